Source: an optimization exercise on an open RTL-to-GDS flow (aim: small area, a short achievable clock period and few clock cycles). Production flows keep margins and buffers that such runs may drop. Only simulation tests tie the RTL to the original design; equivalence was not proved. Runs are listed by start time; runs that overlapped did not see each other's results, and the first one shown may already differ from the original design. Not every run is shown, and edits may drop behaviour that the tests do not exercise. Power and IR drop assume default switching activity.

`flow/constraint.sdc`:
```
create_clock -name core_clock -period 6.5 [get_ports {clk_i}]
set_input_delay 1.3000 -clock core_clock [delete_from_list [all_inputs] [get_ports {clk_i}]]
set_output_delay 1.3000 -clock core_clock [all_outputs]
set_load 0.01 [all_outputs]
```
`flow/config.mk`:
```
export PLATFORM = sky130hd
export DESIGN_NAME = systolic_array_tile
export DESIGN_NICKNAME = systolic_array_tile
export VERILOG_FILES = /design/flow/design.v
export SDC_FILE = /design/flow/constraint.sdc
export NUM_CORES = 4
export LEC_CHECK = 0
export CAP_MARGIN = 20
export CORE_MARGIN = 2
export CORE_UTILIZATION = 40
export SLEW_MARGIN = 20
```
`flow/design.v`:
```
module systolic_array_tile #(
    parameter int unsigned ROWS   = 4,
    parameter int unsigned COLS   = 4,
    parameter int unsigned DATA_W = 8,
    parameter int unsigned ACC_W  = 32,
    parameter int unsigned MAX_K  = 256,
    parameter int unsigned K_W    = $clog2(MAX_K + 1),
    localparam int unsigned ROW_W = (ROWS > 1) ? $clog2(ROWS) : 1
) (
    input  logic                    clk_i,
    input  logic                    rst_ni,
    input  logic                    start_i,
    input  logic [K_W-1:0]          k_len_i,
    output logic                    busy_o,
    input  logic                    op_valid_i,
    output logic                    op_ready_o,
    input  logic [ROWS*DATA_W-1:0]  a_i,
    input  logic [COLS*DATA_W-1:0]  b_i,
    output logic                    c_valid_o,
    input  logic                    c_ready_i,
    output logic [COLS*ACC_W-1:0]   c_o,
    output logic [ROW_W-1:0]        c_row_o,
    output logic                    c_last_o,
    output logic                    done_o
);
    localparam int unsigned PROD_W = 2 * DATA_W;
    localparam int unsigned SUM_W  = ACC_W + 1;
    localparam int unsigned CNT_W  = $clog2(MAX_K + ROWS + COLS);
    localparam logic [CNT_W-1:0] FLUSH_LAST = CNT_W'(ROWS + COLS - 2);
    localparam logic [ROW_W-1:0] LAST_ROW   = ROW_W'(ROWS - 1);
    typedef enum logic [1:0] {StIdle, StFeed, StFlush, StDrain} state_t;
    state_t             r_state;
    logic [K_W-1:0]     r_klen;
    logic [CNT_W-1:0]   r_cnt;
    logic [ROW_W-1:0]   r_row;
    logic               r_op_ready;
    logic               r_busy;
    logic               r_c_valid;
    logic               r_done;
    logic               w_accept;
    logic               w_clr;
    logic               w_acc_en;
    logic [DATA_W-1:0]  w_a   [ROWS][COLS];
    logic [DATA_W-1:0]  w_b   [ROWS][COLS];
    logic [ACC_W-1:0]   w_acc [ROWS][COLS];
    logic [COLS*ACC_W-1:0] w_c;
    assign w_accept = r_op_ready && op_valid_i;
    assign w_clr    = (r_state == StIdle) && start_i;
    assign w_acc_en = (r_state == StFeed) || (r_state == StFlush);
    always_ff @(posedge clk_i or negedge rst_ni) begin
        if (!rst_ni) begin
            r_state    <= StIdle;
            r_klen     <= '0;
            r_cnt      <= '0;
            r_row      <= '0;
            r_op_ready <= 1'b0;
            r_busy     <= 1'b0;
            r_c_valid  <= 1'b0;
            r_done     <= 1'b0;
        end else begin
            r_done <= 1'b0;
            unique case (r_state)
                StIdle: begin
                    if (start_i) begin
                        r_busy <= 1'b1;
                        r_row  <= '0;
                        r_cnt  <= '0;
                        if (k_len_i != '0) begin
                            r_klen     <= k_len_i;
                            r_op_ready <= 1'b1;
                            r_state    <= StFeed;
                        end else begin
                            r_c_valid <= 1'b1;
                            r_state   <= StDrain;
                        end
                    end
                end
                StFeed: begin
                    if (w_accept) begin
                        if (r_cnt == CNT_W'(r_klen - 1'b1)) begin
                            r_cnt      <= '0;
                            r_op_ready <= 1'b0;
                            r_state    <= StFlush;
                        end else begin
                            r_cnt <= r_cnt + 1'b1;
                        end
                    end
                end
                StFlush: begin
                    if (r_cnt == FLUSH_LAST) begin
                        r_c_valid <= 1'b1;
                        r_row     <= '0;
                        r_state   <= StDrain;
                    end else begin
                        r_cnt <= r_cnt + 1'b1;
                    end
                end
                StDrain: begin
                    if (c_ready_i) begin
                        if (r_row == LAST_ROW) begin
                            r_c_valid <= 1'b0;
                            r_busy    <= 1'b0;
                            r_done    <= 1'b1;
                            r_state   <= StIdle;
                        end else begin
                            r_row <= r_row + 1'b1;
                        end
                    end
                end
                default: r_state <= StIdle;
            endcase
        end
    end
    for (genvar r = 0; r < ROWS; r++) begin : g_a_skew
        logic [DATA_W-1:0] w_lane;
        assign w_lane = w_accept ? a_i[r*DATA_W +: DATA_W] : '0;
        if (r == 0) begin : g_direct
            assign w_a[r][0] = w_lane;
        end else begin : g_delay
            logic [DATA_W-1:0] r_dly [r];
            always_ff @(posedge clk_i or negedge rst_ni) begin
                if (!rst_ni) begin
                    for (int i = 0; i < r; i++) r_dly[i] <= '0;
                end else begin
                    r_dly[0] <= w_lane;
                    for (int i = 1; i < r; i++) r_dly[i] <= r_dly[i-1];
                end
            end
            assign w_a[r][0] = r_dly[r-1];
        end
    end
    for (genvar c = 0; c < COLS; c++) begin : g_b_skew
        logic [DATA_W-1:0] w_lane;
        assign w_lane = w_accept ? b_i[c*DATA_W +: DATA_W] : '0;
        if (c == 0) begin : g_direct
            assign w_b[0][c] = w_lane;
        end else begin : g_delay
            logic [DATA_W-1:0] r_dly [c];
            always_ff @(posedge clk_i or negedge rst_ni) begin
                if (!rst_ni) begin
                    for (int i = 0; i < c; i++) r_dly[i] <= '0;
                end else begin
                    r_dly[0] <= w_lane;
                    for (int i = 1; i < c; i++) r_dly[i] <= r_dly[i-1];
                end
            end
            assign w_b[0][c] = r_dly[c-1];
        end
    end
    for (genvar r = 0; r < ROWS; r++) begin : g_row
        for (genvar c = 0; c < COLS; c++) begin : g_col
            logic signed [DATA_W-1:0] w_a_s;
            logic signed [DATA_W-1:0] w_b_s;
            logic signed [PROD_W-1:0] w_prod;
            logic signed [ACC_W-1:0]  w_prod_ext;
            logic signed [ACC_W-1:0]  w_acc_nxt;
            logic signed [ACC_W-1:0]  r_acc;
            assign w_a_s      = w_a[r][c];
            assign w_b_s      = w_b[r][c];
            assign w_prod     = PROD_W'(w_a_s) * PROD_W'(w_b_s);
            assign w_prod_ext = ACC_W'(w_prod);
            assign w_acc_nxt = r_acc + w_prod_ext;
            always_ff @(posedge clk_i or negedge rst_ni) begin
                if (!rst_ni) begin
                    r_acc <= '0;
                end else if (w_clr) begin
                    r_acc <= '0;
                end else if (w_acc_en) begin
                    r_acc <= w_acc_nxt;
                end
            end
            assign w_acc[r][c] = r_acc;
            if (c < COLS - 1) begin : g_pass_a
                logic [DATA_W-1:0] r_a;
                always_ff @(posedge clk_i or negedge rst_ni) begin
                    if (!rst_ni) r_a <= '0;
                    else         r_a <= w_a[r][c];
                end
                assign w_a[r][c+1] = r_a;
            end
            if (r < ROWS - 1) begin : g_pass_b
                logic [DATA_W-1:0] r_b;
                always_ff @(posedge clk_i or negedge rst_ni) begin
                    if (!rst_ni) r_b <= '0;
                    else         r_b <= w_b[r][c];
                end
                assign w_b[r+1][c] = r_b;
            end
        end
    end
    always_comb begin
        w_c = '0;
        for (int r = 0; r < ROWS; r++) begin
            if (r_row == ROW_W'(r)) begin
                for (int c = 0; c < COLS; c++) w_c[c*ACC_W +: ACC_W] = w_acc[r][c];
            end
        end
    end
    assign busy_o     = r_busy;
    assign op_ready_o = r_op_ready;
    assign c_valid_o  = r_c_valid;
    assign c_o        = w_c;
    assign c_row_o    = r_row;
    assign c_last_o   = r_c_valid && (r_row == LAST_ROW);
    assign done_o     = r_done;
endmodule
```
`flow/run.sh`:
```
#!/bin/bash
# synth_recipe.tcl (not shown) runs the flow's synth.tcl, then flattens the netlist and writes it again
# the make line also repeats each setting of config.mk as NAME=value (left out here)
make -C /OpenROAD-flow-scripts/flow DESIGN_CONFIG=/design/flow/config.mk WORK_HOME=/design/flow/orfs CLKGATE_MAP_FILE= SYNTH_SCRIPT=/design/flow/synth_recipe.tcl finish
```
==> results.yml, run 1 <==
grt:
  grt_pass1_vias: 90400
  track_usage_pct: 20.9
  grt_util_met3_pct: 1.80
  overflow: 0
  grt_max_degree: 128
  met1_usage_pct: 28.5
  busiest_layer: "met2"
  grt_pass1_wl_mm: 502
  antenna_found_initial: 18
  grt_use_met2_pct: 35.9
yosys:
  ys_ff_latch: 826
  synth_edf_count: 0
  yosysWarnings: 10
  synth_cells: 12500
  synth_cell_type_count: 78
  ys_seq_area_share_pct: 17.2
  yosysTopAreaCell: "fa_1"
  synth_top_area_share_pct: 36.3
  netlist_area_sq_mm: 0.120
  synth_ff_type: "dfrtp_1"
  synth.net_count: 15900
  async_flop_share_pct: 100
  syn_area_per_cell_sq_um: 9.58
  yosys-top-cells-area: "fa_1 36%, dfrtp_1 17%, ha_1 12%"
timing:
  finalSetupViolCount: 0
  tightest_slew_ns: 1.06
  skew_ns: 0.0460
  setup_tns_ns: 0
  slew_viol_final: 0
  fin_crit_ns: 6.27
  finalHoldViolations: 0
  maxClockFrequency_ghz: 0.160
  fin_ws_ns: 0.232
  rsz0062_at_grt: "false"
  min_period_over_period_pct: 96.4
  whs_ns: 0.342
  slew-limit-headroom_pct: 27.5
finish:
  multiInputGateArea_sq_mm: 0.0878
  post-route-util_pct: 44.7
  seq_area_sq_mm: 0.0207
  fillers: 29000
  drive_gt1_share_pct: 5.58
  area_growth_pct: 11.6
  final_cells: 17100
  nNetsFinal: 16400
hold_path:
  min_delay_path_depth: 0
  hold_path_class: "reg -> reg"
clock_tree:
  ctsRootBufferMaster: "clkbuf_16"
  clk_path_buf_depth: 3
  clk_pin_slew_ns: 0.07
  cts_tree: "built"
  numCtsBuffers: 107
  htree_levels: 3
  clock_latency_ns: 0.77
  clock-sinks: 826
route:
  first_pass_iters: 6
  drc: 0
  via_per_inst: 4.94
  wl_per_cell_microns: 17.9
  antenna_left: 0
  vias: 84300
  routed_wl_mm: 306
  dr.first_iter.drc_count: 4431
power_and_ir_drop:
  ir_worst_vdd_mv: 0.327
  swShare_pct: 50.4
  p_clk_share_pct: 11.9
  p_switching_uw: 28500
  combPwrFrac_pct: 73.5
  p_leak_uw: 0.0710
  power_frac_seq_pct: 14.6
  power.density_mw_per_mm2: 423
  intPower_uw: 28100
floorplanning:
  fp.coreArea_sq_mm: 0.299
  rows: 201
  io_pins: 213
  dieArea_sq_mm: 0.304
  die_y_microns: 552
  die_x_microns: 552
  start_util_pct: 40.1
setup_path:
  crit_fanout: 5
  critical_path_class: "in -> reg"
  crit_required_ns: 7.10
  r2r_cells: 20
  cp-start-kind: "primary input"
  worstPathArrival_ns: 6.86
  cp-end-kind: "register"
outcome:
  status: "no timing/DRC/antenna violations"
placed_design:
  place_hpwl_mm: 251
  place_ws_ns: -0.817
  place_congestion: 0.896
  dp.cells: 16800
  portBuffers: 212
job:
  drv_cap: 0
through the flow:
stage,power [uW],instance area [sq um]
after floorplan,37400,120000
after global placement,49400,130000
after detailed placement,50000,130000
after CTS,57200,134000
after global routing,63300,134000
final,56600,134000
cells in the mapped netlist (all sizes together) (29+ instances only):
cell,instances
o31ai,55
o21ai,717
a21oi,612
a31oi,29
and2,557
fa,2176
a21o,174
nor2,439
dfrtp,826
inv,2852
ha,1131
nand2,1177
xnor2,281
nand2b,89
nor2b,129
xor2,213
nor3,43
o21bai,41
o21a,72
and3,102
nand3,61
a22o,111
clkbuf,254
a211oi,44
critical path, cell delays in order:
cell             delay (ns)
clkdlybuf4s50_1        0.52
or2_2                  0.35
fa_1                   0.46
fa_1                   0.50
inv_1                  0.06
fa_1                   0.55
fa_1                   0.43
fa_1                   0.44
ha_1                   0.33
o21ai_2                0.09
o21bai_2               0.11
o41ai_2                0.22
buf_4                  0.17
o31ai_2                0.09
a31o_2                 0.30
a31o_2                 0.26
o41a_1                 0.33
a21oi_2                0.13
xor2_1                 0.14
o21ai_0                0.08
cell type report:
| class | count | share of cell area, % |
|---|---|---|
| Clock inverter | 63 | 0.684 |
| Sequential cell | 826 | 15.4 |
| Multi-Input combinational cell | 8578 | 65.6 |
| Timing Repair Buffer | 636 | 4.29 |
| Clock buffer | 140 | 2.25 |
| Tap cell | 3958 | 3.70 |
| Antenna cell | 7 | 0.0131 |
| Inverter | 2852 | 8.01 |
final timing paths:
path / start / to / slack (ns)
setup / recovery: a_i[0] / g_row[0].g_col[0].r_acc[29]$_DFFE_PN0P_ / 0.23
hold / removal: g_a_skew[2].g_delay.r_dly[0][3]$_DFF_PN0_ / g_a_skew[2].g_delay.r_dly[1][3]$_DFF_PN0_ / 0.34
setup reg to reg: g_a_skew[2].g_delay.r_dly[1][5]$_DFF_PN0_ / g_row[2].g_col[0].r_acc[30]$_DFFE_PN0P_ / 0.27
hold reg to reg: g_a_skew[2].g_delay.r_dly[0][3]$_DFF_PN0_ / g_a_skew[2].g_delay.r_dly[1][3]$_DFF_PN0_ / 0.34
max in group asynchronous: rst_ni / g_row[3].g_col[3].r_acc[25]$_DFFE_PN0P_ / 4.73
min in group asynchronous: rst_ni / g_row[2].g_col[0].r_acc[20]$_DFFE_PN0P_ / 0.52
sequential cells by signal (all words and copies together) (netlist names):
| register | count |
|---|---|
| g_row.g_col.g_pass_a.r_a | 96 |
| g_b_skew.g_delay.r_dly | 48 |
| r_row | 2 |
| g_a_skew.g_delay.r_dly | 48 |
| r_klen | 9 |
| r_busy | 1 |
| r_state | 2 |
| r_op_ready | 1 |
| r_cnt | 9 |
| g_row.g_col.r_acc | 512 |
| r_done | 1 |
| r_c_valid | 1 |
| g_row.g_col.g_pass_b.r_b | 96 |
routing by layer:
metal / vias to the layer above / routed length (microns)
li1: 39800 / -
met1: 42700 / 138000
met2: 1385 / 150000
met3: 351 / 10400
met4: 0 / 8200
met5: - / 0
power by group through the flow:
stage                     logic, uW  clock network [uW]  registers [uW]
after floorplan               29700                   0            7680
after global placement        41100                   0            8320
after detailed placement      41600                   0            8340
after CTS                     42000                6930            8260
after global routing          47700                7120            8460
final                         41600                6740            8250
cells by family after synthesis:
| kind of cell | after synthesis | synth area share, % |
|---|---|---|
| AO/OA/AOI/OAI | 2056 | 10.4 |
| AND/OR/NAND/NOR | 2692 | 10.6 |
| XOR/XNOR | 494 | 3.61 |
| flip-flops | 826 | 17.2 |
| buffers and inverters | 3121 | 9.76 |
| multiplexers | 29 | 0.265 |
| adder cells (fa/ha/maj) | 3307 | 48.1 |
cell usage in the layout, fill, tap and decap left out, types with 42 or more instances in the layout:
cell type and n:
o21a_1 72, fa_1 2170, ha_1 1126, clkdlybuf4s50_1 210, clkbuf_16 109, nand2_1 1166
a21o_1 174, xor2_1 213, a211oi_1 42, nor2_1 439, nand3_1 61, a22o_1 111
and2_1 553, and3_1 100, nand2b_1 89, a21oi_1 607, inv_1 2847, xnor2_1 281
dfrtp_1 822, o31ai_1 52, nor3_1 43, nor2b_1 128, buf_4 388, o21ai_0 707
timing repair:
action / 4_1_cts / 5_1_grt
endpoints found under the setup margin: 0 / 28
setup buffers: 0 / 7
hold buffers: 0 / 0
gates resized for setup: 0 / 25
Testbench counts, summed over its fixed seeds: cycles 12,080.
==> run 2: changes to the inputs <==
==> flow/design.v (replaced) <==
module systolic_array_tile #(
    parameter int unsigned ROWS   = 4,
    parameter int unsigned COLS   = 4,
    parameter int unsigned DATA_W = 8,
    parameter int unsigned ACC_W  = 32,
    parameter int unsigned MAX_K  = 256,
    parameter int unsigned K_W    = $clog2(MAX_K + 1),
    localparam int unsigned ROW_W = (ROWS > 1) ? $clog2(ROWS) : 1
) (
    input  logic                    clk_i,
    input  logic                    rst_ni,
    input  logic                    start_i,
    input  logic [K_W-1:0]          k_len_i,
    output logic                    busy_o,
    input  logic                    op_valid_i,
    output logic                    op_ready_o,
    input  logic [ROWS*DATA_W-1:0]  a_i,
    input  logic [COLS*DATA_W-1:0]  b_i,
    output logic                    c_valid_o,
    input  logic                    c_ready_i,
    output logic [COLS*ACC_W-1:0]   c_o,
    output logic [ROW_W-1:0]        c_row_o,
    output logic                    c_last_o,
    output logic                    done_o
);
    localparam int unsigned RES_W = 24;    
    localparam logic [ROW_W-1:0] LAST_ROW = ROW_W'(ROWS - 1);
    logic               r_busy;
    logic               r_op_ready;
    logic               r_c_valid;
    logic               r_c_last;
    logic               r_done;
    logic               r_pend;      
    logic [K_W-1:0]     r_cnt;       
    logic [ROW_W-1:0]   r_row;
    logic [ROWS-1:0]    r_sel;       
    logic w_start, w_accept, w_last_beat, w_take_row;
    assign w_start     = !r_busy && start_i;
    assign w_accept    = r_op_ready && op_valid_i;
    assign w_last_beat = w_accept && (r_cnt == K_W'(1));
    assign w_take_row  = r_c_valid && c_ready_i;
    always_ff @(posedge clk_i or negedge rst_ni) begin
        if (!rst_ni) begin
            r_busy     <= 1'b0;
            r_op_ready <= 1'b0;
            r_c_valid  <= 1'b0;
            r_c_last   <= 1'b0;
            r_done     <= 1'b0;
            r_pend     <= 1'b0;
            r_cnt      <= '0;
            r_row      <= '0;
            r_sel      <= '0;
        end else begin
            r_done <= 1'b0;
            r_pend <= (w_start && (k_len_i == '0)) || w_last_beat;
            if (w_start) begin
                r_busy     <= 1'b1;
                r_cnt      <= k_len_i;
                r_op_ready <= (k_len_i != '0);
            end
            if (w_accept) begin
                r_cnt <= r_cnt - 1'b1;
                if (w_last_beat) r_op_ready <= 1'b0;
            end
            if (r_pend) begin
                r_c_valid <= 1'b1;
                r_c_last  <= (LAST_ROW == '0);
                r_row     <= '0;
                r_sel     <= ROWS'(1);
            end
            if (w_take_row) begin
                r_row    <= r_row + 1'b1;
                r_sel    <= r_sel << 1;
                r_c_last <= (r_row == LAST_ROW - 1'b1);
                if (r_row == LAST_ROW) begin
                    r_c_valid <= 1'b0;
                    r_c_last  <= 1'b0;
                    r_busy    <= 1'b0;
                    r_done    <= 1'b1;
                end
            end
        end
    end
    logic [DATA_W-1:0] r_a  [ROWS];
    logic [3:0]        r_bo [COLS];
    logic [3:0]        r_bt [COLS];
    logic [3:0]        r_bn [COLS];
    always_ff @(posedge clk_i) begin
        for (int r = 0; r < ROWS; r++) r_a[r] <= a_i[r*DATA_W +: DATA_W];
    end
    for (genvar c = 0; c < COLS; c++) begin : g_benc
        logic [DATA_W:0] w_bx;    
        logic [3:0]      w_bo, w_bt, w_bn;
        assign w_bx = {b_i[c*DATA_W +: DATA_W], 1'b0};
        for (genvar m = 0; m < 4; m++) begin : g_dig
            assign w_bo[m] = w_bx[2*m+1] ^ w_bx[2*m];
            assign w_bt[m] = (w_bx[2*m+2] & ~w_bx[2*m+1] & ~w_bx[2*m])
                           | (~w_bx[2*m+2] & w_bx[2*m+1] & w_bx[2*m]);
            assign w_bn[m] = w_bx[2*m+2];
        end
        always_ff @(posedge clk_i or negedge rst_ni) begin
            if (!rst_ni) begin
                r_bo[c] <= '0;
                r_bt[c] <= '0;
                r_bn[c] <= '0;
            end else begin
                r_bo[c] <= w_accept ? w_bo : '0;
                r_bt[c] <= w_accept ? w_bt : '0;
                r_bn[c] <= w_accept ? w_bn : '0;
            end
        end
    end
    logic [RES_W-1:0] w_accn [ROWS][COLS];
    for (genvar r = 0; r < ROWS; r++) begin : g_row
        for (genvar c = 0; c < COLS; c++) begin : g_col
            sa_mac u_mac (
                .clk_i  (clk_i),
                .rst_ni (rst_ni),
                .start  (w_start),
                .a      (r_a[r]),
                .bo     (r_bo[c]),
                .bt     (r_bt[c]),
                .bn     (r_bn[c]),
                .accn_q (w_accn[r][c])
            );
        end
    end
    always_comb begin
        c_o = '0;
        for (int c = 0; c < COLS; c++) begin
            logic [RES_W-1:0] w_acc;
            w_acc = '0;
            for (int r = 0; r < ROWS; r++) begin
                if (r_sel[r]) w_acc = w_acc | ~w_accn[r][c];
            end
            c_o[c*ACC_W +: ACC_W] = {{(ACC_W-RES_W){w_acc[RES_W-1]}}, w_acc};
        end
    end
    assign busy_o     = r_busy;
    assign op_ready_o = r_op_ready;
    assign c_valid_o  = r_c_valid;
    assign c_row_o    = r_row;
    assign c_last_o   = r_c_last;
    assign done_o     = r_done;
endmodule
module sa_mac (
    input  logic        clk_i,
    input  logic        rst_ni,
    input  logic        start,    
    input  logic [7:0]  a,
    input  logic [3:0]  bo,
    input  logic [3:0]  bt,
    input  logic [3:0]  bn,
    output logic [23:0] accn_q    
);
    logic          r_clr;    
    logic [23:0] r_accn;
    logic [23:0] accn, accn_nxt;
    always_ff @(posedge clk_i or negedge rst_ni) begin
        if (!rst_ni) r_clr <= 1'b0;
        else         r_clr <= start;
    end
    always_ff @(posedge clk_i) begin
        r_accn <= accn_nxt;
    end
    assign accn   = r_accn;
    assign accn_q = r_accn;
    wire   clr    = r_clr;
    wire pp_0_0 = ~(bo[0] & a[0]) ^ bn[0];
    wire pp_0_1 = ~((bo[0] & a[1]) | (bt[0] & a[0])) ^ bn[0];
    wire pp_0_2 = ~((bo[0] & a[2]) | (bt[0] & a[1])) ^ bn[0];
    wire pp_0_3 = ~((bo[0] & a[3]) | (bt[0] & a[2])) ^ bn[0];
    wire pp_0_4 = ~((bo[0] & a[4]) | (bt[0] & a[3])) ^ bn[0];
    wire pp_0_5 = ~((bo[0] & a[5]) | (bt[0] & a[4])) ^ bn[0];
    wire pp_0_6 = ~((bo[0] & a[6]) | (bt[0] & a[5])) ^ bn[0];
    wire pp_0_7 = ~((bo[0] & a[7]) | (bt[0] & a[6])) ^ bn[0];
    wire pp_0_8 = ~(~((bo[0] & a[7]) | (bt[0] & a[7])) ^ bn[0]);
    wire pp_1_0 = ~(bo[1] & a[0]) ^ bn[1];
    wire pp_1_1 = ~((bo[1] & a[1]) | (bt[1] & a[0])) ^ bn[1];
    wire pp_1_2 = ~((bo[1] & a[2]) | (bt[1] & a[1])) ^ bn[1];
    wire pp_1_3 = ~((bo[1] & a[3]) | (bt[1] & a[2])) ^ bn[1];
    wire pp_1_4 = ~((bo[1] & a[4]) | (bt[1] & a[3])) ^ bn[1];
    wire pp_1_5 = ~((bo[1] & a[5]) | (bt[1] & a[4])) ^ bn[1];
    wire pp_1_6 = ~((bo[1] & a[6]) | (bt[1] & a[5])) ^ bn[1];
    wire pp_1_7 = ~((bo[1] & a[7]) | (bt[1] & a[6])) ^ bn[1];
    wire pp_1_8 = ~(~((bo[1] & a[7]) | (bt[1] & a[7])) ^ bn[1]);
    wire pp_2_0 = ~(bo[2] & a[0]) ^ bn[2];
    wire pp_2_1 = ~((bo[2] & a[1]) | (bt[2] & a[0])) ^ bn[2];
    wire pp_2_2 = ~((bo[2] & a[2]) | (bt[2] & a[1])) ^ bn[2];
    wire pp_2_3 = ~((bo[2] & a[3]) | (bt[2] & a[2])) ^ bn[2];
    wire pp_2_4 = ~((bo[2] & a[4]) | (bt[2] & a[3])) ^ bn[2];
    wire pp_2_5 = ~((bo[2] & a[5]) | (bt[2] & a[4])) ^ bn[2];
    wire pp_2_6 = ~((bo[2] & a[6]) | (bt[2] & a[5])) ^ bn[2];
    wire pp_2_7 = ~((bo[2] & a[7]) | (bt[2] & a[6])) ^ bn[2];
    wire pp_2_8 = ~(~((bo[2] & a[7]) | (bt[2] & a[7])) ^ bn[2]);
    wire pp_3_0 = ~(bo[3] & a[0]) ^ bn[3];
    wire pp_3_1 = ~((bo[3] & a[1]) | (bt[3] & a[0])) ^ bn[3];
    wire pp_3_2 = ~((bo[3] & a[2]) | (bt[3] & a[1])) ^ bn[3];
    wire pp_3_3 = ~((bo[3] & a[3]) | (bt[3] & a[2])) ^ bn[3];
    wire pp_3_4 = ~((bo[3] & a[4]) | (bt[3] & a[3])) ^ bn[3];
    wire pp_3_5 = ~((bo[3] & a[5]) | (bt[3] & a[4])) ^ bn[3];
    wire pp_3_6 = ~((bo[3] & a[6]) | (bt[3] & a[5])) ^ bn[3];
    wire pp_3_7 = ~((bo[3] & a[7]) | (bt[3] & a[6])) ^ bn[3];
    wire pp_3_8 = ~(~((bo[3] & a[7]) | (bt[3] & a[7])) ^ bn[3]);
    wire [23:0] accg_n = accn | {24{clr}};
    wire [7:0] hi_n = accg_n[23:16] + 1'b1;
    wire hs0, hc0;
    wire hs1, hc1;
    wire fs0, fc0;
    wire hs2, hc2;
    wire fs1, fc1;
    wire hs3, hc3;
    wire fs2, fc2;
    wire fs3, fc3;
    wire fs4, fc4;
    wire hs4, hc4;
    wire fs5, fc5;
    wire hs5, hc5;
    wire hs6, hc6;
    wire hs7, hc7;
    wire fs6, fc6;
    wire fs7, fc7;
    wire fs8, fc8;
    wire fs9, fc9;
    wire fs10, fc10;
    wire fs11, fc11;
    wire fs12, fc12;
    wire fs13, fc13;
    wire fs14, fc14;
    wire hs8, hc8;
    wire hs9, hc9;
    wire hs10, hc10;
    wire fs15, fc15;
    wire fs16, fc16;
    wire fs17, fc17;
    wire fs18, fc18;
    wire fs19, fc19;
    wire fs20, fc20;
    wire fs21, fc21;
    wire fs22, fc22;
    wire fs23, fc23;
    wire fs24, fc24;
    wire fs25, fc25;
    wire fs26, fc26;
    wire fs27, fc27;
    wire hs11, hc11;
    assign hs0 = ~(~bn[2] ^ accg_n[4]);
    assign hc0 = ~bn[2] | accg_n[4];
    assign hs1 = ~(accg_n[5] ^ pp_0_5);
    assign hc1 = accg_n[5] | pp_0_5;
    sa_fa u_fa0 (.x(~bn[3]), .y(accg_n[6]), .z(pp_0_6), .s(fs0), .c(fc0));
    assign hs2 = ~(pp_1_4 ^ pp_2_2);
    assign hc2 = pp_1_4 | pp_2_2;
    sa_fa u_fa1 (.x(accg_n[7]), .y(pp_0_7), .z(pp_1_5), .s(fs1), .c(fc1));
    assign hs3 = ~(pp_2_3 ^ pp_3_1);
    assign hc3 = pp_2_3 | pp_3_1;
    sa_ha u_fa2 (.x(accg_n[8]), .y(pp_0_8), .s(fs2), .c(fc2));
    sa_fa u_fa3 (.x(pp_1_6), .y(pp_2_4), .z(pp_3_2), .s(fs3), .c(fc3));
    sa_ha u_fa4 (.x(accg_n[9]), .y(pp_1_7), .s(fs4), .c(fc4));
    assign hs4 = ~(pp_2_5 ^ pp_3_3);
    assign hc4 = pp_2_5 | pp_3_3;
    sa_fa u_fa5 (.x(accg_n[10]), .y(pp_1_8), .z(pp_2_6), .s(fs5), .c(fc5));
    assign hs5 = ~accg_n[11];
    assign hc5 = accg_n[11];
    assign hs6 = ~(~bn[1] ^ accg_n[2]);
    assign hc6 = ~bn[1] | accg_n[2];
    assign hs7 = ~(accg_n[3] ^ pp_0_3);
    assign hc7 = accg_n[3] | pp_0_3;
    sa_fa u_fa6 (.x(pp_0_4), .y(pp_1_2), .z(pp_2_0), .s(fs6), .c(fc6));
    sa_fa u_fa7 (.x(pp_1_3), .y(pp_2_1), .z(hc0), .s(fs7), .c(fc7));
    sa_fa u_fa8 (.x(pp_3_0), .y(hc1), .z(hs2), .s(fs8), .c(fc8));
    sa_fa u_fa9 (.x(hc2), .y(hs3), .z(fc0), .s(fs9), .c(fc9));
    sa_fa u_fa10 (.x(hc3), .y(fc1), .z(fs2), .s(fs10), .c(fc10));
    sa_fa u_fa11 (.x(hs4), .y(fc2), .z(fc3), .s(fs11), .c(fc11));
    sa_fa u_fa12 (.x(pp_3_4), .y(hc4), .z(fc4), .s(fs12), .c(fc12));
    sa_fa u_fa13 (.x(pp_2_7), .y(pp_3_5), .z(hs5), .s(fs13), .c(fc13));
    sa_fa u_fa14 (.x(accg_n[12]), .y(pp_2_8), .z(pp_3_6), .s(fs14), .c(fc14));
    assign hs8 = ~accg_n[13];
    assign hc8 = accg_n[13];
    assign hs9 = ~(~bn[0] ^ accg_n[0]);
    assign hc9 = ~bn[0] | accg_n[0];
    assign hs10 = ~(accg_n[1] ^ pp_0_1);
    assign hc10 = accg_n[1] | pp_0_1;
    sa_fa u_fa15 (.x(pp_0_2), .y(pp_1_0), .z(hs6), .s(fs15), .c(fc15));
    sa_fa u_fa16 (.x(pp_1_1), .y(hc6), .z(hs7), .s(fs16), .c(fc16));
    sa_fa u_fa17 (.x(hs0), .y(hc7), .z(fs6), .s(fs17), .c(fc17));
    sa_fa u_fa18 (.x(hs1), .y(fc6), .z(fs7), .s(fs18), .c(fc18));
    sa_fa u_fa19 (.x(fs0), .y(fc7), .z(fs8), .s(fs19), .c(fc19));
    sa_fa u_fa20 (.x(fs1), .y(fc8), .z(fs9), .s(fs20), .c(fc20));
    sa_fa u_fa21 (.x(fs3), .y(fc9), .z(fs10), .s(fs21), .c(fc21));
    sa_fa u_fa22 (.x(fs4), .y(fc10), .z(fs11), .s(fs22), .c(fc22));
    sa_fa u_fa23 (.x(fs5), .y(fc11), .z(fs12), .s(fs23), .c(fc23));
    sa_fa u_fa24 (.x(fc5), .y(fs13), .z(fc12), .s(fs24), .c(fc24));
    sa_fa u_fa25 (.x(hc5), .y(fs14), .z(fc13), .s(fs25), .c(fc25));
    sa_fa u_fa26 (.x(pp_3_7), .y(hs8), .z(fc14), .s(fs26), .c(fc26));
    sa_fa u_fa27 (.x(accg_n[14]), .y(pp_3_8), .z(hc8), .s(fs27), .c(fc27));
    assign hs11 = ~accg_n[15];
    assign hc11 = accg_n[15];
    wire [23:0] row_x = {hi_n[7], hi_n[6], hi_n[5], hi_n[4], hi_n[3], hi_n[2], hi_n[1], hc11, fc27, fc26, fc25, fc24, fc23, fc22, fc21, fc20, fc19, fc18, fc17, fc16, fc15, hc10, hc9, hs9};
    wire [23:0] row_y = {1'b1, 1'b1, 1'b1, 1'b1, 1'b1, 1'b1, 1'b1, hi_n[0], hs11, fs27, fs26, fs25, fs24, fs23, fs22, fs21, fs20, fs19, fs18, fs17, fs16, fs15, hs10, pp_0_0};
    assign accn_nxt = row_x + row_y + 1'b1;
endmodule
module sa_fa (input logic x, input logic y, input logic z, output logic s, output logic c);
    assign s = x ^ y ^ z;
    assign c = (x & y) | (x & z) | (y & z);
endmodule
module sa_ha (input logic x, input logic y, output logic s, output logic c);
    assign s = x ^ y;
    assign c = x & y;
endmodule
--- a/flow/config.mk
+++ b/flow/config.mk
@@ -8,4 +8,6 @@
 export CAP_MARGIN = 20
 export CORE_MARGIN = 2
 export CORE_UTILIZATION = 40
+export SETUP_SLACK_MARGIN = 2.5
 export SLEW_MARGIN = 20
+export SYNTH_HIERARCHICAL = 1
==> results.yml, run 2 <==
floorplanning:
  die_x_microns: 381
  dieArea_sq_mm: 0.145
  fp.coreArea_sq_mm: 0.141
  rows: 138
  die_y_microns: 381
  io_pins: 213
  start_util_pct: 40.2
finish:
  top_register: "g_row.g_col.u_mac.r_accn"
  area_growth_pct: 27.1
  drive_gt1_share_pct: 28.4
  nNetsFinal: 7740
  final_cell_mix: "486 x xnor2_1, 464 x xor2_1, 462 x inv_1"
  largest_reg_flops: 384
  final_cells: 8708
  top_regs: "g_row.g_col.u_mac.r_accn x384, r_a x32"
  final_common_cell: "xnor2_1"
route:
  first_pass_iters: 6
  wl_met1_mm: 86.9
  wl_met3_mm: 24.5
  antenna_left: 0
  via_per_inst: 5.89
  routed_wl_mm: 215
  vias: 51300
  dr.first_iter.drc_count: 5275
  top_layer: "met5"
  wl_per_cell_microns: 24.7
  wl_met2_mm: 92.1
  drc: 0
timing:
  slew-limit-headroom_pct: 40.5
  setup_tns_ns: 0
  finalHoldViolations: 0
  whs_ns: 0.520
  rsz0062_at_grt: "true"
  fin_crit_ns: 4.08
  fin_ws_ns: 2.42
  maxClockFrequency_ghz: 0.245
  tightest_slew_ns: 0.889
  skew_ns: 0.0423
  slew_viol_final: 0
  min_period_over_period_pct: 62.8
  finalSetupViolCount: 0
clock_tree:
  clock_latency_ns: 0.70
  hold_buffers: 0
  clock-sinks: 501
  ctsRootBufferMaster: "clkbuf_16"
  htree_levels: 3
  clk_path_buf_depth: 3
  cts_tree: "built"
  numCtsBuffers: 66
  clk_pin_slew_ns: 0.06
setup_path:
  cp-start-kind: "register"
  r2r_start: "r_bt[1][0]$_DFF_PN0_"
  endpoint: "g_row[0].g_col[1].u_mac.r_accn[16]$_DFF_P_"
  critical_path_class: "reg -> reg"
  rr_endpoint: "g_row[0].g_col[1].u_mac.r_accn[16]$_DFF_P_"
  critPathLaunch: "r_bt[1][0]$_DFF_PN0_"
  crit_required_ns: 7.04
  worstPathArrival_ns: 4.63
  ff2ff_setup_slack_ns: 2.42
  crit_fanout: 7
  cp-end-kind: "register"
  r2r_cells: 13
grt:
  grt_max_degree: 44
  overflow: 0
  grt_pass1_vias: 50400
  grt_pass1_wl_mm: 311
  antenna_found_initial: 18
  track_usage_pct: 27.8
outcome:
  status: "no timing/DRC/antenna violations"
yosys:
  ys_seq_area_share_pct: 18.4
  synth_ff_type: "dfxtp_1"
  yosys-top-cells-area: "fa_1 15%, dfxtp_1 15%, ha_1 10%"
  synth_top_area_share_pct: 15.2
  yosysWarnings: 17
  synth_top_cells_by_count: "492 x xnor2_1, 480 x xor2_1, 469 x inv_1"
  syn_area_per_cell_sq_um: 8.78
  synth.most_common_cell: "xnor2_1"
  synth_cell_type_count: 61
  synth_edf_count: 0
  async_flop_share_pct: 17.0
  netlist_area_sq_mm: 0.0569
  ys_ff_latch: 501
  synth_cells: 6474
  synth.net_count: 7452
  yosysTopAreaCell: "fa_1"
placed_design:
  place_congestion: 0.894
  place_ws_ns: 1.68
  dp.cells: 8165
  place_hpwl_mm: 128
  portBuffers: 212
hold_path:
  hold_path_class: "reg -> reg"
  min_delay_path_depth: 2
job:
  drv_cap: 0
[run 2: logic make-up (layout without fill, tap and decap cells)]
kind of cell | after synthesis | after routing | share of synthesized area (%)
AND/OR/NAND/NOR | 1404 | 1404 | 12.8
XOR/XNOR | 972 | 972 | 15.0
adder cells (fa/ha/maj) | 900 | 900 | 25.5
multiplexers | 17 | 17 | 0.334
flip-flops | 501 | 501 | 18.4
buffers and inverters | 1001 | 1343 | 7.24
other | 0 | 2 | 0
AO/OA/AOI/OAI | 1679 | 1679 | 20.8
[run 2: worst min-delay path by stage]
| stage | startpoint | end | slack, ns |
|---|---|---|---|
| final | r_busy$_DFF_PN0_ | r_busy$_DFF_PN0_ | 0.52 |
| after global routing | r_busy$_DFF_PN0_ | r_busy$_DFF_PN0_ | 0.53 |
| after CTS | r_busy$_DFF_PN0_ | r_busy$_DFF_PN0_ | 0.52 |
| after detailed placement | r_sel[2]$_DFFE_PN0P_ | r_sel[3]$_DFFE_PN0P_ | 0.49 |
| after global placement | r_cnt[7]$_DFFE_PN0P_ | r_cnt[7]$_DFFE_PN0P_ | 0.49 |
| after floorplan | r_cnt[7]$_DFFE_PN0P_ | r_cnt[7]$_DFFE_PN0P_ | 0.45 |
[run 2: cell type report]
cell class	count	area [sq um]
inverters	489	1890
multi-input cells	4972	46900
clock inverters	31	378
repair buffers	727	8030
fillers	12600	69100
well taps	1890	2360
repair inverters	5	56.3
diodes	2	5.00
flip-flops and latches	501	10800
clock buffers	91	1900
[run 2: what timing repair did]
item	CTS	global route
gates cloned	11	8
hold endpoints to repair	0	0
setup buffers	265	135
pin swaps	185	271
resized for setup	604	583
setup endpoints to repair	383	200
[run 2: Yosys stat by module (local to each module, per instance)]
| module | cells inside | times used | flip-flops and latches | cell area [sq um] |
|---|---|---|---|---|
| systolic_array_tile | 666 | 1 | 101 | 5640 |
| sa_mac | 335 | 16 | 25 | 2660 |
| sa_fa | 1 | 416 | 0 | 20.0 |
| sa_ha | 1 | 32 | 0 | 12.5 |
[run 2: routing by layer]
layer | global-route usage [%] | vias up
li1 | - | 22900
met1 | 37.4 | 25300
met2 | 42.2 | 2488
met3 | 7.33 | 551
met4 | 11.4 | 14
met5 | 0 | -
[run 2: worst max-delay path: stages (launching register included)]
cell	delay (ns)
dfrtp_4	0.59
buf_8	0.19
a22oi_2	0.20
xor2_2	0.11
fa_2	0.37
fa_1	0.47
fa_1	0.53
ha_4	0.22
a21oi_4	0.16
o211ai_4	0.13
a221o_1	0.41
a2111oi_4	0.32
nor3_2	0.08
xor2_1	0.15
[run 2: per-stage QoR]
stage,area (sq um),util (%)
2_1_floorplan,57200,-
3_3_place_gp,60100,42.5
3_5_place_dp,60100,42.5
4_1_cts,68100,48.2
5_1_grt,72300,51.1
6_report,72300,51.1
Testbench counts for the RTL of run 2, summed over its fixed seeds: cycles 10,544.
Power of run 2 is left out: the tool's default activity adds up to more than one toggle a clock period on the data nets, which glitch-free logic cannot reach.
==> run 3: changes to the inputs <==
--- a/flow/design.v
+++ b/flow/design.v
@@ -31,6 +31,7 @@
     logic               r_c_last;
     logic               r_done;
     logic               r_pend;      
+    logic               r_pend2;     
     logic [K_W-1:0]     r_cnt;       
     logic [ROW_W-1:0]   r_row;
     logic [ROWS-1:0]    r_sel;       
@@ -47,12 +48,14 @@
             r_c_last   <= 1'b0;
             r_done     <= 1'b0;
             r_pend     <= 1'b0;
+            r_pend2    <= 1'b0;
             r_cnt      <= '0;
             r_row      <= '0;
             r_sel      <= '0;
         end else begin
             r_done <= 1'b0;
-            r_pend <= (w_start && (k_len_i == '0)) || w_last_beat;
+            r_pend  <= (w_start && (k_len_i == '0)) || w_last_beat;
+            r_pend2 <= r_pend;
             if (w_start) begin
                 r_busy     <= 1'b1;
                 r_cnt      <= k_len_i;
@@ -63,14 +66,17 @@
                 if (w_last_beat) r_op_ready <= 1'b0;
             end
             if (r_pend) begin
+                r_sel     <= ROWS'(1);
+            end
+            if (r_pend2) begin
                 r_c_valid <= 1'b1;
                 r_c_last  <= (LAST_ROW == '0);
                 r_row     <= '0;
-                r_sel     <= ROWS'(1);
+                r_sel     <= ROWS'(2);
             end
             if (w_take_row) begin
                 r_row    <= r_row + 1'b1;
-                r_sel    <= r_sel << 1;
+                r_sel    <= r_sel << 1;     
                 r_c_last <= (r_row == LAST_ROW - 1'b1);
                 if (r_row == LAST_ROW) begin
                     r_c_valid <= 1'b0;
@@ -110,7 +116,9 @@
             end
         end
     end
-    logic [RES_W-1:0] w_accn [ROWS][COLS];
+    localparam int unsigned NB = 4;      
+    logic [RES_W-1:0] w_vn  [ROWS][COLS];
+    logic [NB-1:0]    w_cyn [ROWS][COLS];
     for (genvar r = 0; r < ROWS; r++) begin : g_row
         for (genvar c = 0; c < COLS; c++) begin : g_col
             sa_mac u_mac (
@@ -121,20 +129,33 @@
                 .bo     (r_bo[c]),
                 .bt     (r_bt[c]),
                 .bn     (r_bn[c]),
-                .accn_q (w_accn[r][c])
+                .vn     (w_vn[r][c]),
+                .cyn    (w_cyn[r][c])
             );
         end
     end
-    always_comb begin
-        c_o = '0;
-        for (int c = 0; c < COLS; c++) begin
-            logic [RES_W-1:0] w_acc;
-            w_acc = '0;
+    logic             w_load;
+    logic [RES_W-1:0] r_c [COLS];
+    assign w_load = r_pend2 || w_take_row;
+    for (genvar c = 0; c < COLS; c++) begin : g_out
+        logic [RES_W-1:0] w_vsel;
+        logic [RES_W-1:0] w_csel;
+        always_comb begin
+            w_vsel = '0;
+            w_csel = '0;
             for (int r = 0; r < ROWS; r++) begin
-                if (r_sel[r]) w_acc = w_acc | ~w_accn[r][c];
+                if (r_sel[r]) begin
+                    w_vsel = w_vsel | ~w_vn[r][c];
+                    for (int i = 0; i < NB; i++) begin
+                        w_csel[4*(i+1)] = w_csel[4*(i+1)] | !w_cyn[r][c][i];
+                    end
+                end
             end
-            c_o[c*ACC_W +: ACC_W] = {{(ACC_W-RES_W){w_acc[RES_W-1]}}, w_acc};
         end
+        always_ff @(posedge clk_i) begin
+            if (w_load) r_c[c] <= w_vsel + w_csel;
+        end
+        assign c_o[c*ACC_W +: ACC_W] = {{(ACC_W-RES_W){r_c[c][RES_W-1]}}, r_c[c]};
     end
     assign busy_o     = r_busy;
     assign op_ready_o = r_op_ready;
@@ -148,24 +169,28 @@
     input  logic        rst_ni,
     input  logic        start,    
     input  logic [7:0]  a,
-    input  logic [3:0]  bo,
-    input  logic [3:0]  bt,
-    input  logic [3:0]  bn,
-    output logic [23:0] accn_q    
+    input  logic [3:0]  bo,       
+    input  logic [3:0]  bt,       
+    input  logic [3:0]  bn,       
+    output logic [23:0] vn,        
+    output logic [3:0]  cyn        
 );
     logic          r_clr;    
-    logic [23:0] r_accn;
-    logic [23:0] accn, accn_nxt;
+    logic [23:0] r_vn;
+    logic [3:0]  r_cyn;
+    logic [23:0] w_vn;
+    logic [3:0]  w_cyn;
     always_ff @(posedge clk_i or negedge rst_ni) begin
         if (!rst_ni) r_clr <= 1'b0;
         else         r_clr <= start;
     end
     always_ff @(posedge clk_i) begin
-        r_accn <= accn_nxt;
+        r_vn  <= w_vn;
+        r_cyn <= w_cyn;
     end
-    assign accn   = r_accn;
-    assign accn_q = r_accn;
-    wire   clr    = r_clr;
+    assign vn  = r_vn;
+    assign cyn = r_cyn;
+    wire   clr = r_clr;
     wire pp_0_0 = ~(bo[0] & a[0]) ^ bn[0];
     wire pp_0_1 = ~((bo[0] & a[1]) | (bt[0] & a[0])) ^ bn[0];
     wire pp_0_2 = ~((bo[0] & a[2]) | (bt[0] & a[1])) ^ bn[0];
@@ -202,24 +227,25 @@
     wire pp_3_6 = ~((bo[3] & a[6]) | (bt[3] & a[5])) ^ bn[3];
     wire pp_3_7 = ~((bo[3] & a[7]) | (bt[3] & a[6])) ^ bn[3];
     wire pp_3_8 = ~(~((bo[3] & a[7]) | (bt[3] & a[7])) ^ bn[3]);
-    wire [23:0] accg_n = accn | {24{clr}};
-    wire [7:0] hi_n = accg_n[23:16] + 1'b1;
+    wire [23:0] vg_n = r_vn | {24{clr}};
+    wire [3:0] cg_n = r_cyn | {4{clr}};
+    wire [7:0] hi_n = vg_n[23:16] + 1'b1;
     wire hs0, hc0;
-    wire hs1, hc1;
     wire fs0, fc0;
-    wire hs2, hc2;
+    wire hs1, hc1;
     wire fs1, fc1;
-    wire hs3, hc3;
+    wire hs2, hc2;
     wire fs2, fc2;
+    wire hs3, hc3;
     wire fs3, fc3;
     wire fs4, fc4;
-    wire hs4, hc4;
     wire fs5, fc5;
+    wire fs6, fc6;
+    wire fs7, fc7;
+    wire hs4, hc4;
     wire hs5, hc5;
     wire hs6, hc6;
     wire hs7, hc7;
-    wire fs6, fc6;
-    wire fs7, fc7;
     wire fs8, fc8;
     wire fs9, fc9;
     wire fs10, fc10;
@@ -227,12 +253,11 @@
     wire fs12, fc12;
     wire fs13, fc13;
     wire fs14, fc14;
-    wire hs8, hc8;
-    wire hs9, hc9;
-    wire hs10, hc10;
     wire fs15, fc15;
     wire fs16, fc16;
     wire fs17, fc17;
+    wire hs8, hc8;
+    wire hs9, hc9;
     wire fs18, fc18;
     wire fs19, fc19;
     wire fs20, fc20;
@@ -243,62 +268,73 @@
     wire fs25, fc25;
     wire fs26, fc26;
     wire fs27, fc27;
+    wire fs28, fc28;
+    wire fs29, fc29;
+    wire fs30, fc30;
+    wire hs10, hc10;
     wire hs11, hc11;
-    assign hs0 = ~(~bn[2] ^ accg_n[4]);
-    assign hc0 = ~bn[2] | accg_n[4];
-    assign hs1 = ~(accg_n[5] ^ pp_0_5);
-    assign hc1 = accg_n[5] | pp_0_5;
-    sa_fa u_fa0 (.x(~bn[3]), .y(accg_n[6]), .z(pp_0_6), .s(fs0), .c(fc0));
+    assign hs0 = ~cg_n[1];
+    assign hc0 = cg_n[1];
+    sa_fa u_fa0 (.x(~bn[2]), .y(cg_n[0]), .z(vg_n[4]), .s(fs0), .c(fc0));
+    assign hs1 = ~(vg_n[5] ^ pp_0_5);
+    assign hc1 = vg_n[5] | pp_0_5;
+    sa_fa u_fa1 (.x(~bn[3]), .y(vg_n[6]), .z(pp_0_6), .s(fs1), .c(fc1));
     assign hs2 = ~(pp_1_4 ^ pp_2_2);
     assign hc2 = pp_1_4 | pp_2_2;
-    sa_fa u_fa1 (.x(accg_n[7]), .y(pp_0_7), .z(pp_1_5), .s(fs1), .c(fc1));
+    sa_fa u_fa2 (.x(vg_n[7]), .y(pp_0_7), .z(pp_1_5), .s(fs2), .c(fc2));
     assign hs3 = ~(pp_2_3 ^ pp_3_1);
     assign hc3 = pp_2_3 | pp_3_1;
-    sa_ha u_fa2 (.x(accg_n[8]), .y(pp_0_8), .s(fs2), .c(fc2));
-    sa_fa u_fa3 (.x(pp_1_6), .y(pp_2_4), .z(pp_3_2), .s(fs3), .c(fc3));
-    sa_ha u_fa4 (.x(accg_n[9]), .y(pp_1_7), .s(fs4), .c(fc4));
-    assign hs4 = ~(pp_2_5 ^ pp_3_3);
-    assign hc4 = pp_2_5 | pp_3_3;
-    sa_fa u_fa5 (.x(accg_n[10]), .y(pp_1_8), .z(pp_2_6), .s(fs5), .c(fc5));
-    assign hs5 = ~accg_n[11];
-    assign hc5 = accg_n[11];
-    assign hs6 = ~(~bn[1] ^ accg_n[2]);
-    assign hc6 = ~bn[1] | accg_n[2];
-    assign hs7 = ~(accg_n[3] ^ pp_0_3);
-    assign hc7 = accg_n[3] | pp_0_3;
-    sa_fa u_fa6 (.x(pp_0_4), .y(pp_1_2), .z(pp_2_0), .s(fs6), .c(fc6));
-    sa_fa u_fa7 (.x(pp_1_3), .y(pp_2_1), .z(hc0), .s(fs7), .c(fc7));
-    sa_fa u_fa8 (.x(pp_3_0), .y(hc1), .z(hs2), .s(fs8), .c(fc8));
-    sa_fa u_fa9 (.x(hc2), .y(hs3), .z(fc0), .s(fs9), .c(fc9));
-    sa_fa u_fa10 (.x(hc3), .y(fc1), .z(fs2), .s(fs10), .c(fc10));
-    sa_fa u_fa11 (.x(hs4), .y(fc2), .z(fc3), .s(fs11), .c(fc11));
-    sa_fa u_fa12 (.x(pp_3_4), .y(hc4), .z(fc4), .s(fs12), .c(fc12));
-    sa_fa u_fa13 (.x(pp_2_7), .y(pp_3_5), .z(hs5), .s(fs13), .c(fc13));
-    sa_fa u_fa14 (.x(accg_n[12]), .y(pp_2_8), .z(pp_3_6), .s(fs14), .c(fc14));
-    assign hs8 = ~accg_n[13];
-    assign hc8 = accg_n[13];
-    assign hs9 = ~(~bn[0] ^ accg_n[0]);
-    assign hc9 = ~bn[0] | accg_n[0];
-    assign hs10 = ~(accg_n[1] ^ pp_0_1);
-    assign hc10 = accg_n[1] | pp_0_1;
-    sa_fa u_fa15 (.x(pp_0_2), .y(pp_1_0), .z(hs6), .s(fs15), .c(fc15));
-    sa_fa u_fa16 (.x(pp_1_1), .y(hc6), .z(hs7), .s(fs16), .c(fc16));
-    sa_fa u_fa17 (.x(hs0), .y(hc7), .z(fs6), .s(fs17), .c(fc17));
-    sa_fa u_fa18 (.x(hs1), .y(fc6), .z(fs7), .s(fs18), .c(fc18));
-    sa_fa u_fa19 (.x(fs0), .y(fc7), .z(fs8), .s(fs19), .c(fc19));
-    sa_fa u_fa20 (.x(fs1), .y(fc8), .z(fs9), .s(fs20), .c(fc20));
-    sa_fa u_fa21 (.x(fs3), .y(fc9), .z(fs10), .s(fs21), .c(fc21));
-    sa_fa u_fa22 (.x(fs4), .y(fc10), .z(fs11), .s(fs22), .c(fc22));
-    sa_fa u_fa23 (.x(fs5), .y(fc11), .z(fs12), .s(fs23), .c(fc23));
-    sa_fa u_fa24 (.x(fc5), .y(fs13), .z(fc12), .s(fs24), .c(fc24));
-    sa_fa u_fa25 (.x(hc5), .y(fs14), .z(fc13), .s(fs25), .c(fc25));
-    sa_fa u_fa26 (.x(pp_3_7), .y(hs8), .z(fc14), .s(fs26), .c(fc26));
-    sa_fa u_fa27 (.x(accg_n[14]), .y(pp_3_8), .z(hc8), .s(fs27), .c(fc27));
-    assign hs11 = ~accg_n[15];
-    assign hc11 = accg_n[15];
-    wire [23:0] row_x = {hi_n[7], hi_n[6], hi_n[5], hi_n[4], hi_n[3], hi_n[2], hi_n[1], hc11, fc27, fc26, fc25, fc24, fc23, fc22, fc21, fc20, fc19, fc18, fc17, fc16, fc15, hc10, hc9, hs9};
-    wire [23:0] row_y = {1'b1, 1'b1, 1'b1, 1'b1, 1'b1, 1'b1, 1'b1, hi_n[0], hs11, fs27, fs26, fs25, fs24, fs23, fs22, fs21, fs20, fs19, fs18, fs17, fs16, fs15, hs10, pp_0_0};
-    assign accn_nxt = row_x + row_y + 1'b1;
+    sa_fa u_fa3 (.x(vg_n[8]), .y(pp_0_8), .z(pp_1_6), .s(fs3), .c(fc3));
+    sa_fa u_fa4 (.x(pp_2_4), .y(pp_3_2), .z(hs0), .s(fs4), .c(fc4));
+    sa_ha u_fa5 (.x(vg_n[9]), .y(pp_1_7), .s(fs5), .c(fc5));
+    sa_fa u_fa6 (.x(pp_2_5), .y(pp_3_3), .z(hc0), .s(fs6), .c(fc6));
+    sa_fa u_fa7 (.x(vg_n[10]), .y(pp_1_8), .z(pp_2_6), .s(fs7), .c(fc7));
+    assign hs4 = ~vg_n[11];
+    assign hc4 = vg_n[11];
+    assign hs5 = ~(cg_n[2] ^ vg_n[12]);
+    assign hc5 = cg_n[2] | vg_n[12];
+    assign hs6 = ~(~bn[1] ^ vg_n[2]);
+    assign hc6 = ~bn[1] | vg_n[2];
+    assign hs7 = ~(vg_n[3] ^ pp_0_3);
+    assign hc7 = vg_n[3] | pp_0_3;
+    sa_fa u_fa8 (.x(pp_0_4), .y(pp_1_2), .z(pp_2_0), .s(fs8), .c(fc8));
+    sa_fa u_fa9 (.x(pp_1_3), .y(pp_2_1), .z(fc0), .s(fs9), .c(fc9));
+    sa_fa u_fa10 (.x(pp_3_0), .y(hc1), .z(hs2), .s(fs10), .c(fc10));
+    sa_fa u_fa11 (.x(hc2), .y(hs3), .z(fc1), .s(fs11), .c(fc11));
+    sa_fa u_fa12 (.x(hc3), .y(fc2), .z(fs3), .s(fs12), .c(fc12));
+    sa_fa u_fa13 (.x(fc3), .y(fs5), .z(fc4), .s(fs13), .c(fc13));
+    sa_fa u_fa14 (.x(pp_3_4), .y(fc5), .z(fs7), .s(fs14), .c(fc14));
+    sa_fa u_fa15 (.x(pp_2_7), .y(pp_3_5), .z(hs4), .s(fs15), .c(fc15));
+    sa_fa u_fa16 (.x(pp_2_8), .y(pp_3_6), .z(hc4), .s(fs16), .c(fc16));
+    sa_ha u_fa17 (.x(vg_n[13]), .y(pp_3_7), .s(fs17), .c(fc17));
+    assign hs8 = ~(~bn[0] ^ vg_n[0]);
+    assign hc8 = ~bn[0] | vg_n[0];
+    assign hs9 = ~(vg_n[1] ^ pp_0_1);
+    assign hc9 = vg_n[1] | pp_0_1;
+    sa_fa u_fa18 (.x(pp_0_2), .y(pp_1_0), .z(hs6), .s(fs18), .c(fc18));
+    sa_fa u_fa19 (.x(pp_1_1), .y(hc6), .z(hs7), .s(fs19), .c(fc19));
+    sa_fa u_fa20 (.x(hc7), .y(fs0), .z(fs8), .s(fs20), .c(fc20));
+    sa_fa u_fa21 (.x(hs1), .y(fc8), .z(fs9), .s(fs21), .c(fc21));
+    sa_fa u_fa22 (.x(fs1), .y(fc9), .z(fs10), .s(fs22), .c(fc22));
+    sa_fa u_fa23 (.x(fs2), .y(fc10), .z(fs11), .s(fs23), .c(fc23));
+    sa_fa u_fa24 (.x(fs4), .y(fc11), .z(fs12), .s(fs24), .c(fc24));
+    sa_fa u_fa25 (.x(fs6), .y(fc12), .z(fs13), .s(fs25), .c(fc25));
+    sa_fa u_fa26 (.x(fc6), .y(fc13), .z(fs14), .s(fs26), .c(fc26));
+    sa_fa u_fa27 (.x(fc7), .y(fs15), .z(fc14), .s(fs27), .c(fc27));
+    sa_fa u_fa28 (.x(hs5), .y(fc15), .z(fs16), .s(fs28), .c(fc28));
+    sa_fa u_fa29 (.x(hc5), .y(fs17), .z(fc16), .s(fs29), .c(fc29));
+    sa_fa u_fa30 (.x(vg_n[14]), .y(pp_3_8), .z(fc17), .s(fs30), .c(fc30));
+    assign hs10 = ~vg_n[15];
+    assign hc10 = vg_n[15];
+    assign hs11 = ~(cg_n[3] ^ hi_n[0]);
+    assign hc11 = cg_n[3] | hi_n[0];
+    wire [23:0] row_x = {hi_n[7], hi_n[6], hi_n[5], hi_n[4], hi_n[3], hi_n[2], hc11, hc10, fc30, fc29, fc28, fc27, fc26, fc25, fc24, fc23, fc22, fc21, fc20, fc19, fc18, hc9, hc8, hs8};
+    wire [23:0] row_y = {1'b1, 1'b1, 1'b1, 1'b1, 1'b1, 1'b1, hi_n[1], hs11, hs10, fs30, fs29, fs28, fs27, fs26, fs25, fs24, fs23, fs22, fs21, fs20, fs19, fs18, hs9, pp_0_0};
+    assign {w_cyn[0], w_vn[3:0]} = 5'(row_x[3:0]) + 5'(row_y[3:0]) + 5'(1);
+    assign {w_cyn[1], w_vn[7:4]} = 5'(row_x[7:4]) + 5'(row_y[7:4]) + 5'(1);
+    assign {w_cyn[2], w_vn[11:8]} = 5'(row_x[11:8]) + 5'(row_y[11:8]) + 5'(1);
+    assign {w_cyn[3], w_vn[15:12]} = 5'(row_x[15:12]) + 5'(row_y[15:12]) + 5'(1);
+    assign w_vn[23:16] = row_x[23:16] + row_y[23:16] + 8'(1);
 endmodule
 module sa_fa (input logic x, input logic y, input logic z, output logic s, output logic c);
     assign s = x ^ y ^ z;
--- a/flow/config.mk
+++ b/flow/config.mk
@@ -8,6 +8,6 @@
 export CAP_MARGIN = 20
 export CORE_MARGIN = 2
 export CORE_UTILIZATION = 40
-export SETUP_SLACK_MARGIN = 2.5
+export SETUP_SLACK_MARGIN = 3.0
 export SLEW_MARGIN = 20
 export SYNTH_HIERARCHICAL = 1
==> results.yml, run 3 <==
hold_path:
  hold_path_class: "reg -> reg"
  hold_end: "r_pend2$_DFF_PN0_"
  min_from: "r_pend$_DFF_PN0_"
  min_delay_path_depth: 0
floorplanning:
  fp.coreArea_sq_mm: 0.150
  die_y_microns: 393
  rows: 142
  dieArea_sq_mm: 0.155
  io_pins: 213
  die_x_microns: 393
  start_util_pct: 40.4
yosys:
  synth_ff_type: "dfxtp_1"
  synth_top_area_share_pct: 18.0
  synth_cell_type_count: 68
  ys_seq_area_share_pct: 24.2
  synth_top_cells_by_count: "627 x xnor2_1, 584 x inv_1, 544 x fa_1"
  synth.net_count: 7381
  ys_ff_latch: 662
  yosys-top-cells-area: "fa_1 18%, dfxtp_1 16%, ha_1 11%"
  netlist_area_sq_mm: 0.0606
  synth_edf_count: 96
  yosysWarnings: 20
  yosysTopAreaCell: "fa_1"
  async_flop_share_pct: 13.0
  syn_area_per_cell_sq_um: 9.71
  synth.most_common_cell: "xnor2_1"
  synth_cells: 6239
setup_path:
  crit_fanout: 8
  cp_common_cell: "fa_1"
  cp_slowest_stage_delay_ns: 0.54
  crit_required_ns: 7.09
  cp_slowest_cell: "fa_1"
  cp-start-kind: "register"
  rr_endpoint: "g_row[0].g_col[1].u_mac.r_cyn[2]$_DFF_P_"
  r2r_cells: 12
  path_cells: "buf_12 > a22oi_2 > xor2_2 > fa_1 > fa_1 > fa_1 > inv_1 > ha_2 > inv_2 > fa_2 > a21o_1 > a21o_1"
  critPathTopFamily: "adder cells"
  worstPathArrival_ns: 4.20
  ff2ff_setup_slack_ns: 2.89
  worst-path-stages: 12
  critical_path_class: "reg -> reg"
  cp-end-kind: "register"
  cp_num_buf_inv: 3
  r2r_start: "r_a[0][5]$_DFF_P_"
route:
  antenna_left: 0
  top_layer: "met5"
  wl_per_cell_microns: 23.2
  dr.first_iter.drc_count: 3913
  via_per_inst: 5.57
  first_pass_iters: 6
  vias: 47300
  routed_wl_mm: 197
  wl_met3_mm: 18.9
  drc: 0
  wl_met1_mm: 83.6
  wl_met2_mm: 85.8
placed_design:
  place_congestion: 0.872
  place_hpwl_mm: 127
  portBuffers: 212
outcome:
  status: "no timing/DRC/antenna violations"
finish:
  drive_gt1_share_pct: 16.9
  nNetsFinal: 7551
  final_cell_mix: "620 x xnor2_1, 572 x inv_1, 513 x ha_1"
  area_growth_pct: 17.0
  top_regs: "g_row.g_col.u_mac.r_vn x384, r_c x96, g_row.g_col.u_mac.r_cyn x64"
  final_common_cell: "xnor2_1"
  largest_reg_flops: 384
  top_register: "g_row.g_col.u_mac.r_vn"
clock_tree:
  clock_latency_ns: 0.74
  clock-sinks: 662
  cts_tree: "built"
  ctsRootBufferMaster: "clkbuf_16"
  htree_levels: 3
  clk_path_buf_depth: 3
  hold_buffers: 0
  numCtsBuffers: 85
  clk_pin_slew_ns: 0.06
grt:
  track_usage_pct: 25.3
  antenna_found_initial: 16
  grt_pass1_wl_mm: 296
  grt_max_degree: 63
  overflow: 0
  grt_pass1_vias: 48100
timing:
  finalHoldViolations: 0
  tightest_slew_ns: 0.906
  min_period_over_period_pct: 55.5
  setup_tns_ns: 0
  fin_crit_ns: 3.61
  maxClockFrequency_ghz: 0.277
  slew-limit-headroom_pct: 39.6
  slew_viol_final: 0
  skew_ns: 0.0486
  rsz0062_at_grt: "true"
  finalSetupViolCount: 0
job:
  drv_cap: 0
-- run 3: changes by cell type after synthesis, moves of 96 or more --
cell      delta
a21o_1     +208
a21oi_1    -274
xnor2_1    +135
edfxtp_1    +96
inv_1      +115
xor2_1     -215
fa_1       +112
o21ai_0    -173
-- run 3: worst register-to-register path, delay by kind of cell, from the launching register on --
kind | cells | cell delay, ns
adder cells (fa/ha/maj) | 5 | 1.95
AO/OA/AOI/OAI | 3 | 0.64
flip-flops | 1 | 0.39
buffers and inverters | 3 | 0.29
XOR/XNOR | 1 | 0.23
-- run 3: Yosys stat by module, one instance, submodules excluded --
module	cells inside	cell area (sq um)	times used
systolic_array_tile	1135	11400	1
sa_ha	1	12.5	32
sa_mac	288	2470	16
sa_fa	1	20.0	464
-- run 3: layout make-up --
| type | count | area (sq um) |
|---|---|---|
| Timing Repair Buffer | 520 | 5770 |
| Multi-Input combinational cell | 4523 | 42500 |
| Tap cell | 2016 | 2520 |
| Inverter | 617 | 2370 |
| Clock inverter | 47 | 520 |
| Sequential cell | 662 | 14900 |
| Clock buffer | 113 | 2360 |
| Fill cell | 14000 | 79200 |
| Antenna cell | 1 | 2.50 |
-- run 3: stage by stage --
| stage | hold WS [ns] | cell area, sq um | worst slack, ns | instances | utilization [%] |
|---|---|---|---|---|---|
| 2_1_floorplan | 0.375 | 60700 | 3.01 | 6239 | - |
| 3_3_place_gp | 0.420 | 64300 | 2.08 | 8146 | 42.9 |
| 6_report | 0.437 | 70900 | 2.89 | 8499 | 47.2 |
| 4_1_cts | 0.436 | 69600 | 2.86 | 8434 | 46.3 |
| 3_5_place_dp | 0.430 | 64400 | 2.08 | 8147 | 42.9 |
| 5_1_grt | 0.466 | 70900 | 2.79 | 8498 | 47.2 |
-- run 3: cells by family (layout without fill, tap and decap cells) --
logic type / Yosys count / after routing / share of synthesized area, %
buffers and inverters: 1054 / 1297 / 6.88
flip-flops: 662 / 662 / 24.2
other: 0 / 1 / 0
adder cells (fa/ha/maj): 1064 / 1064 / 28.7
XOR/XNOR: 892 / 892 / 12.9
AND/OR/NAND/NOR: 1294 / 1294 / 11.3
AO/OA/AOI/OAI: 1255 / 1255 / 15.7
multiplexers: 18 / 18 / 0.297
-- run 3: metal layers --
| metal | global-route usage, % | vias up |
|---|---|---|
| met4 | 10.9 | 16 |
| li1 | - | 21400 |
| met5 | 0 | - |
| met2 | 38.8 | 1940 |
| met1 | 33.9 | 23500 |
| met3 | 5.82 | 381 |
-- run 3: how the worst max path moves through the flow --
stage                     slack (ns)                                    start                                        to
final                           2.89                        r_a[0][5]$_DFF_P_  g_row[0].g_col[1].u_mac.r_cyn[2]$_DFF_P_
after floorplan                 3.01  g_row[0].g_col[0].u_mac.r_clr$_DFF_PN0_  g_row[0].g_col[0].u_mac.r_cyn[2]$_DFF_P_
after detailed placement        2.08                               op_valid_i                      r_cnt[6]$_DFFE_PN0P_
after CTS                       2.86                     r_bo[1][1]$_DFF_PN0_  g_row[3].g_col[1].u_mac.r_cyn[2]$_DFF_P_
after global placement          2.08                               op_valid_i                      r_cnt[6]$_DFFE_PN0P_
after global routing            2.79                     r_bo[0][1]$_DFF_PN0_  g_row[1].g_col[0].u_mac.r_cyn[2]$_DFF_P_
-- run 3: repair_timing --
action / CTS / global route
pin swaps: 48 / 113
endpoints found under the hold margin: 0 / 0
resized for setup: 250 / 189
setup endpoints to repair: 235 / 94
cloned: 7 / 4
setup buffers: 120 / 60
Testbench counts for the RTL of run 3, summed over its fixed seeds: cycles 10,800.
Power of run 3 is not shown: the default activity estimate is doubtful for this run.
==> run 4: changes to the inputs <==
--- a/flow/design.v
+++ b/flow/design.v
@@ -34,7 +34,6 @@
     logic               r_pend2;     
     logic [K_W-1:0]     r_cnt;       
     logic [ROW_W-1:0]   r_row;
-    logic [ROWS-1:0]    r_sel;       
     logic w_start, w_accept, w_last_beat, w_take_row;
     assign w_start     = !r_busy && start_i;
     assign w_accept    = r_op_ready && op_valid_i;
@@ -51,7 +50,6 @@
             r_pend2    <= 1'b0;
             r_cnt      <= '0;
             r_row      <= '0;
-            r_sel      <= '0;
         end else begin
             r_done <= 1'b0;
             r_pend  <= (w_start && (k_len_i == '0)) || w_last_beat;
@@ -65,18 +63,13 @@
                 r_cnt <= r_cnt - 1'b1;
                 if (w_last_beat) r_op_ready <= 1'b0;
             end
-            if (r_pend) begin
-                r_sel     <= ROWS'(1);
-            end
             if (r_pend2) begin
                 r_c_valid <= 1'b1;
                 r_c_last  <= (LAST_ROW == '0);
                 r_row     <= '0;
-                r_sel     <= ROWS'(2);
             end
             if (w_take_row) begin
                 r_row    <= r_row + 1'b1;
-                r_sel    <= r_sel << 1;     
                 r_c_last <= (r_row == LAST_ROW - 1'b1);
                 if (r_row == LAST_ROW) begin
                     r_c_valid <= 1'b0;
@@ -104,16 +97,10 @@
                            | (~w_bx[2*m+2] & w_bx[2*m+1] & w_bx[2*m]);
             assign w_bn[m] = w_bx[2*m+2];
         end
-        always_ff @(posedge clk_i or negedge rst_ni) begin
-            if (!rst_ni) begin
-                r_bo[c] <= '0;
-                r_bt[c] <= '0;
-                r_bn[c] <= '0;
-            end else begin
-                r_bo[c] <= w_accept ? w_bo : '0;
-                r_bt[c] <= w_accept ? w_bt : '0;
-                r_bn[c] <= w_accept ? w_bn : '0;
-            end
+        always_ff @(posedge clk_i) begin
+            r_bo[c] <= w_accept ? w_bo : '0;
+            r_bt[c] <= w_accept ? w_bt : '0;
+            r_bn[c] <= w_accept ? w_bn : '0;
         end
     end
     localparam int unsigned NB = 4;      
@@ -134,28 +121,25 @@
             );
         end
     end
-    logic             w_load;
-    logic [RES_W-1:0] r_c [COLS];
-    assign w_load = r_pend2 || w_take_row;
     for (genvar c = 0; c < COLS; c++) begin : g_out
-        logic [RES_W-1:0] w_vsel;
-        logic [RES_W-1:0] w_csel;
-        always_comb begin
-            w_vsel = '0;
-            w_csel = '0;
-            for (int r = 0; r < ROWS; r++) begin
-                if (r_sel[r]) begin
-                    w_vsel = w_vsel | ~w_vn[r][c];
-                    for (int i = 0; i < NB; i++) begin
-                        w_csel[4*(i+1)] = w_csel[4*(i+1)] | !w_cyn[r][c][i];
-                    end
-                end
-            end
-        end
-        always_ff @(posedge clk_i) begin
-            if (w_load) r_c[c] <= w_vsel + w_csel;
-        end
-        assign c_o[c*ACC_W +: ACC_W] = {{(ACC_W-RES_W){r_c[c][RES_W-1]}}, r_c[c]};
+        logic [ROWS*RES_W-1:0] w_vn_col;
+        logic [ROWS*NB-1:0]    w_cyn_col;
+        logic [RES_W-1:0]      w_c;
+        for (genvar r = 0; r < ROWS; r++) begin : g_r
+            assign w_vn_col[r*RES_W +: RES_W] = w_vn[r][c];
+            assign w_cyn_col[r*NB +: NB]      = w_cyn[r][c];
+        end
+        sa_out u_out (
+            .clk_i  (clk_i),
+            .rst_ni (rst_ni),
+            .pend   (r_pend),
+            .pend2  (r_pend2),
+            .take   (w_take_row),
+            .vn     (w_vn_col),
+            .cyn    (w_cyn_col),
+            .c      (w_c)
+        );
+        assign c_o[c*ACC_W +: ACC_W] = {{(ACC_W-RES_W){w_c[RES_W-1]}}, w_c};
     end
     assign busy_o     = r_busy;
     assign op_ready_o = r_op_ready;
@@ -164,6 +148,50 @@
     assign c_last_o   = r_c_last;
     assign done_o     = r_done;
 endmodule
+module sa_out #(
+    parameter int unsigned ROWS  = 4,
+    parameter int unsigned RES_W = 24,
+    parameter int unsigned NB    = 4
+) (
+    input  logic                   clk_i,
+    input  logic                   rst_ni,
+    input  logic                   pend,     
+    input  logic                   pend2,    
+    input  logic                   take,     
+    input  logic [ROWS*RES_W-1:0]  vn,       
+    input  logic [ROWS*NB-1:0]     cyn,      
+    output logic [RES_W-1:0]       c
+);
+    logic [ROWS-1:0]  r_sel;    
+    logic [RES_W-1:0] r_c;
+    logic [RES_W-1:0] w_vsel;
+    logic [NB-1:0]    w_csel;
+    logic [RES_W-1:0] w_cy;
+    always_ff @(posedge clk_i or negedge rst_ni) begin
+        if (!rst_ni) begin
+            r_sel <= '0;
+        end else if (pend) begin
+            r_sel <= ROWS'(1);
+        end else if (pend2 || take) begin
+            r_sel <= r_sel << 1;
+        end
+    end
+    always_comb begin
+        w_vsel = '0;
+        w_csel = '0;
+        for (int r = 0; r < ROWS; r++) begin
+            if (r_sel[r]) begin
+                w_vsel = w_vsel | ~vn[r*RES_W +: RES_W];
+                w_csel = w_csel | ~cyn[r*NB +: NB];
+            end
+        end
+    end
+    assign w_cy = {1'b0, 1'b0, 1'b0, 1'b0, 1'b0, 1'b0, 1'b0, w_csel[3], 1'b0, 1'b0, 1'b0, w_csel[2], 1'b0, 1'b0, 1'b0, w_csel[1], 1'b0, 1'b0, 1'b0, w_csel[0], 1'b0, 1'b0, 1'b0, 1'b0};    
+    always_ff @(posedge clk_i) begin
+        if (pend2 || take) r_c <= w_vsel + w_cy;
+    end
+    assign c = r_c;
+endmodule
 module sa_mac (
     input  logic        clk_i,
     input  logic        rst_ni,
==> results.yml, run 4 <==
yosys:
  netlist_area_sq_mm: 0.0609
  ys_ff_latch: 674
  synth_compound_area_share_pct: 15.6
  yosys-top-cells-area: "fa_1 18%, dfxtp_1 17%, ha_1 11%"
  synth_cell_type_count: 69
  synth-xor-area-share_pct: 12.8
  synth_top_area_share_pct: 17.9
  async_flop_share_pct: 7.42
  synth.net_count: 7407
  synth.most_common_cell: "xnor2_1"
  yosysTopAreaCell: "fa_1"
  syn_area_per_cell_sq_um: 9.71
  synth.area.mux_share_pct: 0.280
  synth_cells: 6265
  synth_ff_type: "dfxtp_1"
  synth_comb_area_leader: "adder cells"
  synthSimpleGateAreaFrac_pct: 11.7
  yosysWarnings: 19
  synth_edf_count: 96
  ys_seq_area_share_pct: 24.2
  synth_top_cells_by_count: "624 x xnor2_1, 597 x inv_1, 544 x fa_1"
  yosys.area_share.adder_pct: 28.6
floorplanning:
  rows: 143
  io_pins: 213
  start_util_pct: 40.2
  die_y_microns: 394
  dieArea_sq_mm: 0.155
  fp.coreArea_sq_mm: 0.152
  die_x_microns: 394
clock_tree:
  numCtsBuffers: 88
  clock_latency_ns: 0.73
  htree_levels: 3
  cts_tree: "built"
  clk_pin_slew_ns: 0.06
  ctsRootBufferMaster: "clkbuf_16"
  clk_path_buf_depth: 3
  clock-sinks: 674
route:
  vias: 47800
  first_pass_iters: 8
  routed_wl_mm: 200
  via_per_inst: 5.58
  antenna_left: 0
  wl_per_cell_microns: 23.3
  dr.first_iter.drc_count: 4321
  drc: 0
finish:
  final_cells: 8568
  fillers: 14000
  drive_gt1_share_pct: 16.8
  final_cell_mix: "620 x xnor2_1, 577 x inv_1, 512 x ha_1"
  largest_reg_flops: 384
  nNetsFinal: 7605
  seq_area_sq_mm: 0.0150
  final_common_cell: "xnor2_1"
  area_growth_pct: 17.2
  multiInputGateArea_sq_mm: 0.0424
  top_register: "g_row.g_col.u_mac.r_vn"
  top_regs: "g_row.g_col.u_mac.r_vn x384, g_out.u_out.r_c x96, g_row.g_col.u_mac.r_cyn x64"
  design_area_sq_mm: 0.0713
setup_path:
  cp-start-kind: "register"
  crit_required_ns: 7.11
  cp_slowest_cell: "fa_1"
  ff2ff_setup_slack_ns: 2.97
  cp_common_cell: "fa_1"
  path_cells: "buf_12 > buf_4 > a22oi_2 > xor2_1 > fa_1 > fa_1 > fa_1 > inv_1 > ha_1 > inv_1 > fa_2 > a21o_1 > a21o_1"
  worstPathArrival_ns: 4.14
  critical_path_class: "reg -> reg"
  rr_endpoint: "g_row[1].g_col[1].u_mac.r_cyn[2]$_DFF_P_"
  r2r_cells: 13
  cp_slowest_stage_delay_ns: 0.53
  cp-end-kind: "register"
  r2r_start: "r_a[1][6]$_DFF_P_"
  crit_fanout: 7
timing:
  rsz0062_at_grt: "true"
  finalHoldViolations: 0
  finalSetupViolCount: 0
  slew_viol_final: 0
  fin_ws_ns: 2.97
  setup_tns_ns: 0
  fin_crit_ns: 3.53
  tightest_slew_ns: 1.06
  min_period_over_period_pct: 54.3
  slew-limit-headroom_pct: 27.5
  skew_ns: 0.0330
  maxClockFrequency_ghz: 0.283
grt:
  antenna_found_initial: 19
  grt_pass1_vias: 48700
  grt_pass1_wl_mm: 296
  overflow: 0
  grt_max_degree: 45
  track_usage_pct: 24.7
hold_path:
  hold_path_class: "in -> async"
job:
  drv_cap: 0
placed_design:
  place_hpwl_mm: 129
  place_ws_ns: 2.17
  dp.cells: 8188
  place_congestion: 0.908
  portBuffers: 212
  dpl-instance-area_sq_mm: 0.0646
outcome:
  status: "no timing/DRC/antenna violations"
## run 4: worst max-delay path by stage
| stage | startpoint | endpoint | depth (start not counted) |
|---|---|---|---|
| global route | r_a[1][5]$_DFF_P_ | g_row[1].g_col[3].u_mac.r_cyn[2]$_DFF_P_ | 12 |
| detailed placement | c_ready_i | g_out[0].u_out.r_c[18]$_DFFE_PP_ | 5 |
| floorplan | g_row[0].g_col[0].u_mac.r_clr$_DFF_PN0_ | g_row[0].g_col[0].u_mac.r_cyn[2]$_DFF_P_ | 12 |
| global placement | c_ready_i | g_out[0].u_out.r_c[18]$_DFFE_PP_ | 5 |
| finish | r_a[1][6]$_DFF_P_ | g_row[1].g_col[1].u_mac.r_cyn[2]$_DFF_P_ | 13 |
| CTS | r_a[0][5]$_DFF_P_ | g_row[0].g_col[3].u_mac.r_cyn[3]$_DFF_P_ | 12 |
## run 4: stage by stage
stage | util [%] | hold slack, ns
finish | 47.0 | 0.417
global route | 47.0 | 0.418
CTS | 46.0 | 0.393
detailed placement | 42.6 | 0.505
global placement | 42.6 | 0.498
floorplan | - | 0.474
## run 4: what timing repair did
item / in CTS / in global routing
gates cloned: 11 / 14
setup endpoints to repair: 237 / 137
pin swaps: 26 / 116
resized for setup: 237 / 182
setup buffers: 111 / 79
hold buffers: 0 / 0
## run 4: layout make-up
cell class / instances / share of cell area [%]
multi-input cells: 4530 / 59.5
flip-flops and latches: 674 / 21.0
repair buffers: 531 / 8.29
well taps: 2030 / 3.56
clock buffers: 116 / 3.48
inverters: 637 / 3.43
clock inverters: 47 / 0.742
repair inverters: 1 / 0.00702
diodes: 2 / 0.00702
## run 4: metal layers
layer / wire [microns] / global-route usage (%) / vias up
met4: 7460 / 9.35 / 30
met2: 87800 / 38.1 / 2006
met3: 21100 / 6.68 / 426
li1: - / - / 21600
met1: 83300 / 33.0 / 23800
met5: 180 / 0 / -
## run 4: cell families after synthesis
kind of cell | count (synthesis)
AOI/OAI and AO/OA | 1257
adders and majority gates | 1064
buffers and inverters | 1061
DFF | 674
muxes | 17
and+or+nand+nor | 1300
xor gates and xnor gates | 892
## run 4: modules after synthesis (local to each module, per instance)
module / area [sq um] / times used
sa_fa: 20.0 / 464
sa_ha: 12.5 / 32
sa_mac: 2470 / 16
sa_out: 2070 / 4
systolic_array_tile: 3350 / 1
## run 4: critical path: cells and delay by family, from the launching register on
| kind | cells | cell delay, ns |
|---|---|---|
| xor+xnor | 1 | 0.21 |
| compound gates | 3 | 0.44 |
| flops | 1 | 0.39 |
| buf+inv | 4 | 0.47 |
| fa+ha+maj | 5 | 1.89 |
Testbench counts for the RTL of run 4, summed over its fixed seeds: cycles 10,800.
Power of run 4 is not shown: the default activity estimate is doubtful for this run.
==> run 5: changes to the inputs <==
--- a/flow/config.mk
+++ b/flow/config.mk
@@ -7,7 +7,7 @@
 export LEC_CHECK = 0
 export CAP_MARGIN = 20
 export CORE_MARGIN = 2
-export CORE_UTILIZATION = 40
+export CORE_UTILIZATION = 60
 export SETUP_SLACK_MARGIN = 3.0
 export SLEW_MARGIN = 20
 export SYNTH_HIERARCHICAL = 1
==> results.yml, run 5 <==
route:
  wl_per_cell_microns: 24.8
  first_pass_iters: 6
  dr.first_iter.drc_count: 5044
  via_per_inst: 6.16
  drc: 0
  antenna_left: 0
  vias: 48500
  routed_wl_mm: 195
clock_tree:
  clk_pin_slew_ns: 0.06
  htree_levels: 3
  clock_latency_ns: 0.69
  numCtsBuffers: 82
  clock-sinks: 674
  cts_tree: "built"
  ctsRootBufferMaster: "clkbuf_16"
  clk_path_buf_depth: 3
setup_path:
  cp_num_buf_inv: 3
  crit_fanout: 6
  critical_path_class: "reg -> reg"
  cp-start-kind: "register"
  cp_common_cell: "fa_1"
  cp_slowest_cell: "fa_1"
  critPathTopFamily: "adder cells"
  crit_required_ns: 7.07
  cp-end-kind: "register"
  cp_slowest_stage_delay_ns: 0.59
  path_cells: "buf_4 > o21ai_0 > xnor2_1 > fa_1 > fa_1 > fa_1 > inv_1 > ha_1 > inv_1 > fa_1 > a21o_1 > a21o_1"
  worstPathArrival_ns: 4.12
placed_design:
  place_congestion: 0.919
  place_hpwl_mm: 123
  portBuffers: 212
yosys:
  synth_edf_count: 96
  syn_area_per_cell_sq_um: 9.71
  synth_top_area_share_pct: 17.9
  yosysTopAreaCell: "fa_1"
  async_flop_share_pct: 7.42
  ys_ff_latch: 674
  yosysWarnings: 19
  synth_ff_type: "dfxtp_1"
  synth_cells: 6265
  ys_seq_area_share_pct: 24.2
  synth_top_cells_by_count: "624 x xnor2_1, 597 x inv_1, 544 x fa_1"
  synth_cell_type_count: 69
  yosys-top-cells-area: "fa_1 18%, dfxtp_1 17%, ha_1 11%"
  synth.most_common_cell: "xnor2_1"
  synth.net_count: 7407
  netlist_area_sq_mm: 0.0609
finish:
  drive_gt1_share_pct: 16.3
  top_regs: "g_row.g_col.u_mac.r_vn x384, g_out.u_out.r_c x96, g_row.g_col.u_mac.r_cyn x64"
  top_register: "g_row.g_col.u_mac.r_vn"
  final_cell_mix: "620 x xnor2_1, 580 x inv_1, 513 x ha_1"
  area_growth_pct: 15.8
  final_common_cell: "xnor2_1"
  fillers: 7786
  nNetsFinal: 7587
  largest_reg_flops: 384
floorplanning:
  dieArea_sq_mm: 0.104
  io_pins: 213
  die_x_microns: 322
  rows: 116
  die_y_microns: 322
  fp.coreArea_sq_mm: 0.100
  start_util_pct: 60.7
job:
  drv_cap: 0
timing:
  slew-limit-headroom_pct: 28.2
  skew_ns: 0.0228
  min_period_over_period_pct: 54.6
  maxClockFrequency_ghz: 0.282
  tightest_slew_ns: 1.08
  slew_viol_final: 0
  setup_tns_ns: 0
  finalSetupViolCount: 0
  finalHoldViolations: 0
  fin_crit_ns: 3.55
  rsz0062_at_grt: "true"
grt:
  overflow: 0
  antenna_found_initial: 4
  track_usage_pct: 35.9
  grt_max_degree: 51
  grt_pass1_vias: 48200
  grt_pass1_wl_mm: 285
outcome:
  status: "no timing/DRC/antenna violations"
hold_path:
  hold_path_class: "reg -> reg"
-- run 5: cell counts after synthesis --
Identical to the previous run, type by type.
-- run 5: area by class of cell --
cell class | count | area (sq um) | area share (%)
Clock buffer | 118 | 2470 | 3.50
Tap cell | 1357 | 1700 | 2.41
Timing Repair Buffer | 519 | 6010 | 8.53
Inverter | 637 | 2440 | 3.46
Multi-Input combinational cell | 4530 | 42400 | 60.2
Timing Repair inverter | 1 | 7.51 | 0.0107
Antenna cell | 6 | 15.0 | 0.0213
Clock inverter | 34 | 454 | 0.645
Sequential cell | 674 | 15000 | 21.2
-- run 5: cells by family (layout without fill, tap and decap cells) --
| family | count (synthesis) | count (layout) | share of synthesized area [%] |
|---|---|---|---|
| AOI/OAI and AO/OA | 1257 | 1257 | 15.6 |
| xor gates and xnor gates | 892 | 892 | 12.8 |
| adders and majority gates | 1064 | 1064 | 28.6 |
| buffers and inverters | 1061 | 1309 | 6.85 |
| DFF | 674 | 674 | 24.2 |
| muxes | 17 | 17 | 0.280 |
| other | 0 | 6 | 0 |
| and+or+nand+nor | 1300 | 1300 | 11.7 |
-- run 5: repair_timing --
| item | CTS | global route |
|---|---|---|
| hold buffers | 0 | 0 |
| setup buffers | 98 | 77 |
| endpoints found under the setup margin | 195 | 120 |
| pin swaps | 22 | 125 |
| gates cloned | 10 | 19 |
| resized for setup | 202 | 210 |
-- run 5: per-module statistics from Yosys, one instance, submodules excluded --
module / cell area (sq um) / times used / cells inside / flops+latches
systolic_array_tile: 3350 / 1 / 301 / 98
sa_mac: 2470 / 16 / 288 / 29
sa_fa: 20.0 / 464 / 1 / 0
sa_out: 2070 / 4 / 215 / 28
sa_ha: 12.5 / 32 / 1 / 0
-- run 5: layer usage --
metal	GRT usage [%]	vias to the layer above	part of all wire, %
li1	-	21600	-
met1	48.9	23800	40
met2	55.5	2550	43
met3	8.73	627	11
met4	13.5	6	5.0
met5	0	-	0.065
-- run 5: tightest hold or removal path: stages, from the launching register on --
cell and delay, ns:
dfrtp_1 0.37, nor2_1 0.05, nor2_1 0.07
-- run 5: final timing paths --
path | startpoint | slack [ns] | cells past startpoint | to
min in group asynchronous | rst_ni | 0.73 | 1 | g_out[3].u_out.r_sel[3]$_DFFE_PN0P_
max | r_bo[2][0]$_SDFF_PP0_ | 2.95 | 12 | g_row[0].g_col[2].u_mac.r_cyn[2]$_DFF_P_
max in group asynchronous | rst_ni | 4.95 | 1 | g_row[3].g_col[0].u_mac.r_clr$_DFF_PN0_
min reg2reg | r_busy$_DFF_PN0_ | 0.53 | 2 | r_busy$_DFF_PN0_
min | r_busy$_DFF_PN0_ | 0.53 | 2 | r_busy$_DFF_PN0_
max reg2reg | r_bo[2][0]$_SDFF_PP0_ | 2.95 | 12 | g_row[0].g_col[2].u_mac.r_cyn[2]$_DFF_P_
-- run 5: through the flow --
| step | instances | area [sq um] | worst slack [ns] | utilization (%) | hold WS, ns |
|---|---|---|---|---|---|
| after floorplan | 6265 | 60900 | 2.98 | - | 0.474 |
| after global placement | 7511 | 63700 | 2.25 | 63.5 | 0.497 |
| after detailed placement | 7512 | 63700 | 2.22 | 63.5 | 0.509 |
| after CTS | 7772 | 68700 | 2.90 | 68.5 | 0.522 |
| after global routing | 7870 | 70400 | 2.83 | 70.2 | 0.540 |
| final | 7876 | 70500 | 2.95 | 70.2 | 0.528 |
Power of run 5 is not shown: the default activity estimate is doubtful for this run.
==> run 6: changes to the inputs <==
--- a/flow/design.v
+++ b/flow/design.v
@@ -228,6 +228,7 @@
     wire pp_0_6 = ~((bo[0] & a[6]) | (bt[0] & a[5])) ^ bn[0];
     wire pp_0_7 = ~((bo[0] & a[7]) | (bt[0] & a[6])) ^ bn[0];
     wire pp_0_8 = ~(~((bo[0] & a[7]) | (bt[0] & a[7])) ^ bn[0]);
+    wire nbn_0 = ~bn[0];
     wire pp_1_0 = ~(bo[1] & a[0]) ^ bn[1];
     wire pp_1_1 = ~((bo[1] & a[1]) | (bt[1] & a[0])) ^ bn[1];
     wire pp_1_2 = ~((bo[1] & a[2]) | (bt[1] & a[1])) ^ bn[1];
@@ -237,6 +238,7 @@
     wire pp_1_6 = ~((bo[1] & a[6]) | (bt[1] & a[5])) ^ bn[1];
     wire pp_1_7 = ~((bo[1] & a[7]) | (bt[1] & a[6])) ^ bn[1];
     wire pp_1_8 = ~(~((bo[1] & a[7]) | (bt[1] & a[7])) ^ bn[1]);
+    wire nbn_1 = ~bn[1];
     wire pp_2_0 = ~(bo[2] & a[0]) ^ bn[2];
     wire pp_2_1 = ~((bo[2] & a[1]) | (bt[2] & a[0])) ^ bn[2];
     wire pp_2_2 = ~((bo[2] & a[2]) | (bt[2] & a[1])) ^ bn[2];
@@ -246,6 +248,7 @@
     wire pp_2_6 = ~((bo[2] & a[6]) | (bt[2] & a[5])) ^ bn[2];
     wire pp_2_7 = ~((bo[2] & a[7]) | (bt[2] & a[6])) ^ bn[2];
     wire pp_2_8 = ~(~((bo[2] & a[7]) | (bt[2] & a[7])) ^ bn[2]);
+    wire nbn_2 = ~bn[2];
     wire pp_3_0 = ~(bo[3] & a[0]) ^ bn[3];
     wire pp_3_1 = ~((bo[3] & a[1]) | (bt[3] & a[0])) ^ bn[3];
     wire pp_3_2 = ~((bo[3] & a[2]) | (bt[3] & a[1])) ^ bn[3];
@@ -255,9 +258,38 @@
     wire pp_3_6 = ~((bo[3] & a[6]) | (bt[3] & a[5])) ^ bn[3];
     wire pp_3_7 = ~((bo[3] & a[7]) | (bt[3] & a[6])) ^ bn[3];
     wire pp_3_8 = ~(~((bo[3] & a[7]) | (bt[3] & a[7])) ^ bn[3]);
+    wire nbn_3 = ~bn[3];
     wire [23:0] vg_n = r_vn | {24{clr}};
     wire [3:0] cg_n = r_cyn | {4{clr}};
+    wire vg_0 = vg_n[0];
+    wire vg_1 = vg_n[1];
+    wire vg_2 = vg_n[2];
+    wire vg_3 = vg_n[3];
+    wire vg_4 = vg_n[4];
+    wire vg_5 = vg_n[5];
+    wire vg_6 = vg_n[6];
+    wire vg_7 = vg_n[7];
+    wire vg_8 = vg_n[8];
+    wire vg_9 = vg_n[9];
+    wire vg_10 = vg_n[10];
+    wire vg_11 = vg_n[11];
+    wire vg_12 = vg_n[12];
+    wire vg_13 = vg_n[13];
+    wire vg_14 = vg_n[14];
+    wire vg_15 = vg_n[15];
+    wire cg_0 = cg_n[0];
+    wire cg_1 = cg_n[1];
+    wire cg_2 = cg_n[2];
+    wire cg_3 = cg_n[3];
     wire [7:0] hi_n = vg_n[23:16] + 1'b1;
+    wire hi_16 = hi_n[0];
+    wire hi_17 = hi_n[1];
+    wire hi_18 = hi_n[2];
+    wire hi_19 = hi_n[3];
+    wire hi_20 = hi_n[4];
+    wire hi_21 = hi_n[5];
+    wire hi_22 = hi_n[6];
+    wire hi_23 = hi_n[7];
     wire hs0, hc0;
     wire fs0, fc0;
     wire hs1, hc1;
@@ -301,63 +333,93 @@
     wire fs30, fc30;
     wire hs10, hc10;
     wire hs11, hc11;
-    assign hs0 = ~cg_n[1];
-    assign hc0 = cg_n[1];
-    sa_fa u_fa0 (.x(~bn[2]), .y(cg_n[0]), .z(vg_n[4]), .s(fs0), .c(fc0));
-    assign hs1 = ~(vg_n[5] ^ pp_0_5);
-    assign hc1 = vg_n[5] | pp_0_5;
-    sa_fa u_fa1 (.x(~bn[3]), .y(vg_n[6]), .z(pp_0_6), .s(fs1), .c(fc1));
+    assign hs0 = ~vg_8;
+    assign hc0 = vg_8;
+    sa_fa u_fs0 (.x(nbn_2), .y(vg_4), .z(cg_0), .s(fs0), .c(fc0));
+    assign hs1 = ~(vg_5 ^ pp_0_5);
+    assign hc1 = vg_5 | pp_0_5;
+    sa_fa u_fs1 (.x(nbn_3), .y(vg_6), .z(pp_0_6), .s(fs1), .c(fc1));
     assign hs2 = ~(pp_1_4 ^ pp_2_2);
     assign hc2 = pp_1_4 | pp_2_2;
-    sa_fa u_fa2 (.x(vg_n[7]), .y(pp_0_7), .z(pp_1_5), .s(fs2), .c(fc2));
+    wire fs2_t;
+    sa_x2 u_fs2_t (.a(vg_7), .b(pp_0_7), .y(fs2_t));
+    sa_x2 u_fs2_s (.a(fs2_t), .b(pp_1_5), .y(fs2));
+    sa_mx u_fs2_c (.s(fs2_t), .d1(pp_1_5), .d0(vg_7), .y(fc2));
     assign hs3 = ~(pp_2_3 ^ pp_3_1);
     assign hc3 = pp_2_3 | pp_3_1;
-    sa_fa u_fa3 (.x(vg_n[8]), .y(pp_0_8), .z(pp_1_6), .s(fs3), .c(fc3));
-    sa_fa u_fa4 (.x(pp_2_4), .y(pp_3_2), .z(hs0), .s(fs4), .c(fc4));
-    sa_ha u_fa5 (.x(vg_n[9]), .y(pp_1_7), .s(fs5), .c(fc5));
-    sa_fa u_fa6 (.x(pp_2_5), .y(pp_3_3), .z(hc0), .s(fs6), .c(fc6));
-    sa_fa u_fa7 (.x(vg_n[10]), .y(pp_1_8), .z(pp_2_6), .s(fs7), .c(fc7));
-    assign hs4 = ~vg_n[11];
-    assign hc4 = vg_n[11];
-    assign hs5 = ~(cg_n[2] ^ vg_n[12]);
-    assign hc5 = cg_n[2] | vg_n[12];
-    assign hs6 = ~(~bn[1] ^ vg_n[2]);
-    assign hc6 = ~bn[1] | vg_n[2];
-    assign hs7 = ~(vg_n[3] ^ pp_0_3);
-    assign hc7 = vg_n[3] | pp_0_3;
-    sa_fa u_fa8 (.x(pp_0_4), .y(pp_1_2), .z(pp_2_0), .s(fs8), .c(fc8));
-    sa_fa u_fa9 (.x(pp_1_3), .y(pp_2_1), .z(fc0), .s(fs9), .c(fc9));
-    sa_fa u_fa10 (.x(pp_3_0), .y(hc1), .z(hs2), .s(fs10), .c(fc10));
-    sa_fa u_fa11 (.x(hc2), .y(hs3), .z(fc1), .s(fs11), .c(fc11));
-    sa_fa u_fa12 (.x(hc3), .y(fc2), .z(fs3), .s(fs12), .c(fc12));
-    sa_fa u_fa13 (.x(fc3), .y(fs5), .z(fc4), .s(fs13), .c(fc13));
-    sa_fa u_fa14 (.x(pp_3_4), .y(fc5), .z(fs7), .s(fs14), .c(fc14));
-    sa_fa u_fa15 (.x(pp_2_7), .y(pp_3_5), .z(hs4), .s(fs15), .c(fc15));
-    sa_fa u_fa16 (.x(pp_2_8), .y(pp_3_6), .z(hc4), .s(fs16), .c(fc16));
-    sa_ha u_fa17 (.x(vg_n[13]), .y(pp_3_7), .s(fs17), .c(fc17));
-    assign hs8 = ~(~bn[0] ^ vg_n[0]);
-    assign hc8 = ~bn[0] | vg_n[0];
-    assign hs9 = ~(vg_n[1] ^ pp_0_1);
-    assign hc9 = vg_n[1] | pp_0_1;
-    sa_fa u_fa18 (.x(pp_0_2), .y(pp_1_0), .z(hs6), .s(fs18), .c(fc18));
-    sa_fa u_fa19 (.x(pp_1_1), .y(hc6), .z(hs7), .s(fs19), .c(fc19));
-    sa_fa u_fa20 (.x(hc7), .y(fs0), .z(fs8), .s(fs20), .c(fc20));
-    sa_fa u_fa21 (.x(hs1), .y(fc8), .z(fs9), .s(fs21), .c(fc21));
-    sa_fa u_fa22 (.x(fs1), .y(fc9), .z(fs10), .s(fs22), .c(fc22));
-    sa_fa u_fa23 (.x(fs2), .y(fc10), .z(fs11), .s(fs23), .c(fc23));
-    sa_fa u_fa24 (.x(fs4), .y(fc11), .z(fs12), .s(fs24), .c(fc24));
-    sa_fa u_fa25 (.x(fs6), .y(fc12), .z(fs13), .s(fs25), .c(fc25));
-    sa_fa u_fa26 (.x(fc6), .y(fc13), .z(fs14), .s(fs26), .c(fc26));
-    sa_fa u_fa27 (.x(fc7), .y(fs15), .z(fc14), .s(fs27), .c(fc27));
-    sa_fa u_fa28 (.x(hs5), .y(fc15), .z(fs16), .s(fs28), .c(fc28));
-    sa_fa u_fa29 (.x(hc5), .y(fs17), .z(fc16), .s(fs29), .c(fc29));
-    sa_fa u_fa30 (.x(vg_n[14]), .y(pp_3_8), .z(fc17), .s(fs30), .c(fc30));
-    assign hs10 = ~vg_n[15];
-    assign hc10 = vg_n[15];
-    assign hs11 = ~(cg_n[3] ^ hi_n[0]);
-    assign hc11 = cg_n[3] | hi_n[0];
-    wire [23:0] row_x = {hi_n[7], hi_n[6], hi_n[5], hi_n[4], hi_n[3], hi_n[2], hc11, hc10, fc30, fc29, fc28, fc27, fc26, fc25, fc24, fc23, fc22, fc21, fc20, fc19, fc18, hc9, hc8, hs8};
-    wire [23:0] row_y = {1'b1, 1'b1, 1'b1, 1'b1, 1'b1, 1'b1, hi_n[1], hs11, hs10, fs30, fs29, fs28, fs27, fs26, fs25, fs24, fs23, fs22, fs21, fs20, fs19, fs18, hs9, pp_0_0};
+    wire fs3_t;
+    sa_x2 u_fs3_t (.a(cg_1), .b(hs0), .y(fs3_t));
+    sa_x2 u_fs3_s (.a(fs3_t), .b(pp_0_8), .y(fs3));
+    sa_mx u_fs3_c (.s(fs3_t), .d1(pp_0_8), .d0(cg_1), .y(fc3));
+    sa_fa u_fs4 (.x(pp_1_6), .y(pp_2_4), .z(pp_3_2), .s(fs4), .c(fc4));
+    sa_ha u_fs5 (.x(vg_9), .y(hc0), .s(fs5), .c(fc5));
+    sa_fa u_fs6 (.x(pp_1_7), .y(pp_2_5), .z(pp_3_3), .s(fs6), .c(fc6));
+    sa_fa u_fs7 (.x(vg_10), .y(pp_1_8), .z(pp_2_6), .s(fs7), .c(fc7));
+    assign hs4 = ~vg_11;
+    assign hc4 = vg_11;
+    assign hs5 = ~(vg_12 ^ cg_2);
+    assign hc5 = vg_12 | cg_2;
+    assign hs6 = ~(nbn_1 ^ vg_2);
+    assign hc6 = nbn_1 | vg_2;
+    assign hs7 = ~(vg_3 ^ pp_0_3);
+    assign hc7 = vg_3 | pp_0_3;
+    sa_fa u_fs8 (.x(pp_0_4), .y(pp_1_2), .z(pp_2_0), .s(fs8), .c(fc8));
+    sa_fa u_fs9 (.x(pp_1_3), .y(pp_2_1), .z(fc0), .s(fs9), .c(fc9));
+    sa_fa u_fs10 (.x(pp_3_0), .y(hc1), .z(hs2), .s(fs10), .c(fc10));
+    wire fs11_t;
+    sa_x2 u_fs11_t (.a(hc2), .b(hs3), .y(fs11_t));
+    sa_x2 u_fs11_s (.a(fs11_t), .b(fc1), .y(fs11));
+    sa_mx u_fs11_c (.s(fs11_t), .d1(fc1), .d0(hc2), .y(fc11));
+    wire fs12_t;
+    sa_x2 u_fs12_t (.a(hc3), .b(fs3), .y(fs12_t));
+    sa_x2 u_fs12_s (.a(fs12_t), .b(fc2), .y(fs12));
+    sa_mx u_fs12_c (.s(fs12_t), .d1(fc2), .d0(hc3), .y(fc12));
+    wire fs13_t;
+    sa_x2 u_fs13_t (.a(fs5), .b(fc4), .y(fs13_t));
+    sa_x2 u_fs13_s (.a(fs13_t), .b(fc3), .y(fs13));
+    sa_mx u_fs13_c (.s(fs13_t), .d1(fc3), .d0(fs5), .y(fc13));
+    wire fs14_t;
+    sa_x2 u_fs14_t (.a(pp_3_4), .b(fc5), .y(fs14_t));
+    sa_x2 u_fs14_s (.a(fs14_t), .b(fc6), .y(fs14));
+    sa_mx u_fs14_c (.s(fs14_t), .d1(fc6), .d0(pp_3_4), .y(fc14));
+    sa_fa u_fs15 (.x(hs4), .y(pp_2_7), .z(pp_3_5), .s(fs15), .c(fc15));
+    sa_fa u_fs16 (.x(hc4), .y(hs5), .z(pp_2_8), .s(fs16), .c(fc16));
+    sa_ha u_fs17 (.x(vg_13), .y(hc5), .s(fs17), .c(fc17));
+    assign hs8 = ~(nbn_0 ^ vg_0);
+    assign hc8 = nbn_0 | vg_0;
+    assign hs9 = ~(vg_1 ^ pp_0_1);
+    assign hc9 = vg_1 | pp_0_1;
+    sa_fa u_fs18 (.x(hs6), .y(pp_0_2), .z(pp_1_0), .s(fs18), .c(fc18));
+    sa_fa u_fs19 (.x(hc6), .y(pp_1_1), .z(hs7), .s(fs19), .c(fc19));
+    sa_fa u_fs20 (.x(hc7), .y(fs0), .z(fs8), .s(fs20), .c(fc20));
+    sa_fa u_fs21 (.x(hs1), .y(fc8), .z(fs9), .s(fs21), .c(fc21));
+    sa_fa u_fs22 (.x(fs1), .y(fc9), .z(fs10), .s(fs22), .c(fc22));
+    wire fs23_t;
+    sa_x2 u_fs23_t (.a(fs2), .b(fs11), .y(fs23_t));
+    sa_x2 u_fs23_s (.a(fs23_t), .b(fc10), .y(fs23));
+    sa_mx u_fs23_c (.s(fs23_t), .d1(fc10), .d0(fs2), .y(fc23));
+    wire fs24_t;
+    sa_x2 u_fs24_t (.a(fs4), .b(fc11), .y(fs24_t));
+    sa_x2 u_fs24_s (.a(fs24_t), .b(fs12), .y(fs24));
+    sa_mx u_fs24_c (.s(fs24_t), .d1(fs12), .d0(fs4), .y(fc24));
+    wire fs25_t;
+    sa_x2 u_fs25_t (.a(fs6), .b(fs13), .y(fs25_t));
+    sa_x2 u_fs25_s (.a(fs25_t), .b(fc12), .y(fs25));
+    sa_mx u_fs25_c (.s(fs25_t), .d1(fc12), .d0(fs6), .y(fc25));
+    wire fs26_t;
+    sa_x2 u_fs26_t (.a(fs7), .b(fs14), .y(fs26_t));
+    sa_x2 u_fs26_s (.a(fs26_t), .b(fc13), .y(fs26));
+    sa_mx u_fs26_c (.s(fs26_t), .d1(fc13), .d0(fs7), .y(fc26));
+    sa_fa u_fs27 (.x(fc7), .y(fs15), .z(fc14), .s(fs27), .c(fc27));
+    sa_fa u_fs28 (.x(pp_3_6), .y(fc15), .z(fs16), .s(fs28), .c(fc28));
+    sa_fa u_fs29 (.x(pp_3_7), .y(fs17), .z(fc16), .s(fs29), .c(fc29));
+    sa_fa u_fs30 (.x(vg_14), .y(pp_3_8), .z(fc17), .s(fs30), .c(fc30));
+    assign hs10 = ~vg_15;
+    assign hc10 = vg_15;
+    assign hs11 = ~(cg_3 ^ hi_16);
+    assign hc11 = cg_3 | hi_16;
+    wire [23:0] row_x = {hi_23, hi_22, hi_21, hi_20, hi_19, hi_18, hc11, hc10, fc30, fc29, fc28, fc27, fc26, fc25, fc24, fc23, fc22, fc21, fc20, fc19, fc18, hc9, hc8, hs8};
+    wire [23:0] row_y = {1'b1, 1'b1, 1'b1, 1'b1, 1'b1, 1'b1, hi_17, hs11, hs10, fs30, fs29, fs28, fs27, fs26, fs25, fs24, fs23, fs22, fs21, fs20, fs19, fs18, hs9, pp_0_0};
     assign {w_cyn[0], w_vn[3:0]} = 5'(row_x[3:0]) + 5'(row_y[3:0]) + 5'(1);
     assign {w_cyn[1], w_vn[7:4]} = 5'(row_x[7:4]) + 5'(row_y[7:4]) + 5'(1);
     assign {w_cyn[2], w_vn[11:8]} = 5'(row_x[11:8]) + 5'(row_y[11:8]) + 5'(1);
@@ -368,6 +430,12 @@
     assign s = x ^ y ^ z;
     assign c = (x & y) | (x & z) | (y & z);
 endmodule
+module sa_x2 (input logic a, input logic b, output logic y);
+    assign y = a ^ b;
+endmodule
+module sa_mx (input logic s, input logic d1, input logic d0, output logic y);
+    assign y = s ? d1 : d0;
+endmodule
 module sa_ha (input logic x, input logic y, output logic s, output logic c);
     assign s = x ^ y;
     assign c = x & y;
--- a/flow/config.mk
+++ b/flow/config.mk
@@ -8,6 +8,9 @@
 export CAP_MARGIN = 20
 export CORE_MARGIN = 2
 export CORE_UTILIZATION = 60
-export SETUP_SLACK_MARGIN = 3.0
+export CTS_CLUSTER_DIAMETER = 80
+export CTS_CLUSTER_SIZE = 25
+export SETUP_SLACK_MARGIN = 3.6
 export SLEW_MARGIN = 20
 export SYNTH_HIERARCHICAL = 1
+export TNS_END_PERCENT = 0
==> results.yml, run 6 <==
timing:
  finalSetupViolCount: 0
  maxClockFrequency_ghz: 0.298
  fin_crit_ns: 3.35
  setup_tns_ns: 0
  rsz0062_at_grt: "true"
  finalHoldViolations: 0
  slew_viol_final: 0
  min_period_over_period_pct: 51.6
  skew_ns: 0.0262
  slew-limit-headroom_pct: 18.7
  tightest_slew_ns: 1.22
hold_path:
  min_delay_path_depth: 1
  hold_path_class: "reg -> reg"
route:
  routed_wl_mm: 193
  wl_per_cell_microns: 24.1
  vias: 48000
  dr.first_iter.drc_count: 4226
  drc: 0
  antenna_left: 0
  first_pass_iters: 6
  via_per_inst: 6.01
yosys:
  synth_edf_count: 96
  ys_seq_area_share_pct: 23.9
  synth_ff_type: "dfxtp_1"
  synth.net_count: 7359
  synth.most_common_cell: "xor2_1"
  yosysTopAreaCell: "dfxtp_1"
  yosysWarnings: 19
  synth_cell_type_count: 67
  ys_ff_latch: 674
  async_flop_share_pct: 7.42
  synth_top_cells_by_count: "668 x xor2_1, 645 x inv_1, 560 x xnor2_1"
  syn_area_per_cell_sq_um: 9.63
  synth_top_area_share_pct: 17.2
  netlist_area_sq_mm: 0.0616
  synth_cells: 6393
  yosys-top-cells-area: "dfxtp_1 17%, fa_1 12%, ha_1 10%"
grt:
  track_usage_pct: 35.9
  antenna_found_initial: 9
  grt_pass1_vias: 47900
  grt_max_degree: 51
  overflow: 0
  grt_pass1_wl_mm: 291
clock_tree:
  clock-sinks: 674
  clock_latency_ns: 0.68
  numCtsBuffers: 47
  ctsRootBufferMaster: "clkbuf_16"
  hold_buffers: 0
  clk_pin_slew_ns: 0.10
  cts_tree: "built"
  htree_levels: 2
  clk_path_buf_depth: 3
finish:
  top_register: "g_row.g_col.u_mac.r_vn"
  top_regs: "g_row.g_col.u_mac.r_vn x384, g_out.u_out.r_c x96, g_row.g_col.u_mac.r_cyn x64"
  nNetsFinal: 7545
  fillers: 7932
  final_common_cell: "inv_1"
  largest_reg_flops: 384
  final_cell_mix: "617 x inv_1, 587 x xor2_1, 560 x xnor2_1"
  area_growth_pct: 15.1
  drive_gt1_share_pct: 20.6
setup_path:
  r2r_start: "r_a[2][5]$_DFF_P_"
  cp-end-kind: "register"
  path_cells: "buf_12 > a22oi_1 > xor2_1 > fa_1 > xor2_2 > xor2_1 > xor2_1 > buf_4 > mux2_4 > ha_1 > a21o_1 > a21o_1"
  cp-start-kind: "register"
  crit_fanout: 16
  endpoint: "g_row[2].g_col[0].u_mac.r_cyn[2]$_DFF_P_"
  r2r_cells: 12
  cp_num_buf_inv: 2
  rr_endpoint: "g_row[2].g_col[0].u_mac.r_cyn[2]$_DFF_P_"
  cp_common_cell: "xor2_1"
  worstPathArrival_ns: 3.92
  critPathLaunch: "r_a[2][5]$_DFF_P_"
  cp_slowest_stage_delay_ns: 0.44
  cp_slowest_cell: "dfxtp_2"
  critical_path_class: "reg -> reg"
  worst-path-stages: 12
  ff2ff_setup_slack_ns: 3.15
  critPathTopFamily: "XOR/XNOR gates"
  crit_required_ns: 7.07
floorplanning:
  fp.coreArea_sq_mm: 0.102
  io_pins: 213
  start_util_pct: 60.5
  dieArea_sq_mm: 0.105
  rows: 117
  die_y_microns: 324
  die_x_microns: 324
outcome:
  status: "no timing/DRC/antenna violations"
placed_design:
  portBuffers: 212
  place_congestion: 0.909
  place_hpwl_mm: 124
job:
  drv_cap: 0
[run 6: changes by cell type after synthesis, moves of 48 or more]
cell,change
nand3_1,-64
xnor2_1,-64
inv_1,+48
mux2_4,+176
a21oi_1,+48
nor2_1,+64
xor2_1,+400
nand2_1,-112
and3_1,-48
a21o_1,-48
fa_1,-160
[run 6: cell type report]
| class | count | area, sq um | area share (%) |
|---|---|---|---|
| diodes | 4 | 10.0 | 0.0141 |
| clock buffers | 53 | 1270 | 1.80 |
| clock inverters | 34 | 403 | 0.569 |
| inverters | 685 | 2650 | 3.73 |
| multi-input cells | 4642 | 43900 | 61.9 |
| flip-flops and latches | 674 | 15000 | 21.1 |
| well taps | 1368 | 1710 | 2.42 |
| repair buffers | 528 | 5980 | 8.45 |
| repair inverters | 1 | 7.51 | 0.0106 |
[run 6: cell families after synthesis]
family	synth area share (%)
buf+inv	6.93
mux	4.31
simple gates	11.3
flops	23.9
compound gates	13.4
fa+ha+maj	22.7
xor+xnor	17.5
[run 6: per-stage QoR]
stage               util [%]  instance area (sq um)  hold slack [ns]  cells  worst slack (ns)
floorplan                  -                  63100            0.474   6393              3.45
global placement        64.2                  65300            0.500   7664              2.35
detailed placement      64.2                  65300            0.523   7664              2.28
CTS                     69.3                  70500            0.548   7961              3.25
global route            69.6                  70800            0.569   7985              3.00
finish                  69.6                  70900            0.541   7989              3.15
[run 6: worst min path at each step]
| stage | slack (ns) | start | to |
|---|---|---|---|
| 3_5_place_dp | 0.52 | r_busy$_DFF_PN0_ | r_busy$_DFF_PN0_ |
| 6_report | 0.54 | r_row[0]$_DFFE_PN0P_ | r_row[0]$_DFFE_PN0P_ |
| 5_1_grt | 0.57 | r_busy$_DFF_PN0_ | r_busy$_DFF_PN0_ |
| 3_3_place_gp | 0.50 | r_busy$_DFF_PN0_ | r_busy$_DFF_PN0_ |
| 4_1_cts | 0.55 | r_cnt[5]$_DFFE_PN0P_ | r_cnt[5]$_DFFE_PN0P_ |
| 2_1_floorplan | 0.47 | r_cnt[5]$_DFFE_PN0P_ | r_cnt[5]$_DFFE_PN0P_ |
[run 6: timing repair]
action                                  CTS  global route
endpoints found under the setup margin  493           433
gates cloned                             21             2
setup buffers                           189            22
pin swaps                                62            34
hold endpoints to repair                  0             0
gates resized for setup                 315            31
[run 6: routing by layer]
| metal | track usage [%] | up-vias | part of all wire (%) |
|---|---|---|---|
| met1 | 48.6 | 23800 | 42 |
| met5 | 0 | - | 0.012 |
| met2 | 55.1 | 2104 | 44 |
| met3 | 9.14 | 436 | 10 |
| met4 | 13.5 | 4 | 4.1 |
| li1 | - | 21700 | - |
[run 6: modules after synthesis (local to each module, per instance)]
module | cells inside | flops+latches | cell area [sq um]
sa_mx | 1 | 0 | 15.0
sa_ha | 1 | 0 | 12.5
sa_mac | 276 | 29 | 2390
sa_x2 | 1 | 0 | 8.76
systolic_array_tile | 301 | 98 | 3350
sa_out | 215 | 28 | 2070
sa_fa | 1 | 0 | 20.0
Testbench counts for the RTL of run 6, summed over its fixed seeds: cycles 10,800.
Power of run 6 is not shown: the default activity estimate is doubtful for this run.
==> run 7: changes to the inputs <==
--- a/flow/design.v
+++ b/flow/design.v
@@ -39,6 +39,43 @@
     assign w_accept    = r_op_ready && op_valid_i;
     assign w_last_beat = w_accept && (r_cnt == K_W'(1));
     assign w_take_row  = r_c_valid && c_ready_i;
+    logic               n_busy, n_op_ready, n_c_valid, n_c_last, n_done, n_pend;
+    logic [K_W-1:0]     n_cnt;
+    logic [ROW_W-1:0]   n_row;
+    always_comb begin
+        n_busy     = r_busy;
+        n_op_ready = r_op_ready;
+        n_c_valid  = r_c_valid;
+        n_c_last   = r_c_last;
+        n_done     = 1'b0;
+        n_pend     = (w_start && (k_len_i == '0)) || w_last_beat;
+        n_cnt      = r_cnt;
+        n_row      = r_row;
+        if (w_start) begin
+            n_busy     = 1'b1;
+            n_cnt      = k_len_i;
+            n_op_ready = (k_len_i != '0);
+        end
+        if (w_accept) begin
+            n_cnt = r_cnt - 1'b1;
+            if (w_last_beat) n_op_ready = 1'b0;
+        end
+        if (r_pend2) begin
+            n_c_valid = 1'b1;
+            n_c_last  = (LAST_ROW == '0);
+            n_row     = '0;
+        end
+        if (w_take_row) begin
+            n_row    = r_row + 1'b1;
+            n_c_last = (r_row == LAST_ROW - 1'b1);
+            if (r_row == LAST_ROW) begin
+                n_c_valid = 1'b0;
+                n_c_last  = 1'b0;
+                n_busy    = 1'b0;
+                n_done    = 1'b1;
+            end
+        end
+    end
     always_ff @(posedge clk_i or negedge rst_ni) begin
         if (!rst_ni) begin
             r_busy     <= 1'b0;
@@ -51,35 +88,24 @@
             r_cnt      <= '0;
             r_row      <= '0;
         end else begin
-            r_done <= 1'b0;
-            r_pend  <= (w_start && (k_len_i == '0)) || w_last_beat;
-            r_pend2 <= r_pend;
-            if (w_start) begin
-                r_busy     <= 1'b1;
-                r_cnt      <= k_len_i;
-                r_op_ready <= (k_len_i != '0);
-            end
-            if (w_accept) begin
-                r_cnt <= r_cnt - 1'b1;
-                if (w_last_beat) r_op_ready <= 1'b0;
-            end
-            if (r_pend2) begin
-                r_c_valid <= 1'b1;
-                r_c_last  <= (LAST_ROW == '0);
-                r_row     <= '0;
-            end
-            if (w_take_row) begin
-                r_row    <= r_row + 1'b1;
-                r_c_last <= (r_row == LAST_ROW - 1'b1);
-                if (r_row == LAST_ROW) begin
-                    r_c_valid <= 1'b0;
-                    r_c_last  <= 1'b0;
-                    r_busy    <= 1'b0;
-                    r_done    <= 1'b1;
-                end
-            end
+            r_busy     <= n_busy;
+            r_op_ready <= n_op_ready;
+            r_c_valid  <= n_c_valid;
+            r_c_last   <= n_c_last;
+            r_done     <= n_done;
+            r_pend     <= n_pend;
+            r_pend2    <= r_pend;
+            r_cnt      <= n_cnt;
+            r_row      <= n_row;
         end
     end
+    logic [ROW_W+3:0] w_port_q;
+    sa_ff #(.W(ROW_W + 4)) u_port (
+        .clk_i  (clk_i),
+        .rst_ni (rst_ni),
+        .d      ({n_row, n_c_last, n_c_valid, n_op_ready, n_busy}),
+        .q      (w_port_q)
+    );
     logic [DATA_W-1:0] r_a  [ROWS];
     logic [3:0]        r_bo [COLS];
     logic [3:0]        r_bt [COLS];
@@ -141,11 +167,11 @@
         );
         assign c_o[c*ACC_W +: ACC_W] = {{(ACC_W-RES_W){w_c[RES_W-1]}}, w_c};
     end
-    assign busy_o     = r_busy;
-    assign op_ready_o = r_op_ready;
-    assign c_valid_o  = r_c_valid;
-    assign c_row_o    = r_row;
-    assign c_last_o   = r_c_last;
+    assign busy_o     = w_port_q[0];
+    assign op_ready_o = w_port_q[1];
+    assign c_valid_o  = w_port_q[2];
+    assign c_last_o   = w_port_q[3];
+    assign c_row_o    = w_port_q[ROW_W+3:4];
     assign done_o     = r_done;
 endmodule
 module sa_out #(
@@ -192,6 +218,19 @@
     end
     assign c = r_c;
 endmodule
+module sa_ff #(
+    parameter int unsigned W = 1
+) (
+    input  logic         clk_i,
+    input  logic         rst_ni,
+    input  logic [W-1:0] d,
+    output logic [W-1:0] q
+);
+    always_ff @(posedge clk_i or negedge rst_ni) begin
+        if (!rst_ni) q <= '0;
+        else         q <= d;
+    end
+endmodule
 module sa_mac (
     input  logic        clk_i,
     input  logic        rst_ni,
@@ -420,10 +459,90 @@
     assign hc11 = cg_3 | hi_16;
     wire [23:0] row_x = {hi_23, hi_22, hi_21, hi_20, hi_19, hi_18, hc11, hc10, fc30, fc29, fc28, fc27, fc26, fc25, fc24, fc23, fc22, fc21, fc20, fc19, fc18, hc9, hc8, hs8};
     wire [23:0] row_y = {1'b1, 1'b1, 1'b1, 1'b1, 1'b1, 1'b1, hi_17, hs11, hs10, fs30, fs29, fs28, fs27, fs26, fs25, fs24, fs23, fs22, fs21, fs20, fs19, fs18, hs9, pp_0_0};
-    assign {w_cyn[0], w_vn[3:0]} = 5'(row_x[3:0]) + 5'(row_y[3:0]) + 5'(1);
-    assign {w_cyn[1], w_vn[7:4]} = 5'(row_x[7:4]) + 5'(row_y[7:4]) + 5'(1);
-    assign {w_cyn[2], w_vn[11:8]} = 5'(row_x[11:8]) + 5'(row_y[11:8]) + 5'(1);
-    assign {w_cyn[3], w_vn[15:12]} = 5'(row_x[15:12]) + 5'(row_y[15:12]) + 5'(1);
+    wire bp_0, bc_1;
+    sa_x2 u_bp_0 (.a(row_x[0]), .b(row_y[0]), .y(bp_0));
+    wire bp_1, bc_2;
+    sa_x2 u_bp_1 (.a(row_x[1]), .b(row_y[1]), .y(bp_1));
+    wire bp_2, bc_3;
+    sa_x2 u_bp_2 (.a(row_x[2]), .b(row_y[2]), .y(bp_2));
+    wire bp_3, bc_4;
+    sa_x2 u_bp_3 (.a(row_x[3]), .b(row_y[3]), .y(bp_3));
+    wire bg_0 = row_x[0] | row_y[0];
+    wire bg_1 = row_x[1] & row_y[1];
+    wire bg_2 = row_x[2] & row_y[2];
+    wire bg_3 = row_x[3] & row_y[3];
+    assign bc_1 = (bg_0);
+    assign bc_2 = (bg_0 & bp_1) | (bg_1);
+    assign bc_3 = (bg_0 & bp_1 & bp_2) | (bg_1 & bp_2) | (bg_2);
+    assign bc_4 = (bg_0 & bp_1 & bp_2 & bp_3) | (bg_1 & bp_2 & bp_3) | (bg_2 & bp_3) | (bg_3);
+    assign w_vn[0] = ~bp_0;
+    sa_x2 u_bs_1 (.a(bp_1), .b(bc_1), .y(w_vn[1]));
+    sa_x2 u_bs_2 (.a(bp_2), .b(bc_2), .y(w_vn[2]));
+    sa_x2 u_bs_3 (.a(bp_3), .b(bc_3), .y(w_vn[3]));
+    assign w_cyn[0] = bc_4;
+    wire bp_4, bc_5;
+    sa_x2 u_bp_4 (.a(row_x[4]), .b(row_y[4]), .y(bp_4));
+    wire bp_5, bc_6;
+    sa_x2 u_bp_5 (.a(row_x[5]), .b(row_y[5]), .y(bp_5));
+    wire bp_6, bc_7;
+    sa_x2 u_bp_6 (.a(row_x[6]), .b(row_y[6]), .y(bp_6));
+    wire bp_7, bc_8;
+    sa_x2 u_bp_7 (.a(row_x[7]), .b(row_y[7]), .y(bp_7));
+    wire bg_4 = row_x[4] | row_y[4];
+    wire bg_5 = row_x[5] & row_y[5];
+    wire bg_6 = row_x[6] & row_y[6];
+    wire bg_7 = row_x[7] & row_y[7];
+    assign bc_5 = (bg_4);
+    assign bc_6 = (bg_4 & bp_5) | (bg_5);
+    assign bc_7 = (bg_4 & bp_5 & bp_6) | (bg_5 & bp_6) | (bg_6);
+    assign bc_8 = (bg_4 & bp_5 & bp_6 & bp_7) | (bg_5 & bp_6 & bp_7) | (bg_6 & bp_7) | (bg_7);
+    assign w_vn[4] = ~bp_4;
+    sa_x2 u_bs_5 (.a(bp_5), .b(bc_5), .y(w_vn[5]));
+    sa_x2 u_bs_6 (.a(bp_6), .b(bc_6), .y(w_vn[6]));
+    sa_x2 u_bs_7 (.a(bp_7), .b(bc_7), .y(w_vn[7]));
+    assign w_cyn[1] = bc_8;
+    wire bp_8, bc_9;
+    sa_x2 u_bp_8 (.a(row_x[8]), .b(row_y[8]), .y(bp_8));
+    wire bp_9, bc_10;
+    sa_x2 u_bp_9 (.a(row_x[9]), .b(row_y[9]), .y(bp_9));
+    wire bp_10, bc_11;
+    sa_x2 u_bp_10 (.a(row_x[10]), .b(row_y[10]), .y(bp_10));
+    wire bp_11, bc_12;
+    sa_x2 u_bp_11 (.a(row_x[11]), .b(row_y[11]), .y(bp_11));
+    wire bg_8 = row_x[8] | row_y[8];
+    wire bg_9 = row_x[9] & row_y[9];
+    wire bg_10 = row_x[10] & row_y[10];
+    wire bg_11 = row_x[11] & row_y[11];
+    assign bc_9 = (bg_8);
+    assign bc_10 = (bg_8 & bp_9) | (bg_9);
+    assign bc_11 = (bg_8 & bp_9 & bp_10) | (bg_9 & bp_10) | (bg_10);
+    assign bc_12 = (bg_8 & bp_9 & bp_10 & bp_11) | (bg_9 & bp_10 & bp_11) | (bg_10 & bp_11) | (bg_11);
+    assign w_vn[8] = ~bp_8;
+    sa_x2 u_bs_9 (.a(bp_9), .b(bc_9), .y(w_vn[9]));
+    sa_x2 u_bs_10 (.a(bp_10), .b(bc_10), .y(w_vn[10]));
+    sa_x2 u_bs_11 (.a(bp_11), .b(bc_11), .y(w_vn[11]));
+    assign w_cyn[2] = bc_12;
+    wire bp_12, bc_13;
+    sa_x2 u_bp_12 (.a(row_x[12]), .b(row_y[12]), .y(bp_12));
+    wire bp_13, bc_14;
+    sa_x2 u_bp_13 (.a(row_x[13]), .b(row_y[13]), .y(bp_13));
+    wire bp_14, bc_15;
+    sa_x2 u_bp_14 (.a(row_x[14]), .b(row_y[14]), .y(bp_14));
+    wire bp_15, bc_16;
+    sa_x2 u_bp_15 (.a(row_x[15]), .b(row_y[15]), .y(bp_15));
+    wire bg_12 = row_x[12] | row_y[12];
+    wire bg_13 = row_x[13] & row_y[13];
+    wire bg_14 = row_x[14] & row_y[14];
+    wire bg_15 = row_x[15] & row_y[15];
+    assign bc_13 = (bg_12);
+    assign bc_14 = (bg_12 & bp_13) | (bg_13);
+    assign bc_15 = (bg_12 & bp_13 & bp_14) | (bg_13 & bp_14) | (bg_14);
+    assign bc_16 = (bg_12 & bp_13 & bp_14 & bp_15) | (bg_13 & bp_14 & bp_15) | (bg_14 & bp_15) | (bg_15);
+    assign w_vn[12] = ~bp_12;
+    sa_x2 u_bs_13 (.a(bp_13), .b(bc_13), .y(w_vn[13]));
+    sa_x2 u_bs_14 (.a(bp_14), .b(bc_14), .y(w_vn[14]));
+    sa_x2 u_bs_15 (.a(bp_15), .b(bc_15), .y(w_vn[15]));
+    assign w_cyn[3] = bc_16;
     assign w_vn[23:16] = row_x[23:16] + row_y[23:16] + 8'(1);
 endmodule
 module sa_fa (input logic x, input logic y, input logic z, output logic s, output logic c);
--- a/flow/config.mk
+++ b/flow/config.mk
@@ -10,7 +10,7 @@
 export CORE_UTILIZATION = 60
 export CTS_CLUSTER_DIAMETER = 80
 export CTS_CLUSTER_SIZE = 25
-export SETUP_SLACK_MARGIN = 3.6
+export SETUP_SLACK_MARGIN = 3.8
 export SLEW_MARGIN = 20
 export SYNTH_HIERARCHICAL = 1
 export TNS_END_PERCENT = 0
==> results.yml, run 7 <==
outcome:
  status: "no timing/DRC/antenna violations"
grt:
  antenna_found_initial: 10
  grt_pass1_wl_mm: 292
  grt_pass1_vias: 47800
  grt_max_degree: 57
  track_usage_pct: 37.4
  overflow: 0
route:
  first_pass_iters: 7
  drc: 0
  via_per_inst: 6.14
  top_layer: "met5"
  routed_wl_mm: 195
  dr.first_iter.drc_count: 4427
  antenna_left: 0
  wl_met2_mm: 84.5
  wl_per_cell_microns: 25.0
  vias: 47900
  wl_met1_mm: 79.2
  wl_met3_mm: 20.6
timing:
  fin_ws_ns: 3.13
  fin_crit_ns: 3.37
  tightest_slew_ns: 1.10
  finalSetupViolCount: 0
  rsz0062_at_grt: "true"
  skew_ns: 0.0278
  maxClockFrequency_ghz: 0.297
  finalHoldViolations: 0
  slew_viol_final: 0
  min_period_over_period_pct: 51.8
  slew-limit-headroom_pct: 26.8
  setup_tns_ns: 0
setup_path:
  rr_endpoint: "g_row[0].g_col[2].u_mac.r_cyn[2]$_DFF_P_"
  ff2ff_setup_slack_ns: 3.13
  path_cells: "buf_12 > a22oi_1 > xor2_1 > fa_2 > xor2_4 > xor2_2 > xor2_2 > buf_4 > mux2_4 > xor2_2 > a22o_1 > a22o_1"
  cp_slowest_stage_delay_ns: 0.48
  crit_required_ns: 7.09
  r2r_start: "r_a[0][5]$_DFF_P_"
  critPathTopFamily: "XOR/XNOR gates"
  r2r_cells: 12
  worstPathArrival_ns: 3.96
  cp_common_cell: "xor2_2"
  cp-end-kind: "register"
  crit_fanout: 32
  cp_num_buf_inv: 2
  cp-start-kind: "register"
  cp_slowest_cell: "fa_2"
  critical_path_class: "reg -> reg"
finish:
  drive_gt1_share_pct: 22.2
  nNetsFinal: 7113
  final_common_cell: "xor2_1"
  post-route-util_pct: 70.7
  fillers: 7491
  final_cells: 7795
  final_cell_mix: "967 x xor2_1, 475 x xnor2_1, 462 x dfxtp_1"
  top_regs: "g_row.g_col.u_mac.r_vn x384, g_out.u_out.r_c x96, g_row.g_col.u_mac.r_cyn x64"
  largest_reg_flops: 384
  top_register: "g_row.g_col.u_mac.r_vn"
  area_growth_pct: 16.5
  seq_area_sq_mm: 0.0151
  multiInputGateArea_sq_mm: 0.0426
clock_tree:
  htree_levels: 2
  ctsRootBufferMaster: "clkbuf_16"
  clock-sinks: 680
  clk_pin_slew_ns: 0.08
  clock_latency_ns: 0.70
  cts_tree: "built"
  numCtsBuffers: 47
  hold_buffers: 0
  clk_path_buf_depth: 3
yosys:
  ys_ff_latch: 680
  async_flop_share_pct: 8.24
  synth_cell_type_count: 76
  synth_edf_count: 96
  yosysTopAreaCell: "dfxtp_1"
  synth_ff_type: "dfxtp_1"
  synth_cells: 6214
  yosysWarnings: 20
  syn_area_per_cell_sq_um: 9.64
  synth_top_area_share_pct: 17.6
  synth_top_cells_by_count: "1,052 x xor2_1, 528 x dfxtp_1, 480 x xnor2_1"
  ys_seq_area_share_pct: 24.8
  synth.most_common_cell: "xor2_1"
  yosys-top-cells-area: "dfxtp_1 18%, xor2_1 15%, fa_1 11%"
  synth.net_count: 6860
  netlist_area_sq_mm: 0.0599
placed_design:
  place_hpwl_mm: 119
  place_ws_ns: 2.43
  dp.cells: 7407
  place_congestion: 0.899
  portBuffers: 212
floorplanning:
  fp.coreArea_sq_mm: 0.0987
  dieArea_sq_mm: 0.102
  die_x_microns: 320
  io_pins: 213
  start_util_pct: 60.7
  die_y_microns: 320
  rows: 115
job:
  drv_cap: 0
hold_path:
  hold_path_class: "reg -> reg"
  min_from: "r_c_last$_DFF_PN0_"
  hold_end: "r_c_last$_DFF_PN0_"
  min_delay_path_depth: 2
==> run 7: cell families (layout without fill, tap and decap cells) <==
logic type / Yosys count / count (layout) / share of synthesized area, %
AO/OA/AOI/OAI: 1127 / 1127 / 14.1
XOR/XNOR: 1532 / 1532 / 22.4
adder cells (fa/ha/maj): 568 / 568 / 15.9
buffers and inverters: 912 / 1204 / 6.29
flip-flops: 680 / 680 / 24.8
multiplexers: 181 / 181 / 4.49
other: 0 / 2 / 0
AND/OR/NAND/NOR: 1214 / 1214 / 12.0
==> run 7: worst reg2reg max path, stage by stage (launching register included) <==
cell	delay, ns
dfxtp_1	0.37
buf_12	0.28
a22oi_1	0.20
xor2_1	0.20
fa_2	0.48
xor2_4	0.25
xor2_2	0.21
xor2_2	0.23
buf_4	0.16
mux2_4	0.31
xor2_2	0.16
a22o_1	0.24
a22o_1	0.18
==> run 7: how the worst max path moves through the flow <==
stage	from	end	slack [ns]	depth (start not counted)
floorplan	g_row[0].g_col[0].u_mac.r_clr$_DFF_PN0_	g_row[0].g_col[0].u_mac.r_cyn[1]$_DFF_P_	3.43	10
global placement	r_a[3][3]$_DFF_P_	g_row[3].g_col[1].u_mac.r_cyn[2]$_DFF_P_	2.53	13
detailed placement	r_a[3][3]$_DFF_P_	g_row[3].g_col[3].u_mac.r_cyn[2]$_DFF_P_	2.43	13
CTS	r_a[2][4]$_DFF_P_	g_row[2].g_col[2].u_mac.r_cyn[2]$_DFF_P_	3.29	14
global route	r_a[0][5]$_DFF_P_	g_row[0].g_col[2].u_mac.r_cyn[2]$_DFF_P_	3.07	12
finish	r_a[0][5]$_DFF_P_	g_row[0].g_col[2].u_mac.r_cyn[2]$_DFF_P_	3.13	12
==> run 7: area by class of cell <==
class	count	area share (%)
Antenna cell	2	0.00717
Clock buffer	50	1.76
Clock inverter	38	0.642
Inverter	512	2.83
Multi-Input combinational cell	4622	61.0
Sequential cell	680	21.7
Tap cell	1287	2.31
Timing Repair Buffer	601	9.76
Timing Repair inverter	3	0.0287
==> run 7: per-layer routing <==
metal,track usage (%),up-vias
met5,0,-
met4,17.7,6
met3,9.82,563
met2,57.1,2227
met1,49.4,23600
li1,-,21400
==> run 7: per-module statistics from Yosys (local to each module, per instance), a selection <==
module,times used,cells
sa_x2,768,1
sa_ha,32,1
systolic_array_tile,1,304
sa_fa,304,1
sa_out,4,216
sa_mx,160,1
sa_mac,16,236
==> run 7: repair_timing <==
action / CTS / global route
gates resized for setup: 415 / 35
gates cloned: 26 / 1
setup endpoints to repair: 618 / 552
setup buffers: 247 / 23
pin swaps: 136 / 53
==> run 7: metrics by stage <==
step | cell area (sq um) | hold slack (ns)
floorplan | 60700 | 0.469
global placement | 62900 | 0.496
detailed placement | 62900 | 0.507
CTS | 69300 | 0.526
global route | 69800 | 0.572
finish | 69800 | 0.522
Testbench counts for the RTL of run 7, summed over its fixed seeds: cycles 10,800.
Power of run 7 is not shown: the default activity estimate is doubtful for this run.
==> run 8: changes to the inputs <==
--- a/flow/design.v
+++ b/flow/design.v
@@ -129,7 +129,7 @@
             r_bn[c] <= w_accept ? w_bn : '0;
         end
     end
-    localparam int unsigned NB = 4;      
+    localparam int unsigned NB = 7;      
     logic [RES_W-1:0] w_vn  [ROWS][COLS];
     logic [NB-1:0]    w_cyn [ROWS][COLS];
     for (genvar r = 0; r < ROWS; r++) begin : g_row
@@ -177,7 +177,7 @@
 module sa_out #(
     parameter int unsigned ROWS  = 4,
     parameter int unsigned RES_W = 24,
-    parameter int unsigned NB    = 4
+    parameter int unsigned NB    = 7
 ) (
     input  logic                   clk_i,
     input  logic                   rst_ni,
@@ -212,7 +212,7 @@
             end
         end
     end
-    assign w_cy = {1'b0, 1'b0, 1'b0, 1'b0, 1'b0, 1'b0, 1'b0, w_csel[3], 1'b0, 1'b0, 1'b0, w_csel[2], 1'b0, 1'b0, 1'b0, w_csel[1], 1'b0, 1'b0, 1'b0, w_csel[0], 1'b0, 1'b0, 1'b0, 1'b0};    
+    assign w_cy = {1'b0, 1'b0, 1'b0, 1'b0, 1'b0, 1'b0, 1'b0, w_csel[6], 1'b0, w_csel[5], 1'b0, w_csel[4], 1'b0, w_csel[3], 1'b0, w_csel[2], 1'b0, w_csel[1], 1'b0, w_csel[0], 1'b0, 1'b0, 1'b0, 1'b0};    
     always_ff @(posedge clk_i) begin
         if (pend2 || take) r_c <= w_vsel + w_cy;
     end
@@ -240,13 +240,13 @@
     input  logic [3:0]  bt,       
     input  logic [3:0]  bn,       
     output logic [23:0] vn,        
-    output logic [3:0]  cyn        
+    output logic [6:0]  cyn        
 );
     logic          r_clr;    
     logic [23:0] r_vn;
-    logic [3:0]  r_cyn;
+    logic [6:0]  r_cyn;
     logic [23:0] w_vn;
-    logic [3:0]  w_cyn;
+    logic [6:0]  w_cyn;
     always_ff @(posedge clk_i or negedge rst_ni) begin
         if (!rst_ni) r_clr <= 1'b0;
         else         r_clr <= start;
@@ -299,7 +299,7 @@
     wire pp_3_8 = ~(~((bo[3] & a[7]) | (bt[3] & a[7])) ^ bn[3]);
     wire nbn_3 = ~bn[3];
     wire [23:0] vg_n = r_vn | {24{clr}};
-    wire [3:0] cg_n = r_cyn | {4{clr}};
+    wire [6:0] cg_n = r_cyn | {7{clr}};
     wire vg_0 = vg_n[0];
     wire vg_1 = vg_n[1];
     wire vg_2 = vg_n[2];
@@ -320,6 +320,9 @@
     wire cg_1 = cg_n[1];
     wire cg_2 = cg_n[2];
     wire cg_3 = cg_n[3];
+    wire cg_4 = cg_n[4];
+    wire cg_5 = cg_n[5];
+    wire cg_6 = cg_n[6];
     wire [7:0] hi_n = vg_n[23:16] + 1'b1;
     wire hi_16 = hi_n[0];
     wire hi_17 = hi_n[1];
@@ -330,23 +333,23 @@
     wire hi_22 = hi_n[6];
     wire hi_23 = hi_n[7];
     wire hs0, hc0;
-    wire fs0, fc0;
     wire hs1, hc1;
-    wire fs1, fc1;
+    wire fs0, fc0;
     wire hs2, hc2;
-    wire fs2, fc2;
+    wire fs1, fc1;
     wire hs3, hc3;
+    wire fs2, fc2;
     wire fs3, fc3;
     wire fs4, fc4;
     wire fs5, fc5;
     wire fs6, fc6;
     wire fs7, fc7;
+    wire fs8, fc8;
     wire hs4, hc4;
+    wire fs9, fc9;
     wire hs5, hc5;
     wire hs6, hc6;
     wire hs7, hc7;
-    wire fs8, fc8;
-    wire fs9, fc9;
     wire fs10, fc10;
     wire fs11, fc11;
     wire fs12, fc12;
@@ -355,10 +358,11 @@
     wire fs15, fc15;
     wire fs16, fc16;
     wire fs17, fc17;
-    wire hs8, hc8;
-    wire hs9, hc9;
     wire fs18, fc18;
     wire fs19, fc19;
+    wire hs8, hc8;
+    wire hs9, hc9;
+    wire hs10, hc10;
     wire fs20, fc20;
     wire fs21, fc21;
     wire fs22, fc22;
@@ -370,95 +374,109 @@
     wire fs28, fc28;
     wire fs29, fc29;
     wire fs30, fc30;
-    wire hs10, hc10;
+    wire fs31, fc31;
+    wire fs32, fc32;
+    wire fs33, fc33;
     wire hs11, hc11;
-    assign hs0 = ~vg_8;
-    assign hc0 = vg_8;
+    assign hs0 = ~(nbn_3 ^ vg_6);
+    assign hc0 = nbn_3 | vg_6;
+    assign hs1 = ~vg_8;
+    assign hc1 = vg_8;
     sa_fa u_fs0 (.x(nbn_2), .y(vg_4), .z(cg_0), .s(fs0), .c(fc0));
-    assign hs1 = ~(vg_5 ^ pp_0_5);
-    assign hc1 = vg_5 | pp_0_5;
-    sa_fa u_fs1 (.x(nbn_3), .y(vg_6), .z(pp_0_6), .s(fs1), .c(fc1));
-    assign hs2 = ~(pp_1_4 ^ pp_2_2);
-    assign hc2 = pp_1_4 | pp_2_2;
+    assign hs2 = ~(vg_5 ^ pp_0_5);
+    assign hc2 = vg_5 | pp_0_5;
+    sa_fa u_fs1 (.x(cg_1), .y(hs0), .z(pp_0_6), .s(fs1), .c(fc1));
+    assign hs3 = ~(pp_1_4 ^ pp_2_2);
+    assign hc3 = pp_1_4 | pp_2_2;
     wire fs2_t;
-    sa_x2 u_fs2_t (.a(vg_7), .b(pp_0_7), .y(fs2_t));
-    sa_x2 u_fs2_s (.a(fs2_t), .b(pp_1_5), .y(fs2));
-    sa_mx u_fs2_c (.s(fs2_t), .d1(pp_1_5), .d0(vg_7), .y(fc2));
-    assign hs3 = ~(pp_2_3 ^ pp_3_1);
-    assign hc3 = pp_2_3 | pp_3_1;
+    sa_x2 u_fs2_t (.a(vg_7), .b(hc0), .y(fs2_t));
+    sa_x2 u_fs2_s (.a(fs2_t), .b(pp_0_7), .y(fs2));
+    sa_mx u_fs2_c (.s(fs2_t), .d1(pp_0_7), .d0(vg_7), .y(fc2));
     wire fs3_t;
-    sa_x2 u_fs3_t (.a(cg_1), .b(hs0), .y(fs3_t));
-    sa_x2 u_fs3_s (.a(fs3_t), .b(pp_0_8), .y(fs3));
-    sa_mx u_fs3_c (.s(fs3_t), .d1(pp_0_8), .d0(cg_1), .y(fc3));
-    sa_fa u_fs4 (.x(pp_1_6), .y(pp_2_4), .z(pp_3_2), .s(fs4), .c(fc4));
-    sa_ha u_fs5 (.x(vg_9), .y(hc0), .s(fs5), .c(fc5));
-    sa_fa u_fs6 (.x(pp_1_7), .y(pp_2_5), .z(pp_3_3), .s(fs6), .c(fc6));
-    sa_fa u_fs7 (.x(vg_10), .y(pp_1_8), .z(pp_2_6), .s(fs7), .c(fc7));
-    assign hs4 = ~vg_11;
-    assign hc4 = vg_11;
-    assign hs5 = ~(vg_12 ^ cg_2);
-    assign hc5 = vg_12 | cg_2;
+    sa_x2 u_fs3_t (.a(pp_1_5), .b(pp_2_3), .y(fs3_t));
+    sa_x2 u_fs3_s (.a(fs3_t), .b(pp_3_1), .y(fs3));
+    sa_mx u_fs3_c (.s(fs3_t), .d1(pp_3_1), .d0(pp_1_5), .y(fc3));
+    wire fs4_t;
+    sa_x2 u_fs4_t (.a(cg_2), .b(hs1), .y(fs4_t));
+    sa_x2 u_fs4_s (.a(fs4_t), .b(pp_0_8), .y(fs4));
+    sa_mx u_fs4_c (.s(fs4_t), .d1(pp_0_8), .d0(cg_2), .y(fc4));
+    sa_fa u_fs5 (.x(pp_1_6), .y(pp_2_4), .z(pp_3_2), .s(fs5), .c(fc5));
+    sa_ha u_fs6 (.x(vg_9), .y(hc1), .s(fs6), .c(fc6));
+    sa_fa u_fs7 (.x(pp_1_7), .y(pp_2_5), .z(pp_3_3), .s(fs7), .c(fc7));
+    sa_fa u_fs8 (.x(vg_10), .y(cg_3), .z(pp_1_8), .s(fs8), .c(fc8));
+    assign hs4 = ~(pp_2_6 ^ pp_3_4);
+    assign hc4 = pp_2_6 | pp_3_4;
+    sa_ha u_fs9 (.x(vg_11), .y(pp_2_7), .s(fs9), .c(fc9));
+    assign hs5 = ~(vg_12 ^ cg_4);
+    assign hc5 = vg_12 | cg_4;
     assign hs6 = ~(nbn_1 ^ vg_2);
     assign hc6 = nbn_1 | vg_2;
     assign hs7 = ~(vg_3 ^ pp_0_3);
     assign hc7 = vg_3 | pp_0_3;
-    sa_fa u_fs8 (.x(pp_0_4), .y(pp_1_2), .z(pp_2_0), .s(fs8), .c(fc8));
-    sa_fa u_fs9 (.x(pp_1_3), .y(pp_2_1), .z(fc0), .s(fs9), .c(fc9));
-    sa_fa u_fs10 (.x(pp_3_0), .y(hc1), .z(hs2), .s(fs10), .c(fc10));
-    wire fs11_t;
-    sa_x2 u_fs11_t (.a(hc2), .b(hs3), .y(fs11_t));
-    sa_x2 u_fs11_s (.a(fs11_t), .b(fc1), .y(fs11));
-    sa_mx u_fs11_c (.s(fs11_t), .d1(fc1), .d0(hc2), .y(fc11));
-    wire fs12_t;
-    sa_x2 u_fs12_t (.a(hc3), .b(fs3), .y(fs12_t));
-    sa_x2 u_fs12_s (.a(fs12_t), .b(fc2), .y(fs12));
-    sa_mx u_fs12_c (.s(fs12_t), .d1(fc2), .d0(hc3), .y(fc12));
+    sa_fa u_fs10 (.x(pp_0_4), .y(pp_1_2), .z(pp_2_0), .s(fs10), .c(fc10));
+    sa_fa u_fs11 (.x(pp_1_3), .y(pp_2_1), .z(fc0), .s(fs11), .c(fc11));
+    sa_fa u_fs12 (.x(pp_3_0), .y(hc2), .z(hs3), .s(fs12), .c(fc12));
     wire fs13_t;
-    sa_x2 u_fs13_t (.a(fs5), .b(fc4), .y(fs13_t));
-    sa_x2 u_fs13_s (.a(fs13_t), .b(fc3), .y(fs13));
-    sa_mx u_fs13_c (.s(fs13_t), .d1(fc3), .d0(fs5), .y(fc13));
+    sa_x2 u_fs13_t (.a(hc3), .b(fs2), .y(fs13_t));
+    sa_x2 u_fs13_s (.a(fs13_t), .b(fc1), .y(fs13));
+    sa_mx u_fs13_c (.s(fs13_t), .d1(fc1), .d0(hc3), .y(fc13));
     wire fs14_t;
-    sa_x2 u_fs14_t (.a(pp_3_4), .b(fc5), .y(fs14_t));
-    sa_x2 u_fs14_s (.a(fs14_t), .b(fc6), .y(fs14));
-    sa_mx u_fs14_c (.s(fs14_t), .d1(fc6), .d0(pp_3_4), .y(fc14));
-    sa_fa u_fs15 (.x(hs4), .y(pp_2_7), .z(pp_3_5), .s(fs15), .c(fc15));
-    sa_fa u_fs16 (.x(hc4), .y(hs5), .z(pp_2_8), .s(fs16), .c(fc16));
-    sa_ha u_fs17 (.x(vg_13), .y(hc5), .s(fs17), .c(fc17));
-    assign hs8 = ~(nbn_0 ^ vg_0);
-    assign hc8 = nbn_0 | vg_0;
-    assign hs9 = ~(vg_1 ^ pp_0_1);
-    assign hc9 = vg_1 | pp_0_1;
-    sa_fa u_fs18 (.x(hs6), .y(pp_0_2), .z(pp_1_0), .s(fs18), .c(fc18));
-    sa_fa u_fs19 (.x(hc6), .y(pp_1_1), .z(hs7), .s(fs19), .c(fc19));
-    sa_fa u_fs20 (.x(hc7), .y(fs0), .z(fs8), .s(fs20), .c(fc20));
-    sa_fa u_fs21 (.x(hs1), .y(fc8), .z(fs9), .s(fs21), .c(fc21));
-    sa_fa u_fs22 (.x(fs1), .y(fc9), .z(fs10), .s(fs22), .c(fc22));
-    wire fs23_t;
-    sa_x2 u_fs23_t (.a(fs2), .b(fs11), .y(fs23_t));
-    sa_x2 u_fs23_s (.a(fs23_t), .b(fc10), .y(fs23));
-    sa_mx u_fs23_c (.s(fs23_t), .d1(fc10), .d0(fs2), .y(fc23));
-    wire fs24_t;
-    sa_x2 u_fs24_t (.a(fs4), .b(fc11), .y(fs24_t));
-    sa_x2 u_fs24_s (.a(fs24_t), .b(fs12), .y(fs24));
-    sa_mx u_fs24_c (.s(fs24_t), .d1(fs12), .d0(fs4), .y(fc24));
+    sa_x2 u_fs14_t (.a(fs4), .b(fc2), .y(fs14_t));
+    sa_x2 u_fs14_s (.a(fs14_t), .b(fc3), .y(fs14));
+    sa_mx u_fs14_c (.s(fs14_t), .d1(fc3), .d0(fs4), .y(fc14));
+    wire fs15_t;
+    sa_x2 u_fs15_t (.a(fs6), .b(fc5), .y(fs15_t));
+    sa_x2 u_fs15_s (.a(fs15_t), .b(fc4), .y(fs15));
+    sa_mx u_fs15_c (.s(fs15_t), .d1(fc4), .d0(fs6), .y(fc15));
+    wire fs16_t;
+    sa_x2 u_fs16_t (.a(hs4), .b(fc6), .y(fs16_t));
+    sa_x2 u_fs16_s (.a(fs16_t), .b(fc7), .y(fs16));
+    sa_mx u_fs16_c (.s(fs16_t), .d1(fc7), .d0(hs4), .y(fc16));
+    sa_fa u_fs17 (.x(pp_3_5), .y(hc4), .z(fc8), .s(fs17), .c(fc17));
+    sa_fa u_fs18 (.x(hs5), .y(pp_2_8), .z(pp_3_6), .s(fs18), .c(fc18));
+    sa_ha u_fs19 (.x(vg_13), .y(hc5), .s(fs19), .c(fc19));
+    assign hs8 = ~(vg_14 ^ cg_5);
+    assign hc8 = vg_14 | cg_5;
+    assign hs9 = ~(nbn_0 ^ vg_0);
+    assign hc9 = nbn_0 | vg_0;
+    assign hs10 = ~(vg_1 ^ pp_0_1);
+    assign hc10 = vg_1 | pp_0_1;
+    sa_fa u_fs20 (.x(hs6), .y(pp_0_2), .z(pp_1_0), .s(fs20), .c(fc20));
+    sa_fa u_fs21 (.x(hc6), .y(pp_1_1), .z(hs7), .s(fs21), .c(fc21));
+    sa_fa u_fs22 (.x(hc7), .y(fs0), .z(fs10), .s(fs22), .c(fc22));
+    sa_fa u_fs23 (.x(hs2), .y(fc10), .z(fs11), .s(fs23), .c(fc23));
+    sa_fa u_fs24 (.x(fs1), .y(fc11), .z(fs12), .s(fs24), .c(fc24));
     wire fs25_t;
-    sa_x2 u_fs25_t (.a(fs6), .b(fs13), .y(fs25_t));
-    sa_x2 u_fs25_s (.a(fs25_t), .b(fc12), .y(fs25));
-    sa_mx u_fs25_c (.s(fs25_t), .d1(fc12), .d0(fs6), .y(fc25));
+    sa_x2 u_fs25_t (.a(fs3), .b(fc12), .y(fs25_t));
+    sa_x2 u_fs25_s (.a(fs25_t), .b(fs13), .y(fs25));
+    sa_mx u_fs25_c (.s(fs25_t), .d1(fs13), .d0(fs3), .y(fc25));
     wire fs26_t;
-    sa_x2 u_fs26_t (.a(fs7), .b(fs14), .y(fs26_t));
-    sa_x2 u_fs26_s (.a(fs26_t), .b(fc13), .y(fs26));
-    sa_mx u_fs26_c (.s(fs26_t), .d1(fc13), .d0(fs7), .y(fc26));
-    sa_fa u_fs27 (.x(fc7), .y(fs15), .z(fc14), .s(fs27), .c(fc27));
-    sa_fa u_fs28 (.x(pp_3_6), .y(fc15), .z(fs16), .s(fs28), .c(fc28));
-    sa_fa u_fs29 (.x(pp_3_7), .y(fs17), .z(fc16), .s(fs29), .c(fc29));
-    sa_fa u_fs30 (.x(vg_14), .y(pp_3_8), .z(fc17), .s(fs30), .c(fc30));
-    assign hs10 = ~vg_15;
-    assign hc10 = vg_15;
-    assign hs11 = ~(cg_3 ^ hi_16);
-    assign hc11 = cg_3 | hi_16;
-    wire [23:0] row_x = {hi_23, hi_22, hi_21, hi_20, hi_19, hi_18, hc11, hc10, fc30, fc29, fc28, fc27, fc26, fc25, fc24, fc23, fc22, fc21, fc20, fc19, fc18, hc9, hc8, hs8};
-    wire [23:0] row_y = {1'b1, 1'b1, 1'b1, 1'b1, 1'b1, 1'b1, hi_17, hs11, hs10, fs30, fs29, fs28, fs27, fs26, fs25, fs24, fs23, fs22, fs21, fs20, fs19, fs18, hs9, pp_0_0};
+    sa_x2 u_fs26_t (.a(fs5), .b(fc13), .y(fs26_t));
+    sa_x2 u_fs26_s (.a(fs26_t), .b(fs14), .y(fs26));
+    sa_mx u_fs26_c (.s(fs26_t), .d1(fs14), .d0(fs5), .y(fc26));
+    wire fs27_t;
+    sa_x2 u_fs27_t (.a(fs7), .b(fs15), .y(fs27_t));
+    sa_x2 u_fs27_s (.a(fs27_t), .b(fc14), .y(fs27));
+    sa_mx u_fs27_c (.s(fs27_t), .d1(fc14), .d0(fs7), .y(fc27));
+    wire fs28_t;
+    sa_x2 u_fs28_t (.a(fs8), .b(fs16), .y(fs28_t));
+    sa_x2 u_fs28_s (.a(fs28_t), .b(fc15), .y(fs28));
+    sa_mx u_fs28_c (.s(fs28_t), .d1(fc15), .d0(fs8), .y(fc28));
+    wire fs29_t;
+    sa_x2 u_fs29_t (.a(fs9), .b(fc16), .y(fs29_t));
+    sa_x2 u_fs29_s (.a(fs29_t), .b(fs17), .y(fs29));
+    sa_mx u_fs29_c (.s(fs29_t), .d1(fs17), .d0(fs9), .y(fc29));
+    wire fs30_t;
+    sa_x2 u_fs30_t (.a(fc9), .b(fs18), .y(fs30_t));
+    sa_x2 u_fs30_s (.a(fs30_t), .b(fc17), .y(fs30));
+    sa_mx u_fs30_c (.s(fs30_t), .d1(fc17), .d0(fc9), .y(fc30));
+    sa_fa u_fs31 (.x(pp_3_7), .y(fs19), .z(fc18), .s(fs31), .c(fc31));
+    sa_fa u_fs32 (.x(hs8), .y(pp_3_8), .z(fc19), .s(fs32), .c(fc32));
+    sa_ha u_fs33 (.x(vg_15), .y(hc8), .s(fs33), .c(fc33));
+    assign hs11 = ~(cg_6 ^ hi_16);
+    assign hc11 = cg_6 | hi_16;
+    wire [23:0] row_x = {hi_23, hi_22, hi_21, hi_20, hi_19, hi_18, hc11, fc33, fc32, fc31, fc30, fc29, fc28, fc27, fc26, fc25, fc24, fc23, fc22, fc21, fc20, hc10, hc9, hs9};
+    wire [23:0] row_y = {1'b1, 1'b1, 1'b1, 1'b1, 1'b1, 1'b1, hi_17, hs11, fs33, fs32, fs31, fs30, fs29, fs28, fs27, fs26, fs25, fs24, fs23, fs22, fs21, fs20, hs10, pp_0_0};
     wire bp_0, bc_1;
     sa_x2 u_bp_0 (.a(row_x[0]), .b(row_y[0]), .y(bp_0));
     wire bp_1, bc_2;
@@ -484,65 +502,68 @@
     sa_x2 u_bp_4 (.a(row_x[4]), .b(row_y[4]), .y(bp_4));
     wire bp_5, bc_6;
     sa_x2 u_bp_5 (.a(row_x[5]), .b(row_y[5]), .y(bp_5));
-    wire bp_6, bc_7;
-    sa_x2 u_bp_6 (.a(row_x[6]), .b(row_y[6]), .y(bp_6));
-    wire bp_7, bc_8;
-    sa_x2 u_bp_7 (.a(row_x[7]), .b(row_y[7]), .y(bp_7));
     wire bg_4 = row_x[4] | row_y[4];
     wire bg_5 = row_x[5] & row_y[5];
-    wire bg_6 = row_x[6] & row_y[6];
-    wire bg_7 = row_x[7] & row_y[7];
     assign bc_5 = (bg_4);
     assign bc_6 = (bg_4 & bp_5) | (bg_5);
-    assign bc_7 = (bg_4 & bp_5 & bp_6) | (bg_5 & bp_6) | (bg_6);
-    assign bc_8 = (bg_4 & bp_5 & bp_6 & bp_7) | (bg_5 & bp_6 & bp_7) | (bg_6 & bp_7) | (bg_7);
     assign w_vn[4] = ~bp_4;
     sa_x2 u_bs_5 (.a(bp_5), .b(bc_5), .y(w_vn[5]));
-    sa_x2 u_bs_6 (.a(bp_6), .b(bc_6), .y(w_vn[6]));
+    assign w_cyn[1] = bc_6;
+    wire bp_6, bc_7;
+    sa_x2 u_bp_6 (.a(row_x[6]), .b(row_y[6]), .y(bp_6));
+    wire bp_7, bc_8;
+    sa_x2 u_bp_7 (.a(row_x[7]), .b(row_y[7]), .y(bp_7));
+    wire bg_6 = row_x[6] | row_y[6];
+    wire bg_7 = row_x[7] & row_y[7];
+    assign bc_7 = (bg_6);
+    assign bc_8 = (bg_6 & bp_7) | (bg_7);
+    assign w_vn[6] = ~bp_6;
     sa_x2 u_bs_7 (.a(bp_7), .b(bc_7), .y(w_vn[7]));
-    assign w_cyn[1] = bc_8;
+    assign w_cyn[2] = bc_8;
     wire bp_8, bc_9;
     sa_x2 u_bp_8 (.a(row_x[8]), .b(row_y[8]), .y(bp_8));
     wire bp_9, bc_10;
     sa_x2 u_bp_9 (.a(row_x[9]), .b(row_y[9]), .y(bp_9));
-    wire bp_10, bc_11;
-    sa_x2 u_bp_10 (.a(row_x[10]), .b(row_y[10]), .y(bp_10));
-    wire bp_11, bc_12;
-    sa_x2 u_bp_11 (.a(row_x[11]), .b(row_y[11]), .y(bp_11));
     wire bg_8 = row_x[8] | row_y[8];
     wire bg_9 = row_x[9] & row_y[9];
-    wire bg_10 = row_x[10] & row_y[10];
-    wire bg_11 = row_x[11] & row_y[11];
     assign bc_9 = (bg_8);
     assign bc_10 = (bg_8 & bp_9) | (bg_9);
-    assign bc_11 = (bg_8 & bp_9 & bp_10) | (bg_9 & bp_10) | (bg_10);
-    assign bc_12 = (bg_8 & bp_9 & bp_10 & bp_11) | (bg_9 & bp_10 & bp_11) | (bg_10 & bp_11) | (bg_11);
     assign w_vn[8] = ~bp_8;
     sa_x2 u_bs_9 (.a(bp_9), .b(bc_9), .y(w_vn[9]));
-    sa_x2 u_bs_10 (.a(bp_10), .b(bc_10), .y(w_vn[10]));
+    assign w_cyn[3] = bc_10;
+    wire bp_10, bc_11;
+    sa_x2 u_bp_10 (.a(row_x[10]), .b(row_y[10]), .y(bp_10));
+    wire bp_11, bc_12;
+    sa_x2 u_bp_11 (.a(row_x[11]), .b(row_y[11]), .y(bp_11));
+    wire bg_10 = row_x[10] | row_y[10];
+    wire bg_11 = row_x[11] & row_y[11];
+    assign bc_11 = (bg_10);
+    assign bc_12 = (bg_10 & bp_11) | (bg_11);
+    assign w_vn[10] = ~bp_10;
     sa_x2 u_bs_11 (.a(bp_11), .b(bc_11), .y(w_vn[11]));
-    assign w_cyn[2] = bc_12;
+    assign w_cyn[4] = bc_12;
     wire bp_12, bc_13;
     sa_x2 u_bp_12 (.a(row_x[12]), .b(row_y[12]), .y(bp_12));
     wire bp_13, bc_14;
     sa_x2 u_bp_13 (.a(row_x[13]), .b(row_y[13]), .y(bp_13));
-    wire bp_14, bc_15;
-    sa_x2 u_bp_14 (.a(row_x[14]), .b(row_y[14]), .y(bp_14));
-    wire bp_15, bc_16;
-    sa_x2 u_bp_15 (.a(row_x[15]), .b(row_y[15]), .y(bp_15));
     wire bg_12 = row_x[12] | row_y[12];
     wire bg_13 = row_x[13] & row_y[13];
-    wire bg_14 = row_x[14] & row_y[14];
-    wire bg_15 = row_x[15] & row_y[15];
     assign bc_13 = (bg_12);
     assign bc_14 = (bg_12 & bp_13) | (bg_13);
-    assign bc_15 = (bg_12 & bp_13 & bp_14) | (bg_13 & bp_14) | (bg_14);
-    assign bc_16 = (bg_12 & bp_13 & bp_14 & bp_15) | (bg_13 & bp_14 & bp_15) | (bg_14 & bp_15) | (bg_15);
     assign w_vn[12] = ~bp_12;
     sa_x2 u_bs_13 (.a(bp_13), .b(bc_13), .y(w_vn[13]));
-    sa_x2 u_bs_14 (.a(bp_14), .b(bc_14), .y(w_vn[14]));
+    assign w_cyn[5] = bc_14;
+    wire bp_14, bc_15;
+    sa_x2 u_bp_14 (.a(row_x[14]), .b(row_y[14]), .y(bp_14));
+    wire bp_15, bc_16;
+    sa_x2 u_bp_15 (.a(row_x[15]), .b(row_y[15]), .y(bp_15));
+    wire bg_14 = row_x[14] | row_y[14];
+    wire bg_15 = row_x[15] & row_y[15];
+    assign bc_15 = (bg_14);
+    assign bc_16 = (bg_14 & bp_15) | (bg_15);
+    assign w_vn[14] = ~bp_14;
     sa_x2 u_bs_15 (.a(bp_15), .b(bc_15), .y(w_vn[15]));
-    assign w_cyn[3] = bc_16;
+    assign w_cyn[6] = bc_16;
     assign w_vn[23:16] = row_x[23:16] + row_y[23:16] + 8'(1);
 endmodule
 module sa_fa (input logic x, input logic y, input logic z, output logic s, output logic c);
==> results.yml, run 8 <==
outcome:
  status: "no timing/DRC/antenna violations"
grt:
  antenna_found_initial: 7
  grt_pass1_wl_mm: 301
  grt_max_degree: 57
  grt_pass1_vias: 50100
  track_usage_pct: 36.0
  overflow: 0
clock_tree:
  numCtsBuffers: 49
  clk_path_buf_depth: 3
  clk_pin_slew_ns: 0.09
  cts_tree: "built"
  ctsRootBufferMaster: "clkbuf_16"
  hold_buffers: 0
  htree_levels: 2
  clock_latency_ns: 0.70
  clock-sinks: 728
setup_path:
  endpoint: "g_row[0].g_col[0].u_mac.r_cyn[4]$_DFF_P_"
  rr_endpoint: "g_row[0].g_col[0].u_mac.r_cyn[4]$_DFF_P_"
  cp-end-kind: "register"
  crit_fanout: 8
  cp_slowest_cell: "dfxtp_4"
  cp_num_buf_inv: 1
  critPathTopFamily: "multiplexers"
  crit_required_ns: 7.07
  worstPathArrival_ns: 3.62
  critical_path_class: "reg -> reg"
  cp-start-kind: "register"
  r2r_cells: 9
  cp_slowest_stage_delay_ns: 0.39
  ff2ff_setup_slack_ns: 3.45
  critPathLaunch: "r_a[0][5]$_DFF_P_"
  path_cells: "bufbuf_16 > a22oi_1 > xor2_1 > xor2_2 > mux2_4 > mux2_4 > mux2_4 > or2_2 > a22o_1"
  r2r_start: "r_a[0][5]$_DFF_P_"
  worst-path-stages: 9
  cp_common_cell: "mux2_4"
timing:
  min_period_over_period_pct: 46.9
  slew_viol_final: 0
  rsz0062_at_grt: "true"
  maxClockFrequency_ghz: 0.328
  skew_ns: 0.0349
  tightest_slew_ns: 1.03
  slew-limit-headroom_pct: 31.0
  setup_tns_ns: 0
  fin_crit_ns: 3.05
  finalSetupViolCount: 0
  finalHoldViolations: 0
yosys:
  synth_top_cells_by_count: "1,232 x xor2_1, 596 x inv_1, 576 x dfxtp_1"
  yosysTopAreaCell: "dfxtp_1"
  synth_top_area_share_pct: 18.0
  synth_edf_count: 96
  synth_cells: 6694
  syn_area_per_cell_sq_um: 9.57
  yosys-top-cells-area: "dfxtp_1 18%, xor2_1 17%, fa_1 9.0%"
  yosysWarnings: 20
  synth.most_common_cell: "xor2_1"
  ys_seq_area_share_pct: 24.7
  ys_ff_latch: 728
  synth.net_count: 7384
  async_flop_share_pct: 7.69
  synth_cell_type_count: 79
  synth_ff_type: "dfxtp_1"
  netlist_area_sq_mm: 0.0641
floorplanning:
  die_y_microns: 331
  rows: 119
  dieArea_sq_mm: 0.109
  start_util_pct: 60.7
  die_x_microns: 331
  io_pins: 213
  fp.coreArea_sq_mm: 0.106
route:
  vias: 50700
  first_pass_iters: 6
  drc: 0
  wl_per_cell_microns: 24.7
  routed_wl_mm: 206
  via_per_inst: 6.06
  antenna_left: 0
  dr.first_iter.drc_count: 4896
finish:
  fillers: 7956
  top_register: "g_row.g_col.u_mac.r_vn"
  area_growth_pct: 17.9
  largest_reg_flops: 384
  drive_gt1_share_pct: 26.5
  final_cell_mix: "1,044 x xor2_1, 554 x inv_1, 513 x dfxtp_1"
  top_regs: "g_row.g_col.u_mac.r_vn x384, g_row.g_col.u_mac.r_cyn x112, g_out.u_out.r_c x96"
  nNetsFinal: 7626
  final_common_cell: "xor2_1"
placed_design:
  portBuffers: 212
  place_hpwl_mm: 122
  place_congestion: 0.905
hold_path:
  min_delay_path_depth: 2
  hold_path_class: "reg -> reg"
job:
  drv_cap: 0
-- run 8: worst min-delay path by stage --
| stage | startpoint | endpoint |
|---|---|---|
| 2_1_floorplan | r_c_last$_DFF_PN0_ | r_c_last$_DFF_PN0_ |
| 3_3_place_gp | r_c_last$_DFF_PN0_ | r_c_last$_DFF_PN0_ |
| 3_5_place_dp | r_busy$_DFF_PN0_ | r_busy$_DFF_PN0_ |
| 4_1_cts | r_busy$_DFF_PN0_ | r_busy$_DFF_PN0_ |
| 5_1_grt | r_c_last$_DFF_PN0_ | u_port.q[3]$_DFF_PN0_ |
| 6_report | r_busy$_DFF_PN0_ | r_busy$_DFF_PN0_ |
-- run 8: per-module statistics from Yosys, one instance, submodules excluded, a selection --
module / flops+latches / cells inside / copies in the design / cell area [sq um]
sa_x2: 0 / 1 / 816 / 8.76
sa_out: 28 / 248 / 4 / 2300
sa_fa: 0 / 1 / 272 / 20.0
sa_ha: 0 / 1 / 64 / 12.5
systolic_array_tile: 98 / 304 / 1 / 3390
sa_mac: 32 / 252 / 16 / 2180
sa_mx: 0 / 1 / 208 / 15.0
-- run 8: cell families (layout without fill, tap and decap cells) --
kind of cell               Yosys count  count (layout)  synth area share, %
xor gates and xnor gates          1580            1580                 21.6
and+or+nand+nor                   1342            1342                 12.6
buffers and inverters             1052            1332                 6.57
DFF                                728             728                 24.7
AOI/OAI and AO/OA                 1143            1143                 13.7
other                                0               2                    0
muxes                              237             237                 5.45
adders and majority gates          612             612                 15.3
-- run 8: routing by layer --
metal | global-route usage (%) | vias up | routed length [microns] | part of all wire [%]
li1 | - | 22800 | - | -
met1 | 49.4 | 25200 | 85800 | 42
met2 | 56.3 | 2255 | 91000 | 44
met3 | 5.93 | 509 | 19400 | 9.4
met4 | 14.9 | 4 | 10100 | 4.9
met5 | 0 | - | 27 | 0.013
-- run 8: cell type report --
cell class | instances | area, sq um | share of cell area [%]
multi-input combinational | 4914 | 46500 | 61.6
sequential | 728 | 16100 | 21.3
timing repair buffer | 610 | 6980 | 9.23
inverter | 612 | 2380 | 3.15
tap | 1391 | 1740 | 2.30
clock buffer | 54 | 1270 | 1.68
clock inverter | 35 | 408 | 0.540
timing repair inverter | 21 | 153 | 0.202
antenna | 2 | 5.00 | 0.00663
-- run 8: repair_timing --
item                                    CTS  global route
setup buffers                           193            78
pin swaps                                92           130
gates resized for setup                 472           207
endpoints found under the setup margin  633           574
cloned                                   41            16
-- run 8: worst register-to-register path: cells and delay by family, from the launching register on --
kind	cells	cell delay [ns]
flops	1	0.39
simple gates	1	0.30
xor+xnor	2	0.56
mux	3	0.90
compound gates	2	0.46
buf+inv	1	0.32
-- run 8: through the flow --
step	utilization [%]	cell area, sq um	hold WS, ns	setup WS, ns	std cells
after floorplan	-	65500	0.469	3.58	6694
after global placement	64.0	67600	0.498	2.56	7948
after detailed placement	64.0	67600	0.532	2.51	7948
after CTS	69.6	73500	0.553	3.52	8271
after global routing	71.6	75500	0.591	3.39	8365
final	71.6	75500	0.548	3.45	8367
Testbench counts for the RTL of run 8, summed over its fixed seeds: cycles 10,800.
Power of run 8 is not shown: the default activity estimate is doubtful for this run.
==> run 9: changes to the inputs <==
--- a/flow/config.mk
+++ b/flow/config.mk
@@ -7,9 +7,9 @@
 export LEC_CHECK = 0
 export CAP_MARGIN = 20
 export CORE_MARGIN = 2
-export CORE_UTILIZATION = 60
-export CTS_CLUSTER_DIAMETER = 80
-export CTS_CLUSTER_SIZE = 25
+export CORE_UTILIZATION = 70
+export CTS_CLUSTER_DIAMETER = 60
+export CTS_CLUSTER_SIZE = 20
 export SETUP_SLACK_MARGIN = 3.8
 export SLEW_MARGIN = 20
 export SYNTH_HIERARCHICAL = 1
==> results.yml, run 9 <==
route:
  drc: 0
  dr.first_iter.drc_count: 7152
  routed_wl_mm: 234
  vias: 56100
  wl_per_cell_microns: 28.2
  via_per_inst: 6.76
  first_pass_iters: 10
  antenna_left: 0
finish:
  top_regs: "g_row.g_col.u_mac.r_vn x384, g_row.g_col.u_mac.r_cyn x112, g_out.u_out.r_c x96"
  nNetsFinal: 7727
  final_common_cell: "xor2_1"
  post-route-util_pct: 87.0
  largest_reg_flops: 384
  drive_gt1_share_pct: 29.5
  final_cell_mix: "989 x xor2_1, 537 x inv_1, 519 x dfxtp_1"
  area_growth_pct: 22.6
  fillers: 4448
  top_register: "g_row.g_col.u_mac.r_vn"
yosys:
  synth.most_common_cell: "xor2_1"
  synthSimpleGateAreaFrac_pct: 12.6
  yosys-top-cells-area: "dfxtp_1 18%, xor2_1 17%, fa_1 9.0%"
  ys_ff_latch: 728
  synth_comb_area_leader: "XOR/XNOR gates"
  synth_top_cells_by_count: "1,232 x xor2_1, 596 x inv_1, 576 x dfxtp_1"
  synth-xor-area-share_pct: 21.6
  syn_area_per_cell_sq_um: 9.57
  synth_cell_type_count: 79
  ys_seq_area_share_pct: 24.7
  synth.net_count: 7384
  synth_cells: 6694
  synth_compound_area_share_pct: 13.7
  synth_edf_count: 96
  synth.area.mux_share_pct: 5.45
  yosysWarnings: 20
  netlist_area_sq_mm: 0.0641
  synth_ff_type: "dfxtp_1"
  yosysTopAreaCell: "dfxtp_1"
  synth_top_area_share_pct: 18.0
  async_flop_share_pct: 7.69
  yosys.area_share.adder_pct: 15.3
grt:
  track_usage_pct: 42.6
  grt_pass1_vias: 53600
  overflow: 0
  antenna_found_initial: 19
  grt_max_degree: 57
  grt_pass1_wl_mm: 309
setup_path:
  rr_endpoint: "g_row[0].g_col[0].u_mac.r_cyn[3]$_DFF_P_"
  cp_common_cell: "xor2_1"
  cp-start-kind: "register"
  worstPathArrival_ns: 3.78
  cp-end-kind: "register"
  cp_num_buf_inv: 3
  critical_path_class: "reg -> reg"
  cp_slowest_stage_delay_ns: 0.41
  crit_fanout: 35
  r2r_cells: 12
  cp_slowest_cell: "dfrtp_1"
  r2r_start: "g_row[0].g_col[0].u_mac.r_clr$_DFF_PN0_"
  ff2ff_setup_slack_ns: 3.29
  path_cells: "buf_12 > nor2_2 > ha_2 > inv_2 > xor2_2 > buf_4 > mux2_4 > xor2_4 > xor2_1 > xor2_1 > or2_2 > a22o_1"
  crit_required_ns: 7.07
  critPathTopFamily: "XOR/XNOR gates"
clock_tree:
  ctsRootBufferMaster: "clkbuf_16"
  clk_path_buf_depth: 3
  htree_levels: 3
  clock_latency_ns: 0.71
  numCtsBuffers: 80
  clock-sinks: 728
  cts_tree: "built"
  clk_pin_slew_ns: 0.08
hold_path:
  min_delay_path_depth: 2
  min_from: "r_c_last$_DFF_PN0_"
  hold_path_class: "reg -> reg"
  hold_end: "r_c_last$_DFF_PN0_"
timing:
  fin_crit_ns: 3.21
  tightest_slew_ns: 1.28
  setup_tns_ns: 0
  slew_viol_final: 0
  finalSetupViolCount: 0
  skew_ns: 0.0312
  min_period_over_period_pct: 49.4
  maxClockFrequency_ghz: 0.312
  rsz0062_at_grt: "true"
  finalHoldViolations: 0
  slew-limit-headroom_pct: 14.5
job:
  drv_cap: 0
placed_design:
  place_congestion: 0.926
  portBuffers: 212
  place_hpwl_mm: 119
floorplanning:
  io_pins: 213
  rows: 110
  die_x_microns: 306
  start_util_pct: 70.9
  dieArea_sq_mm: 0.0939
  die_y_microns: 306
  fp.coreArea_sq_mm: 0.0903
outcome:
  status: "no timing/DRC/antenna violations"
==> run 9: what timing repair did <==
| action | 4_1_cts | 5_1_grt |
|---|---|---|
| hold buffers | 0 | 0 |
| pin swaps | 90 | 248 |
| setup endpoints to repair | 626 | 558 |
| cloned | 47 | 26 |
| setup buffers | 182 | 140 |
| gates resized for setup | 498 | 399 |
==> run 9: final cells by class <==
class	count	area, sq um	area share [%]
Timing Repair inverter	20	151	0.193
Sequential cell	728	16100	20.4
Multi-Input combinational cell	4914	47700	60.7
Antenna cell	11	27.5	0.0351
Tap cell	1176	1470	1.87
Clock buffer	90	2150	2.74
Inverter	612	2410	3.07
Timing Repair Buffer	681	7880	10.0
Clock inverter	59	702	0.894
==> run 9: logic make-up after synthesis <==
group / count (synthesis)
simple gates: 1342
flops: 728
compound gates: 1143
buf+inv: 1052
xor+xnor: 1580
fa+ha+maj: 612
mux: 237
==> run 9: worst min-delay path, stage by stage, from the launching register on <==
cell	delay, ns
dfrtp_1	0.33
nand3b_1	0.07
nand2_1	0.08
==> run 9: worst max-delay path by stage <==
stage                                            startpoint                                       end  slack (ns)  depth (start not counted)
floorplan           g_row[0].g_col[0].u_mac.r_clr$_DFF_PN0_  g_row[0].g_col[0].u_mac.r_cyn[3]$_DFF_P_        3.58                         14
global placement                                  c_ready_i           g_out[0].u_out.r_c[3]$_DFFE_PP_        2.60                          5
detailed placement                                c_ready_i          g_out[3].u_out.r_c[20]$_DFFE_PP_        2.64                          5
CTS                                       r_a[1][4]$_DFF_P_  g_row[1].g_col[2].u_mac.r_cyn[4]$_DFF_P_        3.54                         10
global route        g_row[0].g_col[0].u_mac.r_clr$_DFF_PN0_  g_row[0].g_col[0].u_mac.r_cyn[3]$_DFF_P_        3.24                         12
finish              g_row[0].g_col[0].u_mac.r_clr$_DFF_PN0_  g_row[0].g_col[0].u_mac.r_cyn[3]$_DFF_P_        3.29                         12
==> run 9: Yosys stat by module (local to each module, per instance), excerpt <==
module / times used / area, sq um
systolic_array_tile: 1 / 3390
sa_out: 4 / 2300
sa_mac: 16 / 2180
sa_fa: 272 / 20.0
sa_mx: 208 / 15.0
sa_ha: 64 / 12.5
sa_x2: 816 / 8.76
==> run 9: metrics by stage <==
step	std cells	cell area [sq um]	hold slack (ns)	setup slack, ns
floorplan	6694	65500	0.469	3.58
global placement	7736	67300	0.510	2.60
detailed placement	7736	67300	0.503	2.64
CTS	8114	74600	0.525	3.54
global route	8280	78500	0.558	3.24
finish	8291	78500	0.524	3.29
==> run 9: metal layers <==
layer	vias to the layer above	share of wire, %	global-route usage (%)
met1	27000	34	53.4
met4	16	9.5	25.0
li1	23000	-	-
met2	4382	42	65.8
met5	-	0.077	0
met3	1618	15	12.2
Power of run 9 is not shown: the default activity estimate is doubtful for this run.
==> run 10: changes to the inputs <==
--- a/flow/design.v
+++ b/flow/design.v
@@ -129,7 +129,7 @@
             r_bn[c] <= w_accept ? w_bn : '0;
         end
     end
-    localparam int unsigned NB = 7;      
+    localparam int unsigned NB = 6;      
     logic [RES_W-1:0] w_vn  [ROWS][COLS];
     logic [NB-1:0]    w_cyn [ROWS][COLS];
     for (genvar r = 0; r < ROWS; r++) begin : g_row
@@ -177,7 +177,7 @@
 module sa_out #(
     parameter int unsigned ROWS  = 4,
     parameter int unsigned RES_W = 24,
-    parameter int unsigned NB    = 7
+    parameter int unsigned NB    = 6
 ) (
     input  logic                   clk_i,
     input  logic                   rst_ni,
@@ -212,7 +212,7 @@
             end
         end
     end
-    assign w_cy = {1'b0, 1'b0, 1'b0, 1'b0, 1'b0, 1'b0, 1'b0, w_csel[6], 1'b0, w_csel[5], 1'b0, w_csel[4], 1'b0, w_csel[3], 1'b0, w_csel[2], 1'b0, w_csel[1], 1'b0, w_csel[0], 1'b0, 1'b0, 1'b0, 1'b0};    
+    assign w_cy = {1'b0, 1'b0, 1'b0, 1'b0, 1'b0, 1'b0, 1'b0, w_csel[5], 1'b0, 1'b0, 1'b0, w_csel[4], 1'b0, w_csel[3], 1'b0, w_csel[2], 1'b0, w_csel[1], 1'b0, w_csel[0], 1'b0, 1'b0, 1'b0, 1'b0};    
     always_ff @(posedge clk_i) begin
         if (pend2 || take) r_c <= w_vsel + w_cy;
     end
@@ -240,13 +240,13 @@
     input  logic [3:0]  bt,       
     input  logic [3:0]  bn,       
     output logic [23:0] vn,        
-    output logic [6:0]  cyn        
+    output logic [5:0]  cyn        
 );
     logic          r_clr;    
     logic [23:0] r_vn;
-    logic [6:0]  r_cyn;
+    logic [5:0]  r_cyn;
     logic [23:0] w_vn;
-    logic [6:0]  w_cyn;
+    logic [5:0]  w_cyn;
     always_ff @(posedge clk_i or negedge rst_ni) begin
         if (!rst_ni) r_clr <= 1'b0;
         else         r_clr <= start;
@@ -299,7 +299,7 @@
     wire pp_3_8 = ~(~((bo[3] & a[7]) | (bt[3] & a[7])) ^ bn[3]);
     wire nbn_3 = ~bn[3];
     wire [23:0] vg_n = r_vn | {24{clr}};
-    wire [6:0] cg_n = r_cyn | {7{clr}};
+    wire [5:0] cg_n = r_cyn | {6{clr}};
     wire vg_0 = vg_n[0];
     wire vg_1 = vg_n[1];
     wire vg_2 = vg_n[2];
@@ -322,7 +322,6 @@
     wire cg_3 = cg_n[3];
     wire cg_4 = cg_n[4];
     wire cg_5 = cg_n[5];
-    wire cg_6 = cg_n[6];
     wire [7:0] hi_n = vg_n[23:16] + 1'b1;
     wire hi_16 = hi_n[0];
     wire hi_17 = hi_n[1];
@@ -362,7 +361,6 @@
     wire fs19, fc19;
     wire hs8, hc8;
     wire hs9, hc9;
-    wire hs10, hc10;
     wire fs20, fc20;
     wire fs21, fc21;
     wire fs22, fc22;
@@ -376,7 +374,7 @@
     wire fs30, fc30;
     wire fs31, fc31;
     wire fs32, fc32;
-    wire fs33, fc33;
+    wire hs10, hc10;
     wire hs11, hc11;
     assign hs0 = ~(nbn_3 ^ vg_6);
     assign hc0 = nbn_3 | vg_6;
@@ -435,12 +433,10 @@
     sa_fa u_fs17 (.x(pp_3_5), .y(hc4), .z(fc8), .s(fs17), .c(fc17));
     sa_fa u_fs18 (.x(hs5), .y(pp_2_8), .z(pp_3_6), .s(fs18), .c(fc18));
     sa_ha u_fs19 (.x(vg_13), .y(hc5), .s(fs19), .c(fc19));
-    assign hs8 = ~(vg_14 ^ cg_5);
-    assign hc8 = vg_14 | cg_5;
-    assign hs9 = ~(nbn_0 ^ vg_0);
-    assign hc9 = nbn_0 | vg_0;
-    assign hs10 = ~(vg_1 ^ pp_0_1);
-    assign hc10 = vg_1 | pp_0_1;
+    assign hs8 = ~(nbn_0 ^ vg_0);
+    assign hc8 = nbn_0 | vg_0;
+    assign hs9 = ~(vg_1 ^ pp_0_1);
+    assign hc9 = vg_1 | pp_0_1;
     sa_fa u_fs20 (.x(hs6), .y(pp_0_2), .z(pp_1_0), .s(fs20), .c(fc20));
     sa_fa u_fs21 (.x(hc6), .y(pp_1_1), .z(hs7), .s(fs21), .c(fc21));
     sa_fa u_fs22 (.x(hc7), .y(fs0), .z(fs10), .s(fs22), .c(fc22));
@@ -471,12 +467,13 @@
     sa_x2 u_fs30_s (.a(fs30_t), .b(fc17), .y(fs30));
     sa_mx u_fs30_c (.s(fs30_t), .d1(fc17), .d0(fc9), .y(fc30));
     sa_fa u_fs31 (.x(pp_3_7), .y(fs19), .z(fc18), .s(fs31), .c(fc31));
-    sa_fa u_fs32 (.x(hs8), .y(pp_3_8), .z(fc19), .s(fs32), .c(fc32));
-    sa_ha u_fs33 (.x(vg_15), .y(hc8), .s(fs33), .c(fc33));
-    assign hs11 = ~(cg_6 ^ hi_16);
-    assign hc11 = cg_6 | hi_16;
-    wire [23:0] row_x = {hi_23, hi_22, hi_21, hi_20, hi_19, hi_18, hc11, fc33, fc32, fc31, fc30, fc29, fc28, fc27, fc26, fc25, fc24, fc23, fc22, fc21, fc20, hc10, hc9, hs9};
-    wire [23:0] row_y = {1'b1, 1'b1, 1'b1, 1'b1, 1'b1, 1'b1, hi_17, hs11, fs33, fs32, fs31, fs30, fs29, fs28, fs27, fs26, fs25, fs24, fs23, fs22, fs21, fs20, hs10, pp_0_0};
+    sa_fa u_fs32 (.x(vg_14), .y(pp_3_8), .z(fc19), .s(fs32), .c(fc32));
+    assign hs10 = ~vg_15;
+    assign hc10 = vg_15;
+    assign hs11 = ~(cg_5 ^ hi_16);
+    assign hc11 = cg_5 | hi_16;
+    wire [23:0] row_x = {hi_23, hi_22, hi_21, hi_20, hi_19, hi_18, hc11, hc10, fc32, fc31, fc30, fc29, fc28, fc27, fc26, fc25, fc24, fc23, fc22, fc21, fc20, hc9, hc8, hs8};
+    wire [23:0] row_y = {1'b1, 1'b1, 1'b1, 1'b1, 1'b1, 1'b1, hi_17, hs11, hs10, fs32, fs31, fs30, fs29, fs28, fs27, fs26, fs25, fs24, fs23, fs22, fs21, fs20, hs9, pp_0_0};
     wire bp_0, bc_1;
     sa_x2 u_bp_0 (.a(row_x[0]), .b(row_y[0]), .y(bp_0));
     wire bp_1, bc_2;
@@ -546,24 +543,23 @@
     sa_x2 u_bp_12 (.a(row_x[12]), .b(row_y[12]), .y(bp_12));
     wire bp_13, bc_14;
     sa_x2 u_bp_13 (.a(row_x[13]), .b(row_y[13]), .y(bp_13));
+    wire bp_14, bc_15;
+    sa_x2 u_bp_14 (.a(row_x[14]), .b(row_y[14]), .y(bp_14));
+    wire bp_15, bc_16;
+    sa_x2 u_bp_15 (.a(row_x[15]), .b(row_y[15]), .y(bp_15));
     wire bg_12 = row_x[12] | row_y[12];
     wire bg_13 = row_x[13] & row_y[13];
+    wire bg_14 = row_x[14] & row_y[14];
+    wire bg_15 = row_x[15] & row_y[15];
     assign bc_13 = (bg_12);
     assign bc_14 = (bg_12 & bp_13) | (bg_13);
+    assign bc_15 = (bg_12 & bp_13 & bp_14) | (bg_13 & bp_14) | (bg_14);
+    assign bc_16 = (bg_12 & bp_13 & bp_14 & bp_15) | (bg_13 & bp_14 & bp_15) | (bg_14 & bp_15) | (bg_15);
     assign w_vn[12] = ~bp_12;
     sa_x2 u_bs_13 (.a(bp_13), .b(bc_13), .y(w_vn[13]));
-    assign w_cyn[5] = bc_14;
-    wire bp_14, bc_15;
-    sa_x2 u_bp_14 (.a(row_x[14]), .b(row_y[14]), .y(bp_14));
-    wire bp_15, bc_16;
-    sa_x2 u_bp_15 (.a(row_x[15]), .b(row_y[15]), .y(bp_15));
-    wire bg_14 = row_x[14] | row_y[14];
-    wire bg_15 = row_x[15] & row_y[15];
-    assign bc_15 = (bg_14);
-    assign bc_16 = (bg_14 & bp_15) | (bg_15);
-    assign w_vn[14] = ~bp_14;
+    sa_x2 u_bs_14 (.a(bp_14), .b(bc_14), .y(w_vn[14]));
     sa_x2 u_bs_15 (.a(bp_15), .b(bc_15), .y(w_vn[15]));
-    assign w_cyn[6] = bc_16;
+    assign w_cyn[5] = bc_16;
     assign w_vn[23:16] = row_x[23:16] + row_y[23:16] + 8'(1);
 endmodule
 module sa_fa (input logic x, input logic y, input logic z, output logic s, output logic c);
==> results.yml, run 10 <==
floorplanning:
  fp.coreArea_sq_mm: 0.0885
  rows: 109
  die_x_microns: 303
  die_y_microns: 303
  io_pins: 213
  start_util_pct: 70.8
  dieArea_sq_mm: 0.0919
clock_tree:
  htree_levels: 3
  cts_tree: "built"
  clk_pin_slew_ns: 0.07
  hold_buffers: 0
  clk_path_buf_depth: 3
  numCtsBuffers: 79
  ctsRootBufferMaster: "clkbuf_16"
  clock_latency_ns: 0.70
  clock-sinks: 712
finish:
  final_cell_mix: "1,191 x xor2_1, 500 x dfxtp_1, 486 x inv_1"
  design_area_sq_mm: 0.0714
  final_common_cell: "xor2_1"
  fillers: 5691
  area_growth_pct: 13.9
  top_register: "g_row.g_col.u_mac.r_vn"
  largest_reg_flops: 384
  top_regs: "g_row.g_col.u_mac.r_vn x384, g_out.u_out.r_c x96, g_row.g_col.u_mac.r_cyn x96"
  drive_gt1_share_pct: 20.9
  nNetsFinal: 7287
placed_design:
  portBuffers: 212
  place_hpwl_mm: 124
  dpl-instance-area_sq_mm: 0.0655
  place_congestion: 0.924
route:
  wl_met3_mm: 21.4
  routed_wl_mm: 192
  wl_met1_mm: 74.0
  first_pass_iters: 6
  drc: 0
  wl_per_cell_microns: 24.4
  antenna_left: 0
  dr.first_iter.drc_count: 5194
  via_per_inst: 6.42
  wl_met2_mm: 85.9
  top_layer: "met5"
  vias: 50500
setup_path:
  cp_slowest_stage_delay_ns: 0.88
  critPathTopFamily: "buffers and inverters"
  crit_fanout: 15
  r2r_cells: 12
  rr_endpoint: "g_row[3].g_col[0].u_mac.r_vn[9]$_DFF_P_"
  crit_required_ns: 7.10
  critical_path_class: "in -> reg"
  r2r_start: "r_a[3][6]$_DFF_P_"
  cp_slowest_cell: "inv_1"
  path_cells: "clkdlybuf4s50_1 > nand2b_1 > inv_1 > buf_4 > a21oi_1 > a211oi_1"
  cp_num_buf_inv: 3
  cp-start-kind: "primary input"
  worstPathArrival_ns: 3.97
  ff2ff_setup_slack_ns: 3.18
  cp-end-kind: "register"
timing:
  skew_ns: 0.0247
  finalSetupViolCount: 0
  slew_viol_final: 0
  rsz0062_at_grt: "true"
  finalHoldViolations: 0
  setup_tns_ns: 0
  maxClockFrequency_ghz: 0.297
  min_period_over_period_pct: 51.9
  slew-limit-headroom_pct: 19.4
  fin_crit_ns: 3.37
  tightest_slew_ns: 1.21
yosys:
  synth_top_cells_by_count: "1,236 x xor2_1, 560 x dfxtp_1, 504 x inv_1"
  netlist_area_sq_mm: 0.0626
  yosys-top-cells-area: "dfxtp_1 18%, xor2_1 17%, fa_1 9.2%"
  synth_ff_type: "dfxtp_1"
  yosysWarnings: 20
  synth.most_common_cell: "xor2_1"
  syn_area_per_cell_sq_um: 9.65
  ys_ff_latch: 712
  synth.net_count: 7144
  synth_cell_type_count: 74
  synth_top_area_share_pct: 17.9
  ys_seq_area_share_pct: 24.7
  yosysTopAreaCell: "dfxtp_1"
  async_flop_share_pct: 7.87
  synth_cells: 6490
  synth_edf_count: 96
grt:
  antenna_found_initial: 6
  grt_max_degree: 45
  grt_pass1_vias: 50800
  grt_pass1_wl_mm: 285
  track_usage_pct: 40.2
  overflow: 0
hold_path:
  hold_path_class: "in -> async"
job:
  drv_cap: 0
outcome:
  status: "no timing/DRC/antenna violations"
-- run 10: changes by cell type after synthesis, moves of 24 or more --
cell       previous run  this run
or2b_1                0        40
inv_1               596       504
o2111ai_2             0        24
clkbuf_2              0        32
clkbuf_1            365       297
o21ai_0              67        95
ha_1                324       288
o22ai_1             176       152
or2_2               400       352
nor2_1              304       268
nor2b_1              80        56
-- run 10: worst max-delay path by stage --
stage | from | end | slack (ns) | depth (start not counted)
6_report | start_i | r_cnt[8]$_DFFE_PN0P_ | 3.13 | 6
3_3_place_gp | c_ready_i | g_out[3].u_out.r_c[4]$_DFFE_PP_ | 2.50 | 5
3_5_place_dp | c_ready_i | g_out[2].u_out.r_c[3]$_DFFE_PP_ | 2.46 | 5
2_1_floorplan | g_row[0].g_col[1].u_mac.r_clr$_DFF_PN0_ | g_row[0].g_col[1].u_mac.r_cyn[5]$_DFF_P_ | 3.44 | 12
4_1_cts | r_a[1][5]$_DFF_P_ | g_row[1].g_col[3].u_mac.r_cyn[5]$_DFF_P_ | 3.26 | 13
5_1_grt | r_a[1][5]$_DFF_P_ | g_row[1].g_col[0].u_mac.r_vn[9]$_DFF_P_ | 3.08 | 12
-- run 10: logic make-up (layout without fill, tap and decap cells) --
kind of cell	count (synthesis)	count (layout)	share of synthesized area, %
xor+xnor	1596	1596	22.3
simple gates	1270	1270	12.1
compound gates	1143	1143	14.0
buf+inv	952	1162	6.24
flops	712	712	24.7
fa+ha+maj	576	576	15.0
mux	241	241	5.65
other cells	0	4	0
-- run 10: per-module statistics from Yosys, one instance, submodules excluded, excerpt --
| module | cells inside | flip-flops and latches | cell area (sq um) | times used |
|---|---|---|---|---|
| systolic_array_tile | 304 | 98 | 3390 | 1 |
| sa_out | 229 | 28 | 2290 | 4 |
| sa_mac | 244 | 31 | 2090 | 16 |
| sa_fa | 1 | 0 | 20.0 | 272 |
| sa_mx | 1 | 0 | 15.0 | 208 |
| sa_ha | 1 | 0 | 12.5 | 48 |
| sa_x2 | 1 | 0 | 8.76 | 832 |
-- run 10: metrics by stage --
step           cells  hold WS, ns  setup WS, ns  util, %
6_report        7869        0.546          3.13     80.6
4_1_cts         7830        0.543          3.26     79.8
3_5_place_dp    7554        0.529          2.46     74.0
5_1_grt         7865        0.558          3.08     80.6
3_3_place_gp    7553        0.501          2.50     74.0
2_1_floorplan   6490        0.469          3.44        -
-- run 10: metal layers --
layer	vias up	track usage, %
met5	-	0.569
met4	4	20.8
met3	653	10.1
met2	2873	63.5
met1	24700	51.1
li1	22200	-
-- run 10: cell type report --
class                      instances  area [sq um]  share of cell area [%]
multi-input combinational       4826         44000                    61.7
sequential                       712         15700                    22.0
timing repair buffer             475          5180                    7.26
clock buffer                      87          2110                    2.96
inverter                         536          2080                    2.91
tap                             1165          1460                    2.04
clock inverter                    61           769                    1.08
timing repair inverter             3          22.5                  0.0316
antenna                            4          10.0                  0.0140
-- run 10: repair_timing --
action                     in CTS  in global routing
pin swaps                      26                 44
setup endpoints to repair     633                628
setup buffers                 118                 25
gates resized for setup       238                 90
cloned                         10                 10
-- run 10: worst register-to-register path, stage by stage, from the launching register on --
cell	delay (ns)
dfxtp_4	0.44
buf_4	0.21
buf_4	0.15
a22oi_1	0.07
xor2_1	0.18
fa_1	0.45
xor2_2	0.24
xor2_1	0.27
xor2_1	0.35
buf_4	0.18
xor2_1	0.22
xor2_1	0.29
xor2_1	0.20
Testbench counts for the RTL of run 10, summed over its fixed seeds: cycles 10,800.
Power of run 10 is not shown: the default activity estimate is doubtful for this run.
==> run 11: changes to the inputs <==
--- a/flow/design.v
+++ b/flow/design.v
@@ -129,7 +129,7 @@
             r_bn[c] <= w_accept ? w_bn : '0;
         end
     end
-    localparam int unsigned NB = 6;      
+    localparam int unsigned NB = 7;      
     logic [RES_W-1:0] w_vn  [ROWS][COLS];
     logic [NB-1:0]    w_cyn [ROWS][COLS];
     for (genvar r = 0; r < ROWS; r++) begin : g_row
@@ -177,7 +177,7 @@
 module sa_out #(
     parameter int unsigned ROWS  = 4,
     parameter int unsigned RES_W = 24,
-    parameter int unsigned NB    = 6
+    parameter int unsigned NB    = 7
 ) (
     input  logic                   clk_i,
     input  logic                   rst_ni,
@@ -212,7 +212,7 @@
             end
         end
     end
-    assign w_cy = {1'b0, 1'b0, 1'b0, 1'b0, 1'b0, 1'b0, 1'b0, w_csel[5], 1'b0, 1'b0, 1'b0, w_csel[4], 1'b0, w_csel[3], 1'b0, w_csel[2], 1'b0, w_csel[1], 1'b0, w_csel[0], 1'b0, 1'b0, 1'b0, 1'b0};    
+    assign w_cy = {1'b0, 1'b0, 1'b0, 1'b0, 1'b0, 1'b0, 1'b0, w_csel[6], 1'b0, w_csel[5], 1'b0, w_csel[4], 1'b0, w_csel[3], 1'b0, w_csel[2], 1'b0, w_csel[1], 1'b0, w_csel[0], 1'b0, 1'b0, 1'b0, 1'b0};    
     always_ff @(posedge clk_i) begin
         if (pend2 || take) r_c <= w_vsel + w_cy;
     end
@@ -240,13 +240,13 @@
     input  logic [3:0]  bt,       
     input  logic [3:0]  bn,       
     output logic [23:0] vn,        
-    output logic [5:0]  cyn        
+    output logic [6:0]  cyn        
 );
     logic          r_clr;    
     logic [23:0] r_vn;
-    logic [5:0]  r_cyn;
+    logic [6:0]  r_cyn;
     logic [23:0] w_vn;
-    logic [5:0]  w_cyn;
+    logic [6:0]  w_cyn;
     always_ff @(posedge clk_i or negedge rst_ni) begin
         if (!rst_ni) r_clr <= 1'b0;
         else         r_clr <= start;
@@ -267,7 +267,7 @@
     wire pp_0_6 = ~((bo[0] & a[6]) | (bt[0] & a[5])) ^ bn[0];
     wire pp_0_7 = ~((bo[0] & a[7]) | (bt[0] & a[6])) ^ bn[0];
     wire pp_0_8 = ~(~((bo[0] & a[7]) | (bt[0] & a[7])) ^ bn[0]);
-    wire nbn_0 = ~bn[0];
+    wire nbn_0 = bn[0];
     wire pp_1_0 = ~(bo[1] & a[0]) ^ bn[1];
     wire pp_1_1 = ~((bo[1] & a[1]) | (bt[1] & a[0])) ^ bn[1];
     wire pp_1_2 = ~((bo[1] & a[2]) | (bt[1] & a[1])) ^ bn[1];
@@ -277,7 +277,7 @@
     wire pp_1_6 = ~((bo[1] & a[6]) | (bt[1] & a[5])) ^ bn[1];
     wire pp_1_7 = ~((bo[1] & a[7]) | (bt[1] & a[6])) ^ bn[1];
     wire pp_1_8 = ~(~((bo[1] & a[7]) | (bt[1] & a[7])) ^ bn[1]);
-    wire nbn_1 = ~bn[1];
+    wire nbn_1 = bn[1];
     wire pp_2_0 = ~(bo[2] & a[0]) ^ bn[2];
     wire pp_2_1 = ~((bo[2] & a[1]) | (bt[2] & a[0])) ^ bn[2];
     wire pp_2_2 = ~((bo[2] & a[2]) | (bt[2] & a[1])) ^ bn[2];
@@ -287,7 +287,7 @@
     wire pp_2_6 = ~((bo[2] & a[6]) | (bt[2] & a[5])) ^ bn[2];
     wire pp_2_7 = ~((bo[2] & a[7]) | (bt[2] & a[6])) ^ bn[2];
     wire pp_2_8 = ~(~((bo[2] & a[7]) | (bt[2] & a[7])) ^ bn[2]);
-    wire nbn_2 = ~bn[2];
+    wire nbn_2 = bn[2];
     wire pp_3_0 = ~(bo[3] & a[0]) ^ bn[3];
     wire pp_3_1 = ~((bo[3] & a[1]) | (bt[3] & a[0])) ^ bn[3];
     wire pp_3_2 = ~((bo[3] & a[2]) | (bt[3] & a[1])) ^ bn[3];
@@ -297,32 +297,33 @@
     wire pp_3_6 = ~((bo[3] & a[6]) | (bt[3] & a[5])) ^ bn[3];
     wire pp_3_7 = ~((bo[3] & a[7]) | (bt[3] & a[6])) ^ bn[3];
     wire pp_3_8 = ~(~((bo[3] & a[7]) | (bt[3] & a[7])) ^ bn[3]);
-    wire nbn_3 = ~bn[3];
-    wire [23:0] vg_n = r_vn | {24{clr}};
-    wire [5:0] cg_n = r_cyn | {6{clr}};
-    wire vg_0 = vg_n[0];
-    wire vg_1 = vg_n[1];
-    wire vg_2 = vg_n[2];
-    wire vg_3 = vg_n[3];
-    wire vg_4 = vg_n[4];
-    wire vg_5 = vg_n[5];
-    wire vg_6 = vg_n[6];
-    wire vg_7 = vg_n[7];
-    wire vg_8 = vg_n[8];
-    wire vg_9 = vg_n[9];
-    wire vg_10 = vg_n[10];
-    wire vg_11 = vg_n[11];
-    wire vg_12 = vg_n[12];
-    wire vg_13 = vg_n[13];
-    wire vg_14 = vg_n[14];
-    wire vg_15 = vg_n[15];
-    wire cg_0 = cg_n[0];
-    wire cg_1 = cg_n[1];
-    wire cg_2 = cg_n[2];
-    wire cg_3 = cg_n[3];
-    wire cg_4 = cg_n[4];
-    wire cg_5 = cg_n[5];
-    wire [7:0] hi_n = vg_n[23:16] + 1'b1;
+    wire nbn_3 = bn[3];
+    wire [23:0] vg_w = ~(r_vn | {24{clr}});
+    wire [6:0] cg_w = ~(r_cyn | {7{clr}});
+    wire vg_0 = vg_w[0];
+    wire vg_1 = vg_w[1];
+    wire vg_2 = vg_w[2];
+    wire vg_3 = vg_w[3];
+    wire vg_4 = vg_w[4];
+    wire vg_5 = vg_w[5];
+    wire vg_6 = vg_w[6];
+    wire vg_7 = vg_w[7];
+    wire vg_8 = vg_w[8];
+    wire vg_9 = vg_w[9];
+    wire vg_10 = vg_w[10];
+    wire vg_11 = vg_w[11];
+    wire vg_12 = vg_w[12];
+    wire vg_13 = vg_w[13];
+    wire vg_14 = vg_w[14];
+    wire vg_15 = vg_w[15];
+    wire cg_0 = cg_w[0];
+    wire cg_1 = cg_w[1];
+    wire cg_2 = cg_w[2];
+    wire cg_3 = cg_w[3];
+    wire cg_4 = cg_w[4];
+    wire cg_5 = cg_w[5];
+    wire cg_6 = cg_w[6];
+    wire [7:0] hi_n = ~vg_w[23:16] + 1'b1;
     wire hi_16 = hi_n[0];
     wire hi_17 = hi_n[1];
     wire hi_18 = hi_n[2];
@@ -361,6 +362,7 @@
     wire fs19, fc19;
     wire hs8, hc8;
     wire hs9, hc9;
+    wire hs10, hc10;
     wire fs20, fc20;
     wire fs21, fc21;
     wire fs22, fc22;
@@ -374,106 +376,114 @@
     wire fs30, fc30;
     wire fs31, fc31;
     wire fs32, fc32;
-    wire hs10, hc10;
+    wire fs33, fc33;
     wire hs11, hc11;
-    assign hs0 = ~(nbn_3 ^ vg_6);
-    assign hc0 = nbn_3 | vg_6;
-    assign hs1 = ~vg_8;
+    assign hs0 = nbn_3 ^ vg_6;
+    assign hc0 = ~nbn_3 | ~vg_6;
+    assign hs1 = vg_8;
     assign hc1 = vg_8;
     sa_fa u_fs0 (.x(nbn_2), .y(vg_4), .z(cg_0), .s(fs0), .c(fc0));
-    assign hs2 = ~(vg_5 ^ pp_0_5);
-    assign hc2 = vg_5 | pp_0_5;
-    sa_fa u_fs1 (.x(cg_1), .y(hs0), .z(pp_0_6), .s(fs1), .c(fc1));
-    assign hs3 = ~(pp_1_4 ^ pp_2_2);
+    assign hs2 = vg_5 ^ pp_0_5;
+    assign hc2 = ~vg_5 | pp_0_5;
+    sa_fa u_fs1 (.x(cg_1), .y(hs0), .z(~pp_0_6), .s(fs1), .c(fc1));
+    assign hs3 = pp_1_4 ^ pp_2_2;
     assign hc3 = pp_1_4 | pp_2_2;
     wire fs2_t;
-    sa_x2 u_fs2_t (.a(vg_7), .b(hc0), .y(fs2_t));
+    sa_x2 u_fs2_t (.a(hc0), .b(vg_7), .y(fs2_t));
     sa_x2 u_fs2_s (.a(fs2_t), .b(pp_0_7), .y(fs2));
-    sa_mx u_fs2_c (.s(fs2_t), .d1(pp_0_7), .d0(vg_7), .y(fc2));
-    wire fs3_t;
-    sa_x2 u_fs3_t (.a(pp_1_5), .b(pp_2_3), .y(fs3_t));
-    sa_x2 u_fs3_s (.a(fs3_t), .b(pp_3_1), .y(fs3));
-    sa_mx u_fs3_c (.s(fs3_t), .d1(pp_3_1), .d0(pp_1_5), .y(fc3));
+    sa_mxi u_fs2_c (.s(fs2_t), .d1(hc0), .d0(pp_0_7), .y(fc2));
+    sa_fa u_fs3 (.x(pp_1_5), .y(pp_2_3), .z(pp_3_1), .s(fs3), .c(fc3));
     wire fs4_t;
-    sa_x2 u_fs4_t (.a(cg_2), .b(hs1), .y(fs4_t));
+    sa_x2 u_fs4_t (.a(hs1), .b(cg_2), .y(fs4_t));
     sa_x2 u_fs4_s (.a(fs4_t), .b(pp_0_8), .y(fs4));
-    sa_mx u_fs4_c (.s(fs4_t), .d1(pp_0_8), .d0(cg_2), .y(fc4));
-    sa_fa u_fs5 (.x(pp_1_6), .y(pp_2_4), .z(pp_3_2), .s(fs5), .c(fc5));
-    sa_ha u_fs6 (.x(vg_9), .y(hc1), .s(fs6), .c(fc6));
+    sa_mxi u_fs4_c (.s(fs4_t), .d1(hs1), .d0(pp_0_8), .y(fc4));
+    wire fs5_t;
+    sa_x2 u_fs5_t (.a(pp_1_6), .b(pp_2_4), .y(fs5_t));
+    sa_x2 u_fs5_s (.a(fs5_t), .b(pp_3_2), .y(fs5));
+    sa_mxi u_fs5_c (.s(fs5_t), .d1(pp_3_2), .d0(pp_1_6), .y(fc5));
+    assign fs6 = vg_9 ^ hc1;
+    assign fc6 = ~vg_9 & ~hc1;
     sa_fa u_fs7 (.x(pp_1_7), .y(pp_2_5), .z(pp_3_3), .s(fs7), .c(fc7));
-    sa_fa u_fs8 (.x(vg_10), .y(cg_3), .z(pp_1_8), .s(fs8), .c(fc8));
-    assign hs4 = ~(pp_2_6 ^ pp_3_4);
+    sa_fa u_fs8 (.x(vg_10), .y(cg_3), .z(~pp_1_8), .s(fs8), .c(fc8));
+    assign hs4 = pp_2_6 ^ pp_3_4;
     assign hc4 = pp_2_6 | pp_3_4;
-    sa_ha u_fs9 (.x(vg_11), .y(pp_2_7), .s(fs9), .c(fc9));
-    assign hs5 = ~(vg_12 ^ cg_4);
-    assign hc5 = vg_12 | cg_4;
-    assign hs6 = ~(nbn_1 ^ vg_2);
-    assign hc6 = nbn_1 | vg_2;
-    assign hs7 = ~(vg_3 ^ pp_0_3);
-    assign hc7 = vg_3 | pp_0_3;
+    assign fs9 = vg_11 ^ pp_2_7;
+    assign fc9 = ~vg_11 & pp_2_7;
+    assign hs5 = vg_12 ^ cg_4;
+    assign hc5 = ~vg_12 | ~cg_4;
+    assign hs6 = nbn_1 ^ vg_2;
+    assign hc6 = ~nbn_1 | ~vg_2;
+    assign hs7 = vg_3 ^ pp_0_3;
+    assign hc7 = ~vg_3 | pp_0_3;
     sa_fa u_fs10 (.x(pp_0_4), .y(pp_1_2), .z(pp_2_0), .s(fs10), .c(fc10));
-    sa_fa u_fs11 (.x(pp_1_3), .y(pp_2_1), .z(fc0), .s(fs11), .c(fc11));
-    sa_fa u_fs12 (.x(pp_3_0), .y(hc2), .z(hs3), .s(fs12), .c(fc12));
+    sa_fa u_fs11 (.x(pp_1_3), .y(pp_2_1), .z(~fc0), .s(fs11), .c(fc11));
+    sa_fa u_fs12 (.x(pp_3_0), .y(hc2), .z(~hs3), .s(fs12), .c(fc12));
     wire fs13_t;
-    sa_x2 u_fs13_t (.a(hc3), .b(fs2), .y(fs13_t));
+    sa_x2 u_fs13_t (.a(fs2), .b(hc3), .y(fs13_t));
     sa_x2 u_fs13_s (.a(fs13_t), .b(fc1), .y(fs13));
-    sa_mx u_fs13_c (.s(fs13_t), .d1(fc1), .d0(hc3), .y(fc13));
+    sa_mxi u_fs13_c (.s(fs13_t), .d1(fs2), .d0(fc1), .y(fc13));
     wire fs14_t;
-    sa_x2 u_fs14_t (.a(fs4), .b(fc2), .y(fs14_t));
+    sa_x2 u_fs14_t (.a(fc2), .b(fs4), .y(fs14_t));
     sa_x2 u_fs14_s (.a(fs14_t), .b(fc3), .y(fs14));
-    sa_mx u_fs14_c (.s(fs14_t), .d1(fc3), .d0(fs4), .y(fc14));
+    sa_mxi u_fs14_c (.s(fs14_t), .d1(fc3), .d0(~fc2), .y(fc14));
     wire fs15_t;
-    sa_x2 u_fs15_t (.a(fs6), .b(fc5), .y(fs15_t));
-    sa_x2 u_fs15_s (.a(fs15_t), .b(fc4), .y(fs15));
-    sa_mx u_fs15_c (.s(fs15_t), .d1(fc4), .d0(fs6), .y(fc15));
+    sa_x2 u_fs15_t (.a(fc4), .b(fs6), .y(fs15_t));
+    sa_x2 u_fs15_s (.a(fs15_t), .b(fc5), .y(fs15));
+    sa_mxi u_fs15_c (.s(fs15_t), .d1(fc4), .d0(fc5), .y(fc15));
     wire fs16_t;
-    sa_x2 u_fs16_t (.a(hs4), .b(fc6), .y(fs16_t));
+    sa_x2 u_fs16_t (.a(fc6), .b(hs4), .y(fs16_t));
     sa_x2 u_fs16_s (.a(fs16_t), .b(fc7), .y(fs16));
-    sa_mx u_fs16_c (.s(fs16_t), .d1(fc7), .d0(hs4), .y(fc16));
-    sa_fa u_fs17 (.x(pp_3_5), .y(hc4), .z(fc8), .s(fs17), .c(fc17));
-    sa_fa u_fs18 (.x(hs5), .y(pp_2_8), .z(pp_3_6), .s(fs18), .c(fc18));
-    sa_ha u_fs19 (.x(vg_13), .y(hc5), .s(fs19), .c(fc19));
-    assign hs8 = ~(nbn_0 ^ vg_0);
-    assign hc8 = nbn_0 | vg_0;
-    assign hs9 = ~(vg_1 ^ pp_0_1);
-    assign hc9 = vg_1 | pp_0_1;
-    sa_fa u_fs20 (.x(hs6), .y(pp_0_2), .z(pp_1_0), .s(fs20), .c(fc20));
+    sa_mxi u_fs16_c (.s(fs16_t), .d1(fc6), .d0(fc7), .y(fc16));
+    sa_fa u_fs17 (.x(pp_3_5), .y(hc4), .z(~fc8), .s(fs17), .c(fc17));
+    sa_fa u_fs18 (.x(~hs5), .y(pp_2_8), .z(pp_3_6), .s(fs18), .c(fc18));
+    assign fs19 = vg_13 ^ hc5;
+    assign fc19 = ~vg_13 & hc5;
+    assign hs8 = vg_14 ^ cg_5;
+    assign hc8 = ~vg_14 | ~cg_5;
+    assign hs9 = nbn_0 ^ vg_0;
+    assign hc9 = ~nbn_0 | ~vg_0;
+    assign hs10 = vg_1 ^ pp_0_1;
+    assign hc10 = ~vg_1 | pp_0_1;
+    sa_fa u_fs20 (.x(~hs6), .y(pp_0_2), .z(pp_1_0), .s(fs20), .c(fc20));
     sa_fa u_fs21 (.x(hc6), .y(pp_1_1), .z(hs7), .s(fs21), .c(fc21));
-    sa_fa u_fs22 (.x(hc7), .y(fs0), .z(fs10), .s(fs22), .c(fc22));
+    sa_fa u_fs22 (.x(hc7), .y(~fs0), .z(fs10), .s(fs22), .c(fc22));
     sa_fa u_fs23 (.x(hs2), .y(fc10), .z(fs11), .s(fs23), .c(fc23));
-    sa_fa u_fs24 (.x(fs1), .y(fc11), .z(fs12), .s(fs24), .c(fc24));
+    wire fs24_t;
+    sa_x2 u_fs24_t (.a(fc11), .b(fs1), .y(fs24_t));
+    sa_x2 u_fs24_s (.a(fs24_t), .b(fs12), .y(fs24));
+    sa_mxi u_fs24_c (.s(fs24_t), .d1(fc11), .d0(fs12), .y(fc24));
     wire fs25_t;
     sa_x2 u_fs25_t (.a(fs3), .b(fc12), .y(fs25_t));
     sa_x2 u_fs25_s (.a(fs25_t), .b(fs13), .y(fs25));
-    sa_mx u_fs25_c (.s(fs25_t), .d1(fs13), .d0(fs3), .y(fc25));
+    sa_mxi u_fs25_c (.s(fs25_t), .d1(fs13), .d0(fs3), .y(fc25));
     wire fs26_t;
     sa_x2 u_fs26_t (.a(fs5), .b(fc13), .y(fs26_t));
     sa_x2 u_fs26_s (.a(fs26_t), .b(fs14), .y(fs26));
-    sa_mx u_fs26_c (.s(fs26_t), .d1(fs14), .d0(fs5), .y(fc26));
+    sa_mxi u_fs26_c (.s(fs26_t), .d1(fs14), .d0(fs5), .y(fc26));
     wire fs27_t;
-    sa_x2 u_fs27_t (.a(fs7), .b(fs15), .y(fs27_t));
-    sa_x2 u_fs27_s (.a(fs27_t), .b(fc14), .y(fs27));
-    sa_mx u_fs27_c (.s(fs27_t), .d1(fc14), .d0(fs7), .y(fc27));
+    sa_x2 u_fs27_t (.a(fs7), .b(fc14), .y(fs27_t));
+    sa_x2 u_fs27_s (.a(fs27_t), .b(fs15), .y(fs27));
+    sa_mxi u_fs27_c (.s(fs27_t), .d1(fs7), .d0(fs15), .y(fc27));
     wire fs28_t;
     sa_x2 u_fs28_t (.a(fs8), .b(fs16), .y(fs28_t));
     sa_x2 u_fs28_s (.a(fs28_t), .b(fc15), .y(fs28));
-    sa_mx u_fs28_c (.s(fs28_t), .d1(fc15), .d0(fs8), .y(fc28));
+    sa_mxi u_fs28_c (.s(fs28_t), .d1(fc15), .d0(~fs8), .y(fc28));
     wire fs29_t;
     sa_x2 u_fs29_t (.a(fs9), .b(fc16), .y(fs29_t));
     sa_x2 u_fs29_s (.a(fs29_t), .b(fs17), .y(fs29));
-    sa_mx u_fs29_c (.s(fs29_t), .d1(fs17), .d0(fs9), .y(fc29));
+    sa_mxi u_fs29_c (.s(fs29_t), .d1(fs17), .d0(~fs9), .y(fc29));
     wire fs30_t;
     sa_x2 u_fs30_t (.a(fc9), .b(fs18), .y(fs30_t));
     sa_x2 u_fs30_s (.a(fs30_t), .b(fc17), .y(fs30));
-    sa_mx u_fs30_c (.s(fs30_t), .d1(fc17), .d0(fc9), .y(fc30));
-    sa_fa u_fs31 (.x(pp_3_7), .y(fs19), .z(fc18), .s(fs31), .c(fc31));
-    sa_fa u_fs32 (.x(vg_14), .y(pp_3_8), .z(fc19), .s(fs32), .c(fc32));
-    assign hs10 = ~vg_15;
-    assign hc10 = vg_15;
-    assign hs11 = ~(cg_5 ^ hi_16);
-    assign hc11 = cg_5 | hi_16;
-    wire [23:0] row_x = {hi_23, hi_22, hi_21, hi_20, hi_19, hi_18, hc11, hc10, fc32, fc31, fc30, fc29, fc28, fc27, fc26, fc25, fc24, fc23, fc22, fc21, fc20, hc9, hc8, hs8};
-    wire [23:0] row_y = {1'b1, 1'b1, 1'b1, 1'b1, 1'b1, 1'b1, hi_17, hs11, hs10, fs32, fs31, fs30, fs29, fs28, fs27, fs26, fs25, fs24, fs23, fs22, fs21, fs20, hs9, pp_0_0};
+    sa_mxi u_fs30_c (.s(fs30_t), .d1(fc17), .d0(fc9), .y(fc30));
+    sa_fa u_fs31 (.x(pp_3_7), .y(~fs19), .z(fc18), .s(fs31), .c(fc31));
+    sa_fa u_fs32 (.x(~hs8), .y(pp_3_8), .z(fc19), .s(fs32), .c(fc32));
+    assign fs33 = vg_15 ^ hc8;
+    assign fc33 = ~vg_15 & hc8;
+    assign hs11 = cg_6 ^ hi_16;
+    assign hc11 = ~cg_6 | hi_16;
+    wire [23:0] row_x = {hi_23, hi_22, hi_21, hi_20, hi_19, hi_18, hc11, fc33, fc32, fc31, ~fc30, ~fc29, ~fc28, ~fc27, ~fc26, ~fc25, ~fc24, fc23, fc22, fc21, fc20, hc10, hc9, ~hs9};
+    wire [23:0] row_y = {1'b1, 1'b1, 1'b1, 1'b1, 1'b1, 1'b1, hi_17, hs11, ~fs33, fs32, fs31, fs30, fs29, fs28, ~fs27, fs26, fs25, ~fs24, fs23, fs22, fs21, fs20, hs10, pp_0_0};
     wire bp_0, bc_1;
     sa_x2 u_bp_0 (.a(row_x[0]), .b(row_y[0]), .y(bp_0));
     wire bp_1, bc_2;
@@ -543,23 +553,24 @@
     sa_x2 u_bp_12 (.a(row_x[12]), .b(row_y[12]), .y(bp_12));
     wire bp_13, bc_14;
     sa_x2 u_bp_13 (.a(row_x[13]), .b(row_y[13]), .y(bp_13));
-    wire bp_14, bc_15;
-    sa_x2 u_bp_14 (.a(row_x[14]), .b(row_y[14]), .y(bp_14));
-    wire bp_15, bc_16;
-    sa_x2 u_bp_15 (.a(row_x[15]), .b(row_y[15]), .y(bp_15));
     wire bg_12 = row_x[12] | row_y[12];
     wire bg_13 = row_x[13] & row_y[13];
-    wire bg_14 = row_x[14] & row_y[14];
-    wire bg_15 = row_x[15] & row_y[15];
     assign bc_13 = (bg_12);
     assign bc_14 = (bg_12 & bp_13) | (bg_13);
-    assign bc_15 = (bg_12 & bp_13 & bp_14) | (bg_13 & bp_14) | (bg_14);
-    assign bc_16 = (bg_12 & bp_13 & bp_14 & bp_15) | (bg_13 & bp_14 & bp_15) | (bg_14 & bp_15) | (bg_15);
     assign w_vn[12] = ~bp_12;
     sa_x2 u_bs_13 (.a(bp_13), .b(bc_13), .y(w_vn[13]));
-    sa_x2 u_bs_14 (.a(bp_14), .b(bc_14), .y(w_vn[14]));
+    assign w_cyn[5] = bc_14;
+    wire bp_14, bc_15;
+    sa_x2 u_bp_14 (.a(row_x[14]), .b(row_y[14]), .y(bp_14));
+    wire bp_15, bc_16;
+    sa_x2 u_bp_15 (.a(row_x[15]), .b(row_y[15]), .y(bp_15));
+    wire bg_14 = row_x[14] | row_y[14];
+    wire bg_15 = row_x[15] & row_y[15];
+    assign bc_15 = (bg_14);
+    assign bc_16 = (bg_14 & bp_15) | (bg_15);
+    assign w_vn[14] = ~bp_14;
     sa_x2 u_bs_15 (.a(bp_15), .b(bc_15), .y(w_vn[15]));
-    assign w_cyn[5] = bc_16;
+    assign w_cyn[6] = bc_16;
     assign w_vn[23:16] = row_x[23:16] + row_y[23:16] + 8'(1);
 endmodule
 module sa_fa (input logic x, input logic y, input logic z, output logic s, output logic c);
@@ -569,10 +580,6 @@
 module sa_x2 (input logic a, input logic b, output logic y);
     assign y = a ^ b;
 endmodule
-module sa_mx (input logic s, input logic d1, input logic d0, output logic y);
-    assign y = s ? d1 : d0;
-endmodule
-module sa_ha (input logic x, input logic y, output logic s, output logic c);
-    assign s = x ^ y;
-    assign c = x & y;
+module sa_mxi (input logic s, input logic d1, input logic d0, output logic y);
+    assign y = ~(s ? d1 : d0);
 endmodule
--- a/flow/config.mk
+++ b/flow/config.mk
@@ -7,7 +7,7 @@
 export LEC_CHECK = 0
 export CAP_MARGIN = 20
 export CORE_MARGIN = 2
-export CORE_UTILIZATION = 70
+export CORE_UTILIZATION = 60
 export CTS_CLUSTER_DIAMETER = 60
 export CTS_CLUSTER_SIZE = 20
 export SETUP_SLACK_MARGIN = 3.8
==> results.yml, run 11 <==
clock_tree:
  clk_path_buf_depth: 3
  ctsRootBufferMaster: "clkbuf_16"
  clk_pin_slew_ns: 0.08
  clock-sinks: 728
  htree_levels: 3
  clock_latency_ns: 0.69
  cts_tree: "built"
  numCtsBuffers: 86
  hold_buffers: 0
job:
  drv_cap: 0
grt:
  antenna_found_initial: 10
  track_usage_pct: 34.7
  overflow: 0
  grt_pass1_wl_mm: 292
  grt_max_degree: 41
  grt_pass1_vias: 50300
yosys:
  yosysTopAreaCell: "dfxtp_1"
  synth_edf_count: 96
  ys_ff_latch: 728
  syn_area_per_cell_sq_um: 9.13
  netlist_area_sq_mm: 0.0634
  synth_top_cells_by_count: "1,312 x xor2_1, 804 x inv_1, 576 x dfxtp_1"
  synth_top_area_share_pct: 18.2
  synth_cells: 6950
  ys_seq_area_share_pct: 24.9
  async_flop_share_pct: 7.69
  yosysWarnings: 20
  synth_cell_type_count: 75
  yosys-top-cells-area: "dfxtp_1 18%, xor2_1 18%, fa_1 8.6%"
  synth.net_count: 7624
  synth_ff_type: "dfxtp_1"
  synth.most_common_cell: "xor2_1"
timing:
  finalHoldViolations: 0
  min_period_over_period_pct: 47.8
  finalSetupViolCount: 0
  maxClockFrequency_ghz: 0.322
  fin_crit_ns: 3.11
  skew_ns: 0.0399
  tightest_slew_ns: 1.04
  setup_tns_ns: 0
  rsz0062_at_grt: "true"
  slew-limit-headroom_pct: 30.8
  slew_viol_final: 0
setup_path:
  cp-start-kind: "register"
  ff2ff_setup_slack_ns: 3.39
  crit_required_ns: 7.06
  cp_common_cell: "xor2_2"
  cp_slowest_stage_delay_ns: 0.38
  critPathTopFamily: "XOR/XNOR gates"
  critical_path_class: "reg -> reg"
  cp_num_buf_inv: 2
  cp-end-kind: "register"
  worstPathArrival_ns: 3.67
  cp_slowest_cell: "dfxtp_2"
  path_cells: "buf_12 > a22oi_1 > xor2_2 > xor2_2 > xor2_2 > mux2i_1 > xor2_1 > mux2i_1 > inv_1 > xor2_2 > xor2_1"
  crit_fanout: 20
finish:
  drive_gt1_share_pct: 16.6
  area_growth_pct: 16.3
  fillers: 8313
  top_register: "g_row.g_col.u_mac.r_vn"
  final_cell_mix: "1,234 x xor2_1, 755 x inv_1, 529 x dfxtp_1"
  nNetsFinal: 7799
  largest_reg_flops: 384
  top_regs: "g_row.g_col.u_mac.r_vn x384, g_row.g_col.u_mac.r_cyn x112, g_out.u_out.r_c x96"
  final_common_cell: "xor2_1"
  final_cells: 8590
route:
  dr.first_iter.drc_count: 3775
  wl_per_cell_microns: 22.4
  antenna_left: 0
  drc: 0
  via_per_inst: 5.93
  routed_wl_mm: 193
  vias: 50900
  first_pass_iters: 6
floorplanning:
  die_x_microns: 329
  rows: 119
  start_util_pct: 60.3
  dieArea_sq_mm: 0.108
  die_y_microns: 329
  fp.coreArea_sq_mm: 0.105
  io_pins: 213
placed_design:
  place_hpwl_mm: 121
  place_congestion: 0.863
  portBuffers: 212
  dp.cells: 8182
hold_path:
  hold_path_class: "reg -> reg"
outcome:
  status: "no timing/DRC/antenna violations"
-- run 11: cell count changes after synthesis, moves of 76 or more --
cell     change
mux2_4     -224
xnor2_1     -76
mux2i_1    +224
xor2_1      +76
or2_2      -128
nor2_1     +180
inv_1      +300
-- run 11: worst paths after layout --
| kind | start | endpoint | depth (start not counted) |
|---|---|---|---|
| setup reg to reg | r_bo[2][0]$_SDFF_PP0_ | g_row[1].g_col[2].u_mac.r_vn[9]$_DFF_P_ | 11 |
| max in group asynchronous | rst_ni | g_out[2].u_out.r_sel[2]$_DFFE_PN0P_ | 2 |
| hold / removal | r_c_last$_DFF_PN0_ | r_c_last$_DFF_PN0_ | 2 |
| setup / recovery | r_bo[2][0]$_SDFF_PP0_ | g_row[1].g_col[2].u_mac.r_vn[9]$_DFF_P_ | 11 |
| hold reg to reg | r_c_last$_DFF_PN0_ | r_c_last$_DFF_PN0_ | 2 |
| min in group asynchronous | rst_ni | r_cnt[1]$_DFFE_PN0P_ | 1 |
-- run 11: repair_timing --
item,4_1_cts,5_1_grt
pin swaps,40,73
endpoints found under the setup margin,644,564
setup buffers,131,82
cloned,27,6
gates resized for setup,364,186
-- run 11: routing by layer --
layer | track usage [%] | up-vias | wire, microns
met5 | 0 | - | 13
met4 | 13.8 | 2 | 8210
met3 | 5.81 | 475 | 16200
met2 | 54.3 | 2000 | 85700
met1 | 47.7 | 25100 | 82600
li1 | - | 23400 | -
-- run 11: per-stage QoR --
| stage | cell area, sq um | hold WS (ns) | worst slack, ns | util [%] |
|---|---|---|---|---|
| CTS | 72000 | 0.531 | 3.58 | 68.5 |
| floorplan | 64400 | 0.469 | 3.64 | - |
| global route | 73800 | 0.553 | 3.25 | 70.2 |
| detailed placement | 66400 | 0.506 | 2.41 | 63.2 |
| finish | 73800 | 0.528 | 3.39 | 70.2 |
| global placement | 66400 | 0.508 | 2.47 | 63.2 |
-- run 11: cells by family after synthesis --
kind of cell / synth area share, %
AO/OA/AOI/OAI: 13.9
XOR/XNOR: 22.0
adder cells (fa/ha/maj): 15.0
buffers and inverters: 7.87
flip-flops: 24.9
multiplexers: 4.59
AND/OR/NAND/NOR: 11.7
-- run 11: modules after synthesis, one instance, submodules excluded, a selection --
module,copies in the design,cell area [sq um],flops+latches
sa_fa,256,20.0,0
sa_mxi,224,10.0,0
sa_mac,16,2240,32
sa_x2,848,8.76,0
sa_out,4,2300,28
systolic_array_tile,1,3390,98
-- run 11: cell type report --
cell class	instances	area [sq um]	share of cell area, %
well taps	1391	1740	2.36
clock buffers	97	2310	3.13
diodes	2	5.00	0.00678
multi-input cells	4962	44100	59.7
repair buffers	523	5640	7.64
repair inverters	20	141	0.192
inverters	804	3130	4.24
flip-flops and latches	728	16000	21.7
clock inverters	63	739	1.00
-- run 11: worst register-to-register path: cells and delay by family, from the launching register on --
family | cells | cell delay [ns]
XOR/XNOR | 6 | 1.36
multiplexers | 2 | 0.66
flip-flops | 1 | 0.38
AO/OA/AOI/OAI | 1 | 0.30
buffers and inverters | 2 | 0.28
Testbench counts for the RTL of run 11, summed over its fixed seeds: cycles 10,800.
Power of run 11 is not shown: the default activity estimate is doubtful for this run.
==> run 12: changes to the inputs <==
--- a/flow/config.mk
+++ b/flow/config.mk
@@ -8,8 +8,8 @@
 export CAP_MARGIN = 20
 export CORE_MARGIN = 2
 export CORE_UTILIZATION = 60
-export CTS_CLUSTER_DIAMETER = 60
-export CTS_CLUSTER_SIZE = 20
+export CTS_CLUSTER_DIAMETER = 80
+export CTS_CLUSTER_SIZE = 25
 export SETUP_SLACK_MARGIN = 3.8
 export SLEW_MARGIN = 20
 export SYNTH_HIERARCHICAL = 1
==> results.yml, run 12 <==
outcome:
  status: "no timing/DRC/antenna violations"
timing:
  skew_ns: 0.0297
  finalSetupViolCount: 0
  tightest_slew_ns: 1.13
  finalHoldViolations: 0
  rsz0062_at_grt: "true"
  min_period_over_period_pct: 47.0
  slew_viol_final: 0
  fin_crit_ns: 3.06
  maxClockFrequency_ghz: 0.327
  setup_tns_ns: 0
  slew-limit-headroom_pct: 24.6
floorplanning:
  start_util_pct: 60.3
  rows: 119
  die_x_microns: 329
  die_y_microns: 329
  io_pins: 213
  fp.coreArea_sq_mm: 0.105
  dieArea_sq_mm: 0.108
clock_tree:
  clk_pin_slew_ns: 0.10
  clock-sinks: 728
  clock_latency_ns: 0.71
  numCtsBuffers: 49
  ctsRootBufferMaster: "clkbuf_16"
  cts_tree: "built"
  htree_levels: 2
  clk_path_buf_depth: 3
setup_path:
  crit_required_ns: 7.09
  cp_slowest_stage_delay_ns: 0.47
  crit_fanout: 6
  ff2ff_setup_slack_ns: 3.44
  rr_endpoint: "g_row[3].g_col[3].u_mac.r_cyn[4]$_DFF_P_"
  worstPathArrival_ns: 3.65
  cp_num_buf_inv: 2
  cp_slowest_cell: "dfrtp_1"
  endpoint: "g_row[3].g_col[3].u_mac.r_cyn[4]$_DFF_P_"
  r2r_cells: 11
  cp_common_cell: "xor2_1"
  critPathTopFamily: "XOR/XNOR gates"
  critical_path_class: "reg -> reg"
  critPathLaunch: "g_row[3].g_col[3].u_mac.r_clr$_DFF_PN0_"
  worst-path-stages: 11
  r2r_start: "g_row[3].g_col[3].u_mac.r_clr$_DFF_PN0_"
  cp-start-kind: "register"
  cp-end-kind: "register"
  path_cells: "or2_2 > inv_1 > xor2_1 > xor2_1 > xor2_1 > mux2i_1 > xor2_1 > buf_4 > mux2i_2 > nand2b_1 > a22o_1"
yosys:
  yosysTopAreaCell: "dfxtp_1"
  netlist_area_sq_mm: 0.0634
  synth_top_area_share_pct: 18.2
  yosysWarnings: 20
  synth_edf_count: 96
  synth_cell_type_count: 75
  ys_ff_latch: 728
  yosys-top-cells-area: "dfxtp_1 18%, xor2_1 18%, fa_1 8.6%"
  synth.net_count: 7624
  async_flop_share_pct: 7.69
  synth.most_common_cell: "xor2_1"
  synth_top_cells_by_count: "1,312 x xor2_1, 804 x inv_1, 576 x dfxtp_1"
  ys_seq_area_share_pct: 24.9
  synth_cells: 6950
  synth_ff_type: "dfxtp_1"
  syn_area_per_cell_sq_um: 9.13
finish:
  top_regs: "g_row.g_col.u_mac.r_vn x384, g_row.g_col.u_mac.r_cyn x112, g_out.u_out.r_c x96"
  final_common_cell: "xor2_1"
  nNetsFinal: 7713
  final_cell_mix: "1,265 x xor2_1, 761 x inv_1, 529 x dfxtp_1"
  area_growth_pct: 12.4
  largest_reg_flops: 384
  fillers: 8664
  seq_area_sq_mm: 0.0160
  top_register: "g_row.g_col.u_mac.r_vn"
  multiInputGateArea_sq_mm: 0.0435
  drive_gt1_share_pct: 14.3
  post-route-util_pct: 67.9
  design_area_sq_mm: 0.0713
hold_path:
  min_from: "r_c_last$_DFF_PN0_"
  hold_path_class: "reg -> reg"
route:
  antenna_left: 0
  vias: 50400
  first_pass_iters: 6
  dr.first_iter.drc_count: 3974
  via_per_inst: 5.95
  wl_per_cell_microns: 22.3
  routed_wl_mm: 189
  drc: 0
grt:
  met1_usage_pct: 47.4
  grt_util_met3_pct: 5.55
  busiest_layer: "met2"
  grt_pass1_vias: 50200
  grt_pass1_wl_mm: 290
  antenna_found_initial: 10
  grt_max_degree: 41
  track_usage_pct: 34.5
  overflow: 0
  grt_use_met2_pct: 54.1
placed_design:
  portBuffers: 212
  place_congestion: 0.863
  dpl-instance-area_sq_mm: 0.0664
  place_hpwl_mm: 121
job:
  drv_cap: 0
-- run 12: layout make-up --
class / instances / share of cell area [%]
diodes: 2 / 0.00702
clock buffers: 53 / 1.80
multi-input cells: 4962 / 61.0
well taps: 1391 / 2.44
repair inverters: 16 / 0.149
inverters: 804 / 4.40
repair buffers: 478 / 7.04
clock inverters: 39 / 0.712
flip-flops and latches: 728 / 22.4
-- run 12: cells by family after synthesis --
logic type,count (synthesis),share of synthesized area (%)
AO/OA/AOI/OAI,1143,13.9
XOR/XNOR,1596,22.0
adder cells (fa/ha/maj),596,15.0
buffers and inverters,1260,7.87
flip-flops,728,24.9
multiplexers,269,4.59
AND/OR/NAND/NOR,1358,11.7
-- run 12: routing by layer --
metal / vias up / share of wire, %
li1: 23200 / -
met1: 24900 / 43
met2: 1854 / 44
met3: 420 / 8.2
met4: 6 / 4.3
met5: - / 0.022
-- run 12: worst min path at each step --
stage                                                    to  slack (ns)  depth (start not counted)
CTS                 g_row[0].g_col[3].u_mac.r_clr$_DFF_PN0_        0.53                          1
finish                                u_port.q[3]$_DFF_PN0_        0.53                          2
global route        g_row[2].g_col[3].u_mac.r_clr$_DFF_PN0_        0.55                          1
detailed placement                       r_c_last$_DFF_PN0_        0.51                          2
global placement                         r_c_last$_DFF_PN0_        0.51                          2
floorplan                                r_c_last$_DFF_PN0_        0.47                          2
-- run 12: Yosys stat by module (local to each module, per instance), excerpt --
module               copies in the design  flip-flops and latches  cells inside
sa_fa                                 256                       0             1
sa_mac                                 16                      32           270
sa_mxi                                224                       0             1
sa_out                                  4                      28           248
sa_x2                                 848                       0             1
systolic_array_tile                     1                      98           304
-- run 12: timing repair --
action / 4_1_cts / 5_1_grt
resized for setup: 410 / 28
pin swaps: 46 / 26
setup endpoints to repair: 645 / 560
hold buffers: 0 / 0
setup buffers: 152 / 19
gates cloned: 23 / 3
-- run 12: worst register-to-register path: stages, from the launching register on --
cell and delay, ns:
dfrtp_1 0.47, or2_2 0.34, inv_1 0.11, xor2_1 0.28, xor2_1 0.23, xor2_1 0.23, mux2i_1 0.27, xor2_1 0.27
buf_4 0.18, mux2i_2 0.27, nand2b_1 0.13, a22o_1 0.19
-- run 12: stage by stage --
stage	instances	worst slack, ns	hold WS, ns
finish	8473	3.44	0.525
detailed placement	8182	2.41	0.506
CTS	8449	3.59	0.525
floorplan	6950	3.64	0.469
global route	8471	3.26	0.548
global placement	8182	2.47	0.508
Power of run 12 is not shown: the default activity estimate is doubtful for this run.
==> run 13: changes to the inputs <==
--- a/flow/design.v
+++ b/flow/design.v
@@ -388,19 +388,10 @@
     sa_fa u_fs1 (.x(cg_1), .y(hs0), .z(~pp_0_6), .s(fs1), .c(fc1));
     assign hs3 = pp_1_4 ^ pp_2_2;
     assign hc3 = pp_1_4 | pp_2_2;
-    wire fs2_t;
-    sa_x2 u_fs2_t (.a(hc0), .b(vg_7), .y(fs2_t));
-    sa_x2 u_fs2_s (.a(fs2_t), .b(pp_0_7), .y(fs2));
-    sa_mxi u_fs2_c (.s(fs2_t), .d1(hc0), .d0(pp_0_7), .y(fc2));
+    sa_fa u_fs2 (.x(~vg_7), .y(hc0), .z(pp_0_7), .s(fs2), .c(fc2));
     sa_fa u_fs3 (.x(pp_1_5), .y(pp_2_3), .z(pp_3_1), .s(fs3), .c(fc3));
-    wire fs4_t;
-    sa_x2 u_fs4_t (.a(hs1), .b(cg_2), .y(fs4_t));
-    sa_x2 u_fs4_s (.a(fs4_t), .b(pp_0_8), .y(fs4));
-    sa_mxi u_fs4_c (.s(fs4_t), .d1(hs1), .d0(pp_0_8), .y(fc4));
-    wire fs5_t;
-    sa_x2 u_fs5_t (.a(pp_1_6), .b(pp_2_4), .y(fs5_t));
-    sa_x2 u_fs5_s (.a(fs5_t), .b(pp_3_2), .y(fs5));
-    sa_mxi u_fs5_c (.s(fs5_t), .d1(pp_3_2), .d0(pp_1_6), .y(fc5));
+    sa_fa u_fs4 (.x(~cg_2), .y(hs1), .z(pp_0_8), .s(fs4), .c(fc4));
+    sa_fa u_fs5 (.x(pp_1_6), .y(pp_2_4), .z(pp_3_2), .s(fs5), .c(fc5));
     assign fs6 = vg_9 ^ hc1;
     assign fc6 = ~vg_9 & ~hc1;
     sa_fa u_fs7 (.x(pp_1_7), .y(pp_2_5), .z(pp_3_3), .s(fs7), .c(fc7));
@@ -418,22 +409,10 @@
     sa_fa u_fs10 (.x(pp_0_4), .y(pp_1_2), .z(pp_2_0), .s(fs10), .c(fc10));
     sa_fa u_fs11 (.x(pp_1_3), .y(pp_2_1), .z(~fc0), .s(fs11), .c(fc11));
     sa_fa u_fs12 (.x(pp_3_0), .y(hc2), .z(~hs3), .s(fs12), .c(fc12));
-    wire fs13_t;
-    sa_x2 u_fs13_t (.a(fs2), .b(hc3), .y(fs13_t));
-    sa_x2 u_fs13_s (.a(fs13_t), .b(fc1), .y(fs13));
-    sa_mxi u_fs13_c (.s(fs13_t), .d1(fs2), .d0(fc1), .y(fc13));
-    wire fs14_t;
-    sa_x2 u_fs14_t (.a(fc2), .b(fs4), .y(fs14_t));
-    sa_x2 u_fs14_s (.a(fs14_t), .b(fc3), .y(fs14));
-    sa_mxi u_fs14_c (.s(fs14_t), .d1(fc3), .d0(~fc2), .y(fc14));
-    wire fs15_t;
-    sa_x2 u_fs15_t (.a(fc4), .b(fs6), .y(fs15_t));
-    sa_x2 u_fs15_s (.a(fs15_t), .b(fc5), .y(fs15));
-    sa_mxi u_fs15_c (.s(fs15_t), .d1(fc4), .d0(fc5), .y(fc15));
-    wire fs16_t;
-    sa_x2 u_fs16_t (.a(fc6), .b(hs4), .y(fs16_t));
-    sa_x2 u_fs16_s (.a(fs16_t), .b(fc7), .y(fs16));
-    sa_mxi u_fs16_c (.s(fs16_t), .d1(fc6), .d0(fc7), .y(fc16));
+    sa_fa u_fs13 (.x(hc3), .y(~fc1), .z(fs2), .s(fs13), .c(fc13));
+    sa_fa u_fs14 (.x(fc2), .y(fc3), .z(fs4), .s(fs14), .c(fc14));
+    sa_fa u_fs15 (.x(fs6), .y(fc4), .z(fc5), .s(fs15), .c(fc15));
+    sa_fa u_fs16 (.x(~hs4), .y(fc6), .z(fc7), .s(fs16), .c(fc16));
     sa_fa u_fs17 (.x(pp_3_5), .y(hc4), .z(~fc8), .s(fs17), .c(fc17));
     sa_fa u_fs18 (.x(~hs5), .y(pp_2_8), .z(pp_3_6), .s(fs18), .c(fc18));
     assign fs19 = vg_13 ^ hc5;
@@ -448,10 +427,7 @@
     sa_fa u_fs21 (.x(hc6), .y(pp_1_1), .z(hs7), .s(fs21), .c(fc21));
     sa_fa u_fs22 (.x(hc7), .y(~fs0), .z(fs10), .s(fs22), .c(fc22));
     sa_fa u_fs23 (.x(hs2), .y(fc10), .z(fs11), .s(fs23), .c(fc23));
-    wire fs24_t;
-    sa_x2 u_fs24_t (.a(fc11), .b(fs1), .y(fs24_t));
-    sa_x2 u_fs24_s (.a(fs24_t), .b(fs12), .y(fs24));
-    sa_mxi u_fs24_c (.s(fs24_t), .d1(fc11), .d0(fs12), .y(fc24));
+    sa_fa u_fs24 (.x(~fs1), .y(fc11), .z(fs12), .s(fs24), .c(fc24));
     wire fs25_t;
     sa_x2 u_fs25_t (.a(fs3), .b(fc12), .y(fs25_t));
     sa_x2 u_fs25_s (.a(fs25_t), .b(fs13), .y(fs25));
@@ -463,15 +439,15 @@
     wire fs27_t;
     sa_x2 u_fs27_t (.a(fs7), .b(fc14), .y(fs27_t));
     sa_x2 u_fs27_s (.a(fs27_t), .b(fs15), .y(fs27));
-    sa_mxi u_fs27_c (.s(fs27_t), .d1(fs7), .d0(fs15), .y(fc27));
+    sa_mxi u_fs27_c (.s(fs27_t), .d1(fs15), .d0(fs7), .y(fc27));
     wire fs28_t;
-    sa_x2 u_fs28_t (.a(fs8), .b(fs16), .y(fs28_t));
-    sa_x2 u_fs28_s (.a(fs28_t), .b(fc15), .y(fs28));
-    sa_mxi u_fs28_c (.s(fs28_t), .d1(fc15), .d0(~fs8), .y(fc28));
+    sa_x2 u_fs28_t (.a(fc15), .b(fs8), .y(fs28_t));
+    sa_x2 u_fs28_s (.a(fs28_t), .b(fs16), .y(fs28));
+    sa_mxi u_fs28_c (.s(fs28_t), .d1(fc15), .d0(fs16), .y(fc28));
     wire fs29_t;
-    sa_x2 u_fs29_t (.a(fs9), .b(fc16), .y(fs29_t));
+    sa_x2 u_fs29_t (.a(fc16), .b(fs9), .y(fs29_t));
     sa_x2 u_fs29_s (.a(fs29_t), .b(fs17), .y(fs29));
-    sa_mxi u_fs29_c (.s(fs29_t), .d1(fs17), .d0(~fs9), .y(fc29));
+    sa_mxi u_fs29_c (.s(fs29_t), .d1(fc16), .d0(fs17), .y(fc29));
     wire fs30_t;
     sa_x2 u_fs30_t (.a(fc9), .b(fs18), .y(fs30_t));
     sa_x2 u_fs30_s (.a(fs30_t), .b(fc17), .y(fs30));
@@ -482,8 +458,8 @@
     assign fc33 = ~vg_15 & hc8;
     assign hs11 = cg_6 ^ hi_16;
     assign hc11 = ~cg_6 | hi_16;
-    wire [23:0] row_x = {hi_23, hi_22, hi_21, hi_20, hi_19, hi_18, hc11, fc33, fc32, fc31, ~fc30, ~fc29, ~fc28, ~fc27, ~fc26, ~fc25, ~fc24, fc23, fc22, fc21, fc20, hc10, hc9, ~hs9};
-    wire [23:0] row_y = {1'b1, 1'b1, 1'b1, 1'b1, 1'b1, 1'b1, hi_17, hs11, ~fs33, fs32, fs31, fs30, fs29, fs28, ~fs27, fs26, fs25, ~fs24, fs23, fs22, fs21, fs20, hs10, pp_0_0};
+    wire [23:0] row_x = {hi_23, hi_22, hi_21, hi_20, hi_19, hi_18, hc11, fc33, fc32, fc31, ~fc30, ~fc29, ~fc28, ~fc27, ~fc26, ~fc25, fc24, fc23, fc22, fc21, fc20, hc10, hc9, ~hs9};
+    wire [23:0] row_y = {1'b1, 1'b1, 1'b1, 1'b1, 1'b1, 1'b1, hi_17, hs11, ~fs33, fs32, fs31, fs30, ~fs29, ~fs28, fs27, fs26, fs25, fs24, fs23, fs22, fs21, fs20, hs10, pp_0_0};
     wire bp_0, bc_1;
     sa_x2 u_bp_0 (.a(row_x[0]), .b(row_y[0]), .y(bp_0));
     wire bp_1, bc_2;
--- a/flow/config.mk
+++ b/flow/config.mk
@@ -10,7 +10,7 @@
 export CORE_UTILIZATION = 60
 export CTS_CLUSTER_DIAMETER = 80
 export CTS_CLUSTER_SIZE = 25
-export SETUP_SLACK_MARGIN = 3.8
+export SETUP_SLACK_MARGIN = 4.2
 export SLEW_MARGIN = 20
 export SYNTH_HIERARCHICAL = 1
 export TNS_END_PERCENT = 0
==> results.yml, run 13 <==
yosys:
  netlist_area_sq_mm: 0.0625
  synth_ff_type: "dfxtp_1"
  yosys-top-cells-area: "dfxtp_1 18%, xor2_1 15%, fa_1 13%"
  yosysWarnings: 20
  synth_top_cells_by_count: "1,056 x xor2_1, 756 x inv_1, 576 x dfxtp_1"
  synth.net_count: 7496
  ys_seq_area_share_pct: 25.3
  ys_ff_latch: 728
  yosysTopAreaCell: "dfxtp_1"
  synth_cell_type_count: 78
  synth_edf_count: 96
  synth_cells: 6694
  syn_area_per_cell_sq_um: 9.34
  async_flop_share_pct: 7.69
  synth_top_area_share_pct: 18.4
  synth.most_common_cell: "xor2_1"
grt:
  grt_pass1_wl_mm: 293
  grt_max_degree: 57
  antenna_found_initial: 8
  track_usage_pct: 35.7
  grt_pass1_vias: 49000
  overflow: 0
route:
  wl_met3_mm: 21.5
  via_per_inst: 6.04
  dr.first_iter.drc_count: 4407
  routed_wl_mm: 200
  wl_met2_mm: 87.7
  top_layer: "met5"
  first_pass_iters: 6
  antenna_left: 0
  wl_per_cell_microns: 24.3
  wl_met1_mm: 80.2
  vias: 49500
  drc: 0
timing:
  finalHoldViolations: 0
  setup_tns_ns: 0
  finalSetupViolCount: 0
  fin_crit_ns: 2.93
  tightest_slew_ns: 0.986
  slew_viol_final: 0
  maxClockFrequency_ghz: 0.341
  min_period_over_period_pct: 45.2
  skew_ns: 0.0417
  rsz0062_at_grt: "true"
  slew-limit-headroom_pct: 34.3
finish:
  nNetsFinal: 7577
  area_growth_pct: 15.9
  top_regs: "g_row.g_col.u_mac.r_vn x384, g_row.g_col.u_mac.r_cyn x112, g_out.u_out.r_c x96"
  seq_area_sq_mm: 0.0161
  fillers: 8104
  final_cell_mix: "956 x xor2_1, 731 x inv_1, 511 x dfxtp_1"
  multiInputGateArea_sq_mm: 0.0436
  drive_gt1_share_pct: 15.1
  final_common_cell: "xor2_1"
  largest_reg_flops: 384
  top_register: "g_row.g_col.u_mac.r_vn"
floorplanning:
  rows: 118
  die_x_microns: 327
  die_y_microns: 327
  fp.coreArea_sq_mm: 0.103
  io_pins: 213
  dieArea_sq_mm: 0.107
  start_util_pct: 60.4
clock_tree:
  clk_path_buf_depth: 3
  clk_pin_slew_ns: 0.10
  htree_levels: 2
  clock-sinks: 728
  clock_latency_ns: 0.70
  numCtsBuffers: 48
  ctsRootBufferMaster: "clkbuf_16"
  cts_tree: "built"
setup_path:
  crit_required_ns: 7.08
  cp-end-kind: "register"
  critical_path_class: "reg -> reg"
  crit_fanout: 8
  worstPathArrival_ns: 3.52
  cp_slowest_stage_delay_ns: 0.46
  cp_slowest_cell: "fa_1"
  path_cells: "bufbuf_16 > a22oi_2 > xor2_1 > fa_1 > fa_2 > xor2_2 > mux2i_1 > inv_1 > xor2_2 > xor2_1"
  cp-start-kind: "register"
outcome:
  status: "no timing/DRC/antenna violations"
job:
  drv_cap: 0
hold_path:
  hold_path_class: "reg -> reg"
placed_design:
  place_hpwl_mm: 117
  portBuffers: 212
  place_congestion: 0.872
run 13: changes by cell type after synthesis, moves of 48 or more:
cell,before,now
inv_2,0,48
o21ai_0,99,19
or2_1,0,192
inv_1,804,756
xor2_1,1312,1056
o21ai_1,16,96
mux2i_1,237,109
fa_1,272,400
or2_2,224,80
run 13: cell families (layout without fill, tap and decap cells):
kind of cell / count (synthesis) / count (layout) / synth area share (%)
other: 0 / 6 / 0
AOI/OAI and AO/OA: 1143 / 1143 / 14.1
xor gates and xnor gates: 1340 / 1340 / 18.8
adders and majority gates: 724 / 724 / 19.3
buffers and inverters: 1260 / 1379 / 8.01
muxes: 141 / 141 / 2.61
and+or+nand+nor: 1358 / 1358 / 12.0
DFF: 728 / 728 / 25.3
run 13: timing repair:
action / in CTS / in global routing
resized for setup: 512 / 152
gates cloned: 36 / 16
endpoints found under the setup margin: 734 / 738
hold buffers: 0 / 0
setup buffers: 105 / 32
pin swaps: 25 / 53
run 13: layout make-up:
type | count | share of cell area [%]
inverters | 804 | 4.39
well taps | 1380 | 2.38
clock buffers | 54 | 1.78
clock inverters | 34 | 0.520
multi-input cells | 4706 | 60.2
repair buffers | 472 | 8.39
repair inverters | 15 | 0.138
flip-flops and latches | 728 | 22.1
diodes | 6 | 0.0207
run 13: worst max-delay path, delay by kind of cell, from the launching register on:
kind | cells | cell delay (ns)
xor+xnor | 4 | 0.67
mux | 1 | 0.29
fa+ha+maj | 2 | 0.86
flops | 1 | 0.45
buf+inv | 2 | 0.45
compound gates | 1 | 0.10
run 13: metrics by stage:
stage	hold slack [ns]	utilization, %	worst slack (ns)	instance area, sq um	instances
finish	0.535	70.0	3.57	72500	8199
global route	0.572	70.0	3.45	72500	8194
CTS	0.540	68.6	3.66	71000	8145
detailed placement	0.505	64.0	2.57	66300	7916
global placement	0.501	64.0	2.64	66300	7916
floorplan	0.469	-	3.77	64500	6694
run 13: worst paths after layout:
check                                   startpoint                                        to  slack, ns  depth (start not counted)
max in group asynchronous                   rst_ni       g_out[0].u_out.r_sel[0]$_DFFE_PN0P_       5.03                          1
worst max register to register   r_a[2][4]$_DFF_P_  g_row[2].g_col[3].u_mac.r_vn[11]$_DFF_P_       3.57                         10
min in group asynchronous                   rst_ni   g_row[3].g_col[3].u_mac.r_clr$_DFF_PN0_       0.73                          1
worst min register to register  r_c_last$_DFF_PN0_                        r_c_last$_DFF_PN0_       0.54                          2
worst min-delay path            r_c_last$_DFF_PN0_                        r_c_last$_DFF_PN0_       0.54                          2
worst max-delay path             r_a[2][4]$_DFF_P_  g_row[2].g_col[3].u_mac.r_vn[11]$_DFF_P_       3.57                         10
run 13: metal layers:
metal,up-vias,global-route usage (%)
li1,22200,-
met1,24600,48.3
met2,2138,55.7
met3,537,8.23
met4,20,13.6
met5,-,0
run 13: modules after synthesis (local to each module, per instance), excerpt:
module               cells inside  area [sq um]
sa_fa                           1          20.0
sa_mac                        270          2250
sa_mxi                          1          10.0
sa_out                        248          2300
sa_x2                           1          8.76
systolic_array_tile           304          3390
Testbench counts for the RTL of run 13, summed over its fixed seeds: cycles 10,800.
Power of run 13 is not shown: the default activity estimate is doubtful for this run.
==> run 14: changes to the inputs <==
--- a/flow/design.v
+++ b/flow/design.v
@@ -202,16 +202,20 @@
             r_sel <= r_sel << 1;
         end
     end
+    logic [RES_W-1:0] w_vn_or;
+    logic [NB-1:0]    w_cn_or;
     always_comb begin
-        w_vsel = '0;
-        w_csel = '0;
+        w_vn_or = '0;
+        w_cn_or = '0;
         for (int r = 0; r < ROWS; r++) begin
             if (r_sel[r]) begin
-                w_vsel = w_vsel | ~vn[r*RES_W +: RES_W];
-                w_csel = w_csel | ~cyn[r*NB +: NB];
+                w_vn_or = w_vn_or | vn[r*RES_W +: RES_W];
+                w_cn_or = w_cn_or | cyn[r*NB +: NB];
             end
         end
     end
+    assign w_vsel = ~w_vn_or;
+    assign w_csel = ~w_cn_or;
     assign w_cy = {1'b0, 1'b0, 1'b0, 1'b0, 1'b0, 1'b0, 1'b0, w_csel[6], 1'b0, w_csel[5], 1'b0, w_csel[4], 1'b0, w_csel[3], 1'b0, w_csel[2], 1'b0, w_csel[1], 1'b0, w_csel[0], 1'b0, 1'b0, 1'b0, 1'b0};    
     always_ff @(posedge clk_i) begin
         if (pend2 || take) r_c <= w_vsel + w_cy;
==> results.yml, run 14 <==
outcome:
  status: "no timing/DRC/antenna violations"
finish:
  drive_gt1_share_pct: 13.8
  top_register: "g_row.g_col.u_mac.r_vn"
  area_growth_pct: 14.3
  final_cell_mix: "972 x xor2_1, 700 x inv_1, 513 x a22oi_1"
  fillers: 7976
  largest_reg_flops: 384
  nNetsFinal: 7362
  n_antenna_cell: 0
  top_regs: "g_row.g_col.u_mac.r_vn x384, g_row.g_col.u_mac.r_cyn x112, g_out.u_out.r_c x96"
  final_common_cell: "xor2_1"
yosys:
  yosysWarnings: 20
  synth.net_count: 7284
  synth_edf_count: 96
  ys_ff_latch: 728
  synth_top_cells_by_count: "1,056 x xor2_1, 720 x inv_1, 576 x dfxtp_1"
  ys_seq_area_share_pct: 25.6
  synth.most_common_cell: "xor2_1"
  synth_cell_type_count: 73
  async_flop_share_pct: 7.69
  synth_ff_type: "dfxtp_1"
  netlist_area_sq_mm: 0.0619
  synth_top_area_share_pct: 18.6
  syn_area_per_cell_sq_um: 9.55
  synth_cells: 6482
  yosys-top-cells-area: "dfxtp_1 19%, xor2_1 15%, fa_1 13%"
  yosysTopAreaCell: "dfxtp_1"
timing:
  skew_ns: 0.0414
  finalHoldViolations: 0
  tightest_slew_ns: 1.22
  setup_tns_ns: 0
  maxClockFrequency_ghz: 0.340
  min_period_over_period_pct: 45.3
  slew_viol_final: 0
  rsz0062_at_grt: "true"
  fin_crit_ns: 2.94
  slew-limit-headroom_pct: 18.7
  finalSetupViolCount: 0
floorplanning:
  rows: 117
  io_pins: 213
  die_y_microns: 325
  fp.coreArea_sq_mm: 0.102
  start_util_pct: 60.7
  dieArea_sq_mm: 0.106
  die_x_microns: 325
setup_path:
  crit_required_ns: 7.09
  path_cells: "buf_12 > a22oi_2 > xnor2_1 > ha_1 > inv_1 > fa_1 > fa_1 > or2_1 > a22o_1"
  cp-start-kind: "register"
  critPathLaunch: "r_bo[2][1]$_SDFF_PP0_"
  cp_num_buf_inv: 2
  cp_slowest_stage_delay_ns: 0.50
  worstPathArrival_ns: 3.53
  critical_path_class: "reg -> reg"
  r2r_start: "r_bo[2][1]$_SDFF_PP0_"
  cp-end-kind: "register"
  crit_fanout: 36
  cp_common_cell: "fa_1"
  ff2ff_setup_slack_ns: 3.56
  cp_slowest_cell: "fa_1"
  critPathTopFamily: "adder cells"
route:
  via_per_inst: 6.03
  antenna_left: 0
  routed_wl_mm: 190
  drc: 0
  vias: 48000
  wl_per_cell_microns: 23.8
  first_pass_iters: 6
  dr.first_iter.drc_count: 4511
hold_path:
  min_from: "g_out[0].u_out.r_sel[3]$_DFFE_PN0P_"
  hold_path_class: "reg -> reg"
grt:
  grt_max_degree: 57
  track_usage_pct: 34.7
  overflow: 0
  antenna_found_initial: 11
  grt_pass1_wl_mm: 285
  grt_pass1_vias: 47300
job:
  drv_cap: 0
placed_design:
  place_hpwl_mm: 114
  portBuffers: 212
  place_congestion: 0.896
clock_tree:
  ctsRootBufferMaster: "clkbuf_16"
  hold_buffers: 0
  clk_pin_slew_ns: 0.10
  htree_levels: 2
  clk_path_buf_depth: 3
  numCtsBuffers: 48
  clock-sinks: 728
  cts_tree: "built"
  clock_latency_ns: 0.70
## run 14: changes by cell type after synthesis, moves of 20 or more
cell and change:
a221oi_1 +76, a22o_1 +80, o2111ai_1 -20, o22ai_1 -176, nand2b_1 -80, nor2b_1 -44, inv_1 -36, a22oi_1 +68
or2_2 -80
## run 14: metrics by stage
step,instance area [sq um],worst slack [ns],hold WS (ns),instances,util [%]
after detailed placement,65000,2.63,0.501,7698,63.7
after floorplan,62900,3.81,0.469,6482,-
after global placement,64900,2.65,0.509,7697,63.6
after CTS,69600,3.65,0.527,7928,68.2
final,70700,3.56,0.528,7968,69.3
after global routing,70700,3.39,0.546,7968,69.3
## run 14: modules after synthesis (local to each module, per instance), excerpt
module | flops+latches | copies in the design | area [sq um]
sa_x2 | 0 | 592 | 8.76
systolic_array_tile | 98 | 1 | 3390
sa_mac | 32 | 16 | 2250
sa_mxi | 0 | 96 | 10.0
sa_fa | 0 | 384 | 20.0
sa_out | 28 | 4 | 2130
## run 14: what timing repair did
action | in CTS | in global routing
pin swaps | 44 | 41
endpoints found under the setup margin | 749 | 756
gates resized for setup | 476 | 112
cloned | 13 | 12
setup buffers | 127 | 28
## run 14: path summary, 6_finish.rpt
check                                                            to  depth (start not counted)
max                        g_row[2].g_col[2].u_mac.r_cyn[2]$_DFF_P_                          9
min                             g_out[0].u_out.r_sel[3]$_DFFE_PN0P_                          2
max reg2reg                g_row[2].g_col[2].u_mac.r_cyn[2]$_DFF_P_                          9
min reg2reg                     g_out[0].u_out.r_sel[3]$_DFFE_PN0P_                          2
max in group asynchronous   g_row[0].g_col[1].u_mac.r_clr$_DFF_PN0_                          1
min in group asynchronous   g_row[2].g_col[3].u_mac.r_clr$_DFF_PN0_                          1
## run 14: worst min-delay path, cell delays in order, from the launching register on
cell,delay (ns)
dfrtp_1,0.39
nand2_1,0.06
a21oi_1,0.05
## run 14: area by class of cell
cell class | instances | area, sq um | share of cell area [%]
clock buffers | 56 | 1310 | 1.85
clock inverters | 34 | 412 | 0.582
inverters | 768 | 2900 | 4.10
multi-input cells | 4526 | 42400 | 60.0
flip-flops and latches | 728 | 16100 | 22.7
well taps | 1368 | 1710 | 2.42
repair buffers | 485 | 5870 | 8.30
repair inverters | 3 | 22.5 | 0.0318
## run 14: logic make-up after synthesis
group / count (synthesis) / share of synthesized area [%]
compound gates: 1171 / 15.3
xor+xnor: 1348 / 19.1
fa+ha+maj: 724 / 19.5
buf+inv: 1228 / 8.07
flops: 728 / 25.6
mux: 133 / 2.51
simple gates: 1150 / 10.0
## run 14: metal layers
metal / global-route usage, % / up-vias / share of wire (%)
li1: - / 21600 / -
met1: 46.8 / 23900 / 41
met2: 53.6 / 2042 / 44
met3: 9.35 / 441 / 11
met4: 12.5 / 16 / 4.3
met5: 0 / - / 0.051
Testbench counts for the RTL of run 14, summed over its fixed seeds: cycles 10,800.
Power of run 14 is not shown: the default activity estimate is doubtful for this run.
==> run 15: changes to the inputs <==
--- a/flow/design.v
+++ b/flow/design.v
@@ -216,7 +216,7 @@
     end
     assign w_vsel = ~w_vn_or;
     assign w_csel = ~w_cn_or;
-    assign w_cy = {1'b0, 1'b0, 1'b0, 1'b0, 1'b0, 1'b0, 1'b0, w_csel[6], 1'b0, w_csel[5], 1'b0, w_csel[4], 1'b0, w_csel[3], 1'b0, w_csel[2], 1'b0, w_csel[1], 1'b0, w_csel[0], 1'b0, 1'b0, 1'b0, 1'b0};    
+    assign w_cy = {1'b0, 1'b0, 1'b0, 1'b0, 1'b0, 1'b0, w_csel[6], 1'b0, w_csel[5], 1'b0, w_csel[4], 1'b0, w_csel[3], 1'b0, w_csel[2], 1'b0, w_csel[1], 1'b0, w_csel[0], 1'b0, 1'b0, 1'b0, 1'b0, 1'b0};    
     always_ff @(posedge clk_i) begin
         if (pend2 || take) r_c <= w_vsel + w_cy;
     end
@@ -337,11 +337,9 @@
     wire hi_22 = hi_n[6];
     wire hi_23 = hi_n[7];
     wire hs0, hc0;
-    wire hs1, hc1;
     wire fs0, fc0;
-    wire hs2, hc2;
     wire fs1, fc1;
-    wire hs3, hc3;
+    wire hs1, hc1;
     wire fs2, fc2;
     wire fs3, fc3;
     wire fs4, fc4;
@@ -349,11 +347,9 @@
     wire fs6, fc6;
     wire fs7, fc7;
     wire fs8, fc8;
-    wire hs4, hc4;
     wire fs9, fc9;
-    wire hs5, hc5;
-    wire hs6, hc6;
-    wire hs7, hc7;
+    wire hs2, hc2;
+    wire hs3, hc3;
     wire fs10, fc10;
     wire fs11, fc11;
     wire fs12, fc12;
@@ -364,9 +360,8 @@
     wire fs17, fc17;
     wire fs18, fc18;
     wire fs19, fc19;
-    wire hs8, hc8;
-    wire hs9, hc9;
-    wire hs10, hc10;
+    wire hs4, hc4;
+    wire hs5, hc5;
     wire fs20, fc20;
     wire fs21, fc21;
     wire fs22, fc22;
@@ -381,89 +376,77 @@
     wire fs31, fc31;
     wire fs32, fc32;
     wire fs33, fc33;
-    wire hs11, hc11;
-    assign hs0 = nbn_3 ^ vg_6;
-    assign hc0 = ~nbn_3 | ~vg_6;
-    assign hs1 = vg_8;
-    assign hc1 = vg_8;
-    sa_fa u_fs0 (.x(nbn_2), .y(vg_4), .z(cg_0), .s(fs0), .c(fc0));
-    assign hs2 = vg_5 ^ pp_0_5;
-    assign hc2 = ~vg_5 | pp_0_5;
-    sa_fa u_fs1 (.x(cg_1), .y(hs0), .z(~pp_0_6), .s(fs1), .c(fc1));
-    assign hs3 = pp_1_4 ^ pp_2_2;
-    assign hc3 = pp_1_4 | pp_2_2;
-    sa_fa u_fs2 (.x(~vg_7), .y(hc0), .z(pp_0_7), .s(fs2), .c(fc2));
+    assign hs0 = nbn_2 ^ vg_4;
+    assign hc0 = ~nbn_2 | ~vg_4;
+    sa_fa u_fs0 (.x(vg_5), .y(cg_0), .z(~pp_0_5), .s(fs0), .c(fc0));
+    sa_fa u_fs1 (.x(nbn_3), .y(vg_6), .z(~pp_0_6), .s(fs1), .c(fc1));
+    assign hs1 = pp_1_4 ^ pp_2_2;
+    assign hc1 = pp_1_4 | pp_2_2;
+    sa_fa u_fs2 (.x(vg_7), .y(cg_1), .z(~pp_0_7), .s(fs2), .c(fc2));
     sa_fa u_fs3 (.x(pp_1_5), .y(pp_2_3), .z(pp_3_1), .s(fs3), .c(fc3));
-    sa_fa u_fs4 (.x(~cg_2), .y(hs1), .z(pp_0_8), .s(fs4), .c(fc4));
+    assign fs4 = vg_8 ^ pp_0_8;
+    assign fc4 = ~vg_8 & pp_0_8;
     sa_fa u_fs5 (.x(pp_1_6), .y(pp_2_4), .z(pp_3_2), .s(fs5), .c(fc5));
-    assign fs6 = vg_9 ^ hc1;
-    assign fc6 = ~vg_9 & ~hc1;
+    assign fs6 = vg_9 ^ cg_2;
+    assign fc6 = ~vg_9 & ~cg_2;
     sa_fa u_fs7 (.x(pp_1_7), .y(pp_2_5), .z(pp_3_3), .s(fs7), .c(fc7));
-    sa_fa u_fs8 (.x(vg_10), .y(cg_3), .z(~pp_1_8), .s(fs8), .c(fc8));
-    assign hs4 = pp_2_6 ^ pp_3_4;
-    assign hc4 = pp_2_6 | pp_3_4;
-    assign fs9 = vg_11 ^ pp_2_7;
-    assign fc9 = ~vg_11 & pp_2_7;
-    assign hs5 = vg_12 ^ cg_4;
-    assign hc5 = ~vg_12 | ~cg_4;
-    assign hs6 = nbn_1 ^ vg_2;
-    assign hc6 = ~nbn_1 | ~vg_2;
-    assign hs7 = vg_3 ^ pp_0_3;
-    assign hc7 = ~vg_3 | pp_0_3;
-    sa_fa u_fs10 (.x(pp_0_4), .y(pp_1_2), .z(pp_2_0), .s(fs10), .c(fc10));
-    sa_fa u_fs11 (.x(pp_1_3), .y(pp_2_1), .z(~fc0), .s(fs11), .c(fc11));
-    sa_fa u_fs12 (.x(pp_3_0), .y(hc2), .z(~hs3), .s(fs12), .c(fc12));
-    sa_fa u_fs13 (.x(hc3), .y(~fc1), .z(fs2), .s(fs13), .c(fc13));
-    sa_fa u_fs14 (.x(fc2), .y(fc3), .z(fs4), .s(fs14), .c(fc14));
+    sa_fa u_fs8 (.x(~vg_10), .y(pp_1_8), .z(pp_2_6), .s(fs8), .c(fc8));
+    assign fs9 = vg_11 ^ cg_3;
+    assign fc9 = ~vg_11 & ~cg_3;
+    assign hs2 = nbn_1 ^ vg_2;
+    assign hc2 = ~nbn_1 | ~vg_2;
+    assign hs3 = vg_3 ^ pp_0_3;
+    assign hc3 = ~vg_3 | pp_0_3;
+    sa_fa u_fs10 (.x(~hs0), .y(pp_0_4), .z(pp_1_2), .s(fs10), .c(fc10));
+    sa_fa u_fs11 (.x(hc0), .y(pp_1_3), .z(pp_2_1), .s(fs11), .c(fc11));
+    sa_fa u_fs12 (.x(~pp_3_0), .y(hs1), .z(fc0), .s(fs12), .c(fc12));
+    sa_fa u_fs13 (.x(~hc1), .y(fc1), .z(fs2), .s(fs13), .c(fc13));
+    sa_fa u_fs14 (.x(fc2), .y(~fc3), .z(fs4), .s(fs14), .c(fc14));
     sa_fa u_fs15 (.x(fs6), .y(fc4), .z(fc5), .s(fs15), .c(fc15));
-    sa_fa u_fs16 (.x(~hs4), .y(fc6), .z(fc7), .s(fs16), .c(fc16));
-    sa_fa u_fs17 (.x(pp_3_5), .y(hc4), .z(~fc8), .s(fs17), .c(fc17));
-    sa_fa u_fs18 (.x(~hs5), .y(pp_2_8), .z(pp_3_6), .s(fs18), .c(fc18));
-    assign fs19 = vg_13 ^ hc5;
-    assign fc19 = ~vg_13 & hc5;
-    assign hs8 = vg_14 ^ cg_5;
-    assign hc8 = ~vg_14 | ~cg_5;
-    assign hs9 = nbn_0 ^ vg_0;
-    assign hc9 = ~nbn_0 | ~vg_0;
-    assign hs10 = vg_1 ^ pp_0_1;
-    assign hc10 = ~vg_1 | pp_0_1;
-    sa_fa u_fs20 (.x(~hs6), .y(pp_0_2), .z(pp_1_0), .s(fs20), .c(fc20));
-    sa_fa u_fs21 (.x(hc6), .y(pp_1_1), .z(hs7), .s(fs21), .c(fc21));
-    sa_fa u_fs22 (.x(hc7), .y(~fs0), .z(fs10), .s(fs22), .c(fc22));
-    sa_fa u_fs23 (.x(hs2), .y(fc10), .z(fs11), .s(fs23), .c(fc23));
-    sa_fa u_fs24 (.x(~fs1), .y(fc11), .z(fs12), .s(fs24), .c(fc24));
+    sa_fa u_fs16 (.x(pp_3_4), .y(fc6), .z(fc7), .s(fs16), .c(fc16));
+    sa_fa u_fs17 (.x(pp_2_7), .y(pp_3_5), .z(fs9), .s(fs17), .c(fc17));
+    sa_fa u_fs18 (.x(~vg_12), .y(pp_2_8), .z(pp_3_6), .s(fs18), .c(fc18));
+    assign fs19 = vg_13 ^ cg_4;
+    assign fc19 = ~vg_13 & ~cg_4;
+    assign hs4 = nbn_0 ^ vg_0;
+    assign hc4 = ~nbn_0 | ~vg_0;
+    assign hs5 = vg_1 ^ pp_0_1;
+    assign hc5 = ~vg_1 | pp_0_1;
+    sa_fa u_fs20 (.x(~hs2), .y(pp_0_2), .z(pp_1_0), .s(fs20), .c(fc20));
+    sa_fa u_fs21 (.x(hc2), .y(pp_1_1), .z(hs3), .s(fs21), .c(fc21));
+    sa_fa u_fs22 (.x(pp_2_0), .y(hc3), .z(fs10), .s(fs22), .c(fc22));
+    sa_fa u_fs23 (.x(fc10), .y(fs11), .z(~fs0), .s(fs23), .c(fc23));
+    wire fs24_t;
+    sa_x2 u_fs24_t (.a(fs1), .b(fc11), .y(fs24_t));
+    sa_x2 u_fs24_s (.a(fs24_t), .b(fs12), .y(fs24));
+    sa_mxi u_fs24_c (.s(fs24_t), .d1(fs1), .d0(fs12), .y(fc24));
     wire fs25_t;
-    sa_x2 u_fs25_t (.a(fs3), .b(fc12), .y(fs25_t));
+    sa_x2 u_fs25_t (.a(fc12), .b(fs3), .y(fs25_t));
     sa_x2 u_fs25_s (.a(fs25_t), .b(fs13), .y(fs25));
-    sa_mxi u_fs25_c (.s(fs25_t), .d1(fs13), .d0(fs3), .y(fc25));
+    sa_mxi u_fs25_c (.s(fs25_t), .d1(fc12), .d0(fs13), .y(fc25));
     wire fs26_t;
-    sa_x2 u_fs26_t (.a(fs5), .b(fc13), .y(fs26_t));
+    sa_x2 u_fs26_t (.a(fc13), .b(fs5), .y(fs26_t));
     sa_x2 u_fs26_s (.a(fs26_t), .b(fs14), .y(fs26));
-    sa_mxi u_fs26_c (.s(fs26_t), .d1(fs14), .d0(fs5), .y(fc26));
+    sa_mxi u_fs26_c (.s(fs26_t), .d1(fc13), .d0(fs14), .y(fc26));
     wire fs27_t;
     sa_x2 u_fs27_t (.a(fs7), .b(fc14), .y(fs27_t));
     sa_x2 u_fs27_s (.a(fs27_t), .b(fs15), .y(fs27));
-    sa_mxi u_fs27_c (.s(fs27_t), .d1(fs15), .d0(fs7), .y(fc27));
+    sa_mxi u_fs27_c (.s(fs27_t), .d1(fs7), .d0(fs15), .y(fc27));
     wire fs28_t;
-    sa_x2 u_fs28_t (.a(fc15), .b(fs8), .y(fs28_t));
+    sa_x2 u_fs28_t (.a(fs8), .b(fc15), .y(fs28_t));
     sa_x2 u_fs28_s (.a(fs28_t), .b(fs16), .y(fs28));
-    sa_mxi u_fs28_c (.s(fs28_t), .d1(fc15), .d0(fs16), .y(fc28));
+    sa_mxi u_fs28_c (.s(fs28_t), .d1(fs16), .d0(fs8), .y(fc28));
     wire fs29_t;
-    sa_x2 u_fs29_t (.a(fc16), .b(fs9), .y(fs29_t));
-    sa_x2 u_fs29_s (.a(fs29_t), .b(fs17), .y(fs29));
-    sa_mxi u_fs29_c (.s(fs29_t), .d1(fc16), .d0(fs17), .y(fc29));
-    wire fs30_t;
-    sa_x2 u_fs30_t (.a(fc9), .b(fs18), .y(fs30_t));
-    sa_x2 u_fs30_s (.a(fs30_t), .b(fc17), .y(fs30));
-    sa_mxi u_fs30_c (.s(fs30_t), .d1(fc17), .d0(fc9), .y(fc30));
-    sa_fa u_fs31 (.x(pp_3_7), .y(~fs19), .z(fc18), .s(fs31), .c(fc31));
-    sa_fa u_fs32 (.x(~hs8), .y(pp_3_8), .z(fc19), .s(fs32), .c(fc32));
-    assign fs33 = vg_15 ^ hc8;
-    assign fc33 = ~vg_15 & hc8;
-    assign hs11 = cg_6 ^ hi_16;
-    assign hc11 = ~cg_6 | hi_16;
-    wire [23:0] row_x = {hi_23, hi_22, hi_21, hi_20, hi_19, hi_18, hc11, fc33, fc32, fc31, ~fc30, ~fc29, ~fc28, ~fc27, ~fc26, ~fc25, fc24, fc23, fc22, fc21, fc20, hc10, hc9, ~hs9};
-    wire [23:0] row_y = {1'b1, 1'b1, 1'b1, 1'b1, 1'b1, 1'b1, hi_17, hs11, ~fs33, fs32, fs31, fs30, ~fs29, ~fs28, fs27, fs26, fs25, fs24, fs23, fs22, fs21, fs20, hs10, pp_0_0};
+    sa_x2 u_fs29_t (.a(fc8), .b(fs17), .y(fs29_t));
+    sa_x2 u_fs29_s (.a(fs29_t), .b(fc16), .y(fs29));
+    sa_mxi u_fs29_c (.s(fs29_t), .d1(fc16), .d0(fc8), .y(fc29));
+    sa_fa u_fs30 (.x(fc9), .y(fs18), .z(fc17), .s(fs30), .c(fc30));
+    sa_fa u_fs31 (.x(pp_3_7), .y(fs19), .z(fc18), .s(fs31), .c(fc31));
+    sa_fa u_fs32 (.x(~vg_14), .y(pp_3_8), .z(fc19), .s(fs32), .c(fc32));
+    assign fs33 = vg_15 ^ cg_5;
+    assign fc33 = ~vg_15 & ~cg_5;
+    wire [23:0] row_x = {hi_23, hi_22, hi_21, hi_20, hi_19, hi_18, ~cg_6, fc33, fc32, fc31, fc30, ~fc29, ~fc28, ~fc27, fc26, fc25, fc24, fc23, fc22, fc21, fc20, hc5, hc4, ~hs4};
+    wire [23:0] row_y = {1'b1, 1'b1, 1'b1, 1'b1, 1'b1, 1'b1, hi_17, hi_16, fs33, fs32, fs31, fs30, fs29, fs28, ~fs27, fs26, fs25, fs24, fs23, fs22, fs21, fs20, hs5, pp_0_0};
     wire bp_0, bc_1;
     sa_x2 u_bp_0 (.a(row_x[0]), .b(row_y[0]), .y(bp_0));
     wire bp_1, bc_2;
@@ -472,86 +455,91 @@
     sa_x2 u_bp_2 (.a(row_x[2]), .b(row_y[2]), .y(bp_2));
     wire bp_3, bc_4;
     sa_x2 u_bp_3 (.a(row_x[3]), .b(row_y[3]), .y(bp_3));
+    wire bp_4, bc_5;
+    sa_x2 u_bp_4 (.a(row_x[4]), .b(row_y[4]), .y(bp_4));
     wire bg_0 = row_x[0] | row_y[0];
     wire bg_1 = row_x[1] & row_y[1];
     wire bg_2 = row_x[2] & row_y[2];
     wire bg_3 = row_x[3] & row_y[3];
+    wire bg_4 = row_x[4] & row_y[4];
     assign bc_1 = (bg_0);
     assign bc_2 = (bg_0 & bp_1) | (bg_1);
     assign bc_3 = (bg_0 & bp_1 & bp_2) | (bg_1 & bp_2) | (bg_2);
     assign bc_4 = (bg_0 & bp_1 & bp_2 & bp_3) | (bg_1 & bp_2 & bp_3) | (bg_2 & bp_3) | (bg_3);
+    assign bc_5 = (bg_0 & bp_1 & bp_2 & bp_3 & bp_4) | (bg_1 & bp_2 & bp_3 & bp_4) | (bg_2 & bp_3 & bp_4) | (bg_3 & bp_4) | (bg_4);
     assign w_vn[0] = ~bp_0;
     sa_x2 u_bs_1 (.a(bp_1), .b(bc_1), .y(w_vn[1]));
     sa_x2 u_bs_2 (.a(bp_2), .b(bc_2), .y(w_vn[2]));
     sa_x2 u_bs_3 (.a(bp_3), .b(bc_3), .y(w_vn[3]));
-    assign w_cyn[0] = bc_4;
-    wire bp_4, bc_5;
-    sa_x2 u_bp_4 (.a(row_x[4]), .b(row_y[4]), .y(bp_4));
+    sa_x2 u_bs_4 (.a(bp_4), .b(bc_4), .y(w_vn[4]));
+    assign w_cyn[0] = bc_5;
     wire bp_5, bc_6;
     sa_x2 u_bp_5 (.a(row_x[5]), .b(row_y[5]), .y(bp_5));
-    wire bg_4 = row_x[4] | row_y[4];
-    wire bg_5 = row_x[5] & row_y[5];
-    assign bc_5 = (bg_4);
-    assign bc_6 = (bg_4 & bp_5) | (bg_5);
-    assign w_vn[4] = ~bp_4;
-    sa_x2 u_bs_5 (.a(bp_5), .b(bc_5), .y(w_vn[5]));
-    assign w_cyn[1] = bc_6;
     wire bp_6, bc_7;
     sa_x2 u_bp_6 (.a(row_x[6]), .b(row_y[6]), .y(bp_6));
+    wire bg_5 = row_x[5] | row_y[5];
+    wire bg_6 = row_x[6] & row_y[6];
+    assign bc_6 = (bg_5);
+    assign bc_7 = (bg_5 & bp_6) | (bg_6);
+    assign w_vn[5] = ~bp_5;
+    sa_x2 u_bs_6 (.a(bp_6), .b(bc_6), .y(w_vn[6]));
+    assign w_cyn[1] = bc_7;
     wire bp_7, bc_8;
     sa_x2 u_bp_7 (.a(row_x[7]), .b(row_y[7]), .y(bp_7));
-    wire bg_6 = row_x[6] | row_y[6];
-    wire bg_7 = row_x[7] & row_y[7];
-    assign bc_7 = (bg_6);
-    assign bc_8 = (bg_6 & bp_7) | (bg_7);
-    assign w_vn[6] = ~bp_6;
-    sa_x2 u_bs_7 (.a(bp_7), .b(bc_7), .y(w_vn[7]));
-    assign w_cyn[2] = bc_8;
     wire bp_8, bc_9;
     sa_x2 u_bp_8 (.a(row_x[8]), .b(row_y[8]), .y(bp_8));
+    wire bg_7 = row_x[7] | row_y[7];
+    wire bg_8 = row_x[8] & row_y[8];
+    assign bc_8 = (bg_7);
+    assign bc_9 = (bg_7 & bp_8) | (bg_8);
+    assign w_vn[7] = ~bp_7;
+    sa_x2 u_bs_8 (.a(bp_8), .b(bc_8), .y(w_vn[8]));
+    assign w_cyn[2] = bc_9;
     wire bp_9, bc_10;
     sa_x2 u_bp_9 (.a(row_x[9]), .b(row_y[9]), .y(bp_9));
-    wire bg_8 = row_x[8] | row_y[8];
-    wire bg_9 = row_x[9] & row_y[9];
-    assign bc_9 = (bg_8);
-    assign bc_10 = (bg_8 & bp_9) | (bg_9);
-    assign w_vn[8] = ~bp_8;
-    sa_x2 u_bs_9 (.a(bp_9), .b(bc_9), .y(w_vn[9]));
-    assign w_cyn[3] = bc_10;
     wire bp_10, bc_11;
     sa_x2 u_bp_10 (.a(row_x[10]), .b(row_y[10]), .y(bp_10));
+    wire bg_9 = row_x[9] | row_y[9];
+    wire bg_10 = row_x[10] & row_y[10];
+    assign bc_10 = (bg_9);
+    assign bc_11 = (bg_9 & bp_10) | (bg_10);
+    assign w_vn[9] = ~bp_9;
+    sa_x2 u_bs_10 (.a(bp_10), .b(bc_10), .y(w_vn[10]));
+    assign w_cyn[3] = bc_11;
     wire bp_11, bc_12;
     sa_x2 u_bp_11 (.a(row_x[11]), .b(row_y[11]), .y(bp_11));
-    wire bg_10 = row_x[10] | row_y[10];
-    wire bg_11 = row_x[11] & row_y[11];
-    assign bc_11 = (bg_10);
-    assign bc_12 = (bg_10 & bp_11) | (bg_11);
-    assign w_vn[10] = ~bp_10;
-    sa_x2 u_bs_11 (.a(bp_11), .b(bc_11), .y(w_vn[11]));
-    assign w_cyn[4] = bc_12;
     wire bp_12, bc_13;
     sa_x2 u_bp_12 (.a(row_x[12]), .b(row_y[12]), .y(bp_12));
+    wire bg_11 = row_x[11] | row_y[11];
+    wire bg_12 = row_x[12] & row_y[12];
+    assign bc_12 = (bg_11);
+    assign bc_13 = (bg_11 & bp_12) | (bg_12);
+    assign w_vn[11] = ~bp_11;
+    sa_x2 u_bs_12 (.a(bp_12), .b(bc_12), .y(w_vn[12]));
+    assign w_cyn[4] = bc_13;
     wire bp_13, bc_14;
     sa_x2 u_bp_13 (.a(row_x[13]), .b(row_y[13]), .y(bp_13));
-    wire bg_12 = row_x[12] | row_y[12];
-    wire bg_13 = row_x[13] & row_y[13];
-    assign bc_13 = (bg_12);
-    assign bc_14 = (bg_12 & bp_13) | (bg_13);
-    assign w_vn[12] = ~bp_12;
-    sa_x2 u_bs_13 (.a(bp_13), .b(bc_13), .y(w_vn[13]));
-    assign w_cyn[5] = bc_14;
     wire bp_14, bc_15;
     sa_x2 u_bp_14 (.a(row_x[14]), .b(row_y[14]), .y(bp_14));
+    wire bg_13 = row_x[13] | row_y[13];
+    wire bg_14 = row_x[14] & row_y[14];
+    assign bc_14 = (bg_13);
+    assign bc_15 = (bg_13 & bp_14) | (bg_14);
+    assign w_vn[13] = ~bp_13;
+    sa_x2 u_bs_14 (.a(bp_14), .b(bc_14), .y(w_vn[14]));
+    assign w_cyn[5] = bc_15;
     wire bp_15, bc_16;
     sa_x2 u_bp_15 (.a(row_x[15]), .b(row_y[15]), .y(bp_15));
-    wire bg_14 = row_x[14] | row_y[14];
-    wire bg_15 = row_x[15] & row_y[15];
-    assign bc_15 = (bg_14);
-    assign bc_16 = (bg_14 & bp_15) | (bg_15);
-    assign w_vn[14] = ~bp_14;
-    sa_x2 u_bs_15 (.a(bp_15), .b(bc_15), .y(w_vn[15]));
-    assign w_cyn[6] = bc_16;
-    assign w_vn[23:16] = row_x[23:16] + row_y[23:16] + 8'(1);
+    wire bp_16, bc_17;
+    sa_x2 u_bp_16 (.a(row_x[16]), .b(row_y[16]), .y(bp_16));
+    wire bg_15 = row_x[15] | row_y[15];
+    wire bg_16 = row_x[16] & row_y[16];
+    assign bc_16 = (bg_15);
+    assign bc_17 = (bg_15 & bp_16) | (bg_16);
+    assign w_vn[15] = ~bp_15;
+    sa_x2 u_bs_16 (.a(bp_16), .b(bc_16), .y(w_vn[16]));
+    assign w_cyn[6] = bc_17;
+    assign w_vn[23:17] = row_x[23:17] + row_y[23:17] + 7'(1);
 endmodule
 module sa_fa (input logic x, input logic y, input logic z, output logic s, output logic c);
     assign s = x ^ y ^ z;
==> results.yml, run 15 <==
finish:
  post-route-util_pct: 70.1
  area_growth_pct: 16.3
  n_antenna_cell: 0
  final_cell_mix: "962 x xor2_1, 511 x dfxtp_1, 475 x inv_1"
  largest_reg_flops: 384
  top_regs: "g_row.g_col.u_mac.r_vn x384, g_row.g_col.u_mac.r_cyn x112, g_out.u_out.r_c x96"
  final_common_cell: "xor2_1"
  drive_gt1_share_pct: 18.5
  top_register: "g_row.g_col.u_mac.r_vn"
  nNetsFinal: 6929
timing:
  skew_ns: 0.0475
  maxClockFrequency_ghz: 0.348
  min_period_over_period_pct: 44.2
  slew_viol_final: 0
  rsz0062_at_grt: "true"
  setup_tns_ns: 0
  finalSetupViolCount: 0
  slew-limit-headroom_pct: 29.3
  fin_ws_ns: 3.63
  fin_crit_ns: 2.87
  tightest_slew_ns: 1.06
  finalHoldViolations: 0
setup_path:
  crit_fanout: 8
  cp_slowest_cell: "fa_1"
  path_cells: "bufbuf_16 > a22oi_1 > xor2_1 > fa_1 > fa_1 > xor2_2 > xor2_1 > xor2_1"
  critical_path_class: "reg -> reg"
  worstPathArrival_ns: 3.48
  cp_common_cell: "xor2_1"
  cp-end-kind: "register"
  crit_required_ns: 7.11
  cp_slowest_stage_delay_ns: 0.63
  cp-start-kind: "register"
yosys:
  synth.net_count: 6816
  async_flop_share_pct: 7.69
  synth_edf_count: 96
  synth_cells: 6110
  synth_cell_type_count: 65
  netlist_area_sq_mm: 0.0591
  yosysTopAreaCell: "dfxtp_1"
  yosys-top-cells-area: "dfxtp_1 20%, xor2_1 16%, fa_1 12%"
  synth_ff_type: "dfxtp_1"
  ys_seq_area_share_pct: 26.8
  synth_top_area_share_pct: 19.5
  ys_ff_latch: 728
  synth_top_cells_by_count: "1,080 x xor2_1, 576 x dfxtp_1, 512 x a22oi_1"
  synth.most_common_cell: "xor2_1"
  syn_area_per_cell_sq_um: 9.67
  yosysWarnings: 20
route:
  routed_wl_mm: 184
  vias: 46600
  via_per_inst: 6.18
  first_pass_iters: 6
  drc: 0
  wl_per_cell_microns: 24.4
  antenna_left: 0
  dr.first_iter.drc_count: 4799
placed_design:
  place_hpwl_mm: 109
  place_congestion: 0.891
  place_ws_ns: 2.69
  portBuffers: 212
clock_tree:
  hold_buffers: 0
  clk_path_buf_depth: 3
  numCtsBuffers: 46
  clk_pin_slew_ns: 0.10
  htree_levels: 2
  clock-sinks: 728
  cts_tree: "built"
  clock_latency_ns: 0.71
  ctsRootBufferMaster: "clkbuf_16"
floorplanning:
  rows: 115
  start_util_pct: 60.3
  dieArea_sq_mm: 0.101
  io_pins: 213
  die_x_microns: 318
  fp.coreArea_sq_mm: 0.0980
  die_y_microns: 318
job:
  drv_cap: 0
grt:
  grt_pass1_wl_mm: 276
  overflow: 0
  grt_pass1_vias: 45700
  grt_max_degree: 57
  antenna_found_initial: 16
  track_usage_pct: 35.4
hold_path:
  hold_path_class: "reg -> reg"
outcome:
  status: "no timing/DRC/antenna violations"
run 15: cell count changes after synthesis, moves of 92 or more:
cell,previous run,this run
or2_2,0,272
inv_1,720,480
or2_1,200,0
o21ai_1,104,0
o21ai_0,19,115
nor2_1,404,312
run 15: what timing repair did:
action                                  in CTS  in global routing
resized for setup                          595                161
endpoints found under the setup margin     705                695
setup buffers                              138                 28
pin swaps                                   88                 98
gates cloned                                26                  5
run 15: worst paths after layout:
path / start / endpoint / slack (ns) / cells after the start
worst max register to register: r_a[3][3]$_DFF_P_ / g_row[3].g_col[3].u_mac.r_vn[10]$_DFF_P_ / 3.63 / 8
worst min register to register: r_c_last$_DFF_PN0_ / r_c_last$_DFF_PN0_ / 0.53 / 2
max in group asynchronous: rst_ni / g_row[3].g_col[2].u_mac.r_clr$_DFF_PN0_ / 5.19 / 1
min in group asynchronous: rst_ni / g_row[1].g_col[3].u_mac.r_clr$_DFF_PN0_ / 0.67 / 1
worst min-delay path: r_c_last$_DFF_PN0_ / r_c_last$_DFF_PN0_ / 0.53 / 2
worst max-delay path: r_a[3][3]$_DFF_P_ / g_row[3].g_col[3].u_mac.r_vn[10]$_DFF_P_ / 3.63 / 8
run 15: per-layer routing:
layer,share of wire [%],vias to the layer above,wire [microns],track usage [%]
met2,43,2226,78500,52.8
li1,-,20900,-,-
met5,0.055,-,102,0
met3,12,416,21400,9.60
met1,42,23100,77200,49.8
met4,3.7,16,6800,11.8
run 15: kinds of logic (layout without fill, tap and decap cells):
family / after synthesis / count (layout) / synth area share [%]
simple gates: 1130 / 1130 / 10.2
flops: 728 / 728 / 26.8
compound gates: 1207 / 1207 / 16.2
mux: 117 / 117 / 1.98
fa+ha+maj: 628 / 628 / 18.0
xor+xnor: 1376 / 1376 / 20.4
buf+inv: 924 / 1075 / 6.59
run 15: Yosys stat by module, one instance, submodules excluded, a selection:
module | copies in the design | cell area, sq um | cells
sa_fa | 368 | 20.0 | 1
sa_mac | 16 | 2090 | 245
sa_mxi | 96 | 10.0 | 1
sa_out | 4 | 2100 | 198
sa_x2 | 624 | 8.76 | 1
systolic_array_tile | 1 | 3390 | 304
run 15: per-stage QoR:
stage | hold WS [ns] | std cells | instance area (sq um)
after detailed placement | 0.504 | 7265 | 61900
after floorplan | 0.469 | 6110 | 60000
final | 0.528 | 7548 | 68700
after global routing | 0.557 | 7548 | 68700
after CTS | 0.527 | 7515 | 67500
after global placement | 0.503 | 7264 | 61900
run 15: area by class of cell:
| class | instances | area (sq um) |
|---|---|---|
| sequential | 728 | 16000 |
| timing repair buffer | 505 | 6220 |
| timing repair inverter | 4 | 27.5 |
| clock buffer | 55 | 1330 |
| clock inverter | 31 | 399 |
| multi-input combinational | 4458 | 41300 |
| tap | 1287 | 1610 |
| fill | 7513 | 29300 |
| inverter | 480 | 1820 |
run 15: critical path, delay by kind of cell (launching register included):
kind / cells / cell delay, ns
adder cells (fa/ha/maj): 2 / 1.06
flip-flops: 1 / 0.40
buffers and inverters: 1 / 0.32
AO/OA/AOI/OAI: 1 / 0.25
XOR/XNOR: 4 / 0.74
Testbench counts for the RTL of run 15, summed over its fixed seeds: cycles 10,800.
Power of run 15 is not shown: the default activity estimate is doubtful for this run.
==> run 16: changes to the inputs <==
--- a/flow/design.v
+++ b/flow/design.v
@@ -32,6 +32,8 @@
     logic               r_done;
     logic               r_pend;      
     logic               r_pend2;     
+    logic               r_started;   
+    logic               r_k0;        
     logic [K_W-1:0]     r_cnt;       
     logic [ROW_W-1:0]   r_row;
     logic w_start, w_accept, w_last_beat, w_take_row;
@@ -48,7 +50,7 @@
         n_c_valid  = r_c_valid;
         n_c_last   = r_c_last;
         n_done     = 1'b0;
-        n_pend     = (w_start && (k_len_i == '0)) || w_last_beat;
+        n_pend     = r_k0 || w_last_beat;
         n_cnt      = r_cnt;
         n_row      = r_row;
         if (w_start) begin
@@ -85,6 +87,8 @@
             r_done     <= 1'b0;
             r_pend     <= 1'b0;
             r_pend2    <= 1'b0;
+            r_started  <= 1'b0;
+            r_k0       <= 1'b0;
             r_cnt      <= '0;
             r_row      <= '0;
         end else begin
@@ -95,6 +99,8 @@
             r_done     <= n_done;
             r_pend     <= n_pend;
             r_pend2    <= r_pend;
+            r_started  <= w_start;
+            r_k0       <= w_start && (k_len_i == '0);
             r_cnt      <= n_cnt;
             r_row      <= n_row;
         end
@@ -137,7 +143,7 @@
             sa_mac u_mac (
                 .clk_i  (clk_i),
                 .rst_ni (rst_ni),
-                .start  (w_start),
+                .start  (r_started),
                 .a      (r_a[r]),
                 .bo     (r_bo[c]),
                 .bt     (r_bt[c]),
==> results.yml, run 16 <==
grt:
  grt_use_met2_pct: 54.6
  busiest_layer: "met2"
  grt_pass1_vias: 46800
  overflow: 0
  met1_usage_pct: 49.9
  grt_max_degree: 59
  antenna_found_initial: 8
  track_usage_pct: 36.0
  grt_pass1_wl_mm: 281
  grt_util_met3_pct: 8.10
yosys:
  synth_top_cells_by_count: "1,080 x xor2_1, 576 x dfxtp_1, 512 x a22oi_1"
  syn_area_per_cell_sq_um: 9.69
  synth_ff_type: "dfxtp_1"
  netlist_area_sq_mm: 0.0591
  yosys.area_share.adder_pct: 18.0
  yosysWarnings: 20
  yosysTopAreaCell: "dfxtp_1"
  ys_ff_latch: 730
  yosys-top-cells-area: "dfxtp_1 19%, xor2_1 16%, fa_1 12%"
  synthSimpleGateAreaFrac_pct: 10.1
  synth_top_area_share_pct: 19.5
  synth_edf_count: 96
  ys_seq_area_share_pct: 26.8
  synth-xor-area-share_pct: 20.4
  async_flop_share_pct: 7.95
  synth_comb_area_leader: "XOR/XNOR gates"
  synth_cells: 6106
  synth.most_common_cell: "xor2_1"
  synth.net_count: 6812
  synth_compound_area_share_pct: 16.2
  synth_cell_type_count: 67
  synth.area.mux_share_pct: 1.98
floorplanning:
  die_x_microns: 318
  fp.coreArea_sq_mm: 0.0980
  start_util_pct: 60.4
  dieArea_sq_mm: 0.101
  rows: 115
  die_y_microns: 318
  io_pins: 213
route:
  dr.first_iter.drc_count: 4327
  wl_per_cell_microns: 24.4
  routed_wl_mm: 185
  first_pass_iters: 6
  via_per_inst: 6.15
  vias: 46600
  antenna_left: 0
  drc: 0
job:
  drv_cap: 0
setup_path:
  cp-end-kind: "register"
  critical_path_class: "reg -> reg"
  crit_fanout: 32
  worstPathArrival_ns: 3.46
  cp-start-kind: "register"
  crit_required_ns: 7.09
placed_design:
  place_hpwl_mm: 109
  portBuffers: 212
  place_congestion: 0.897
finish:
  nNetsFinal: 6958
  drive_gt1_share_pct: 19.5
  area_growth_pct: 16.0
  final_common_cell: "xor2_1"
  top_regs: "g_row.g_col.u_mac.r_vn x384, g_row.g_col.u_mac.r_cyn x112, g_out.u_out.r_c x96"
  final_cell_mix: "971 x xor2_1, 514 x dfxtp_1, 482 x a22oi_1"
  largest_reg_flops: 384
  fillers: 7549
  top_register: "g_row.g_col.u_mac.r_vn"
clock_tree:
  clock_latency_ns: 0.70
  clk_pin_slew_ns: 0.10
  ctsRootBufferMaster: "clkbuf_16"
  clk_path_buf_depth: 3
  cts_tree: "built"
  clock-sinks: 730
  htree_levels: 2
  numCtsBuffers: 47
timing:
  finalSetupViolCount: 0
  rsz0062_at_grt: "true"
  slew-limit-headroom_pct: 24.8
  finalHoldViolations: 0
  maxClockFrequency_ghz: 0.348
  slew_viol_final: 0
  min_period_over_period_pct: 44.2
  skew_ns: 0.0343
  tightest_slew_ns: 1.13
  setup_tns_ns: 0
  fin_crit_ns: 2.87
hold_path:
  hold_path_class: "reg -> reg"
outcome:
  status: "no timing/DRC/antenna violations"
-- run 16: cell type report --
cell class	instances	area, sq um	area share [%]
Inverter	477	1810	2.63
Clock buffer	53	1290	1.89
Timing Repair inverter	3	22.5	0.0328
Timing Repair Buffer	537	6260	9.12
Sequential cell	730	16100	23.5
Antenna cell	2	5.00	0.00730
Multi-Input combinational cell	4456	41100	59.9
Tap cell	1287	1610	2.35
Clock inverter	34	395	0.576
-- run 16: through the flow --
step / instance area (sq um) / util [%] / instances / worst slack [ns] / hold slack (ns)
2_1_floorplan: 60000 / - / 6106 / 3.79 / 0.413
3_3_place_gp: 61900 / 63.2 / 7258 / 2.73 / 0.422
3_5_place_dp: 61900 / 63.2 / 7258 / 2.71 / 0.419
4_1_cts: 67900 / 69.3 / 7550 / 3.73 / 0.437
5_1_grt: 68600 / 70.0 / 7577 / 3.54 / 0.460
6_report: 68600 / 70.0 / 7579 / 3.63 / 0.437
-- run 16: final timing paths --
kind	from	slack, ns	depth (start not counted)	end
setup / recovery	r_a[1][1]$_DFF_P_	3.63	9	g_row[1].g_col[2].u_mac.r_cyn[4]$_DFF_P_
hold / removal	r_k0$_DFF_PN0_	0.44	1	r_pend$_DFF_PN0_
setup reg to reg	r_a[1][1]$_DFF_P_	3.63	9	g_row[1].g_col[2].u_mac.r_cyn[4]$_DFF_P_
hold reg to reg	r_k0$_DFF_PN0_	0.44	1	r_pend$_DFF_PN0_
max in group asynchronous	rst_ni	4.90	1	g_row[2].g_col[1].u_mac.r_clr$_DFF_PN0_
min in group asynchronous	rst_ni	0.75	1	g_row[0].g_col[0].u_mac.r_clr$_DFF_PN0_
-- run 16: worst max-delay path: stages, from the launching register on --
cell and delay, ns:
dfxtp_1 0.38, buf_12 0.22, a22oi_1 0.14, xor2_1 0.18, fa_1 0.46, fa_2 0.40
xor2_2 0.23, mux2i_1 0.35, nand2b_1 0.18, a22o_1 0.21
-- run 16: cells by family after synthesis --
| logic type | Yosys count |
|---|---|
| XOR/XNOR | 1376 |
| AO/OA/AOI/OAI | 1208 |
| AND/OR/NAND/NOR | 1127 |
| buffers and inverters | 920 |
| flip-flops | 730 |
| adder cells (fa/ha/maj) | 628 |
| multiplexers | 117 |
-- run 16: per-module statistics from Yosys (local to each module, per instance), excerpt --
module	times used	cells
sa_mxi	96	1
sa_x2	624	1
sa_mac	16	245
systolic_array_tile	1	300
sa_fa	368	1
sa_out	4	198
-- run 16: timing repair --
action,4_1_cts,5_1_grt
resized for setup,724,84
gates cloned,27,4
hold buffers,0,0
setup endpoints to repair,736,674
setup buffers,178,23
pin swaps,98,55
endpoints found under the hold margin,0,0
-- run 16: per-layer routing --
metal,vias to the layer above,share of wire [%]
li1,20900,-
met5,-,0.022
met2,2163,43
met4,6,4.3
met3,396,11
met1,23100,42
Testbench counts for the RTL of run 16, summed over its fixed seeds: cycles 10,800.
Power of run 16 is not shown: the default activity estimate is doubtful for this run.

port drivers added, routing unchanged:
The flow's constraints put no driver on any port. The routed layouts listed below were extracted and timed again, unchanged, in two steps.
Step 1 sets driving cells, clkbuf_16 on the clock port and buf_2 on the other inputs (assumed; they add their load-dependent delay and slew).
Step 2, shift: input delay + t, output delay - t, t = (earliest + latest rising clock arrival at the registers) / 2. This alone moves slack from input paths to output paths.
a / b / c = ideal / step 1 / step 2; a / b = the first two.
run | t, ns | setup WS [ns] | hold slack, ns | worst setup path at the end | worst data-port slew with drivers (ns)
run 1 | 0.840 | 0.232 / 0.270 / -0.531 | 0.342 / 0.342 / 0.342 | input to register | 0.11
run 2 | 0.754 | 2.415 / 2.397 / 2.415 | 0.520 / 0.520 / 0.520 | register to register | 0.32
run 3 | 0.796 | 2.893 / 2.893 / 2.405 | 0.437 / 0.437 / 0.437 | input to register | 0.17
run 4 | 0.791 | 2.968 / 2.968 / 2.337 | 0.417 / 0.426 / 0.517 | input to register | 0.28
run 5 | 0.752 | 2.951 / 2.951 / 2.426 | 0.528 / 0.528 / 0.528 | input to register | 0.18
run 6 | 0.744 | 3.146 / 3.146 / 2.526 | 0.541 / 0.541 / 0.541 | input to register | 0.19
run 7 | 0.758 | 3.132 / 3.132 / 2.543 | 0.522 / 0.522 / 0.522 | input to register | 0.17
run 8 | 0.756 | 3.451 / 3.451 / 2.976 | 0.548 / 0.548 / 0.548 | input to register | 0.09
run 9 | 0.764 | 3.290 / 3.290 / 2.658 | 0.524 / 0.524 / 0.524 | input to register | 0.28
run 10 | 0.762 | 3.128 / 3.175 / 2.413 | 0.546 / 0.499 / 0.546 | input to register | 0.08
run 11 | 0.752 | 3.390 / 3.390 / 2.825 | 0.528 / 0.497 / 0.528 | input to register | 0.17
run 12 | 0.766 | 3.443 / 3.443 / 2.845 | 0.525 / 0.490 / 0.525 | input to register | 0.17
run 13 | 0.761 | 3.565 / 3.565 / 2.908 | 0.535 / 0.535 / 0.535 | input to register | 0.17
run 14 | 0.757 | 3.556 / 3.556 / 2.952 | 0.528 / 0.528 / 0.528 | input to register | 0.32
run 15 | 0.756 | 3.626 / 3.626 / 2.967 | 0.528 / 0.528 / 0.528 | input to register | 0.18
run 16 | 0.752 | 3.627 / 3.627 / 2.984 | 0.437 / 0.437 / 0.437 | input to register | 0.09
Met with ideal ports but missed after step 2: setup timing in run 1. The setup slack of run 1, which loses most, moves by +0.038 ns with the drivers and by -0.763 ns with both steps.
